What follows belongs to an exercise in optimizing a design on an open flow for small area, a short achievable clock period and few clock cycles per item; a production flow would make more cautious choices. At most, simulation tests tie the RTL to the original design; equivalence was not proved. The runs stand in the order in which they began. Some may have run side by side, so a run need not build on the results above it, and the first need not be the original design. Not every run is shown, and edits may drop behaviour that the tests do not exercise. The RTL of runs 4 to 6, 8, 9, 17, 20, 21, 26, 28 and 29 was laid out without a check of its function. Power figures rest on the tool's default switching activity, not on a simulated workload.

**flow/run.sh**
```bash
#!/bin/bash
# synth_recipe.tcl (not shown) runs the flow's synth.tcl, then flattens the netlist and writes it again
# the make line also repeats each setting of config.mk as NAME=value (left out here)
make -C /OpenROAD-flow-scripts/flow DESIGN_CONFIG=/design/flow/config.mk WORK_HOME=/design/flow/orfs CLKGATE_MAP_FILE= SYNTH_SCRIPT=/design/flow/synth_recipe.tcl finish
```
**flow/config.mk**
```make
export PLATFORM = sky130hd
export DESIGN_NAME = sensor_reading_band_statistics
export DESIGN_NICKNAME = sensor_reading_band_statistics
export VERILOG_FILES = /design/flow/design.v
export SDC_FILE = /design/flow/constraint.sdc
export NUM_CORES = 4
export LEC_CHECK = 0
export CAP_MARGIN = 20
export CORE_MARGIN = 2
export CORE_UTILIZATION = 40
export SLEW_MARGIN = 20
```
**flow/constraint.sdc**
```tcl
create_clock -name core_clock -period 6.0 [get_ports {i_clk}]
set_input_delay 1.2000 -clock core_clock [delete_from_list [all_inputs] [get_ports {i_clk}]]
set_output_delay 1.2000 -clock core_clock [all_outputs]
set_load 0.01 [all_outputs]
```
**flow/design.v**
```verilog
`default_nettype none
package srbs_pkg;
    localparam int unsigned LIMIT_W = 15;
    localparam int unsigned CNT_W   = 11;
    localparam int unsigned POS_W   = 10;
    localparam int unsigned SUM_W   = 25;
    localparam int unsigned DIV_STEPS = SUM_W;
    localparam int unsigned STEP_W    = 5;
    localparam logic [1:0] REG_NORMAL   = 2'd0;
    localparam logic [1:0] REG_WARNING  = 2'd1;
    localparam logic [1:0] REG_CRITICAL = 2'd2;
    localparam logic [1:0] REG_ALARM    = 2'd3;
    localparam logic [LIMIT_W-1:0] NORMAL_RESET   = 15'd464;
    localparam logic [LIMIT_W-1:0] WARNING_RESET  = 15'd704;
    localparam logic [LIMIT_W-1:0] CRITICAL_RESET = 15'd944;
    localparam logic [LIMIT_W-1:0] ALARM_RESET    = 15'd720;
    typedef struct packed {
        logic [LIMIT_W-1:0] normal_limit;
        logic [LIMIT_W-1:0] warning_limit;
        logic [LIMIT_W-1:0] critical_limit;
        logic [LIMIT_W-1:0] alarm_threshold;
    } t_cfg;
    typedef struct packed {
        logic accept;
        logic div_init;
        logic div_step;
        logic load;
    } t_dp_cmd;
    typedef struct packed {
        logic out_free;
    } t_dp_sts;
endpackage
`default_nettype wire
`default_nettype none
import srbs_pkg::*;
module srbs_regs (
    input  wire logic        i_clk,
    input  wire logic        i_rst_n,
    input  wire logic        psel,
    input  wire logic        penable,
    input  wire logic        pwrite,
    input  wire logic [3:0]  paddr,
    input  wire logic [31:0] pwdata,
    output logic      [31:0] prdata,
    output logic             pready,
    output srbs_pkg::t_cfg             o_cfg
);
    srbs_pkg::t_cfg             r_cfg;
    logic [1:0]       reg_idx;
    logic             wr_en;
    logic [LIMIT_W-1:0] rd_val;
    assign reg_idx = paddr[3:2];
    assign wr_en   = psel && penable && pwrite;
    assign pready  = 1'b1;
    always_ff @(posedge i_clk) begin
        if (!i_rst_n) begin
            r_cfg.normal_limit    <= NORMAL_RESET;
            r_cfg.warning_limit   <= WARNING_RESET;
            r_cfg.critical_limit  <= CRITICAL_RESET;
            r_cfg.alarm_threshold <= ALARM_RESET;
        end else if (wr_en) begin
            unique case (reg_idx)
                REG_NORMAL:   r_cfg.normal_limit    <= pwdata[LIMIT_W-1:0];
                REG_WARNING:  r_cfg.warning_limit   <= pwdata[LIMIT_W-1:0];
                REG_CRITICAL: r_cfg.critical_limit  <= pwdata[LIMIT_W-1:0];
                REG_ALARM:    r_cfg.alarm_threshold <= pwdata[LIMIT_W-1:0];
                default:      r_cfg <= r_cfg;
            endcase
        end
    end
    always_comb begin
        unique case (reg_idx)
            REG_NORMAL:   rd_val = r_cfg.normal_limit;
            REG_WARNING:  rd_val = r_cfg.warning_limit;
            REG_CRITICAL: rd_val = r_cfg.critical_limit;
            REG_ALARM:    rd_val = r_cfg.alarm_threshold;
            default:      rd_val = '0;
        endcase
    end
    assign prdata = {{(32-LIMIT_W){1'b0}}, rd_val};
    assign o_cfg  = r_cfg;
endmodule
`default_nettype wire
`default_nettype none
import srbs_pkg::*;
module srbs_ctrl (
    input  wire logic i_clk,
    input  wire logic i_rst_n,
    input  wire logic i_valid,
    input  wire logic i_last,
    output logic      o_ready,
    input  srbs_pkg::t_dp_sts   i_sts,
    output srbs_pkg::t_dp_cmd   o_cmd
);
    localparam logic [1:0] ST_RUN  = 2'd0;
    localparam logic [1:0] ST_INIT = 2'd1;
    localparam logic [1:0] ST_DIV  = 2'd2;
    localparam logic [1:0] ST_LOAD = 2'd3;
    localparam logic [STEP_W-1:0] LAST_STEP = STEP_W'(DIV_STEPS - 1);
    logic [1:0]        r_state, n_state;
    logic [STEP_W-1:0] r_step, n_step;
    always_comb begin
        n_state      = r_state;
        n_step       = r_step;
        o_cmd        = '0;
        o_ready      = 1'b0;
        unique case (r_state)
            ST_RUN: begin
                o_ready      = 1'b1;
                o_cmd.accept = i_valid;
                if (i_valid && i_last) begin
                    n_state = ST_INIT;
                end
            end
            ST_INIT: begin
                o_cmd.div_init = 1'b1;
                n_step         = '0;
                n_state        = ST_DIV;
            end
            ST_DIV: begin
                o_cmd.div_step = 1'b1;
                n_step         = r_step + 1'b1;
                if (r_step == LAST_STEP) begin
                    n_state = ST_LOAD;
                end
            end
            ST_LOAD: begin
                if (i_sts.out_free) begin
                    o_cmd.load = 1'b1;
                    n_state    = ST_RUN;
                end
            end
            default: n_state = ST_RUN;
        endcase
    end
    always_ff @(posedge i_clk) begin
        if (!i_rst_n) begin
            r_state <= ST_RUN;
            r_step  <= '0;
        end else begin
            r_state <= n_state;
            r_step  <= n_step;
        end
    end
endmodule
`default_nettype wire
`default_nettype none
import srbs_pkg::*;
module srbs_dp #(
    parameter int unsigned CNT_CAP = 1024,
    parameter int unsigned POS_CAP = 1023
) (
    input  wire logic               i_clk,
    input  wire logic               i_rst_n,
    input  srbs_pkg::t_cfg                    i_cfg,
    input  srbs_pkg::t_dp_cmd                 i_cmd,
    output srbs_pkg::t_dp_sts                 o_sts,
    input  wire logic        [15:0] i_reading,
    output logic                    o_valid,
    input  wire logic               i_ready,
    output logic [LIMIT_W-1:0]      o_min_reading,
    output logic [LIMIT_W-1:0]      o_max_reading,
    output logic [LIMIT_W-1:0]      o_avg_reading,
    output logic [CNT_W-1:0]        o_valid_count,
    output logic [CNT_W-1:0]        o_skipped_count,
    output logic [CNT_W-1:0]        o_normal_count,
    output logic [CNT_W-1:0]        o_warning_count,
    output logic [CNT_W-1:0]        o_critical_count,
    output logic [CNT_W-1:0]        o_shutdown_count,
    output logic [POS_W-1:0]        o_first_alarm_index,
    output logic                    o_alarm_seen,
    output logic                    o_batch_empty
);
    localparam logic [CNT_W-1:0] CAP  = CNT_W'(CNT_CAP);
    localparam logic [POS_W-1:0] PCAP = POS_W'(POS_CAP);
    function automatic logic [CNT_W-1:0] sat_inc(input logic [CNT_W-1:0] v);
        sat_inc = (v >= CAP) ? CAP : v + 1'b1;
    endfunction
    logic [LIMIT_W-1:0] r_min, r_max;
    logic [SUM_W-1:0]   r_sum;
    logic [CNT_W-1:0]   r_valid_total, r_skipped_total;
    logic [CNT_W-1:0]   r_band [4];
    logic [POS_W-1:0]   r_pos, r_alarm_idx;
    logic               r_alarm_flag;
    logic [SUM_W-1:0]   r_div_num;
    logic [CNT_W-1:0]   r_div_rem;
    logic               r_out_valid;
    logic [LIMIT_W-1:0] r_o_min, r_o_max, r_o_avg;
    logic [CNT_W-1:0]   r_o_valid, r_o_skipped;
    logic [CNT_W-1:0]   r_o_band [4];
    logic [POS_W-1:0]   r_o_alarm_idx;
    logic               r_o_alarm, r_o_empty;
    logic               rd_ok;
    logic [LIMIT_W-1:0] rd_val;
    logic               first_valid;
    logic [SUM_W:0]     sum_wide;
    logic [1:0]         band_sel;
    logic [CNT_W:0]     rem_sh;
    logic               rem_ge;
    logic [CNT_W-1:0]   rem_next;
    logic               batch_empty;
    logic [LIMIT_W-1:0] avg_val;
    assign rd_ok       = !i_reading[15];
    assign rd_val      = i_reading[LIMIT_W-1:0];
    assign first_valid = (r_valid_total == '0);
    assign sum_wide    = {1'b0, r_sum} + (SUM_W+1)'(rd_val);
    always_comb begin
        if (rd_val <= i_cfg.normal_limit) begin
            band_sel = 2'd0;
        end else if (rd_val <= i_cfg.warning_limit) begin
            band_sel = 2'd1;
        end else if (rd_val <= i_cfg.critical_limit) begin
            band_sel = 2'd2;
        end else begin
            band_sel = 2'd3;
        end
    end
    assign rem_sh   = {r_div_rem, r_div_num[SUM_W-1]};
    assign rem_ge   = (rem_sh >= {1'b0, r_valid_total});
    assign rem_next = rem_ge ? CNT_W'(rem_sh - {1'b0, r_valid_total}) : rem_sh[CNT_W-1:0];
    assign batch_empty = first_valid;
    assign avg_val     = (|r_div_num[SUM_W-1:LIMIT_W]) ? '1 : r_div_num[LIMIT_W-1:0];
    always_ff @(posedge i_clk) begin
        if (!i_rst_n || i_cmd.load) begin
            r_min           <= '0;
            r_max           <= '0;
            r_sum           <= '0;
            r_valid_total   <= '0;
            r_skipped_total <= '0;
            r_pos           <= '0;
            r_alarm_idx     <= '0;
            r_alarm_flag    <= 1'b0;
            for (int b = 0; b < 4; b++) begin
                r_band[b] <= '0;
            end
        end else if (i_cmd.accept) begin
            if (!rd_ok) begin
                r_skipped_total <= sat_inc(r_skipped_total);
            end else begin
                if (first_valid || rd_val < r_min) begin
                    r_min <= rd_val;
                end
                if (first_valid || rd_val > r_max) begin
                    r_max <= rd_val;
                end
                if (r_valid_total < CAP) begin
                    r_sum <= sum_wide[SUM_W] ? '1 : sum_wide[SUM_W-1:0];
                end
                r_valid_total    <= sat_inc(r_valid_total);
                r_band[band_sel] <= sat_inc(r_band[band_sel]);
                if (rd_val >= i_cfg.alarm_threshold && !r_alarm_flag) begin
                    r_alarm_flag <= 1'b1;
                    r_alarm_idx  <= r_pos;
                end
            end
            if (r_pos < PCAP) begin
                r_pos <= r_pos + 1'b1;
            end
        end
    end
    always_ff @(posedge i_clk) begin
        if (i_cmd.div_init) begin
            r_div_num <= r_sum;
            r_div_rem <= '0;
        end else if (i_cmd.div_step) begin
            r_div_num <= {r_div_num[SUM_W-2:0], rem_ge};
            r_div_rem <= rem_next;
        end
    end
    always_ff @(posedge i_clk) begin
        if (!i_rst_n) begin
            r_out_valid <= 1'b0;
        end else if (i_cmd.load) begin
            r_out_valid <= 1'b1;
        end else if (i_ready) begin
            r_out_valid <= 1'b0;
        end
    end
    always_ff @(posedge i_clk) begin
        if (i_cmd.load) begin
            r_o_min       <= batch_empty ? '0 : r_min;
            r_o_max       <= batch_empty ? '0 : r_max;
            r_o_avg       <= batch_empty ? '0 : avg_val;
            r_o_valid     <= r_valid_total;
            r_o_skipped   <= r_skipped_total;
            r_o_alarm_idx <= r_alarm_flag ? r_alarm_idx : '0;
            r_o_alarm     <= r_alarm_flag;
            r_o_empty     <= batch_empty;
            for (int b = 0; b < 4; b++) begin
                r_o_band[b] <= r_band[b];
            end
        end
    end
    assign o_sts.out_free      = !r_out_valid || i_ready;
    assign o_valid             = r_out_valid;
    assign o_min_reading       = r_o_min;
    assign o_max_reading       = r_o_max;
    assign o_avg_reading       = r_o_avg;
    assign o_valid_count       = r_o_valid;
    assign o_skipped_count     = r_o_skipped;
    assign o_normal_count      = r_o_band[0];
    assign o_warning_count     = r_o_band[1];
    assign o_critical_count    = r_o_band[2];
    assign o_shutdown_count    = r_o_band[3];
    assign o_first_alarm_index = r_o_alarm_idx;
    assign o_alarm_seen        = r_o_alarm;
    assign o_batch_empty       = r_o_empty;
endmodule
`default_nettype wire
`default_nettype none
import srbs_pkg::*;
module sensor_reading_band_statistics #(
    parameter int unsigned MAX_READINGS = 1024
) (
    input  wire logic               i_clk,
    input  wire logic               i_rst_n,
    input  wire logic               i_valid,
    output logic                    o_ready,
    input  wire logic signed [15:0] i_reading,
    input  wire logic               i_last,
    output logic                    o_valid,
    input  wire logic               i_ready,
    output logic [LIMIT_W-1:0]      o_min_reading,
    output logic [LIMIT_W-1:0]      o_max_reading,
    output logic [LIMIT_W-1:0]      o_avg_reading,
    output logic [CNT_W-1:0]        o_valid_count,
    output logic [CNT_W-1:0]        o_skipped_count,
    output logic [CNT_W-1:0]        o_normal_count,
    output logic [CNT_W-1:0]        o_warning_count,
    output logic [CNT_W-1:0]        o_critical_count,
    output logic [CNT_W-1:0]        o_shutdown_count,
    output logic [POS_W-1:0]        o_first_alarm_index,
    output logic                    o_alarm_seen,
    output logic                    o_batch_empty,
    input  wire logic               psel,
    input  wire logic               penable,
    input  wire logic               pwrite,
    input  wire logic [3:0]         paddr,
    input  wire logic [31:0]        pwdata,
    output logic      [31:0]        prdata,
    output logic                    pready
);
    localparam int unsigned CNT_CAP = (MAX_READINGS > 2047) ? 2047 : MAX_READINGS;
    localparam int unsigned POS_CAP = (MAX_READINGS - 1 > 1023) ? 1023 : MAX_READINGS - 1;
    srbs_pkg::t_cfg    cfg;
    srbs_pkg::t_dp_cmd cmd;
    srbs_pkg::t_dp_sts sts;
    srbs_regs u_regs (
        .i_clk   (i_clk),
        .i_rst_n (i_rst_n),
        .psel    (psel),
        .penable (penable),
        .pwrite  (pwrite),
        .paddr   (paddr),
        .pwdata  (pwdata),
        .prdata  (prdata),
        .pready  (pready),
        .o_cfg   (cfg)
    );
    srbs_ctrl u_ctrl (
        .i_clk   (i_clk),
        .i_rst_n (i_rst_n),
        .i_valid (i_valid),
        .i_last  (i_last),
        .o_ready (o_ready),
        .i_sts   (sts),
        .o_cmd   (cmd)
    );
    srbs_dp #(
        .CNT_CAP (CNT_CAP),
        .POS_CAP (POS_CAP)
    ) u_dp (
        .i_clk               (i_clk),
        .i_rst_n             (i_rst_n),
        .i_cfg               (cfg),
        .i_cmd               (cmd),
        .o_sts               (sts),
        .i_reading           (i_reading),
        .o_valid             (o_valid),
        .i_ready             (i_ready),
        .o_min_reading       (o_min_reading),
        .o_max_reading       (o_max_reading),
        .o_avg_reading       (o_avg_reading),
        .o_valid_count       (o_valid_count),
        .o_skipped_count     (o_skipped_count),
        .o_normal_count      (o_normal_count),
        .o_warning_count     (o_warning_count),
        .o_critical_count    (o_critical_count),
        .o_shutdown_count    (o_shutdown_count),
        .o_first_alarm_index (o_first_alarm_index),
        .o_alarm_seen        (o_alarm_seen),
        .o_batch_empty       (o_batch_empty)
    );
endmodule
`default_nettype wire
```
==> out/results.ini, run 1 <==
[outcome]
status = timing/DRC/antenna clean

[sta]
period_needed_ns = 4.819
hold_violations = 0
tightest_slew_ns = 1.107
max_slew_margin_pct = 25.94
rsz0062_at_grt = false
max_freq_mhz = 207.5
setup_tns_ns = 0
finalMaxSlewViolations = 0
period_share_pct = 80.32
clock_skew_ns = 0.02029
setup_viol = 0

[placed_design]
hpwl_um = 34880
io_buffers = 180
gp_congestion = 0.8554
dpl_cell_area_um2 = 20970

[routing]
ant_nets = 0
drc = 0
num_vias = 13950
wl_per_cell_um = 18.38
drt-total-wl_um = 48370
drtIter0Drc = 1060
avgViaCountPerCell = 5.303
dr.pass1.iters = 6

[floorplan]
initial_core_util_pct = 40.59
core_area_um2 = 45480
rows = 78
die_area_um2 = 47880
num_io_pins = 218
die_y_um = 218.8
die_w_um = 218.8

[worst_setup_path]
cp_slowest_cell = clkdlybuf4s50_1
start_kind = input pin
worstSetupPathType = in -> reg
arrival_ns = 5.12
worstPathCellList = clkdlybuf4s50_1 > ha_1 > nand4_1 > a21oi_1 > o31a_1 > o31a_1 > mux2i_1 > o211ai_1 > ha_1 > inv_1 > nor3_1 > xor2_1 > nor2_1
required_ns = 6.30
worstPathMaxFanout = 6
worstSetupEndpointType = flip-flop
critPathMaxStageDelay_ns = 0.63

[synth]
yosys_warnings = 4
syn_area_um2 = 18460
syn_avg_cell_area_um2 = 10.19
synth_area_leaders = edfxtp_1 (31%), dfxtp_1 (19%), ha_1 (8.7%)
synthCells = 1811
yosys_most_used_dff = edfxtp_1
synth_edf_count = 192
synth-seq-cells = 369
synth_top_area_share_pct = 31.23
yosysSeqAreaShare_pct = 50.43
synth.distinct_cells = 74
async_flop_share_pct = 0
synth_area_leader_cell = edfxtp_1

[clock_tree]
clk_latency_ns = 0.56
cts_buffers = 41
clkSlewWorstSetupHoldPaths_ns = 0.06
cts.htree.levels = 2
post_cts_buffers = 0
clock-sinks = 369
cts_resized = 0
cts_hold_buf = 0
cts_tree = done
clock-root-buffer = clkbuf_16
cts.path.max_buffers = 3

[global_route]
grt_pass1_wl_um = 75120
antenna_found_initial = 0
track_usage_pct = 20.17
overflow = 0
grt_max_degree = 66
grt_pass1_vias = 13600

[finish]
diodes = 0
final_nets = 2188
nFillCells = 4243
drive_above_1_share_pct = 9.010
multiInputGateArea_um2 = 8320
areaGrowthSynthToFinish_pct = 21.68
layout.area.seq_um2 = 9309
finalInstanceArea_um2 = 22460

[pwr]
p_leak_uw = 0.008215
power_density_nw_per_um2 = 346.9
max-vdd-ir-drop_mv = 0.2109

[worst_hold_path]
hold_path_class = reg -> reg

[flow_run]
maxCapViolations = 0

[worst max-delay path: cells and delay by family]
family	cells	cell delay, ns
AO/OA/AOI/OAI	4	1.39
XOR/XNOR	1	0.35
adder cells (fa/ha/maj)	2	0.70
buffers and inverters	2	0.73
multiplexers	1	0.15
AND/OR/NAND/NOR	3	0.58
[layer usage]
layer	up-vias	share of wire (%)	global-route usage, %
li1	6815	-	-
met1	6672	45	27.14
met2	397	47	33.19
met3	69	5.7	3.423
met4	0	2.6	6.284
met5	-	0	0
[cell usage after synthesis, types with 26 or more instances]
| cell type | number |
|---|---|
| edfxtp_1 | 192 |
| nor2_1 | 173 |
| ha_1 | 128 |
| clkbuf_1 | 61 |
| o21ai_0 | 69 |
| mux2i_1 | 34 |
| nand4_1 | 26 |
| a21oi_1 | 104 |
| nor3_1 | 32 |
| nand3_1 | 52 |
| a21boi_0 | 46 |
| nand2_1 | 196 |
| inv_1 | 138 |
| dfxtp_1 | 177 |
[through the flow]
step	util [%]	setup slack [ns]	hold WS, ns	cells	total power, µW
floorplan	-	1.714	0.4257	1827	4498
global placement	46.11	0.6235	0.4346	2555	5036
detailed placement	46.11	0.6507	0.4395	2555	5085
CTS	49.36	1.226	0.4528	2631	7868
global route	49.39	0.9371	0.4677	2631	8190
finish	49.39	1.181	0.4500	2631	7792
[cells in the final DEF, fill, tap and decap left out, types with 26 or more instances in the layout]
master,synthesis,layout
ha_1,128,128
nand2_1,196,195
nor2_1,173,172
nand4_1,26,26
clkbuf_16,0,43
o21ai_0,69,69
clkdlybuf4s50_1,0,179
inv_1,138,137
a21boi_0,46,46
buf_4,18,38
mux2i_1,34,34
nor3_1,32,29
edfxtp_1,192,192
a21oi_1,104,104
dfxtp_1,177,177
nand3_1,52,52
[path summary, 6_finish.rpt]
path                                        start                  end  slack (ns)  cells past startpoint
worst max-delay path                 i_reading[6]    u_dp.r_band[2][6]        1.18                     13
worst min-delay path            u_dp.r_band[3][6]  u_dp.r_o_band[3][6]        0.45                      0
worst max register to register   u_regs.r_cfg[20]    u_dp.r_band[2][6]        2.16                     13
worst min register to register  u_dp.r_band[3][6]  u_dp.r_o_band[3][6]        0.45                      0
[registers in the layout, indices dropped and copies added (netlist names), 15 cells and up]
name	cells
u_dp.r_band	44
u_dp.r_div_num	25
u_dp.r_sum	25
u_dp.r_min	15
u_dp.r_o_min	15
u_dp.r_o_avg	15
u_regs.r_cfg	60
u_dp.r_max	15
u_dp.r_o_max	15
[layout make-up]
| type | instances | area share (%) |
|---|---|---|
| repair buffers | 218 | 9.269 |
| clock inverters | 24 | 1.560 |
| well taps | 600 | 3.342 |
| clock buffers | 52 | 5.030 |
| flip-flops and latches | 369 | 41.44 |
| inverters | 138 | 2.317 |
| multi-input cells | 1230 | 37.04 |
[report_power, final]
group	switching, µW	total, µW	internal, µW
Combinational	1060	1830	765
Sequential	178	3210	3030
Clock	1060	2750	1690
[cells by family after synthesis]
| kind of cell | Yosys count | share of synthesized area (%) |
|---|---|---|
| AO/OA/AOI/OAI | 373 | 13.43 |
| XOR/XNOR | 45 | 2.176 |
| buffers and inverters | 228 | 5.043 |
| AND/OR/NAND/NOR | 590 | 14.80 |
| other | 2 | 0.04068 |
| multiplexers | 74 | 5.199 |
| flip-flops | 369 | 50.43 |
| adder cells (fa/ha/maj) | 130 | 8.893 |
Testbench counts, summed over its fixed seeds: cycles 22,819, batches 384.
==> run 2: changes to the inputs <==
==> flow/design.v (replaced) <==
`default_nettype none
package srbs_pkg;
    localparam int unsigned LIMIT_W = 15;
    localparam int unsigned CNT_W   = 11;
    localparam int unsigned POS_W   = 10;
    localparam int unsigned SUM_W   = 25;
    localparam int unsigned DIV_STEPS = LIMIT_W;
    localparam int unsigned STEP_W    = 4;
    localparam logic [1:0] REG_NORMAL   = 2'd0;
    localparam logic [1:0] REG_WARNING  = 2'd1;
    localparam logic [1:0] REG_CRITICAL = 2'd2;
    localparam logic [1:0] REG_ALARM    = 2'd3;
    localparam logic [LIMIT_W-1:0] NORMAL_RESET   = 15'd464;
    localparam logic [LIMIT_W-1:0] WARNING_RESET  = 15'd704;
    localparam logic [LIMIT_W-1:0] CRITICAL_RESET = 15'd944;
    localparam logic [LIMIT_W-1:0] ALARM_RESET    = 15'd720;
    typedef struct packed {
        logic [LIMIT_W-1:0] normal_limit;
        logic [LIMIT_W-1:0] warning_limit;
        logic [LIMIT_W-1:0] critical_limit;
        logic [LIMIT_W-1:0] alarm_threshold;
    } t_cfg;
endpackage
`default_nettype wire
`default_nettype none
import srbs_pkg::*;
module srbs_regs (
    input  wire logic        i_clk,
    input  wire logic        i_rst_n,
    input  wire logic        psel,
    input  wire logic        penable,
    input  wire logic        pwrite,
    input  wire logic [3:0]  paddr,
    input  wire logic [31:0] pwdata,
    output logic      [31:0] prdata,
    output logic             pready,
    output srbs_pkg::t_cfg             o_cfg
);
    srbs_pkg::t_cfg             r_cfg;
    logic [1:0]       reg_idx;
    logic             wr_en;
    logic [LIMIT_W-1:0] rd_val;
    logic [LIMIT_W-1:0] r_rd_val;
    assign reg_idx = paddr[3:2];
    assign wr_en   = psel && penable && pwrite;
    assign pready  = 1'b1;
    always_ff @(posedge i_clk) begin
        if (!i_rst_n) begin
            r_cfg.normal_limit    <= NORMAL_RESET;
            r_cfg.warning_limit   <= WARNING_RESET;
            r_cfg.critical_limit  <= CRITICAL_RESET;
            r_cfg.alarm_threshold <= ALARM_RESET;
        end else if (wr_en) begin
            unique case (reg_idx)
                REG_NORMAL:   r_cfg.normal_limit    <= pwdata[LIMIT_W-1:0];
                REG_WARNING:  r_cfg.warning_limit   <= pwdata[LIMIT_W-1:0];
                REG_CRITICAL: r_cfg.critical_limit  <= pwdata[LIMIT_W-1:0];
                REG_ALARM:    r_cfg.alarm_threshold <= pwdata[LIMIT_W-1:0];
                default:      r_cfg <= r_cfg;
            endcase
        end
    end
    always_comb begin
        unique case (reg_idx)
            REG_NORMAL:   rd_val = r_cfg.normal_limit;
            REG_WARNING:  rd_val = r_cfg.warning_limit;
            REG_CRITICAL: rd_val = r_cfg.critical_limit;
            REG_ALARM:    rd_val = r_cfg.alarm_threshold;
            default:      rd_val = '0;
        endcase
    end
    always_ff @(posedge i_clk) begin
        r_rd_val <= rd_val;
    end
    assign prdata = {{(32-LIMIT_W){1'b0}}, r_rd_val};
    assign o_cfg  = r_cfg;
endmodule
`default_nettype wire
`default_nettype none
import srbs_pkg::*;
module srbs_ctrl (
    input  wire logic i_clk,
    input  wire logic i_rst_n,
    input  wire logic i_copy,      
    input  wire logic i_ready,
    output logic      o_busy,      
    output logic      o_div_step,  
    output logic      o_valid
);
    localparam logic [STEP_W-1:0] LAST_STEP = STEP_W'(DIV_STEPS - 1);
    logic              r_busy, r_valid;
    logic [STEP_W-1:0] r_step;
    assign o_div_step = r_busy && !r_valid;
    always_ff @(posedge i_clk) begin
        if (!i_rst_n) begin
            r_busy  <= 1'b0;
            r_valid <= 1'b0;
        end else if (i_copy) begin
            r_busy  <= 1'b1;
            r_valid <= 1'b0;
        end else if (r_valid) begin
            if (i_ready) begin
                r_busy  <= 1'b0;
                r_valid <= 1'b0;
            end
        end else if (r_busy && r_step == LAST_STEP) begin
            r_valid <= 1'b1;
        end
    end
    always_ff @(posedge i_clk) begin
        if (i_copy) begin
            r_step <= '0;
        end else if (o_div_step) begin
            r_step <= r_step + 1'b1;
        end
    end
    assign o_busy  = r_busy;
    assign o_valid = r_valid;
endmodule
`default_nettype wire
`default_nettype none
import srbs_pkg::*;
module srbs_dp #(
    parameter int unsigned CNT_CAP = 1024,
    parameter int unsigned POS_CAP = 1023
) (
    input  wire logic               i_clk,
    input  wire logic               i_rst_n,
    input  srbs_pkg::t_cfg          i_cfg,
    input  wire logic               i_valid,
    output logic                    o_ready,
    input  wire logic        [15:0] i_reading,
    input  wire logic               i_last,
    output logic                    o_copy,
    input  wire logic               i_busy,
    input  wire logic               i_div_step,
    output logic [LIMIT_W-1:0]      o_min_reading,
    output logic [LIMIT_W-1:0]      o_max_reading,
    output logic [LIMIT_W-1:0]      o_avg_reading,
    output logic [CNT_W-1:0]        o_valid_count,
    output logic [CNT_W-1:0]        o_skipped_count,
    output logic [CNT_W-1:0]        o_normal_count,
    output logic [CNT_W-1:0]        o_warning_count,
    output logic [CNT_W-1:0]        o_critical_count,
    output logic [CNT_W-1:0]        o_shutdown_count,
    output logic [POS_W-1:0]        o_first_alarm_index,
    output logic                    o_alarm_seen,
    output logic                    o_batch_empty
);
    localparam logic [CNT_W-1:0] CAP  = CNT_W'(CNT_CAP);
    localparam logic [POS_W-1:0] PCAP = POS_W'(POS_CAP);
    function automatic logic [CNT_W-1:0] sat_inc(input logic [CNT_W-1:0] v);
        sat_inc = (v >= CAP) ? CAP : v + 1'b1;
    endfunction
    logic               r_in_v, r_in_last;
    logic [15:0]        r_in_rd;
    logic               r_fresh, r_done;
    logic [LIMIT_W-1:0] r_min, r_max;
    logic [SUM_W-1:0]   r_sum;
    logic [CNT_W-1:0]   r_valid_total, r_skipped_total;
    logic [CNT_W-1:0]   r_band [4];
    logic [POS_W-1:0]   r_pos, r_alarm_idx;
    logic               r_alarm_flag, r_any;
    logic [LIMIT_W-1:0] r_o_min, r_o_max, r_o_avg;
    logic [CNT_W-2:0]   r_o_rem;
    logic [CNT_W-1:0]   r_o_valid, r_o_skipped;
    logic [CNT_W-1:0]   r_o_band [4];
    logic [POS_W-1:0]   r_o_alarm_idx;
    logic               r_o_alarm, r_o_empty;
    logic               stall, hold, fold, zero;
    logic               rd_ok;
    logic [LIMIT_W-1:0] rd_val;
    logic [1:0]         band_sel;
    logic               alarm_hit;
    logic [LIMIT_W-1:0] b_min, b_max;
    logic [SUM_W-1:0]   b_sum;
    logic [CNT_W-1:0]   b_valid_total, b_skipped_total;
    logic [CNT_W-1:0]   b_band [4];
    logic [POS_W-1:0]   b_pos, b_alarm_idx;
    logic               b_alarm_flag, b_any;
    logic [CNT_W-1:0]   rem_sh;
    logic               rem_ge;
    assign stall   = r_done && i_busy;
    assign hold    = r_in_v && stall;
    assign fold    = r_in_v && !stall;
    assign o_copy  = r_done && !i_busy;
    assign o_ready = !hold;
    assign zero    = r_fresh || r_done;
    always_ff @(posedge i_clk) begin
        if (!i_rst_n) begin
            r_in_v <= 1'b0;
        end else begin
            r_in_v <= hold || i_valid;
        end
    end
    always_ff @(posedge i_clk) begin
        if (!hold) begin
            r_in_rd   <= i_reading;
            r_in_last <= i_last;
        end
    end
    always_ff @(posedge i_clk) begin
        if (!i_rst_n) begin
            r_fresh <= 1'b1;
            r_done  <= 1'b0;
        end else if (fold) begin
            r_fresh <= 1'b0;
            r_done  <= r_in_last;
        end else if (o_copy) begin
            r_fresh <= 1'b1;
            r_done  <= 1'b0;
        end
    end
    assign rd_ok  = !r_in_rd[15];
    assign rd_val = r_in_rd[LIMIT_W-1:0];
    always_comb begin
        if (rd_val <= i_cfg.normal_limit) begin
            band_sel = 2'd0;
        end else if (rd_val <= i_cfg.warning_limit) begin
            band_sel = 2'd1;
        end else if (rd_val <= i_cfg.critical_limit) begin
            band_sel = 2'd2;
        end else begin
            band_sel = 2'd3;
        end
    end
    assign alarm_hit = rd_val >= i_cfg.alarm_threshold;
    assign b_min           = zero ? '0 : r_min;
    assign b_max           = zero ? '0 : r_max;
    assign b_sum           = zero ? '0 : r_sum;
    assign b_valid_total   = zero ? '0 : r_valid_total;
    assign b_skipped_total = zero ? '0 : r_skipped_total;
    assign b_pos           = zero ? '0 : r_pos;
    assign b_alarm_idx     = zero ? '0 : r_alarm_idx;
    assign b_alarm_flag    = !zero && r_alarm_flag;
    assign b_any           = !zero && r_any;
    always_comb begin
        for (int b = 0; b < 4; b++) begin
            b_band[b] = zero ? '0 : r_band[b];
        end
    end
    always_ff @(posedge i_clk) begin
        if (fold) begin
            r_min           <= b_min;
            r_max           <= b_max;
            r_sum           <= b_sum;
            r_valid_total   <= b_valid_total;
            r_skipped_total <= b_skipped_total;
            r_alarm_idx     <= b_alarm_idx;
            r_alarm_flag    <= b_alarm_flag;
            r_any           <= b_any;
            for (int b = 0; b < 4; b++) begin
                r_band[b] <= b_band[b];
            end
            if (!rd_ok) begin
                r_skipped_total <= sat_inc(b_skipped_total);
            end else begin
                r_any <= 1'b1;
                if (!b_any || rd_val < b_min) begin
                    r_min <= rd_val;
                end
                if (!b_any || rd_val > b_max) begin
                    r_max <= rd_val;
                end
                if (b_valid_total < CAP) begin
                    r_sum <= b_sum + SUM_W'(rd_val);
                end
                r_valid_total    <= sat_inc(b_valid_total);
                r_band[band_sel] <= sat_inc(b_band[band_sel]);
                if (alarm_hit && !b_alarm_flag) begin
                    r_alarm_flag <= 1'b1;
                    r_alarm_idx  <= b_pos;
                end
            end
            r_pos <= (b_pos < PCAP) ? b_pos + 1'b1 : b_pos;
        end
    end
    assign rem_sh = {r_o_rem, r_o_avg[LIMIT_W-1]};
    assign rem_ge = !r_o_empty && (rem_sh >= r_o_valid);
    always_ff @(posedge i_clk) begin
        if (o_copy) begin
            r_o_min       <= r_min;
            r_o_max       <= r_max;
            r_o_rem       <= r_sum[SUM_W-1:LIMIT_W];
            r_o_avg       <= r_sum[LIMIT_W-1:0];
            r_o_valid     <= r_valid_total;
            r_o_skipped   <= r_skipped_total;
            r_o_alarm_idx <= r_alarm_idx;
            r_o_alarm     <= r_alarm_flag;
            r_o_empty     <= !r_any;
            for (int b = 0; b < 4; b++) begin
                r_o_band[b] <= r_band[b];
            end
        end else if (i_div_step) begin
            r_o_rem <= rem_ge ? (CNT_W-1)'(rem_sh - r_o_valid) : rem_sh[CNT_W-2:0];
            r_o_avg <= {r_o_avg[LIMIT_W-2:0], rem_ge};
        end
    end
    assign o_min_reading       = r_o_min;
    assign o_max_reading       = r_o_max;
    assign o_avg_reading       = r_o_avg;
    assign o_valid_count       = r_o_valid;
    assign o_skipped_count     = r_o_skipped;
    assign o_normal_count      = r_o_band[0];
    assign o_warning_count     = r_o_band[1];
    assign o_critical_count    = r_o_band[2];
    assign o_shutdown_count    = r_o_band[3];
    assign o_first_alarm_index = r_o_alarm_idx;
    assign o_alarm_seen        = r_o_alarm;
    assign o_batch_empty       = r_o_empty;
endmodule
`default_nettype wire
`default_nettype none
import srbs_pkg::*;
module sensor_reading_band_statistics #(
    parameter int unsigned MAX_READINGS = 1024
) (
    input  wire logic               i_clk,
    input  wire logic               i_rst_n,
    input  wire logic               i_valid,
    output logic                    o_ready,
    input  wire logic signed [15:0] i_reading,
    input  wire logic               i_last,
    output logic                    o_valid,
    input  wire logic               i_ready,
    output logic [LIMIT_W-1:0]      o_min_reading,
    output logic [LIMIT_W-1:0]      o_max_reading,
    output logic [LIMIT_W-1:0]      o_avg_reading,
    output logic [CNT_W-1:0]        o_valid_count,
    output logic [CNT_W-1:0]        o_skipped_count,
    output logic [CNT_W-1:0]        o_normal_count,
    output logic [CNT_W-1:0]        o_warning_count,
    output logic [CNT_W-1:0]        o_critical_count,
    output logic [CNT_W-1:0]        o_shutdown_count,
    output logic [POS_W-1:0]        o_first_alarm_index,
    output logic                    o_alarm_seen,
    output logic                    o_batch_empty,
    input  wire logic               psel,
    input  wire logic               penable,
    input  wire logic               pwrite,
    input  wire logic [3:0]         paddr,
    input  wire logic [31:0]        pwdata,
    output logic      [31:0]        prdata,
    output logic                    pready
);
    localparam int unsigned CNT_CAP = (MAX_READINGS > 2047) ? 2047 : MAX_READINGS;
    localparam int unsigned POS_CAP = (MAX_READINGS - 1 > 1023) ? 1023 : MAX_READINGS - 1;
    srbs_pkg::t_cfg cfg;
    logic           copy, busy, div_step;
    srbs_regs u_regs (
        .i_clk   (i_clk),
        .i_rst_n (i_rst_n),
        .psel    (psel),
        .penable (penable),
        .pwrite  (pwrite),
        .paddr   (paddr),
        .pwdata  (pwdata),
        .prdata  (prdata),
        .pready  (pready),
        .o_cfg   (cfg)
    );
    srbs_ctrl u_ctrl (
        .i_clk      (i_clk),
        .i_rst_n    (i_rst_n),
        .i_copy     (copy),
        .i_ready    (i_ready),
        .o_busy     (busy),
        .o_div_step (div_step),
        .o_valid    (o_valid)
    );
    srbs_dp #(
        .CNT_CAP (CNT_CAP),
        .POS_CAP (POS_CAP)
    ) u_dp (
        .i_clk               (i_clk),
        .i_rst_n             (i_rst_n),
        .i_cfg               (cfg),
        .i_valid             (i_valid),
        .o_ready             (o_ready),
        .i_reading           (i_reading),
        .i_last              (i_last),
        .o_copy              (copy),
        .i_busy              (busy),
        .i_div_step          (div_step),
        .o_min_reading       (o_min_reading),
        .o_max_reading       (o_max_reading),
        .o_avg_reading       (o_avg_reading),
        .o_valid_count       (o_valid_count),
        .o_skipped_count     (o_skipped_count),
        .o_normal_count      (o_normal_count),
        .o_warning_count     (o_warning_count),
        .o_critical_count    (o_critical_count),
        .o_shutdown_count    (o_shutdown_count),
        .o_first_alarm_index (o_first_alarm_index),
        .o_alarm_seen        (o_alarm_seen),
        .o_batch_empty       (o_batch_empty)
    );
endmodule
`default_nettype wire
==> out/results.ini, run 2 <==
[sta]
setup_viol = 0  ; unchanged
rsz0062_at_grt = false  ; unchanged
hold_ws_ns = 0.4446  ; was 0.4500 ns
clock_skew_ns = 0.02376  ; was 0.02029 ns
hold_violations = 0  ; unchanged
period_needed_ns = 4.257  ; was 4.819 ns
finalMaxSlewViolations = 0  ; unchanged
tightest_slew_ns = 1.078  ; was 1.107 ns
max_freq_mhz = 234.9  ; was 207.5 MHz
max_slew_margin_pct = 27.91  ; was 25.94%
fin_ws_ns = 1.743  ; was 1.181 ns
period_share_pct = 70.95  ; was 80.32%
setup_tns_ns = 0  ; unchanged

[synth]
yosysSeqAreaShare_pct = 54.94  ; was 50.43%
synthCells = 1696  ; was 1811
synth_common_cells = nand2_1 (294), edfxtp_1 (293), ha_1 (121)  ; was nand2_1 (196), edfxtp_1 (192), dfxtp_1 (177)
synth_top_area_share_pct = 46.12  ; was 31.23%
synth.most_common_cell = nand2_1  ; unchanged
syn_avg_cell_area_um2 = 11.25  ; was 10.19 µm²
yosys_warnings = 5  ; was 4
yosys_most_used_dff = edfxtp_1  ; unchanged
synth.distinct_cells = 90  ; was 74
syn_area_um2 = 19080  ; was 18460 µm²
synth-seq-cells = 377  ; was 369
async_flop_share_pct = 0  ; unchanged
synth_area_leaders = edfxtp_1 (46%), dfxtp_1 (8.8%), ha_1 (7.9%)  ; was edfxtp_1 (31%), dfxtp_1 (19%), ha_1 (8.7%)
synth_area_leader_cell = edfxtp_1  ; unchanged
synth_edf_count = 293  ; was 192

[clock_tree]
cts_tree = done  ; unchanged
cts_buffers = 41  ; unchanged
post_cts_buffers = 0  ; unchanged
cts_resized = 0  ; unchanged
cts.htree.levels = 2  ; unchanged
clkSlewWorstSetupHoldPaths_ns = 0.07  ; was 0.06 ns
cts_hold_buf = 0  ; unchanged
clock-root-buffer = clkbuf_16  ; unchanged
cts.path.max_buffers = 3  ; unchanged
clock-sinks = 377  ; was 369
clk_latency_ns = 0.57  ; was 0.56 ns

[worst_hold_path]
whs_path_depth = 0  ; unchanged
hp-start = u_dp.r_max[6]  ; was u_dp.r_band[3][6]
holdPathEnd = u_dp.r_o_max[6]  ; was u_dp.r_o_band[3][6]
hold_path_class = reg -> reg  ; unchanged

[finish]
largest_register_ffs = 60  ; unchanged
areaGrowthSynthToFinish_pct = 19.70  ; was 21.68%
final_nets = 2056  ; was 2188
final_cell_mix = nand2_1 (294), edfxtp_1 (293), clkdlybuf4s50_1 (178)  ; was nand2_1 (195), edfxtp_1 (192), clkdlybuf4s50_1 (179)
drive_above_1_share_pct = 7.712  ; was 9.010%
final_common_cell = nand2_1  ; unchanged
diodes = 0  ; unchanged
top_register = u_regs.r_cfg  ; unchanged
reg_top3 = u_regs.r_cfg (60), u_dp.r_band (44), u_dp.r_o_band (44)  ; was u_regs.r_cfg (60), u_dp.r_band (44)
finalInstanceArea_um2 = 22840  ; was 22460 µm²

[floorplan]
core_area_um2 = 47450  ; was 45480 µm²
die_area_um2 = 49460  ; was 47880 µm²
initial_core_util_pct = 40.21  ; was 40.59%
num_io_pins = 218  ; unchanged
rows = 80  ; was 78
die_y_um = 222.4  ; was 218.8 µm
die_w_um = 222.4  ; was 218.8 µm

[routing]
wl_per_cell_um = 19.34  ; was 18.38 µm
drc = 0  ; unchanged
drt-total-wl_um = 48770  ; was 48370 µm
ant_nets = 0  ; unchanged
drtIter0Drc = 867  ; was 1060
avgViaCountPerCell = 5.334  ; was 5.303
dr.pass1.iters = 8  ; was 6
num_vias = 13450  ; was 13950

[worst_setup_path]
start_kind = flip-flop  ; was input pin
arrival_ns = 4.56  ; was 5.12 ns
cp-startpoint = u_dp.r_in_rd[14]  ; was i_reading[6]
rr_worst_depth = 14  ; was 13
worstSetupEndpointType = flip-flop  ; unchanged
rr_startpoint = u_dp.r_in_rd[14]  ; was u_regs.r_cfg[20]
worstReg2RegEnd = u_dp.r_band[2][8]  ; was u_dp.r_band[2][6]
required_ns = 6.30  ; about the same
worstPathMaxFanout = 19  ; was 6
ff2ff_setup_slack_ns = 1.74  ; was 2.16 ns
worstSetupPathType = reg -> reg  ; was in -> reg

[global_route]
grt_pass1_wl_um = 76130  ; was 75120 µm
track_usage_pct = 19.68  ; was 20.17%
grt_max_degree = 73  ; was 66
antenna_found_initial = 0  ; unchanged
overflow = 0  ; unchanged
grt_pass1_vias = 13410  ; was 13600

[pwr]
p_leak_uw = 0.008542  ; was 0.008215 µW
max-vdd-ir-drop_mv = 0.1806  ; was 0.2109 mV
p_total_uw = 6298  ; was 7792 µW
power_density_nw_per_um2 = 275.8  ; was 346.9 nW/µm²

[placed_design]
dpl_cell_area_um2 = 21440  ; was 20970 µm²
pre_cts_ws_ns = 1.770  ; was 0.6507 ns
hpwl_um = 33990  ; was 34880 µm
gp_congestion = 0.8427  ; was 0.8554
io_buffers = 180  ; unchanged

[outcome]
status = timing/DRC/antenna clean  ; unchanged

[flow_run]
maxCapViolations = 0  ; unchanged

==> run 2: changes by cell type in the layout (fill, tap and decap cells not counted), sizes merged, moves of 22 or more <==
cell / previous run / this run
a21oi: 104 / 61
nand2: 196 / 296
edfxtp: 192 / 293
inv: 142 / 119
dfxtp: 177 / 84
nor2: 173 / 78
buf: 39 / 13
nor3: 33 / 10
mux2: 25 / 3
==> run 2: power breakdown <==
group          switching, µW  leakage [µW]  internal [µW]
logic                    371       0.00440            264
clock network           1060      0.000681           1570
registers               98.5       0.00346           2940
==> run 2: worst max-delay path by stage <==
stage,to,slack (ns),cells past startpoint
after floorplan,u_dp.r_o_alarm,1.53,4
after global placement,u_dp.r_band[2][6],1.82,14
after detailed placement,u_dp.r_band[1][6],1.77,14
after CTS,u_dp.r_band[2][8],1.76,14
after global routing,u_dp.r_band[2][8],1.39,14
final,u_dp.r_band[2][8],1.74,14
==> run 2: routing by layer <==
metal | global-route usage [%] | part of all wire [%] | vias up
met5 | 0 | 0 | -
met4 | 6.971 | 2.8 | 0
met3 | 3.266 | 5.1 | 75
met2 | 32.40 | 47 | 351
met1 | 26.31 | 45 | 6560
li1 | - | - | 6462
==> run 2: cells by family (layout without fill, tap and decap cells) <==
family | after synthesis | after routing | share of synthesized area, %
AOI/OAI and AO/OA | 333 | 333 | 12.23
xor gates and xnor gates | 46 | 46 | 2.112
buffers and inverters | 191 | 385 | 4.230
muxes | 67 | 67 | 4.519
other | 2 | 18 | 0.03937
and+or+nand+nor | 557 | 557 | 13.79
adders and majority gates | 123 | 123 | 8.146
DFF | 377 | 377 | 54.94
==> run 2: metrics by stage <==
step,utilization [%],cells
finish,48.13,2521
global route,48.13,2521
floorplan,-,1712
detailed placement,45.19,2445
global placement,45.19,2445
CTS,48.14,2521
==> run 2: final cells by class <==
cell class / count / area (µm²)
clock buffers: 53 / 1144
clock inverters: 23 / 254.0
fillers: 4361 / 24610
inverters: 118 / 447.9
multi-input cells: 1144 / 7864
flip-flops and latches: 377 / 10480
well taps: 615 / 769.5
repair buffers: 191 / 1877
==> run 2: worst max-delay path, stage by stage, from the launching register on <==
cell and delay, ns:
edfxtp_1 0.66, ha_1 0.46, nand4_1 0.12, nor3_2 0.34
o31ai_2 0.19, a21boi_4 0.61, nand2_4 0.16, o221ai_2 0.27
nand2_1 0.11, inv_1 0.09, ha_1 0.21, nand4_2 0.15
nor3b_2 0.22, xnor2_1 0.25, o31ai_1 0.15
Testbench counts for the RTL of run 2, summed over its fixed seeds: cycles 13,449, batches 384.
==> run 3: changes to the inputs <==
--- a/flow/config.mk
+++ b/flow/config.mk
@@ -8,4 +8,5 @@
 export CAP_MARGIN = 20
 export CORE_MARGIN = 2
 export CORE_UTILIZATION = 40
+export SETUP_SLACK_MARGIN = 3.0
 export SLEW_MARGIN = 20
==> out/results.ini, run 3 <==
[outcome]
status = timing/DRC/antenna clean  ; unchanged

[worst_hold_path]
hold_path_class = reg -> reg  ; unchanged

[worst_setup_path]
worstPathMaxFanout = 6  ; was 19
critPathMaxStageDelay_ns = 0.51  ; was 0.66 ns
worstSetupEndpointType = flip-flop  ; unchanged
cp_slowest_cell = edfxtp_1  ; unchanged
worstSetupPathType = reg -> reg  ; unchanged
arrival_ns = 3.84  ; was 4.56 ns
worstPathCellList = ha_4 > nand4_1 > buf_6 > nor4_4 > buf_4 > a21oi_4 > o221a_4 > o32ai_4 > nand4_2 > nor4b_4 > xor2_2 > o21ai_1  ; was ha_1 > nand4_1 > nor3_2 > o31ai_2 > a21boi_4 > nand2_4 > o221ai_2 > nand2_1 > inv_1 > ha_1 > nand4_2 > nor3b_2 > xnor2_1 > o31ai_1
start_kind = flip-flop  ; unchanged
required_ns = 6.32  ; was 6.30 ns

[global_route]
grt_pass1_wl_um = 80360  ; was 76130 µm
grt_max_degree = 70  ; was 73
overflow = 0  ; unchanged
track_usage_pct = 20.78  ; was 19.68%
antenna_found_initial = 0  ; unchanged
grt_pass1_vias = 14180  ; was 13410

[synth]
syn_avg_cell_area_um2 = 11.25  ; unchanged
synth_area_leaders = edfxtp_1 (46%), dfxtp_1 (8.8%), ha_1 (7.9%)  ; unchanged
synth.most_common_cell = nand2_1  ; unchanged
synth_top_area_share_pct = 46.12  ; unchanged
yosysSeqAreaShare_pct = 54.94  ; unchanged
synth_edf_count = 293  ; unchanged
yosys_most_used_dff = edfxtp_1  ; unchanged
synth_common_cells = nand2_1 (294), edfxtp_1 (293), ha_1 (121)  ; unchanged
synth.distinct_cells = 90  ; unchanged
synth_area_leader_cell = edfxtp_1  ; unchanged
async_flop_share_pct = 0  ; unchanged
yosys_warnings = 5  ; unchanged
syn_area_um2 = 19080  ; unchanged
synth-seq-cells = 377  ; unchanged
synthCells = 1696  ; unchanged

[placed_design]
hpwl_um = 33600  ; was 33990 µm
io_buffers = 180  ; unchanged
gp_congestion = 0.8367  ; was 0.8427

[routing]
wl_per_cell_um = 19.76  ; was 19.34 µm
num_vias = 14300  ; was 13450
drt-total-wl_um = 52740  ; was 48770 µm
dr.pass1.iters = 6  ; was 8
drc = 0  ; unchanged
avgViaCountPerCell = 5.358  ; was 5.334
ant_nets = 0  ; unchanged
drtIter0Drc = 1068  ; was 867

[sta]
setup_tns_ns = 0  ; unchanged
clock_skew_ns = 0.02029  ; was 0.02376 ns
hold_violations = 0  ; unchanged
finalMaxSlewViolations = 0  ; unchanged
max_freq_mhz = 284.2  ; was 234.9 MHz
rsz0062_at_grt = true  ; was false
setup_viol = 0  ; unchanged
tightest_slew_ns = 1.095  ; was 1.078 ns
period_needed_ns = 3.519  ; was 4.257 ns
max_slew_margin_pct = 27.01  ; was 27.91%
period_share_pct = 58.65  ; was 70.95%

[floorplan]
core_area_um2 = 47450  ; unchanged
die_area_um2 = 49460  ; unchanged
rows = 80  ; unchanged
num_io_pins = 218  ; unchanged
initial_core_util_pct = 40.21  ; unchanged
die_w_um = 222.4  ; unchanged
die_y_um = 222.4  ; unchanged

[clock_tree]
clk_latency_ns = 0.58  ; was 0.57 ns
clkSlewWorstSetupHoldPaths_ns = 0.06  ; was 0.07 ns
clock-root-buffer = clkbuf_16  ; unchanged
cts_hold_buf = 0  ; unchanged
cts.path.max_buffers = 3  ; unchanged
cts_buffers = 42  ; was 41
clock-sinks = 377  ; unchanged
cts.htree.levels = 2  ; unchanged
cts_tree = done  ; unchanged

[finish]
areaGrowthSynthToFinish_pct = 33.93  ; was 19.70%
nFillCells = 4042  ; was 4361
largest_register_ffs = 60  ; unchanged
drive_above_1_share_pct = 21.32  ; was 7.712%
top_register = u_regs.r_cfg  ; unchanged
final_nets = 2203  ; was 2056
fin_util_pct = 53.85  ; was 48.13%
final_common_cell = edfxtp_1  ; was nand2_1
reg_top3 = u_regs.r_cfg (60), u_dp.r_band (44), u_dp.r_o_band (44)  ; unchanged
final_cell_mix = edfxtp_1 (293), nand2_1 (279), clkdlybuf4s50_1 (177)  ; was nand2_1 (294), edfxtp_1 (293), clkdlybuf4s50_1 (178)
diodes = 0  ; unchanged

[flow_run]
maxCapViolations = 0  ; unchanged

[pwr]
power_density_nw_per_um2 = 252.9  ; was 275.8 nW/µm²
p_leak_uw = 0.009655  ; was 0.008542 µW
max-vdd-ir-drop_mv = 0.1575  ; was 0.1806 mV

-- run 3: cell count changes in the layout (fill, tap and decap cells not counted), moves of 17 or more --
| cell | delta |
|---|---|
| buf_6 | +40 |
| o21ai_0 | -29 |
| buf_4 | +91 |
| ha_4 | +36 |
| ha_1 | -36 |
| o21ai_2 | +17 |
-- run 3: worst max-delay path: cells and delay by family (launching register included) --
family,cells,cell delay [ns]
AND/OR/NAND/NOR,4,0.99
XOR/XNOR,1,0.28
buffers and inverters,2,0.35
adder cells (fa/ha/maj),1,0.32
flip-flops,1,0.51
AO/OA/AOI/OAI,4,0.81
-- run 3: kinds of logic (layout without fill, tap and decap cells) --
kind of cell             Yosys count  after routing  synth area share [%]
AO/OA/AOI/OAI                    333            335                 12.23
AND/OR/NAND/NOR                  557            558                 13.79
XOR/XNOR                          46             46                 2.112
adder cells (fa/ha/maj)          123            123                 8.146
buffers and inverters            191            530                 4.230
other                              2             18               0.03937
flip-flops                       377            377                 54.94
multiplexers                      67             67                 4.519
-- run 3: path summary, 6_finish.rpt --
path / startpoint / slack [ns] / endpoint / cells after the start
max: u_dp.r_in_rd[8] / 2.48 / u_dp.r_band[3][9] / 12
min: u_dp.r_alarm_idx[2] / 0.45 / u_dp.r_o_alarm_idx[2] / 0
max reg2reg: u_dp.r_in_rd[8] / 2.48 / u_dp.r_band[3][9] / 12
min reg2reg: u_dp.r_alarm_idx[2] / 0.45 / u_dp.r_o_alarm_idx[2] / 0
-- run 3: what timing repair did --
item	in CTS	in global routing
setup buffers	94	44
pin swaps	56	83
setup endpoints to repair	148	151
resized for setup	168	119
gates cloned	6	1
hold endpoints to repair	0	0
-- run 3: area by class of cell --
type	count	area, µm²	share of cell area [%]
inverters	118	456.7	1.787
clock inverters	18	185.2	0.7248
well taps	615	769.5	3.012
multi-input cells	1147	9208	36.04
repair buffers	334	3283	12.85
clock buffers	60	1159	4.535
flip-flops and latches	377	10490	41.05
-- run 3: per-layer routing --
| metal | up-vias | wire length (µm) | GRT usage, % |
|---|---|---|---|
| li1 | 6762 | - | - |
| met1 | 7025 | 23320 | 28.04 |
| met2 | 432 | 25200 | 34.33 |
| met3 | 81 | 2916 | 3.319 |
| met4 | 0 | 1308 | 6.668 |
| met5 | - | 0 | 0 |
-- run 3: power breakdown --
| part | total (µW) | leakage [µW] | switching, µW | internal (µW) |
|---|---|---|---|---|
| clock network | 2550 | 0.000656 | 1070 | 1480 |
| registers | 3030 | 0.00346 | 84.8 | 2940 |
| logic | 890 | 0.00554 | 478 | 412 |
-- run 3: per-stage QoR --
| stage | hold WS [ns] | total power (µW) | std cells | setup WS [ns] | area [µm²] |
|---|---|---|---|---|---|
| 3_5_place_dp | 0.4263 | 3731 | 2446 | 1.738 | 21530 |
| 2_1_floorplan | 0.4174 | 3507 | 1712 | 2.454 | 19330 |
| 6_report | 0.4502 | 6462 | 2669 | 2.481 | 25550 |
| 4_1_cts | 0.4554 | 6439 | 2624 | 2.560 | 24570 |
| 3_3_place_gp | 0.4274 | 3713 | 2446 | 1.825 | 21530 |
| 5_1_grt | 0.4654 | 6713 | 2669 | 2.358 | 25550 |
==> run 4: changes to the inputs <==
--- a/flow/design.v
+++ b/flow/design.v
@@ -150,11 +150,12 @@
     localparam logic [CNT_W-1:0] CAP  = CNT_W'(CNT_CAP);
     localparam logic [POS_W-1:0] PCAP = POS_W'(POS_CAP);
     function automatic logic [CNT_W-1:0] sat_inc(input logic [CNT_W-1:0] v);
-        sat_inc = (v >= CAP) ? CAP : v + 1'b1;
+        sat_inc = v[CNT_W-1] ? v : v + 1'b1;
     endfunction
-    logic               r_in_v, r_in_last;
-    logic [15:0]        r_in_rd;
-    logic               r_fresh, r_done;
+    logic               r_in_v, r_in_last, r_in_ok, r_in_alarm;
+    logic [LIMIT_W-1:0] r_in_val;
+    logic [3:0]         r_in_band;
+    logic               r_fresh, r_done, r_zero;
     logic [LIMIT_W-1:0] r_min, r_max;
     logic [SUM_W-1:0]   r_sum;
     logic [CNT_W-1:0]   r_valid_total, r_skipped_total;
@@ -167,17 +168,12 @@
     logic [CNT_W-1:0]   r_o_band [4];
     logic [POS_W-1:0]   r_o_alarm_idx;
     logic               r_o_alarm, r_o_empty;
-    logic               stall, hold, fold, zero;
+    logic               stall, hold, fold, n_fresh, n_done;
     logic               rd_ok;
     logic [LIMIT_W-1:0] rd_val;
-    logic [1:0]         band_sel;
-    logic               alarm_hit;
-    logic [LIMIT_W-1:0] b_min, b_max;
-    logic [SUM_W-1:0]   b_sum;
-    logic [CNT_W-1:0]   b_valid_total, b_skipped_total;
-    logic [CNT_W-1:0]   b_band [4];
-    logic [POS_W-1:0]   b_pos, b_alarm_idx;
-    logic               b_alarm_flag, b_any;
+    logic [3:0]         band_hit;
+    logic               ok_in, skip_in, alarm_in, first_alarm;
+    logic               min_take, max_take;
     logic [CNT_W-1:0]   rem_sh;
     logic               rem_ge;
     assign stall   = r_done && i_busy;
@@ -185,7 +181,20 @@
     assign fold    = r_in_v && !stall;
     assign o_copy  = r_done && !i_busy;
     assign o_ready = !hold;
-    assign zero    = r_fresh || r_done;
+    assign rd_ok  = !i_reading[15];
+    assign rd_val = i_reading[LIMIT_W-1:0];
+    always_comb begin
+        band_hit = 4'b0000;
+        if (rd_val <= i_cfg.normal_limit) begin
+            band_hit[0] = 1'b1;
+        end else if (rd_val <= i_cfg.warning_limit) begin
+            band_hit[1] = 1'b1;
+        end else if (rd_val <= i_cfg.critical_limit) begin
+            band_hit[2] = 1'b1;
+        end else begin
+            band_hit[3] = 1'b1;
+        end
+    end
     always_ff @(posedge i_clk) begin
         if (!i_rst_n) begin
             r_in_v <= 1'b0;
@@ -195,84 +204,87 @@
     end
     always_ff @(posedge i_clk) begin
         if (!hold) begin
-            r_in_rd   <= i_reading;
-            r_in_last <= i_last;
+            r_in_val   <= rd_val;
+            r_in_last  <= i_last;
+            r_in_ok    <= rd_ok;
+            r_in_alarm <= rd_ok && (rd_val >= i_cfg.alarm_threshold);
+            r_in_band  <= rd_ok ? band_hit : 4'b0000;
+        end
+    end
+    always_comb begin
+        n_fresh = r_fresh;
+        n_done  = r_done;
+        if (fold) begin
+            n_fresh = 1'b0;
+            n_done  = r_in_last;
+        end else if (o_copy) begin
+            n_fresh = 1'b1;
+            n_done  = 1'b0;
         end
     end
     always_ff @(posedge i_clk) begin
         if (!i_rst_n) begin
             r_fresh <= 1'b1;
             r_done  <= 1'b0;
-        end else if (fold) begin
-            r_fresh <= 1'b0;
-            r_done  <= r_in_last;
-        end else if (o_copy) begin
-            r_fresh <= 1'b1;
-            r_done  <= 1'b0;
-        end
-    end
-    assign rd_ok  = !r_in_rd[15];
-    assign rd_val = r_in_rd[LIMIT_W-1:0];
-    always_comb begin
-        if (rd_val <= i_cfg.normal_limit) begin
-            band_sel = 2'd0;
-        end else if (rd_val <= i_cfg.warning_limit) begin
-            band_sel = 2'd1;
-        end else if (rd_val <= i_cfg.critical_limit) begin
-            band_sel = 2'd2;
+            r_zero  <= 1'b1;
         end else begin
-            band_sel = 2'd3;
-        end
-    end
-    assign alarm_hit = rd_val >= i_cfg.alarm_threshold;
-    assign b_min           = zero ? '0 : r_min;
-    assign b_max           = zero ? '0 : r_max;
-    assign b_sum           = zero ? '0 : r_sum;
-    assign b_valid_total   = zero ? '0 : r_valid_total;
-    assign b_skipped_total = zero ? '0 : r_skipped_total;
-    assign b_pos           = zero ? '0 : r_pos;
-    assign b_alarm_idx     = zero ? '0 : r_alarm_idx;
-    assign b_alarm_flag    = !zero && r_alarm_flag;
-    assign b_any           = !zero && r_any;
-    always_comb begin
-        for (int b = 0; b < 4; b++) begin
-            b_band[b] = zero ? '0 : r_band[b];
+            r_fresh <= n_fresh;
+            r_done  <= n_done;
+            r_zero  <= n_fresh || n_done;
         end
     end
+    assign ok_in       = r_in_v && r_in_ok;
+    assign skip_in     = r_in_v && !r_in_ok;
+    assign alarm_in    = r_in_v && r_in_alarm;
+    assign first_alarm = alarm_in && (r_zero || !r_alarm_flag);
+    assign min_take    = ok_in && (r_zero || !r_any || r_in_val < r_min);
+    assign max_take    = ok_in && (r_zero || !r_any || r_in_val > r_max);
     always_ff @(posedge i_clk) begin
-        if (fold) begin
-            r_min           <= b_min;
-            r_max           <= b_max;
-            r_sum           <= b_sum;
-            r_valid_total   <= b_valid_total;
-            r_skipped_total <= b_skipped_total;
-            r_alarm_idx     <= b_alarm_idx;
-            r_alarm_flag    <= b_alarm_flag;
-            r_any           <= b_any;
-            for (int b = 0; b < 4; b++) begin
-                r_band[b] <= b_band[b];
+        if (!stall) begin
+            if (min_take) begin
+                r_min <= r_in_val;
+            end else if (r_zero) begin
+                r_min <= '0;
             end
-            if (!rd_ok) begin
-                r_skipped_total <= sat_inc(b_skipped_total);
-            end else begin
-                r_any <= 1'b1;
-                if (!b_any || rd_val < b_min) begin
-                    r_min <= rd_val;
-                end
-                if (!b_any || rd_val > b_max) begin
-                    r_max <= rd_val;
-                end
-                if (b_valid_total < CAP) begin
-                    r_sum <= b_sum + SUM_W'(rd_val);
-                end
-                r_valid_total    <= sat_inc(b_valid_total);
-                r_band[band_sel] <= sat_inc(b_band[band_sel]);
-                if (alarm_hit && !b_alarm_flag) begin
-                    r_alarm_flag <= 1'b1;
-                    r_alarm_idx  <= b_pos;
+            if (max_take) begin
+                r_max <= r_in_val;
+            end else if (r_zero) begin
+                r_max <= '0;
+            end
+            if (r_zero) begin
+                r_sum <= ok_in ? SUM_W'(r_in_val) : '0;
+            end else if (ok_in && !r_valid_total[CNT_W-1]) begin
+                r_sum <= r_sum + SUM_W'(r_in_val);
+            end
+            if (r_zero) begin
+                r_valid_total <= CNT_W'(ok_in);
+            end else if (ok_in) begin
+                r_valid_total <= sat_inc(r_valid_total);
+            end
+            if (r_zero) begin
+                r_skipped_total <= CNT_W'(skip_in);
+            end else if (skip_in) begin
+                r_skipped_total <= sat_inc(r_skipped_total);
+            end
+            for (int b = 0; b < 4; b++) begin
+                if (r_zero) begin
+                    r_band[b] <= CNT_W'(r_in_v && r_in_band[b]);
+                end else if (r_in_v && r_in_band[b]) begin
+                    r_band[b] <= sat_inc(r_band[b]);
                 end
             end
-            r_pos <= (b_pos < PCAP) ? b_pos + 1'b1 : b_pos;
+            if (r_zero) begin
+                r_pos <= POS_W'(r_in_v);
+            end else if (r_in_v && r_pos != PCAP) begin
+                r_pos <= r_pos + 1'b1;
+            end
+            if (first_alarm) begin
+                r_alarm_idx <= r_zero ? '0 : r_pos;
+            end else if (r_zero) begin
+                r_alarm_idx <= '0;
+            end
+            r_alarm_flag <= alarm_in || (!r_zero && r_alarm_flag);
+            r_any        <= ok_in || (!r_zero && r_any);
         end
     end
     assign rem_sh = {r_o_rem, r_o_avg[LIMIT_W-1]};
--- a/flow/config.mk
+++ b/flow/config.mk
@@ -8,5 +8,4 @@
 export CAP_MARGIN = 20
 export CORE_MARGIN = 2
 export CORE_UTILIZATION = 40
-export SETUP_SLACK_MARGIN = 3.0
 export SLEW_MARGIN = 20
==> out/results.ini, run 4 <==
[floorplan]
initial_core_util_pct = 40.38  ; was 40.21%
num_io_pins = 218  ; unchanged
die_w_um = 220.3  ; was 222.4 µm
die_y_um = 220.3  ; was 222.4 µm
rows = 79  ; was 80
core_area_um2 = 46360  ; was 47450 µm²
die_area_um2 = 48550  ; was 49460 µm²

[finish]
final_nets = 2027  ; was 2203
areaGrowthSynthToFinish_pct = 20.32  ; was 33.93%
finalInstanceArea_um2 = 22520  ; was 25550 µm²
top_register = u_regs.r_cfg  ; unchanged
drive_above_1_share_pct = 6.510  ; was 21.32%
nFillCells = 4173  ; was 4042
layout.cells.non_filler = 2481  ; was 2669
final_cell_mix = edfxtp_1 (298), nand2_1 (228), clkdlybuf4s50_1 (178)  ; was edfxtp_1 (293), nand2_1 (279), clkdlybuf4s50_1 (177)
multiInputGateArea_um2 = 7345  ; was 9208 µm²
final_common_cell = edfxtp_1  ; unchanged
reg_top3 = u_regs.r_cfg (60), u_dp.r_band (44), u_dp.r_o_band (44)  ; unchanged
layout.area.seq_um2 = 10650  ; was 10490 µm²
diodes = 0  ; unchanged
largest_register_ffs = 60  ; unchanged

[clock_tree]
cts.path.max_buffers = 3  ; unchanged
cts_hold_buf = 0  ; unchanged
cts_buffers = 43  ; was 42
clock-root-buffer = clkbuf_16  ; unchanged
cts.htree.levels = 2  ; unchanged
clk_latency_ns = 0.58  ; about the same
clock-sinks = 383  ; was 377
cts_tree = done  ; unchanged
post_cts_buffers = 0  ; was 94
clkSlewWorstSetupHoldPaths_ns = 0.06  ; about the same
cts_resized = 0  ; was 168

[sta]
max_slew_margin_pct = 32.57  ; was 27.01%
period_needed_ns = 3.474  ; was 3.519 ns
tightest_slew_ns = 1.011  ; was 1.095 ns
hold_ws_ns = 0.4238  ; was 0.4502 ns
clock_skew_ns = 0.02123  ; was 0.02029 ns
rsz0062_at_grt = false  ; was true
period_share_pct = 57.90  ; was 58.65%
setup_viol = 0  ; unchanged
finalMaxSlewViolations = 0  ; unchanged
hold_violations = 0  ; unchanged
setup_tns_ns = 0  ; unchanged
max_freq_mhz = 287.8  ; was 284.2 MHz

[synth]
synth_area_leader_cell = edfxtp_1  ; unchanged
yosys_most_used_dff = edfxtp_1  ; unchanged
synth-seq-cells = 383  ; was 377
synth.distinct_cells = 67  ; was 90
syn_avg_cell_area_um2 = 11.30  ; was 11.25 µm²
synth_common_cells = edfxtp_1 (298), nand2_1 (228), ha_1 (124)  ; was nand2_1 (294), edfxtp_1 (293), ha_1 (121)
synth_area_leaders = edfxtp_1 (48%), dfxtp_1 (9.1%), ha_1 (8.3%)  ; was edfxtp_1 (46%), dfxtp_1 (8.8%), ha_1 (7.9%)
synth_edf_count = 298  ; was 293
synth_top_area_share_pct = 47.80  ; was 46.12%
syn_area_um2 = 18720  ; was 19080 µm²
synth.most_common_cell = edfxtp_1  ; was nand2_1
synthCells = 1657  ; was 1696
yosysSeqAreaShare_pct = 56.89  ; was 54.94%
yosys_warnings = 5  ; unchanged
async_flop_share_pct = 0  ; unchanged

[pwr]
p_int_uw = 4927  ; was 4834 µW
p_switching_uw = 1639  ; was 1629 µW
power_density_nw_per_um2 = 291.5  ; was 252.9 nW/µm²
p_leak_uw = 0.008463  ; was 0.009655 µW
comb_power_share_pct = 10.9  ; was 13.8%
max-vdd-ir-drop_mv = 0.1861  ; was 0.1575 mV
p_total_uw = 6567  ; was 6462 µW
swShare_pct = 24.97  ; was 25.20%
pwr-share-seq_pct = 49.2  ; was 46.8%
clkPwrFrac_pct = 39.9  ; was 39.4%

[placed_design]
dpl_cell_area_um2 = 21120  ; was 21530 µm²
hpwl_um = 31560  ; was 33600 µm
gp_congestion = 0.8462  ; was 0.8367
io_buffers = 180  ; unchanged
dp_cells = 2402  ; was 2446

[worst_setup_path]
worstSetupEndpointType = output port  ; was flip-flop
worstPathMaxFanout = 20  ; was 6
required_ns = 4.80  ; was 6.32 ns
start_kind = flip-flop  ; unchanged
arrival_ns = 2.27  ; was 3.84 ns
rr_startpoint = u_dp.r_zero  ; was u_dp.r_in_rd[8]
worstSetupPathType = reg -> out  ; was reg -> reg
ff2ff_setup_slack_ns = 2.98  ; was 2.48 ns
rr_worst_depth = 8  ; was 12
worstReg2RegEnd = u_dp.r_min[1]  ; was u_dp.r_band[3][9]

[global_route]
antenna_found_initial = 0  ; unchanged
grt_max_degree = 76  ; was 70
overflow = 0  ; unchanged
grtUsageMet2_pct = 30.39  ; was 34.33%
track_usage_pct = 18.39  ; was 20.78%
grt_use_met3_pct = 3.010  ; was 3.319%
grt_pass1_wl_um = 69300  ; was 80360 µm
busiest_layer = met2  ; unchanged
grt_use_met1_pct = 24.19  ; was 28.04%
grt_pass1_vias = 12810  ; was 14180

[worst_hold_path]
whs_path_depth = 0  ; unchanged
hold_path_class = reg -> reg  ; unchanged
holdPathEnd = u_dp.r_o_alarm_idx[7]  ; was u_dp.r_o_alarm_idx[2]
hp-start = u_dp.r_alarm_idx[7]  ; was u_dp.r_alarm_idx[2]

[outcome]
status = timing/DRC/antenna clean  ; unchanged

[routing]
drt-total-wl_um = 44590  ; was 52740 µm
avgViaCountPerCell = 5.208  ; was 5.358
drtIter0Drc = 849  ; was 1068
wl_per_cell_um = 17.97  ; was 19.76 µm
drc = 0  ; unchanged
num_vias = 12920  ; was 14300
dr.pass1.iters = 5  ; was 6
ant_nets = 0  ; unchanged

[flow_run]
maxCapViolations = 0  ; unchanged

==> run 4: changes by cell type after synthesis, moves of 14 or more <==
| cell | delta |
|---|---|
| nand3_1 | +14 |
| nand4_1 | -15 |
| o21ai_1 | -17 |
| mux2i_1 | -44 |
| or3_1 | +23 |
| nand2_1 | -66 |
==> run 4: kinds of logic after synthesis <==
kind of cell	count (synthesis)	synth area share, %
compound gates	333	11.89
xor+xnor	51	2.386
fa+ha+maj	126	8.502
buf+inv	193	4.298
flops	383	56.89
mux	25	2.373
other cells	2	0.04012
simple gates	544	13.62
==> run 4: how the worst max path moves through the flow <==
stage | startpoint | end | slack, ns | cells after the start
after floorplan | u_ctrl.r_busy | u_dp.r_o_alarm | 1.51 | 4
after CTS | u_dp.r_in_v | o_ready | 2.41 | 2
after detailed placement | i_reading[10] | u_dp.r_in_band[2] | 2.10 | 8
final | u_dp.r_in_v | o_ready | 2.53 | 2
after global placement | i_reading[10] | u_dp.r_in_band[2] | 2.07 | 8
after global routing | u_dp.r_in_v | o_ready | 2.35 | 2
==> run 4: area by class of cell <==
class / instances / area share (%)
flip-flops and latches: 383 / 47.29
multi-input cells: 1097 / 32.61
clock buffers: 60 / 5.383
repair buffers: 197 / 8.577
inverters: 119 / 1.994
clock inverters: 18 / 0.7777
well taps: 607 / 3.372
==> run 4: per-layer routing <==
metal | share of wire (%) | vias up | routed length [µm]
li1 | - | 6311 | -
met1 | 45 | 6254 | 19930
met2 | 47 | 277 | 21170
met3 | 4.7 | 78 | 2083
met4 | 3.1 | 0 | 1402
met5 | 0 | - | 0
==> run 4: power by group through the flow <==
stage | registers [µW] | clock network [µW] | logic, µW
finish | 3230 | 2620 | 717
global route | 3250 | 2790 | 808
CTS | 3230 | 2690 | 718
detailed placement | 3290 | 0 | 713
global placement | 3280 | 0 | 697
floorplan | 3230 | 0 | 488
==> run 4: critical path, cell delays in order, from the launching register on <==
cell             delay (ns)
dfxtp_1                0.85
nand2_1                0.28
clkdlybuf4s50_1        0.56
==> run 4: stage by stage <==
step           setup WS (ns)  utilization (%)
2_1_floorplan          1.506                -
3_3_place_gp           2.072            45.56
3_5_place_dp           2.103            45.56
4_1_cts                2.408            48.55
5_1_grt                2.347            48.59
6_report               2.526            48.59
==> run 5: changes to the inputs <==
--- a/flow/design.v
+++ b/flow/design.v
@@ -84,6 +84,7 @@
     input  wire logic i_copy,      
     input  wire logic i_ready,
     output logic      o_busy,      
+    output logic      o_busy_next,
     output logic      o_div_step,  
     output logic      o_valid
 );
@@ -114,7 +115,8 @@
             r_step <= r_step + 1'b1;
         end
     end
-    assign o_busy  = r_busy;
+    assign o_busy      = r_busy;
+    assign o_busy_next = i_rst_n && (i_copy || (r_busy && !(r_valid && i_ready)));
     assign o_valid = r_valid;
 endmodule
 `default_nettype wire
@@ -133,6 +135,7 @@
     input  wire logic               i_last,
     output logic                    o_copy,
     input  wire logic               i_busy,
+    input  wire logic               i_busy_next,
     input  wire logic               i_div_step,
     output logic [LIMIT_W-1:0]      o_min_reading,
     output logic [LIMIT_W-1:0]      o_max_reading,
@@ -168,7 +171,7 @@
     logic [CNT_W-1:0]   r_o_band [4];
     logic [POS_W-1:0]   r_o_alarm_idx;
     logic               r_o_alarm, r_o_empty;
-    logic               stall, hold, fold, n_fresh, n_done;
+    logic               stall, hold, fold, n_fresh, n_done, n_in_v, r_ready;
     logic               rd_ok;
     logic [LIMIT_W-1:0] rd_val;
     logic [3:0]         band_hit;
@@ -180,7 +183,7 @@
     assign hold    = r_in_v && stall;
     assign fold    = r_in_v && !stall;
     assign o_copy  = r_done && !i_busy;
-    assign o_ready = !hold;
+    assign o_ready = r_ready;
     assign rd_ok  = !i_reading[15];
     assign rd_val = i_reading[LIMIT_W-1:0];
     always_comb begin
@@ -199,7 +202,15 @@
         if (!i_rst_n) begin
             r_in_v <= 1'b0;
         end else begin
-            r_in_v <= hold || i_valid;
+            r_in_v <= n_in_v;
+        end
+    end
+    assign n_in_v = hold || i_valid;
+    always_ff @(posedge i_clk) begin
+        if (!i_rst_n) begin
+            r_ready <= 1'b1;
+        end else begin
+            r_ready <= !(n_in_v && n_done && i_busy_next);
         end
     end
     always_ff @(posedge i_clk) begin
@@ -358,7 +369,7 @@
     localparam int unsigned CNT_CAP = (MAX_READINGS > 2047) ? 2047 : MAX_READINGS;
     localparam int unsigned POS_CAP = (MAX_READINGS - 1 > 1023) ? 1023 : MAX_READINGS - 1;
     srbs_pkg::t_cfg cfg;
-    logic           copy, busy, div_step;
+    logic           copy, busy, busy_next, div_step;
     srbs_regs u_regs (
         .i_clk   (i_clk),
         .i_rst_n (i_rst_n),
@@ -377,6 +388,7 @@
         .i_copy     (copy),
         .i_ready    (i_ready),
         .o_busy     (busy),
+        .o_busy_next(busy_next),
         .o_div_step (div_step),
         .o_valid    (o_valid)
     );
@@ -393,6 +405,7 @@
         .i_last              (i_last),
         .o_copy              (copy),
         .i_busy              (busy),
+        .i_busy_next         (busy_next),
         .i_div_step          (div_step),
         .o_min_reading       (o_min_reading),
         .o_max_reading       (o_max_reading),
--- a/flow/config.mk
+++ b/flow/config.mk
@@ -5,7 +5,9 @@
 export SDC_FILE = /design/flow/constraint.sdc
 export NUM_CORES = 4
 export LEC_CHECK = 0
+export ABC_CLOCK_PERIOD_IN_PS = 2500
 export CAP_MARGIN = 20
 export CORE_MARGIN = 2
 export CORE_UTILIZATION = 40
+export SETUP_SLACK_MARGIN = 3.4
 export SLEW_MARGIN = 20
==> out/results.ini, run 5 <==
[outcome]
status = timing/DRC/antenna clean  ; unchanged

[sta]
setup_viol = 0  ; unchanged
period_share_pct = 44.99  ; was 57.90%
max_freq_mhz = 370.5  ; was 287.8 MHz
setup_tns_ns = 0  ; unchanged
hold_violations = 0  ; unchanged
clock_skew_ns = 0.02245  ; was 0.02123 ns
hold_ws_ns = 0.4185  ; was 0.4238 ns
tightest_slew_ns = 1.083  ; was 1.011 ns
rsz0062_at_grt = true  ; was false
fin_ws_ns = 3.301  ; was 2.526 ns
period_needed_ns = 2.699  ; was 3.474 ns
max_slew_margin_pct = 27.82  ; was 32.57%
finalMaxSlewViolations = 0  ; unchanged

[routing]
avgViaCountPerCell = 5.148  ; was 5.208
num_vias = 12660  ; was 12920
dr.pass1.iters = 5  ; unchanged
wl_per_cell_um = 17.81  ; was 17.97 µm
drtIter0Drc = 833  ; was 849
ant_nets = 0  ; unchanged
drt-total-wl_um = 43810  ; was 44590 µm
drc = 0  ; unchanged

[floorplan]
initial_core_util_pct = 40.66  ; was 40.38%
core_area_um2 = 45580  ; was 46360 µm²
num_io_pins = 218  ; unchanged
die_area_um2 = 48060  ; was 48550 µm²
die_w_um = 219.2  ; was 220.3 µm
rows = 78  ; was 79
die_y_um = 219.2  ; was 220.3 µm

[placed_design]
io_buffers = 180  ; unchanged
dpl_cell_area_um2 = 21010  ; was 21120 µm²
pre_cts_ws_ns = 2.204  ; was 2.103 ns
gp_congestion = 0.8189  ; was 0.8462
hpwl_um = 30610  ; was 31560 µm

[finish]
largest_register_ffs = 60  ; unchanged
final_cell_mix = edfxtp_1 (298), nand2_1 (175), dlygate4sd2_1 (143)  ; was edfxtp_1 (298), nand2_1 (228), clkdlybuf4s50_1 (178)
drive_above_1_share_pct = 13.39  ; was 6.510%
finalInstanceArea_um2 = 22890  ; was 22520 µm²
reg_top3 = u_regs.r_cfg (60), u_dp.r_band (44), u_dp.r_o_band (44)  ; unchanged
layout.area.seq_um2 = 10670  ; was 10650 µm²
final_common_cell = edfxtp_1  ; unchanged
final_nets = 2010  ; was 2027
nFillCells = 4070  ; was 4173
areaGrowthSynthToFinish_pct = 23.54  ; was 20.32%
fin_util_pct = 50.23  ; was 48.59%
top_register = u_regs.r_cfg  ; unchanged
multiInputGateArea_um2 = 7585  ; was 7345 µm²

[clock_tree]
clock-sinks = 384  ; was 383
cts_tree = done  ; unchanged
clock-root-buffer = clkbuf_16  ; unchanged
clk_latency_ns = 0.57  ; was 0.58 ns
cts.path.max_buffers = 3  ; unchanged
cts.htree.levels = 2  ; unchanged
clkSlewWorstSetupHoldPaths_ns = 0.06  ; about the same
cts_hold_buf = 0  ; unchanged
cts_buffers = 43  ; unchanged

[worst_setup_path]
arrival_ns = 3.10  ; was 2.27 ns
ff2ff_setup_slack_ns = 3.44  ; was 2.98 ns
worstReg2RegEnd = u_dp.r_sum[23]  ; was u_dp.r_min[1]
rr_startpoint = u_dp.r_in_val[1]  ; was u_dp.r_zero
worstSetupPathType = in -> reg  ; was reg -> out
start_kind = input pin  ; was flip-flop
rr_worst_depth = 9  ; was 8
worstSetupEndpointType = flip-flop  ; was output port
required_ns = 6.40  ; was 4.80 ns
worstPathMaxFanout = 5  ; was 20

[synth]
async_flop_share_pct = 0  ; unchanged
syn_area_um2 = 18530  ; was 18720 µm²
synth_area_leaders = edfxtp_1 (48%), dfxtp_1 (9.3%), ha_1 (8.4%)  ; was edfxtp_1 (48%), dfxtp_1 (9.1%), ha_1 (8.3%)
yosys_most_used_dff = edfxtp_1  ; unchanged
yosysSeqAreaShare_pct = 57.58  ; was 56.89%
synth.distinct_cells = 65  ; was 67
synth.most_common_cell = edfxtp_1  ; unchanged
synth_area_leader_cell = edfxtp_1  ; unchanged
synth_common_cells = edfxtp_1 (298), nand2_1 (176), ha_1 (124)  ; was edfxtp_1 (298), nand2_1 (228), ha_1 (124)
yosys_warnings = 5  ; unchanged
synth_top_area_share_pct = 48.29  ; was 47.80%
synthCells = 1593  ; was 1657
synth_edf_count = 298  ; unchanged
synth-seq-cells = 384  ; was 383
syn_avg_cell_area_um2 = 11.63  ; was 11.30 µm²

[flow_run]
maxCapViolations = 0  ; unchanged

[pwr]
power_density_nw_per_um2 = 289.4  ; was 291.5 nW/µm²
pwr-share-seq_pct = 48.6  ; was 49.2%
p_leak_uw = 0.008811  ; was 0.008463 µW
max-vdd-ir-drop_mv = 0.1860  ; was 0.1861 mV
p_int_uw = 4966  ; was 4927 µW
comb_power_share_pct = 12.0  ; was 10.9%
swShare_pct = 25.05  ; was 24.97%
clkPwrFrac_pct = 39.3  ; was 39.9%
p_switching_uw = 1659  ; was 1639 µW

[global_route]
antenna_found_initial = 1  ; was 0
busiest_layer = met2  ; unchanged
grt_max_degree = 78  ; was 76
grt_pass1_vias = 12610  ; was 12810
grt_use_met1_pct = 24.15  ; was 24.19%
grtUsageMet2_pct = 30.17  ; was 30.39%
overflow = 0  ; unchanged
grt_use_met3_pct = 3.354  ; was 3.010%
track_usage_pct = 18.33  ; was 18.39%
grt_pass1_wl_um = 68390  ; was 69300 µm

[worst_hold_path]
whs_path_depth = 0  ; unchanged
hp-start = u_dp.r_alarm_idx[0]  ; was u_dp.r_alarm_idx[7]
holdPathEnd = u_dp.r_o_alarm_idx[0]  ; was u_dp.r_o_alarm_idx[7]
hold_path_class = reg -> reg  ; unchanged

==> run 5: routing by layer <==
layer | vias to the layer above | routed length [µm] | part of all wire (%)
li1 | 6169 | - | -
met1 | 6104 | 19320 | 44
met2 | 313 | 20860 | 48
met3 | 78 | 2115 | 4.8
met4 | 0 | 1520 | 3.5
met5 | - | 0 | 0
==> run 5: repair_timing <==
item / 4_1_cts / 5_1_grt
setup endpoints to repair: 257 / 88
pin swaps: 8 / 33
setup buffers: 15 / 26
gates cloned: 1 / 0
resized for setup: 193 / 73
==> run 5: power by group through the flow <==
stage | Combinational, µW | Sequential [µW] | Clock, µW
finish | 796 | 3220 | 2610
global route | 894 | 3250 | 2790
CTS | 742 | 3230 | 2680
detailed placement | 724 | 3280 | 0
global placement | 707 | 3280 | 0
floorplan | 491 | 3240 | 0
==> run 5: final cells by class <==
type	count	share of cell area (%)
Sequential cell	384	46.62
Multi-Input combinational cell	1041	33.13
Timing Repair Buffer	237	8.980
Clock buffer	58	5.050
Tap cell	600	3.279
Inverter	117	1.918
Clock inverter	22	1.011
Antenna cell	1	0.01093
==> run 5: through the flow <==
| stage | cells | total power (µW) |
|---|---|---|
| 2_1_floorplan | 1609 | 3727 |
| 3_3_place_gp | 2337 | 3984 |
| 3_5_place_dp | 2337 | 4008 |
| 4_1_cts | 2433 | 6644 |
| 5_1_grt | 2460 | 6928 |
| 6_report | 2460 | 6626 |
==> run 5: worst max-delay path by stage <==
stage | start | endpoint | slack, ns
3_5_place_dp | i_reading[7] | u_dp.r_in_band[3] | 2.20
3_3_place_gp | paddr[3] | u_regs.r_cfg[26] | 2.17
2_1_floorplan | u_dp.r_in_val[8] | u_dp.r_min[0] | 3.35
5_1_grt | i_reading[9] | u_dp.r_in_band[3] | 3.24
4_1_cts | i_reading[10] | u_dp.r_in_band[3] | 3.28
6_report | i_reading[9] | u_dp.r_in_band[3] | 3.30
==> run 5: kinds of logic (layout without fill, tap and decap cells) <==
| group | count (synthesis) | after routing | share of synthesized area (%) |
|---|---|---|---|
| adders and majority gates | 126 | 126 | 8.589 |
| and+or+nand+nor | 489 | 489 | 12.58 |
| other | 2 | 19 | 0.04053 |
| xor gates and xnor gates | 62 | 62 | 2.930 |
| AOI/OAI and AO/OA | 306 | 306 | 10.87 |
| muxes | 40 | 40 | 3.302 |
| buffers and inverters | 184 | 434 | 4.105 |
| DFF | 384 | 384 | 57.58 |
==> run 5: worst max-delay path, stage by stage <==
cell and delay, ns:
clkbuf_4 0.17, ha_4 0.27, and4_4 0.22, nand4_1 0.21, a21oi_2 0.31, a2111oi_4 0.10
a31oi_2 0.23, nand3b_1 0.14, a311oi_2 0.25
==> run 6: changes to the inputs <==
--- a/flow/config.mk
+++ b/flow/config.mk
@@ -5,7 +5,6 @@
 export SDC_FILE = /design/flow/constraint.sdc
 export NUM_CORES = 4
 export LEC_CHECK = 0
-export ABC_CLOCK_PERIOD_IN_PS = 2500
 export CAP_MARGIN = 20
 export CORE_MARGIN = 2
 export CORE_UTILIZATION = 40
==> out/results.ini, run 6 <==
[outcome]
status = timing/DRC/antenna clean  ; unchanged

[sta]
hold_violations = 0  ; unchanged
rsz0062_at_grt = true  ; unchanged
period_share_pct = 44.99  ; unchanged
tightest_slew_ns = 1.083  ; unchanged
setup_tns_ns = 0  ; unchanged
max_freq_mhz = 370.5  ; unchanged
clock_skew_ns = 0.02245  ; unchanged
finalMaxSlewViolations = 0  ; unchanged
max_slew_margin_pct = 27.82  ; unchanged
setup_viol = 0  ; unchanged
period_needed_ns = 2.699  ; unchanged

[synth]
yosysSeqAreaShare_pct = 57.58  ; unchanged
synth.distinct_cells = 65  ; unchanged
synthCells = 1593  ; unchanged
synth_area_leaders = edfxtp_1 (48%), dfxtp_1 (9.3%), ha_1 (8.4%)  ; unchanged
synth-seq-cells = 384  ; unchanged
yosys_most_used_dff = edfxtp_1  ; unchanged
synth_area_leader_cell = edfxtp_1  ; unchanged
synth_edf_count = 298  ; unchanged
syn_avg_cell_area_um2 = 11.63  ; unchanged
async_flop_share_pct = 0  ; unchanged
synth.most_common_cell = edfxtp_1  ; unchanged
synth_common_cells = edfxtp_1 (298), nand2_1 (176), ha_1 (124)  ; unchanged
syn_area_um2 = 18530  ; unchanged
yosys_warnings = 5  ; unchanged
synth_top_area_share_pct = 48.29  ; unchanged

[routing]
drc = 0  ; unchanged
ant_nets = 0  ; unchanged
num_vias = 12660  ; unchanged
wl_per_cell_um = 17.81  ; unchanged
wl_met2_um = 20860  ; unchanged
drtIter0Drc = 833  ; unchanged
routed-wl-met3_um = 2115  ; unchanged
routed.top_layer = met4  ; unchanged
wl_met1_um = 19320  ; unchanged
dr.pass1.iters = 5  ; unchanged
avgViaCountPerCell = 5.148  ; unchanged
drt-total-wl_um = 43810  ; unchanged

[pwr]
power_density_nw_per_um2 = 289.4  ; unchanged
clkPwrFrac_pct = 39.3  ; about the same
p_total_uw = 6626  ; unchanged
p_leak_uw = 0.008811  ; unchanged
pwr-share-seq_pct = 48.6  ; about the same
p_switching_uw = 1659  ; unchanged
p_int_uw = 4966  ; unchanged
swShare_pct = 25.05  ; unchanged
max-vdd-ir-drop_mv = 0.1860  ; unchanged
comb_power_share_pct = 12.0  ; about the same

[clock_tree]
clock-root-buffer = clkbuf_16  ; unchanged
clock-sinks = 384  ; unchanged
clk_latency_ns = 0.57  ; about the same
cts_hold_buf = 0  ; unchanged
cts_buffers = 43  ; unchanged
cts_tree = done  ; unchanged
cts.path.max_buffers = 3  ; unchanged
cts.htree.levels = 2  ; unchanged
clkSlewWorstSetupHoldPaths_ns = 0.06  ; about the same

[floorplan]
die_y_um = 219.2  ; unchanged
rows = 78  ; unchanged
die_w_um = 219.2  ; unchanged
num_io_pins = 218  ; unchanged
core_area_um2 = 45580  ; unchanged
die_area_um2 = 48060  ; unchanged
initial_core_util_pct = 40.66  ; unchanged

[flow_run]
maxCapViolations = 0  ; unchanged

[worst_setup_path]
critical-path-top-delay-family = compound AO/OA/AOI/OAI gates  ; unchanged
worstSetupEndpointType = flip-flop  ; unchanged
start_kind = input pin  ; unchanged
required_ns = 6.40  ; about the same
arrival_ns = 3.10  ; about the same
critPathMaxStageDelay_ns = 0.31  ; about the same
critPathBufInv = 1  ; unchanged
worstSetupPathType = in -> reg  ; unchanged
worstPathMaxFanout = 5  ; unchanged
cp_slowest_cell = a21oi_2  ; unchanged
worstPathCellList = clkbuf_4 > ha_4 > and4_4 > nand4_1 > a21oi_2 > a2111oi_4 > a31oi_2 > nand3b_1 > a311oi_2  ; unchanged

[finish]
largest_register_ffs = 60  ; unchanged
final_cell_mix = edfxtp_1 (298), nand2_1 (175), dlygate4sd2_1 (143)  ; unchanged
drive_above_1_share_pct = 13.39  ; unchanged
reg_top3 = u_regs.r_cfg (60), u_dp.r_band (44), u_dp.r_o_band (44)  ; unchanged
final_common_cell = edfxtp_1  ; unchanged
final_nets = 2010  ; unchanged
finalInstanceArea_um2 = 22890  ; unchanged
areaGrowthSynthToFinish_pct = 23.54  ; unchanged
top_register = u_regs.r_cfg  ; unchanged
layout.cells.non_filler = 2460  ; unchanged
nFillCells = 4070  ; unchanged

[global_route]
track_usage_pct = 18.33  ; unchanged
grt_pass1_vias = 12610  ; unchanged
antenna_found_initial = 1  ; unchanged
grt_pass1_wl_um = 68390  ; unchanged
grt_max_degree = 78  ; unchanged
overflow = 0  ; unchanged

[placed_design]
hpwl_um = 30610  ; unchanged
dpl_cell_area_um2 = 21010  ; unchanged
gp_congestion = 0.8189  ; unchanged
dp_cells = 2337  ; unchanged
io_buffers = 180  ; unchanged

[worst_hold_path]
hold_path_class = reg -> reg  ; unchanged

run 6: cell counts after synthesis:
No cell type changed its count.
run 6: timing repair:
| action | in CTS | in global routing |
|---|---|---|
| hold endpoints to repair | 0 | 0 |
| setup buffers | 15 | 26 |
| pin swaps | 8 | 33 |
| setup endpoints to repair | 257 | 88 |
| resized for setup | 193 | 73 |
| cloned | 1 | 0 |
run 6: worst paths after layout:
| check | start | end | slack (ns) | depth (start not counted) |
|---|---|---|---|---|
| worst max-delay path | i_reading[9] | u_dp.r_in_band[3] | 3.30 | 9 |
| worst max register to register | u_dp.r_in_val[1] | u_dp.r_sum[23] | 3.44 | 9 |
| worst min register to register | u_dp.r_alarm_idx[0] | u_dp.r_o_alarm_idx[0] | 0.42 | 0 |
| worst min-delay path | u_dp.r_alarm_idx[0] | u_dp.r_o_alarm_idx[0] | 0.42 | 0 |
run 6: metrics by stage:
| stage | hold slack [ns] | setup WS (ns) | utilization (%) |
|---|---|---|---|
| finish | 0.4185 | 3.301 | 50.23 |
| floorplan | 0.4003 | 3.355 | - |
| global placement | 0.4072 | 2.170 | 46.10 |
| global route | 0.4302 | 3.239 | 50.23 |
| detailed placement | 0.4054 | 2.204 | 46.09 |
| CTS | 0.4195 | 3.280 | 49.32 |
run 6: logic make-up after synthesis:
| family | synth area share (%) |
|---|---|
| buffers and inverters | 4.105 |
| DFF | 57.58 |
| and+or+nand+nor | 12.58 |
| xor gates and xnor gates | 2.930 |
| muxes | 3.302 |
| adders and majority gates | 8.589 |
| other | 0.04053 |
| AOI/OAI and AO/OA | 10.87 |
run 6: worst register-to-register path, delay by kind of cell (launching register included):
family                   cells  cell delay [ns]
AND/OR/NAND/NOR              2             0.66
buffers and inverters        1             0.19
adder cells (fa/ha/maj)      1             0.26
flip-flops                   1             0.47
AO/OA/AOI/OAI                5             0.83
run 6: metal layers:
layer | vias to the layer above | GRT usage (%)
met3 | 78 | 3.354
met4 | 0 | 6.757
met2 | 313 | 30.17
met5 | - | 0
li1 | 6169 | -
met1 | 6104 | 24.15
run 6: layout make-up:
| type | count | area, µm² | area share [%] |
|---|---|---|---|
| clock buffers | 58 | 1156 | 5.050 |
| repair buffers | 237 | 2056 | 8.980 |
| multi-input cells | 1041 | 7585 | 33.13 |
| clock inverters | 22 | 231.5 | 1.011 |
| diodes | 1 | 2.502 | 0.01093 |
| well taps | 600 | 750.7 | 3.279 |
| inverters | 117 | 439.2 | 1.918 |
| flip-flops and latches | 384 | 10670 | 46.62 |
run 6: power by group through the flow:
stage          Sequential, µW  Combinational (µW)  Clock, µW
3_3_place_gp             3280                 707          0
4_1_cts                  3230                 742       2680
5_1_grt                  3250                 894       2790
6_report                 3220                 796       2610
2_1_floorplan            3240                 491          0
3_5_place_dp             3280                 724          0
==> run 7: changes to the inputs <==
--- a/flow/design.v
+++ b/flow/design.v
@@ -85,6 +85,7 @@
     input  wire logic i_ready,
     output logic      o_busy,      
     output logic      o_busy_next,
+    output logic      o_free,      
     output logic      o_div_step,  
     output logic      o_valid
 );
@@ -116,6 +117,7 @@
         end
     end
     assign o_busy      = r_busy;
+    assign o_free      = !r_busy;
     assign o_busy_next = i_rst_n && (i_copy || (r_busy && !(r_valid && i_ready)));
     assign o_valid = r_valid;
 endmodule
@@ -135,6 +137,7 @@
     input  wire logic               i_last,
     output logic                    o_copy,
     input  wire logic               i_busy,
+    input  wire logic               i_free,
     input  wire logic               i_busy_next,
     input  wire logic               i_div_step,
     output logic [LIMIT_W-1:0]      o_min_reading,
@@ -157,7 +160,7 @@
     endfunction
     logic               r_in_v, r_in_last, r_in_ok, r_in_alarm;
     logic [LIMIT_W-1:0] r_in_val;
-    logic [3:0]         r_in_band;
+    logic [2:0]         r_in_le;
     logic               r_fresh, r_done, r_zero;
     logic [LIMIT_W-1:0] r_min, r_max;
     logic [SUM_W-1:0]   r_sum;
@@ -174,30 +177,22 @@
     logic               stall, hold, fold, n_fresh, n_done, n_in_v, r_ready;
     logic               rd_ok;
     logic [LIMIT_W-1:0] rd_val;
-    logic [3:0]         band_hit;
+    logic [2:0]         le_in;
+    logic [3:0]         band_in;
     logic               ok_in, skip_in, alarm_in, first_alarm;
     logic               min_take, max_take;
     logic [CNT_W-1:0]   rem_sh;
     logic               rem_ge;
-    assign stall   = r_done && i_busy;
+    assign stall   = r_done && !i_free;
     assign hold    = r_in_v && stall;
     assign fold    = r_in_v && !stall;
-    assign o_copy  = r_done && !i_busy;
+    assign o_copy  = r_done && i_free;
     assign o_ready = r_ready;
     assign rd_ok  = !i_reading[15];
     assign rd_val = i_reading[LIMIT_W-1:0];
-    always_comb begin
-        band_hit = 4'b0000;
-        if (rd_val <= i_cfg.normal_limit) begin
-            band_hit[0] = 1'b1;
-        end else if (rd_val <= i_cfg.warning_limit) begin
-            band_hit[1] = 1'b1;
-        end else if (rd_val <= i_cfg.critical_limit) begin
-            band_hit[2] = 1'b1;
-        end else begin
-            band_hit[3] = 1'b1;
-        end
-    end
+    assign le_in[0] = rd_val <= i_cfg.normal_limit;
+    assign le_in[1] = rd_val <= i_cfg.warning_limit;
+    assign le_in[2] = rd_val <= i_cfg.critical_limit;
     always_ff @(posedge i_clk) begin
         if (!i_rst_n) begin
             r_in_v <= 1'b0;
@@ -218,8 +213,8 @@
             r_in_val   <= rd_val;
             r_in_last  <= i_last;
             r_in_ok    <= rd_ok;
-            r_in_alarm <= rd_ok && (rd_val >= i_cfg.alarm_threshold);
-            r_in_band  <= rd_ok ? band_hit : 4'b0000;
+            r_in_alarm <= rd_val >= i_cfg.alarm_threshold;
+            r_in_le    <= le_in;
         end
     end
     always_comb begin
@@ -246,7 +241,11 @@
     end
     assign ok_in       = r_in_v && r_in_ok;
     assign skip_in     = r_in_v && !r_in_ok;
-    assign alarm_in    = r_in_v && r_in_alarm;
+    assign alarm_in    = ok_in && r_in_alarm;
+    assign band_in[0]  = ok_in && r_in_le[0];
+    assign band_in[1]  = ok_in && !r_in_le[0] && r_in_le[1];
+    assign band_in[2]  = ok_in && !r_in_le[0] && !r_in_le[1] && r_in_le[2];
+    assign band_in[3]  = ok_in && !r_in_le[0] && !r_in_le[1] && !r_in_le[2];
     assign first_alarm = alarm_in && (r_zero || !r_alarm_flag);
     assign min_take    = ok_in && (r_zero || !r_any || r_in_val < r_min);
     assign max_take    = ok_in && (r_zero || !r_any || r_in_val > r_max);
@@ -279,8 +278,8 @@
             end
             for (int b = 0; b < 4; b++) begin
                 if (r_zero) begin
-                    r_band[b] <= CNT_W'(r_in_v && r_in_band[b]);
-                end else if (r_in_v && r_in_band[b]) begin
+                    r_band[b] <= CNT_W'(band_in[b]);
+                end else if (band_in[b]) begin
                     r_band[b] <= sat_inc(r_band[b]);
                 end
             end
@@ -369,7 +368,7 @@
     localparam int unsigned CNT_CAP = (MAX_READINGS > 2047) ? 2047 : MAX_READINGS;
     localparam int unsigned POS_CAP = (MAX_READINGS - 1 > 1023) ? 1023 : MAX_READINGS - 1;
     srbs_pkg::t_cfg cfg;
-    logic           copy, busy, busy_next, div_step;
+    logic           copy, busy, busy_next, free, div_step;
     srbs_regs u_regs (
         .i_clk   (i_clk),
         .i_rst_n (i_rst_n),
@@ -389,6 +388,7 @@
         .i_ready    (i_ready),
         .o_busy     (busy),
         .o_busy_next(busy_next),
+        .o_free     (free),
         .o_div_step (div_step),
         .o_valid    (o_valid)
     );
@@ -406,6 +406,7 @@
         .o_copy              (copy),
         .i_busy              (busy),
         .i_busy_next         (busy_next),
+        .i_free              (free),
         .i_div_step          (div_step),
         .o_min_reading       (o_min_reading),
         .o_max_reading       (o_max_reading),
==> out/results.ini, run 7 <==
[outcome]
status = timing/DRC/antenna clean  ; unchanged

[pwr]
pwr-share-seq_pct = 49.5  ; was 48.6%
swShare_pct = 25.04  ; was 25.05%
p_int_uw = 4892  ; was 4966 µW
power_density_nw_per_um2 = 288.7  ; was 289.4 nW/µm²
comb_power_share_pct = 11.7  ; was 12.0%
p_leak_uw = 0.008754  ; was 0.008811 µW
max-vdd-ir-drop_mv = 0.1778  ; was 0.1860 mV
clkPwrFrac_pct = 38.8  ; was 39.3%
p_switching_uw = 1634  ; was 1659 µW

[finish]
final_nets = 1981  ; was 2010
diodes = 0  ; was 1
largest_register_ffs = 60  ; unchanged
finalInstanceArea_um2 = 22610  ; was 22890 µm²
top_register = u_regs.r_cfg  ; unchanged
final_cell_mix = edfxtp_1 (297), nand2_1 (155), dlygate4sd2_1 (145)  ; was edfxtp_1 (298), nand2_1 (175), dlygate4sd2_1 (143)
areaGrowthSynthToFinish_pct = 22.52  ; was 23.54%
reg_top3 = u_regs.r_cfg (60), u_dp.r_band (44), u_dp.r_o_band (44)  ; unchanged
drive_above_1_share_pct = 11.60  ; was 13.39%
final_common_cell = edfxtp_1  ; unchanged
layout.cells.non_filler = 2427  ; was 2460

[global_route]
grt_use_met3_pct = 3.077  ; was 3.354%
track_usage_pct = 18.24  ; was 18.33%
grt_max_degree = 80  ; was 78
grt_pass1_vias = 12270  ; was 12610
overflow = 0  ; unchanged
grt_use_met1_pct = 23.42  ; was 24.15%
busiest_layer = met2  ; unchanged
grtUsageMet2_pct = 31.27  ; was 30.17%
grt_pass1_wl_um = 67210  ; was 68390 µm
antenna_found_initial = 1  ; unchanged

[sta]
setup_viol = 0  ; unchanged
setup_tns_ns = 0  ; unchanged
hold_violations = 0  ; unchanged
clock_skew_ns = 0.02219  ; was 0.02245 ns
period_needed_ns = 2.574  ; was 2.699 ns
fin_ws_ns = 3.426  ; was 3.301 ns
period_share_pct = 42.90  ; was 44.99%
finalMaxSlewViolations = 0  ; unchanged
max_slew_margin_pct = 28.97  ; was 27.82%
hold_ws_ns = 0.4198  ; was 0.4185 ns
rsz0062_at_grt = true  ; unchanged
tightest_slew_ns = 1.065  ; was 1.083 ns
max_freq_mhz = 388.5  ; was 370.5 MHz

[worst_setup_path]
required_ns = 6.34  ; was 6.40 ns
critPathMaxStageDelay_ns = 0.39  ; was 0.31 ns
worstReg2RegEnd = u_dp.r_o_rem[6]  ; was u_dp.r_sum[23]
ff2ff_setup_slack_ns = 3.48  ; was 3.44 ns
arrival_ns = 2.91  ; was 3.10 ns
rr_worst_depth = 10  ; was 9
rr_startpoint = u_dp.r_o_valid[0]  ; was u_dp.r_in_val[1]
cp_slowest_cell = o31ai_2  ; was a21oi_2
start_kind = input pin  ; unchanged
worstSetupPathType = in -> reg  ; unchanged
worstSetupEndpointType = flip-flop  ; unchanged
worstPathMaxFanout = 5  ; unchanged
worstPathCellList = dlygate4sd2_1 > ha_1 > nor2b_1 > o21ai_1 > o211ai_1 > a21oi_1 > nor3_1 > o31ai_2  ; was clkbuf_4 > ha_4 > and4_4 > nand4_1 > a21oi_2 > a2111oi_4 > a31oi_2 > nand3b_1 > a311oi_2

[synth]
yosysSeqAreaShare_pct = 57.66  ; was 57.58%
syn_avg_cell_area_um2 = 11.78  ; was 11.63 µm²
synth_area_leader_cell = edfxtp_1  ; unchanged
synth_edf_count = 297  ; was 298
synth_top_area_share_pct = 48.33  ; was 48.29%
synth_area_leaders = edfxtp_1 (48%), dfxtp_1 (9.3%), ha_1 (8.4%)  ; unchanged
syn_area_um2 = 18450  ; was 18530 µm²
synth_common_cells = edfxtp_1 (297), nand2_1 (156), ha_1 (124)  ; was edfxtp_1 (298), nand2_1 (176), ha_1 (124)
synth-seq-cells = 383  ; was 384
synthCells = 1567  ; was 1593
synth.most_common_cell = edfxtp_1  ; unchanged
synth.distinct_cells = 62  ; was 65
yosys_most_used_dff = edfxtp_1  ; unchanged
yosys_warnings = 5  ; unchanged
async_flop_share_pct = 0  ; unchanged

[worst_hold_path]
whs_path_depth = 0  ; unchanged
hp-start = u_dp.r_alarm_idx[5]  ; was u_dp.r_alarm_idx[0]
hold_path_class = reg -> reg  ; unchanged
holdPathEnd = u_dp.r_o_alarm_idx[5]  ; was u_dp.r_o_alarm_idx[0]

[placed_design]
dpl_cell_area_um2 = 20860  ; was 21010 µm²
dp_cells = 2311  ; was 2337
hpwl_um = 30090  ; was 30610 µm
pre_cts_ws_ns = 2.235  ; was 2.204 ns
gp_congestion = 0.8134  ; was 0.8189
io_buffers = 180  ; unchanged

[floorplan]
core_area_um2 = 45480  ; was 45580 µm²
die_w_um = 218.8  ; was 219.2 µm
die_area_um2 = 47870  ; was 48060 µm²
initial_core_util_pct = 40.58  ; was 40.66%
num_io_pins = 218  ; unchanged
die_y_um = 218.8  ; was 219.2 µm
rows = 78  ; unchanged

[routing]
dr.pass1.iters = 5  ; unchanged
drtIter0Drc = 733  ; was 833
drt-total-wl_um = 44070  ; was 43810 µm
ant_nets = 0  ; unchanged
drc = 0  ; unchanged
avgViaCountPerCell = 5.121  ; was 5.148
wl_per_cell_um = 18.16  ; was 17.81 µm
num_vias = 12430  ; was 12660

[clock_tree]
cts_buffers = 43  ; unchanged
clk_latency_ns = 0.58  ; was 0.57 ns
clock-root-buffer = clkbuf_16  ; unchanged
cts_hold_buf = 0  ; unchanged
cts.htree.levels = 2  ; unchanged
clkSlewWorstSetupHoldPaths_ns = 0.06  ; about the same
cts.path.max_buffers = 3  ; unchanged
cts_tree = done  ; unchanged
clock-sinks = 383  ; was 384

[flow_run]
maxCapViolations = 0  ; unchanged

[run 7: through the flow]
stage	total power (µW)	utilization (%)
after global placement	3977	45.86
after CTS	6559	49.00
after global routing	6798	49.71
final	6526	49.71
after detailed placement	4003	45.86
after floorplan	3723	-
[run 7: how the worst max path moves through the flow]
stage	startpoint	endpoint	slack, ns	cells past startpoint
floorplan	u_dp.r_in_val[8]	u_dp.r_min[0]	3.35	8
global placement	paddr[3]	u_regs.r_cfg[8]	2.28	4
detailed placement	paddr[3]	u_regs.r_cfg[8]	2.23	4
CTS	u_dp.r_o_valid[7]	u_dp.r_o_rem[3]	3.39	10
global route	u_dp.r_o_valid[7]	u_dp.r_o_rem[3]	3.34	10
finish	i_reading[5]	u_dp.r_in_le[2]	3.43	8
[run 7: kinds of logic (layout without fill, tap and decap cells)]
group / after synthesis / count (layout) / synth area share [%]
simple gates: 466 / 466 / 12.13
flops: 383 / 383 / 57.66
compound gates: 295 / 297 / 10.67
buf+inv: 186 / 428 / 4.271
fa+ha+maj: 126 / 126 / 8.624
xor+xnor: 67 / 67 / 3.180
mux: 42 / 42 / 3.424
other cells: 2 / 18 / 0.04070
[run 7: final cells by class]
cell class | instances | area [µm²]
flip-flops and latches | 383 | 10640
multi-input cells | 1016 | 7386
inverters | 121 | 454.2
repair buffers | 230 | 2029
clock buffers | 53 | 1145
fillers | 4100 | 22870
well taps | 600 | 750.7
clock inverters | 24 | 202.7
[run 7: metal layers]
layer	wire (µm)	vias to the layer above
li1	-	6079
met2	21670	297
met1	19060	5996
met5	15	-
met4	1035	2
met3	2288	55
[run 7: repair_timing]
item                                    4_1_cts  5_1_grt
gates cloned                                  2        1
pin swaps                                     7       19
hold endpoints to repair                      0        0
setup buffers                                20       16
endpoints found under the setup margin      333      114
gates resized for setup                     178       45
[run 7: critical path: cells and delay by family]
family | cells | cell delay, ns
buffers and inverters | 1 | 0.38
adder cells (fa/ha/maj) | 1 | 0.30
AO/OA/AOI/OAI | 4 | 0.83
AND/OR/NAND/NOR | 2 | 0.20
[run 7: power groups by stage]
stage | sequential, µW | clock [µW] | combinational [µW]
floorplan | 3240 | 0 | 487
global placement | 3280 | 0 | 693
detailed placement | 3290 | 0 | 712
CTS | 3230 | 2600 | 725
global route | 3260 | 2690 | 850
finish | 3230 | 2530 | 762
Testbench counts for the RTL of run 7, summed over its fixed seeds: cycles 13,449, batches 384.
==> run 8: changes to the inputs <==
--- a/flow/design.v
+++ b/flow/design.v
@@ -85,7 +85,6 @@
     input  wire logic i_ready,
     output logic      o_busy,      
     output logic      o_busy_next,
-    output logic      o_free,      
     output logic      o_div_step,  
     output logic      o_valid
 );
@@ -117,7 +116,6 @@
         end
     end
     assign o_busy      = r_busy;
-    assign o_free      = !r_busy;
     assign o_busy_next = i_rst_n && (i_copy || (r_busy && !(r_valid && i_ready)));
     assign o_valid = r_valid;
 endmodule
@@ -137,7 +135,6 @@
     input  wire logic               i_last,
     output logic                    o_copy,
     input  wire logic               i_busy,
-    input  wire logic               i_free,
     input  wire logic               i_busy_next,
     input  wire logic               i_div_step,
     output logic [LIMIT_W-1:0]      o_min_reading,
@@ -161,20 +158,26 @@
     logic               r_in_v, r_in_last, r_in_ok, r_in_alarm;
     logic [LIMIT_W-1:0] r_in_val;
     logic [2:0]         r_in_le;
-    logic               r_fresh, r_done, r_zero;
+    logic               r_zero;
     logic [LIMIT_W-1:0] r_min, r_max;
     logic [SUM_W-1:0]   r_sum;
     logic [CNT_W-1:0]   r_valid_total, r_skipped_total;
     logic [CNT_W-1:0]   r_band [4];
     logic [POS_W-1:0]   r_pos, r_alarm_idx;
     logic               r_alarm_flag, r_any;
+    logic [LIMIT_W-1:0] nx_min, nx_max;
+    logic [SUM_W-1:0]   nx_sum;
+    logic [CNT_W-1:0]   nx_valid_total, nx_skipped_total;
+    logic [CNT_W-1:0]   nx_band [4];
+    logic [POS_W-1:0]   nx_pos, nx_alarm_idx;
+    logic               nx_alarm_flag, nx_any;
     logic [LIMIT_W-1:0] r_o_min, r_o_max, r_o_avg;
     logic [CNT_W-2:0]   r_o_rem;
     logic [CNT_W-1:0]   r_o_valid, r_o_skipped;
     logic [CNT_W-1:0]   r_o_band [4];
     logic [POS_W-1:0]   r_o_alarm_idx;
     logic               r_o_alarm, r_o_empty;
-    logic               stall, hold, fold, n_fresh, n_done, n_in_v, r_ready;
+    logic               hold, fold, n_in_v, n_in_last, r_ready;
     logic               rd_ok;
     logic [LIMIT_W-1:0] rd_val;
     logic [2:0]         le_in;
@@ -183,29 +186,28 @@
     logic               min_take, max_take;
     logic [CNT_W-1:0]   rem_sh;
     logic               rem_ge;
-    assign stall   = r_done && !i_free;
-    assign hold    = r_in_v && stall;
-    assign fold    = r_in_v && !stall;
-    assign o_copy  = r_done && i_free;
+    assign hold    = r_in_v && r_in_last && i_busy;
+    assign fold    = r_in_v && !hold;
+    assign o_copy  = fold && r_in_last;
     assign o_ready = r_ready;
     assign rd_ok  = !i_reading[15];
     assign rd_val = i_reading[LIMIT_W-1:0];
     assign le_in[0] = rd_val <= i_cfg.normal_limit;
     assign le_in[1] = rd_val <= i_cfg.warning_limit;
     assign le_in[2] = rd_val <= i_cfg.critical_limit;
+    assign n_in_v    = hold || i_valid;
+    assign n_in_last = hold ? r_in_last : i_last;
     always_ff @(posedge i_clk) begin
         if (!i_rst_n) begin
-            r_in_v <= 1'b0;
-        end else begin
-            r_in_v <= n_in_v;
-        end
-    end
-    assign n_in_v = hold || i_valid;
-    always_ff @(posedge i_clk) begin
-        if (!i_rst_n) begin
+            r_in_v  <= 1'b0;
             r_ready <= 1'b1;
+            r_zero  <= 1'b1;
         end else begin
-            r_ready <= !(n_in_v && n_done && i_busy_next);
+            r_in_v  <= n_in_v;
+            r_ready <= !(n_in_v && n_in_last && i_busy_next);
+            if (fold) begin
+                r_zero <= r_in_last;
+            end
         end
     end
     always_ff @(posedge i_clk) begin
@@ -217,30 +219,8 @@
             r_in_le    <= le_in;
         end
     end
-    always_comb begin
-        n_fresh = r_fresh;
-        n_done  = r_done;
-        if (fold) begin
-            n_fresh = 1'b0;
-            n_done  = r_in_last;
-        end else if (o_copy) begin
-            n_fresh = 1'b1;
-            n_done  = 1'b0;
-        end
-    end
-    always_ff @(posedge i_clk) begin
-        if (!i_rst_n) begin
-            r_fresh <= 1'b1;
-            r_done  <= 1'b0;
-            r_zero  <= 1'b1;
-        end else begin
-            r_fresh <= n_fresh;
-            r_done  <= n_done;
-            r_zero  <= n_fresh || n_done;
-        end
-    end
-    assign ok_in       = r_in_v && r_in_ok;
-    assign skip_in     = r_in_v && !r_in_ok;
+    assign ok_in       = fold && r_in_ok;
+    assign skip_in     = fold && !r_in_ok;
     assign alarm_in    = ok_in && r_in_alarm;
     assign band_in[0]  = ok_in && r_in_le[0];
     assign band_in[1]  = ok_in && !r_in_le[0] && r_in_le[1];
@@ -249,69 +229,89 @@
     assign first_alarm = alarm_in && (r_zero || !r_alarm_flag);
     assign min_take    = ok_in && (r_zero || !r_any || r_in_val < r_min);
     assign max_take    = ok_in && (r_zero || !r_any || r_in_val > r_max);
-    always_ff @(posedge i_clk) begin
-        if (!stall) begin
-            if (min_take) begin
-                r_min <= r_in_val;
-            end else if (r_zero) begin
-                r_min <= '0;
-            end
-            if (max_take) begin
-                r_max <= r_in_val;
-            end else if (r_zero) begin
-                r_max <= '0;
-            end
-            if (r_zero) begin
-                r_sum <= ok_in ? SUM_W'(r_in_val) : '0;
-            end else if (ok_in && !r_valid_total[CNT_W-1]) begin
-                r_sum <= r_sum + SUM_W'(r_in_val);
-            end
-            if (r_zero) begin
-                r_valid_total <= CNT_W'(ok_in);
-            end else if (ok_in) begin
-                r_valid_total <= sat_inc(r_valid_total);
-            end
-            if (r_zero) begin
-                r_skipped_total <= CNT_W'(skip_in);
-            end else if (skip_in) begin
-                r_skipped_total <= sat_inc(r_skipped_total);
-            end
-            for (int b = 0; b < 4; b++) begin
-                if (r_zero) begin
-                    r_band[b] <= CNT_W'(band_in[b]);
-                end else if (band_in[b]) begin
-                    r_band[b] <= sat_inc(r_band[b]);
-                end
-            end
+    always_comb begin
+        nx_min = r_zero ? '0 : r_min;
+        if (min_take) begin
+            nx_min = r_in_val;
+        end
+        nx_max = r_zero ? '0 : r_max;
+        if (max_take) begin
+            nx_max = r_in_val;
+        end
+        if (r_zero) begin
+            nx_sum = ok_in ? SUM_W'(r_in_val) : '0;
+        end else if (ok_in && !r_valid_total[CNT_W-1]) begin
+            nx_sum = r_sum + SUM_W'(r_in_val);
+        end else begin
+            nx_sum = r_sum;
+        end
+        if (r_zero) begin
+            nx_valid_total = CNT_W'(ok_in);
+        end else if (ok_in) begin
+            nx_valid_total = sat_inc(r_valid_total);
+        end else begin
+            nx_valid_total = r_valid_total;
+        end
+        if (r_zero) begin
+            nx_skipped_total = CNT_W'(skip_in);
+        end else if (skip_in) begin
+            nx_skipped_total = sat_inc(r_skipped_total);
+        end else begin
+            nx_skipped_total = r_skipped_total;
+        end
+        for (int b = 0; b < 4; b++) begin
             if (r_zero) begin
-                r_pos <= POS_W'(r_in_v);
-            end else if (r_in_v && r_pos != PCAP) begin
-                r_pos <= r_pos + 1'b1;
+                nx_band[b] = CNT_W'(band_in[b]);
+            end else if (band_in[b]) begin
+                nx_band[b] = sat_inc(r_band[b]);
+            end else begin
+                nx_band[b] = r_band[b];
             end
-            if (first_alarm) begin
-                r_alarm_idx <= r_zero ? '0 : r_pos;
-            end else if (r_zero) begin
-                r_alarm_idx <= '0;
-            end
-            r_alarm_flag <= alarm_in || (!r_zero && r_alarm_flag);
-            r_any        <= ok_in || (!r_zero && r_any);
         end
+        if (r_zero) begin
+            nx_pos = POS_W'(fold);
+        end else if (fold && r_pos != PCAP) begin
+            nx_pos = r_pos + 1'b1;
+        end else begin
+            nx_pos = r_pos;
+        end
+        if (first_alarm) begin
+            nx_alarm_idx = r_zero ? '0 : r_pos;
+        end else begin
+            nx_alarm_idx = r_zero ? '0 : r_alarm_idx;
+        end
+        nx_alarm_flag = alarm_in || (!r_zero && r_alarm_flag);
+        nx_any        = ok_in || (!r_zero && r_any);
+    end
+    always_ff @(posedge i_clk) begin
+        r_min           <= nx_min;
+        r_max           <= nx_max;
+        r_sum           <= nx_sum;
+        r_valid_total   <= nx_valid_total;
+        r_skipped_total <= nx_skipped_total;
+        for (int b = 0; b < 4; b++) begin
+            r_band[b] <= nx_band[b];
+        end
+        r_pos           <= nx_pos;
+        r_alarm_idx     <= nx_alarm_idx;
+        r_alarm_flag    <= nx_alarm_flag;
+        r_any           <= nx_any;
     end
     assign rem_sh = {r_o_rem, r_o_avg[LIMIT_W-1]};
     assign rem_ge = !r_o_empty && (rem_sh >= r_o_valid);
     always_ff @(posedge i_clk) begin
         if (o_copy) begin
-            r_o_min       <= r_min;
-            r_o_max       <= r_max;
-            r_o_rem       <= r_sum[SUM_W-1:LIMIT_W];
-            r_o_avg       <= r_sum[LIMIT_W-1:0];
-            r_o_valid     <= r_valid_total;
-            r_o_skipped   <= r_skipped_total;
-            r_o_alarm_idx <= r_alarm_idx;
-            r_o_alarm     <= r_alarm_flag;
-            r_o_empty     <= !r_any;
+            r_o_min       <= nx_min;
+            r_o_max       <= nx_max;
+            r_o_rem       <= nx_sum[SUM_W-1:LIMIT_W];
+            r_o_avg       <= nx_sum[LIMIT_W-1:0];
+            r_o_valid     <= nx_valid_total;
+            r_o_skipped   <= nx_skipped_total;
+            r_o_alarm_idx <= nx_alarm_idx;
+            r_o_alarm     <= nx_alarm_flag;
+            r_o_empty     <= !nx_any;
             for (int b = 0; b < 4; b++) begin
-                r_o_band[b] <= r_band[b];
+                r_o_band[b] <= nx_band[b];
             end
         end else if (i_div_step) begin
             r_o_rem <= rem_ge ? (CNT_W-1)'(rem_sh - r_o_valid) : rem_sh[CNT_W-2:0];
@@ -368,7 +368,7 @@
     localparam int unsigned CNT_CAP = (MAX_READINGS > 2047) ? 2047 : MAX_READINGS;
     localparam int unsigned POS_CAP = (MAX_READINGS - 1 > 1023) ? 1023 : MAX_READINGS - 1;
     srbs_pkg::t_cfg cfg;
-    logic           copy, busy, busy_next, free, div_step;
+    logic           copy, busy, busy_next, div_step;
     srbs_regs u_regs (
         .i_clk   (i_clk),
         .i_rst_n (i_rst_n),
@@ -388,7 +388,6 @@
         .i_ready    (i_ready),
         .o_busy     (busy),
         .o_busy_next(busy_next),
-        .o_free     (free),
         .o_div_step (div_step),
         .o_valid    (o_valid)
     );
@@ -406,7 +405,6 @@
         .o_copy              (copy),
         .i_busy              (busy),
         .i_busy_next         (busy_next),
-        .i_free              (free),
         .i_div_step          (div_step),
         .o_min_reading       (o_min_reading),
         .o_max_reading       (o_max_reading),
==> flow/flow/run.sh (new file) <==
#!/bin/bash
# The standard layout, with plain buffers (buf_2) on the ports instead of the
# delay cells that buffer_ports picks by default. Every port still gets its buffer.
set -euo pipefail
bash standard.sh BUFFER_PORTS_ARGS="-buffer_cell sky130_fd_sc_hd__buf_2" finish > standard_flow.log 2>&1
==> flow/standard.sh (new file) <==
#!/bin/bash
# synth_recipe.tcl (not shown) runs the flow's synth.tcl, then flattens the netlist and writes it again
# the make line also repeats each setting of config.mk as NAME=value (left out here)
make -C /OpenROAD-flow-scripts/flow DESIGN_CONFIG=/design/flow/config.mk WORK_HOME=/design/flow/orfs CLKGATE_MAP_FILE= SYNTH_SCRIPT=/design/flow/synth_recipe.tcl "${@:-finish}"
removed: flow/run.sh
==> out/results.ini, run 8 <==
[routing]
drc = 0  ; unchanged
num_vias = 12990  ; was 12430
avgViaCountPerCell = 5.145  ; was 5.121
drt-total-wl_um = 44530  ; was 44070 µm
wl_per_cell_um = 17.64  ; was 18.16 µm
ant_nets = 0  ; unchanged
drtIter0Drc = 712  ; was 733
dr.pass1.iters = 5  ; unchanged

[finish]
reg_top3 = u_regs.r_cfg (60), u_dp.r_band (44), u_dp.r_o_band (44)  ; unchanged
largest_register_ffs = 60  ; unchanged
nFillCells = 4067  ; was 4100
final_common_cell = dfxtp_1  ; was edfxtp_1
drive_above_1_share_pct = 22.92  ; was 11.60%
final_nets = 2086  ; was 1981
areaGrowthSynthToFinish_pct = 21.94  ; was 22.52%
top_register = u_regs.r_cfg  ; unchanged
diodes = 0  ; unchanged
final_cell_mix = dfxtp_1 (226), buf_2 (178), nand2_1 (169)  ; was edfxtp_1 (297), nand2_1 (155), dlygate4sd2_1 (145)

[synth]
synth_top_area_share_pct = 26.16  ; was 48.33%
yosys_warnings = 6  ; was 5
synth.most_common_cell = dfxtp_1  ; was edfxtp_1
synth_edf_count = 154  ; was 297
yosys_most_used_dff = dfxtp_1  ; was edfxtp_1
synth.distinct_cells = 72  ; was 62
syn_avg_cell_area_um2 = 10.63  ; was 11.78 µm²
synth_common_cells = dfxtp_1 (227), nand2_1 (170), edfxtp_1 (154)  ; was edfxtp_1 (297), nand2_1 (156), ha_1 (124)
synth_area_leaders = edfxtp_1 (26%), dfxtp_1 (26%), ha_1 (8.8%)  ; was edfxtp_1 (48%), dfxtp_1 (9.3%), ha_1 (8.4%)
synth-seq-cells = 381  ; was 383
synthCells = 1663  ; was 1567
synth_area_leader_cell = edfxtp_1  ; unchanged
async_flop_share_pct = 0  ; unchanged
syn_area_um2 = 17680  ; was 18450 µm²
yosysSeqAreaShare_pct = 51.86  ; was 57.66%

[clock_tree]
clock-root-buffer = clkbuf_16  ; unchanged
cts_buffers = 42  ; was 43
cts.path.max_buffers = 3  ; unchanged
clock-sinks = 381  ; was 383
cts_tree = done  ; unchanged
cts.htree.levels = 2  ; unchanged
clk_latency_ns = 0.56  ; was 0.58 ns
clkSlewWorstSetupHoldPaths_ns = 0.06  ; about the same

[sta]
tightest_slew_ns = 0.9427  ; was 1.065 ns
setup_tns_ns = 0  ; unchanged
hold_violations = 0  ; unchanged
finalMaxSlewViolations = 0  ; unchanged
max_slew_margin_pct = 37.08  ; was 28.97%
period_share_pct = 46.58  ; was 42.90%
period_needed_ns = 2.795  ; was 2.574 ns
setup_viol = 0  ; unchanged
rsz0062_at_grt = true  ; unchanged
max_freq_mhz = 357.8  ; was 388.5 MHz
clock_skew_ns = 0.02296  ; was 0.02219 ns
hold_ws_ns = 0.4819  ; was 0.4198 ns

[floorplan]
initial_core_util_pct = 40.25  ; was 40.58%
core_area_um2 = 43930  ; was 45480 µm²
die_area_um2 = 45900  ; was 47870 µm²
rows = 77  ; was 78
die_y_um = 214.2  ; was 218.8 µm
die_w_um = 214.2  ; was 218.8 µm
num_io_pins = 218  ; unchanged

[worst_setup_path]
worstSetupEndpointType = flip-flop  ; unchanged
worstPathMaxFanout = 2  ; was 5
required_ns = 6.31  ; was 6.34 ns
worstSetupPathType = reg -> reg  ; was in -> reg
arrival_ns = 3.11  ; was 2.91 ns
start_kind = flip-flop  ; was input pin

[placed_design]
gp_congestion = 0.8515  ; was 0.8134
io_buffers = 180  ; unchanged
hpwl_um = 29820  ; was 30090 µm

[pwr]
power_density_nw_per_um2 = 279.6  ; was 288.7 nW/µm²
p_leak_uw = 0.008431  ; was 0.008754 µW
max-vdd-ir-drop_mv = 0.1999  ; was 0.1778 mV

[global_route]
antenna_found_initial = 1  ; unchanged
grt_max_degree = 86  ; was 80
grt_pass1_vias = 12630  ; was 12270
track_usage_pct = 18.81  ; was 18.24%
grt_pass1_wl_um = 68380  ; was 67210 µm
overflow = 0  ; unchanged

[worst_hold_path]
hold_path_class = reg -> reg  ; unchanged

[flow_run]
maxCapViolations = 0  ; unchanged

[outcome]
status = timing/DRC/antenna clean  ; unchanged

run 8: changes by cell type after synthesis, sizes merged, moves of 17 or more:
cell,previous run,this run
nor2,85,136
nand4,20,44
edfxtp,297,154
nand3,65,46
a22o,0,17
and2,43,6
dfxtp,86,227
mux2i,8,25
run 8: final timing paths:
| kind | from | to | slack [ns] | cells past startpoint |
|---|---|---|---|---|
| hold / removal | u_regs.r_cfg[11] | u_regs.r_cfg[11] | 0.48 | 2 |
| hold reg to reg | u_regs.r_cfg[11] | u_regs.r_cfg[11] | 0.48 | 2 |
| setup reg to reg | u_dp.r_in_val[0] | u_dp.r_o_avg[8] | 3.21 | 10 |
| setup / recovery | u_dp.r_in_val[0] | u_dp.r_o_avg[8] | 3.21 | 10 |
run 8: worst max-delay path, cell delays in order, from the launching register on:
cell and delay, ns:
edfxtp_1 0.47, ha_2 0.24, fa_2 0.35, a211o_1 0.30, a21oi_2 0.17, buf_4 0.13
o21ai_1 0.08, a21oi_2 0.16, mux2i_1 0.25, a22oi_1 0.11, mux2_2 0.30
run 8: kinds of logic (layout without fill, tap and decap cells):
group / count (synthesis) / after routing / synth area share [%]
buffers and inverters: 188 / 441 / 4.451
AOI/OAI and AO/OA: 315 / 316 / 12.24
other: 2 / 18 / 0.04248
DFF: 381 / 381 / 51.86
xor gates and xnor gates: 66 / 66 / 3.269
and+or+nand+nor: 516 / 516 / 13.95
muxes: 69 / 69 / 5.194
adders and majority gates: 126 / 126 / 9.002
run 8: timing repair:
| action | CTS | global route |
|---|---|---|
| endpoints found under the setup margin | 84 | 181 |
| endpoints found under the hold margin | 0 | 0 |
| cloned | 0 | 3 |
| pin swaps | 23 | 37 |
| hold buffers | 0 | 0 |
| gates resized for setup | 41 | 67 |
| setup buffers | 45 | 15 |
run 8: layout make-up:
type | count | area (µm²) | share of cell area [%]
clock inverters | 13 | 135.1 | 0.6267
repair buffers | 248 | 1531 | 7.103
multi-input cells | 1111 | 8339 | 38.68
clock buffers | 64 | 1185 | 5.496
inverters | 116 | 456.7 | 2.118
well taps | 592 | 740.7 | 3.435
flip-flops and latches | 381 | 9173 | 42.54
run 8: power breakdown:
part           total, µW  internal, µW  leakage [µW]  switching (µW)
Combinational        672           295       0.00447             377
Sequential          2870          2790       0.00331            77.0
Clock               2490          1460      0.000644            1030
Total               6030          4540       0.00843            1480
run 8: per-layer routing:
metal	part of all wire [%]	vias to the layer above	GRT usage, %
met5	0	-	0
met4	2.6	0	5.718
met3	4.5	67	3.248
met2	47	294	31.32
met1	46	6247	25.08
li1	-	6382	-
run 8: metrics by stage:
step	worst slack, ns	area (µm²)	util [%]	power, µW	std cells
3_3_place_gp	2.862	19130	43.55	3470	2385
2_1_floorplan	3.334	17800	-	3301	1679
5_1_grt	3.118	21560	49.08	6276	2525
4_1_cts	3.270	21020	47.84	6041	2507
6_report	3.205	21560	49.08	6029	2525
3_5_place_dp	2.871	19140	43.57	3485	2385
==> run 9: changes to the inputs <==
--- a/flow/config.mk
+++ b/flow/config.mk
@@ -8,5 +8,6 @@
 export CAP_MARGIN = 20
 export CORE_MARGIN = 2
 export CORE_UTILIZATION = 40
+export CTS_BUF_LIST = sky130_fd_sc_hd__clkbuf_4
 export SETUP_SLACK_MARGIN = 3.4
 export SLEW_MARGIN = 20
==> out/results.ini, run 9 <==
[outcome]
status = timing/DRC/antenna clean  ; unchanged

[routing]
dr.pass1.iters = 5  ; unchanged
drt-total-wl_um = 44820  ; was 44530 µm
wl_per_cell_um = 16.84  ; was 17.64 µm
drc = 0  ; unchanged
drtIter0Drc = 762  ; was 712
wl_met2_um = 21350  ; was 21010 µm
num_vias = 13410  ; was 12990
routed.top_layer = met4  ; unchanged
ant_nets = 0  ; unchanged
avgViaCountPerCell = 5.038  ; was 5.145
wl_met1_um = 20000  ; was 20370 µm
routed-wl-met3_um = 2196  ; was 2011 µm

[synth]
synthMuxAreaShare_pct = 5.194  ; unchanged
synth_comb_area_leader = simple AND/OR/NAND/NOR gates  ; unchanged
yosysSeqAreaShare_pct = 51.86  ; unchanged
syn_avg_cell_area_um2 = 10.63  ; unchanged
synth-seq-cells = 381  ; unchanged
yosys_most_used_dff = dfxtp_1  ; unchanged
synth_xor_area_share_pct = 3.269  ; unchanged
synth_top_area_share_pct = 26.16  ; unchanged
synthCells = 1663  ; unchanged
synth_area_leaders = edfxtp_1 (26%), dfxtp_1 (26%), ha_1 (8.8%)  ; unchanged
syn_area_um2 = 17680  ; unchanged
synth_edf_count = 154  ; unchanged
synth.most_common_cell = dfxtp_1  ; unchanged
yosys.area_share.simple_pct = 13.95  ; unchanged
synth.distinct_cells = 72  ; unchanged
synth_area_leader_cell = edfxtp_1  ; unchanged
synth_common_cells = dfxtp_1 (227), nand2_1 (170), edfxtp_1 (154)  ; unchanged
async_flop_share_pct = 0  ; unchanged
yosys_warnings = 6  ; unchanged
synthAdderAreaFrac_pct = 9.001  ; unchanged
synth-compound-area-share_pct = 12.24  ; unchanged

[floorplan]
initial_core_util_pct = 40.25  ; unchanged
core_area_um2 = 43930  ; unchanged
rows = 77  ; unchanged
die_w_um = 214.2  ; unchanged
die_y_um = 214.2  ; unchanged
die_area_um2 = 45900  ; unchanged
num_io_pins = 218  ; unchanged

[placed_design]
dpl_cell_area_um2 = 19140  ; unchanged
gp_congestion = 0.8515  ; unchanged
io_buffers = 180  ; unchanged
hpwl_um = 29820  ; unchanged

[clock_tree]
cts_hold_buf = 0  ; unchanged
clock-sinks = 381  ; unchanged
cts_buffers = 100  ; was 42
cts.path.max_buffers = 3  ; unchanged
cts_tree = done  ; unchanged
clock-root-buffer = clkbuf_4  ; was clkbuf_16
clk_latency_ns = 0.84  ; was 0.56 ns
clkSlewWorstSetupHoldPaths_ns = 0.07  ; was 0.06 ns
cts.htree.levels = 3  ; was 2

[sta]
period_share_pct = 47.43  ; was 46.58%
max_slew_margin_pct = 34.72  ; was 37.08%
setup_viol = 0  ; unchanged
hold_violations = 0  ; unchanged
max_freq_mhz = 351.4  ; was 357.8 MHz
clock_skew_ns = 0.07653  ; was 0.02296 ns
hold_ws_ns = 0.4831  ; was 0.4819 ns
period_needed_ns = 2.846  ; was 2.795 ns
tightest_slew_ns = 0.9781  ; was 0.9427 ns
finalMaxSlewViolations = 0  ; unchanged
rsz0062_at_grt = true  ; unchanged
setup_tns_ns = 0  ; unchanged

[global_route]
grt_pass1_vias = 13310  ; was 12630
grt_pass1_wl_um = 69550  ; was 68380 µm
overflow = 0  ; unchanged
track_usage_pct = 19.24  ; was 18.81%
antenna_found_initial = 2  ; was 1
grt_max_degree = 86  ; unchanged

[finish]
drive_above_1_share_pct = 27.71  ; was 22.92%
areaGrowthSynthToFinish_pct = 23.60  ; was 21.94%
reg_top3 = u_regs.r_cfg (60), u_dp.r_band (44), u_dp.r_o_band (44)  ; unchanged
final_nets = 2167  ; was 2086
final_common_cell = dfxtp_1  ; unchanged
final_cell_mix = dfxtp_1 (224), buf_2 (173), nand2_1 (169)  ; was dfxtp_1 (226), buf_2 (178), nand2_1 (169)
finalInstanceArea_um2 = 21850  ; was 21560 µm²
top_register = u_regs.r_cfg  ; unchanged
largest_register_ffs = 60  ; unchanged
layout.area.seq_um2 = 9175  ; was 9173 µm²
nFillCells = 4163  ; was 4067
multiInputGateArea_um2 = 8338  ; was 8339 µm²

[worst_hold_path]
hold_path_class = reg -> reg  ; unchanged

[worst_setup_path]
start_kind = flip-flop  ; unchanged
worstSetupEndpointType = flip-flop  ; unchanged
worstSetupPathType = reg -> reg  ; unchanged
arrival_ns = 3.41  ; was 3.11 ns
required_ns = 6.57  ; was 6.31 ns
worstPathMaxFanout = 5  ; was 2

[pwr]
max-vdd-ir-drop_mv = 0.1368  ; was 0.1999 mV
p_leak_uw = 0.008776  ; was 0.008431 µW
power_density_nw_per_um2 = 270.2  ; was 279.6 nW/µm²

[flow_run]
maxCapViolations = 0  ; unchanged

-- run 9: cell types whose count changed in the layout (fill, tap and decap cells not counted), sizes merged --
| cell | previous run | this run |
|---|---|---|
| diode | 0 | 1 |
| clkbuf | 66 | 154 |
| buf | 246 | 270 |
| clkinv | 8 | 29 |
| clkinvlp | 0 | 2 |
-- run 9: path summary, 6_finish.rpt --
| check | startpoint | to | slack (ns) | depth (start not counted) |
|---|---|---|---|---|
| max | u_dp.r_o_valid[1] | u_dp.r_o_rem[3] | 3.15 | 10 |
| min | u_regs.r_cfg[11] | u_regs.r_cfg[11] | 0.48 | 2 |
| max reg2reg | u_dp.r_o_valid[1] | u_dp.r_o_rem[3] | 3.15 | 10 |
| min reg2reg | u_regs.r_cfg[11] | u_regs.r_cfg[11] | 0.48 | 2 |
-- run 9: through the flow --
stage / power, µW / std cells / worst slack (ns) / utilization [%]
finish: 5904 / 2661 / 3.154 / 49.74
global route: 6202 / 2661 / 3.087 / 49.74
CTS: 5949 / 2640 / 3.217 / 48.55
detailed placement: 3485 / 2385 / 2.871 / 43.57
global placement: 3470 / 2385 / 2.862 / 43.55
floorplan: 3301 / 1679 / 3.334 / -
-- run 9: kinds of logic after synthesis --
kind of cell,Yosys count
mux,69
other cells,2
simple gates,516
fa+ha+maj,126
compound gates,315
xor+xnor,66
buf+inv,188
flops,381
-- run 9: layout make-up --
class	instances	area share, %
flip-flops and latches	381	41.98
multi-input cells	1111	38.15
well taps	592	3.389
diodes	1	0.01145
inverters	116	2.101
repair buffers	271	8.124
clock buffers	153	5.256
clock inverters	36	0.9790
-- run 9: where the power goes --
group	internal [µW]	switching, µW
clock network	1260	1090
registers	2790	81.1
logic	310	376
-- run 9: worst max-delay path, stage by stage, from the launching register on --
cell      delay [ns]
edfxtp_1        0.44
buf_6           0.16
inv_4           0.05
ha_4            0.19
nor2b_4         0.12
o2111a_1        0.28
o31a_1          0.36
o211ai_4        0.27
nand2_4         0.12
mux2_4          0.32
mux2_4          0.26
-- run 9: repair_timing --
item | 4_1_cts | 5_1_grt
cloned | 2 | 1
pin swaps | 24 | 42
endpoints found under the setup margin | 213 | 182
setup buffers | 64 | 19
resized for setup | 64 | 82
-- run 9: routing by layer --
| metal | up-vias | GRT usage, % |
|---|---|---|
| met5 | - | 0 |
| met4 | 0 | 8.704 |
| met3 | 75 | 4.000 |
| met2 | 317 | 31.53 |
| met1 | 6391 | 24.51 |
| li1 | 6622 | - |
==> run 10: changes to the inputs <==
==> flow/design.v: back to that of run 7 <==
--- a/flow/config.mk
+++ b/flow/config.mk
@@ -8,6 +8,5 @@
 export CAP_MARGIN = 20
 export CORE_MARGIN = 2
 export CORE_UTILIZATION = 40
-export CTS_BUF_LIST = sky130_fd_sc_hd__clkbuf_4
 export SETUP_SLACK_MARGIN = 3.4
 export SLEW_MARGIN = 20
==> out/results.ini, run 10 <==
[clock_tree]
cts.htree.levels = 2  ; was 3
cts_tree = done  ; unchanged
cts_buffers = 42  ; was 100
clkSlewWorstSetupHoldPaths_ns = 0.06  ; was 0.07 ns
clock-sinks = 383  ; was 381
cts_hold_buf = 0  ; unchanged
clk_latency_ns = 0.57  ; was 0.84 ns
cts.path.max_buffers = 3  ; unchanged
clock-root-buffer = clkbuf_16  ; was clkbuf_4

[synth]
synth.distinct_cells = 62  ; was 72
yosysSeqAreaShare_pct = 57.66  ; was 51.86%
synthCells = 1567  ; was 1663
async_flop_share_pct = 0  ; unchanged
synth-seq-cells = 383  ; was 381
syn_avg_cell_area_um2 = 11.78  ; was 10.63 µm²
synth.most_common_cell = edfxtp_1  ; was dfxtp_1
synth_common_cells = edfxtp_1 (297), nand2_1 (156), ha_1 (124)  ; was dfxtp_1 (227), nand2_1 (170), edfxtp_1 (154)
synth_area_leader_cell = edfxtp_1  ; unchanged
synth_area_leaders = edfxtp_1 (48%), dfxtp_1 (9.3%), ha_1 (8.4%)  ; was edfxtp_1 (26%), dfxtp_1 (26%), ha_1 (8.8%)
yosys_warnings = 5  ; was 6
synth_top_area_share_pct = 48.33  ; was 26.16%
yosys_most_used_dff = edfxtp_1  ; was dfxtp_1
synth_edf_count = 297  ; was 154
syn_area_um2 = 18450  ; was 17680 µm²

[floorplan]
die_y_um = 218.8  ; was 214.2 µm
rows = 78  ; was 77
num_io_pins = 218  ; unchanged
die_w_um = 218.8  ; was 214.2 µm
initial_core_util_pct = 40.58  ; was 40.25%
core_area_um2 = 45480  ; was 43930 µm²
die_area_um2 = 47870  ; was 45900 µm²

[routing]
dr.pass1.iters = 5  ; unchanged
num_vias = 12520  ; was 13410
drt-total-wl_um = 43850  ; was 44820 µm
wl_met1_um = 19450  ; was 20000 µm
drtIter0Drc = 876  ; was 762
avgViaCountPerCell = 5.172  ; was 5.038
wl_met2_um = 21330  ; was 21350 µm
routed-wl-met3_um = 2202  ; was 2196 µm
ant_nets = 0  ; unchanged
wl_per_cell_um = 18.11  ; was 16.84 µm
drc = 0  ; unchanged
routed.top_layer = met5  ; was met4

[finish]
nFillCells = 4198  ; was 4163
fin_util_pct = 48.02  ; was 49.74%
final_nets = 1973  ; was 2167
areaGrowthSynthToFinish_pct = 18.34  ; was 23.60%
top_register = u_regs.r_cfg  ; unchanged
final_cell_mix = edfxtp_1 (297), buf_2 (180), nand2_1 (155)  ; was dfxtp_1 (224), buf_2 (173), nand2_1 (169)
reg_top3 = u_regs.r_cfg (60), u_dp.r_band (44), u_dp.r_o_band (44)  ; unchanged
final_common_cell = edfxtp_1  ; was dfxtp_1
drive_above_1_share_pct = 21.04  ; was 27.71%
largest_register_ffs = 60  ; unchanged

[placed_design]
hpwl_um = 29990  ; was 29820 µm
gp_congestion = 0.8514  ; was 0.8515
pre_cts_ws_ns = 2.813  ; was 2.871 ns
io_buffers = 180  ; unchanged

[sta]
period_share_pct = 42.40  ; was 47.43%
max_slew_margin_pct = 29.27  ; was 34.72%
finalMaxSlewViolations = 0  ; unchanged
hold_violations = 0  ; unchanged
clock_skew_ns = 0.02637  ; was 0.07653 ns
max_freq_mhz = 393.1  ; was 351.4 MHz
setup_viol = 0  ; unchanged
rsz0062_at_grt = true  ; unchanged
fin_ws_ns = 3.456  ; was 3.154 ns
tightest_slew_ns = 1.061  ; was 0.9781 ns
period_needed_ns = 2.544  ; was 2.846 ns
setup_tns_ns = 0  ; unchanged

[global_route]
grt_max_degree = 79  ; was 86
track_usage_pct = 18.25  ; was 19.24%
antenna_found_initial = 2  ; unchanged
overflow = 0  ; unchanged
grt_pass1_vias = 12140  ; was 13310
grt_pass1_wl_um = 67720  ; was 69550 µm

[worst_setup_path]
worstSetupEndpointType = flip-flop  ; unchanged
worstPathMaxFanout = 5  ; unchanged
required_ns = 6.30  ; was 6.57 ns
cp_slowest_cell = edfxtp_1  ; unchanged
worstPathCellList = buf_4 > ha_1 > and4_2 > and3_1 > o211ai_1 > o211ai_1 > buf_4 > nand4_1 > xor2_1 > nor2_1  ; was buf_6 > inv_4 > ha_4 > nor2b_4 > o2111a_1 > o31a_1 > o211ai_4 > nand2_4 > mux2_4 > mux2_4
worstSetupPathType = reg -> reg  ; unchanged
critPathMaxStageDelay_ns = 0.50  ; was 0.44 ns
ff2ff_setup_slack_ns = 3.46  ; was 3.15 ns
arrival_ns = 2.84  ; was 3.41 ns
start_kind = flip-flop  ; unchanged

[pwr]
power_density_nw_per_um2 = 299.4  ; was 270.2 nW/µm²
p_leak_uw = 0.008484  ; was 0.008776 µW
max-vdd-ir-drop_mv = 0.1707  ; was 0.1368 mV

[flow_run]
maxCapViolations = 0  ; unchanged

[worst_hold_path]
hold_path_class = reg -> reg  ; unchanged

[outcome]
status = timing/DRC/antenna clean  ; unchanged

## run 10: cell types whose count changed after synthesis, sizes merged, moves of 19 or more
cell | before | now
and2 | 6 | 43
dfxtp | 227 | 86
nand3 | 46 | 65
edfxtp | 154 | 297
nor2 | 136 | 85
nand4 | 44 | 20
## run 10: final timing paths
path / to / cells after the start / start
setup / recovery: u_dp.r_sum[20] / 10 / u_dp.r_in_val[10]
hold / removal: u_dp.r_o_alarm_idx[1] / 0 / u_dp.r_alarm_idx[1]
setup reg to reg: u_dp.r_sum[20] / 10 / u_dp.r_in_val[10]
hold reg to reg: u_dp.r_o_alarm_idx[1] / 0 / u_dp.r_alarm_idx[1]
## run 10: power by group
group	internal, µW	total [µW]	switching (µW)
sequential	3070	3230	159
combinational	314	735	421
clock	1510	2570	1060
## run 10: cells by family (layout without fill, tap and decap cells)
family          Yosys count  in the layout  share of synthesized area [%]
simple gates            466            466                          12.13
flops                   383            383                          57.66
compound gates          295            297                          10.67
buf+inv                 186            421                          4.271
fa+ha+maj               126            126                          8.624
xor+xnor                 67             67                          3.180
mux                      42             42                          3.424
other cells               2             19                        0.04070
## run 10: final cells by class
type	count	area [µm²]	share of cell area, %
antenna	1	2.502	0.01146
clock buffer	53	1127	5.162
clock inverter	24	244.0	1.117
inverter	121	454.2	2.080
multi-input combinational	1016	7342	33.62
sequential	383	10640	48.73
tap	600	750.7	3.438
timing repair buffer	223	1276	5.844
## run 10: layer usage
metal	vias up	global-route usage [%]
met5	-	0
met4	4	5.045
met3	63	3.451
met2	288	30.52
met1	6102	24.28
li1	6065	-
## run 10: metrics by stage
stage	hold slack (ns)	std cells	area, µm²	total power, µW
after global routing	0.4243	2420	21840	6832
after detailed placement	0.4080	2310	19950	3962
final	0.4194	2421	21840	6538
after global placement	0.4070	2310	19950	3936
after floorplan	0.4003	1583	18530	3723
after CTS	0.4212	2399	21510	6582
## run 10: critical path: cells and delay by family (launching register included)
family	cells	cell delay [ns]
xor+xnor	1	0.16
buf+inv	2	0.40
compound gates	2	0.19
fa+ha+maj	1	0.36
flops	1	0.50
simple gates	4	0.66
## run 10: what timing repair did
item	CTS	global route
pin swaps	5	13
setup buffers	11	20
cloned	1	1
endpoints found under the setup margin	174	116
resized for setup	16	28
Testbench counts for the RTL of run 10, summed over its fixed seeds: cycles 13,449, batches 384.
==> run 11: changes to the inputs <==
--- a/flow/config.mk
+++ b/flow/config.mk
@@ -8,5 +8,5 @@
 export CAP_MARGIN = 20
 export CORE_MARGIN = 2
 export CORE_UTILIZATION = 40
-export SETUP_SLACK_MARGIN = 3.4
+export SETUP_SLACK_MARGIN = 3.7
 export SLEW_MARGIN = 20
==> out/results.ini, run 11 <==
[outcome]
status = timing/DRC/antenna clean  ; unchanged

[clock_tree]
cts_tree = done  ; unchanged
clock-root-buffer = clkbuf_16  ; unchanged
cts.path.max_buffers = 3  ; unchanged
cts.htree.levels = 2  ; unchanged
clock-sinks = 383  ; unchanged
clk_latency_ns = 0.57  ; about the same
clkSlewWorstSetupHoldPaths_ns = 0.06  ; about the same
cts_buffers = 44  ; was 42

[pwr]
clkPwrFrac_pct = 38.5  ; was 39.3%
p_total_uw = 6718  ; was 6538 µW
pwr-share-seq_pct = 48.2  ; was 49.5%
power_density_nw_per_um2 = 290.0  ; was 299.4 nW/µm²
p_leak_uw = 0.008918  ; was 0.008484 µW
p_switching_uw = 1701  ; was 1637 µW
swShare_pct = 25.32  ; was 25.04%
p_int_uw = 5017  ; was 4901 µW
max-vdd-ir-drop_mv = 0.1622  ; was 0.1707 mV
comb_power_share_pct = 13.3  ; was 11.2%

[worst_setup_path]
arrival_ns = 2.81  ; was 2.84 ns
critPathBufInv = 1  ; was 2
critical-path-top-delay-family = compound AO/OA/AOI/OAI gates  ; was simple AND/OR/NAND/NOR gates
ff2ff_setup_slack_ns = 3.49  ; was 3.46 ns
rr_worst_depth = 10  ; unchanged
worstPathMaxFanout = 4  ; was 5
critPathMaxStageDelay_ns = 0.51  ; was 0.50 ns
required_ns = 6.30  ; about the same
start_kind = flip-flop  ; unchanged
path_common_cell = o211ai_1
worstPathCellList = ha_4 > fa_2 > a211oi_4 > o21ai_2 > o211ai_1 > o211ai_1 > buf_4 > nand4_1 > xor2_1 > nor2_1  ; was buf_4 > ha_1 > and4_2 > and3_1 > o211ai_1 > o211ai_1 > buf_4 > nand4_1 > xor2_1 > nor2_1
worstSetupPathType = reg -> reg  ; unchanged
worstSetupEndpointType = flip-flop  ; unchanged
worstReg2RegEnd = u_dp.r_sum[20]  ; unchanged
rr_startpoint = u_dp.r_in_val[0]  ; was u_dp.r_in_val[10]
cp_slowest_cell = edfxtp_1  ; unchanged

[synth]
syn_area_um2 = 18450  ; unchanged
yosys_most_used_dff = edfxtp_1  ; unchanged
synth_top_area_share_pct = 48.33  ; unchanged
synth_edf_count = 297  ; unchanged
yosysSeqAreaShare_pct = 57.66  ; unchanged
synthCells = 1567  ; unchanged
synth_area_leader_cell = edfxtp_1  ; unchanged
synth-seq-cells = 383  ; unchanged
syn_avg_cell_area_um2 = 11.78  ; unchanged
async_flop_share_pct = 0  ; unchanged
synth_common_cells = edfxtp_1 (297), nand2_1 (156), ha_1 (124)  ; unchanged
synth.most_common_cell = edfxtp_1  ; unchanged
yosys_warnings = 5  ; unchanged
synth.distinct_cells = 62  ; unchanged
synth_area_leaders = edfxtp_1 (48%), dfxtp_1 (9.3%), ha_1 (8.4%)  ; unchanged

[finish]
final_cell_mix = edfxtp_1 (297), buf_2 (165), nand2_1 (153)  ; was edfxtp_1 (297), buf_2 (180), nand2_1 (155)
top_register = u_regs.r_cfg  ; unchanged
final_common_cell = edfxtp_1  ; unchanged
areaGrowthSynthToFinish_pct = 25.54  ; was 18.34%
reg_top3 = u_regs.r_cfg (60), u_dp.r_band (44), u_dp.r_o_band (44)  ; unchanged
largest_register_ffs = 60  ; unchanged
drive_above_1_share_pct = 28.01  ; was 21.04%
diodes = 0  ; was 1
final_nets = 2029  ; was 1973
finalInstanceArea_um2 = 23170  ; was 21840 µm²

[placed_design]
dpl_cell_area_um2 = 20110  ; was 19950 µm²
hpwl_um = 30120  ; was 29990 µm
io_buffers = 180  ; unchanged
gp_congestion = 0.8407  ; was 0.8514

[routing]
drtIter0Drc = 742  ; was 876
routed.top_layer = met5  ; unchanged
wl_per_cell_um = 18.62  ; was 18.11 µm
avgViaCountPerCell = 5.158  ; was 5.172
dr.pass1.iters = 7  ; was 5
wl_met1_um = 20230  ; was 19450 µm
num_vias = 12780  ; was 12520
drc = 0  ; unchanged
ant_nets = 0  ; unchanged
drt-total-wl_um = 46150  ; was 43850 µm
routed-wl-met3_um = 2032  ; was 2202 µm
wl_met2_um = 22780  ; was 21330 µm

[sta]
max_freq_mhz = 398.2  ; was 393.1 MHz
tightest_slew_ns = 0.6723  ; was 1.061 ns
setup_viol = 0  ; unchanged
hold_violations = 0  ; unchanged
rsz0062_at_grt = true  ; unchanged
period_share_pct = 41.85  ; was 42.40%
setup_tns_ns = 0  ; unchanged
period_needed_ns = 2.511  ; was 2.544 ns
finalMaxSlewViolations = 0  ; unchanged
clock_skew_ns = 0.01716  ; was 0.02637 ns
max_slew_margin_pct = 55.18  ; was 29.27%

[floorplan]
die_y_um = 218.8  ; unchanged
core_area_um2 = 45480  ; unchanged
die_w_um = 218.8  ; unchanged
rows = 78  ; unchanged
initial_core_util_pct = 40.58  ; unchanged
num_io_pins = 218  ; unchanged
die_area_um2 = 47870  ; unchanged

[global_route]
track_usage_pct = 18.85  ; was 18.25%
grt_pass1_wl_um = 69440  ; was 67720 µm
overflow = 0  ; unchanged
grt_max_degree = 67  ; was 79
antenna_found_initial = 1  ; was 2
grt_pass1_vias = 12520  ; was 12140

[worst_hold_path]
holdPathEnd = u_dp.r_o_alarm_idx[0]  ; was u_dp.r_o_alarm_idx[1]
hold_path_class = reg -> reg  ; unchanged
whs_path_depth = 0  ; unchanged
hp-start = u_dp.r_alarm_idx[0]  ; was u_dp.r_alarm_idx[1]

[flow_run]
maxCapViolations = 0  ; unchanged

-- run 11: cell counts after synthesis --
No cell type changed its count.
-- run 11: through the flow --
| stage | hold slack (ns) | worst slack (ns) | cells | utilization, % |
|---|---|---|---|---|
| 2_1_floorplan | 0.4003 | 3.355 | 1583 | - |
| 3_3_place_gp | 0.4058 | 2.858 | 2310 | 44.21 |
| 3_5_place_dp | 0.4070 | 2.821 | 2310 | 44.21 |
| 4_1_cts | 0.4210 | 3.522 | 2454 | 49.48 |
| 5_1_grt | 0.4315 | 3.409 | 2478 | 50.94 |
| 6_report | 0.4199 | 3.489 | 2478 | 50.94 |
-- run 11: layer usage --
layer / GRT usage, % / up-vias
met1: 24.33 / 6257
li1: - / 6182
met4: 6.194 / 2
met5: 0 / -
met2: 32.27 / 265
met3: 3.119 / 75
-- run 11: logic make-up (layout without fill, tap and decap cells) --
family	Yosys count	in the layout	synth area share (%)
compound gates	295	297	10.67
fa+ha+maj	126	126	8.624
buf+inv	186	479	4.271
simple gates	466	466	12.13
xor+xnor	67	67	3.180
mux	42	42	3.424
flops	383	383	57.66
other cells	2	18	0.04070
-- run 11: area by class of cell --
class / count / area, µm²
multi-input cells: 1016 / 7983
clock buffers: 53 / 1176
well taps: 600 / 750.7
clock inverters: 28 / 219.0
inverters: 121 / 470.5
fillers: 4032 / 22310
repair buffers: 277 / 1924
flip-flops and latches: 383 / 10640
-- run 11: power groups by stage --
stage                     Clock (µW)  Combinational [µW]  Sequential (µW)
after floorplan                    0                 494             3240
after global placement             0                 663             3280
after detailed placement           0                 679             3290
after CTS                       2670                 811             3230
after global routing            2760                 987             3260
final                           2590                 896             3230
-- run 11: worst max-delay path by stage --
stage | startpoint | end | slack (ns) | depth (start not counted)
3_5_place_dp | u_dp.r_in_val[8] | u_dp.r_min[4] | 2.82 | 8
5_1_grt | u_dp.r_in_val[0] | u_dp.r_sum[20] | 3.41 | 10
6_report | u_dp.r_in_val[0] | u_dp.r_sum[20] | 3.49 | 10
3_3_place_gp | u_dp.r_in_val[8] | u_dp.r_min[3] | 2.86 | 8
4_1_cts | u_dp.r_in_val[10] | u_dp.r_max[9] | 3.52 | 7
2_1_floorplan | u_dp.r_in_val[8] | u_dp.r_min[0] | 3.35 | 8
-- run 11: repair_timing --
action / in CTS / in global routing
gates cloned: 3 / 1
setup buffers: 60 / 23
endpoints found under the setup margin: 345 / 259
resized for setup: 105 / 99
pin swaps: 53 / 49
hold buffers: 0 / 0
==> run 12: changes to the inputs <==
--- a/flow/design.v
+++ b/flow/design.v
@@ -163,7 +163,9 @@
     logic [2:0]         r_in_le;
     logic               r_fresh, r_done, r_zero;
     logic [LIMIT_W-1:0] r_min, r_max;
-    logic [SUM_W-1:0]   r_sum;
+    logic [LIMIT_W-1:0]       r_sum_lo;
+    logic                     r_sum_c;
+    logic [SUM_W-LIMIT_W-1:0] r_sum_hi;
     logic [CNT_W-1:0]   r_valid_total, r_skipped_total;
     logic [CNT_W-1:0]   r_band [4];
     logic [POS_W-1:0]   r_pos, r_alarm_idx;
@@ -182,6 +184,7 @@
     logic               ok_in, skip_in, alarm_in, first_alarm;
     logic               min_take, max_take;
     logic [CNT_W-1:0]   rem_sh;
+    logic [CNT_W:0]     rem_diff;
     logic               rem_ge;
     assign stall   = r_done && !i_free;
     assign hold    = r_in_v && stall;
@@ -262,9 +265,16 @@
                 r_max <= '0;
             end
             if (r_zero) begin
-                r_sum <= ok_in ? SUM_W'(r_in_val) : '0;
-            end else if (ok_in && !r_valid_total[CNT_W-1]) begin
-                r_sum <= r_sum + SUM_W'(r_in_val);
+                r_sum_lo <= ok_in ? r_in_val : '0;
+                r_sum_c  <= 1'b0;
+                r_sum_hi <= '0;
+            end else begin
+                if (ok_in && !r_valid_total[CNT_W-1]) begin
+                    {r_sum_c, r_sum_lo} <= {1'b0, r_sum_lo} + {1'b0, r_in_val};
+                end else begin
+                    r_sum_c <= 1'b0;
+                end
+                r_sum_hi <= r_sum_hi + r_sum_c;
             end
             if (r_zero) begin
                 r_valid_total <= CNT_W'(ok_in);
@@ -298,13 +308,14 @@
         end
     end
     assign rem_sh = {r_o_rem, r_o_avg[LIMIT_W-1]};
-    assign rem_ge = !r_o_empty && (rem_sh >= r_o_valid);
+    assign rem_diff = {1'b0, rem_sh} - {1'b0, r_o_valid};
+    assign rem_ge   = !r_o_empty && !rem_diff[CNT_W];
     always_ff @(posedge i_clk) begin
         if (o_copy) begin
             r_o_min       <= r_min;
             r_o_max       <= r_max;
-            r_o_rem       <= r_sum[SUM_W-1:LIMIT_W];
-            r_o_avg       <= r_sum[LIMIT_W-1:0];
+            r_o_rem       <= r_sum_hi + r_sum_c;
+            r_o_avg       <= r_sum_lo;
             r_o_valid     <= r_valid_total;
             r_o_skipped   <= r_skipped_total;
             r_o_alarm_idx <= r_alarm_idx;
@@ -314,7 +325,7 @@
                 r_o_band[b] <= r_band[b];
             end
         end else if (i_div_step) begin
-            r_o_rem <= rem_ge ? (CNT_W-1)'(rem_sh - r_o_valid) : rem_sh[CNT_W-2:0];
+            r_o_rem <= rem_ge ? rem_diff[CNT_W-2:0] : rem_sh[CNT_W-2:0];
             r_o_avg <= {r_o_avg[LIMIT_W-2:0], rem_ge};
         end
     end
--- a/flow/config.mk
+++ b/flow/config.mk
@@ -8,5 +8,5 @@
 export CAP_MARGIN = 20
 export CORE_MARGIN = 2
 export CORE_UTILIZATION = 40
-export SETUP_SLACK_MARGIN = 3.7
+export SETUP_SLACK_MARGIN = 3.4
 export SLEW_MARGIN = 20
==> out/results.ini, run 12 <==
[routing]
drc = 0  ; unchanged
drtIter0Drc = 840  ; was 742
num_vias = 12720  ; was 12780
dr.pass1.iters = 5  ; was 7
avgViaCountPerCell = 5.203  ; was 5.158
ant_nets = 0  ; unchanged
drt-total-wl_um = 43500  ; was 46150 µm
wl_per_cell_um = 17.80  ; was 18.62 µm

[synth]
yosys_most_used_dff = edfxtp_1  ; unchanged
synth_top_area_share_pct = 48.39  ; was 48.33%
synth-seq-cells = 384  ; was 383
yosys_warnings = 5  ; unchanged
synth_area_leaders = edfxtp_1 (48%), dfxtp_1 (9.3%), ha_1 (8.5%)  ; was edfxtp_1 (48%), dfxtp_1 (9.3%), ha_1 (8.4%)
synthCells = 1627  ; was 1567
synth.most_common_cell = edfxtp_1  ; unchanged
syn_area_um2 = 18490  ; was 18450 µm²
async_flop_share_pct = 0  ; unchanged
synth_edf_count = 298  ; was 297
synth_common_cells = edfxtp_1 (298), nand2_1 (218), ha_1 (126)  ; was edfxtp_1 (297), nand2_1 (156), ha_1 (124)
syn_avg_cell_area_um2 = 11.37  ; was 11.78 µm²
yosysSeqAreaShare_pct = 57.70  ; was 57.66%
synth_area_leader_cell = edfxtp_1  ; unchanged
synth.distinct_cells = 63  ; was 62

[global_route]
track_usage_pct = 18.18  ; was 18.85%
grt_pass1_wl_um = 67860  ; was 69440 µm
antenna_found_initial = 0  ; was 1
grt_pass1_vias = 12510  ; was 12520
overflow = 0  ; unchanged
grt_max_degree = 69  ; was 67

[pwr]
clkPwrFrac_pct = 40.9  ; was 38.5%
comb_power_share_pct = 10.2  ; was 13.3%
p_int_uw = 4929  ; was 5017 µW
max-vdd-ir-drop_mv = 0.1826  ; was 0.1622 mV
swShare_pct = 25.03  ; was 25.32%
power_density_nw_per_um2 = 305.5  ; was 290.0 nW/µm²
pwr-share-seq_pct = 49.0  ; was 48.2%
p_leak_uw = 0.008429  ; was 0.008918 µW
p_switching_uw = 1646  ; was 1701 µW

[placed_design]
hpwl_um = 30650  ; was 30120 µm
io_buffers = 180  ; unchanged
pre_cts_ws_ns = 2.786  ; was 2.821 ns
dp_cells = 2361  ; was 2310
gp_congestion = 0.8564  ; was 0.8407

[clock_tree]
cts_buffers = 44  ; unchanged
cts_tree = done  ; unchanged
cts.path.max_buffers = 3  ; unchanged
clkSlewWorstSetupHoldPaths_ns = 0.06  ; about the same
clock-root-buffer = clkbuf_16  ; unchanged
clk_latency_ns = 0.57  ; about the same
cts.htree.levels = 2  ; unchanged
clock-sinks = 384  ; was 383

[sta]
setup_tns_ns = 0  ; unchanged
hold_ws_ns = 0.4008  ; was 0.4199 ns
max_slew_margin_pct = 30.21  ; was 55.18%
finalMaxSlewViolations = 0  ; unchanged
period_share_pct = 42.77  ; was 41.85%
max_freq_mhz = 389.6  ; was 398.2 MHz
rsz0062_at_grt = true  ; unchanged
period_needed_ns = 2.566  ; was 2.511 ns
tightest_slew_ns = 1.047  ; was 0.6723 ns
clock_skew_ns = 0.01658  ; was 0.01716 ns
hold_violations = 0  ; unchanged
setup_viol = 0  ; unchanged
fin_ws_ns = 3.434  ; was 3.489 ns

[finish]
diodes = 0  ; unchanged
final_common_cell = edfxtp_1  ; unchanged
drive_above_1_share_pct = 16.65  ; was 28.01%
final_cell_mix = edfxtp_1 (298), nand2_1 (216), buf_2 (180)  ; was edfxtp_1 (297), buf_2 (165), nand2_1 (153)
multiInputGateArea_um2 = 7179  ; was 7983 µm²
layout.area.seq_um2 = 10670  ; was 10640 µm²
nFillCells = 4190  ; was 4032
areaGrowthSynthToFinish_pct = 16.39  ; was 25.54%
top_register = u_regs.r_cfg  ; unchanged
reg_top3 = u_regs.r_cfg (60), u_dp.r_band (44), u_dp.r_o_band (44)  ; unchanged
largest_register_ffs = 60  ; unchanged
layout.cells.non_filler = 2444  ; was 2478
final_nets = 1998  ; was 2029

[worst_setup_path]
worstSetupPathType = reg -> reg  ; unchanged
start_kind = flip-flop  ; unchanged
required_ns = 6.29  ; was 6.30 ns
worstSetupEndpointType = flip-flop  ; unchanged
arrival_ns = 2.86  ; was 2.81 ns
worstPathMaxFanout = 4  ; unchanged

[floorplan]
initial_core_util_pct = 40.66  ; was 40.58%
core_area_um2 = 45480  ; unchanged
rows = 78  ; unchanged
die_w_um = 219.0  ; was 218.8 µm
num_io_pins = 218  ; unchanged
die_area_um2 = 47970  ; was 47870 µm²
die_y_um = 219.0  ; was 218.8 µm

[worst_hold_path]
hold_path_class = reg -> reg  ; unchanged

[outcome]
status = timing/DRC/antenna clean  ; unchanged

[flow_run]
maxCapViolations = 0  ; unchanged

-- run 12: cell count changes after synthesis, moves of 6 or more --
cell	delta
nand2_1	+62
and2_1	-29
mux2_2	-19
nor3_1	+15
a21oi_1	+14
nand2b_1	+11
nor2_1	+8
a21o_1	-6
clkbuf_1	+6
-- run 12: power groups by stage --
stage | combinational [µW] | sequential [µW] | clock (µW)
global placement | 631 | 3270 | 0
floorplan | 469 | 3230 | 0
detailed placement | 649 | 3270 | 0
global route | 761 | 3240 | 2860
finish | 668 | 3220 | 2690
CTS | 661 | 3220 | 2760
-- run 12: worst max-delay path: stages (launching register included) --
cell and delay, ns:
edfxtp_1 0.48, ha_1 0.27, inv_1 0.07, fa_1 0.37, nand2b_1 0.23, a21oi_4 0.22, o21ai_1 0.16, o311ai_2 0.27
xnor2_1 0.15, o21ai_1 0.07
-- run 12: cell families after synthesis --
logic type / share of synthesized area, %
xor gates and xnor gates: 3.031
muxes: 1.989
DFF: 57.70
other: 0.04061
and+or+nand+nor: 13.17
adders and majority gates: 8.742
buffers and inverters: 4.452
AOI/OAI and AO/OA: 10.87
-- run 12: final timing paths --
path	from	depth (start not counted)	slack [ns]	endpoint
min reg2reg	u_dp.r_alarm_idx[2]	0	0.40	u_dp.r_o_alarm_idx[2]
max reg2reg	u_dp.r_in_val[0]	9	3.43	u_dp.r_sum_lo[14]
max	u_dp.r_in_val[0]	9	3.43	u_dp.r_sum_lo[14]
min	u_dp.r_alarm_idx[2]	0	0.40	u_dp.r_o_alarm_idx[2]
-- run 12: layout make-up --
cell class,count,area share (%)
Clock inverter,25,1.296
Inverter,122,2.151
Timing Repair Buffer,194,4.767
Clock buffer,55,5.354
Sequential cell,384,49.58
Multi-Input combinational cell,1064,33.36
Tap cell,600,3.488
-- run 12: per-layer routing --
layer | global-route usage (%) | up-vias | wire (µm)
met1 | 24.25 | 6149 | 19550
met4 | 5.518 | 0 | 1068
met2 | 30.13 | 293 | 20750
met5 | 0 | - | 0
li1 | - | 6199 | -
met3 | 3.354 | 74 | 2134
-- run 12: repair_timing --
| action | in CTS | in global routing |
|---|---|---|
| hold buffers | 0 | 0 |
| pin swaps | 3 | 0 |
| setup buffers | 3 | 0 |
| endpoints found under the setup margin | 166 | 146 |
| resized for setup | 8 | 15 |
-- run 12: through the flow --
stage	power, µW	instance area (µm²)	util, %
2_1_floorplan	3698	18580	-
3_3_place_gp	3899	19960	43.89
3_5_place_dp	3924	19960	43.89
4_1_cts	6641	21450	47.17
5_1_grt	6864	21520	47.32
6_report	6574	21520	47.32
Testbench counts for the RTL of run 12, summed over its fixed seeds: cycles 13,449, batches 384.
==> run 13: changes to the inputs <==
--- a/flow/config.mk
+++ b/flow/config.mk
@@ -8,5 +8,5 @@
 export CAP_MARGIN = 20
 export CORE_MARGIN = 2
 export CORE_UTILIZATION = 40
-export SETUP_SLACK_MARGIN = 3.4
+export SETUP_SLACK_MARGIN = 3.0
 export SLEW_MARGIN = 20
==> out/results.ini, run 13 <==
[finish]
top_register = u_regs.r_cfg  ; unchanged
final_cell_mix = edfxtp_1 (298), nand2_1 (218), buf_2 (180)  ; was edfxtp_1 (298), nand2_1 (216), buf_2 (180)
final_common_cell = edfxtp_1  ; unchanged
areaGrowthSynthToFinish_pct = 15.63  ; was 16.39%
largest_register_ffs = 60  ; unchanged
reg_top3 = u_regs.r_cfg (60), u_dp.r_band (44), u_dp.r_o_band (44)  ; unchanged
diodes = 0  ; unchanged
final_nets = 1997  ; was 1998
drive_above_1_share_pct = 15.87  ; was 16.65%
nFillCells = 4235  ; was 4190
fin_util_pct = 47.02  ; was 47.32%

[clock_tree]
clock-root-buffer = clkbuf_16  ; unchanged
cts_tree = done  ; unchanged
clock-sinks = 384  ; unchanged
cts.path.max_buffers = 3  ; unchanged
cts.htree.levels = 2  ; unchanged
clkSlewWorstSetupHoldPaths_ns = 0.06  ; about the same
cts_hold_buf = 0  ; unchanged
clk_latency_ns = 0.58  ; was 0.57 ns
cts_buffers = 43  ; was 44

[placed_design]
hpwl_um = 30550  ; was 30650 µm
io_buffers = 180  ; unchanged
gp_congestion = 0.8345  ; was 0.8564
pre_cts_ws_ns = 2.701  ; was 2.786 ns

[sta]
clock_skew_ns = 0.01523  ; was 0.01658 ns
tightest_slew_ns = 1.037  ; was 1.047 ns
finalMaxSlewViolations = 0  ; unchanged
fin_ws_ns = 3.312  ; was 3.434 ns
rsz0062_at_grt = false  ; was true
setup_viol = 0  ; unchanged
period_needed_ns = 2.688  ; was 2.566 ns
hold_violations = 0  ; unchanged
max_freq_mhz = 372.0  ; was 389.6 MHz
hold_ws_ns = 0.4187  ; was 0.4008 ns
setup_tns_ns = 0  ; unchanged
period_share_pct = 44.81  ; was 42.77%
max_slew_margin_pct = 30.85  ; was 30.21%

[synth]
async_flop_share_pct = 0  ; unchanged
yosys_warnings = 5  ; unchanged
synth_area_leader_cell = edfxtp_1  ; unchanged
synth.most_common_cell = edfxtp_1  ; unchanged
syn_area_um2 = 18490  ; unchanged
syn_avg_cell_area_um2 = 11.37  ; unchanged
yosys_most_used_dff = edfxtp_1  ; unchanged
synth.distinct_cells = 63  ; unchanged
synthCells = 1627  ; unchanged
synth_edf_count = 298  ; unchanged
synth-seq-cells = 384  ; unchanged
yosysSeqAreaShare_pct = 57.70  ; unchanged
synth_area_leaders = edfxtp_1 (48%), dfxtp_1 (9.3%), ha_1 (8.5%)  ; unchanged
synth_top_area_share_pct = 48.39  ; unchanged
synth_common_cells = edfxtp_1 (298), nand2_1 (218), ha_1 (126)  ; unchanged

[global_route]
overflow = 0  ; unchanged
grt_max_degree = 74  ; was 69
grt_pass1_vias = 12460  ; was 12510
track_usage_pct = 17.75  ; was 18.18%
antenna_found_initial = 0  ; unchanged
grt_pass1_wl_um = 66380  ; was 67860 µm

[floorplan]
die_y_um = 219.0  ; unchanged
core_area_um2 = 45480  ; unchanged
die_w_um = 219.0  ; unchanged
die_area_um2 = 47970  ; unchanged
rows = 78  ; unchanged
initial_core_util_pct = 40.66  ; unchanged
num_io_pins = 218  ; unchanged

[routing]
ant_nets = 0  ; unchanged
drt-total-wl_um = 43070  ; was 43500 µm
wl_per_cell_um = 17.65  ; was 17.80 µm
dr.pass1.iters = 5  ; unchanged
drtIter0Drc = 844  ; was 840
drc = 0  ; unchanged
avgViaCountPerCell = 5.189  ; was 5.203
num_vias = 12660  ; was 12720

[worst_setup_path]
worstPathMaxFanout = 4  ; unchanged
worstSetupEndpointType = flip-flop  ; unchanged
arrival_ns = 2.99  ; was 2.86 ns
worstSetupPathType = reg -> reg  ; unchanged
required_ns = 6.30  ; was 6.29 ns
start_kind = flip-flop  ; unchanged

[pwr]
power_density_nw_per_um2 = 303.2  ; was 305.5 nW/µm²
p_leak_uw = 0.008388  ; was 0.008429 µW
max-vdd-ir-drop_mv = 0.1814  ; was 0.1826 mV

[flow_run]
maxCapViolations = 0  ; unchanged

[outcome]
status = timing/DRC/antenna clean  ; unchanged

[worst_hold_path]
hold_path_class = reg -> reg  ; unchanged

-- run 13: logic make-up (layout without fill, tap and decap cells) --
| kind of cell | Yosys count | count (layout) | share of synthesized area, % |
|---|---|---|---|
| simple gates | 528 | 528 | 13.17 |
| other cells | 2 | 18 | 0.04061 |
| fa+ha+maj | 128 | 128 | 8.742 |
| buf+inv | 195 | 392 | 4.452 |
| compound gates | 308 | 308 | 10.87 |
| mux | 18 | 18 | 1.989 |
| xor+xnor | 64 | 64 | 3.031 |
| flops | 384 | 384 | 57.70 |
-- run 13: power by group --
group / switching, µW / total, µW / internal, µW
registers: 145 / 3220 / 3070
clock network: 1080 / 2610 / 1540
logic: 388 / 652 / 264
total: 1610 / 6480 / 4870
-- run 13: what timing repair did --
action	CTS	global route
endpoints found under the setup margin	44	1
gates resized for setup	4	1
setup buffers	3	0
-- run 13: cell type report --
class                      count  area (µm²)  share of cell area (%)
sequential                   384       10670                   49.91
multi-input combinational   1064        7102                   33.21
clock buffer                  48        1095                   5.120
timing repair buffer         194        1010                   4.722
tap                          600       750.7                   3.511
inverter                     122       462.9                   2.165
clock inverter                28       290.3                   1.358
-- run 13: final timing paths --
check,from,end,slack (ns),cells after the start
hold reg to reg,u_dp.r_alarm_idx[3],u_dp.r_o_alarm_idx[3],0.42,0
setup reg to reg,u_dp.r_in_val[0],u_dp.r_sum_lo[14],3.31,9
hold / removal,u_dp.r_alarm_idx[3],u_dp.r_o_alarm_idx[3],0.42,0
setup / recovery,u_dp.r_in_val[0],u_dp.r_sum_lo[14],3.31,9
-- run 13: metrics by stage --
stage	area (µm²)	total power (µW)	cells
after floorplan	18560	3697	1643
after global placement	19940	3898	2361
after detailed placement	19940	3921	2361
after CTS	21370	6565	2440
after global routing	21380	6769	2440
final	21380	6484	2440
-- run 13: worst max-delay path, cell delays in order (launching register included) --
cell and delay (ns):
edfxtp_1 0.47, ha_1 0.25, inv_1 0.07, fa_1 0.37, nand2b_1 0.19, a21oi_1 0.29, o21ai_1 0.18, o311ai_1 0.35
xnor2_1 0.16, o21ai_1 0.07
-- run 13: routing by layer --
metal | up-vias | GRT usage, % | wire, µm
li1 | 6175 | - | -
met1 | 6102 | 22.99 | 19170
met2 | 315 | 29.59 | 20240
met3 | 70 | 3.728 | 2436
met4 | 0 | 5.968 | 1219
met5 | - | 0 | 0
==> run 14: changes to the inputs <==
--- a/flow/config.mk
+++ b/flow/config.mk
@@ -8,5 +8,5 @@
 export CAP_MARGIN = 20
 export CORE_MARGIN = 2
 export CORE_UTILIZATION = 40
-export SETUP_SLACK_MARGIN = 3.0
+export SETUP_SLACK_MARGIN = 3.2
 export SLEW_MARGIN = 20
==> out/results.ini, run 14 <==
[worst_setup_path]
rr_startpoint = u_dp.r_in_val[0]  ; unchanged
required_ns = 6.31  ; was 6.30 ns
start_kind = flip-flop  ; unchanged
cp-startpoint = u_dp.r_in_val[0]  ; unchanged
arrival_ns = 2.90  ; was 2.99 ns
ff2ff_setup_slack_ns = 3.40  ; was 3.31 ns
worstReg2RegEnd = u_dp.r_sum_lo[14]  ; unchanged
worstSetupPathType = reg -> reg  ; unchanged
rr_worst_depth = 9  ; unchanged
worstSetupEndpointType = flip-flop  ; unchanged
worstPathMaxFanout = 4  ; unchanged

[synth]
yosysSeqAreaShare_pct = 57.70  ; unchanged
synth_common_cells = edfxtp_1 (298), nand2_1 (218), ha_1 (126)  ; unchanged
synth.distinct_cells = 63  ; unchanged
synth-seq-cells = 384  ; unchanged
synthCells = 1627  ; unchanged
syn_area_um2 = 18490  ; unchanged
yosys_warnings = 5  ; unchanged
synth_top_area_share_pct = 48.39  ; unchanged
yosys_most_used_dff = edfxtp_1  ; unchanged
synth.most_common_cell = edfxtp_1  ; unchanged
synth_edf_count = 298  ; unchanged
synth_area_leader_cell = edfxtp_1  ; unchanged
synth_area_leaders = edfxtp_1 (48%), dfxtp_1 (9.3%), ha_1 (8.5%)  ; unchanged
async_flop_share_pct = 0  ; unchanged
syn_avg_cell_area_um2 = 11.37  ; unchanged

[finish]
diodes = 0  ; unchanged
drive_above_1_share_pct = 16.04  ; was 15.87%
multiInputGateArea_um2 = 7108  ; was 7102 µm²
top_register = u_regs.r_cfg  ; unchanged
layout.cells.non_filler = 2439  ; was 2440
layout.area.seq_um2 = 10670  ; unchanged
largest_register_ffs = 60  ; unchanged
final_nets = 1995  ; was 1997
fin_util_pct = 47.05  ; was 47.02%
final_common_cell = edfxtp_1  ; unchanged
finalInstanceArea_um2 = 21400  ; was 21380 µm²
nFillCells = 4256  ; was 4235
final_cell_mix = edfxtp_1 (298), nand2_1 (217), buf_2 (180)  ; was edfxtp_1 (298), nand2_1 (218), buf_2 (180)
reg_top3 = u_regs.r_cfg (60), u_dp.r_band (44), u_dp.r_o_band (44)  ; unchanged
areaGrowthSynthToFinish_pct = 15.73  ; was 15.63%

[routing]
wl_per_cell_um = 17.71  ; was 17.65 µm
dr.pass1.iters = 5  ; unchanged
ant_nets = 0  ; unchanged
drc = 0  ; unchanged
drt-total-wl_um = 43190  ; was 43070 µm
avgViaCountPerCell = 5.164  ; was 5.189
drtIter0Drc = 811  ; was 844
num_vias = 12590  ; was 12660

[pwr]
p_total_uw = 6480  ; was 6484 µW
pwr-share-seq_pct = 49.7  ; was 49.6%
p_int_uw = 4855  ; was 4873 µW
comb_power_share_pct = 10.1  ; about the same
power_density_nw_per_um2 = 302.8  ; was 303.2 nW/µm²
p_leak_uw = 0.008374  ; was 0.008388 µW
p_switching_uw = 1625  ; was 1611 µW
swShare_pct = 25.08  ; was 24.85%
max-vdd-ir-drop_mv = 0.2066  ; was 0.1814 mV
clkPwrFrac_pct = 40.3  ; about the same

[global_route]
grt_max_degree = 75  ; was 74
overflow = 0  ; unchanged
track_usage_pct = 18.10  ; was 17.75%
grt_pass1_wl_um = 67560  ; was 66380 µm
antenna_found_initial = 0  ; unchanged
grt_pass1_vias = 12480  ; was 12460

[clock_tree]
clk_latency_ns = 0.57  ; was 0.58 ns
clock-root-buffer = clkbuf_16  ; unchanged
clkSlewWorstSetupHoldPaths_ns = 0.06  ; about the same
cts_tree = done  ; unchanged
cts_buffers = 42  ; was 43
cts.path.max_buffers = 3  ; unchanged
clock-sinks = 384  ; unchanged
cts_hold_buf = 0  ; unchanged
cts.htree.levels = 2  ; unchanged

[placed_design]
dpl_cell_area_um2 = 19940  ; unchanged
gp_congestion = 0.8186  ; was 0.8345
io_buffers = 180  ; unchanged
dp_cells = 2361  ; unchanged
hpwl_um = 30650  ; was 30550 µm

[floorplan]
die_y_um = 219.0  ; unchanged
rows = 78  ; unchanged
die_area_um2 = 47970  ; unchanged
initial_core_util_pct = 40.66  ; unchanged
num_io_pins = 218  ; unchanged
die_w_um = 219.0  ; unchanged
core_area_um2 = 45480  ; unchanged

[sta]
setup_tns_ns = 0  ; unchanged
finalMaxSlewViolations = 0  ; unchanged
period_needed_ns = 2.596  ; was 2.688 ns
clock_skew_ns = 0.01702  ; was 0.01523 ns
tightest_slew_ns = 1.008  ; was 1.037 ns
setup_viol = 0  ; unchanged
hold_violations = 0  ; unchanged
max_freq_mhz = 385.1  ; was 372.0 MHz
max_slew_margin_pct = 32.79  ; was 30.85%
period_share_pct = 43.27  ; was 44.81%
rsz0062_at_grt = true  ; was false

[worst_hold_path]
holdPathEnd = u_dp.r_o_alarm_idx[7]  ; was u_dp.r_o_alarm_idx[3]
hp-start = u_dp.r_alarm_idx[7]  ; was u_dp.r_alarm_idx[3]
whs_path_depth = 0  ; unchanged
hold_path_class = reg -> reg  ; unchanged

[outcome]
status = timing/DRC/antenna clean  ; unchanged

[flow_run]
maxCapViolations = 0  ; unchanged

run 14: changes by cell type in the layout (fill, tap and decap cells not counted), sizes merged:
cell	change
clkinvlp	+3
clkinv	-2
clkbuf	+2
inv	-3
buf	-1
run 14: logic make-up (layout without fill, tap and decap cells):
family,Yosys count,after routing,share of synthesized area (%)
flops,384,384,57.70
fa+ha+maj,128,128,8.742
buf+inv,195,391,4.452
compound gates,308,308,10.87
mux,18,18,1.989
simple gates,528,528,13.17
xor+xnor,64,64,3.031
other cells,2,18,0.04061
run 14: worst max-delay path, stage by stage, from the launching register on:
cell	delay, ns
edfxtp_1	0.45
ha_1	0.25
inv_1	0.07
fa_1	0.37
nand2b_1	0.20
a21oi_2	0.24
o21ai_1	0.15
o311ai_1	0.38
xnor2_1	0.16
o21ai_1	0.07
run 14: worst max path at each step:
| stage | end | slack [ns] |
|---|---|---|
| 2_1_floorplan | u_dp.r_o_alarm | 3.27 |
| 3_3_place_gp | u_dp.r_min[2] | 2.72 |
| 3_5_place_dp | u_dp.r_min[2] | 2.75 |
| 4_1_cts | u_dp.r_o_rem[2] | 3.22 |
| 5_1_grt | u_dp.r_o_rem[0] | 3.18 |
| 6_report | u_dp.r_sum_lo[14] | 3.40 |
run 14: cell type report:
| cell class | count | area share [%] |
|---|---|---|
| multi-input cells | 1064 | 33.22 |
| well taps | 600 | 3.508 |
| clock inverters | 26 | 1.450 |
| flip-flops and latches | 384 | 49.87 |
| clock buffers | 50 | 5.052 |
| repair buffers | 193 | 4.742 |
| inverters | 122 | 2.163 |
run 14: per-stage QoR:
stage	hold WS [ns]	setup WS, ns
final	0.4207	3.404
after global routing	0.4377	3.177
after CTS	0.4212	3.215
after detailed placement	0.4065	2.750
after global placement	0.4023	2.725
after floorplan	0.4003	3.270
run 14: routing by layer:
| metal | part of all wire (%) | global-route usage [%] | vias up |
|---|---|---|---|
| met3 | 5.3 | 3.825 | 77 |
| met4 | 3.0 | 5.923 | 0 |
| met5 | 0 | 0 | - |
| met2 | 47 | 30.00 | 290 |
| li1 | - | - | 6190 |
| met1 | 44 | 23.65 | 6037 |
run 14: what timing repair did:
action / CTS / global route
gates resized for setup: 5 / 4
setup buffers: 0 / 2
endpoints found under the setup margin: 111 / 48
pin swaps: 0 / 2
hold endpoints to repair: 0 / 0
run 14: power by group through the flow:
stage,Combinational [µW],Clock (µW),Sequential (µW)
floorplan,468,0,3230
CTS,654,2680,3220
detailed placement,647,0,3280
finish,653,2610,3220
global placement,630,0,3270
global route,743,2780,3240
==> run 15: changes to the inputs <==
--- a/flow/config.mk
+++ b/flow/config.mk
@@ -7,6 +7,6 @@
 export LEC_CHECK = 0
 export CAP_MARGIN = 20
 export CORE_MARGIN = 2
-export CORE_UTILIZATION = 40
-export SETUP_SLACK_MARGIN = 3.2
+export CORE_UTILIZATION = 65
+export SETUP_SLACK_MARGIN = 3.4
 export SLEW_MARGIN = 20
==> out/results.ini, run 15 <==
[outcome]
status = timing/DRC/antenna clean  ; unchanged

[global_route]
grt_pass1_wl_um = 63180  ; was 67560 µm
track_usage_pct = 26.37  ; was 18.10%
antenna_found_initial = 0  ; unchanged
grt_max_degree = 80  ; was 75
overflow = 0  ; unchanged
grt_pass1_vias = 12270  ; was 12480

[placed_design]
pre_cts_ws_ns = 2.950  ; was 2.750 ns
io_buffers = 180  ; unchanged
hpwl_um = 28060  ; was 30650 µm
gp_congestion = 0.8928  ; was 0.8186

[synth]
async_flop_share_pct = 0  ; unchanged
yosysSeqAreaShare_pct = 57.70  ; unchanged
synth-seq-cells = 384  ; unchanged
yosys_warnings = 5  ; unchanged
synth.distinct_cells = 63  ; unchanged
syn_avg_cell_area_um2 = 11.37  ; unchanged
synth.most_common_cell = edfxtp_1  ; unchanged
synth_common_cells = edfxtp_1 (298), nand2_1 (218), ha_1 (126)  ; unchanged
synth_area_leaders = edfxtp_1 (48%), dfxtp_1 (9.3%), ha_1 (8.5%)  ; unchanged
syn_area_um2 = 18490  ; unchanged
synth_top_area_share_pct = 48.39  ; unchanged
synth_edf_count = 298  ; unchanged
synth_area_leader_cell = edfxtp_1  ; unchanged
synthCells = 1627  ; unchanged
yosys_most_used_dff = edfxtp_1  ; unchanged

[finish]
reg_top3 = u_regs.r_cfg (60), u_dp.r_band (44), u_dp.r_o_band (44)  ; unchanged
top_register = u_regs.r_cfg  ; unchanged
final_common_cell = edfxtp_1  ; unchanged
drive_above_1_share_pct = 16.46  ; was 16.04%
diodes = 0  ; unchanged
nFillCells = 1940  ; was 4256
largest_register_ffs = 60  ; unchanged
areaGrowthSynthToFinish_pct = 14.03  ; was 15.73%
final_nets = 1999  ; was 1995
final_cell_mix = edfxtp_1 (298), nand2_1 (217), buf_2 (179)  ; was edfxtp_1 (298), nand2_1 (217), buf_2 (180)

[worst_setup_path]
worstReg2RegEnd = u_dp.r_sum_lo[14]  ; unchanged
rr_startpoint = u_dp.r_sum_lo[0]  ; was u_dp.r_in_val[0]
start_kind = flip-flop  ; unchanged
required_ns = 6.24  ; was 6.31 ns
worstSetupPathType = reg -> reg  ; unchanged
worstSetupEndpointType = flip-flop  ; unchanged
worstPathMaxFanout = 4  ; unchanged
ff2ff_setup_slack_ns = 3.50  ; was 3.40 ns
rr_worst_depth = 9  ; unchanged
arrival_ns = 2.73  ; was 2.90 ns

[clock_tree]
cts.path.max_buffers = 3  ; unchanged
cts_tree = done  ; unchanged
clock-sinks = 384  ; unchanged
cts_hold_buf = 0  ; unchanged
cts_buffers = 40  ; was 42
clock-root-buffer = clkbuf_16  ; unchanged
cts.htree.levels = 2  ; unchanged
clk_latency_ns = 0.52  ; was 0.57 ns
clkSlewWorstSetupHoldPaths_ns = 0.06  ; about the same

[routing]
dr.pass1.iters = 5  ; unchanged
drtIter0Drc = 1068  ; was 811
wl_per_cell_um = 18.04  ; was 17.71 µm
num_vias = 12930  ; was 12590
drt-total-wl_um = 40020  ; was 43190 µm
avgViaCountPerCell = 5.825  ; was 5.164
ant_nets = 0  ; unchanged
drc = 0  ; unchanged

[flow_run]
maxCapViolations = 0  ; unchanged

[sta]
tightest_slew_ns = 1.136  ; was 1.008 ns
finalMaxSlewViolations = 0  ; unchanged
setup_tns_ns = 0  ; unchanged
period_needed_ns = 2.496  ; was 2.596 ns
max_freq_mhz = 400.6  ; was 385.1 MHz
hold_violations = 0  ; unchanged
clock_skew_ns = 0.01971  ; was 0.01702 ns
max_slew_margin_pct = 24.27  ; was 32.79%
period_share_pct = 41.60  ; was 43.27%
rsz0062_at_grt = true  ; unchanged
fin_ws_ns = 3.504  ; was 3.404 ns
setup_viol = 0  ; unchanged

[worst_hold_path]
holdPathEnd = u_dp.r_o_alarm_idx[2]  ; was u_dp.r_o_alarm_idx[7]
whs_path_depth = 0  ; unchanged
hold_path_class = reg -> reg  ; unchanged
hp-start = u_dp.r_alarm_idx[2]  ; was u_dp.r_alarm_idx[7]

[floorplan]
die_y_um = 172.7  ; was 219.0 µm
num_io_pins = 218  ; unchanged
core_area_um2 = 27930  ; was 45480 µm²
die_w_um = 172.7  ; was 219.0 µm
rows = 61  ; was 78
die_area_um2 = 29810  ; was 47970 µm²
initial_core_util_pct = 66.20  ; was 40.66%

[pwr]
max-vdd-ir-drop_mv = 0.2019  ; was 0.2066 mV
p_leak_uw = 0.008374  ; about the same
power_density_nw_per_um2 = 296.0  ; was 302.8 nW/µm²
p_total_uw = 6241  ; was 6480 µW

## run 15: cell counts after synthesis
No cell type changed its count.
## run 15: repair_timing
action                     4_1_cts  5_1_grt
hold endpoints to repair         0        0
resized for setup                9       10
setup buffers                    4        2
setup endpoints to repair      158       50
pin swaps                        2        1
## run 15: layout make-up
class,instances,area [µm²],share of cell area [%]
clock buffers,61,1195,5.667
multi-input cells,1064,7144,33.88
repair buffers,199,1074,5.091
well taps,378,473.0,2.243
flip-flops and latches,384,10670,50.61
clock inverters,11,63.81,0.3026
inverters,122,465.4,2.207
## run 15: power breakdown
part / total [µW] / internal [µW] / switching [µW]
Combinational: 671 / 274 / 397
Sequential: 3220 / 3070 / 148
Clock: 2350 / 1370 / 975
## run 15: how the worst max path moves through the flow
stage,from,endpoint,slack (ns)
6_report,u_dp.r_sum_lo[0],u_dp.r_sum_lo[14],3.50
2_1_floorplan,i_reading[0],u_dp.r_in_alarm,3.41
4_1_cts,u_dp.r_in_val[12],u_dp.r_max[13],3.45
3_5_place_dp,u_ctrl.r_busy,u_dp.r_valid_total[7],2.95
5_1_grt,u_dp.r_sum_lo[0],u_dp.r_sum_lo[14],3.33
3_3_place_gp,u_ctrl.r_busy,u_dp.r_valid_total[7],2.94
## run 15: worst max-delay path, cell delays in order, from the launching register on
cell and delay [ns]:
edfxtp_1 0.41, ha_1 0.23, inv_1 0.06, fa_1 0.38, nand2b_1 0.24, a21oi_4 0.21
o21ai_1 0.14, o311ai_2 0.32, xnor2_1 0.15, o21ai_1 0.08
## run 15: through the flow
| stage | instances | cell area (µm²) | hold WS, ns | utilization [%] |
|---|---|---|---|---|
| 6_report | 2219 | 21090 | 0.4172 | 75.49 |
| 5_1_grt | 2219 | 21090 | 0.4229 | 75.49 |
| 4_1_cts | 2216 | 21010 | 0.4194 | 75.21 |
| 3_5_place_dp | 2140 | 19680 | 0.4052 | 70.46 |
| 3_3_place_gp | 2140 | 19680 | 0.4044 | 70.46 |
| 2_1_floorplan | 1643 | 18580 | 0.4003 | - |
## run 15: kinds of logic (layout without fill, tap and decap cells)
logic type | after synthesis | after routing | synth area share, %
simple gates | 528 | 528 | 13.17
flops | 384 | 384 | 57.70
compound gates | 308 | 308 | 10.87
buf+inv | 195 | 393 | 4.452
fa+ha+maj | 128 | 128 | 8.742
xor+xnor | 64 | 64 | 3.031
mux | 18 | 18 | 1.989
other cells | 2 | 18 | 0.04061
## run 15: routing by layer
layer | share of wire, % | track usage, %
met1 | 42 | 35.94
met4 | 1.9 | 6.285
met5 | 0 | 0
met2 | 50 | 45.36
met3 | 6.1 | 3.540
==> run 16: changes to the inputs <==
--- a/flow/config.mk
+++ b/flow/config.mk
@@ -7,6 +7,6 @@
 export LEC_CHECK = 0
 export CAP_MARGIN = 20
 export CORE_MARGIN = 2
-export CORE_UTILIZATION = 65
+export CORE_UTILIZATION = 80
 export SETUP_SLACK_MARGIN = 3.4
 export SLEW_MARGIN = 20
==> out/results.ini, run 16 <==
[sta]
hold_violations = 0  ; unchanged
setup_tns_ns = 0  ; unchanged
max_slew_margin_pct = 25.61  ; was 24.27%
period_needed_ns = 2.855  ; was 2.496 ns
clock_skew_ns = 0.02032  ; was 0.01971 ns
rsz0062_at_grt = true  ; unchanged
setup_viol = 0  ; unchanged
tightest_slew_ns = 1.116  ; was 1.136 ns
max_freq_mhz = 350.2  ; was 400.6 MHz
finalMaxSlewViolations = 0  ; unchanged
period_share_pct = 47.59  ; was 41.60%

[worst_setup_path]
arrival_ns = 3.09  ; was 2.73 ns
critPathCapture = u_dp.r_sum_lo[13]  ; was u_dp.r_sum_lo[14]
worstSetupEndpointType = flip-flop  ; unchanged
rr_startpoint = u_dp.r_in_val[3]  ; was u_dp.r_sum_lo[0]
start_kind = flip-flop  ; unchanged
worstSetupPathType = reg -> reg  ; unchanged
worstReg2RegEnd = u_dp.r_sum_lo[13]  ; was u_dp.r_sum_lo[14]
cp-startpoint = u_dp.r_in_val[3]  ; was u_dp.r_sum_lo[0]
required_ns = 6.24  ; about the same
worstPathMaxFanout = 6  ; was 4
ff2ff_setup_slack_ns = 3.14  ; was 3.50 ns
rr_worst_depth = 7  ; was 9

[finish]
final_nets = 2005  ; was 1999
areaGrowthSynthToFinish_pct = 13.61  ; was 14.03%
final_cell_mix = edfxtp_1 (298), nand2_1 (217), buf_2 (180)  ; was edfxtp_1 (298), nand2_1 (217), buf_2 (179)
largest_register_ffs = 60  ; unchanged
drive_above_1_share_pct = 16.91  ; was 16.46%
final_common_cell = edfxtp_1  ; unchanged
top_register = u_regs.r_cfg  ; unchanged
reg_top3 = u_regs.r_cfg (60), u_dp.r_band (44), u_dp.r_o_band (44)  ; unchanged

[global_route]
grt_pass1_vias = 13810  ; was 12270
track_usage_pct = 37.61  ; was 26.37%
antenna_found_initial = 2  ; was 0
busiest_layer = met2  ; unchanged
overflow = 0  ; unchanged
grt_max_degree = 81  ; was 80
grtUsageMet2_pct = 63.95  ; was 45.36%
grt_pass1_wl_um = 70860  ; was 63180 µm
grt_use_met1_pct = 47.37  ; was 35.94%
grt_use_met3_pct = 5.944  ; was 3.540%

[outcome]
status = timing/DRC/antenna clean  ; unchanged

[floorplan]
die_w_um = 156.0  ; was 172.7 µm
die_y_um = 156.0  ; was 172.7 µm
initial_core_util_pct = 81.67  ; was 66.20%
die_area_um2 = 24350  ; was 29810 µm²
rows = 55  ; was 61
num_io_pins = 218  ; unchanged
core_area_um2 = 22640  ; was 27930 µm²

[synth]
synth_area_leaders = edfxtp_1 (48%), dfxtp_1 (9.3%), ha_1 (8.5%)  ; unchanged
synth-compound-area-share_pct = 10.87  ; unchanged
synthMuxAreaShare_pct = 1.989  ; unchanged
async_flop_share_pct = 0  ; unchanged
synth_comb_area_leader = simple AND/OR/NAND/NOR gates  ; unchanged
synthCells = 1627  ; unchanged
synth_xor_area_share_pct = 3.031  ; unchanged
synthAdderAreaFrac_pct = 8.742  ; unchanged
syn_avg_cell_area_um2 = 11.37  ; unchanged
synth_top_area_share_pct = 48.39  ; unchanged
yosys_warnings = 5  ; unchanged
yosysSeqAreaShare_pct = 57.70  ; unchanged
synth-seq-cells = 384  ; unchanged
syn_area_um2 = 18490  ; unchanged
synth_edf_count = 298  ; unchanged
synth_area_leader_cell = edfxtp_1  ; unchanged
synth.most_common_cell = edfxtp_1  ; unchanged
yosys.area_share.simple_pct = 13.17  ; unchanged
synth.distinct_cells = 63  ; unchanged
yosys_most_used_dff = edfxtp_1  ; unchanged
synth_common_cells = edfxtp_1 (298), nand2_1 (218), ha_1 (126)  ; unchanged

[routing]
avgViaCountPerCell = 6.832  ; was 5.825
num_vias = 14560  ; was 12930
drc = 0  ; unchanged
wl_per_cell_um = 23.03  ; was 18.04 µm
drtIter0Drc = 2125  ; was 1068
dr.pass1.iters = 9  ; was 5
ant_nets = 0  ; unchanged
drt-total-wl_um = 49080  ; was 40020 µm

[clock_tree]
cts.htree.levels = 2  ; unchanged
clock-root-buffer = clkbuf_16  ; unchanged
clk_latency_ns = 0.53  ; was 0.52 ns
clock-sinks = 384  ; unchanged
cts.path.max_buffers = 3  ; unchanged
cts_buffers = 38  ; was 40
clkSlewWorstSetupHoldPaths_ns = 0.07  ; was 0.06 ns
cts_tree = done  ; unchanged

[placed_design]
io_buffers = 180  ; unchanged
gp_congestion = 0.9339  ; was 0.8928
hpwl_um = 28480  ; was 28060 µm

[pwr]
p_total_uw = 6322  ; was 6241 µW
p_leak_uw = 0.008373  ; was 0.008374 µW
max-vdd-ir-drop_mv = 0.2353  ; was 0.2019 mV
power_density_nw_per_um2 = 300.9  ; was 296.0 nW/µm²

[worst_hold_path]
hold_path_class = reg -> reg  ; unchanged

[flow_run]
maxCapViolations = 0  ; unchanged

## run 16: timing repair
action,4_1_cts,5_1_grt
endpoints found under the hold margin,0,0
setup buffers,3,12
hold buffers,0,0
setup endpoints to repair,161,52
pin swaps,2,2
gates resized for setup,12,21
## run 16: area by class of cell
| type | count | area, µm² |
|---|---|---|
| antenna | 1 | 2.502 |
| clock buffer | 58 | 1141 |
| clock inverter | 10 | 41.29 |
| fill | 763 | 1633 |
| inverter | 122 | 474.2 |
| multi-input combinational | 1064 | 7199 |
| sequential | 384 | 10670 |
| tap | 285 | 356.6 |
| timing repair buffer | 207 | 1120 |
## run 16: layer usage
| layer | vias up | wire length [µm] |
|---|---|---|
| li1 | 6185 | - |
| met1 | 6790 | 16720 |
| met2 | 1242 | 23450 |
| met3 | 339 | 5372 |
| met4 | 2 | 3534 |
| met5 | - | 7 |
## run 16: worst min path at each step
stage	startpoint	end	slack, ns	cells past startpoint
after global routing	u_dp.r_alarm_idx[6]	u_dp.r_o_alarm_idx[6]	0.42	0
final	u_dp.r_alarm_idx[6]	u_dp.r_o_alarm_idx[6]	0.42	0
after detailed placement	u_dp.r_alarm_idx[9]	u_dp.r_o_alarm_idx[9]	0.41	0
after global placement	u_dp.r_alarm_idx[0]	u_dp.r_o_alarm_idx[0]	0.40	0
after floorplan	u_dp.r_alarm_idx[0]	u_dp.r_o_alarm_idx[0]	0.40	0
after CTS	u_dp.r_alarm_idx[9]	u_dp.r_o_alarm_idx[9]	0.42	0
## run 16: where the power goes
part           switching, µW  internal [µW]
sequential               168           3070
clock                    978           1310
combinational            502            293
total                   1650           4670
## run 16: cell families (layout without fill, tap and decap cells)
kind of cell	Yosys count	in the layout
AND/OR/NAND/NOR	528	528
flip-flops	384	384
AO/OA/AOI/OAI	308	308
buffers and inverters	195	397
adder cells (fa/ha/maj)	128	128
XOR/XNOR	64	64
multiplexers	18	18
other	2	19
## run 16: through the flow
stage	cell area, µm²	hold slack (ns)	util [%]	setup WS [ns]	std cells
finish	21010	0.4193	92.79	3.145	2131
global placement	19560	0.4029	86.38	3.019	2046
floorplan	18580	0.4003	-	3.414	1643
detailed placement	19560	0.4054	86.38	2.967	2046
global route	21010	0.4173	92.79	3.140	2131
CTS	20810	0.4196	91.91	3.428	2117
## run 16: worst max-delay path: stages (launching register included)
cell	delay, ns
edfxtp_1	0.54
ha_1	0.46
o21ai_1	0.18
o21ai_0	0.52
a211oi_1	0.21
nor3_2	0.33
xnor2_1	0.21
a21oi_1	0.12
==> run 17: changes to the inputs <==
--- a/flow/design.v
+++ b/flow/design.v
@@ -182,6 +182,7 @@
     logic [2:0]         le_in;
     logic [3:0]         band_in;
     logic               ok_in, skip_in, alarm_in, first_alarm;
+    logic [CNT_W-1:0]   cnt_sel, cnt_inc;
     logic               min_take, max_take;
     logic [CNT_W-1:0]   rem_sh;
     logic [CNT_W:0]     rem_diff;
@@ -249,6 +250,13 @@
     assign band_in[1]  = ok_in && !r_in_le[0] && r_in_le[1];
     assign band_in[2]  = ok_in && !r_in_le[0] && !r_in_le[1] && r_in_le[2];
     assign band_in[3]  = ok_in && !r_in_le[0] && !r_in_le[1] && !r_in_le[2];
+    always_comb begin
+        cnt_sel = {CNT_W{skip_in}} & r_skipped_total;
+        for (int b = 0; b < 4; b++) begin
+            cnt_sel = cnt_sel | ({CNT_W{band_in[b]}} & r_band[b]);
+        end
+    end
+    assign cnt_inc = sat_inc(cnt_sel);
     assign first_alarm = alarm_in && (r_zero || !r_alarm_flag);
     assign min_take    = ok_in && (r_zero || !r_any || r_in_val < r_min);
     assign max_take    = ok_in && (r_zero || !r_any || r_in_val > r_max);
@@ -284,13 +292,13 @@
             if (r_zero) begin
                 r_skipped_total <= CNT_W'(skip_in);
             end else if (skip_in) begin
-                r_skipped_total <= sat_inc(r_skipped_total);
+                r_skipped_total <= cnt_inc;
             end
             for (int b = 0; b < 4; b++) begin
                 if (r_zero) begin
                     r_band[b] <= CNT_W'(band_in[b]);
                 end else if (band_in[b]) begin
-                    r_band[b] <= sat_inc(r_band[b]);
+                    r_band[b] <= cnt_inc;
                 end
             end
             if (r_zero) begin
--- a/flow/config.mk
+++ b/flow/config.mk
@@ -7,6 +7,8 @@
 export LEC_CHECK = 0
 export CAP_MARGIN = 20
 export CORE_MARGIN = 2
-export CORE_UTILIZATION = 80
+export CORE_UTILIZATION = 65
+export CTS_CLUSTER_DIAMETER = 60
+export CTS_CLUSTER_SIZE = 24
 export SETUP_SLACK_MARGIN = 3.4
 export SLEW_MARGIN = 20
==> out/results.ini, run 17 <==
[outcome]
status = timing/DRC/antenna clean  ; unchanged

[global_route]
grt_pass1_vias = 11740  ; was 13810
antenna_found_initial = 0  ; was 2
grt_max_degree = 86  ; was 81
overflow = 0  ; unchanged
grt_pass1_wl_um = 62860  ; was 70860 µm
track_usage_pct = 27.88  ; was 37.61%

[pwr]
p_leak_uw = 0.008277  ; was 0.008373 µW
power_density_nw_per_um2 = 278.5  ; was 300.9 nW/µm²
max-vdd-ir-drop_mv = 0.3025  ; was 0.2353 mV

[worst_setup_path]
arrival_ns = 2.87  ; was 3.09 ns
required_ns = 6.26  ; was 6.24 ns
worstPathCellList = buf_4 > ha_1 > nand4_1 > o21ai_0 > a21oi_1 > o311ai_2 > a21oi_4 > nor2_4 > buf_4  ; was ha_1 > o21ai_1 > o21ai_0 > a211oi_1 > nor3_2 > xnor2_1 > a21oi_1
critical-path-top-delay-family = compound AO/OA/AOI/OAI gates  ; unchanged
critPathBufInv = 2  ; was 0
worstPathMaxFanout = 9  ; was 6
worstSetupEndpointType = flip-flop  ; unchanged
worstSetupPathType = reg -> reg  ; unchanged
path_common_cell = buf_4
start_kind = flip-flop  ; unchanged
cp_slowest_cell = edfxtp_1  ; unchanged
critPathMaxStageDelay_ns = 0.43  ; was 0.54 ns

[sta]
rsz0062_at_grt = true  ; unchanged
period_share_pct = 43.65  ; was 47.59%
hold_ws_ns = 0.4245  ; was 0.4193 ns
setup_tns_ns = 0  ; unchanged
tightest_slew_ns = 1.037  ; was 1.116 ns
setup_viol = 0  ; unchanged
period_needed_ns = 2.619  ; was 2.855 ns
max_slew_margin_pct = 30.86  ; was 25.61%
hold_violations = 0  ; unchanged
clock_skew_ns = 0.02138  ; was 0.02032 ns
max_freq_mhz = 381.8  ; was 350.2 MHz
finalMaxSlewViolations = 0  ; unchanged

[floorplan]
die_y_um = 170.4  ; was 156.0 µm
num_io_pins = 218  ; unchanged
initial_core_util_pct = 66.41  ; was 81.67%
rows = 60  ; was 55
die_area_um2 = 29030  ; was 24350 µm²
die_w_um = 170.4  ; was 156.0 µm
core_area_um2 = 27100  ; was 22640 µm²

[finish]
largest_register_ffs = 60  ; unchanged
drive_above_1_share_pct = 19.68  ; was 16.91%
finalInstanceArea_um2 = 20680  ; was 21010 µm²
layout.cells.non_filler = 2110  ; was 2131
final_cell_mix = edfxtp_1 (298), nand2_1 (191), buf_2 (179)  ; was edfxtp_1 (298), nand2_1 (217), buf_2 (180)
areaGrowthSynthToFinish_pct = 14.93  ; was 13.61%
nFillCells = 1828  ; was 763
final_common_cell = edfxtp_1  ; unchanged
final_nets = 1902  ; was 2005
top_register = u_regs.r_cfg  ; unchanged
diodes = 0  ; was 1
reg_top3 = u_regs.r_cfg (60), u_dp.r_band (44), u_dp.r_o_band (44)  ; unchanged

[clock_tree]
cts.path.max_buffers = 3  ; unchanged
cts.htree.levels = 1  ; was 2
clock-root-buffer = clkbuf_16  ; unchanged
clkSlewWorstSetupHoldPaths_ns = 0.09  ; was 0.07 ns
cts_buffers = 26  ; was 38
cts_tree = done  ; unchanged
clk_latency_ns = 0.56  ; was 0.53 ns
clock-sinks = 384  ; unchanged

[placed_design]
hpwl_um = 27960  ; was 28480 µm
dpl_cell_area_um2 = 19170  ; was 19560 µm²
gp_congestion = 0.8982  ; was 0.9339
io_buffers = 180  ; unchanged
dp_cells = 2028  ; was 2046

[synth]
syn_avg_cell_area_um2 = 11.82  ; was 11.37 µm²
yosys_warnings = 5  ; unchanged
synth-seq-cells = 384  ; unchanged
synth.most_common_cell = edfxtp_1  ; unchanged
synth_common_cells = edfxtp_1 (298), nand2_1 (192), ha_1 (122)  ; was edfxtp_1 (298), nand2_1 (218), ha_1 (126)
synth.distinct_cells = 66  ; was 63
synth_area_leaders = edfxtp_1 (50%), dfxtp_1 (9.6%), ha_1 (8.5%)  ; was edfxtp_1 (48%), dfxtp_1 (9.3%), ha_1 (8.5%)
synth_area_leader_cell = edfxtp_1  ; unchanged
synth_edf_count = 298  ; unchanged
synth_top_area_share_pct = 49.72  ; was 48.39%
synthCells = 1522  ; was 1627
yosys_most_used_dff = edfxtp_1  ; unchanged
syn_area_um2 = 18000  ; was 18490 µm²
async_flop_share_pct = 0  ; unchanged
yosysSeqAreaShare_pct = 59.29  ; was 57.70%

[routing]
wl_per_cell_um = 19.41  ; was 23.03 µm
avgViaCountPerCell = 5.861  ; was 6.832
num_vias = 12370  ; was 14560
ant_nets = 0  ; unchanged
drc = 0  ; unchanged
dr.pass1.iters = 5  ; was 9
drtIter0Drc = 1127  ; was 2125
drt-total-wl_um = 40950  ; was 49080 µm

[flow_run]
maxCapViolations = 0  ; unchanged

[worst_hold_path]
hold_path_class = reg -> reg  ; unchanged

==> run 17: worst reg2reg max path, stage by stage, from the launching register on <==
cell and delay [ns]:
edfxtp_1 0.43, buf_4 0.19, ha_1 0.28, nand4_1 0.13
o21ai_0 0.22, a21oi_1 0.10, o311ai_2 0.37, a21oi_4 0.15
nor2_4 0.21, buf_4 0.22
==> run 17: cell families after synthesis <==
family	count (synthesis)	share of synthesized area (%)
AOI/OAI and AO/OA	298	11.10
xor gates and xnor gates	44	2.141
adders and majority gates	124	8.704
buffers and inverters	186	4.352
DFF	384	59.29
muxes	19	2.106
other	2	0.04173
and+or+nand+nor	465	12.26
==> run 17: through the flow <==
stage / utilization, % / setup WS, ns / total power (µW)
4_1_cts: 75.02 / 3.268 / 5746
5_1_grt: 76.33 / 3.310 / 5963
3_5_place_dp: 70.74 / 2.803 / 3799
2_1_floorplan: - / 3.420 / 3598
6_report: 76.33 / 3.381 / 5760
3_3_place_gp: 70.73 / 2.875 / 3772
==> run 17: final cells by class <==
cell class                      count  area, µm²  share of cell area [%]
Sequential cell                   384      10680                   51.61
Multi-Input combinational cell    968       6878                   33.25
Inverter                          114      436.7                   2.111
Timing Repair Buffer              224       1279                   6.182
Clock buffer                       31      721.9                   3.490
Clock inverter                     17      229.0                   1.107
Tap cell                          372      465.4                   2.250
==> run 17: path summary, 6_finish.rpt <==
kind	start	slack [ns]	end	cells after the start
setup reg to reg	u_dp.r_in_val[1]	3.38	u_dp.r_max[9]	9
setup / recovery	u_dp.r_in_val[1]	3.38	u_dp.r_max[9]	9
hold reg to reg	u_dp.r_alarm_idx[0]	0.42	u_dp.r_o_alarm_idx[0]	0
hold / removal	u_dp.r_alarm_idx[0]	0.42	u_dp.r_o_alarm_idx[0]	0
==> run 17: layer usage <==
metal / wire length [µm] / track usage [%] / up-vias
met3: 2563 / 3.512 / 82
met2: 19650 / 46.24 / 465
met5: 0 / 0 / -
li1: - / - / 5843
met4: 1121 / 8.175 / 0
met1: 17610 / 39.05 / 5976
==> run 17: what timing repair did <==
item                                    4_1_cts  5_1_grt
endpoints found under the setup margin      193      121
hold buffers                                  0        0
setup buffers                                15       19
gates resized for setup                      26       42
pin swaps                                     2        9
==> run 17: where the power goes <==
part           switching (µW)  total [µW]  internal, µW
sequential                111        3150          3040
clock                     992        1950           962
combinational             386         654           269
==> run 18: changes to the inputs <==
--- a/flow/design.v
+++ b/flow/design.v
@@ -182,7 +182,6 @@
     logic [2:0]         le_in;
     logic [3:0]         band_in;
     logic               ok_in, skip_in, alarm_in, first_alarm;
-    logic [CNT_W-1:0]   cnt_sel, cnt_inc;
     logic               min_take, max_take;
     logic [CNT_W-1:0]   rem_sh;
     logic [CNT_W:0]     rem_diff;
@@ -250,13 +249,6 @@
     assign band_in[1]  = ok_in && !r_in_le[0] && r_in_le[1];
     assign band_in[2]  = ok_in && !r_in_le[0] && !r_in_le[1] && r_in_le[2];
     assign band_in[3]  = ok_in && !r_in_le[0] && !r_in_le[1] && !r_in_le[2];
-    always_comb begin
-        cnt_sel = {CNT_W{skip_in}} & r_skipped_total;
-        for (int b = 0; b < 4; b++) begin
-            cnt_sel = cnt_sel | ({CNT_W{band_in[b]}} & r_band[b]);
-        end
-    end
-    assign cnt_inc = sat_inc(cnt_sel);
     assign first_alarm = alarm_in && (r_zero || !r_alarm_flag);
     assign min_take    = ok_in && (r_zero || !r_any || r_in_val < r_min);
     assign max_take    = ok_in && (r_zero || !r_any || r_in_val > r_max);
@@ -292,13 +284,13 @@
             if (r_zero) begin
                 r_skipped_total <= CNT_W'(skip_in);
             end else if (skip_in) begin
-                r_skipped_total <= cnt_inc;
+                r_skipped_total <= sat_inc(r_skipped_total);
             end
             for (int b = 0; b < 4; b++) begin
                 if (r_zero) begin
                     r_band[b] <= CNT_W'(band_in[b]);
                 end else if (band_in[b]) begin
-                    r_band[b] <= cnt_inc;
+                    r_band[b] <= sat_inc(r_band[b]);
                 end
             end
             if (r_zero) begin
==> out/results.ini, run 18 <==
[worst_hold_path]
hp-start = u_dp.r_alarm_idx[7]  ; was u_dp.r_alarm_idx[0]
hold_path_class = reg -> reg  ; unchanged
whs_path_depth = 0  ; unchanged
holdPathEnd = u_dp.r_o_alarm_idx[7]  ; was u_dp.r_o_alarm_idx[0]

[synth]
yosys_warnings = 5  ; unchanged
synth-compound-area-share_pct = 10.87  ; was 11.10%
synth_area_leader_cell = edfxtp_1  ; unchanged
syn_avg_cell_area_um2 = 11.37  ; was 11.82 µm²
synth_edf_count = 298  ; unchanged
async_flop_share_pct = 0  ; unchanged
synthCells = 1627  ; was 1522
yosys_most_used_dff = edfxtp_1  ; unchanged
synth.distinct_cells = 63  ; was 66
synth_common_cells = edfxtp_1 (298), nand2_1 (218), ha_1 (126)  ; was edfxtp_1 (298), nand2_1 (192), ha_1 (122)
syn_area_um2 = 18490  ; was 18000 µm²
synth_comb_area_leader = simple AND/OR/NAND/NOR gates  ; unchanged
synthMuxAreaShare_pct = 1.989  ; was 2.107%
synth_xor_area_share_pct = 3.031  ; was 2.141%
synth_area_leaders = edfxtp_1 (48%), dfxtp_1 (9.3%), ha_1 (8.5%)  ; was edfxtp_1 (50%), dfxtp_1 (9.6%), ha_1 (8.5%)
synth-seq-cells = 384  ; unchanged
yosys.area_share.simple_pct = 13.17  ; was 12.26%
synthAdderAreaFrac_pct = 8.742  ; was 8.704%
yosysSeqAreaShare_pct = 57.70  ; was 59.29%
synth.most_common_cell = edfxtp_1  ; unchanged
synth_top_area_share_pct = 48.39  ; was 49.72%

[finish]
fin_util_pct = 74.88  ; was 76.33%
multiInputGateArea_um2 = 7137  ; was 6878 µm²
largest_register_ffs = 60  ; unchanged
final_common_cell = edfxtp_1  ; unchanged
reg_top3 = u_regs.r_cfg (60), u_dp.r_band (44), u_dp.r_o_band (44)  ; unchanged
final_cell_mix = edfxtp_1 (298), nand2_1 (217), buf_2 (179)  ; was edfxtp_1 (298), nand2_1 (191), buf_2 (179)
drive_above_1_share_pct = 16.21  ; was 19.68%
layout.area.seq_um2 = 10670  ; was 10680 µm²
areaGrowthSynthToFinish_pct = 13.12  ; was 14.93%
top_register = u_regs.r_cfg  ; unchanged
final_nets = 1989  ; was 1902
nFillCells = 1984  ; was 1828
diodes = 0  ; unchanged

[placed_design]
io_buffers = 180  ; unchanged
gp_congestion = 0.8928  ; was 0.8982
hpwl_um = 28060  ; was 27960 µm

[pwr]
p_leak_uw = 0.008258  ; was 0.008277 µW
power_density_nw_per_um2 = 290.2  ; was 278.5 nW/µm²
max-vdd-ir-drop_mv = 0.2197  ; was 0.3025 mV

[global_route]
grt_max_degree = 80  ; was 86
grt_pass1_vias = 12240  ; was 11740
grt_pass1_wl_um = 63760  ; was 62860 µm
antenna_found_initial = 1  ; was 0
track_usage_pct = 26.50  ; was 27.88%
overflow = 0  ; unchanged

[worst_setup_path]
arrival_ns = 2.67  ; was 2.87 ns
worstSetupPathType = reg -> reg  ; unchanged
worstPathMaxFanout = 30  ; was 9
worstReg2RegEnd = u_dp.r_sum_lo[2]  ; was u_dp.r_max[9]
ff2ff_setup_slack_ns = 3.54  ; was 3.38 ns
worstSetupEndpointType = flip-flop  ; unchanged
required_ns = 6.21  ; was 6.26 ns
rr_worst_depth = 4  ; was 9
start_kind = flip-flop  ; unchanged
rr_startpoint = u_dp.r_in_v  ; was u_dp.r_in_val[1]

[floorplan]
num_io_pins = 218  ; unchanged
rows = 61  ; was 60
initial_core_util_pct = 66.20  ; was 66.41%
core_area_um2 = 27930  ; was 27100 µm²
die_y_um = 172.7  ; was 170.4 µm
die_w_um = 172.7  ; was 170.4 µm
die_area_um2 = 29810  ; was 29030 µm²

[routing]
drt-total-wl_um = 40080  ; was 40950 µm
drc = 0  ; unchanged
num_vias = 12880  ; was 12370
wl_per_cell_um = 18.19  ; was 19.41 µm
drtIter0Drc = 1155  ; was 1127
avgViaCountPerCell = 5.844  ; was 5.861
ant_nets = 0  ; unchanged
dr.pass1.iters = 5  ; unchanged

[clock_tree]
clkSlewWorstSetupHoldPaths_ns = 0.08  ; was 0.09 ns
cts_hold_buf = 0  ; unchanged
cts.htree.levels = 1  ; unchanged
cts.path.max_buffers = 3  ; unchanged
clock-sinks = 384  ; unchanged
cts_tree = done  ; unchanged
cts_buffers = 31  ; was 26
clock-root-buffer = clkbuf_16  ; unchanged
clk_latency_ns = 0.59  ; was 0.56 ns

[sta]
tightest_slew_ns = 1.108  ; was 1.037 ns
rsz0062_at_grt = false  ; was true
setup_viol = 0  ; unchanged
hold_violations = 0  ; unchanged
max_slew_margin_pct = 25.61  ; was 30.86%
period_share_pct = 40.98  ; was 43.65%
finalMaxSlewViolations = 0  ; unchanged
period_needed_ns = 2.459  ; was 2.619 ns
max_freq_mhz = 406.7  ; was 381.8 MHz
setup_tns_ns = 0  ; unchanged
clock_skew_ns = 0.01857  ; was 0.02138 ns

[flow_run]
maxCapViolations = 0  ; unchanged

[outcome]
status = timing/DRC/antenna clean  ; unchanged

run 18: cell count changes after synthesis, moves of 13 or more:
cell	change
nand3_1	+30
and2_1	-29
nand2_1	+26
a21oi_1	+18
xor2_1	+14
a21boi_0	+13
run 18: cells by family after synthesis:
kind of cell,Yosys count
AOI/OAI and AO/OA,308
xor gates and xnor gates,64
adders and majority gates,128
buffers and inverters,195
DFF,384
muxes,18
other,2
and+or+nand+nor,528
run 18: routing by layer:
| layer | track usage [%] | routed length, µm |
|---|---|---|
| met5 | 0 | 0 |
| met4 | 7.027 | 1079 |
| met3 | 3.034 | 2418 |
| met2 | 45.16 | 19610 |
| met1 | 36.59 | 16970 |
run 18: final cells by class:
cell class | count | share of cell area, %
multi-input combinational | 1064 | 34.12
sequential | 384 | 51.02
inverter | 122 | 2.225
tap | 378 | 2.261
clock buffer | 33 | 3.744
timing repair buffer | 198 | 5.084
clock inverter | 25 | 1.549
run 18: worst max path at each step:
stage	startpoint	cells past startpoint	slack, ns	endpoint
global placement	u_ctrl.r_busy	3	2.94	u_dp.r_valid_total[7]
global route	u_dp.r_in_v	4	3.41	u_dp.r_sum_lo[3]
CTS	u_ctrl.r_busy	5	3.45	u_dp.r_o_rem[1]
floorplan	i_reading[0]	8	3.41	u_dp.r_in_alarm
finish	u_dp.r_in_v	4	3.54	u_dp.r_sum_lo[2]
detailed placement	u_ctrl.r_busy	3	2.95	u_dp.r_valid_total[7]
run 18: through the flow:
stage,std cells,hold WS (ns),setup WS [ns],instance area (µm²),total power [µW]
5_1_grt,2204,0.4241,3.410,20920,6301
2_1_floorplan,1643,0.4003,3.414,18580,3698
4_1_cts,2201,0.4212,3.451,20850,6088
3_3_place_gp,2140,0.4044,2.944,19680,3884
3_5_place_dp,2140,0.4052,2.950,19680,3918
6_report,2204,0.4222,3.541,20920,6071
run 18: worst max-delay path: stages, from the launching register on:
cell and delay [ns]:
dfxtp_1 0.51, and2_1 0.18, buf_4 0.33, o21ai_1 0.41, a21oi_4 0.64
run 18: timing repair:
| item | 4_1_cts | 5_1_grt |
|---|---|---|
| gates resized for setup | 9 | 8 |
| hold endpoints to repair | 0 | 0 |
| setup buffers | 3 | 1 |
| pin swaps | 2 | 1 |
| endpoints found under the setup margin | 159 | 38 |
run 18: power by group:
group	switching [µW]	internal (µW)
Sequential	147	3070
Clock	1080	1100
Combinational	396	271
Total	1630	4440
Testbench counts for the RTL of run 18, summed over its fixed seeds: cycles 13,449, batches 384.
==> run 19: changes to the inputs <==
--- a/flow/design.v
+++ b/flow/design.v
@@ -161,7 +161,7 @@
     logic               r_in_v, r_in_last, r_in_ok, r_in_alarm;
     logic [LIMIT_W-1:0] r_in_val;
     logic [2:0]         r_in_le;
-    logic               r_fresh, r_done, r_zero;
+    logic               r_fresh, r_done, r_zero, r_first;
     logic [LIMIT_W-1:0] r_min, r_max;
     logic [LIMIT_W-1:0]       r_sum_lo;
     logic                     r_sum_c;
@@ -182,6 +182,7 @@
     logic [2:0]         le_in;
     logic [3:0]         band_in;
     logic               ok_in, skip_in, alarm_in, first_alarm;
+    logic [CNT_W-1:0]   cnt_sel, cnt_inc;
     logic               min_take, max_take;
     logic [CNT_W-1:0]   rem_sh;
     logic [CNT_W:0]     rem_diff;
@@ -236,10 +237,12 @@
             r_fresh <= 1'b1;
             r_done  <= 1'b0;
             r_zero  <= 1'b1;
+            r_first <= 1'b1;
         end else begin
             r_fresh <= n_fresh;
             r_done  <= n_done;
             r_zero  <= n_fresh || n_done;
+            r_first <= n_fresh || n_done || !(stall ? r_any : (ok_in || (!r_zero && r_any)));
         end
     end
     assign ok_in       = r_in_v && r_in_ok;
@@ -249,9 +252,16 @@
     assign band_in[1]  = ok_in && !r_in_le[0] && r_in_le[1];
     assign band_in[2]  = ok_in && !r_in_le[0] && !r_in_le[1] && r_in_le[2];
     assign band_in[3]  = ok_in && !r_in_le[0] && !r_in_le[1] && !r_in_le[2];
+    always_comb begin
+        cnt_sel = {CNT_W{skip_in}} & r_skipped_total;
+        for (int b = 0; b < 4; b++) begin
+            cnt_sel = cnt_sel | ({CNT_W{band_in[b]}} & r_band[b]);
+        end
+    end
+    assign cnt_inc = sat_inc(cnt_sel);
     assign first_alarm = alarm_in && (r_zero || !r_alarm_flag);
-    assign min_take    = ok_in && (r_zero || !r_any || r_in_val < r_min);
-    assign max_take    = ok_in && (r_zero || !r_any || r_in_val > r_max);
+    assign min_take    = ok_in && (r_first || r_in_val < r_min);
+    assign max_take    = ok_in && (r_first || r_in_val > r_max);
     always_ff @(posedge i_clk) begin
         if (!stall) begin
             if (min_take) begin
@@ -284,13 +294,13 @@
             if (r_zero) begin
                 r_skipped_total <= CNT_W'(skip_in);
             end else if (skip_in) begin
-                r_skipped_total <= sat_inc(r_skipped_total);
+                r_skipped_total <= cnt_inc;
             end
             for (int b = 0; b < 4; b++) begin
                 if (r_zero) begin
                     r_band[b] <= CNT_W'(band_in[b]);
                 end else if (band_in[b]) begin
-                    r_band[b] <= sat_inc(r_band[b]);
+                    r_band[b] <= cnt_inc;
                 end
             end
             if (r_zero) begin
==> out/results.ini, run 19 <==
[outcome]
status = timing/DRC/antenna clean  ; unchanged

[synth]
synth_top_area_share_pct = 49.25  ; was 48.39%
synth_area_leaders = edfxtp_1 (49%), dfxtp_1 (9.7%), ha_1 (8.4%)  ; was edfxtp_1 (48%), dfxtp_1 (9.3%), ha_1 (8.5%)
yosys_warnings = 5  ; unchanged
synth.distinct_cells = 72  ; was 63
syn_area_um2 = 18110  ; was 18490 µm²
async_flop_share_pct = 0  ; unchanged
synthCells = 1511  ; was 1627
synth_area_leader_cell = edfxtp_1  ; unchanged
syn_avg_cell_area_um2 = 11.98  ; was 11.37 µm²
synth_edf_count = 297  ; was 298
yosysSeqAreaShare_pct = 58.98  ; was 57.70%
synth.most_common_cell = edfxtp_1  ; unchanged
yosys_most_used_dff = edfxtp_1  ; unchanged
synth_common_cells = edfxtp_1 (297), nand2_1 (188), ha_1 (122)  ; was edfxtp_1 (298), nand2_1 (218), ha_1 (126)
synth-seq-cells = 385  ; was 384

[global_route]
overflow = 0  ; unchanged
grt_max_degree = 83  ; was 80
grt_pass1_vias = 11940  ; was 12240
grt_pass1_wl_um = 62980  ; was 63760 µm
antenna_found_initial = 2  ; was 1
track_usage_pct = 27.88  ; was 26.50%

[worst_setup_path]
ff2ff_setup_slack_ns = 3.38  ; was 3.54 ns
worstPathMaxFanout = 8  ; was 30
rr_startpoint = u_dp.r_in_val[9]  ; was u_dp.r_in_v
start_kind = flip-flop  ; unchanged
required_ns = 6.31  ; was 6.21 ns
critPathMaxStageDelay_ns = 0.46  ; was 0.64 ns
cp_slowest_cell = edfxtp_1  ; was a21oi_4
worstReg2RegEnd = u_dp.r_max[13]  ; was u_dp.r_sum_lo[2]
arrival_ns = 2.93  ; was 2.67 ns
worstPathCellList = ha_1 > a21o_1 > a221o_1 > a221oi_2 > o21a_1 > o31ai_2 > clkdlybuf4s15_2 > and2_1  ; was and2_1 > buf_4 > o21ai_1 > a21oi_4
rr_worst_depth = 8  ; was 4
worstSetupPathType = reg -> reg  ; unchanged
worstSetupEndpointType = flip-flop  ; unchanged

[sta]
hold_violations = 0  ; unchanged
setup_tns_ns = 0  ; unchanged
finalMaxSlewViolations = 0  ; unchanged
period_share_pct = 43.67  ; was 40.98%
period_needed_ns = 2.620  ; was 2.459 ns
rsz0062_at_grt = true  ; was false
hold_ws_ns = 0.4294  ; was 0.4222 ns
tightest_slew_ns = 0.9746  ; was 1.108 ns
setup_viol = 0  ; unchanged
max_freq_mhz = 381.7  ; was 406.7 MHz
clock_skew_ns = 0.01808  ; was 0.01857 ns
max_slew_margin_pct = 34.96  ; was 25.61%

[pwr]
max-vdd-ir-drop_mv = 0.2638  ; was 0.2197 mV
p_total_uw = 5792  ; was 6071 µW
power_density_nw_per_um2 = 273.1  ; was 290.2 nW/µm²
p_leak_uw = 0.008596  ; was 0.008258 µW

[finish]
final_common_cell = edfxtp_1  ; unchanged
finalInstanceArea_um2 = 21210  ; was 20920 µm²
reg_top3 = u_regs.r_cfg (60), u_dp.r_band (44), u_dp.r_o_band (44)  ; unchanged
fin_util_pct = 76.76  ; was 74.88%
areaGrowthSynthToFinish_pct = 17.11  ; was 13.12%
top_register = u_regs.r_cfg  ; unchanged
final_nets = 1932  ; was 1989
nFillCells = 1836  ; was 1984
largest_register_ffs = 60  ; unchanged
drive_above_1_share_pct = 22.61  ; was 16.21%
final_cell_mix = edfxtp_1 (297), nand2_1 (188), buf_2 (180)  ; was edfxtp_1 (298), nand2_1 (217), buf_2 (179)

[worst_hold_path]
hp-start = u_dp.r_alarm_idx[6]  ; was u_dp.r_alarm_idx[7]
whs_path_depth = 0  ; unchanged
holdPathEnd = u_dp.r_o_alarm_idx[6]  ; was u_dp.r_o_alarm_idx[7]
hold_path_class = reg -> reg  ; unchanged

[clock_tree]
cts_tree = done  ; unchanged
clock-sinks = 385  ; was 384
cts.htree.levels = 1  ; unchanged
clock-root-buffer = clkbuf_16  ; unchanged
cts.path.max_buffers = 3  ; unchanged
clkSlewWorstSetupHoldPaths_ns = 0.09  ; was 0.08 ns
cts_buffers = 27  ; was 31
clk_latency_ns = 0.56  ; was 0.59 ns

[routing]
drc = 0  ; unchanged
ant_nets = 0  ; unchanged
wl_per_cell_um = 19.54  ; was 18.19 µm
drt-total-wl_um = 41980  ; was 40080 µm
num_vias = 12500  ; was 12880
avgViaCountPerCell = 5.821  ; was 5.844
dr.pass1.iters = 6  ; was 5
drtIter0Drc = 1216  ; was 1155

[floorplan]
die_w_um = 170.9  ; was 172.7 µm
core_area_um2 = 27630  ; was 27930 µm²
die_y_um = 170.9  ; was 172.7 µm
num_io_pins = 218  ; unchanged
rows = 61  ; unchanged
initial_core_util_pct = 65.54  ; was 66.20%
die_area_um2 = 29210  ; was 29810 µm²

[placed_design]
gp_congestion = 0.8518  ; was 0.8928
io_buffers = 180  ; unchanged
hpwl_um = 27840  ; was 28060 µm
dpl_cell_area_um2 = 19280  ; was 19680 µm²

[flow_run]
maxCapViolations = 0  ; unchanged

==> run 19: routing by layer <==
layer	share of wire [%]	vias to the layer above	global-route usage (%)
met5	0.031	-	0
met1	42	6046	39.18
met2	48	492	45.57
li1	-	5893	-
met4	2.6	2	8.511
met3	7.2	71	3.909
==> run 19: cell families (layout without fill, tap and decap cells) <==
family / Yosys count / after routing / share of synthesized area (%)
buf+inv: 192 / 432 / 4.712
flops: 385 / 385 / 58.98
compound gates: 292 / 293 / 11.46
mux: 19 / 19 / 2.094
fa+ha+maj: 124 / 124 / 8.651
simple gates: 451 / 452 / 11.84
other cells: 2 / 19 / 0.04147
xor+xnor: 46 / 46 / 2.225
==> run 19: timing repair <==
action,4_1_cts,5_1_grt
pin swaps,6,22
resized for setup,16,57
cloned,1,3
endpoints found under the setup margin,130,101
setup buffers,39,27
hold buffers,0,0
==> run 19: worst max-delay path, delay by kind of cell (launching register included) <==
family / cells / cell delay, ns
adders and majority gates: 1 / 0.33
and+or+nand+nor: 1 / 0.19
buffers and inverters: 1 / 0.30
AOI/OAI and AO/OA: 5 / 1.09
DFF: 1 / 0.46
==> run 19: area by class of cell <==
cell class                 count  area [µm²]  area share [%]
timing repair buffer         261        1634           7.705
clock inverter                19       254.0           1.198
antenna                        1       2.502         0.01180
tap                          378       473.0           2.230
multi-input combinational    952        7002           33.01
sequential                   385       10690           50.38
inverter                     121       456.7           2.153
clock buffer                  31       700.7           3.304
==> run 19: worst max-delay path by stage <==
stage,startpoint,end,slack [ns]
after global placement,u_dp.r_in_le[0],u_dp.r_band[0][8],2.87
after detailed placement,u_dp.r_in_le[0],u_dp.r_band[0][8],2.86
final,u_dp.r_in_val[9],u_dp.r_max[13],3.38
after global routing,u_dp.r_in_le[0],u_dp.r_band[0][8],3.31
after CTS,u_dp.r_in_val[8],u_dp.r_sum_c,3.31
after floorplan,i_reading[8],u_dp.r_in_le[2],3.40
==> run 19: where the power goes <==
part,leakage [µW],switching (µW),internal (µW)
clock,0.000465,1020,955
sequential,0.00383,111,3040
combinational,0.00430,385,285
==> run 19: metrics by stage <==
step,instances,worst slack (ns)
6_report,2148,3.380
5_1_grt,2148,3.312
4_1_cts,2117,3.311
3_5_place_dp,2027,2.860
3_3_place_gp,2025,2.874
2_1_floorplan,1527,3.403
Testbench counts for the RTL of run 19, summed over its fixed seeds: cycles 13,449, batches 384.
==> run 20: changes to the inputs <==
--- a/flow/design.v
+++ b/flow/design.v
@@ -161,7 +161,7 @@
     logic               r_in_v, r_in_last, r_in_ok, r_in_alarm;
     logic [LIMIT_W-1:0] r_in_val;
     logic [2:0]         r_in_le;
-    logic               r_fresh, r_done, r_zero, r_first;
+    logic               r_fresh, r_done, r_zero;
     logic [LIMIT_W-1:0] r_min, r_max;
     logic [LIMIT_W-1:0]       r_sum_lo;
     logic                     r_sum_c;
@@ -237,12 +237,10 @@
             r_fresh <= 1'b1;
             r_done  <= 1'b0;
             r_zero  <= 1'b1;
-            r_first <= 1'b1;
         end else begin
             r_fresh <= n_fresh;
             r_done  <= n_done;
             r_zero  <= n_fresh || n_done;
-            r_first <= n_fresh || n_done || !(stall ? r_any : (ok_in || (!r_zero && r_any)));
         end
     end
     assign ok_in       = r_in_v && r_in_ok;
@@ -260,8 +258,8 @@
     end
     assign cnt_inc = sat_inc(cnt_sel);
     assign first_alarm = alarm_in && (r_zero || !r_alarm_flag);
-    assign min_take    = ok_in && (r_first || r_in_val < r_min);
-    assign max_take    = ok_in && (r_first || r_in_val > r_max);
+    assign min_take    = ok_in && (r_zero || !r_any || r_in_val < r_min);
+    assign max_take    = ok_in && (r_zero || !r_any || r_in_val > r_max);
     always_ff @(posedge i_clk) begin
         if (!stall) begin
             if (min_take) begin
--- a/flow/config.mk
+++ b/flow/config.mk
@@ -8,7 +8,5 @@
 export CAP_MARGIN = 20
 export CORE_MARGIN = 2
 export CORE_UTILIZATION = 65
-export CTS_CLUSTER_DIAMETER = 60
-export CTS_CLUSTER_SIZE = 24
 export SETUP_SLACK_MARGIN = 3.4
 export SLEW_MARGIN = 20
==> out/results.ini, run 20 <==
[outcome]
status = timing/DRC/antenna clean  ; unchanged

[pwr]
clkPwrFrac_pct = 37.7  ; was 34.1%
comb_power_share_pct = 10.7  ; was 11.6%
power_density_nw_per_um2 = 292.3  ; was 273.1 nW/µm²
swShare_pct = 24.21  ; was 26.13%
p_int_uw = 4636  ; was 4279 µW
p_switching_uw = 1481  ; was 1513 µW
max-vdd-ir-drop_mv = 0.2901  ; was 0.2638 mV
pwr-share-seq_pct = 51.7  ; was 54.4%
p_leak_uw = 0.008409  ; was 0.008596 µW

[synth]
yosysSeqAreaShare_pct = 59.29  ; was 58.98%
synth_top_area_share_pct = 49.72  ; was 49.25%
synth_edf_count = 298  ; was 297
synth-seq-cells = 384  ; was 385
synth.distinct_cells = 66  ; was 72
synth_area_leaders = edfxtp_1 (50%), dfxtp_1 (9.6%), ha_1 (8.5%)  ; was edfxtp_1 (49%), dfxtp_1 (9.7%), ha_1 (8.4%)
synthCells = 1522  ; was 1511
yosys_most_used_dff = edfxtp_1  ; unchanged
yosys_warnings = 5  ; unchanged
synth_area_leader_cell = edfxtp_1  ; unchanged
async_flop_share_pct = 0  ; unchanged
synth_common_cells = edfxtp_1 (298), nand2_1 (192), ha_1 (122)  ; was edfxtp_1 (297), nand2_1 (188), ha_1 (122)
synth.most_common_cell = edfxtp_1  ; unchanged
syn_avg_cell_area_um2 = 11.82  ; was 11.98 µm²
syn_area_um2 = 18000  ; was 18110 µm²

[worst_setup_path]
cp_slowest_cell = edfxtp_1  ; unchanged
worstSetupPathType = reg -> reg  ; unchanged
worstPathMaxFanout = 9  ; was 8
start_kind = flip-flop  ; unchanged
worstSetupEndpointType = flip-flop  ; unchanged
critPathMaxStageDelay_ns = 0.56  ; was 0.46 ns
worstPathCellList = ha_1 > and4_1 > nand3_1 > o311ai_2 > a21oi_4 > nor2_4 > buf_4  ; was ha_1 > a21o_1 > a221o_1 > a221oi_2 > o21a_1 > o31ai_2 > clkdlybuf4s15_2 > and2_1
arrival_ns = 2.87  ; was 2.93 ns
worstReg2RegEnd = u_dp.r_max[8]  ; was u_dp.r_max[13]
required_ns = 6.23  ; was 6.31 ns
ff2ff_setup_slack_ns = 3.36  ; was 3.38 ns
rr_startpoint = u_dp.r_in_val[14]  ; was u_dp.r_in_val[9]
rr_worst_depth = 7  ; was 8

[floorplan]
die_w_um = 170.4  ; was 170.9 µm
core_area_um2 = 27100  ; was 27630 µm²
die_y_um = 170.4  ; was 170.9 µm
initial_core_util_pct = 66.41  ; was 65.54%
die_area_um2 = 29030  ; was 29210 µm²
num_io_pins = 218  ; unchanged
rows = 60  ; was 61

[finish]
top_register = u_regs.r_cfg  ; unchanged
final_common_cell = edfxtp_1  ; unchanged
reg_top3 = u_regs.r_cfg (60), u_dp.r_band (44), u_dp.r_o_band (44)  ; unchanged
largest_register_ffs = 60  ; unchanged
diodes = 0  ; was 1
final_nets = 1914  ; was 1932
nFillCells = 1791  ; was 1836
areaGrowthSynthToFinish_pct = 16.27  ; was 17.11%
final_cell_mix = edfxtp_1 (298), nand2_1 (191), buf_2 (179)  ; was edfxtp_1 (297), nand2_1 (188), buf_2 (180)
fin_util_pct = 77.21  ; was 76.76%
drive_above_1_share_pct = 19.60  ; was 22.61%

[routing]
num_vias = 12520  ; was 12500
dr.pass1.iters = 5  ; was 6
drc = 0  ; unchanged
drt-total-wl_um = 41710  ; was 41980 µm
drtIter0Drc = 1028  ; was 1216
avgViaCountPerCell = 5.874  ; was 5.821
wl_per_cell_um = 19.56  ; was 19.54 µm
ant_nets = 0  ; unchanged

[clock_tree]
clock-root-buffer = clkbuf_16  ; unchanged
clock-sinks = 384  ; was 385
cts_hold_buf = 0  ; unchanged
cts.htree.levels = 2  ; was 1
cts_tree = done  ; unchanged
clkSlewWorstSetupHoldPaths_ns = 0.06  ; was 0.09 ns
clk_latency_ns = 0.54  ; was 0.56 ns
cts_buffers = 40  ; was 27
cts.path.max_buffers = 3  ; unchanged

[placed_design]
gp_congestion = 0.8982  ; was 0.8518
hpwl_um = 27960  ; was 27840 µm
io_buffers = 180  ; unchanged

[sta]
setup_tns_ns = 0  ; unchanged
rsz0062_at_grt = true  ; unchanged
hold_violations = 0  ; unchanged
setup_viol = 0  ; unchanged
period_share_pct = 43.96  ; was 43.67%
max_slew_margin_pct = 31.87  ; was 34.96%
tightest_slew_ns = 1.022  ; was 0.9746 ns
clock_skew_ns = 0.02081  ; was 0.01808 ns
max_freq_mhz = 379.1  ; was 381.7 MHz
period_needed_ns = 2.638  ; was 2.620 ns
finalMaxSlewViolations = 0  ; unchanged

[global_route]
track_usage_pct = 28.49  ; was 27.88%
grt_max_degree = 86  ; was 83
overflow = 0  ; unchanged
antenna_found_initial = 1  ; was 2
grt_pass1_wl_um = 64110  ; was 62980 µm
grt_pass1_vias = 12120  ; was 11940

[worst_hold_path]
holdPathEnd = u_dp.r_o_alarm_idx[0]  ; was u_dp.r_o_alarm_idx[6]
hp-start = u_dp.r_alarm_idx[0]  ; was u_dp.r_alarm_idx[6]
whs_path_depth = 0  ; unchanged
hold_path_class = reg -> reg  ; unchanged

[flow_run]
maxCapViolations = 0  ; unchanged

==> run 20: through the flow <==
stage	hold slack, ns	instance area (µm²)	power (µW)	cells	worst slack [ns]
after global routing	0.4255	20930	6337	2132	3.285
after global placement	0.4018	19170	3772	2028	2.875
final	0.4161	20930	6117	2132	3.362
after detailed placement	0.4045	19170	3799	2028	2.803
after floorplan	0.4003	18080	3598	1538	3.420
after CTS	0.4151	20570	6107	2112	3.324
==> run 20: cell families after synthesis <==
| logic type | share of synthesized area [%] |
|---|---|
| adders and majority gates | 8.704 |
| and+or+nand+nor | 12.26 |
| buffers and inverters | 4.352 |
| xor gates and xnor gates | 2.141 |
| muxes | 2.106 |
| DFF | 59.29 |
| AOI/OAI and AO/OA | 11.10 |
| other | 0.04173 |
==> run 20: critical path: cells and delay by family (launching register included) <==
family / cells / cell delay [ns]
fa+ha+maj: 1 / 0.38
buf+inv: 1 / 0.23
flops: 1 / 0.56
compound gates: 2 / 0.56
simple gates: 3 / 0.60
==> run 20: what timing repair did <==
item                       4_1_cts  5_1_grt
setup buffers                   12       19
setup endpoints to repair      193      118
pin swaps                        3        9
gates resized for setup         28       37
gates cloned                     0        1
==> run 20: layout make-up <==
| class | instances | area (µm²) | share of cell area (%) |
|---|---|---|---|
| multi-input combinational | 968 | 6854 | 32.76 |
| tap | 372 | 465.4 | 2.224 |
| clock inverter | 16 | 115.1 | 0.5501 |
| timing repair buffer | 222 | 1285 | 6.141 |
| sequential | 384 | 10680 | 51.02 |
| clock buffer | 56 | 1094 | 5.226 |
| inverter | 114 | 436.7 | 2.087 |
==> run 20: worst max-delay path by stage <==
stage,cells after the start,end,from,slack [ns]
global route,9,u_dp.r_band[2][4],u_dp.r_in_le[0],3.28
CTS,7,u_dp.r_max[13],u_dp.r_in_val[14],3.32
global placement,3,u_dp.r_valid_total[3],u_dp.r_in_v,2.88
floorplan,8,u_dp.r_min[0],u_dp.r_in_val[8],3.42
finish,7,u_dp.r_max[8],u_dp.r_in_val[14],3.36
detailed placement,7,u_dp.r_band[3][10],u_dp.r_in_le[0],2.80
==> run 20: power groups by stage <==
stage | clock network [µW] | logic [µW] | registers [µW]
3_5_place_dp | 0 | 583 | 3220
4_1_cts | 2340 | 614 | 3160
2_1_floorplan | 0 | 419 | 3180
5_1_grt | 2440 | 725 | 3170
3_3_place_gp | 0 | 564 | 3210
6_report | 2300 | 652 | 3160
==> run 20: metal layers <==
metal / routed length (µm) / share of wire, % / vias up / GRT usage, %
li1: - / - / 5879 / -
met1: 17430 / 42 / 6052 / 38.85
met2: 19970 / 48 / 506 / 46.61
met3: 2929 / 7.0 / 87 / 4.349
met4: 1371 / 3.3 / 0 / 10.89
met5: 0 / 0 / - / 0
==> run 21: changes to the inputs <==
--- a/flow/config.mk
+++ b/flow/config.mk
@@ -8,5 +8,7 @@
 export CAP_MARGIN = 20
 export CORE_MARGIN = 2
 export CORE_UTILIZATION = 65
-export SETUP_SLACK_MARGIN = 3.4
+export CTS_CLUSTER_DIAMETER = 60
+export CTS_CLUSTER_SIZE = 24
+export SETUP_SLACK_MARGIN = 3.5
 export SLEW_MARGIN = 20
==> out/results.ini, run 21 <==
[outcome]
status = timing/DRC/antenna clean  ; unchanged

[routing]
drt-total-wl_um = 41870  ; was 41710 µm
ant_nets = 0  ; unchanged
dr.pass1.iters = 8  ; was 5
num_vias = 12540  ; was 12520
drtIter0Drc = 1004  ; was 1028
drc = 0  ; unchanged
wl_per_cell_um = 19.64  ; was 19.56 µm
avgViaCountPerCell = 5.880  ; was 5.874

[placed_design]
dpl_cell_area_um2 = 19160  ; was 19170 µm²
pre_cts_ws_ns = 2.803  ; about the same
gp_congestion = 0.8822  ; was 0.8982
hpwl_um = 27590  ; was 27960 µm
io_buffers = 180  ; unchanged

[finish]
nFillCells = 1724  ; was 1791
multiInputGateArea_um2 = 7069  ; was 6854 µm²
final_common_cell = edfxtp_1  ; unchanged
top_register = u_regs.r_cfg  ; unchanged
layout.area.seq_um2 = 10680  ; unchanged
areaGrowthSynthToFinish_pct = 17.19  ; was 16.27%
diodes = 0  ; unchanged
reg_top3 = u_regs.r_cfg (60), u_dp.r_band (44), u_dp.r_o_band (44)  ; unchanged
largest_register_ffs = 60  ; unchanged
finalInstanceArea_um2 = 21090  ; was 20930 µm²
drive_above_1_share_pct = 22.56  ; was 19.60%
final_cell_mix = edfxtp_1 (298), nand2_1 (190), buf_2 (180)  ; was edfxtp_1 (298), nand2_1 (191), buf_2 (179)
final_nets = 1922  ; was 1914

[synth]
syn_area_um2 = 18000  ; unchanged
synth_xor_area_share_pct = 2.141  ; unchanged
syn_avg_cell_area_um2 = 11.82  ; unchanged
synthAdderAreaFrac_pct = 8.704  ; unchanged
synth_area_leader_cell = edfxtp_1  ; unchanged
synth-compound-area-share_pct = 11.10  ; unchanged
synth-seq-cells = 384  ; unchanged
yosysSeqAreaShare_pct = 59.29  ; unchanged
synth_comb_area_leader = simple AND/OR/NAND/NOR gates  ; unchanged
synth_common_cells = edfxtp_1 (298), nand2_1 (192), ha_1 (122)  ; unchanged
yosys_most_used_dff = edfxtp_1  ; unchanged
yosys_warnings = 5  ; unchanged
yosys.area_share.simple_pct = 12.26  ; unchanged
synth.most_common_cell = edfxtp_1  ; unchanged
synthMuxAreaShare_pct = 2.107  ; unchanged
synthCells = 1522  ; unchanged
async_flop_share_pct = 0  ; unchanged
synth.distinct_cells = 66  ; unchanged
synth_top_area_share_pct = 49.72  ; unchanged
synth_edf_count = 298  ; unchanged
synth_area_leaders = edfxtp_1 (50%), dfxtp_1 (9.6%), ha_1 (8.5%)  ; unchanged

[worst_setup_path]
start_kind = flip-flop  ; unchanged
critPathCapture = u_dp.r_skipped_total[0]  ; was u_dp.r_max[8]
ff2ff_setup_slack_ns = 3.46  ; was 3.36 ns
arrival_ns = 2.86  ; was 2.87 ns
cp_slowest_cell = edfxtp_1  ; unchanged
critPathMaxStageDelay_ns = 0.44  ; was 0.56 ns
cp_num_cells = 10  ; was 7
worstPathCellList = buf_12 > and4bb_4 > a32o_2 > a211oi_4 > buf_4 > buf_4 > buf_4 > xnor2_1 > nor2_2 > a21o_1  ; was ha_1 > and4_1 > nand3_1 > o311ai_2 > a21oi_4 > nor2_4 > buf_4
required_ns = 6.32  ; was 6.23 ns
cp-startpoint = u_dp.r_in_ok  ; was u_dp.r_in_val[14]
rr_worst_depth = 10  ; was 7
worstPathMaxFanout = 10  ; was 9
critical-path-top-delay-family = compound AO/OA/AOI/OAI gates  ; was simple AND/OR/NAND/NOR gates
rr_startpoint = u_dp.r_in_ok  ; was u_dp.r_in_val[14]
worstSetupEndpointType = flip-flop  ; unchanged
critPathBufInv = 4  ; was 1
path_common_cell = buf_4
worstReg2RegEnd = u_dp.r_skipped_total[0]  ; was u_dp.r_max[8]
worstSetupPathType = reg -> reg  ; unchanged

[clock_tree]
clkSlewWorstSetupHoldPaths_ns = 0.08  ; was 0.06 ns
clock-sinks = 384  ; unchanged
clock-root-buffer = clkbuf_16  ; unchanged
cts_hold_buf = 0  ; unchanged
cts.path.max_buffers = 3  ; unchanged
cts.htree.levels = 1  ; was 2
clk_latency_ns = 0.57  ; was 0.54 ns
cts_tree = done  ; unchanged
cts_buffers = 28  ; was 40

[global_route]
track_usage_pct = 27.85  ; was 28.49%
grt_pass1_vias = 11860  ; was 12120
grt_pass1_wl_um = 62500  ; was 64110 µm
grt_max_degree = 71  ; was 86
antenna_found_initial = 0  ; was 1
overflow = 0  ; unchanged

[sta]
tightest_slew_ns = 1.116  ; was 1.022 ns
rsz0062_at_grt = true  ; unchanged
clock_skew_ns = 0.01554  ; was 0.02081 ns
fin_ws_ns = 3.460  ; was 3.362 ns
period_share_pct = 42.34  ; was 43.96%
max_slew_margin_pct = 25.60  ; was 31.87%
hold_violations = 0  ; unchanged
setup_tns_ns = 0  ; unchanged
setup_viol = 0  ; unchanged
max_freq_mhz = 393.6  ; was 379.1 MHz
period_needed_ns = 2.540  ; was 2.638 ns
finalMaxSlewViolations = 0  ; unchanged

[floorplan]
core_area_um2 = 27100  ; unchanged
die_area_um2 = 29030  ; unchanged
die_w_um = 170.4  ; unchanged
die_y_um = 170.4  ; unchanged
num_io_pins = 218  ; unchanged
rows = 60  ; unchanged
initial_core_util_pct = 66.41  ; unchanged

[pwr]
p_leak_uw = 0.008446  ; was 0.008409 µW
max-vdd-ir-drop_mv = 0.2299  ; was 0.2901 mV
power_density_nw_per_um2 = 280.5  ; was 292.3 nW/µm²

[flow_run]
maxCapViolations = 0  ; unchanged

[worst_hold_path]
whs_path_depth = 0  ; unchanged
hold_path_class = reg -> reg  ; unchanged

run 21: cell counts after synthesis:
No cell type changed its count.
run 21: power by group:
group / switching [µW] / leakage, µW / internal (µW)
combinational: 406 / 0.00414 / 298
sequential: 114 / 0.00381 / 3040
clock: 998 / 0.000491 / 1060
total: 1520 / 0.00845 / 4400
run 21: layer usage:
| layer | share of wire [%] | track usage (%) |
|---|---|---|
| met5 | 0 | 0 |
| met4 | 2.7 | 8.175 |
| met3 | 7.4 | 4.256 |
| met2 | 48 | 46.02 |
| met1 | 42 | 38.60 |
run 21: repair_timing:
action / 4_1_cts / 5_1_grt
resized for setup: 43 / 64
hold endpoints to repair: 0 / 0
cloned: 1 / 3
endpoints found under the setup margin: 203 / 195
setup buffers: 25 / 27
pin swaps: 9 / 25
run 21: logic make-up after synthesis:
kind of cell,count (synthesis)
XOR/XNOR,44
flip-flops,384
buffers and inverters,186
multiplexers,19
other,2
AO/OA/AOI/OAI,298
AND/OR/NAND/NOR,465
adder cells (fa/ha/maj),124
run 21: per-stage QoR:
| stage | std cells | util (%) | total power [µW] | hold WS [ns] |
|---|---|---|---|---|
| finish | 2132 | 77.83 | 5916 | 0.4218 |
| floorplan | 1538 | - | 3600 | 0.4003 |
| global placement | 2024 | 70.66 | 3771 | 0.4025 |
| CTS | 2102 | 75.92 | 5868 | 0.4225 |
| global route | 2132 | 77.83 | 6122 | 0.4252 |
| detailed placement | 2024 | 70.68 | 3802 | 0.4045 |
run 21: layout make-up:
| type | count | area share (%) |
|---|---|---|
| sequential | 384 | 50.61 |
| multi-input combinational | 971 | 33.52 |
| timing repair buffer | 239 | 6.846 |
| clock buffer | 31 | 3.470 |
| tap | 372 | 2.207 |
| inverter | 114 | 2.041 |
| clock inverter | 21 | 1.305 |
run 21: worst min-delay path by stage:
stage / startpoint / end
after global routing: u_dp.r_alarm_idx[7] / u_dp.r_o_alarm_idx[7]
after floorplan: u_dp.r_alarm_idx[0] / u_dp.r_o_alarm_idx[0]
after detailed placement: u_dp.r_alarm_idx[0] / u_dp.r_o_alarm_idx[0]
after global placement: u_dp.r_alarm_idx[2] / u_dp.r_o_alarm_idx[2]
final: u_dp.r_alarm_idx[0] / u_dp.r_o_alarm_idx[0]
after CTS: u_dp.r_alarm_idx[7] / u_dp.r_o_alarm_idx[7]
==> run 22: changes to the inputs <==
--- a/flow/design.v
+++ b/flow/design.v
@@ -182,7 +182,6 @@
     logic [2:0]         le_in;
     logic [3:0]         band_in;
     logic               ok_in, skip_in, alarm_in, first_alarm;
-    logic [CNT_W-1:0]   cnt_sel, cnt_inc;
     logic               min_take, max_take;
     logic [CNT_W-1:0]   rem_sh;
     logic [CNT_W:0]     rem_diff;
@@ -250,13 +249,6 @@
     assign band_in[1]  = ok_in && !r_in_le[0] && r_in_le[1];
     assign band_in[2]  = ok_in && !r_in_le[0] && !r_in_le[1] && r_in_le[2];
     assign band_in[3]  = ok_in && !r_in_le[0] && !r_in_le[1] && !r_in_le[2];
-    always_comb begin
-        cnt_sel = {CNT_W{skip_in}} & r_skipped_total;
-        for (int b = 0; b < 4; b++) begin
-            cnt_sel = cnt_sel | ({CNT_W{band_in[b]}} & r_band[b]);
-        end
-    end
-    assign cnt_inc = sat_inc(cnt_sel);
     assign first_alarm = alarm_in && (r_zero || !r_alarm_flag);
     assign min_take    = ok_in && (r_zero || !r_any || r_in_val < r_min);
     assign max_take    = ok_in && (r_zero || !r_any || r_in_val > r_max);
@@ -292,13 +284,13 @@
             if (r_zero) begin
                 r_skipped_total <= CNT_W'(skip_in);
             end else if (skip_in) begin
-                r_skipped_total <= cnt_inc;
+                r_skipped_total <= sat_inc(r_skipped_total);
             end
             for (int b = 0; b < 4; b++) begin
                 if (r_zero) begin
                     r_band[b] <= CNT_W'(band_in[b]);
                 end else if (band_in[b]) begin
-                    r_band[b] <= cnt_inc;
+                    r_band[b] <= sat_inc(r_band[b]);
                 end
             end
             if (r_zero) begin
--- a/flow/config.mk
+++ b/flow/config.mk
@@ -7,8 +7,8 @@
 export LEC_CHECK = 0
 export CAP_MARGIN = 20
 export CORE_MARGIN = 2
-export CORE_UTILIZATION = 65
+export CORE_UTILIZATION = 55
 export CTS_CLUSTER_DIAMETER = 60
 export CTS_CLUSTER_SIZE = 24
-export SETUP_SLACK_MARGIN = 3.5
+export SETUP_SLACK_MARGIN = 3.4
 export SLEW_MARGIN = 20
==> out/results.ini, run 22 <==
[outcome]
status = timing/DRC/antenna clean  ; unchanged

[sta]
period_needed_ns = 2.534  ; was 2.540 ns
finalMaxSlewViolations = 0  ; unchanged
max_slew_margin_pct = 25.52  ; was 25.60%
hold_ws_ns = 0.4232  ; was 0.4218 ns
tightest_slew_ns = 1.110  ; was 1.116 ns
hold_violations = 0  ; unchanged
max_freq_mhz = 394.7  ; was 393.6 MHz
period_share_pct = 42.23  ; was 42.34%
rsz0062_at_grt = true  ; unchanged
clock_skew_ns = 0.02103  ; was 0.01554 ns
setup_viol = 0  ; unchanged
setup_tns_ns = 0  ; unchanged

[synth]
synth.distinct_cells = 63  ; was 66
synth_edf_count = 298  ; unchanged
yosys_warnings = 5  ; unchanged
syn_area_um2 = 18490  ; was 18000 µm²
synth_area_leader_cell = edfxtp_1  ; unchanged
async_flop_share_pct = 0  ; unchanged
yosys_most_used_dff = edfxtp_1  ; unchanged
synth_common_cells = edfxtp_1 (298), nand2_1 (218), ha_1 (126)  ; was edfxtp_1 (298), nand2_1 (192), ha_1 (122)
yosysSeqAreaShare_pct = 57.70  ; was 59.29%
syn_avg_cell_area_um2 = 11.37  ; was 11.82 µm²
synthCells = 1627  ; was 1522
synth_area_leaders = edfxtp_1 (48%), dfxtp_1 (9.3%), ha_1 (8.5%)  ; was edfxtp_1 (50%), dfxtp_1 (9.6%), ha_1 (8.5%)
synth-seq-cells = 384  ; unchanged
synth_top_area_share_pct = 48.39  ; was 49.72%
synth.most_common_cell = edfxtp_1  ; unchanged

[finish]
largest_register_ffs = 60  ; unchanged
final_common_cell = edfxtp_1  ; unchanged
finalInstanceArea_um2 = 20980  ; was 21090 µm²
areaGrowthSynthToFinish_pct = 13.47  ; was 17.19%
final_nets = 1993  ; was 1922
reg_top3 = u_regs.r_cfg (60), u_dp.r_band (44), u_dp.r_o_band (44)  ; unchanged
layout.cells.non_filler = 2279  ; was 2132
drive_above_1_share_pct = 16.57  ; was 22.56%
top_register = u_regs.r_cfg  ; unchanged
fin_util_pct = 63.04  ; was 77.83%
final_cell_mix = edfxtp_1 (298), nand2_1 (217), buf_2 (180)  ; was edfxtp_1 (298), nand2_1 (190), buf_2 (180)

[global_route]
grt_pass1_vias = 11640  ; was 11860
grt_max_degree = 84  ; was 71
grt_pass1_wl_um = 63800  ; was 62500 µm
overflow = 0  ; unchanged
antenna_found_initial = 4  ; was 0
track_usage_pct = 22.87  ; was 27.85%

[flow_run]
maxCapViolations = 0  ; unchanged

[pwr]
pwr-share-seq_pct = 54.2  ; was 53.3%
p_leak_uw = 0.008262  ; was 0.008446 µW
swShare_pct = 26.64  ; was 25.66%
power_density_nw_per_um2 = 282.2  ; was 280.5 nW/µm²
p_switching_uw = 1577  ; was 1518 µW
clkPwrFrac_pct = 34.5  ; was 34.8%
comb_power_share_pct = 11.3  ; was 11.9%
p_int_uw = 4344  ; was 4398 µW
max-vdd-ir-drop_mv = 0.2261  ; was 0.2299 mV

[clock_tree]
cts.path.max_buffers = 3  ; unchanged
clk_latency_ns = 0.57  ; about the same
cts.htree.levels = 1  ; unchanged
clkSlewWorstSetupHoldPaths_ns = 0.09  ; was 0.08 ns
clock-root-buffer = clkbuf_16  ; unchanged
cts_hold_buf = 0  ; unchanged
cts_tree = done  ; unchanged
clock-sinks = 384  ; unchanged
cts_buffers = 31  ; was 28

[worst_hold_path]
hp-start = u_dp.r_alarm_idx[9]  ; was u_dp.r_alarm_idx[0]
whs_path_depth = 0  ; unchanged
hold_path_class = reg -> reg  ; unchanged
holdPathEnd = u_dp.r_o_alarm_idx[9]  ; was u_dp.r_o_alarm_idx[0]

[routing]
drc = 0  ; unchanged
ant_nets = 0  ; unchanged
wl_per_cell_um = 17.77  ; was 19.64 µm
dr.pass1.iters = 7  ; was 8
avgViaCountPerCell = 5.522  ; was 5.880
drtIter0Drc = 754  ; was 1004
num_vias = 12580  ; was 12540
drt-total-wl_um = 40490  ; was 41870 µm

[floorplan]
initial_core_util_pct = 55.56  ; was 66.41%
rows = 67  ; was 60
die_y_um = 187.4  ; was 170.4 µm
die_w_um = 187.4  ; was 170.4 µm
die_area_um2 = 35100  ; was 29030 µm²
core_area_um2 = 33280  ; was 27100 µm²
num_io_pins = 218  ; unchanged

[placed_design]
dp_cells = 2209  ; was 2024
hpwl_um = 28660  ; was 27590 µm
gp_congestion = 0.8386  ; was 0.8822
io_buffers = 180  ; unchanged
dpl_cell_area_um2 = 19770  ; was 19160 µm²

[worst_setup_path]
worstSetupPathType = reg -> reg  ; unchanged
worstReg2RegEnd = u_dp.r_max[8]  ; was u_dp.r_skipped_total[0]
required_ns = 6.31  ; was 6.32 ns
arrival_ns = 2.84  ; was 2.86 ns
start_kind = flip-flop  ; unchanged
cp-startpoint = u_dp.r_in_val[12]  ; was u_dp.r_in_ok
worstSetupEndpointType = flip-flop  ; unchanged
worstPathMaxFanout = 15  ; was 10
rr_startpoint = u_dp.r_in_val[12]  ; was u_dp.r_in_ok
rr_worst_depth = 8  ; was 10
ff2ff_setup_slack_ns = 3.47  ; was 3.46 ns

-- run 22: changes by cell type after synthesis, sizes merged, moves of 10 or more --
cell    previous run  this run
and3              12        22
or3                9        20
nor3              16        26
a21boi            45        58
and2              44        14
nand3             32        61
xor2              27        41
nand2            192       218
a21oi             53        71
-- run 22: through the flow --
step | setup slack, ns | power [µW]
3_5_place_dp | 2.792 | 3917
3_3_place_gp | 2.799 | 3895
2_1_floorplan | 3.414 | 3698
4_1_cts | 3.398 | 5951
5_1_grt | 3.332 | 6184
6_report | 3.466 | 5921
-- run 22: how the worst max path moves through the flow --
stage               cells past startpoint                   to  slack, ns
finish                                  8        u_dp.r_max[8]       3.47
global route                            9    u_dp.r_sum_lo[12]       3.33
CTS                                     4  u_dp.r_o_band[1][7]       3.40
detailed placement                      7        u_dp.r_min[3]       2.79
global placement                        7        u_dp.r_min[6]       2.80
floorplan                               8      u_dp.r_in_alarm       3.41
-- run 22: cell type report --
| type | count | area [µm²] |
|---|---|---|
| antenna | 2 | 5.005 |
| clock buffer | 31 | 775.7 |
| clock inverter | 26 | 249.0 |
| fill | 2739 | 12300 |
| inverter | 122 | 467.9 |
| multi-input combinational | 1064 | 7147 |
| sequential | 384 | 10670 |
| tap | 448 | 560.5 |
| timing repair buffer | 202 | 1105 |
-- run 22: critical path, stage by stage (launching register included) --
cell	delay, ns
edfxtp_1	0.55
ha_1	0.37
a21o_1	0.17
a21o_1	0.17
a21oi_1	0.20
o21ai_0	0.17
o21ai_2	0.25
a21oi_1	0.10
buf_4	0.26
-- run 22: logic make-up after synthesis --
group | after synthesis | synth area share (%)
flops | 384 | 57.70
fa+ha+maj | 128 | 8.742
buf+inv | 195 | 4.452
simple gates | 528 | 13.17
xor+xnor | 64 | 3.031
compound gates | 308 | 10.87
other cells | 2 | 0.04061
mux | 18 | 1.989
-- run 22: layer usage --
layer	vias up	track usage [%]	part of all wire (%)
met5	-	0	0.089
met4	6	5.250	2.0
met3	54	3.227	5.3
met2	346	36.70	47
met1	5998	33.22	46
li1	6180	-	-
-- run 22: power groups by stage --
| stage | sequential (µW) | clock, µW | combinational (µW) |
|---|---|---|---|
| 3_3_place_gp | 3270 | 0 | 630 |
| 2_1_floorplan | 3230 | 0 | 469 |
| 5_1_grt | 3230 | 2190 | 757 |
| 3_5_place_dp | 3270 | 0 | 647 |
| 4_1_cts | 3210 | 2080 | 659 |
| 6_report | 3210 | 2040 | 671 |
-- run 22: timing repair --
action	in CTS	in global routing
endpoints found under the hold margin	0	0
endpoints found under the setup margin	182	135
pin swaps	2	3
setup buffers	3	8
gates resized for setup	11	12
Testbench counts for the RTL of run 22, summed over its fixed seeds: cycles 13,449, batches 384.
==> run 23: changes to the inputs <==
--- a/flow/config.mk
+++ b/flow/config.mk
@@ -7,8 +7,8 @@
 export LEC_CHECK = 0
 export CAP_MARGIN = 20
 export CORE_MARGIN = 2
-export CORE_UTILIZATION = 55
+export CORE_UTILIZATION = 65
 export CTS_CLUSTER_DIAMETER = 60
 export CTS_CLUSTER_SIZE = 24
-export SETUP_SLACK_MARGIN = 3.4
+export SETUP_SLACK_MARGIN = 3.5
 export SLEW_MARGIN = 20
==> out/results.ini, run 23 <==
[synth]
synthCells = 1627  ; unchanged
synth_area_leaders = edfxtp_1 (48%), dfxtp_1 (9.3%), ha_1 (8.5%)  ; unchanged
synth_common_cells = edfxtp_1 (298), nand2_1 (218), ha_1 (126)  ; unchanged
synth.distinct_cells = 63  ; unchanged
syn_avg_cell_area_um2 = 11.37  ; unchanged
syn_area_um2 = 18490  ; unchanged
synth-seq-cells = 384  ; unchanged
synth_edf_count = 298  ; unchanged
async_flop_share_pct = 0  ; unchanged
synth_top_area_share_pct = 48.39  ; unchanged
yosys_most_used_dff = edfxtp_1  ; unchanged
synth_area_leader_cell = edfxtp_1  ; unchanged
yosysSeqAreaShare_pct = 57.70  ; unchanged
synth.most_common_cell = edfxtp_1  ; unchanged
yosys_warnings = 5  ; unchanged

[global_route]
antenna_found_initial = 0  ; was 4
grt_max_degree = 79  ; was 84
grt_pass1_wl_um = 63680  ; was 63800 µm
overflow = 0  ; unchanged
track_usage_pct = 26.60  ; was 22.87%
grt_pass1_vias = 12370  ; was 11640

[worst_setup_path]
cp_slowest_cell = ha_1  ; was edfxtp_1
worstPathCellList = buf_2 > ha_1 > a21oi_1 > nor2b_1 > o21ai_0 > o21ai_0 > o21ba_2 > o21ai_0  ; was ha_1 > a21o_1 > a21o_1 > a21oi_1 > o21ai_0 > o21ai_2 > a21oi_1 > buf_4
arrival_ns = 2.75  ; was 2.84 ns
worstPathMaxFanout = 5  ; was 15
path_common_cell = o21ai_0
start_kind = input pin  ; was flip-flop
worstSetupEndpointType = flip-flop  ; unchanged
required_ns = 6.31  ; about the same
worstSetupPathType = in -> reg  ; was reg -> reg
critPathMaxStageDelay_ns = 0.32  ; was 0.55 ns

[finish]
final_nets = 1998  ; was 1993
top_register = u_regs.r_cfg  ; unchanged
layout.cells.non_filler = 2214  ; was 2279
drive_above_1_share_pct = 17.54  ; was 16.57%
largest_register_ffs = 60  ; unchanged
final_cell_mix = edfxtp_1 (298), nand2_1 (216), buf_2 (179)  ; was edfxtp_1 (298), nand2_1 (217), buf_2 (180)
reg_top3 = u_regs.r_cfg (60), u_dp.r_band (44), u_dp.r_o_band (44)  ; unchanged
final_common_cell = edfxtp_1  ; unchanged
nFillCells = 1889  ; was 2739
areaGrowthSynthToFinish_pct = 14.60  ; was 13.47%
finalInstanceArea_um2 = 21190  ; was 20980 µm²
diodes = 0  ; was 2

[clock_tree]
cts.path.max_buffers = 3  ; unchanged
clkSlewWorstSetupHoldPaths_ns = 0.08  ; was 0.09 ns
clock-sinks = 384  ; unchanged
cts_buffers = 34  ; was 31
cts_tree = done  ; unchanged
clk_latency_ns = 0.53  ; was 0.57 ns
clock-root-buffer = clkbuf_16  ; unchanged
cts.htree.levels = 2  ; was 1
cts_hold_buf = 0  ; unchanged

[routing]
drt-total-wl_um = 40060  ; was 40490 µm
num_vias = 12900  ; was 12580
ant_nets = 0  ; unchanged
avgViaCountPerCell = 5.825  ; was 5.522
drc = 0  ; unchanged
dr.pass1.iters = 5  ; was 7
wl_per_cell_um = 18.09  ; was 17.77 µm
drtIter0Drc = 1039  ; was 754

[pwr]
power_density_nw_per_um2 = 294.4  ; was 282.2 nW/µm²
p_switching_uw = 1624  ; was 1577 µW
p_int_uw = 4614  ; was 4344 µW
max-vdd-ir-drop_mv = 0.2915  ; was 0.2261 mV
pwr-share-seq_pct = 51.5  ; was 54.2%
comb_power_share_pct = 10.9  ; was 11.3%
p_leak_uw = 0.008369  ; was 0.008262 µW
swShare_pct = 26.04  ; was 26.64%
clkPwrFrac_pct = 37.6  ; was 34.5%

[floorplan]
initial_core_util_pct = 66.20  ; was 55.56%
num_io_pins = 218  ; unchanged
core_area_um2 = 27930  ; was 33280 µm²
rows = 61  ; was 67
die_y_um = 172.7  ; was 187.4 µm
die_area_um2 = 29810  ; was 35100 µm²
die_w_um = 172.7  ; was 187.4 µm

[sta]
period_share_pct = 40.65  ; was 42.23%
hold_ws_ns = 0.4222  ; was 0.4232 ns
setup_viol = 0  ; unchanged
fin_ws_ns = 3.561  ; was 3.466 ns
hold_violations = 0  ; unchanged
max_freq_mhz = 410.0  ; was 394.7 MHz
clock_skew_ns = 0.02271  ; was 0.02103 ns
max_slew_margin_pct = 29.80  ; was 25.52%
period_needed_ns = 2.439  ; was 2.534 ns
rsz0062_at_grt = true  ; unchanged
finalMaxSlewViolations = 0  ; unchanged
tightest_slew_ns = 1.050  ; was 1.110 ns
setup_tns_ns = 0  ; unchanged

[flow_run]
maxCapViolations = 0  ; unchanged

[placed_design]
dp_cells = 2138  ; was 2209
hpwl_um = 27830  ; was 28660 µm
dpl_cell_area_um2 = 19700  ; was 19770 µm²
pre_cts_ws_ns = 2.912  ; was 2.792 ns
io_buffers = 180  ; unchanged
gp_congestion = 0.8427  ; was 0.8386

[outcome]
status = timing/DRC/antenna clean  ; unchanged

[worst_hold_path]
hold_path_class = reg -> reg  ; unchanged

-- run 23: cell counts after synthesis --
Identical to the previous run, type by type.
-- run 23: through the flow --
step / total power, µW / util [%]
6_report: 6238 / 75.86
5_1_grt: 6474 / 75.86
3_3_place_gp: 3882 / 70.53
3_5_place_dp: 3916 / 70.53
4_1_cts: 6248 / 75.35
2_1_floorplan: 3699 / -
-- run 23: final cells by class --
class	count	area [µm²]	share of cell area [%]
flip-flops and latches	384	10670	50.36
well taps	378	473.0	2.232
inverters	122	474.2	2.238
multi-input cells	1064	7223	34.09
clock inverters	25	304.0	1.435
repair buffers	204	1120	5.284
clock buffers	37	925.9	4.369
-- run 23: what timing repair did --
item	CTS	global route
gates resized for setup	16	16
setup buffers	6	8
endpoints found under the setup margin	175	72
pin swaps	3	3
-- run 23: logic make-up (layout without fill, tap and decap cells) --
logic type	after synthesis	after routing	synth area share, %
adder cells (fa/ha/maj)	128	128	8.742
flip-flops	384	384	57.70
AND/OR/NAND/NOR	528	528	13.17
other	2	18	0.04061
multiplexers	18	18	1.989
XOR/XNOR	64	64	3.031
AO/OA/AOI/OAI	308	308	10.87
buffers and inverters	195	388	4.452
-- run 23: final timing paths --
| path | slack (ns) | start | end | cells past startpoint |
|---|---|---|---|---|
| max | 3.56 | i_reading[4] | u_dp.r_in_le[0] | 8 |
| min reg2reg | 0.42 | u_dp.r_alarm_idx[4] | u_dp.r_o_alarm_idx[4] | 0 |
| min | 0.42 | u_dp.r_alarm_idx[4] | u_dp.r_o_alarm_idx[4] | 0 |
| max reg2reg | 3.57 | u_dp.r_in_val[0] | u_dp.r_sum_lo[12] | 9 |
-- run 23: per-layer routing --
metal  vias up  routed length (µm)  track usage [%]  part of all wire (%)
li1       6202                   -                -                     -
met1      6187               16910            36.07                    42
met2       429               19710            45.21                    49
met3        78                2335            3.496                   5.8
met4         0                1113            8.086                   2.8
met5         -                   0                0                     0
-- run 23: worst max-delay path, delay by kind of cell --
family | cells | cell delay, ns
AO/OA/AOI/OAI | 5 | 1.03
adder cells (fa/ha/maj) | 1 | 0.32
buffers and inverters | 1 | 0.15
AND/OR/NAND/NOR | 1 | 0.06
-- run 23: power groups by stage --
stage	Combinational, µW	Clock [µW]	Sequential, µW
after floorplan	470	0	3230
after global placement	619	0	3260
after detailed placement	644	0	3270
after CTS	664	2370	3210
after global routing	762	2480	3240
final	680	2350	3210
==> run 24: changes to the inputs <==
--- a/flow/config.mk
+++ b/flow/config.mk
@@ -10,5 +10,5 @@
 export CORE_UTILIZATION = 65
 export CTS_CLUSTER_DIAMETER = 60
 export CTS_CLUSTER_SIZE = 24
-export SETUP_SLACK_MARGIN = 3.5
+export SETUP_SLACK_MARGIN = 3.6
 export SLEW_MARGIN = 20
==> out/results.ini, run 24 <==
[synth]
synth_comb_area_leader = simple AND/OR/NAND/NOR gates  ; unchanged
synth_xor_area_share_pct = 3.031  ; unchanged
synth_common_cells = edfxtp_1 (298), nand2_1 (218), ha_1 (126)  ; unchanged
yosys_warnings = 5  ; unchanged
async_flop_share_pct = 0  ; unchanged
synth-seq-cells = 384  ; unchanged
synth.distinct_cells = 63  ; unchanged
synth.most_common_cell = edfxtp_1  ; unchanged
yosysSeqAreaShare_pct = 57.70  ; unchanged
synth_top_area_share_pct = 48.39  ; unchanged
yosys_most_used_dff = edfxtp_1  ; unchanged
syn_avg_cell_area_um2 = 11.37  ; unchanged
synthCells = 1627  ; unchanged
synth_area_leaders = edfxtp_1 (48%), dfxtp_1 (9.3%), ha_1 (8.5%)  ; unchanged
yosys.area_share.simple_pct = 13.17  ; unchanged
synth_area_leader_cell = edfxtp_1  ; unchanged
synth-compound-area-share_pct = 10.87  ; unchanged
synthAdderAreaFrac_pct = 8.742  ; unchanged
synthMuxAreaShare_pct = 1.989  ; unchanged
syn_area_um2 = 18490  ; unchanged
synth_edf_count = 298  ; unchanged

[routing]
num_vias = 13190  ; was 12900
ant_nets = 0  ; unchanged
drtIter0Drc = 1126  ; was 1039
drc = 0  ; unchanged
drt-total-wl_um = 41850  ; was 40060 µm
avgViaCountPerCell = 5.870  ; was 5.825
wl_per_cell_um = 18.62  ; was 18.09 µm
dr.pass1.iters = 7  ; was 5

[pwr]
pwr-share-seq_pct = 54.1  ; was 51.5%
comb_power_share_pct = 12.8  ; was 10.9%
p_leak_uw = 0.008491  ; was 0.008369 µW
max-vdd-ir-drop_mv = 0.2912  ; was 0.2915 mV
power_density_nw_per_um2 = 276.7  ; was 294.4 nW/µm²
clkPwrFrac_pct = 33.1  ; was 37.6%
p_int_uw = 4367  ; was 4614 µW
p_switching_uw = 1568  ; was 1624 µW
swShare_pct = 26.42  ; was 26.04%

[finish]
largest_register_ffs = 60  ; unchanged
layout.area.seq_um2 = 10670  ; about the same
top_register = u_regs.r_cfg  ; unchanged
finalInstanceArea_um2 = 21450  ; was 21190 µm²
reg_top3 = u_regs.r_cfg (60), u_dp.r_band (44), u_dp.r_o_band (44)  ; unchanged
final_common_cell = edfxtp_1  ; unchanged
nFillCells = 1849  ; was 1889
areaGrowthSynthToFinish_pct = 16.02  ; was 14.60%
final_cell_mix = edfxtp_1 (298), nand2_1 (216), buf_2 (178)  ; was edfxtp_1 (298), nand2_1 (216), buf_2 (179)
layout.cells.non_filler = 2247  ; was 2214
final_nets = 2034  ; was 1998
drive_above_1_share_pct = 20.07  ; was 17.54%
multiInputGateArea_um2 = 7400  ; was 7223 µm²

[floorplan]
die_w_um = 172.7  ; unchanged
rows = 61  ; unchanged
num_io_pins = 218  ; unchanged
die_area_um2 = 29810  ; unchanged
initial_core_util_pct = 66.20  ; unchanged
core_area_um2 = 27930  ; unchanged
die_y_um = 172.7  ; unchanged

[placed_design]
hpwl_um = 28160  ; was 27830 µm
gp_congestion = 0.8592  ; was 0.8427
dpl_cell_area_um2 = 19750  ; was 19700 µm²
dp_cells = 2137  ; was 2138
io_buffers = 180  ; unchanged
pre_cts_ws_ns = 2.852  ; was 2.912 ns

[sta]
rsz0062_at_grt = true  ; unchanged
tightest_slew_ns = 0.9546  ; was 1.050 ns
hold_violations = 0  ; unchanged
period_needed_ns = 2.464  ; was 2.439 ns
setup_viol = 0  ; unchanged
max_slew_margin_pct = 36.18  ; was 29.80%
finalMaxSlewViolations = 0  ; unchanged
fin_ws_ns = 3.536  ; was 3.561 ns
max_freq_mhz = 405.8  ; was 410.0 MHz
clock_skew_ns = 0.02909  ; was 0.02271 ns
period_share_pct = 41.07  ; was 40.65%
setup_tns_ns = 0  ; unchanged

[global_route]
overflow = 0  ; unchanged
grt_max_degree = 73  ; was 79
antenna_found_initial = 1  ; was 0
track_usage_pct = 26.99  ; was 26.60%
grt_pass1_wl_um = 65050  ; was 63680 µm
grt_pass1_vias = 12370  ; about the same

[clock_tree]
cts.path.max_buffers = 3  ; unchanged
cts_tree = done  ; unchanged
clkSlewWorstSetupHoldPaths_ns = 0.08  ; about the same
clock-root-buffer = clkbuf_16  ; unchanged
clk_latency_ns = 0.58  ; was 0.53 ns
cts_hold_buf = 0  ; unchanged
cts.htree.levels = 1  ; was 2
cts_buffers = 28  ; was 34
clock-sinks = 384  ; unchanged

[worst_setup_path]
required_ns = 4.80  ; was 6.31 ns
worstSetupPathType = reg -> out  ; was in -> reg
arrival_ns = 1.26  ; was 2.75 ns
worstSetupEndpointType = output port  ; was flip-flop
start_kind = flip-flop  ; was input pin
worstPathMaxFanout = 2  ; was 5
ff2ff_setup_slack_ns = 3.58  ; was 3.57 ns

[worst_hold_path]
hold_path_class = reg -> reg  ; unchanged

[outcome]
status = timing/DRC/antenna clean  ; unchanged

[flow_run]
maxCapViolations = 0  ; unchanged

run 24: cell counts after synthesis:
Identical to the previous run, type by type.
run 24: cells by family (layout without fill, tap and decap cells):
| group | after synthesis | after routing |
|---|---|---|
| other | 2 | 19 |
| adders and majority gates | 128 | 128 |
| buffers and inverters | 195 | 419 |
| DFF | 384 | 384 |
| and+or+nand+nor | 528 | 528 |
| xor gates and xnor gates | 64 | 64 |
| AOI/OAI and AO/OA | 308 | 309 |
| muxes | 18 | 18 |
run 24: critical path: stages (launching register included):
cell	delay [ns]
edfxtp_1	0.44
buf_6	0.15
buf_6	0.11
run 24: path summary, 6_finish.rpt:
path | from | endpoint | cells past startpoint
worst max-delay path | u_dp.r_o_avg[14] | o_avg_reading[14] | 2
worst min-delay path | u_dp.r_alarm_idx[2] | u_dp.r_o_alarm_idx[2] | 0
worst max register to register | u_dp.r_in_val[1] | u_dp.r_min[11] | 8
worst min register to register | u_dp.r_alarm_idx[2] | u_dp.r_o_alarm_idx[2] | 0
run 24: area by class of cell:
class / count / share of cell area [%]
Inverter: 122 / 2.298
Timing Repair Buffer: 245 / 6.829
Sequential cell: 384 / 49.75
Multi-Input combinational cell: 1065 / 34.49
Tap cell: 378 / 2.204
Antenna cell: 1 / 0.01166
Clock buffer: 37 / 3.721
Clock inverter: 15 / 0.6998
run 24: per-stage QoR:
step	total power, µW	hold WS, ns	utilization, %
after floorplan	3701	0.4003	-
after global placement	3888	0.4087	70.69
after detailed placement	3920	0.4116	70.69
after CTS	5884	0.4259	74.96
after global routing	6160	0.4376	76.79
final	5936	0.4222	76.80
run 24: per-layer routing:
layer	global-route usage (%)	routed length [µm]
met1	38.53	18050
met2	44.53	20090
met3	3.364	2841
met4	6.815	869
met5	0	0
run 24: power by group through the flow:
stage          combinational [µW]  sequential (µW)  clock, µW
2_1_floorplan                 473             3230          0
3_3_place_gp                  623             3260          0
3_5_place_dp                  648             3270          0
4_1_cts                       682             3210       1990
5_1_grt                       850             3230       2080
6_report                      762             3210       1960
run 24: timing repair:
action,CTS,global route
resized for setup,18,55
pin swaps,5,17
setup buffers,22,33
setup endpoints to repair,203,218
cloned,0,2
==> run 25: changes to the inputs <==
--- a/flow/config.mk
+++ b/flow/config.mk
@@ -5,10 +5,11 @@
 export SDC_FILE = /design/flow/constraint.sdc
 export NUM_CORES = 4
 export LEC_CHECK = 0
+export ABC_AREA = 1
 export CAP_MARGIN = 20
 export CORE_MARGIN = 2
 export CORE_UTILIZATION = 65
 export CTS_CLUSTER_DIAMETER = 60
 export CTS_CLUSTER_SIZE = 24
-export SETUP_SLACK_MARGIN = 3.6
+export SETUP_SLACK_MARGIN = 3.7
 export SLEW_MARGIN = 20
==> out/results.ini, run 25 <==
[floorplan]
rows = 61  ; unchanged
die_area_um2 = 30020  ; was 29810 µm²
num_io_pins = 218  ; unchanged
core_area_um2 = 28010  ; was 27930 µm²
die_y_um = 173.3  ; was 172.7 µm
initial_core_util_pct = 66.48  ; was 66.20%
die_w_um = 173.3  ; was 172.7 µm

[finish]
final_nets = 2314  ; was 2034
reg_top3 = u_regs.r_cfg (60), u_dp.r_band (44), u_dp.r_o_band (44)  ; unchanged
layout.cells.non_filler = 2530  ; was 2247
top_register = u_regs.r_cfg  ; unchanged
nFillCells = 2012  ; was 1849
final_cell_mix = nand2_1 (348), edfxtp_1 (298), inv_1 (266)  ; was edfxtp_1 (298), nand2_1 (216), buf_2 (178)
largest_register_ffs = 60  ; unchanged
final_common_cell = nand2_1  ; was edfxtp_1
finalInstanceArea_um2 = 21280  ; was 21450 µm²
drive_above_1_share_pct = 15.77  ; was 20.07%
areaGrowthSynthToFinish_pct = 14.28  ; was 16.02%

[pwr]
swShare_pct = 27.91  ; was 26.42%
p_int_uw = 4353  ; was 4367 µW
p_leak_uw = 0.009174  ; was 0.008491 µW
p_switching_uw = 1685  ; was 1568 µW
pwr-share-seq_pct = 53.2  ; was 54.1%
clkPwrFrac_pct = 34.3  ; was 33.1%
comb_power_share_pct = 12.6  ; was 12.8%
max-vdd-ir-drop_mv = 0.2489  ; was 0.2912 mV
power_density_nw_per_um2 = 283.7  ; was 276.7 nW/µm²
p_total_uw = 6038  ; was 5936 µW

[routing]
num_vias = 14080  ; was 13190
drt-total-wl_um = 42400  ; was 41850 µm
avgViaCountPerCell = 5.566  ; was 5.870
drc = 0  ; unchanged
wl_per_cell_um = 16.76  ; was 18.62 µm
ant_nets = 0  ; unchanged
dr.pass1.iters = 7  ; unchanged
drtIter0Drc = 1146  ; was 1126

[synth]
syn_avg_cell_area_um2 = 9.765  ; was 11.37 µm²
synth.distinct_cells = 45  ; was 63
synth_common_cells = nand2_1 (357), edfxtp_1 (298), inv_1 (268)  ; was edfxtp_1 (298), nand2_1 (218), ha_1 (126)
synth_edf_count = 298  ; unchanged
synth_area_leaders = edfxtp_1 (48%), dfxtp_1 (9.2%), ha_1 (8.5%)  ; was edfxtp_1 (48%), dfxtp_1 (9.3%), ha_1 (8.5%)
yosys_warnings = 5  ; unchanged
synthCells = 1907  ; was 1627
synth-seq-cells = 384  ; unchanged
synth_area_leader_cell = edfxtp_1  ; unchanged
synth.most_common_cell = nand2_1  ; was edfxtp_1
syn_area_um2 = 18620  ; was 18490 µm²
yosys_most_used_dff = edfxtp_1  ; unchanged
async_flop_share_pct = 0  ; unchanged
yosysSeqAreaShare_pct = 57.30  ; was 57.70%
synth_top_area_share_pct = 48.05  ; was 48.39%

[placed_design]
io_buffers = 180  ; unchanged
gp_congestion = 0.9046  ; was 0.8592
hpwl_um = 29860  ; was 28160 µm
dpl_cell_area_um2 = 19790  ; was 19750 µm²
pre_cts_ws_ns = 2.914  ; was 2.852 ns
dp_cells = 2435  ; was 2137

[sta]
rsz0062_at_grt = true  ; unchanged
tightest_slew_ns = 0.7902  ; was 0.9546 ns
max_slew_margin_pct = 47.13  ; was 36.18%
period_needed_ns = 2.415  ; was 2.464 ns
period_share_pct = 40.24  ; was 41.07%
setup_viol = 0  ; unchanged
max_freq_mhz = 414.1  ; was 405.8 MHz
hold_violations = 0  ; unchanged
fin_ws_ns = 3.585  ; was 3.536 ns
setup_tns_ns = 0  ; unchanged
finalMaxSlewViolations = 0  ; unchanged
clock_skew_ns = 0.02031  ; was 0.02909 ns

[worst_setup_path]
ff2ff_setup_slack_ns = 3.68  ; was 3.58 ns
critPathBufInv = 1  ; was 2
worstReg2RegEnd = u_dp.r_min[0]  ; was u_dp.r_min[11]
worstSetupPathType = reg -> out  ; unchanged
rr_startpoint = u_dp.r_in_val[2]  ; was u_dp.r_in_val[1]
worstSetupEndpointType = output port  ; unchanged
cp-startpoint = u_dp.r_o_avg[1]  ; was u_dp.r_o_avg[14]
cp_slowest_cell = edfxtp_1  ; unchanged
critical-path-top-delay-family = flip-flops  ; unchanged
required_ns = 4.80  ; about the same
rr_worst_depth = 10  ; was 8
critPathMaxStageDelay_ns = 0.46  ; was 0.44 ns
start_kind = flip-flop  ; unchanged
worstPathCellList = buf_2  ; was buf_6 > buf_6
arrival_ns = 1.21  ; was 1.26 ns
worstPathMaxFanout = 2  ; unchanged
cp_num_cells = 1  ; was 2
critPathCapture = o_avg_reading[1]  ; was o_avg_reading[14]

[clock_tree]
cts.path.max_buffers = 3  ; unchanged
clock-sinks = 384  ; unchanged
cts.htree.levels = 1  ; unchanged
cts_tree = done  ; unchanged
cts_buffers = 30  ; was 28
clock-root-buffer = clkbuf_16  ; unchanged
clkSlewWorstSetupHoldPaths_ns = 0.09  ; was 0.08 ns
clk_latency_ns = 0.58  ; about the same

[worst_hold_path]
hold_path_class = reg -> reg  ; unchanged

[global_route]
grt_pass1_wl_um = 66680  ; was 65050 µm
grt_max_degree = 70  ; was 73
grt_pass1_vias = 13340  ; was 12370
overflow = 0  ; unchanged
track_usage_pct = 27.35  ; was 26.99%
antenna_found_initial = 2  ; was 1

[flow_run]
maxCapViolations = 0  ; unchanged

[outcome]
status = timing/DRC/antenna clean  ; unchanged

## run 25: changes by cell type in the layout (fill, tap and decap cells not counted), moves of 26 or more
cell      delta
xor2_1      -35
inv_1      +149
a21boi_0    -57
nand2_1    +132
o21ai_0     +57
a21o_1      -26
a21oi_1    +102
nand3_1     +26
nor2_1      +74
## run 25: area by class of cell
class | count | area (µm²) | share of cell area, %
flip-flops and latches | 384 | 10670 | 50.16
multi-input cells | 1208 | 6779 | 31.85
repair buffers | 223 | 1265 | 5.944
inverters | 279 | 1054 | 4.950
clock buffers | 32 | 779.5 | 3.663
well taps | 378 | 473.0 | 2.222
clock inverters | 24 | 252.7 | 1.188
diodes | 2 | 5.005 | 0.02352
## run 25: what timing repair did
item                       CTS  global route
resized for setup           13            30
cloned                       0             3
hold buffers                 0             0
setup endpoints to repair  341           269
hold endpoints to repair     0             0
setup buffers               12            22
pin swaps                    0             5
## run 25: through the flow
step | hold WS, ns | utilization [%]
floorplan | 0.4003 | -
global placement | 0.4036 | 70.65
detailed placement | 0.4045 | 70.65
CTS | 0.4263 | 74.86
global route | 0.4314 | 75.98
finish | 0.4254 | 75.98
## run 25: worst min-delay path by stage
stage	start	endpoint	slack (ns)	cells after the start
2_1_floorplan	u_dp.r_alarm_idx[0]	u_dp.r_o_alarm_idx[0]	0.40	0
3_3_place_gp	u_dp.r_alarm_idx[8]	u_dp.r_o_alarm_idx[8]	0.40	0
3_5_place_dp	u_dp.r_alarm_idx[5]	u_dp.r_o_alarm_idx[5]	0.40	0
4_1_cts	u_dp.r_alarm_idx[5]	u_dp.r_o_alarm_idx[5]	0.43	0
5_1_grt	u_dp.r_alarm_idx[5]	u_dp.r_o_alarm_idx[5]	0.43	0
6_report	u_dp.r_alarm_idx[7]	u_dp.r_o_alarm_idx[7]	0.43	0
## run 25: kinds of logic (layout without fill, tap and decap cells)
group	after synthesis	count (layout)	share of synthesized area, %
AO/OA/AOI/OAI	347	347	9.890
buffers and inverters	332	558	7.411
adder cells (fa/ha/maj)	128	128	8.681
AND/OR/NAND/NOR	703	704	16.16
flip-flops	384	384	57.30
other	2	20	0.04033
XOR/XNOR	11	11	0.5174
## run 25: layer usage
| metal | GRT usage [%] | share of wire, % |
|---|---|---|
| met1 | 38.20 | 43 |
| met2 | 45.25 | 48 |
| met3 | 2.895 | 6.0 |
| met4 | 9.181 | 2.9 |
| met5 | 0 | 0 |
## run 25: power by group through the flow
stage,registers (µW),logic [µW],clock network [µW]
6_report,3210,758,2070
3_5_place_dp,3270,703,0
5_1_grt,3230,859,2180
3_3_place_gp,3260,677,0
2_1_floorplan,3230,499,0
4_1_cts,3210,721,2090
==> run 26: changes to the inputs <==
--- a/flow/design.v
+++ b/flow/design.v
@@ -182,6 +182,7 @@
     logic [2:0]         le_in;
     logic [3:0]         band_in;
     logic               ok_in, skip_in, alarm_in, first_alarm;
+    logic [CNT_W-1:0]   cnt_sel, cnt_inc;
     logic               min_take, max_take;
     logic [CNT_W-1:0]   rem_sh;
     logic [CNT_W:0]     rem_diff;
@@ -249,6 +250,13 @@
     assign band_in[1]  = ok_in && !r_in_le[0] && r_in_le[1];
     assign band_in[2]  = ok_in && !r_in_le[0] && !r_in_le[1] && r_in_le[2];
     assign band_in[3]  = ok_in && !r_in_le[0] && !r_in_le[1] && !r_in_le[2];
+    always_comb begin
+        cnt_sel = {CNT_W{skip_in}} & r_skipped_total;
+        for (int b = 0; b < 4; b++) begin
+            cnt_sel = cnt_sel | ({CNT_W{band_in[b]}} & r_band[b]);
+        end
+    end
+    assign cnt_inc = sat_inc(cnt_sel);
     assign first_alarm = alarm_in && (r_zero || !r_alarm_flag);
     assign min_take    = ok_in && (r_zero || !r_any || r_in_val < r_min);
     assign max_take    = ok_in && (r_zero || !r_any || r_in_val > r_max);
@@ -284,13 +292,13 @@
             if (r_zero) begin
                 r_skipped_total <= CNT_W'(skip_in);
             end else if (skip_in) begin
-                r_skipped_total <= sat_inc(r_skipped_total);
+                r_skipped_total <= cnt_inc;
             end
             for (int b = 0; b < 4; b++) begin
                 if (r_zero) begin
                     r_band[b] <= CNT_W'(band_in[b]);
                 end else if (band_in[b]) begin
-                    r_band[b] <= sat_inc(r_band[b]);
+                    r_band[b] <= cnt_inc;
                 end
             end
             if (r_zero) begin
--- a/flow/config.mk
+++ b/flow/config.mk
@@ -11,5 +11,5 @@
 export CORE_UTILIZATION = 65
 export CTS_CLUSTER_DIAMETER = 60
 export CTS_CLUSTER_SIZE = 24
-export SETUP_SLACK_MARGIN = 3.7
+export SETUP_SLACK_MARGIN = 3.5
 export SLEW_MARGIN = 20
==> out/results.ini, run 26 <==
[finish]
largest_register_ffs = 60  ; unchanged
layout.cells.non_filler = 2341  ; was 2530
fin_util_pct = 76.21  ; was 75.98%
final_cell_mix = edfxtp_1 (298), nand2_1 (258), inv_1 (215)  ; was nand2_1 (348), edfxtp_1 (298), inv_1 (266)
areaGrowthSynthToFinish_pct = 14.75  ; was 14.28%
drive_above_1_share_pct = 17.24  ; was 15.77%
finalInstanceArea_um2 = 20650  ; was 21280 µm²
reg_top3 = u_regs.r_cfg (60), u_dp.r_band (44), u_dp.r_o_band (44)  ; unchanged
final_nets = 2127  ; was 2314
top_register = u_regs.r_cfg  ; unchanged
final_common_cell = edfxtp_1  ; was nand2_1

[pwr]
pwr-share-seq_pct = 53.1  ; was 53.2%
power_density_nw_per_um2 = 287.9  ; was 283.7 nW/µm²
p_leak_uw = 0.008738  ; was 0.009174 µW
p_int_uw = 4305  ; was 4353 µW
max-vdd-ir-drop_mv = 0.3046  ; was 0.2489 mV
swShare_pct = 27.59  ; was 27.91%
comb_power_share_pct = 11.5  ; was 12.6%
clkPwrFrac_pct = 35.3  ; was 34.3%
p_switching_uw = 1640  ; was 1685 µW

[synth]
async_flop_share_pct = 0  ; unchanged
yosysSeqAreaShare_pct = 59.29  ; was 57.30%
synthCells = 1732  ; was 1907
synth_area_leader_cell = edfxtp_1  ; unchanged
synth_common_cells = edfxtp_1 (298), nand2_1 (264), inv_1 (220)  ; was nand2_1 (357), edfxtp_1 (298), inv_1 (268)
yosys_warnings = 5  ; unchanged
synth_top_area_share_pct = 49.72  ; was 48.05%
synth_area_leaders = edfxtp_1 (50%), dfxtp_1 (9.6%), ha_1 (8.5%)  ; was edfxtp_1 (48%), dfxtp_1 (9.2%), ha_1 (8.5%)
yosys_most_used_dff = edfxtp_1  ; unchanged
synth.most_common_cell = edfxtp_1  ; was nand2_1
synth_edf_count = 298  ; unchanged
syn_area_um2 = 18000  ; was 18620 µm²
synth-seq-cells = 384  ; unchanged
syn_avg_cell_area_um2 = 10.39  ; was 9.765 µm²
synth.distinct_cells = 47  ; was 45

[worst_setup_path]
rr_startpoint = u_dp.r_in_val[14]  ; was u_dp.r_in_val[2]
required_ns = 6.29  ; was 4.80 ns
worstPathMaxFanout = 7  ; was 2
worstSetupPathType = reg -> reg  ; was reg -> out
worstPathCellList = buf_6 > ha_1 > nand2_1 > nor2_2 > nand3b_1 > inv_1 > nand3_1 > nand2_1 > nand2_1 > nand2_2 > nand2_4 > a21oi_4 > clkbuf_16  ; was buf_2
rr_worst_depth = 13  ; was 10
cp_slowest_cell = edfxtp_1  ; unchanged
start_kind = flip-flop  ; unchanged
critPathMaxStageDelay_ns = 0.51  ; was 0.46 ns
worstReg2RegEnd = u_dp.r_max[13]  ; was u_dp.r_min[0]
critPathBufInv = 3  ; was 1
path_common_cell = nand2_1
arrival_ns = 2.76  ; was 1.21 ns
worstSetupEndpointType = flip-flop  ; was output port
critical-path-top-delay-family = simple AND/OR/NAND/NOR gates  ; was flip-flops
cp_num_cells = 13  ; was 1
ff2ff_setup_slack_ns = 3.54  ; was 3.68 ns

[floorplan]
die_area_um2 = 29030  ; was 30020 µm²
rows = 60  ; was 61
num_io_pins = 218  ; unchanged
core_area_um2 = 27100  ; was 28010 µm²
die_w_um = 170.4  ; was 173.3 µm
initial_core_util_pct = 66.41  ; was 66.48%
die_y_um = 170.4  ; was 173.3 µm

[sta]
period_needed_ns = 2.465  ; was 2.415 ns
max_freq_mhz = 405.7  ; was 414.1 MHz
setup_viol = 0  ; unchanged
clock_skew_ns = 0.01753  ; was 0.02031 ns
hold_violations = 0  ; unchanged
tightest_slew_ns = 0.9739  ; was 0.7902 ns
setup_tns_ns = 0  ; unchanged
finalMaxSlewViolations = 0  ; unchanged
max_slew_margin_pct = 35.07  ; was 47.13%
period_share_pct = 41.08  ; was 40.24%
rsz0062_at_grt = true  ; unchanged

[global_route]
grt_pass1_vias = 12300  ; was 13340
grt_max_degree = 74  ; was 70
grt_pass1_wl_um = 63510  ; was 66680 µm
antenna_found_initial = 5  ; was 2
track_usage_pct = 28.02  ; was 27.35%
overflow = 0  ; unchanged

[clock_tree]
cts_hold_buf = 0  ; unchanged
cts.path.max_buffers = 3  ; unchanged
cts_buffers = 29  ; was 30
cts.htree.levels = 1  ; unchanged
clk_latency_ns = 0.58  ; about the same
cts_tree = done  ; unchanged
clock-root-buffer = clkbuf_16  ; unchanged
clock-sinks = 384  ; unchanged
clkSlewWorstSetupHoldPaths_ns = 0.09  ; about the same

[routing]
ant_nets = 0  ; unchanged
drtIter0Drc = 1143  ; was 1146
drt-total-wl_um = 41820  ; was 42400 µm
avgViaCountPerCell = 5.667  ; was 5.566
wl_per_cell_um = 17.87  ; was 16.76 µm
drc = 0  ; unchanged
num_vias = 13270  ; was 14080
dr.pass1.iters = 7  ; unchanged

[outcome]
status = timing/DRC/antenna clean  ; unchanged

[placed_design]
gp_congestion = 0.9025  ; was 0.9046
hpwl_um = 28950  ; was 29860 µm
dp_cells = 2254  ; was 2435
io_buffers = 180  ; unchanged
dpl_cell_area_um2 = 19220  ; was 19790 µm²

[flow_run]
maxCapViolations = 0  ; unchanged

[worst_hold_path]
whs_path_depth = 0  ; unchanged
hp-start = u_dp.r_alarm_idx[2]  ; was u_dp.r_alarm_idx[7]
holdPathEnd = u_dp.r_o_alarm_idx[2]  ; was u_dp.r_o_alarm_idx[7]
hold_path_class = reg -> reg  ; unchanged

run 26: cells by family (layout without fill, tap and decap cells):
logic type / count (synthesis) / after routing / share of synthesized area [%]
fa+ha+maj: 124 / 124 / 8.704
xor+xnor: 15 / 15 / 0.7299
simple gates: 571 / 572 / 14.20
other cells: 2 / 21 / 0.04173
compound gates: 345 / 345 / 10.39
flops: 384 / 384 / 59.29
buf+inv: 291 / 508 / 6.646
run 26: layout make-up:
cell class | count | area (µm²)
timing repair buffer | 221 | 1265
inverter | 231 | 883.3
antenna | 3 | 7.507
multi-input combinational | 1074 | 6301
fill | 1871 | 6449
clock inverter | 22 | 272.8
clock buffer | 32 | 768.2
tap | 372 | 465.4
sequential | 384 | 10670
timing repair inverter | 2 | 15.01
run 26: power by group through the flow:
stage | registers (µW) | logic, µW | clock network (µW)
CTS | 3160 | 652 | 2110
global route | 3170 | 773 | 2210
global placement | 3210 | 612 | 0
detailed placement | 3220 | 634 | 0
finish | 3160 | 686 | 2100
floorplan | 3190 | 444 | 0
run 26: per-stage QoR:
step | setup slack, ns | hold slack, ns | total power, µW
after floorplan | 3.525 | 0.4003 | 3634
after global placement | 2.607 | 0.4051 | 3824
after detailed placement | 2.535 | 0.4054 | 3851
after CTS | 3.501 | 0.4170 | 5919
after global routing | 3.451 | 0.4278 | 6153
final | 3.535 | 0.4142 | 5945
run 26: worst max-delay path by stage:
stage,startpoint,to,slack [ns]
6_report,u_dp.r_in_val[14],u_dp.r_max[13],3.54
5_1_grt,u_dp.r_in_val[14],u_dp.r_max[13],3.45
4_1_cts,paddr[3],u_regs.r_cfg[18],3.50
3_5_place_dp,paddr[3],u_regs.r_cfg[18],2.54
3_3_place_gp,paddr[3],u_regs.r_cfg[16],2.61
2_1_floorplan,u_dp.r_in_val[6],u_dp.r_min[0],3.52
run 26: repair_timing:
item / CTS / global route
gates resized for setup: 12 / 26
setup buffers: 5 / 21
gates cloned: 0 / 4
setup endpoints to repair: 168 / 132
pin swaps: 1 / 6
run 26: layer usage:
metal	track usage (%)	wire (µm)
met5	0	21
met4	8.436	1048
met3	4.140	2976
met2	47.01	19920
met1	38.17	17860
==> run 27: changes to the inputs <==
--- a/flow/design.v
+++ b/flow/design.v
@@ -182,7 +182,6 @@
     logic [2:0]         le_in;
     logic [3:0]         band_in;
     logic               ok_in, skip_in, alarm_in, first_alarm;
-    logic [CNT_W-1:0]   cnt_sel, cnt_inc;
     logic               min_take, max_take;
     logic [CNT_W-1:0]   rem_sh;
     logic [CNT_W:0]     rem_diff;
@@ -250,13 +249,6 @@
     assign band_in[1]  = ok_in && !r_in_le[0] && r_in_le[1];
     assign band_in[2]  = ok_in && !r_in_le[0] && !r_in_le[1] && r_in_le[2];
     assign band_in[3]  = ok_in && !r_in_le[0] && !r_in_le[1] && !r_in_le[2];
-    always_comb begin
-        cnt_sel = {CNT_W{skip_in}} & r_skipped_total;
-        for (int b = 0; b < 4; b++) begin
-            cnt_sel = cnt_sel | ({CNT_W{band_in[b]}} & r_band[b]);
-        end
-    end
-    assign cnt_inc = sat_inc(cnt_sel);
     assign first_alarm = alarm_in && (r_zero || !r_alarm_flag);
     assign min_take    = ok_in && (r_zero || !r_any || r_in_val < r_min);
     assign max_take    = ok_in && (r_zero || !r_any || r_in_val > r_max);
@@ -292,13 +284,13 @@
             if (r_zero) begin
                 r_skipped_total <= CNT_W'(skip_in);
             end else if (skip_in) begin
-                r_skipped_total <= cnt_inc;
+                r_skipped_total <= sat_inc(r_skipped_total);
             end
             for (int b = 0; b < 4; b++) begin
                 if (r_zero) begin
                     r_band[b] <= CNT_W'(band_in[b]);
                 end else if (band_in[b]) begin
-                    r_band[b] <= cnt_inc;
+                    r_band[b] <= sat_inc(r_band[b]);
                 end
             end
             if (r_zero) begin
==> out/results.ini, run 27 <==
[sta]
tightest_slew_ns = 0.9537  ; was 0.9739 ns
period_share_pct = 39.61  ; was 41.08%
hold_violations = 0  ; unchanged
max_freq_mhz = 420.8  ; was 405.7 MHz
setup_viol = 0  ; unchanged
rsz0062_at_grt = true  ; unchanged
setup_tns_ns = 0  ; unchanged
clock_skew_ns = 0.02348  ; was 0.01753 ns
max_slew_margin_pct = 36.27  ; was 35.07%
period_needed_ns = 2.376  ; was 2.465 ns
finalMaxSlewViolations = 0  ; unchanged

[routing]
num_vias = 13870  ; was 13270
drc = 0  ; unchanged
ant_nets = 0  ; unchanged
avgViaCountPerCell = 5.555  ; was 5.667
dr.pass1.iters = 6  ; was 7
drtIter0Drc = 1375  ; was 1143
wl_per_cell_um = 16.67  ; was 17.87 µm
drt-total-wl_um = 41630  ; was 41820 µm

[synth]
yosys_warnings = 5  ; unchanged
synth_top_area_share_pct = 48.05  ; was 49.72%
async_flop_share_pct = 0  ; unchanged
synth_area_leader_cell = edfxtp_1  ; unchanged
yosysSeqAreaShare_pct = 57.30  ; was 59.29%
synth.most_common_cell = nand2_1  ; was edfxtp_1
yosys_most_used_dff = edfxtp_1  ; unchanged
syn_area_um2 = 18620  ; was 18000 µm²
synthCells = 1907  ; was 1732
synth.distinct_cells = 45  ; was 47
synth_area_leaders = edfxtp_1 (48%), dfxtp_1 (9.2%), ha_1 (8.5%)  ; was edfxtp_1 (50%), dfxtp_1 (9.6%), ha_1 (8.5%)
synth_common_cells = nand2_1 (357), edfxtp_1 (298), inv_1 (268)  ; was edfxtp_1 (298), nand2_1 (264), inv_1 (220)
synth_edf_count = 298  ; unchanged
synth-seq-cells = 384  ; unchanged
syn_avg_cell_area_um2 = 9.765  ; was 10.39 µm²

[finish]
areaGrowthSynthToFinish_pct = 12.32  ; was 14.75%
drive_above_1_share_pct = 13.19  ; was 17.24%
final_common_cell = nand2_1  ; was edfxtp_1
nFillCells = 2049  ; was 1871
reg_top3 = u_regs.r_cfg (60), u_dp.r_band (44), u_dp.r_o_band (44)  ; unchanged
finalInstanceArea_um2 = 20920  ; was 20650 µm²
largest_register_ffs = 60  ; unchanged
final_nets = 2280  ; was 2127
final_cell_mix = nand2_1 (353), edfxtp_1 (298), inv_1 (267)  ; was edfxtp_1 (298), nand2_1 (258), inv_1 (215)
top_register = u_regs.r_cfg  ; unchanged

[worst_hold_path]
whs_path_depth = 0  ; unchanged
hold_path_class = reg -> reg  ; unchanged
holdPathEnd = u_dp.r_o_alarm_idx[3]  ; was u_dp.r_o_alarm_idx[2]
hp-start = u_dp.r_alarm_idx[3]  ; was u_dp.r_alarm_idx[2]

[flow_run]
maxCapViolations = 0  ; unchanged

[global_route]
grt_pass1_vias = 12950  ; was 12300
antenna_found_initial = 3  ; was 5
track_usage_pct = 27.43  ; was 28.02%
grt_max_degree = 86  ; was 74
overflow = 0  ; unchanged
grt_pass1_wl_um = 66280  ; was 63510 µm

[pwr]
comb_power_share_pct = 11.9  ; was 11.5%
p_int_uw = 4460  ; was 4305 µW
power_density_nw_per_um2 = 288.8  ; was 287.9 nW/µm²
p_leak_uw = 0.008965  ; was 0.008738 µW
pwr-share-seq_pct = 53.2  ; was 53.1%
max-vdd-ir-drop_mv = 0.3235  ; was 0.3046 mV
swShare_pct = 26.16  ; was 27.59%
clkPwrFrac_pct = 34.9  ; was 35.3%
p_switching_uw = 1580  ; was 1640 µW

[clock_tree]
cts_tree = done  ; unchanged
cts_buffers = 31  ; was 29
clock-sinks = 384  ; unchanged
cts.htree.levels = 1  ; unchanged
clkSlewWorstSetupHoldPaths_ns = 0.07  ; was 0.09 ns
clock-root-buffer = clkbuf_16  ; unchanged
cts.path.max_buffers = 3  ; unchanged
clk_latency_ns = 0.57  ; was 0.58 ns

[floorplan]
rows = 61  ; was 60
num_io_pins = 218  ; unchanged
die_area_um2 = 30020  ; was 29030 µm²
initial_core_util_pct = 66.48  ; was 66.41%
die_w_um = 173.3  ; was 170.4 µm
die_y_um = 173.3  ; was 170.4 µm
core_area_um2 = 28010  ; was 27100 µm²

[worst_setup_path]
ff2ff_setup_slack_ns = 3.67  ; was 3.54 ns
worstPathMaxFanout = 2  ; was 7
rr_startpoint = u_ctrl.r_busy  ; was u_dp.r_in_val[14]
worstPathCellList = buf_2  ; was buf_6 > ha_1 > nand2_1 > nor2_2 > nand3b_1 > inv_1 > nand3_1 > nand2_1 > nand2_1 > nand2_2 > nand2_4 > a21oi_4 > clkbuf_16
cp_slowest_cell = edfxtp_1  ; unchanged
rr_worst_depth = 5  ; was 13
worstReg2RegEnd = u_dp.r_valid_total[8]  ; was u_dp.r_max[13]
critical-path-top-delay-family = flip-flops  ; was simple AND/OR/NAND/NOR gates
required_ns = 4.80  ; was 6.29 ns
critPathMaxStageDelay_ns = 0.45  ; was 0.51 ns
critPathBufInv = 1  ; was 3
start_kind = flip-flop  ; unchanged
worstSetupPathType = reg -> out  ; was reg -> reg
worstSetupEndpointType = output port  ; was flip-flop
arrival_ns = 1.18  ; was 2.76 ns

[placed_design]
hpwl_um = 29670  ; was 28950 µm
gp_congestion = 0.9216  ; was 0.9025
io_buffers = 180  ; unchanged
dpl_cell_area_um2 = 19780  ; was 19220 µm²

[outcome]
status = timing/DRC/antenna clean  ; unchanged

==> run 27: kinds of logic after synthesis <==
logic type	share of synthesized area, %
XOR/XNOR	0.5174
AO/OA/AOI/OAI	9.890
other	0.04033
adder cells (fa/ha/maj)	8.681
AND/OR/NAND/NOR	16.16
flip-flops	57.30
buffers and inverters	7.411
==> run 27: power by group through the flow <==
stage               Combinational [µW]  Sequential [µW]  Clock [µW]
finish                             721             3210        2110
global route                       821             3230        2230
CTS                                708             3210        2130
detailed placement                 699             3270           0
global placement                   675             3260           0
floorplan                          498             3230           0
==> run 27: worst max-delay path by stage <==
stage / depth (start not counted) / end / startpoint
after floorplan: 4 / u_dp.r_o_alarm / u_ctrl.r_busy
after CTS: 8 / u_regs.r_cfg[26] / paddr[3]
after global placement: 6 / u_regs.r_cfg[39] / paddr[2]
after global routing: 5 / u_dp.r_valid_total[8] / u_ctrl.r_busy
final: 1 / o_avg_reading[1] / u_dp.r_o_avg[1]
after detailed placement: 6 / u_regs.r_cfg[37] / paddr[2]
==> run 27: timing repair <==
item | in CTS | in global routing
setup buffers | 0 | 1
hold buffers | 0 | 0
resized for setup | 4 | 4
setup endpoints to repair | 112 | 60
==> run 27: worst reg2reg max path: cells and delay by family, from the launching register on <==
kind | cells | cell delay (ns)
AND/OR/NAND/NOR | 3 | 0.78
AO/OA/AOI/OAI | 1 | 0.51
buffers and inverters | 1 | 0.36
flip-flops | 1 | 0.32
==> run 27: final cells by class <==
cell class	count	area, µm²	share of cell area [%]
tap	378	473.0	2.261
multi-input combinational	1207	6661	31.85
inverter	279	1054	5.037
timing repair buffer	189	1001	4.786
clock buffer	34	787.0	3.763
clock inverter	23	260.3	1.244
sequential	384	10670	51.02
antenna	3	7.507	0.03589
==> run 27: per-stage QoR <==
stage / instances / power, µW / setup slack [ns] / hold slack, ns / utilization (%)
floorplan: 1923 / 3730 / 3.535 / 0.4003 / -
global placement: 2435 / 3936 / 2.862 / 0.4030 / 70.63
detailed placement: 2435 / 3968 / 2.790 / 0.4045 / 70.63
CTS: 2492 / 6046 / 3.534 / 0.4220 / 74.42
global route: 2497 / 6288 / 3.495 / 0.4323 / 74.67
finish: 2497 / 6040 / 3.624 / 0.4217 / 74.67
==> run 27: per-layer routing <==
metal | routed length [µm] | global-route usage [%] | vias to the layer above | share of wire (%)
li1 | - | - | 6829 | -
met1 | 18160 | 38.42 | 6497 | 44
met2 | 19980 | 46.00 | 476 | 48
met3 | 2517 | 3.246 | 70 | 6.0
met4 | 970 | 7.097 | 0 | 2.3
met5 | 0 | 0 | - | 0
Testbench counts for the RTL of run 27, summed over its fixed seeds: cycles 13,449, batches 384.
==> run 28: changes to the inputs <==
--- a/flow/design.v
+++ b/flow/design.v
@@ -161,7 +161,7 @@
     logic               r_in_v, r_in_last, r_in_ok, r_in_alarm;
     logic [LIMIT_W-1:0] r_in_val;
     logic [2:0]         r_in_le;
-    logic               r_fresh, r_done, r_zero;
+    logic               r_fresh, r_done, r_zero, r_first;
     logic [LIMIT_W-1:0] r_min, r_max;
     logic [LIMIT_W-1:0]       r_sum_lo;
     logic                     r_sum_c;
@@ -236,10 +236,12 @@
             r_fresh <= 1'b1;
             r_done  <= 1'b0;
             r_zero  <= 1'b1;
+            r_first <= 1'b1;
         end else begin
             r_fresh <= n_fresh;
             r_done  <= n_done;
             r_zero  <= n_fresh || n_done;
+            r_first <= n_fresh || n_done || !(stall ? r_any : (ok_in || (!r_zero && r_any)));
         end
     end
     assign ok_in       = r_in_v && r_in_ok;
@@ -250,8 +252,8 @@
     assign band_in[2]  = ok_in && !r_in_le[0] && !r_in_le[1] && r_in_le[2];
     assign band_in[3]  = ok_in && !r_in_le[0] && !r_in_le[1] && !r_in_le[2];
     assign first_alarm = alarm_in && (r_zero || !r_alarm_flag);
-    assign min_take    = ok_in && (r_zero || !r_any || r_in_val < r_min);
-    assign max_take    = ok_in && (r_zero || !r_any || r_in_val > r_max);
+    assign min_take    = ok_in && (r_first || r_in_val < r_min);
+    assign max_take    = ok_in && (r_first || r_in_val > r_max);
     always_ff @(posedge i_clk) begin
         if (!stall) begin
             if (min_take) begin
==> out/results.ini, run 28 <==
[pwr]
max-vdd-ir-drop_mv = 0.2182  ; was 0.3235 mV
p_total_uw = 6044  ; was 6040 µW
power_density_nw_per_um2 = 288.3  ; was 288.8 nW/µm²
p_leak_uw = 0.009059  ; was 0.008965 µW

[clock_tree]
cts_buffers = 30  ; was 31
clkSlewWorstSetupHoldPaths_ns = 0.08  ; was 0.07 ns
clk_latency_ns = 0.58  ; was 0.57 ns
cts_tree = done  ; unchanged
cts.path.max_buffers = 3  ; unchanged
clock-sinks = 385  ; was 384
clock-root-buffer = clkbuf_16  ; unchanged
cts.htree.levels = 1  ; unchanged

[worst_setup_path]
rr_worst_depth = 6  ; was 5
ff2ff_setup_slack_ns = 3.60  ; was 3.67 ns
cp_slowest_cell = nor2_4  ; was edfxtp_1
start_kind = input pin  ; was flip-flop
worstSetupEndpointType = flip-flop  ; was output port
required_ns = 6.40  ; was 4.80 ns
worstSetupPathType = in -> reg  ; was reg -> out
path_common_cell = inv_1
worstPathCellList = buf_2 > inv_1 > nor2_4 > nand2_2 > inv_1 > o211ai_1  ; was buf_2
critPathMaxStageDelay_ns = 0.46  ; was 0.45 ns
worstPathMaxFanout = 24  ; was 2
arrival_ns = 2.85  ; was 1.18 ns

[sta]
clock_skew_ns = 0.01534  ; was 0.02348 ns
hold_violations = 0  ; unchanged
tightest_slew_ns = 1.114  ; was 0.9537 ns
period_share_pct = 40.77  ; was 39.61%
setup_viol = 0  ; unchanged
max_freq_mhz = 408.8  ; was 420.8 MHz
hold_ws_ns = 0.4275  ; was 0.4217 ns
rsz0062_at_grt = true  ; unchanged
fin_ws_ns = 3.554  ; was 3.624 ns
setup_tns_ns = 0  ; unchanged
finalMaxSlewViolations = 0  ; unchanged
max_slew_margin_pct = 25.77  ; was 36.27%
period_needed_ns = 2.446  ; was 2.376 ns

[synth]
synth.distinct_cells = 42  ; was 45
synth_area_leaders = edfxtp_1 (48%), dfxtp_1 (9.5%), ha_1 (8.5%)  ; was edfxtp_1 (48%), dfxtp_1 (9.2%), ha_1 (8.5%)
yosys_most_used_dff = edfxtp_1  ; unchanged
synth_top_area_share_pct = 47.94  ; was 48.05%
yosys_warnings = 5  ; unchanged
synth_edf_count = 297  ; was 298
synthCells = 1897  ; was 1907
syn_area_um2 = 18610  ; was 18620 µm²
synth_area_leader_cell = edfxtp_1  ; unchanged
synth.most_common_cell = nand2_1  ; unchanged
synth_common_cells = nand2_1 (344), edfxtp_1 (297), inv_1 (280)  ; was nand2_1 (357), edfxtp_1 (298), inv_1 (268)
yosysSeqAreaShare_pct = 57.40  ; was 57.30%
async_flop_share_pct = 0  ; unchanged
synth-seq-cells = 385  ; was 384
syn_avg_cell_area_um2 = 9.808  ; was 9.765 µm²

[global_route]
antenna_found_initial = 1  ; was 3
track_usage_pct = 27.04  ; was 27.43%
grt_pass1_vias = 13130  ; was 12950
overflow = 0  ; unchanged
grt_max_degree = 86  ; unchanged
grt_pass1_wl_um = 65100  ; was 66280 µm

[floorplan]
core_area_um2 = 28010  ; unchanged
die_area_um2 = 29990  ; was 30020 µm²
rows = 61  ; unchanged
num_io_pins = 218  ; unchanged
die_w_um = 173.2  ; was 173.3 µm
initial_core_util_pct = 66.42  ; was 66.48%
die_y_um = 173.2  ; was 173.3 µm

[finish]
nFillCells = 1985  ; was 2049
finalInstanceArea_um2 = 20970  ; was 20920 µm²
final_nets = 2273  ; was 2280
final_common_cell = nand2_1  ; unchanged
final_cell_mix = nand2_1 (339), edfxtp_1 (297), inv_1 (278)  ; was nand2_1 (353), edfxtp_1 (298), inv_1 (267)
areaGrowthSynthToFinish_pct = 12.68  ; was 12.32%
top_register = u_regs.r_cfg  ; unchanged
reg_top3 = u_regs.r_cfg (60), u_dp.r_band (44), u_dp.r_o_band (44)  ; unchanged
largest_register_ffs = 60  ; unchanged
drive_above_1_share_pct = 13.85  ; was 13.19%

[routing]
dr.pass1.iters = 7  ; was 6
wl_per_cell_um = 16.51  ; was 16.67 µm
num_vias = 13780  ; was 13870
avgViaCountPerCell = 5.539  ; was 5.555
routed-wl-met3_um = 2478  ; was 2517 µm
routed.top_layer = met4  ; unchanged
ant_nets = 0  ; unchanged
wl_met1_um = 17260  ; was 18160 µm
wl_met2_um = 19940  ; was 19980 µm
drt-total-wl_um = 41080  ; was 41630 µm
drc = 0  ; unchanged
drtIter0Drc = 1206  ; was 1375

[worst_hold_path]
hold_path_class = reg -> reg  ; unchanged
whs_path_depth = 0  ; unchanged

[placed_design]
gp_congestion = 0.9271  ; was 0.9216
io_buffers = 180  ; unchanged
pre_cts_ws_ns = 2.985  ; was 2.790 ns
hpwl_um = 29300  ; was 29670 µm
dpl_cell_area_um2 = 19800  ; was 19780 µm²

[outcome]
status = timing/DRC/antenna clean  ; unchanged

[flow_run]
maxCapViolations = 0  ; unchanged

run 28: cell type report:
type	count	area (µm²)	share of cell area [%]
tap	378	473.0	2.256
clock inverter	25	337.8	1.611
multi-input combinational	1186	6600	31.48
antenna	1	2.502	0.01194
inverter	289	1096	5.228
timing repair inverter	1	5.005	0.02387
clock buffer	31	775.7	3.700
sequential	385	10680	50.94
timing repair buffer	192	994.7	4.745
run 28: cells by family after synthesis:
group	count (synthesis)	synth area share [%]
adder cells (fa/ha/maj)	128	8.689
XOR/XNOR	11	0.5178
other	2	0.04036
AO/OA/AOI/OAI	351	9.980
AND/OR/NAND/NOR	678	15.78
buffers and inverters	342	7.592
flip-flops	385	57.40
run 28: final timing paths:
| path | endpoint | startpoint |
|---|---|---|
| worst max-delay path | u_regs.r_cfg[39] | paddr[2] |
| worst min-delay path | u_dp.r_o_alarm_idx[0] | u_dp.r_alarm_idx[0] |
| worst max register to register | u_dp.r_pos[9] | u_dp.r_zero |
| worst min register to register | u_dp.r_o_alarm_idx[0] | u_dp.r_alarm_idx[0] |
run 28: worst max-delay path: cells and delay by family:
kind	cells	cell delay, ns
AO/OA/AOI/OAI	1	0.12
buffers and inverters	3	0.61
AND/OR/NAND/NOR	2	0.92
run 28: report_power, final:
part           internal (µW)  switching, µW  total [µW]
registers               3060            125        3190
clock network           1070           1100        2170
logic                    238            450         688
run 28: layer usage:
| metal | up-vias | GRT usage, % |
|---|---|---|
| met5 | - | 0 |
| met4 | 0 | 9.746 |
| met3 | 88 | 3.320 |
| met2 | 470 | 46.68 |
| met1 | 6425 | 35.40 |
| li1 | 6798 | - |
run 28: what timing repair did:
item	4_1_cts	5_1_grt
resized for setup	7	6
hold buffers	0	0
pin swaps	0	0
cloned	1	0
setup endpoints to repair	166	127
setup buffers	1	0
run 28: metrics by stage:
step           util, %  instances
2_1_floorplan        -       1913
3_3_place_gp     70.67       2429
3_5_place_dp     70.67       2429
4_1_cts          74.76       2487
5_1_grt          74.85       2488
6_report         74.85       2488
==> run 29: changes to the inputs <==
--- a/flow/design.v
+++ b/flow/design.v
@@ -6,6 +6,7 @@
     localparam int unsigned SUM_W   = 25;
     localparam int unsigned DIV_STEPS = LIMIT_W;
     localparam int unsigned STEP_W    = 4;
+    localparam int unsigned SHORT_W   = 11;
     localparam logic [1:0] REG_NORMAL   = 2'd0;
     localparam logic [1:0] REG_WARNING  = 2'd1;
     localparam logic [1:0] REG_CRITICAL = 2'd2;
@@ -82,6 +83,7 @@
     input  wire logic i_clk,
     input  wire logic i_rst_n,
     input  wire logic i_copy,      
+    input  wire logic i_short,     
     input  wire logic i_ready,
     output logic      o_busy,      
     output logic      o_busy_next,
@@ -111,7 +113,7 @@
     end
     always_ff @(posedge i_clk) begin
         if (i_copy) begin
-            r_step <= '0;
+            r_step <= i_short ? STEP_W'(DIV_STEPS - SHORT_W) : '0;
         end else if (o_div_step) begin
             r_step <= r_step + 1'b1;
         end
@@ -136,6 +138,7 @@
     input  wire logic        [15:0] i_reading,
     input  wire logic               i_last,
     output logic                    o_copy,
+    output logic                    o_short,
     input  wire logic               i_busy,
     input  wire logic               i_free,
     input  wire logic               i_busy_next,
@@ -182,9 +185,11 @@
     logic [2:0]         le_in;
     logic [3:0]         band_in;
     logic               ok_in, skip_in, alarm_in, first_alarm;
+    logic [CNT_W-1:0]   cnt_sel, cnt_inc;
     logic               min_take, max_take;
     logic [CNT_W-1:0]   rem_sh;
     logic [CNT_W:0]     rem_diff;
+    logic [SUM_W-LIMIT_W-1:0] sum_hi_c;
     logic               rem_ge;
     assign stall   = r_done && !i_free;
     assign hold    = r_in_v && stall;
@@ -251,6 +256,13 @@
     assign band_in[1]  = ok_in && !r_in_le[0] && r_in_le[1];
     assign band_in[2]  = ok_in && !r_in_le[0] && !r_in_le[1] && r_in_le[2];
     assign band_in[3]  = ok_in && !r_in_le[0] && !r_in_le[1] && !r_in_le[2];
+    always_comb begin
+        cnt_sel = {CNT_W{skip_in}} & r_skipped_total;
+        for (int b = 0; b < 4; b++) begin
+            cnt_sel = cnt_sel | ({CNT_W{band_in[b]}} & r_band[b]);
+        end
+    end
+    assign cnt_inc = sat_inc(cnt_sel);
     assign first_alarm = alarm_in && (r_zero || !r_alarm_flag);
     assign min_take    = ok_in && (r_first || r_in_val < r_min);
     assign max_take    = ok_in && (r_first || r_in_val > r_max);
@@ -286,13 +298,13 @@
             if (r_zero) begin
                 r_skipped_total <= CNT_W'(skip_in);
             end else if (skip_in) begin
-                r_skipped_total <= sat_inc(r_skipped_total);
+                r_skipped_total <= cnt_inc;
             end
             for (int b = 0; b < 4; b++) begin
                 if (r_zero) begin
                     r_band[b] <= CNT_W'(band_in[b]);
                 end else if (band_in[b]) begin
-                    r_band[b] <= sat_inc(r_band[b]);
+                    r_band[b] <= cnt_inc;
                 end
             end
             if (r_zero) begin
@@ -309,6 +321,8 @@
             r_any        <= ok_in || (!r_zero && r_any);
         end
     end
+    assign sum_hi_c = r_sum_hi + r_sum_c;
+    assign o_short  = !(|r_max[LIMIT_W-1:SHORT_W]);
     assign rem_sh = {r_o_rem, r_o_avg[LIMIT_W-1]};
     assign rem_diff = {1'b0, rem_sh} - {1'b0, r_o_valid};
     assign rem_ge   = !r_o_empty && !rem_diff[CNT_W];
@@ -316,8 +330,13 @@
         if (o_copy) begin
             r_o_min       <= r_min;
             r_o_max       <= r_max;
-            r_o_rem       <= r_sum_hi + r_sum_c;
-            r_o_avg       <= r_sum_lo;
+            if (o_short) begin
+                r_o_rem <= {sum_hi_c[CNT_W-2-(LIMIT_W-SHORT_W):0], r_sum_lo[LIMIT_W-1:SHORT_W]};
+                r_o_avg <= {r_sum_lo[SHORT_W-1:0], (LIMIT_W-SHORT_W)'(0)};
+            end else begin
+                r_o_rem <= sum_hi_c;
+                r_o_avg <= r_sum_lo;
+            end
             r_o_valid     <= r_valid_total;
             r_o_skipped   <= r_skipped_total;
             r_o_alarm_idx <= r_alarm_idx;
@@ -381,7 +400,7 @@
     localparam int unsigned CNT_CAP = (MAX_READINGS > 2047) ? 2047 : MAX_READINGS;
     localparam int unsigned POS_CAP = (MAX_READINGS - 1 > 1023) ? 1023 : MAX_READINGS - 1;
     srbs_pkg::t_cfg cfg;
-    logic           copy, busy, busy_next, free, div_step;
+    logic           copy, short_div, busy, busy_next, free, div_step;
     srbs_regs u_regs (
         .i_clk   (i_clk),
         .i_rst_n (i_rst_n),
@@ -398,6 +417,7 @@
         .i_clk      (i_clk),
         .i_rst_n    (i_rst_n),
         .i_copy     (copy),
+        .i_short    (short_div),
         .i_ready    (i_ready),
         .o_busy     (busy),
         .o_busy_next(busy_next),
@@ -417,6 +437,7 @@
         .i_reading           (i_reading),
         .i_last              (i_last),
         .o_copy              (copy),
+        .o_short             (short_div),
         .i_busy              (busy),
         .i_busy_next         (busy_next),
         .i_free              (free),
==> out/results.ini, run 29 <==
[outcome]
status = timing/DRC/antenna clean  ; unchanged

[sta]
period_share_pct = 41.67  ; was 40.77%
period_needed_ns = 2.500  ; was 2.446 ns
finalMaxSlewViolations = 0  ; unchanged
max_slew_margin_pct = 27.20  ; was 25.77%
max_freq_mhz = 399.9  ; was 408.8 MHz
setup_tns_ns = 0  ; unchanged
hold_violations = 0  ; unchanged
tightest_slew_ns = 1.092  ; was 1.114 ns
setup_viol = 0  ; unchanged
rsz0062_at_grt = true  ; unchanged
clock_skew_ns = 0.02230  ; was 0.01534 ns

[worst_hold_path]
hp-start = u_dp.r_alarm_idx[9]  ; was u_dp.r_alarm_idx[0]
whs_path_depth = 0  ; unchanged
holdPathEnd = u_dp.r_o_alarm_idx[9]  ; was u_dp.r_o_alarm_idx[0]
hold_path_class = reg -> reg  ; unchanged

[clock_tree]
cts_buffers = 27  ; was 30
clkSlewWorstSetupHoldPaths_ns = 0.09  ; was 0.08 ns
clock-root-buffer = clkbuf_16  ; unchanged
cts.htree.levels = 1  ; unchanged
cts_hold_buf = 0  ; unchanged
clock-sinks = 385  ; unchanged
cts_tree = done  ; unchanged
clk_latency_ns = 0.56  ; was 0.58 ns
cts.path.max_buffers = 3  ; unchanged

[worst_setup_path]
worstSetupPathType = reg -> reg  ; was in -> reg
cp_slowest_cell = edfxtp_1  ; was nor2_4
ff2ff_setup_slack_ns = 3.50  ; was 3.60 ns
worstPathCellList = ha_1 > nand2_1 > o21ai_0 > nor2_1 > nand2_1 > nand2_1 > nand2_1 > nand2_1 > nand2_2  ; was buf_2 > inv_1 > nor2_4 > nand2_2 > inv_1 > o211ai_1
critPathBufInv = 0  ; was 3
arrival_ns = 2.70  ; was 2.85 ns
path_common_cell = nand2_1  ; was inv_1
start_kind = flip-flop  ; was input pin
critical-path-top-delay-family = simple AND/OR/NAND/NOR gates  ; unchanged
worstPathMaxFanout = 15  ; was 24
critPathMaxStageDelay_ns = 0.50  ; was 0.46 ns
worstReg2RegEnd = u_dp.r_max[3]  ; was u_dp.r_pos[9]
worstSetupEndpointType = flip-flop  ; unchanged
rr_startpoint = u_dp.r_in_val[14]  ; was u_dp.r_zero
rr_worst_depth = 9  ; was 6
required_ns = 6.20  ; was 6.40 ns

[routing]
drt-total-wl_um = 41600  ; was 41080 µm
num_vias = 13270  ; was 13780
avgViaCountPerCell = 5.665  ; was 5.539
wl_per_cell_um = 17.76  ; was 16.51 µm
drtIter0Drc = 1092  ; was 1206
drc = 0  ; unchanged
dr.pass1.iters = 5  ; was 7
ant_nets = 0  ; unchanged

[pwr]
p_int_uw = 4195  ; was 4374 µW
power_density_nw_per_um2 = 280.4  ; was 288.3 nW/µm²
comb_power_share_pct = 11.6  ; was 11.4%
swShare_pct = 27.15  ; was 27.64%
pwr-share-seq_pct = 54.6  ; was 52.7%
clkPwrFrac_pct = 33.8  ; was 35.9%
p_switching_uw = 1564  ; was 1671 µW
p_leak_uw = 0.008600  ; was 0.009059 µW
p_total_uw = 5759  ; was 6044 µW
max-vdd-ir-drop_mv = 0.3057  ; was 0.2182 mV

[floorplan]
die_area_um2 = 29310  ; was 29990 µm²
num_io_pins = 218  ; unchanged
initial_core_util_pct = 65.77  ; was 66.42%
core_area_um2 = 27630  ; was 28010 µm²
die_y_um = 171.2  ; was 173.2 µm
rows = 61  ; unchanged
die_w_um = 171.2  ; was 173.2 µm

[synth]
synth_area_leaders = edfxtp_1 (50%), dfxtp_1 (9.3%), ha_1 (8.4%)  ; was edfxtp_1 (48%), dfxtp_1 (9.5%), ha_1 (8.5%)
yosys_warnings = 5  ; unchanged
yosys_most_used_dff = edfxtp_1  ; unchanged
synth_edf_count = 301  ; was 297
synth_common_cells = edfxtp_1 (301), inv_1 (242), nand2_1 (238)  ; was nand2_1 (344), edfxtp_1 (297), inv_1 (280)
synth.most_common_cell = edfxtp_1  ; was nand2_1
synthCells = 1753  ; was 1897
synth_top_area_share_pct = 49.74  ; was 47.94%
synth_area_leader_cell = edfxtp_1  ; unchanged
yosysSeqAreaShare_pct = 59.00  ; was 57.40%
synth-seq-cells = 385  ; unchanged
async_flop_share_pct = 0  ; unchanged
synth.distinct_cells = 47  ; was 42
syn_area_um2 = 18170  ; was 18610 µm²
syn_avg_cell_area_um2 = 10.37  ; was 9.808 µm²

[finish]
top_register = u_regs.r_cfg  ; unchanged
final_cell_mix = edfxtp_1 (301), inv_1 (239), nand2_1 (229)  ; was nand2_1 (339), edfxtp_1 (297), inv_1 (278)
layout.cells.non_filler = 2343  ; was 2488
final_nets = 2128  ; was 2273
areaGrowthSynthToFinish_pct = 13.01  ; was 12.68%
drive_above_1_share_pct = 15.78  ; was 13.85%
final_common_cell = edfxtp_1  ; was nand2_1
reg_top3 = u_regs.r_cfg (60), u_dp.r_band (44), u_dp.r_o_band (44)  ; unchanged
largest_register_ffs = 60  ; unchanged
fin_util_pct = 74.32  ; was 74.85%
nFillCells = 2015  ; was 1985

[global_route]
grt_pass1_wl_um = 64020  ; was 65100 µm
grt_pass1_vias = 12270  ; was 13130
overflow = 0  ; unchanged
track_usage_pct = 28.07  ; was 27.04%
grt_max_degree = 70  ; was 86
antenna_found_initial = 1  ; unchanged

[placed_design]
io_buffers = 180  ; unchanged
dp_cells = 2278  ; was 2429
gp_congestion = 0.9057  ; was 0.9271
hpwl_um = 29370  ; was 29300 µm

[flow_run]
maxCapViolations = 0  ; unchanged

-- run 29: cell count changes after synthesis, moves of 9 or more --
cell,change
nand3_1,-21
clkbuf_1,+23
a21oi_1,-31
nor2_1,+12
buf_2,-11
o221ai_1,+9
nand2_1,-106
nand4_1,+29
nor3b_1,-9
inv_1,-38
o21ai_1,-10
nor3_1,-23
-- run 29: layout make-up --
cell class                      count  area, µm²  share of cell area, %
Antenna cell                        1      2.502                0.01219
Clock buffer                       31      710.7                  3.461
Clock inverter                     18      221.5                  1.078
Inverter                          251      954.7                  4.649
Multi-Input combinational cell   1071       6339                  30.87
Sequential cell                   385      10720                  52.21
Tap cell                          378      473.0                  2.303
Timing Repair Buffer              206       1100                  5.356
Timing Repair inverter              2      12.51                0.06093
-- run 29: worst max-delay path by stage --
stage                 startpoint          endpoint  slack [ns]  cells past startpoint
2_1_floorplan   u_dp.r_in_val[6]     u_dp.r_min[0]        3.62                      6
3_3_place_gp            paddr[3]  u_regs.r_cfg[27]        2.72                      9
3_5_place_dp            paddr[3]  u_regs.r_cfg[26]        2.74                      9
4_1_cts        u_dp.r_in_val[14]     u_dp.r_max[3]        3.50                      8
5_1_grt        u_dp.r_in_val[14]     u_dp.r_max[3]        3.37                      9
6_report       u_dp.r_in_val[14]     u_dp.r_max[3]        3.50                      9
-- run 29: worst reg2reg max path: stages, from the launching register on --
cell and delay, ns:
edfxtp_1 0.50, ha_1 0.37, nand2_1 0.06, o21ai_0 0.35, nor2_1 0.11, nand2_1 0.08
nand2_1 0.12, nand2_1 0.13, nand2_1 0.07, nand2_2 0.34
-- run 29: power groups by stage --
| stage | registers [µW] | clock network (µW) | logic, µW |
|---|---|---|---|
| 2_1_floorplan | 3180 | 0 | 437 |
| 3_3_place_gp | 3200 | 0 | 614 |
| 3_5_place_dp | 3210 | 0 | 633 |
| 4_1_cts | 3150 | 1970 | 645 |
| 5_1_grt | 3160 | 2060 | 755 |
| 6_report | 3150 | 1940 | 669 |
-- run 29: through the flow --
step,area [µm²],setup WS (ns),hold WS (ns)
2_1_floorplan,18240,3.618,0.4003
3_3_place_gp,19380,2.720,0.4021
3_5_place_dp,19380,2.743,0.4045
4_1_cts,20370,3.505,0.4256
5_1_grt,20530,3.369,0.4364
6_report,20530,3.500,0.4246
-- run 29: layer usage --
| layer | global-route usage (%) | wire [µm] |
|---|---|---|
| met3 | 3.359 | 2750 |
| met1 | 40.03 | 18130 |
| met5 | 0 | 0 |
| met2 | 46.44 | 19870 |
| met4 | 6.890 | 850 |
-- run 29: kinds of logic after synthesis --
logic type | count (synthesis) | share of synthesized area [%]
XOR/XNOR | 21 | 1.012
adder cells (fa/ha/maj) | 124 | 8.621
flip-flops | 385 | 59.00
AND/OR/NAND/NOR | 550 | 13.39
other | 2 | 0.04133
AO/OA/AOI/OAI | 357 | 10.91
buffers and inverters | 314 | 7.037
-- run 29: timing repair --
action,4_1_cts,5_1_grt
gates cloned,1,2
endpoints found under the setup margin,184,159
pin swaps,1,3
setup buffers,1,11
hold endpoints to repair,0,0
resized for setup,14,21
==> run 30: changes to the inputs <==
==> flow/design.v: back to that of run 19 <==
==> out/results.ini, run 30 <==
[synth]
synthCells = 1755  ; was 1753
yosys_warnings = 5  ; unchanged
synth.most_common_cell = edfxtp_1  ; unchanged
async_flop_share_pct = 0  ; unchanged
yosysSeqAreaShare_pct = 59.22  ; was 59.00%
synth-compound-area-share_pct = 10.23  ; was 10.91%
synth_top_area_share_pct = 49.45  ; was 49.74%
syn_avg_cell_area_um2 = 10.28  ; was 10.37 µm²
synth_area_leader_cell = edfxtp_1  ; unchanged
synth_comb_area_leader = simple AND/OR/NAND/NOR gates  ; unchanged
synth-seq-cells = 385  ; unchanged
synthMuxAreaShare_pct = 0  ; unchanged
synth_common_cells = edfxtp_1 (297), nand2_1 (275), inv_1 (242)  ; was edfxtp_1 (301), inv_1 (242), nand2_1 (238)
synthAdderAreaFrac_pct = 8.685  ; was 8.621%
synth_xor_area_share_pct = 0.9227  ; was 1.012%
yosys.area_share.simple_pct = 13.90  ; was 13.39%
synth_edf_count = 297  ; was 301
synth.distinct_cells = 45  ; was 47
yosys_most_used_dff = edfxtp_1  ; unchanged
syn_area_um2 = 18040  ; was 18170 µm²
synth_area_leaders = edfxtp_1 (49%), dfxtp_1 (9.8%), ha_1 (8.5%)  ; was edfxtp_1 (50%), dfxtp_1 (9.3%), ha_1 (8.4%)

[floorplan]
core_area_um2 = 27100  ; was 27630 µm²
rows = 60  ; was 61
die_y_um = 170.6  ; was 171.2 µm
initial_core_util_pct = 66.55  ; was 65.77%
die_area_um2 = 29100  ; was 29310 µm²
die_w_um = 170.6  ; was 171.2 µm
num_io_pins = 218  ; unchanged

[finish]
final_nets = 2137  ; was 2128
top_register = u_regs.r_cfg  ; unchanged
areaGrowthSynthToFinish_pct = 13.46  ; was 13.01%
nFillCells = 1897  ; was 2015
reg_top3 = u_regs.r_cfg (60), u_dp.r_band (44), u_dp.r_o_band (44)  ; unchanged
final_cell_mix = edfxtp_1 (297), nand2_1 (270), inv_1 (236)  ; was edfxtp_1 (301), inv_1 (239), nand2_1 (229)
largest_register_ffs = 60  ; unchanged
drive_above_1_share_pct = 15.66  ; was 15.78%
final_common_cell = edfxtp_1  ; unchanged
multiInputGateArea_um2 = 6265  ; was 6339 µm²
layout.area.seq_um2 = 10680  ; was 10720 µm²

[worst_hold_path]
whs_path_depth = 0  ; unchanged
hp-start = u_dp.r_alarm_idx[5]  ; was u_dp.r_alarm_idx[9]
hold_path_class = reg -> reg  ; unchanged
holdPathEnd = u_dp.r_o_alarm_idx[5]  ; was u_dp.r_o_alarm_idx[9]

[global_route]
grt_pass1_wl_um = 63210  ; was 64020 µm
track_usage_pct = 27.97  ; was 28.07%
antenna_found_initial = 1  ; unchanged
overflow = 0  ; unchanged
grt_max_degree = 92  ; was 70
grt_pass1_vias = 12180  ; was 12270

[routing]
ant_nets = 0  ; unchanged
drt-total-wl_um = 41660  ; was 41600 µm
drtIter0Drc = 1048  ; was 1092
wl_per_cell_um = 17.76  ; about the same
num_vias = 13170  ; was 13270
drc = 0  ; unchanged
avgViaCountPerCell = 5.613  ; was 5.665
dr.pass1.iters = 5  ; unchanged

[sta]
hold_violations = 0  ; unchanged
tightest_slew_ns = 0.9037  ; was 1.092 ns
clock_skew_ns = 0.01824  ; was 0.02230 ns
period_needed_ns = 2.402  ; was 2.500 ns
setup_viol = 0  ; unchanged
setup_tns_ns = 0  ; unchanged
max_slew_margin_pct = 39.60  ; was 27.20%
fin_ws_ns = 3.598  ; was 3.500 ns
max_freq_mhz = 416.3  ; was 399.9 MHz
period_share_pct = 40.03  ; was 41.67%
finalMaxSlewViolations = 0  ; unchanged
rsz0062_at_grt = true  ; unchanged

[worst_setup_path]
critical-path-top-delay-family = flip-flops  ; was simple AND/OR/NAND/NOR gates
worstPathCellList = buf_2  ; was ha_1 > nand2_1 > o21ai_0 > nor2_1 > nand2_1 > nand2_1 > nand2_1 > nand2_1 > nand2_2
critPathMaxStageDelay_ns = 0.46  ; was 0.50 ns
rr_worst_depth = 10  ; was 9
rr_startpoint = u_dp.r_in_val[5]  ; was u_dp.r_in_val[14]
critPathBufInv = 1  ; was 0
worstSetupEndpointType = output port  ; was flip-flop
worstPathMaxFanout = 2  ; was 15
ff2ff_setup_slack_ns = 3.60  ; was 3.50 ns
worstReg2RegEnd = u_dp.r_min[13]  ; was u_dp.r_max[3]
worstSetupPathType = reg -> out  ; was reg -> reg
required_ns = 4.80  ; was 6.20 ns
cp_slowest_cell = edfxtp_1  ; unchanged
start_kind = flip-flop  ; unchanged
arrival_ns = 1.20  ; was 2.70 ns

[clock_tree]
clock-root-buffer = clkbuf_16  ; unchanged
cts_buffers = 27  ; unchanged
clkSlewWorstSetupHoldPaths_ns = 0.09  ; about the same
clk_latency_ns = 0.57  ; was 0.56 ns
clock-sinks = 385  ; unchanged
cts.htree.levels = 1  ; unchanged
cts.path.max_buffers = 3  ; unchanged
cts_tree = done  ; unchanged
cts_hold_buf = 0  ; unchanged

[placed_design]
io_buffers = 180  ; unchanged
gp_congestion = 0.9398  ; was 0.9057
hpwl_um = 29010  ; was 29370 µm
pre_cts_ws_ns = 1.956  ; was 2.743 ns

[outcome]
status = timing/DRC/antenna clean  ; unchanged

[flow_run]
maxCapViolations = 0  ; unchanged

[pwr]
power_density_nw_per_um2 = 282.9  ; was 280.4 nW/µm²
p_leak_uw = 0.008666  ; was 0.008600 µW
max-vdd-ir-drop_mv = 0.2716  ; was 0.3057 mV

run 30: cell types whose count changed after synthesis, moves of 4 or more:
cell      delta
o221ai_1     -8
nor3_1       +4
edfxtp_1     -4
nand2_1     +37
dfxtp_1      +4
clkbuf_1     -5
o211ai_1     -4
a22oi_1      -8
nor2_1       -4
nand4_1      -6
run 30: area by class of cell:
cell class	count	area share, %
Sequential cell	385	52.20
Clock inverter	19	1.113
Antenna cell	1	0.01223
Clock buffer	30	3.461
Tap cell	372	2.275
Multi-Input combinational cell	1078	30.61
Inverter	248	4.659
Timing Repair inverter	4	0.1223
Timing Repair Buffer	209	5.546
run 30: kinds of logic after synthesis:
group	count (synthesis)
other	2
adders and majority gates	124
DFF	385
buffers and inverters	309
and+or+nand+nor	577
AOI/OAI and AO/OA	339
xor gates and xnor gates	19
run 30: stage by stage:
step / utilization [%] / hold slack [ns] / area [µm²] / cells / total power (µW)
after floorplan: - / 0.4003 / 18100 / 1771 / 3641
after global placement: 71.02 / 0.4036 / 19250 / 2277 / 3837
after detailed placement: 71.02 / 0.4045 / 19250 / 2277 / 3870
after CTS: 74.80 / 0.4235 / 20270 / 2332 / 5786
after global routing: 75.50 / 0.4353 / 20460 / 2345 / 5993
final: 75.51 / 0.4223 / 20460 / 2346 / 5790
run 30: worst max path at each step:
| stage | startpoint | to | slack (ns) | depth (start not counted) |
|---|---|---|---|---|
| floorplan | u_ctrl.r_busy | u_dp.r_o_alarm | 3.56 | 4 |
| global placement | paddr[3] | u_regs.r_cfg[21] | 2.09 | 8 |
| detailed placement | paddr[3] | u_regs.r_cfg[17] | 1.96 | 8 |
| CTS | u_dp.r_in_val[14] | u_dp.r_min[1] | 3.49 | 10 |
| global route | psel | u_regs.r_cfg[36] | 3.48 | 7 |
| finish | u_dp.r_o_avg[13] | o_avg_reading[13] | 3.60 | 1 |
run 30: power by group:
part           switching [µW]  internal, µW
Clock                     998           946
Sequential                105          3050
Combinational             451           236
Total                    1550          4240
run 30: per-layer routing:
layer	up-vias	part of all wire (%)	global-route usage (%)
li1	6394	-	-
met1	6205	43	38.57
met2	511	48	47.03
met3	59	7.0	3.678
met4	0	2.5	7.841
met5	-	0	0
run 30: repair_timing:
| item | CTS | global route |
|---|---|---|
| setup buffers | 5 | 9 |
| setup endpoints to repair | 143 | 139 |
| cloned | 1 | 4 |
| resized for setup | 13 | 24 |
| pin swaps | 1 | 3 |
Testbench counts for the RTL of run 30, summed over its fixed seeds: cycles 13,449, batches 384.
==> run 31: changes to the inputs <==
--- a/flow/config.mk
+++ b/flow/config.mk
@@ -11,5 +11,5 @@
 export CORE_UTILIZATION = 65
 export CTS_CLUSTER_DIAMETER = 60
 export CTS_CLUSTER_SIZE = 24
-export SETUP_SLACK_MARGIN = 3.5
+export SETUP_SLACK_MARGIN = 3.6
 export SLEW_MARGIN = 20
==> out/results.ini, run 31 <==
[clock_tree]
cts_buffers = 28  ; was 27
clkSlewWorstSetupHoldPaths_ns = 0.08  ; was 0.09 ns
clock-sinks = 385  ; unchanged
cts_tree = done  ; unchanged
clock-root-buffer = clkbuf_16  ; unchanged
cts.htree.levels = 1  ; unchanged
cts.path.max_buffers = 3  ; unchanged
clk_latency_ns = 0.57  ; about the same

[worst_setup_path]
path_common_cell = nand2_4
worstReg2RegEnd = u_dp.r_min[2]  ; was u_dp.r_min[13]
worstPathMaxFanout = 7  ; was 2
worstSetupPathType = reg -> reg  ; was reg -> out
worstSetupEndpointType = flip-flop  ; was output port
critPathBufInv = 1  ; unchanged
ff2ff_setup_slack_ns = 3.51  ; was 3.60 ns
cp_slowest_cell = edfxtp_1  ; unchanged
worstPathCellList = ha_4 > nand2_1 > inv_1 > nand3_1 > nor3_2 > o21ai_1 > o2111ai_1 > nand2_2 > nand2_4 > nand2_4  ; was buf_2
start_kind = flip-flop  ; unchanged
critPathMaxStageDelay_ns = 0.51  ; was 0.46 ns
required_ns = 6.28  ; was 4.80 ns
rr_worst_depth = 10  ; unchanged
arrival_ns = 2.77  ; was 1.20 ns
critical-path-top-delay-family = simple AND/OR/NAND/NOR gates  ; was flip-flops
rr_startpoint = u_dp.r_in_val[14]  ; was u_dp.r_in_val[5]

[routing]
drt-total-wl_um = 43710  ; was 41660 µm
avgViaCountPerCell = 5.706  ; was 5.613
dr.pass1.iters = 5  ; unchanged
drc = 0  ; unchanged
num_vias = 13560  ; was 13170
ant_nets = 0  ; unchanged
drtIter0Drc = 1226  ; was 1048
wl_per_cell_um = 18.39  ; was 17.76 µm

[sta]
setup_viol = 0  ; unchanged
finalMaxSlewViolations = 0  ; unchanged
period_share_pct = 41.53  ; was 40.03%
period_needed_ns = 2.492  ; was 2.402 ns
max_freq_mhz = 401.3  ; was 416.3 MHz
tightest_slew_ns = 0.9077  ; was 0.9037 ns
setup_tns_ns = 0  ; unchanged
rsz0062_at_grt = true  ; unchanged
hold_violations = 0  ; unchanged
max_slew_margin_pct = 39.34  ; was 39.60%
clock_skew_ns = 0.01798  ; was 0.01824 ns

[finish]
reg_top3 = u_regs.r_cfg (60), u_dp.r_band (44), u_dp.r_o_band (44)  ; unchanged
nFillCells = 1811  ; was 1897
layout.cells.non_filler = 2377  ; was 2346
drive_above_1_share_pct = 17.68  ; was 15.66%
final_common_cell = edfxtp_1  ; unchanged
areaGrowthSynthToFinish_pct = 15.81  ; was 13.46%
finalInstanceArea_um2 = 20890  ; was 20460 µm²
final_nets = 2165  ; was 2137
top_register = u_regs.r_cfg  ; unchanged
largest_register_ffs = 60  ; unchanged
final_cell_mix = edfxtp_1 (297), nand2_1 (265), inv_1 (235)  ; was edfxtp_1 (297), nand2_1 (270), inv_1 (236)

[pwr]
max-vdd-ir-drop_mv = 0.2640  ; was 0.2716 mV
power_density_nw_per_um2 = 286.0  ; was 282.9 nW/µm²
p_leak_uw = 0.008879  ; was 0.008666 µW

[synth]
syn_avg_cell_area_um2 = 10.28  ; unchanged
synth_top_area_share_pct = 49.45  ; unchanged
yosys_warnings = 5  ; unchanged
synth_common_cells = edfxtp_1 (297), nand2_1 (275), inv_1 (242)  ; unchanged
synth_area_leader_cell = edfxtp_1  ; unchanged
yosysSeqAreaShare_pct = 59.22  ; unchanged
synth-seq-cells = 385  ; unchanged
synth.distinct_cells = 45  ; unchanged
yosys_most_used_dff = edfxtp_1  ; unchanged
synth_area_leaders = edfxtp_1 (49%), dfxtp_1 (9.8%), ha_1 (8.5%)  ; unchanged
syn_area_um2 = 18040  ; unchanged
synthCells = 1755  ; unchanged
async_flop_share_pct = 0  ; unchanged
synth.most_common_cell = edfxtp_1  ; unchanged
synth_edf_count = 297  ; unchanged

[worst_hold_path]
hp-start = u_dp.r_alarm_idx[4]  ; was u_dp.r_alarm_idx[5]
holdPathEnd = u_dp.r_o_alarm_idx[4]  ; was u_dp.r_o_alarm_idx[5]
hold_path_class = reg -> reg  ; unchanged
whs_path_depth = 0  ; unchanged

[global_route]
grt_pass1_vias = 12360  ; was 12180
antenna_found_initial = 4  ; was 1
track_usage_pct = 28.85  ; was 27.97%
grt_pass1_wl_um = 64850  ; was 63210 µm
grt_max_degree = 90  ; was 92
overflow = 0  ; unchanged

[placed_design]
io_buffers = 180  ; unchanged
gp_congestion = 0.9100  ; was 0.9398
dp_cells = 2277  ; unchanged
dpl_cell_area_um2 = 19250  ; unchanged
hpwl_um = 29120  ; was 29010 µm

[flow_run]
maxCapViolations = 0  ; unchanged

[floorplan]
num_io_pins = 218  ; unchanged
die_y_um = 170.6  ; unchanged
rows = 60  ; unchanged
initial_core_util_pct = 66.55  ; unchanged
die_area_um2 = 29100  ; unchanged
core_area_um2 = 27100  ; unchanged
die_w_um = 170.6  ; unchanged

[outcome]
status = timing/DRC/antenna clean  ; unchanged

[run 31: cell counts after synthesis]
No cell type changed its count.
[run 31: worst max-delay path by stage]
stage	start	slack [ns]	cells past startpoint	to
floorplan	u_dp.r_in_val[6]	3.60	9	u_dp.r_max[0]
global placement	u_ctrl.r_busy	2.84	5	u_dp.r_o_avg[0]
detailed placement	u_ctrl.r_busy	2.71	5	u_dp.r_o_avg[0]
CTS	u_ctrl.r_busy	3.53	5	u_dp.r_o_avg[0]
global route	u_dp.r_in_le[0]	3.47	10	u_dp.r_band[2][10]
finish	u_dp.r_in_val[14]	3.51	10	u_dp.r_min[2]
[run 31: report_power, final]
part | total (µW) | switching (µW) | internal [µW]
clock network | 2090 | 1020 | 1070
registers | 3160 | 110 | 3050
logic | 722 | 471 | 251
[run 31: worst reg2reg max path: cells and delay by family (launching register included)]
kind | cells | cell delay [ns]
AND/OR/NAND/NOR | 6 | 0.92
flip-flops | 1 | 0.51
AO/OA/AOI/OAI | 2 | 0.36
adder cells (fa/ha/maj) | 1 | 0.33
buffers and inverters | 1 | 0.10
[run 31: cell families after synthesis]
kind of cell / count (synthesis) / share of synthesized area [%]
AOI/OAI and AO/OA: 339 / 10.23
DFF: 385 / 59.22
other: 2 / 0.04164
and+or+nand+nor: 577 / 13.90
buffers and inverters: 309 / 7.000
adders and majority gates: 124 / 8.685
xor gates and xnor gates: 19 / 0.9227
[run 31: final cells by class]
class                   count  area [µm²]  share of cell area [%]
inverters                 248       975.9                   4.672
diodes                      3       7.507                 0.03594
multi-input cells        1079        6351                   30.41
repair buffers            235        1338                   6.403
clock buffers              34       818.3                   3.918
flip-flops and latches    385       10680                   51.14
repair inverters            4       27.53                  0.1318
well taps                 372       465.4                   2.228
clock inverters            17       222.7                   1.066
[run 31: layer usage]
metal  routed length (µm)  track usage (%)  up-vias  share of wire (%)
met2                21500            48.85      557                 49
met3                 2973            3.817       95                6.8
met5                    7                0        -              0.016
li1                     -                -     6457                  -
met1                17830            38.64     6451                 41
met4                 1396            9.996        2                3.2
[run 31: repair_timing]
action                     4_1_cts  5_1_grt
hold buffers                     0        0
gates resized for setup         28       41
setup buffers                   15       24
setup endpoints to repair      367      216
cloned                           4        3
pin swaps                        2        6
[run 31: through the flow]
stage                     worst slack (ns)  util (%)  hold WS, ns  power [µW]
after floorplan                      3.603         -       0.4003        3640
after global placement               2.842     71.02       0.4070        3842
after detailed placement             2.708     71.02       0.4054        3869
after CTS                            3.531     75.72       0.4258        5939
after global routing                 3.472     77.06       0.4326        6167
final                                3.508     77.07       0.4234        5974
==> run 32: changes to the inputs <==
--- a/flow/config.mk
+++ b/flow/config.mk
@@ -9,7 +9,7 @@
 export CAP_MARGIN = 20
 export CORE_MARGIN = 2
 export CORE_UTILIZATION = 65
-export CTS_CLUSTER_DIAMETER = 60
-export CTS_CLUSTER_SIZE = 24
-export SETUP_SLACK_MARGIN = 3.6
+export CTS_CLUSTER_DIAMETER = 70
+export CTS_CLUSTER_SIZE = 30
+export SETUP_SLACK_MARGIN = 3.5
 export SLEW_MARGIN = 20
==> out/results.ini, run 32 <==
[routing]
drc = 0  ; unchanged
ant_nets = 0  ; unchanged
drtIter0Drc = 1162  ; was 1226
dr.pass1.iters = 5  ; unchanged
num_vias = 13090  ; was 13560
avgViaCountPerCell = 5.600  ; was 5.706
wl_per_cell_um = 17.77  ; was 18.39 µm
drt-total-wl_um = 41530  ; was 43710 µm

[worst_setup_path]
required_ns = 6.23  ; was 6.28 ns
critPathMaxStageDelay_ns = 0.53  ; was 0.51 ns
worstPathMaxFanout = 15  ; was 7
path_common_cell = nand2_1  ; was nand2_4
critPathCapture = u_dp.r_min[11]  ; was u_dp.r_min[2]
critical-path-top-delay-family = simple AND/OR/NAND/NOR gates  ; unchanged
worstSetupPathType = reg -> reg  ; unchanged
rr_worst_depth = 10  ; unchanged
start_kind = flip-flop  ; unchanged
worstReg2RegEnd = u_dp.r_min[11]  ; was u_dp.r_min[2]
ff2ff_setup_slack_ns = 3.58  ; was 3.51 ns
cp-startpoint = u_dp.r_in_val[5]  ; was u_dp.r_in_val[14]
worstPathCellList = ha_1 > nand2_1 > inv_1 > nand3_1 > a21oi_1 > o21ai_1 > o2111ai_1 > nand2_1 > nand2_1 > nand2_8  ; was ha_4 > nand2_1 > inv_1 > nand3_1 > nor3_2 > o21ai_1 > o2111ai_1 > nand2_2 > nand2_4 > nand2_4
critPathBufInv = 1  ; unchanged
worstSetupEndpointType = flip-flop  ; unchanged
cp_slowest_cell = edfxtp_1  ; unchanged
cp_num_cells = 10  ; unchanged
arrival_ns = 2.66  ; was 2.77 ns
rr_startpoint = u_dp.r_in_val[5]  ; was u_dp.r_in_val[14]

[floorplan]
die_y_um = 170.6  ; unchanged
die_w_um = 170.6  ; unchanged
die_area_um2 = 29100  ; unchanged
core_area_um2 = 27100  ; unchanged
num_io_pins = 218  ; unchanged
initial_core_util_pct = 66.55  ; unchanged
rows = 60  ; unchanged

[placed_design]
gp_congestion = 0.9398  ; was 0.9100
hpwl_um = 29010  ; was 29120 µm
dp_cells = 2277  ; unchanged
io_buffers = 180  ; unchanged

[finish]
nFillCells = 1936  ; was 1811
reg_top3 = u_regs.r_cfg (60), u_dp.r_band (44), u_dp.r_o_band (44)  ; unchanged
final_cell_mix = edfxtp_1 (297), nand2_1 (270), inv_1 (236)  ; was edfxtp_1 (297), nand2_1 (265), inv_1 (235)
final_common_cell = edfxtp_1  ; unchanged
areaGrowthSynthToFinish_pct = 12.55  ; was 15.81%
top_register = u_regs.r_cfg  ; unchanged
layout.cells.non_filler = 2337  ; was 2377
largest_register_ffs = 60  ; unchanged
final_nets = 2134  ; was 2165
drive_above_1_share_pct = 15.27  ; was 17.68%

[sta]
clock_skew_ns = 0.02397  ; was 0.01798 ns
setup_viol = 0  ; unchanged
hold_violations = 0  ; unchanged
tightest_slew_ns = 0.8971  ; was 0.9077 ns
period_share_pct = 40.41  ; was 41.53%
finalMaxSlewViolations = 0  ; unchanged
max_freq_mhz = 412.4  ; was 401.3 MHz
period_needed_ns = 2.425  ; was 2.492 ns
setup_tns_ns = 0  ; unchanged
rsz0062_at_grt = true  ; unchanged
max_slew_margin_pct = 40.05  ; was 39.34%

[global_route]
grt_pass1_wl_um = 63030  ; was 64850 µm
grt_pass1_vias = 12070  ; was 12360
grt_use_met1_pct = 38.68  ; was 38.64%
busiest_layer = met2  ; unchanged
grt_max_degree = 92  ; was 90
grt_use_met3_pct = 3.493  ; was 3.817%
track_usage_pct = 27.82  ; was 28.85%
grtUsageMet2_pct = 47.03  ; was 48.85%
overflow = 0  ; unchanged
antenna_found_initial = 1  ; was 4

[pwr]
clkPwrFrac_pct = 30.7  ; was 35.0%
p_switching_uw = 1504  ; was 1597 µW
p_int_uw = 4047  ; was 4377 µW
pwr-share-seq_pct = 56.9  ; was 53.0%
p_leak_uw = 0.008591  ; was 0.008879 µW
max-vdd-ir-drop_mv = 0.2301  ; was 0.2640 mV
power_density_nw_per_um2 = 273.5  ; was 286.0 nW/µm²
swShare_pct = 27.10  ; was 26.73%
comb_power_share_pct = 12.4  ; was 12.1%

[synth]
synth_common_cells = edfxtp_1 (297), nand2_1 (275), inv_1 (242)  ; unchanged
synth.most_common_cell = edfxtp_1  ; unchanged
synth_area_leaders = edfxtp_1 (49%), dfxtp_1 (9.8%), ha_1 (8.5%)  ; unchanged
synthCells = 1755  ; unchanged
syn_area_um2 = 18040  ; unchanged
yosysSeqAreaShare_pct = 59.22  ; unchanged
synth_top_area_share_pct = 49.45  ; unchanged
yosys_warnings = 5  ; unchanged
synth.distinct_cells = 45  ; unchanged
synth_area_leader_cell = edfxtp_1  ; unchanged
synth-seq-cells = 385  ; unchanged
yosys_most_used_dff = edfxtp_1  ; unchanged
async_flop_share_pct = 0  ; unchanged
syn_avg_cell_area_um2 = 10.28  ; unchanged
synth_edf_count = 297  ; unchanged

[clock_tree]
clock-sinks = 385  ; unchanged
clock-root-buffer = clkbuf_16  ; unchanged
clk_latency_ns = 0.54  ; was 0.57 ns
cts.path.max_buffers = 3  ; unchanged
cts_buffers = 21  ; was 28
cts_hold_buf = 0  ; unchanged
cts_tree = done  ; unchanged
clkSlewWorstSetupHoldPaths_ns = 0.10  ; was 0.08 ns
cts.htree.levels = 1  ; unchanged

[worst_hold_path]
hold_path_class = reg -> reg  ; unchanged

[flow_run]
maxCapViolations = 0  ; unchanged

[outcome]
status = timing/DRC/antenna clean  ; unchanged

## run 32: cell counts after synthesis
Identical to the previous run, type by type.
## run 32: logic make-up (layout without fill, tap and decap cells)
kind of cell | after synthesis | in the layout | share of synthesized area [%]
XOR/XNOR | 19 | 19 | 0.9227
buffers and inverters | 309 | 501 | 7.000
adder cells (fa/ha/maj) | 124 | 124 | 8.685
AO/OA/AOI/OAI | 339 | 339 | 10.23
other | 2 | 19 | 0.04164
flip-flops | 385 | 385 | 59.22
AND/OR/NAND/NOR | 577 | 578 | 13.90
## run 32: cell type report
class | count | area [µm²] | share of cell area (%)
clock buffer | 24 | 536.8 | 2.644
antenna | 1 | 2.502 | 0.01233
sequential | 385 | 10680 | 52.62
multi-input combinational | 1078 | 6270 | 30.89
tap | 372 | 465.4 | 2.293
timing repair buffer | 212 | 1157 | 5.701
inverter | 248 | 953.4 | 4.697
clock inverter | 13 | 207.7 | 1.023
timing repair inverter | 4 | 25.02 | 0.1233
## run 32: worst min path at each step
| stage | endpoint | start | cells past startpoint |
|---|---|---|---|
| after global placement | u_dp.r_o_alarm_idx[3] | u_dp.r_alarm_idx[3] | 0 |
| after CTS | u_dp.r_o_alarm_idx[2] | u_dp.r_alarm_idx[2] | 0 |
| after global routing | u_dp.r_o_alarm_idx[1] | u_dp.r_alarm_idx[1] | 0 |
| after floorplan | u_dp.r_o_alarm_idx[0] | u_dp.r_alarm_idx[0] | 0 |
| final | u_dp.r_o_alarm_idx[2] | u_dp.r_alarm_idx[2] | 0 |
| after detailed placement | u_dp.r_o_alarm_idx[0] | u_dp.r_alarm_idx[0] | 0 |
## run 32: metal layers
metal / wire length, µm / vias to the layer above / share of wire (%)
met2: 19870 / 496 / 48
met5: 0 / - / 0
met1: 17640 / 6143 / 42
li1: - / 6381 / -
met4: 991 / 0 / 2.4
met3: 3032 / 68 / 7.3
## run 32: power groups by stage
stage / clock network (µW) / logic, µW / registers, µW
5_1_grt: 1810 / 770 / 3180
3_3_place_gp: 0 / 623 / 3210
3_5_place_dp: 0 / 649 / 3220
6_report: 1700 / 688 / 3160
2_1_floorplan: 0 / 448 / 3190
4_1_cts: 1730 / 665 / 3160
## run 32: through the flow
step	power (µW)	util (%)	instance area, µm²	worst slack, ns	hold slack (ns)
final	5551	74.90	20300	3.575	0.4095
after global placement	3837	71.02	19250	2.091	0.4036
after detailed placement	3870	71.02	19250	1.956	0.4045
after floorplan	3641	-	18100	3.557	0.4003
after CTS	5550	74.08	20080	3.481	0.4121
after global routing	5757	74.89	20300	3.477	0.4119
## run 32: what timing repair did
item,CTS,global route
gates cloned,1,4
setup endpoints to repair,144,134
setup buffers,4,13
gates resized for setup,14,24
pin swaps,1,5
==> run 33: changes to the inputs <==
--- a/flow/config.mk
+++ b/flow/config.mk
@@ -8,8 +8,8 @@
 export ABC_AREA = 1
 export CAP_MARGIN = 20
 export CORE_MARGIN = 2
-export CORE_UTILIZATION = 65
-export CTS_CLUSTER_DIAMETER = 70
-export CTS_CLUSTER_SIZE = 30
+export CORE_UTILIZATION = 72
+export CTS_CLUSTER_DIAMETER = 60
+export CTS_CLUSTER_SIZE = 24
 export SETUP_SLACK_MARGIN = 3.5
 export SLEW_MARGIN = 20
==> out/results.ini, run 33 <==
[routing]
drtIter0Drc = 1660  ; was 1162
drt-total-wl_um = 46290  ; was 41530 µm
wl_per_cell_um = 20.09  ; was 17.77 µm
avgViaCountPerCell = 6.095  ; was 5.600
dr.pass1.iters = 6  ; was 5
ant_nets = 0  ; unchanged
num_vias = 14040  ; was 13090
drc = 0  ; unchanged

[worst_setup_path]
worstPathCellList = nand2_1 > inv_2 > nor2_1 > inv_1 > a31oi_1 > buf_4  ; was ha_1 > nand2_1 > inv_1 > nand3_1 > a21oi_1 > o21ai_1 > o2111ai_1 > nand2_1 > nand2_1 > nand2_8
cp_num_cells = 6  ; was 10
worstSetupEndpointType = flip-flop  ; unchanged
ff2ff_setup_slack_ns = 3.45  ; was 3.58 ns
start_kind = flip-flop  ; unchanged
critPathMaxStageDelay_ns = 0.50  ; was 0.53 ns
critical-path-top-delay-family = buffers and inverters  ; was simple AND/OR/NAND/NOR gates
required_ns = 6.24  ; was 6.23 ns
cp_slowest_cell = nand2_1  ; was edfxtp_1
worstSetupPathType = reg -> reg  ; unchanged
worstPathMaxFanout = 15  ; unchanged
rr_worst_depth = 6  ; was 10
critPathBufInv = 3  ; was 1
arrival_ns = 2.79  ; was 2.66 ns

[placed_design]
hpwl_um = 30350  ; was 29010 µm
gp_congestion = 0.9348  ; was 0.9398
dpl_cell_area_um2 = 19170  ; was 19250 µm²
dp_cells = 2227  ; was 2277
io_buffers = 180  ; unchanged

[synth]
synth_xor_area_share_pct = 0.9227  ; unchanged
synth_comb_area_leader = simple AND/OR/NAND/NOR gates  ; unchanged
synth_area_leaders = edfxtp_1 (49%), dfxtp_1 (9.8%), ha_1 (8.5%)  ; unchanged
syn_area_um2 = 18040  ; unchanged
synthMuxAreaShare_pct = 0  ; unchanged
synthAdderAreaFrac_pct = 8.685  ; unchanged
synth_edf_count = 297  ; unchanged
synth-seq-cells = 385  ; unchanged
synth_area_leader_cell = edfxtp_1  ; unchanged
synth.distinct_cells = 45  ; unchanged
synth-compound-area-share_pct = 10.23  ; unchanged
synth.most_common_cell = edfxtp_1  ; unchanged
yosys_warnings = 5  ; unchanged
yosys.area_share.simple_pct = 13.90  ; unchanged
synth_top_area_share_pct = 49.45  ; unchanged
synthCells = 1755  ; unchanged
syn_avg_cell_area_um2 = 10.28  ; unchanged
yosysSeqAreaShare_pct = 59.22  ; unchanged
yosys_most_used_dff = edfxtp_1  ; unchanged
synth_common_cells = edfxtp_1 (297), nand2_1 (275), inv_1 (242)  ; unchanged
async_flop_share_pct = 0  ; unchanged

[floorplan]
initial_core_util_pct = 73.73  ; was 66.55%
die_w_um = 162.3  ; was 170.6 µm
core_area_um2 = 24460  ; was 27100 µm²
num_io_pins = 218  ; unchanged
die_y_um = 162.3  ; was 170.6 µm
die_area_um2 = 26330  ; was 29100 µm²
rows = 57  ; was 60

[finish]
final_common_cell = edfxtp_1  ; unchanged
areaGrowthSynthToFinish_pct = 13.42  ; was 12.55%
top_register = u_regs.r_cfg  ; unchanged
final_nets = 2144  ; was 2134
layout.cells.non_filler = 2304  ; was 2337
fin_util_pct = 83.63  ; was 74.90%
largest_register_ffs = 60  ; unchanged
drive_above_1_share_pct = 16.41  ; was 15.27%
finalInstanceArea_um2 = 20460  ; was 20300 µm²
final_cell_mix = edfxtp_1 (297), nand2_1 (266), inv_1 (236)  ; was edfxtp_1 (297), nand2_1 (270), inv_1 (236)
diodes = 0  ; was 1
reg_top3 = u_regs.r_cfg (60), u_dp.r_band (44), u_dp.r_o_band (44)  ; unchanged

[global_route]
track_usage_pct = 34.06  ; was 27.82%
grt_pass1_vias = 13450  ; was 12070
grt_max_degree = 76  ; was 92
overflow = 0  ; unchanged
grt_pass1_wl_um = 69660  ; was 63030 µm
antenna_found_initial = 0  ; was 1

[flow_run]
maxCapViolations = 0  ; unchanged

[clock_tree]
cts_tree = done  ; unchanged
cts_hold_buf = 0  ; unchanged
clock-root-buffer = clkbuf_16  ; unchanged
cts.htree.levels = 1  ; unchanged
clk_latency_ns = 0.57  ; was 0.54 ns
clkSlewWorstSetupHoldPaths_ns = 0.10  ; about the same
cts.path.max_buffers = 3  ; unchanged
cts_buffers = 27  ; was 21
clock-sinks = 385  ; unchanged

[sta]
max_freq_mhz = 392.8  ; was 412.4 MHz
period_share_pct = 42.43  ; was 40.41%
setup_viol = 0  ; unchanged
clock_skew_ns = 0.01824  ; was 0.02397 ns
tightest_slew_ns = 1.027  ; was 0.8971 ns
finalMaxSlewViolations = 0  ; unchanged
max_slew_margin_pct = 31.35  ; was 40.05%
rsz0062_at_grt = true  ; unchanged
period_needed_ns = 2.546  ; was 2.425 ns
hold_violations = 0  ; unchanged
setup_tns_ns = 0  ; unchanged

[pwr]
swShare_pct = 27.97  ; was 27.10%
comb_power_share_pct = 12.5  ; was 12.4%
clkPwrFrac_pct = 33.3  ; was 30.7%
power_density_nw_per_um2 = 285.4  ; was 273.5 nW/µm²
pwr-share-seq_pct = 54.3  ; was 56.9%
p_switching_uw = 1633  ; was 1504 µW
p_int_uw = 4205  ; was 4047 µW
p_leak_uw = 0.008707  ; was 0.008591 µW
max-vdd-ir-drop_mv = 0.2721  ; was 0.2301 mV

[worst_hold_path]
hold_path_class = reg -> reg  ; unchanged
whs_path_depth = 0  ; unchanged

[outcome]
status = timing/DRC/antenna clean  ; unchanged

run 33: final timing paths:
kind,start,to
max reg2reg,u_ctrl.r_busy,u_dp.r_max[4]
min,u_dp.r_alarm_idx[3],u_dp.r_o_alarm_idx[3]
min reg2reg,u_dp.r_alarm_idx[3],u_dp.r_o_alarm_idx[3]
max,u_ctrl.r_busy,u_dp.r_max[4]
run 33: metal layers:
layer,share of wire (%),vias to the layer above,wire [µm],global-route usage (%)
met4,3.6,0,1645,13.64
met3,8.8,132,4065,4.418
met1,38,6684,17800,45.38
li1,-,6425,-,-
met2,49,803,22780,57.50
met5,0,-,0,0
run 33: cell type report:
class                   count  area (µm²)
inverters                 248       958.4
flip-flops and latches    385       10680
clock inverters            19       225.2
well taps                 324       405.4
fillers                  1306        4005
repair inverters            3       20.02
clock buffers              30       696.9
repair buffers            215        1167
multi-input cells        1080        6302
run 33: what timing repair did:
action	4_1_cts	5_1_grt
pin swaps	2	3
endpoints found under the setup margin	287	187
gates resized for setup	25	26
setup buffers	3	19
gates cloned	3	3
run 33: logic make-up (layout without fill, tap and decap cells):
group,count (synthesis),in the layout
simple gates,577,580
flops,385,385
compound gates,339,339
buf+inv,309,515
fa+ha+maj,124,124
xor+xnor,19,19
other cells,2,18
run 33: worst reg2reg max path: stages, from the launching register on:
cell and delay (ns):
dfxtp_1 0.34, nand2_1 0.50, inv_2 0.23, nor2_1 0.25
inv_1 0.32, a31oi_1 0.28, buf_4 0.30
run 33: power groups by stage:
stage | logic (µW) | clock network [µW] | registers [µW]
after global routing | 807 | 2050 | 3180
after CTS | 687 | 1950 | 3160
final | 727 | 1940 | 3170
after global placement | 627 | 0 | 3210
after floorplan | 448 | 0 | 3190
after detailed placement | 658 | 0 | 3220
run 33: metrics by stage:
step | hold WS [ns] | total power, µW | setup slack [ns]
floorplan | 0.4003 | 3641 | 3.557
global placement | 0.4009 | 3840 | 2.146
detailed placement | 0.4071 | 3881 | 2.043
CTS | 0.4291 | 5795 | 3.475
global route | 0.4336 | 6031 | 3.285
finish | 0.4299 | 5837 | 3.454

static timing again, ports no longer ideal:
Ports are ideal in the flow. The routed layouts listed here were re-timed in OpenROAD. Step 1: set_driving_cell puts a clkbuf_16 on i_clk and a buf_2 on each other input, an assumption about the parent block. Step 2 also shifts input and output timing later by t, the mid clock arrival at the registers, as if the neighbouring blocks saw the same clock. a / b / c = ideal ports / drivers / drivers and shift; a / b = the first two.
run	t (ns)	setup WS [ns]	clock arrival spread, ns	pins driven straight from the clock port
run 1	0.607	1.181 / 1.220 / 0.612	0.022 / 0.023	1
run 2	0.613	1.743 / 1.743 / 1.743	0.026 / 0.025	1
run 3	0.622	2.481 / 2.481 / 2.481	0.021 / 0.020	1
run 4	0.621	2.526 / 2.475 / 2.087	0.021 / 0.021	1
run 5	0.615	3.301 / 3.333 / 2.718	0.026 / 0.025	1
run 6	0.615	3.301 / 3.333 / 2.718	0.026 / 0.025	1
run 7	0.617	3.426 / 3.378 / 2.836	0.023 / 0.022	1
run 8	0.604	3.205 / 3.205 / 2.891	0.024 / 0.024	1
run 9	0.858	3.154 / 3.154 / 2.881	0.077 / 0.078	1
run 10	0.613	3.456 / 3.449 / 2.911	0.028 / 0.028	1
run 11	0.619	3.489 / 3.489 / 3.107	0.019 / 0.019	1
run 12	0.621	3.434 / 3.434 / 2.921	0.021 / 0.021	1
run 13	0.620	3.312 / 3.312 / 2.825	0.016 / 0.016	1
run 14	0.619	3.404 / 3.404 / 2.864	0.017 / 0.017	1
run 15	0.564	3.504 / 3.504 / 3.003	0.023 / 0.023	1
run 16	0.574	3.145 / 3.145 / 2.912	0.025 / 0.025	1
run 17	0.601	3.381 / 3.381 / 2.957	0.027 / 0.026	1
run 18	0.623	3.541 / 3.531 / 2.974	0.020 / 0.020	1
run 19	0.598	3.380 / 3.380 / 2.903	0.019 / 0.018	1
run 20	0.581	3.362 / 3.362 / 2.958	0.023 / 0.023	1
run 21	0.611	3.460 / 3.460 / 2.983	0.017 / 0.017	1
run 22	0.619	3.466 / 3.466 / 2.947	0.030 / 0.030	1
run 23	0.562	3.561 / 3.565 / 3.024	0.026 / 0.025	1
run 24	0.621	3.536 / 3.486 / 3.091	0.038 / 0.037	1
run 25	0.625	3.585 / 3.535 / 3.199	0.027 / 0.027	1
run 26	0.623	3.535 / 3.535 / 3.112	0.020 / 0.020	1
run 27	0.609	3.624 / 3.572 / 3.064	0.028 / 0.028	1
run 28	0.623	3.554 / 3.556 / 2.964	0.016 / 0.016	1
run 29	0.605	3.500 / 3.500 / 3.018	0.023 / 0.022	1
run 30	0.609	3.598 / 3.546 / 3.067	0.018 / 0.019	1
run 31	0.615	3.508 / 3.508 / 3.107	0.021 / 0.021	1
run 32	0.579	3.575 / 3.575 / 3.055	0.027 / 0.027	1
run 33	0.612	3.454 / 3.454 / 3.023	0.020 / 0.020	1
After both steps every run listed still meets setup and hold.
